What follows belongs to an exercise in optimizing a design on an open flow for small area and a short achievable clock period; a production flow would make more cautious choices.
RTL that was checked went through simulation tests only; none was proved equivalent to the original.
Runs are listed by start time; runs that overlapped did not see each other's results, and the first one shown may already differ from the original design.
The series may have gaps, and a smaller design here may also do less where the tests do not look.
Function not checked in runs 2, 3, 6, 7, 10, 11, 17 and 31: the RTL went through the layout flow alone.

File: design/flow/config.mk
export PLATFORM = sky130hd
export DESIGN_NAME = xgmii2axis_rx
export DESIGN_NICKNAME = xgmii2axis_rx
export VERILOG_FILES = /design/flow/design.v
export SDC_FILE = /design/flow/constraint.sdc
export NUM_CORES = 4
export LEC_CHECK = 0
export CAP_MARGIN = 20
export CORE_MARGIN = 2
export CORE_UTILIZATION = 40
export CTS_CLUSTER_DIAMETER = 90
export CTS_CLUSTER_SIZE = 24
export SLEW_MARGIN = 20
export SYNTH_HIERARCHICAL = 1
File: design/flow/constraint.sdc
create_clock -name core_clock -period 15.0 [get_ports {clk}]
set_input_delay 3.0000 -clock core_clock [delete_from_list [all_inputs] [get_ports {clk}]]
set_output_delay 3.0000 -clock core_clock [all_outputs]
set_load 0.01 [all_outputs]
File: design/flow/design.v
package xgmii_rx_pkg;
    localparam logic [7:0]  XGMII_TERM  = 8'hFD;
    localparam logic [63:0] START_WORD  = 64'hD5555555555555FB;
    localparam logic [31:0] CRC_POLY_REFL = 32'hEDB88320;
    localparam logic [31:0] CRC_PRESET    = 32'hFFFFFFFF;
endpackage
module xgmii_ctrl_decode (
    input  logic [63:0] xgmii_d_i,
    input  logic [7:0]  xgmii_c_i,
    output logic        start_o,
    output logic        data_o,
    output logic [7:0]  term_at_o
);
    always_comb begin
        for (int l = 0; l < 8; l++) begin
            term_at_o[l] = (xgmii_c_i == 8'(8'hFF << l)) && (xgmii_d_i[8*l +: 8] == 8'hFD);
        end
    end
    assign data_o  = (xgmii_c_i == 8'h00);
    assign start_o = (xgmii_c_i == 8'h01) && (xgmii_d_i == 64'hD5555555555555FB);
endmodule
module xgmii_rx_xor2 (
    input  logic a_i,
    input  logic b_i,
    output logic y_o
);
    assign y_o = a_i ^ b_i;
endmodule
module crc32_d64 (
    input  logic [31:0] crc_i,
    input  logic [63:0] data_i,
    output logic [31:0] crc_o
);
    logic [63:0] din;
    logic x64, x65, x66, x67, x68, x69, x70, x71, x72, x73, x74, x75, x76, x77, x78, x79, x80, x81, x82, x83, x84, x85, x86, x87, x88, x89, x90, x91, x92, x93, x94, x95, x96, x97, x98, x99, x100, x101, x102, x103, x104, x105, x106, x107, x108, x109, x110, x111, x112, x113, x114, x115, x116, x117, x118, x119, x120, x121, x122, x123, x124, x125, x126, x127, x128, x129, x130, x131, x132, x133, x134, x135, x136, x137, x138, x139, x140, x141, x142, x143, x144, x145, x146, x147, x148, x149, x150, x151, x152, x153, x154, x155, x156, x157, x158, x159, x160, x161, x162, x163, x164, x165, x166, x167, x168, x169, x170, x171, x172, x173, x174, x175, x176, x177, x178, x179, x180, x181, x182, x183, x184, x185, x186, x187, x188, x189, x190, x191, x192, x193, x194, x195, x196, x197, x198, x199, x200, x201, x202, x203, x204, x205, x206, x207, x208, x209, x210, x211, x212, x213, x214, x215, x216, x217, x218, x219, x220, x221, x1222, x1223, x1224, x1225, x1226, x1227, x1228, x1229, x1230, x1231, x1232, x1233, x1234, x1235, x1236, x1237, x1238, x1239, x1240, x1241, x1242, x1243, x1244, x1245, x1246, x1247, x1248, x1249, x1250, x1251, x1252, x1253, x1254, x1255, x1256, x1257, x1258, x1259, x1260, x1261, x1262, x1263, x1264, x1265, x1266, x1267, x1268, x1269, x1270, x1271, x1272, x1273, x1274, x1275, x1276, x1277, x1278, x1279, x1280, x1281, x1282, x1283, x1284, x1285, x1286, x1287, x1288, x1289, x1290, x1291, x1292, x1293, x1294, x1295, x1296, x1297, x1298, x1299, x1300, x1301, x1302, x1303, x1304, x1305, x1306, x1307, x1308, x1309, x1310, x1311, x1312, x1313, x1314, x1315, x1316, x1317, x1318, x1319, x1320, x1321, x1322, x1323, x1324, x1325, x1326, x1327, x1328, x1329, x1330, x1331, x1332, x1333, x1334, x1335, x1336, x1337, x1338, x1339, x1340, x1341, x1342, x1343, x1344, x1345, x1346, x1347, x1348, x1349, x1350, x1351, x1352, x1353, x1354, x1355, x1356, x1357, x1358, x1359, x1360, x1361, x1362, x1363, x1364, x1365, x1366, x1367, x1368, x1369, x1370, x1371, x1372, x1373, x1374, x1375, x1376, x1377, x1378, x1379, x1380, x1381, x1382, x1383, x1384, x1385, x1386, x1387, x1388, x1389, x1390, x1391, x1392, x1393, x1394, x1395, x1396, x1397, x1398, x1399, x1400, x1401, x1402, x1403, x1404, x1405, x1406, x1407, x1408, x1409, x1410, x1411, x1412, x1413, x1414, x1415, x1416, x1417, x1418, x1419, x1420, x1421, x1422, x1423, x1424, x1425, x1426, x1427, x1428, x1429, x1430, x1431, x1432, x1433, x1434, x1435, x1436, x1437, x1438, x1439, x1440, x1441, x1442, x1443, x1444, x1445;
    assign din[63:32] = data_i[63:32];
    for (genvar i = 0; i < 32; i++) begin : g_in
        xgmii_rx_xor2 u_x (.a_i(data_i[i]), .b_i(crc_i[i]), .y_o(din[i]));
    end
    xgmii_rx_xor2 u_0 (.a_i(din[3]), .b_i(din[13]), .y_o(x64));
    xgmii_rx_xor2 u_1 (.a_i(din[11]), .b_i(din[12]), .y_o(x65));
    xgmii_rx_xor2 u_2 (.a_i(din[4]), .b_i(din[39]), .y_o(x66));
    xgmii_rx_xor2 u_3 (.a_i(din[32]), .b_i(din[54]), .y_o(x67));
    xgmii_rx_xor2 u_4 (.a_i(din[6]), .b_i(din[16]), .y_o(x68));
    xgmii_rx_xor2 u_5 (.a_i(din[5]), .b_i(din[31]), .y_o(x69));
    xgmii_rx_xor2 u_6 (.a_i(din[7]), .b_i(din[36]), .y_o(x70));
    xgmii_rx_xor2 u_7 (.a_i(din[8]), .b_i(din[37]), .y_o(x71));
    xgmii_rx_xor2 u_8 (.a_i(din[19]), .b_i(din[34]), .y_o(x72));
    xgmii_rx_xor2 u_9 (.a_i(din[10]), .b_i(din[56]), .y_o(x73));
    xgmii_rx_xor2 u_10 (.a_i(din[9]), .b_i(din[60]), .y_o(x74));
    xgmii_rx_xor2 u_11 (.a_i(din[47]), .b_i(x64), .y_o(x75));
    xgmii_rx_xor2 u_12 (.a_i(din[30]), .b_i(din[55]), .y_o(x76));
    xgmii_rx_xor2 u_13 (.a_i(din[15]), .b_i(din[44]), .y_o(x77));
    xgmii_rx_xor2 u_14 (.a_i(din[1]), .b_i(din[14]), .y_o(x78));
    xgmii_rx_xor2 u_15 (.a_i(din[18]), .b_i(din[38]), .y_o(x79));
    xgmii_rx_xor2 u_16 (.a_i(din[35]), .b_i(din[53]), .y_o(x80));
    xgmii_rx_xor2 u_17 (.a_i(din[57]), .b_i(din[63]), .y_o(x81));
    xgmii_rx_xor2 u_18 (.a_i(din[21]), .b_i(x65), .y_o(x82));
    xgmii_rx_xor2 u_19 (.a_i(din[17]), .b_i(x66), .y_o(x83));
    xgmii_rx_xor2 u_20 (.a_i(din[50]), .b_i(din[62]), .y_o(x84));
    xgmii_rx_xor2 u_21 (.a_i(din[25]), .b_i(din[52]), .y_o(x85));
    xgmii_rx_xor2 u_22 (.a_i(din[2]), .b_i(din[59]), .y_o(x86));
    xgmii_rx_xor2 u_23 (.a_i(din[26]), .b_i(din[46]), .y_o(x87));
    xgmii_rx_xor2 u_24 (.a_i(din[45]), .b_i(din[61]), .y_o(x88));
    xgmii_rx_xor2 u_25 (.a_i(din[42]), .b_i(din[58]), .y_o(x89));
    xgmii_rx_xor2 u_26 (.a_i(din[23]), .b_i(din[43]), .y_o(x90));
    xgmii_rx_xor2 u_27 (.a_i(din[20]), .b_i(din[40]), .y_o(x91));
    xgmii_rx_xor2 u_28 (.a_i(din[27]), .b_i(x67), .y_o(x92));
    xgmii_rx_xor2 u_29 (.a_i(din[48]), .b_i(x76), .y_o(x93));
    xgmii_rx_xor2 u_30 (.a_i(din[41]), .b_i(x82), .y_o(x94));
    xgmii_rx_xor2 u_31 (.a_i(din[49]), .b_i(x69), .y_o(x95));
    xgmii_rx_xor2 u_32 (.a_i(din[33]), .b_i(din[51]), .y_o(x96));
    xgmii_rx_xor2 u_33 (.a_i(din[22]), .b_i(x68), .y_o(x97));
    xgmii_rx_xor2 u_34 (.a_i(din[0]), .b_i(x70), .y_o(x98));
    xgmii_rx_xor2 u_35 (.a_i(din[28]), .b_i(din[29]), .y_o(x99));
    xgmii_rx_xor2 u_36 (.a_i(din[24]), .b_i(x71), .y_o(x100));
    xgmii_rx_xor2 u_37 (.a_i(x73), .b_i(x95), .y_o(x101));
    xgmii_rx_xor2 u_38 (.a_i(x74), .b_i(x80), .y_o(x102));
    xgmii_rx_xor2 u_39 (.a_i(x81), .b_i(x84), .y_o(x103));
    xgmii_rx_xor2 u_40 (.a_i(din[13]), .b_i(x83), .y_o(x104));
    xgmii_rx_xor2 u_41 (.a_i(din[32]), .b_i(x77), .y_o(x105));
    xgmii_rx_xor2 u_42 (.a_i(din[11]), .b_i(x92), .y_o(x106));
    xgmii_rx_xor2 u_43 (.a_i(din[0]), .b_i(x72), .y_o(x107));
    xgmii_rx_xor2 u_44 (.a_i(din[12]), .b_i(x90), .y_o(x108));
    xgmii_rx_xor2 u_45 (.a_i(din[5]), .b_i(x97), .y_o(x109));
    xgmii_rx_xor2 u_46 (.a_i(din[39]), .b_i(x69), .y_o(x110));
    xgmii_rx_xor2 u_47 (.a_i(din[34]), .b_i(x75), .y_o(x111));
    xgmii_rx_xor2 u_48 (.a_i(x85), .b_i(x99), .y_o(x112));
    xgmii_rx_xor2 u_49 (.a_i(x87), .b_i(x88), .y_o(x113));
    xgmii_rx_xor2 u_50 (.a_i(din[51]), .b_i(x112), .y_o(x114));
    xgmii_rx_xor2 u_51 (.a_i(din[35]), .b_i(x78), .y_o(x115));
    xgmii_rx_xor2 u_52 (.a_i(din[21]), .b_i(x100), .y_o(x116));
    xgmii_rx_xor2 u_53 (.a_i(din[7]), .b_i(din[61]), .y_o(x117));
    xgmii_rx_xor2 u_54 (.a_i(x74), .b_i(x93), .y_o(x118));
    xgmii_rx_xor2 u_55 (.a_i(din[19]), .b_i(x66), .y_o(x119));
    xgmii_rx_xor2 u_56 (.a_i(din[62]), .b_i(x79), .y_o(x120));
    xgmii_rx_xor2 u_57 (.a_i(x89), .b_i(x96), .y_o(x121));
    xgmii_rx_xor2 u_58 (.a_i(x86), .b_i(x91), .y_o(x122));
    xgmii_rx_xor2 u_59 (.a_i(x71), .b_i(x107), .y_o(x123));
    xgmii_rx_xor2 u_60 (.a_i(din[56]), .b_i(x94), .y_o(x124));
    xgmii_rx_xor2 u_61 (.a_i(din[22]), .b_i(x65), .y_o(x125));
    xgmii_rx_xor2 u_62 (.a_i(din[25]), .b_i(din[43]), .y_o(x126));
    xgmii_rx_xor2 u_63 (.a_i(din[8]), .b_i(din[24]), .y_o(x127));
    xgmii_rx_xor2 u_64 (.a_i(din[29]), .b_i(din[40]), .y_o(x128));
    xgmii_rx_xor2 u_65 (.a_i(din[46]), .b_i(din[48]), .y_o(x129));
    xgmii_rx_xor2 u_66 (.a_i(din[14]), .b_i(din[57]), .y_o(x130));
    xgmii_rx_xor2 u_67 (.a_i(din[54]), .b_i(x75), .y_o(x131));
    xgmii_rx_xor2 u_68 (.a_i(din[20]), .b_i(din[57]), .y_o(x132));
    xgmii_rx_xor2 u_69 (.a_i(din[9]), .b_i(din[10]), .y_o(x133));
    xgmii_rx_xor2 u_70 (.a_i(din[58]), .b_i(x68), .y_o(x134));
    xgmii_rx_xor2 u_71 (.a_i(din[15]), .b_i(din[49]), .y_o(x135));
    xgmii_rx_xor2 u_72 (.a_i(din[28]), .b_i(din[55]), .y_o(x136));
    xgmii_rx_xor2 u_73 (.a_i(x78), .b_i(x116), .y_o(x137));
    xgmii_rx_xor2 u_74 (.a_i(din[42]), .b_i(x128), .y_o(x138));
    xgmii_rx_xor2 u_75 (.a_i(din[36]), .b_i(x106), .y_o(x139));
    xgmii_rx_xor2 u_76 (.a_i(din[17]), .b_i(din[63]), .y_o(x140));
    xgmii_rx_xor2 u_77 (.a_i(din[27]), .b_i(x125), .y_o(x141));
    xgmii_rx_xor2 u_78 (.a_i(din[3]), .b_i(x72), .y_o(x142));
    xgmii_rx_xor2 u_79 (.a_i(din[38]), .b_i(din[41]), .y_o(x143));
    xgmii_rx_xor2 u_80 (.a_i(din[4]), .b_i(din[44]), .y_o(x144));
    xgmii_rx_xor2 u_81 (.a_i(din[15]), .b_i(x80), .y_o(x145));
    xgmii_rx_xor2 u_82 (.a_i(din[34]), .b_i(x89), .y_o(x146));
    xgmii_rx_xor2 u_83 (.a_i(din[9]), .b_i(din[16]), .y_o(x147));
    xgmii_rx_xor2 u_84 (.a_i(din[30]), .b_i(din[35]), .y_o(x148));
    xgmii_rx_xor2 u_85 (.a_i(din[47]), .b_i(x71), .y_o(x149));
    xgmii_rx_xor2 u_86 (.a_i(x64), .b_i(x146), .y_o(x150));
    xgmii_rx_xor2 u_87 (.a_i(x94), .b_i(x102), .y_o(x151));
    xgmii_rx_xor2 u_88 (.a_i(x101), .b_i(x130), .y_o(x152));
    xgmii_rx_xor2 u_89 (.a_i(din[45]), .b_i(x70), .y_o(x153));
    xgmii_rx_xor2 u_90 (.a_i(x108), .b_i(x127), .y_o(x154));
    xgmii_rx_xor2 u_91 (.a_i(din[59]), .b_i(x140), .y_o(x155));
    xgmii_rx_xor2 u_92 (.a_i(x110), .b_i(x122), .y_o(x156));
    xgmii_rx_xor2 u_93 (.a_i(din[24]), .b_i(din[48]), .y_o(x157));
    xgmii_rx_xor2 u_94 (.a_i(din[37]), .b_i(x121), .y_o(x158));
    xgmii_rx_xor2 u_95 (.a_i(x73), .b_i(x98), .y_o(x159));
    xgmii_rx_xor2 u_96 (.a_i(din[25]), .b_i(x101), .y_o(x160));
    xgmii_rx_xor2 u_97 (.a_i(x92), .b_i(x103), .y_o(x161));
    xgmii_rx_xor2 u_98 (.a_i(din[33]), .b_i(x135), .y_o(x162));
    xgmii_rx_xor2 u_99 (.a_i(din[2]), .b_i(din[23]), .y_o(x163));
    xgmii_rx_xor2 u_100 (.a_i(x91), .b_i(x139), .y_o(x164));
    xgmii_rx_xor2 u_101 (.a_i(din[63]), .b_i(x109), .y_o(x165));
    xgmii_rx_xor2 u_102 (.a_i(din[2]), .b_i(x98), .y_o(x166));
    xgmii_rx_xor2 u_103 (.a_i(din[1]), .b_i(din[8]), .y_o(x167));
    xgmii_rx_xor2 u_104 (.a_i(x97), .b_i(x102), .y_o(x168));
    xgmii_rx_xor2 u_105 (.a_i(x79), .b_i(x123), .y_o(x169));
    xgmii_rx_xor2 u_106 (.a_i(din[35]), .b_i(x138), .y_o(x170));
    xgmii_rx_xor2 u_107 (.a_i(din[59]), .b_i(x85), .y_o(x171));
    xgmii_rx_xor2 u_108 (.a_i(din[34]), .b_i(din[37]), .y_o(x172));
    xgmii_rx_xor2 u_109 (.a_i(din[31]), .b_i(x87), .y_o(x173));
    xgmii_rx_xor2 u_110 (.a_i(din[55]), .b_i(x117), .y_o(x174));
    xgmii_rx_xor2 u_111 (.a_i(din[61]), .b_i(x104), .y_o(x175));
    xgmii_rx_xor2 u_112 (.a_i(x90), .b_i(x171), .y_o(x176));
    xgmii_rx_xor2 u_113 (.a_i(x142), .b_i(x164), .y_o(x177));
    xgmii_rx_xor2 u_114 (.a_i(din[6]), .b_i(x115), .y_o(x178));
    xgmii_rx_xor2 u_115 (.a_i(x67), .b_i(x133), .y_o(x179));
    xgmii_rx_xor2 u_116 (.a_i(x106), .b_i(x144), .y_o(x180));
    xgmii_rx_xor2 u_117 (.a_i(x84), .b_i(x88), .y_o(x181));
    xgmii_rx_xor2 u_118 (.a_i(din[1]), .b_i(din[60]), .y_o(x182));
    xgmii_rx_xor2 u_119 (.a_i(x120), .b_i(x150), .y_o(x183));
    xgmii_rx_xor2 u_120 (.a_i(din[7]), .b_i(x72), .y_o(x184));
    xgmii_rx_xor2 u_121 (.a_i(din[39]), .b_i(din[50]), .y_o(x185));
    xgmii_rx_xor2 u_122 (.a_i(din[10]), .b_i(din[58]), .y_o(x186));
    xgmii_rx_xor2 u_123 (.a_i(din[26]), .b_i(x157), .y_o(x187));
    xgmii_rx_xor2 u_124 (.a_i(din[6]), .b_i(din[18]), .y_o(x188));
    xgmii_rx_xor2 u_125 (.a_i(x78), .b_i(x153), .y_o(x189));
    xgmii_rx_xor2 u_126 (.a_i(din[14]), .b_i(x103), .y_o(x190));
    xgmii_rx_xor2 u_127 (.a_i(x108), .b_i(x143), .y_o(x191));
    xgmii_rx_xor2 u_128 (.a_i(x126), .b_i(x137), .y_o(x192));
    xgmii_rx_xor2 u_129 (.a_i(x155), .b_i(x173), .y_o(x193));
    xgmii_rx_xor2 u_130 (.a_i(din[22]), .b_i(x132), .y_o(x194));
    xgmii_rx_xor2 u_131 (.a_i(x94), .b_i(x172), .y_o(x195));
    xgmii_rx_xor2 u_132 (.a_i(din[28]), .b_i(x111), .y_o(x196));
    xgmii_rx_xor2 u_133 (.a_i(din[5]), .b_i(din[30]), .y_o(x197));
    xgmii_rx_xor2 u_134 (.a_i(din[2]), .b_i(din[26]), .y_o(x198));
    xgmii_rx_xor2 u_135 (.a_i(din[23]), .b_i(x180), .y_o(x199));
    xgmii_rx_xor2 u_136 (.a_i(din[42]), .b_i(x113), .y_o(x200));
    xgmii_rx_xor2 u_137 (.a_i(din[38]), .b_i(x134), .y_o(x201));
    xgmii_rx_xor2 u_138 (.a_i(x83), .b_i(x115), .y_o(x202));
    xgmii_rx_xor2 u_139 (.a_i(din[11]), .b_i(x119), .y_o(x203));
    xgmii_rx_xor2 u_140 (.a_i(x113), .b_i(x160), .y_o(x204));
    xgmii_rx_xor2 u_141 (.a_i(din[60]), .b_i(x105), .y_o(x205));
    xgmii_rx_xor2 u_142 (.a_i(din[50]), .b_i(x182), .y_o(x206));
    xgmii_rx_xor2 u_143 (.a_i(din[33]), .b_i(x136), .y_o(x207));
    xgmii_rx_xor2 u_144 (.a_i(x93), .b_i(x205), .y_o(x208));
    xgmii_rx_xor2 u_145 (.a_i(x124), .b_i(x174), .y_o(x209));
    xgmii_rx_xor2 u_146 (.a_i(din[41]), .b_i(x184), .y_o(x210));
    xgmii_rx_xor2 u_147 (.a_i(din[29]), .b_i(x110), .y_o(x211));
    xgmii_rx_xor2 u_148 (.a_i(x104), .b_i(x107), .y_o(x212));
    xgmii_rx_xor2 u_149 (.a_i(din[52]), .b_i(x77), .y_o(x213));
    xgmii_rx_xor2 u_150 (.a_i(x70), .b_i(x120), .y_o(x214));
    xgmii_rx_xor2 u_151 (.a_i(din[16]), .b_i(x114), .y_o(x215));
    xgmii_rx_xor2 u_152 (.a_i(x86), .b_i(x190), .y_o(x216));
    xgmii_rx_xor2 u_153 (.a_i(din[31]), .b_i(din[56]), .y_o(x217));
    xgmii_rx_xor2 u_154 (.a_i(x81), .b_i(x96), .y_o(x218));
    xgmii_rx_xor2 u_155 (.a_i(din[40]), .b_i(din[45]), .y_o(x219));
    xgmii_rx_xor2 u_156 (.a_i(din[43]), .b_i(x118), .y_o(x220));
    xgmii_rx_xor2 u_157 (.a_i(x149), .b_i(x165), .y_o(x221));
    xgmii_rx_xor2 u_158 (.a_i(din[33]), .b_i(din[52]), .y_o(x1222));
    xgmii_rx_xor2 u_159 (.a_i(x1222), .b_i(x133), .y_o(x1223));
    xgmii_rx_xor2 u_160 (.a_i(x1223), .b_i(x93), .y_o(x1224));
    xgmii_rx_xor2 u_161 (.a_i(x1224), .b_i(x201), .y_o(x1225));
    xgmii_rx_xor2 u_162 (.a_i(x202), .b_i(x1225), .y_o(x1226));
    xgmii_rx_xor2 u_163 (.a_i(x1226), .b_i(x177), .y_o(crc_o[0]));
    xgmii_rx_xor2 u_164 (.a_i(din[18]), .b_i(x122), .y_o(x1227));
    xgmii_rx_xor2 u_165 (.a_i(x145), .b_i(x207), .y_o(x1228));
    xgmii_rx_xor2 u_166 (.a_i(x83), .b_i(x98), .y_o(x1229));
    xgmii_rx_xor2 u_167 (.a_i(x101), .b_i(x1227), .y_o(x1230));
    xgmii_rx_xor2 u_168 (.a_i(x1228), .b_i(x1229), .y_o(x1231));
    xgmii_rx_xor2 u_169 (.a_i(x1230), .b_i(x1231), .y_o(x1232));
    xgmii_rx_xor2 u_170 (.a_i(x195), .b_i(x1232), .y_o(crc_o[1]));
    xgmii_rx_xor2 u_171 (.a_i(din[36]), .b_i(din[57]), .y_o(x1233));
    xgmii_rx_xor2 u_172 (.a_i(x1233), .b_i(x64), .y_o(x1234));
    xgmii_rx_xor2 u_173 (.a_i(x67), .b_i(x1234), .y_o(x1235));
    xgmii_rx_xor2 u_174 (.a_i(x206), .b_i(x109), .y_o(x1236));
    xgmii_rx_xor2 u_175 (.a_i(x1235), .b_i(x170), .y_o(x1237));
    xgmii_rx_xor2 u_176 (.a_i(x1236), .b_i(x1237), .y_o(x1238));
    xgmii_rx_xor2 u_177 (.a_i(x124), .b_i(x169), .y_o(x1239));
    xgmii_rx_xor2 u_178 (.a_i(x1238), .b_i(x1239), .y_o(crc_o[2]));
    xgmii_rx_xor2 u_179 (.a_i(din[19]), .b_i(din[9]), .y_o(x1240));
    xgmii_rx_xor2 u_180 (.a_i(x1240), .b_i(x76), .y_o(x1241));
    xgmii_rx_xor2 u_181 (.a_i(x1241), .b_i(x194), .y_o(x1242));
    xgmii_rx_xor2 u_182 (.a_i(x1242), .b_i(x158), .y_o(x1243));
    xgmii_rx_xor2 u_183 (.a_i(x166), .b_i(x178), .y_o(x1244));
    xgmii_rx_xor2 u_184 (.a_i(x191), .b_i(x1243), .y_o(x1245));
    xgmii_rx_xor2 u_185 (.a_i(x1244), .b_i(x175), .y_o(x1246));
    xgmii_rx_xor2 u_186 (.a_i(x1245), .b_i(x1246), .y_o(crc_o[3]));
    xgmii_rx_xor2 u_187 (.a_i(x90), .b_i(x213), .y_o(x1247));
    xgmii_rx_xor2 u_188 (.a_i(x1247), .b_i(x156), .y_o(x1248));
    xgmii_rx_xor2 u_189 (.a_i(x159), .b_i(x1248), .y_o(x1249));
    xgmii_rx_xor2 u_190 (.a_i(x137), .b_i(x183), .y_o(x1250));
    xgmii_rx_xor2 u_191 (.a_i(x1249), .b_i(x1250), .y_o(crc_o[4]));
    xgmii_rx_xor2 u_192 (.a_i(din[3]), .b_i(x143), .y_o(x1251));
    xgmii_rx_xor2 u_193 (.a_i(x219), .b_i(x81), .y_o(x1252));
    xgmii_rx_xor2 u_194 (.a_i(x86), .b_i(x105), .y_o(x1253));
    xgmii_rx_xor2 u_195 (.a_i(x1251), .b_i(x1252), .y_o(x1254));
    xgmii_rx_xor2 u_196 (.a_i(x1253), .b_i(x1254), .y_o(x1255));
    xgmii_rx_xor2 u_197 (.a_i(x168), .b_i(x203), .y_o(x1256));
    xgmii_rx_xor2 u_198 (.a_i(x1255), .b_i(x1256), .y_o(x1257));
    xgmii_rx_xor2 u_199 (.a_i(x1257), .b_i(x192), .y_o(crc_o[5]));
    xgmii_rx_xor2 u_200 (.a_i(din[5]), .b_i(x163), .y_o(x1258));
    xgmii_rx_xor2 u_201 (.a_i(x85), .b_i(x1258), .y_o(x1259));
    xgmii_rx_xor2 u_202 (.a_i(x1259), .b_i(x141), .y_o(x1260));
    xgmii_rx_xor2 u_203 (.a_i(x178), .b_i(x200), .y_o(x1261));
    xgmii_rx_xor2 u_204 (.a_i(x210), .b_i(x1260), .y_o(x1262));
    xgmii_rx_xor2 u_205 (.a_i(x1261), .b_i(x208), .y_o(x1263));
    xgmii_rx_xor2 u_206 (.a_i(x1262), .b_i(x1263), .y_o(crc_o[6]));
    xgmii_rx_xor2 u_207 (.a_i(din[20]), .b_i(din[27]), .y_o(x1264));
    xgmii_rx_xor2 u_208 (.a_i(din[28]), .b_i(din[62]), .y_o(x1265));
    xgmii_rx_xor2 u_209 (.a_i(x1264), .b_i(x1265), .y_o(x1266));
    xgmii_rx_xor2 u_210 (.a_i(x217), .b_i(x68), .y_o(x1267));
    xgmii_rx_xor2 u_211 (.a_i(x80), .b_i(x1266), .y_o(x1268));
    xgmii_rx_xor2 u_212 (.a_i(x1267), .b_i(x162), .y_o(x1269));
    xgmii_rx_xor2 u_213 (.a_i(x75), .b_i(x1268), .y_o(x1270));
    xgmii_rx_xor2 u_214 (.a_i(x1269), .b_i(x154), .y_o(x1271));
    xgmii_rx_xor2 u_215 (.a_i(x166), .b_i(x200), .y_o(x1272));
    xgmii_rx_xor2 u_216 (.a_i(x1270), .b_i(x1271), .y_o(x1273));
    xgmii_rx_xor2 u_217 (.a_i(x1272), .b_i(x1273), .y_o(crc_o[7]));
    xgmii_rx_xor2 u_218 (.a_i(din[17]), .b_i(x129), .y_o(x1274));
    xgmii_rx_xor2 u_219 (.a_i(x144), .b_i(x147), .y_o(x1275));
    xgmii_rx_xor2 u_220 (.a_i(x70), .b_i(x99), .y_o(x1276));
    xgmii_rx_xor2 u_221 (.a_i(x1274), .b_i(x1275), .y_o(x1277));
    xgmii_rx_xor2 u_222 (.a_i(x1276), .b_i(x111), .y_o(x1278));
    xgmii_rx_xor2 u_223 (.a_i(x1277), .b_i(x161), .y_o(x1279));
    xgmii_rx_xor2 u_224 (.a_i(x1278), .b_i(x1279), .y_o(x1280));
    xgmii_rx_xor2 u_225 (.a_i(x1280), .b_i(x192), .y_o(crc_o[8]));
    xgmii_rx_xor2 u_226 (.a_i(din[18]), .b_i(din[1]), .y_o(x1281));
    xgmii_rx_xor2 u_227 (.a_i(din[39]), .b_i(din[45]), .y_o(x1282));
    xgmii_rx_xor2 u_228 (.a_i(din[49]), .b_i(x1281), .y_o(x1283));
    xgmii_rx_xor2 u_229 (.a_i(x1282), .b_i(x198), .y_o(x1284));
    xgmii_rx_xor2 u_230 (.a_i(x77), .b_i(x1283), .y_o(x1285));
    xgmii_rx_xor2 u_231 (.a_i(x1284), .b_i(x114), .y_o(x1286));
    xgmii_rx_xor2 u_232 (.a_i(x1285), .b_i(x1286), .y_o(x1287));
    xgmii_rx_xor2 u_233 (.a_i(x1287), .b_i(x221), .y_o(x1288));
    xgmii_rx_xor2 u_234 (.a_i(x1288), .b_i(x177), .y_o(crc_o[9]));
    xgmii_rx_xor2 u_235 (.a_i(din[53]), .b_i(x163), .y_o(x1289));
    xgmii_rx_xor2 u_236 (.a_i(x185), .b_i(x186), .y_o(x1290));
    xgmii_rx_xor2 u_237 (.a_i(x67), .b_i(x87), .y_o(x1291));
    xgmii_rx_xor2 u_238 (.a_i(x99), .b_i(x1289), .y_o(x1292));
    xgmii_rx_xor2 u_239 (.a_i(x1290), .b_i(x1291), .y_o(x1293));
    xgmii_rx_xor2 u_240 (.a_i(x1292), .b_i(x1293), .y_o(x1294));
    xgmii_rx_xor2 u_241 (.a_i(x189), .b_i(x1294), .y_o(x1295));
    xgmii_rx_xor2 u_242 (.a_i(x195), .b_i(x1295), .y_o(crc_o[10]));
    xgmii_rx_xor2 u_243 (.a_i(din[15]), .b_i(din[38]), .y_o(x1296));
    xgmii_rx_xor2 u_244 (.a_i(din[46]), .b_i(x1296), .y_o(x1297));
    xgmii_rx_xor2 u_245 (.a_i(x76), .b_i(x86), .y_o(x1298));
    xgmii_rx_xor2 u_246 (.a_i(x96), .b_i(x100), .y_o(x1299));
    xgmii_rx_xor2 u_247 (.a_i(x1297), .b_i(x1298), .y_o(x1300));
    xgmii_rx_xor2 u_248 (.a_i(x1299), .b_i(x1300), .y_o(x1301));
    xgmii_rx_xor2 u_249 (.a_i(x131), .b_i(x141), .y_o(x1302));
    xgmii_rx_xor2 u_250 (.a_i(x170), .b_i(x1301), .y_o(x1303));
    xgmii_rx_xor2 u_251 (.a_i(x1302), .b_i(x1303), .y_o(crc_o[11]));
    xgmii_rx_xor2 u_252 (.a_i(din[14]), .b_i(din[16]), .y_o(x1304));
    xgmii_rx_xor2 u_253 (.a_i(din[36]), .b_i(x1304), .y_o(x1305));
    xgmii_rx_xor2 u_254 (.a_i(x217), .b_i(x66), .y_o(x1306));
    xgmii_rx_xor2 u_255 (.a_i(x85), .b_i(x1305), .y_o(x1307));
    xgmii_rx_xor2 u_256 (.a_i(x1306), .b_i(x118), .y_o(x1308));
    xgmii_rx_xor2 u_257 (.a_i(x1307), .b_i(x191), .y_o(x1309));
    xgmii_rx_xor2 u_258 (.a_i(x1308), .b_i(x1309), .y_o(x1310));
    xgmii_rx_xor2 u_259 (.a_i(x196), .b_i(x1310), .y_o(crc_o[12]));
    xgmii_rx_xor2 u_260 (.a_i(din[37]), .b_i(x80), .y_o(x1311));
    xgmii_rx_xor2 u_261 (.a_i(x105), .b_i(x1311), .y_o(x1312));
    xgmii_rx_xor2 u_262 (.a_i(x138), .b_i(x187), .y_o(x1313));
    xgmii_rx_xor2 u_263 (.a_i(x1312), .b_i(x1313), .y_o(x1314));
    xgmii_rx_xor2 u_264 (.a_i(x1314), .b_i(x152), .y_o(x1315));
    xgmii_rx_xor2 u_265 (.a_i(x175), .b_i(x1315), .y_o(crc_o[13]));
    xgmii_rx_xor2 u_266 (.a_i(din[41]), .b_i(x126), .y_o(x1316));
    xgmii_rx_xor2 u_267 (.a_i(x130), .b_i(x197), .y_o(x1317));
    xgmii_rx_xor2 u_268 (.a_i(x219), .b_i(x79), .y_o(x1318));
    xgmii_rx_xor2 u_269 (.a_i(x84), .b_i(x1316), .y_o(x1319));
    xgmii_rx_xor2 u_270 (.a_i(x1317), .b_i(x1318), .y_o(x1320));
    xgmii_rx_xor2 u_271 (.a_i(x134), .b_i(x162), .y_o(x1321));
    xgmii_rx_xor2 u_272 (.a_i(x1319), .b_i(x1320), .y_o(x1322));
    xgmii_rx_xor2 u_273 (.a_i(x1321), .b_i(x1322), .y_o(x1323));
    xgmii_rx_xor2 u_274 (.a_i(x139), .b_i(x1323), .y_o(crc_o[14]));
    xgmii_rx_xor2 u_275 (.a_i(din[12]), .b_i(x136), .y_o(x1324));
    xgmii_rx_xor2 u_276 (.a_i(x185), .b_i(x68), .y_o(x1325));
    xgmii_rx_xor2 u_277 (.a_i(x77), .b_i(x1324), .y_o(x1326));
    xgmii_rx_xor2 u_278 (.a_i(x1325), .b_i(x1326), .y_o(x1327));
    xgmii_rx_xor2 u_279 (.a_i(x158), .b_i(x193), .y_o(x1328));
    xgmii_rx_xor2 u_280 (.a_i(x210), .b_i(x1327), .y_o(x1329));
    xgmii_rx_xor2 u_281 (.a_i(x1328), .b_i(x1329), .y_o(crc_o[15]));
    xgmii_rx_xor2 u_282 (.a_i(din[29]), .b_i(din[59]), .y_o(x1330));
    xgmii_rx_xor2 u_283 (.a_i(din[8]), .b_i(x1330), .y_o(x1331));
    xgmii_rx_xor2 u_284 (.a_i(x188), .b_i(x73), .y_o(x1332));
    xgmii_rx_xor2 u_285 (.a_i(x121), .b_i(x1331), .y_o(x1333));
    xgmii_rx_xor2 u_286 (.a_i(x1332), .b_i(x131), .y_o(x1334));
    xgmii_rx_xor2 u_287 (.a_i(x1333), .b_i(x189), .y_o(x1335));
    xgmii_rx_xor2 u_288 (.a_i(x203), .b_i(x1334), .y_o(x1336));
    xgmii_rx_xor2 u_289 (.a_i(x1335), .b_i(x220), .y_o(x1337));
    xgmii_rx_xor2 u_290 (.a_i(x1336), .b_i(x1337), .y_o(crc_o[16]));
    xgmii_rx_xor2 u_291 (.a_i(din[46]), .b_i(din[4]), .y_o(x1338));
    xgmii_rx_xor2 u_292 (.a_i(x117), .b_i(x1338), .y_o(x1339));
    xgmii_rx_xor2 u_293 (.a_i(x65), .b_i(x122), .y_o(x1340));
    xgmii_rx_xor2 u_294 (.a_i(x1339), .b_i(x213), .y_o(x1341));
    xgmii_rx_xor2 u_295 (.a_i(x123), .b_i(x1340), .y_o(x1342));
    xgmii_rx_xor2 u_296 (.a_i(x1341), .b_i(x1342), .y_o(x1343));
    xgmii_rx_xor2 u_297 (.a_i(x152), .b_i(x220), .y_o(x1344));
    xgmii_rx_xor2 u_298 (.a_i(x1343), .b_i(x1344), .y_o(crc_o[17]));
    xgmii_rx_xor2 u_299 (.a_i(x132), .b_i(x167), .y_o(x1345));
    xgmii_rx_xor2 u_300 (.a_i(x105), .b_i(x1345), .y_o(x1346));
    xgmii_rx_xor2 u_301 (.a_i(x181), .b_i(x75), .y_o(x1347));
    xgmii_rx_xor2 u_302 (.a_i(x101), .b_i(x1346), .y_o(x1348));
    xgmii_rx_xor2 u_303 (.a_i(x1347), .b_i(x201), .y_o(x1349));
    xgmii_rx_xor2 u_304 (.a_i(x1348), .b_i(x1349), .y_o(x1350));
    xgmii_rx_xor2 u_305 (.a_i(x151), .b_i(x1350), .y_o(crc_o[18]));
    xgmii_rx_xor2 u_306 (.a_i(x129), .b_i(x88), .y_o(x1351));
    xgmii_rx_xor2 u_307 (.a_i(x121), .b_i(x1351), .y_o(x1352));
    xgmii_rx_xor2 u_308 (.a_i(x179), .b_i(x82), .y_o(x1353));
    xgmii_rx_xor2 u_309 (.a_i(x97), .b_i(x98), .y_o(x1354));
    xgmii_rx_xor2 u_310 (.a_i(x104), .b_i(x1352), .y_o(x1355));
    xgmii_rx_xor2 u_311 (.a_i(x1353), .b_i(x1354), .y_o(x1356));
    xgmii_rx_xor2 u_312 (.a_i(x1355), .b_i(x1356), .y_o(x1357));
    xgmii_rx_xor2 u_313 (.a_i(x216), .b_i(x1357), .y_o(crc_o[19]));
    xgmii_rx_xor2 u_314 (.a_i(din[13]), .b_i(din[20]), .y_o(x1358));
    xgmii_rx_xor2 u_315 (.a_i(din[51]), .b_i(din[59]), .y_o(x1359));
    xgmii_rx_xor2 u_316 (.a_i(x129), .b_i(x135), .y_o(x1360));
    xgmii_rx_xor2 u_317 (.a_i(x1358), .b_i(x1359), .y_o(x1361));
    xgmii_rx_xor2 u_318 (.a_i(x148), .b_i(x74), .y_o(x1362));
    xgmii_rx_xor2 u_319 (.a_i(x108), .b_i(x119), .y_o(x1363));
    xgmii_rx_xor2 u_320 (.a_i(x1360), .b_i(x1361), .y_o(x1364));
    xgmii_rx_xor2 u_321 (.a_i(x1362), .b_i(x92), .y_o(x1365));
    xgmii_rx_xor2 u_322 (.a_i(x1363), .b_i(x1364), .y_o(x1366));
    xgmii_rx_xor2 u_323 (.a_i(x1365), .b_i(x214), .y_o(x1367));
    xgmii_rx_xor2 u_324 (.a_i(x1366), .b_i(x1367), .y_o(x1368));
    xgmii_rx_xor2 u_325 (.a_i(x1368), .b_i(x221), .y_o(crc_o[20]));
    xgmii_rx_xor2 u_326 (.a_i(din[0]), .b_i(din[58]), .y_o(x1369));
    xgmii_rx_xor2 u_327 (.a_i(din[63]), .b_i(x117), .y_o(x1370));
    xgmii_rx_xor2 u_328 (.a_i(x1369), .b_i(x148), .y_o(x1371));
    xgmii_rx_xor2 u_329 (.a_i(x1370), .b_i(x1371), .y_o(x1372));
    xgmii_rx_xor2 u_330 (.a_i(x206), .b_i(x95), .y_o(x1373));
    xgmii_rx_xor2 u_331 (.a_i(x116), .b_i(x1372), .y_o(x1374));
    xgmii_rx_xor2 u_332 (.a_i(x1373), .b_i(x1374), .y_o(x1375));
    xgmii_rx_xor2 u_333 (.a_i(x196), .b_i(x1375), .y_o(x1376));
    xgmii_rx_xor2 u_334 (.a_i(x199), .b_i(x1376), .y_o(crc_o[21]));
    xgmii_rx_xor2 u_335 (.a_i(din[17]), .b_i(din[30]), .y_o(x1377));
    xgmii_rx_xor2 u_336 (.a_i(din[54]), .b_i(x127), .y_o(x1378));
    xgmii_rx_xor2 u_337 (.a_i(x1377), .b_i(x186), .y_o(x1379));
    xgmii_rx_xor2 u_338 (.a_i(x1378), .b_i(x1379), .y_o(x1380));
    xgmii_rx_xor2 u_339 (.a_i(x142), .b_i(x181), .y_o(x1381));
    xgmii_rx_xor2 u_340 (.a_i(x1380), .b_i(x1381), .y_o(x1382));
    xgmii_rx_xor2 u_341 (.a_i(x141), .b_i(x156), .y_o(x1383));
    xgmii_rx_xor2 u_342 (.a_i(x1382), .b_i(x1383), .y_o(x1384));
    xgmii_rx_xor2 u_343 (.a_i(x215), .b_i(x1384), .y_o(crc_o[22]));
    xgmii_rx_xor2 u_344 (.a_i(din[0]), .b_i(din[23]), .y_o(x1385));
    xgmii_rx_xor2 u_345 (.a_i(din[32]), .b_i(din[4]), .y_o(x1386));
    xgmii_rx_xor2 u_346 (.a_i(din[62]), .b_i(x1385), .y_o(x1387));
    xgmii_rx_xor2 u_347 (.a_i(x1386), .b_i(x188), .y_o(x1388));
    xgmii_rx_xor2 u_348 (.a_i(x64), .b_i(x76), .y_o(x1389));
    xgmii_rx_xor2 u_349 (.a_i(x91), .b_i(x1387), .y_o(x1390));
    xgmii_rx_xor2 u_350 (.a_i(x1388), .b_i(x1389), .y_o(x1391));
    xgmii_rx_xor2 u_351 (.a_i(x114), .b_i(x1390), .y_o(x1392));
    xgmii_rx_xor2 u_352 (.a_i(x1391), .b_i(x193), .y_o(x1393));
    xgmii_rx_xor2 u_353 (.a_i(x1392), .b_i(x1393), .y_o(x1394));
    xgmii_rx_xor2 u_354 (.a_i(x151), .b_i(x1394), .y_o(crc_o[23]));
    xgmii_rx_xor2 u_355 (.a_i(x140), .b_i(x79), .y_o(x1395));
    xgmii_rx_xor2 u_356 (.a_i(x89), .b_i(x91), .y_o(x1396));
    xgmii_rx_xor2 u_357 (.a_i(x1395), .b_i(x1396), .y_o(x1397));
    xgmii_rx_xor2 u_358 (.a_i(x187), .b_i(x111), .y_o(x1398));
    xgmii_rx_xor2 u_359 (.a_i(x1397), .b_i(x168), .y_o(x1399));
    xgmii_rx_xor2 u_360 (.a_i(x211), .b_i(x1398), .y_o(x1400));
    xgmii_rx_xor2 u_361 (.a_i(x1399), .b_i(x1400), .y_o(x1401));
    xgmii_rx_xor2 u_362 (.a_i(x209), .b_i(x1401), .y_o(crc_o[24]));
    xgmii_rx_xor2 u_363 (.a_i(din[33]), .b_i(din[49]), .y_o(x1402));
    xgmii_rx_xor2 u_364 (.a_i(x1402), .b_i(x147), .y_o(x1403));
    xgmii_rx_xor2 u_365 (.a_i(x167), .b_i(x1403), .y_o(x1404));
    xgmii_rx_xor2 u_366 (.a_i(x194), .b_i(x1404), .y_o(x1405));
    xgmii_rx_xor2 u_367 (.a_i(x176), .b_i(x1405), .y_o(x1406));
    xgmii_rx_xor2 u_368 (.a_i(x183), .b_i(x1406), .y_o(x1407));
    xgmii_rx_xor2 u_369 (.a_i(x209), .b_i(x1407), .y_o(crc_o[25]));
    xgmii_rx_xor2 u_370 (.a_i(din[21]), .b_i(din[22]), .y_o(x1408));
    xgmii_rx_xor2 u_371 (.a_i(din[26]), .b_i(din[44]), .y_o(x1409));
    xgmii_rx_xor2 u_372 (.a_i(x1408), .b_i(x1409), .y_o(x1410));
    xgmii_rx_xor2 u_373 (.a_i(x73), .b_i(x89), .y_o(x1411));
    xgmii_rx_xor2 u_374 (.a_i(x102), .b_i(x1410), .y_o(x1412));
    xgmii_rx_xor2 u_375 (.a_i(x1411), .b_i(x1412), .y_o(x1413));
    xgmii_rx_xor2 u_376 (.a_i(x154), .b_i(x1413), .y_o(x1414));
    xgmii_rx_xor2 u_377 (.a_i(x212), .b_i(x216), .y_o(x1415));
    xgmii_rx_xor2 u_378 (.a_i(x1414), .b_i(x1415), .y_o(crc_o[26]));
    xgmii_rx_xor2 u_379 (.a_i(din[24]), .b_i(x79), .y_o(x1416));
    xgmii_rx_xor2 u_380 (.a_i(x88), .b_i(x1416), .y_o(x1417));
    xgmii_rx_xor2 u_381 (.a_i(x218), .b_i(x109), .y_o(x1418));
    xgmii_rx_xor2 u_382 (.a_i(x1417), .b_i(x176), .y_o(x1419));
    xgmii_rx_xor2 u_383 (.a_i(x1418), .b_i(x1419), .y_o(x1420));
    xgmii_rx_xor2 u_384 (.a_i(x208), .b_i(x212), .y_o(x1421));
    xgmii_rx_xor2 u_385 (.a_i(x1420), .b_i(x1421), .y_o(crc_o[27]));
    xgmii_rx_xor2 u_386 (.a_i(din[24]), .b_i(din[3]), .y_o(x1422));
    xgmii_rx_xor2 u_387 (.a_i(din[53]), .b_i(x1422), .y_o(x1423));
    xgmii_rx_xor2 u_388 (.a_i(x1423), .b_i(x118), .y_o(x1424));
    xgmii_rx_xor2 u_389 (.a_i(x214), .b_i(x1424), .y_o(x1425));
    xgmii_rx_xor2 u_390 (.a_i(x1425), .b_i(x199), .y_o(x1426));
    xgmii_rx_xor2 u_391 (.a_i(x204), .b_i(x1426), .y_o(crc_o[28]));
    xgmii_rx_xor2 u_392 (.a_i(din[47]), .b_i(din[6]), .y_o(x1427));
    xgmii_rx_xor2 u_393 (.a_i(x1427), .b_i(x65), .y_o(x1428));
    xgmii_rx_xor2 u_394 (.a_i(x100), .b_i(x119), .y_o(x1429));
    xgmii_rx_xor2 u_395 (.a_i(x1428), .b_i(x207), .y_o(x1430));
    xgmii_rx_xor2 u_396 (.a_i(x1429), .b_i(x1430), .y_o(x1431));
    xgmii_rx_xor2 u_397 (.a_i(x161), .b_i(x1431), .y_o(x1432));
    xgmii_rx_xor2 u_398 (.a_i(x1432), .b_i(x204), .y_o(crc_o[29]));
    xgmii_rx_xor2 u_399 (.a_i(din[12]), .b_i(din[19]), .y_o(x1433));
    xgmii_rx_xor2 u_400 (.a_i(x1433), .b_i(x197), .y_o(x1434));
    xgmii_rx_xor2 u_401 (.a_i(x87), .b_i(x103), .y_o(x1435));
    xgmii_rx_xor2 u_402 (.a_i(x1434), .b_i(x131), .y_o(x1436));
    xgmii_rx_xor2 u_403 (.a_i(x1435), .b_i(x159), .y_o(x1437));
    xgmii_rx_xor2 u_404 (.a_i(x202), .b_i(x1436), .y_o(x1438));
    xgmii_rx_xor2 u_405 (.a_i(x1437), .b_i(x215), .y_o(x1439));
    xgmii_rx_xor2 u_406 (.a_i(x1438), .b_i(x1439), .y_o(crc_o[30]));
    xgmii_rx_xor2 u_407 (.a_i(din[16]), .b_i(x198), .y_o(x1440));
    xgmii_rx_xor2 u_408 (.a_i(x1440), .b_i(x145), .y_o(x1441));
    xgmii_rx_xor2 u_409 (.a_i(x179), .b_i(x218), .y_o(x1442));
    xgmii_rx_xor2 u_410 (.a_i(x75), .b_i(x1441), .y_o(x1443));
    xgmii_rx_xor2 u_411 (.a_i(x1442), .b_i(x211), .y_o(x1444));
    xgmii_rx_xor2 u_412 (.a_i(x1443), .b_i(x1444), .y_o(x1445));
    xgmii_rx_xor2 u_413 (.a_i(x169), .b_i(x1445), .y_o(crc_o[31]));
endmodule
module xgmii_rx_beat (
    input  logic [63:40] xgmii_d_i,
    input  logic [7:0]   xgmii_c_i,
    input  logic         frame_i,
    input  logic         end_i,
    output logic         beat_o
);
    logic more;
    assign more = (xgmii_c_i == 8'h00)
               || ((xgmii_c_i == 8'hE0) && (xgmii_d_i[47:40] == 8'hFD))
               || ((xgmii_c_i == 8'hC0) && (xgmii_d_i[55:48] == 8'hFD))
               || ((xgmii_c_i == 8'h80) && (xgmii_d_i[63:56] == 8'hFD));
    assign beat_o = end_i || (frame_i && more);
endmodule
module xgmii2axis_rx (
    input  logic        clk,
    input  logic        inv_aresetn,
    input  logic [63:0] xgmii_d_i,
    input  logic [7:0]  xgmii_c_i,
    output logic [63:0] m_axis_tdata_o,
    output logic [7:0]  m_axis_tkeep_o,
    output logic        m_axis_tvalid_o,
    output logic        m_axis_tlast_o,
    output logic        m_axis_tuser_o,
    output logic [31:0] good_frames_o,
    output logic [31:0] bad_frames_o
);
    function automatic logic [31:0] residue_at(input logic [2:0] lane);
        case (lane)
            3'd0: residue_at = 32'h842A3990;
            3'd1: residue_at = 32'h94784E13;
            3'd2: residue_at = 32'h1C759789;
            3'd3: residue_at = 32'h19F6EB51;
            3'd4: residue_at = 32'h9ADD2096;
            3'd5: residue_at = 32'h62932081;
            3'd6: residue_at = 32'h4E3D5E5C;
            default: residue_at = 32'h39DD08E2;
        endcase
    endfunction
    function automatic logic [7:0] last_keep(input logic [2:0] lane);
        case (lane)
            3'd0: last_keep = 8'h0F;
            3'd1: last_keep = 8'h1F;
            3'd2: last_keep = 8'h3F;
            3'd3: last_keep = 8'h7F;
            3'd4: last_keep = 8'hFF;
            3'd5: last_keep = 8'h01;
            3'd6: last_keep = 8'h03;
            default: last_keep = 8'h07;
        endcase
    endfunction
    logic        x_start, x_data, x_beat;
    logic [7:0]  x_term_at;
    logic [63:0] held_q;
    logic        h_start_q, h_data_q;
    logic [7:0]  h_term_at_q;
    logic        first_q, data_q;
    logic        h_frame, h_tail, h_end;
    logic [31:0] crc_q;
    logic [31:0] crc_next;
    logic        crc_ok;
    logic [7:0]  end_keep;
    logic        end_q;
    logic [7:0]  end_term_at_q;
    logic [63:0] tdata_q;
    logic [7:0]  tkeep_q;
    logic        tvalid_q, tlast_q, tuser_q;
    logic [31:0] good_q, bad_q;
    logic [63:0] ctrl_mask;
    always_comb begin
        for (int l = 0; l < 8; l++) ctrl_mask[8*l +: 8] = {8{xgmii_c_i[l]}};
    end
    assign h_frame = (first_q || data_q) && h_data_q;
    assign h_tail  = data_q && |h_term_at_q[7:5];
    assign h_end   = data_q && !h_data_q;
    xgmii_ctrl_decode u_decode (
        .xgmii_d_i   (xgmii_d_i),
        .xgmii_c_i   (xgmii_c_i),
        .start_o     (x_start),
        .data_o      (x_data),
        .term_at_o   (x_term_at)
    );
    xgmii_rx_beat u_beat (
        .xgmii_d_i (xgmii_d_i[63:40]),
        .xgmii_c_i (xgmii_c_i),
        .frame_i   (h_frame),
        .end_i     (end_q),
        .beat_o    (x_beat)
    );
    crc32_d64 u_crc (
        .crc_i  (crc_q),
        .data_i (held_q),
        .crc_o  (crc_next)
    );
    always_comb begin
        logic [31:0] residue;
        residue  = '0;
        end_keep = 8'hFF;
        for (int l = 0; l < 8; l++) begin
            if (end_term_at_q[l]) begin
                residue  = residue | residue_at(3'(l));
                end_keep = last_keep(3'(l));
            end
        end
        crc_ok = (|end_term_at_q) && (crc_q == residue);
    end
    always_ff @(posedge clk) begin
        held_q        <= xgmii_d_i & ~ctrl_mask;
        h_term_at_q   <= x_term_at;
        crc_q         <= (h_start_q && !data_q) ? xgmii_rx_pkg::CRC_PRESET : crc_next;
        if (h_frame || h_tail) tdata_q <= held_q;
        end_term_at_q <= h_term_at_q;
        tkeep_q       <= end_q ? end_keep : 8'hFF;
        tlast_q       <= end_q;
        tuser_q       <= end_q && crc_ok;
        if (inv_aresetn) begin
            h_start_q <= 1'b0;
            h_data_q  <= 1'b0;
            first_q   <= 1'b0;
            data_q    <= 1'b0;
            end_q     <= 1'b0;
            tvalid_q  <= 1'b0;
            good_q    <= '0;
            bad_q     <= '0;
        end else begin
            h_start_q <= x_start;
            h_data_q  <= x_data;
            first_q   <= h_start_q && !data_q;
            data_q    <= h_frame;
            end_q     <= h_end;
            tvalid_q  <= x_beat;
            if (end_q) begin
                if (crc_ok) good_q <= good_q + 1'b1;
                else bad_q <= bad_q + 1'b1;
            end
        end
    end
    assign m_axis_tdata_o  = tdata_q;
    assign m_axis_tkeep_o  = tkeep_q;
    assign m_axis_tvalid_o = tvalid_q;
    assign m_axis_tlast_o  = tlast_q;
    assign m_axis_tuser_o  = tuser_q;
    assign good_frames_o   = good_q;
    assign bad_frames_o    = bad_q;
endmodule
File: design/flow/flow/run.sh
#!/bin/bash
# The standard layout, with plain buffers (not delay cells) on the ports
set -euo pipefail
bash standard.sh "BUFFER_PORTS_ARGS=-buffer_cell sky130_fd_sc_hd__buf_2" finish > layout.log 2>&1
File: design/flow/standard.sh
#!/bin/bash
# synth_recipe.tcl (not shown) runs the flow's synth.tcl, then flattens the netlist and writes it again
# the make line also repeats each setting of config.mk as NAME=value (left out here)
make -C /OpenROAD-flow-scripts/flow DESIGN_CONFIG=/design/flow/config.mk WORK_HOME=/design/flow/orfs CLKGATE_MAP_FILE= SYNTH_SCRIPT=/design/flow/synth_recipe.tcl "${@:-finish}"
==> results of run 1 <==
[area by class of cell]
type	count	area (um^2)	share of cell area [%]
Timing Repair Buffer	223	1140	7.36
Sequential cell	255	5750	37.0
Clock buffer	22	402	2.59
Tap cell	448	561	3.61
Inverter	24	90.1	0.580
Clock inverter	4	48.8	0.314
Multi-Input combinational cell	1029	7540	48.6
[flip-flops by register name, summed over array words and instances (netlist names)]
| signal | count |
|---|---|
| bad_q | 32 |
| crc_q | 32 |
| data_q | 1 |
| end_q | 1 |
| end_term_at_q | 8 |
| first_q | 1 |
| good_q | 32 |
| h_data_q | 1 |
| h_start_q | 1 |
| h_term_at_q | 8 |
| held_q | 64 |
| tdata_q | 64 |
| tkeep_q | 7 |
| tlast_q | 1 |
| tuser_q | 1 |
| tvalid_q | 1 |
[Yosys stat by module, one instance, submodules excluded, excerpt]
module,copies in the design,area [um^2],flip-flops and latches,cells
xgmii2axis_rx,1,9130,255,834
xgmii_ctrl_decode,1,368,0,55
xgmii_rx_beat,1,131,0,17
xgmii_rx_xor2,446,8.76,0,1
[metrics by stage]
| step | instance area (um^2) | worst slack [ns] | hold slack [ns] | instances | util, % |
|---|---|---|---|---|---|
| detailed placement | 15100 | 9.98 | 0.321 | 1979 | 45.1 |
| global route | 15500 | 10.40 | 0.361 | 2005 | 46.4 |
| floorplan | 13500 | 10.82 | 0.310 | 1352 | - |
| finish | 15500 | 10.52 | 0.345 | 2005 | 46.4 |
| CTS | 15500 | 10.50 | 0.352 | 2005 | 46.4 |
| global placement | 15100 | 10.04 | 0.313 | 1978 | 45.1 |
[per-layer routing]
metal  track usage (%)  wire [um]  vias up
li1                  -          -     5106
met1              32.7      19100     5181
met2              39.5      20300      369
met3              3.71       2850       61
met4              6.66       1170        2
met5                 0         13        -
[cells by family (layout without fill, tap and decap cells)]
kind of cell             count (synthesis)  in the layout  share of synthesized area (%)
other                                    1              1                         0.0277
XOR/XNOR                               457            457                           29.6
buffers and inverters                   68            273                           2.00
AND/OR/NAND/NOR                        393            393                           17.6
adder cells (fa/ha/maj)                  2              2                          0.185
multiplexers                             1              1                         0.0739
AO/OA/AOI/OAI                          175            175                           8.07
flip-flops                             255            255                           42.4
[final timing paths]
| kind | to | from | slack, ns | cells after the start |
|---|---|---|---|---|
| worst max register to register | good_q[27]$_SDFFE_PP0P_ | end_term_at_q[3]$_DFF_P_ | 10.69 | 7 |
| worst min-delay path | end_term_at_q[3]$_DFF_P_ | h_term_at_q[3]$_DFF_P_ | 0.35 | 0 |
| worst min register to register | end_term_at_q[3]$_DFF_P_ | h_term_at_q[3]$_DFF_P_ | 0.35 | 0 |
| worst max-delay path | h_start_q$_SDFF_PP0_ | xgmii_c_i[0] | 10.52 | 6 |
[cells in the final DEF, fill, tap and decap left out, types with 3 or more instances in the layout]
cell type | synthesis | final
nand4b_1 | 3 | 3
nand4_1 | 46 | 46
or3_1 | 35 | 35
or2_2 | 3 | 3
nor2b_1 | 69 | 69
edfxtp_1 | 64 | 64
nor4_1 | 13 | 13
buf_4 | 2 | 11
a31oi_1 | 8 | 8
and4_1 | 7 | 7
nor3_1 | 21 | 21
o31ai_1 | 22 | 22
a31o_2 | 12 | 12
nand4bb_1 | 3 | 3
buf_2 | 6 | 212
xor2_1 | 456 | 456
or4_1 | 29 | 29
o211ai_1 | 7 | 7
a2111oi_0 | 3 | 3
inv_1 | 23 | 23
and2_1 | 8 | 8
clkbuf_16 | 0 | 15
a21oi_1 | 66 | 66
clkbuf_1 | 32 | 7
nand2_1 | 34 | 33
and3_1 | 13 | 13
nor2_1 | 27 | 27
nor4_2 | 4 | 3
dfxtp_1 | 191 | 191
nand2b_1 | 34 | 34
nand3_1 | 30 | 30
o21ai_0 | 38 | 38
[worst max-delay path: stages]
cell and delay [ns]:
buf_2 0.27, nand3_2 0.11, nor4_1 0.64, or4b_1 0.52, nor4_2 0.23, nor2b_1 0.17
==> results.py, run 1 <==
metrics = {
    "outcome": {
        "run_status": "complete, no violations",
    },
    "floorplan": {
        "die_area_um2": 35300,
        "rows": 67,
        "pin_count": 213,
        "die_width_um": 188,
        "start_util_pct": 40.5,
        "die_h_um": 188,
        "coreArea_um2": 33400,
    },
    "grt": {
        "grt.total_usage_pct": 24.0,
        "antenna_found_initial": 1,
        "grt_pass1_vias": 10300,
        "grt_max_degree": 71,
        "grt_pass1_wl_mm": 64.1,
        "grt.overflow.total": 0,
    },
    "clock_tree": {
        "cts_root_buf": "clkbuf_16",
        "postCtsResizedCells": 0,
        "post_cts_buffers": 0,
        "clkSinkCount": 255,
        "insertion_delay_ns": 0.53,
        "clockBufferDepth": 3,
        "cts_hold_buf": 0,
        "htree_num_levels": 1,
        "path_clk_slew_ns": 0.10,
        "cts-buffers-inserted": 15,
        "cts_tree": "done",
    },
    "sta": {
        "setup_viol": 0,
        "min_period_over_period_pct": 29.9,
        "slew_headroom_pct": 36.4,
        "finalHoldViolations": 0,
        "maxSlewViolCount": 0,
        "fin_crit_ns": 4.48,
        "rsz0062_at_grt": "no",
        "finalSetupTns_ns": 0,
        "fin_worst_skew_ns": 0.0361,
        "worst_slew_pin_slew_ns": 0.951,
        "fmax_mhz": 223,
    },
    "final_layout": {
        "n_antenna_cell": 0,
        "drive_above_1_share_pct": 17.3,
        "fin_nets": 1624,
        "area_growth_pct": 14.8,
        "fillers": 3209,
    },
    "worst_hold_path": {
        "hp-class": "register to register",
    },
    "synth": {
        "synth-seq-cells": 255,
        "seq_area_frac_synth_pct": 42.4,
        "synthArstFlopShare_pct": 0,
        "avgSynthCellArea_um2": 10.0,
        "post-synth-top-count-cell": "xor2_1",
        "synth_commonest_cells": "xor2_1 (456), dfxtp_1 (191), nor2b_1 (69)",
        "synthCells": 1352,
        "synthFlopType": "dfxtp_1",
        "syn_area_um2": 13500,
        "yosysWarningCount": 8,
        "syn-num-nets": 1428,
        "synth_top_area_share_pct": 29.5,
        "synth_area_leaders": "xor2_1 (30%), dfxtp_1 (28%), edfxtp_1 (14%)",
        "synth.distinct_cells": 62,
        "synth_edf_count": 64,
        "synth.largest_area_cell": "xor2_1",
    },
    "setup_path": {
        "cp-start-kind": "input pin",
        "crit_path_max_fanout": 14,
        "required_ns": 15.46,
        "endpoint_kind": "register",
        "arrival_ns": 4.94,
        "critPathKind": "input pin to register",
    },
    "route": {
        "dr_total_vias": 10700,
        "route.detailed.drc": 0,
        "vias_per_cell": 5.35,
        "wl_per_cell_um": 21.7,
        "drt_wl_total_mm": 43.5,
        "ant_nets": 0,
        "firstDrtPassIters": 6,
        "drt_iter0_markers": 834,
    },
    "place": {
        "gp_congestion": 0.988,
        "hpwl_mm": 34.1,
        "numPortBuffers": 211,
    },
    "job": {
        "drv_cap": 0,
    },
}
Power of run 1 is not shown: the default activity estimate is doubtful for this run.
==> inputs of run 2 (changes only) <==
--- a/design/flow/design.v
+++ b/design/flow/design.v
@@ -512,10 +512,9 @@
     logic        h_frame, h_tail, h_end;
     logic [31:0] crc_q;
     logic [31:0] crc_next;
-    logic        crc_ok;
-    logic [7:0]  end_keep;
-    logic        end_q;
-    logic [7:0]  end_term_at_q;
+    logic        crc_hit;
+    logic [7:0]  h_keep;
+    logic        end_q, end_good_q;
     logic [63:0] tdata_q;
     logic [7:0]  tkeep_q;
     logic        tvalid_q, tlast_q, tuser_q;
@@ -548,25 +547,25 @@
     );
     always_comb begin
         logic [31:0] residue;
-        residue  = '0;
-        end_keep = 8'hFF;
+        residue = '0;
+        h_keep  = 8'hFF;
         for (int l = 0; l < 8; l++) begin
-            if (end_term_at_q[l]) begin
-                residue  = residue | residue_at(3'(l));
-                end_keep = last_keep(3'(l));
+            if (h_term_at_q[l]) begin
+                residue = residue | residue_at(3'(l));
+                h_keep  = last_keep(3'(l));
             end
         end
-        crc_ok = (|end_term_at_q) && (crc_q == residue);
+        crc_hit = (|h_term_at_q) && (crc_next == residue);
     end
     always_ff @(posedge clk) begin
-        held_q        <= xgmii_d_i & ~ctrl_mask;
-        h_term_at_q   <= x_term_at;
-        crc_q         <= (h_start_q && !data_q) ? xgmii_rx_pkg::CRC_PRESET : crc_next;
+        held_q      <= xgmii_d_i & ~ctrl_mask;
+        h_term_at_q <= x_term_at;
+        crc_q       <= (h_start_q && !data_q) ? xgmii_rx_pkg::CRC_PRESET : crc_next;
         if (h_frame || h_tail) tdata_q <= held_q;
-        end_term_at_q <= h_term_at_q;
-        tkeep_q       <= end_q ? end_keep : 8'hFF;
-        tlast_q       <= end_q;
-        tuser_q       <= end_q && crc_ok;
+        end_good_q  <= crc_hit;
+        if (!end_q) tkeep_q <= h_end ? h_keep : 8'hFF;
+        tlast_q     <= end_q;
+        tuser_q     <= end_q && end_good_q;
         if (inv_aresetn) begin
             h_start_q <= 1'b0;
             h_data_q  <= 1'b0;
@@ -584,7 +583,7 @@
             end_q     <= h_end;
             tvalid_q  <= x_beat;
             if (end_q) begin
-                if (crc_ok) good_q <= good_q + 1'b1;
+                if (end_good_q) good_q <= good_q + 1'b1;
                 else bad_q <= bad_q + 1'b1;
             end
         end
==> run 2 against run 1 <==
Worst hold slack better by 0.099 ns. Sequential share of layout area is 0.56 points higher. First-iteration DRC count is 11% lower. Critical path depth is 6 higher. Critical endpoint is now end_good_q$_DFF_P_. Routed wire length is 3.0% lower. Still clean. Maximum frequency is 4.1% lower.
==> results.py, run 2 <==
metrics = {
    "floorplan": {
        "pin_count": 213,
        "die_h_um": 185,
        "die_width_um": 185,
        "coreArea_um2": 32400,
        "rows": 66,
        "start_util_pct": 40.4,
        "die_area_um2": 34200,
    },
    "synth": {
        "synth-seq-cells": 248,
        "avgSynthCellArea_um2": 10.3,
        "synth_edf_count": 71,
        "synth.largest_area_cell": "xor2_1",
        "synth_commonest_cells": "xor2_1 (469), dfxtp_1 (177), nor2_1 (74)",
        "syn-num-nets": 1348,
        "seq_area_frac_synth_pct": 43.4,
        "synthFlopType": "dfxtp_1",
        "synthArstFlopShare_pct": 0,
        "synthCells": 1272,
        "synth_area_leaders": "xor2_1 (31%), dfxtp_1 (27%), edfxtp_1 (16%)",
        "syn_area_um2": 13100,
        "synth.distinct_cells": 70,
        "synth_top_area_share_pct": 31.4,
        "post-synth-top-count-cell": "xor2_1",
        "yosysWarningCount": 8,
    },
    "sta": {
        "finalSetupTns_ns": 0,
        "finalHoldViolations": 0,
        "setup_viol": 0,
        "fin_crit_ns": 4.67,
        "fin_worst_skew_ns": 0.0265,
        "slew_headroom_pct": 25.7,
        "rsz0062_at_grt": "no",
        "worst_slew_pin_slew_ns": 1.11,
        "min_period_over_period_pct": 31.2,
        "maxSlewViolCount": 0,
        "fmax_mhz": 214,
    },
    "clock_tree": {
        "cts_tree": "done",
        "cts-buffers-inserted": 15,
        "clkSinkCount": 248,
        "cts_root_buf": "clkbuf_16",
        "htree_num_levels": 1,
        "post_cts_buffers": 0,
        "path_clk_slew_ns": 0.09,
        "postCtsResizedCells": 0,
        "cts_hold_buf": 0,
        "clockBufferDepth": 3,
        "insertion_delay_ns": 0.52,
    },
    "setup_path": {
        "arrival_ns": 5.11,
        "crit_chain": "xor2_1 > xor2_1 > xor2_1 > xor2_1 > xor2_1 > xor2_1 > xor2_1 > xor2_1 > o21ai_0 > nor4b_1 > nand4_1 > nor4_2",
        "endpoint_kind": "register",
        "cp_slowest_cell": "xor2_1",
        "required_ns": 15.43,
        "r2r_end": "end_good_q$_DFF_P_",
        "r2r_slack_ns": 10.33,
        "crit_path_max_fanout": 4,
        "cp-start-kind": "register",
        "ff2ff_path_depth": 12,
        "critPathKind": "register to register",
        "r2r_start": "held_q[15]$_DFF_P_",
        "cpMostUsedCell": "xor2_1",
        "slowest_delay_ns": 0.62,
    },
    "final_layout": {
        "fin_nets": 1557,
        "final_common_cell": "xor2_1",
        "largestRegisters": "held_q: 64 flops, tdata_q: 64 flops",
        "mostFrequentLayoutCells": "xor2_1 (469), buf_2 (211), dfxtp_1 (177), nor2_1 (74), edfxtp_1 (71)",
        "area_growth_pct": 15.6,
        "drive_above_1_share_pct": 17.7,
        "fillers": 3191,
    },
    "grt": {
        "grt.overflow.total": 0,
        "grt_pass1_wl_mm": 60.5,
        "antenna_found_initial": 4,
        "grt.total_usage_pct": 24.2,
        "grt_pass1_vias": 9354,
        "grt_max_degree": 71,
    },
    "outcome": {
        "run_status": "complete, no violations",
    },
    "worst_hold_path": {
        "worst_hold_path.num_cells": 0,
        "hold_end": "tdata_q[16]$_DFFE_PP_",
        "hp-start": "held_q[16]$_DFF_P_",
        "hp-class": "register to register",
    },
    "place": {
        "hpwl_mm": 33.3,
        "numPortBuffers": 211,
        "gp_congestion": 1.03,
    },
    "route": {
        "dr_total_vias": 9864,
        "vias_per_cell": 5.10,
        "drt_wl_total_mm": 42.2,
        "drt_iter0_markers": 745,
        "wl_per_cell_um": 21.8,
        "ant_nets": 0,
        "firstDrtPassIters": 5,
        "route.detailed.drc": 0,
    },
    "job": {
        "drv_cap": 0,
    },
}
-- run 2: cell type report --
| cell class | instances | area (um^2) | area share, % |
|---|---|---|---|
| Tap cell | 442 | 553 | 3.66 |
| Sequential cell | 248 | 5680 | 37.5 |
| Clock inverter | 5 | 52.6 | 0.348 |
| Inverter | 20 | 75.1 | 0.497 |
| Timing Repair Buffer | 219 | 1120 | 7.38 |
| Clock buffer | 21 | 419 | 2.77 |
| Multi-Input combinational cell | 977 | 7220 | 47.8 |
| Antenna cell | 2 | 5.00 | 0.0331 |
-- run 2: metrics by stage --
stage          setup WS (ns)  instance area, um^2  util [%]  hold WS, ns  cells
6_report               10.33                15100      46.7        0.444   1934
5_1_grt                10.19                15100      46.7        0.454   1933
4_1_cts                10.45                15100      46.7        0.453   1932
3_5_place_dp           10.30                14600      45.2        0.440   1906
3_3_place_gp           10.33                14600      45.2        0.433   1906
2_1_floorplan          10.82                13100         -        0.404   1272
-- run 2: how the worst max path moves through the flow --
stage / start / end / depth (start not counted)
2_1_floorplan: xgmii_d_i[57] / h_start_q$_SDFF_PP0_ / 5
3_3_place_gp: xgmii_d_i[7] / h_start_q$_SDFF_PP0_ / 6
3_5_place_dp: xgmii_d_i[6] / h_start_q$_SDFF_PP0_ / 6
4_1_cts: held_q[15]$_DFF_P_ / end_good_q$_DFF_P_ / 12
5_1_grt: held_q[15]$_DFF_P_ / end_good_q$_DFF_P_ / 12
6_report: held_q[15]$_DFF_P_ / end_good_q$_DFF_P_ / 12
-- run 2: cells by family after synthesis --
| family | after synthesis | synth area share (%) |
|---|---|---|
| XOR/XNOR | 499 | 33.4 |
| AND/OR/NAND/NOR | 395 | 17.4 |
| flip-flops | 248 | 43.4 |
| AO/OA/AOI/OAI | 79 | 4.00 |
| buffers and inverters | 47 | 1.47 |
| adder cells (fa/ha/maj) | 2 | 0.191 |
| other | 1 | 0.0287 |
| multiplexers | 1 | 0.0765 |
-- run 2: modules after synthesis (local to each module, per instance), excerpt --
module / cells inside / flops+latches / copies in the design
xgmii2axis_rx: 754 / 248 / 1
xgmii_ctrl_decode: 55 / 0 / 1
xgmii_rx_beat: 17 / 0 / 1
xgmii_rx_xor2: 1 / 0 / 446
-- run 2: routing by layer --
layer	GRT usage, %	part of all wire (%)	wire (um)
met5	0	0	0
met3	3.93	6.8	2850
met4	7.27	2.7	1160
met1	35.3	47	19800
met2	36.8	44	18400
-- run 2: worst max-delay path: cells and delay by family (launching register included) --
kind	cells	cell delay, ns
flops	1	0.42
simple gates	3	0.75
xor+xnor	8	3.20
compound gates	1	0.21
Power of run 2 is not shown: default switching activity piles up to over one toggle a cycle in this logic, so the estimate is an artifact.
==> inputs of run 3 (changes only) <==
==> design/flow/flow/run.sh (replaced) <==
#!/bin/bash
# The standard layout, with plain buffers (not delay cells) on the ports, and timing repair
# aimed at a 4.25 ns period (setup margin 10.75 ns on the 15 ns clock)
set -euo pipefail
bash standard.sh "BUFFER_PORTS_ARGS=-buffer_cell sky130_fd_sc_hd__buf_2" SETUP_SLACK_MARGIN=10.75 finish > layout.log 2>&1
==> run 3 against run 2 <==
Clock skew shrank 0.0030 ns. Synthesized cell count did not move. Routed wire length shrank 0.26%. Setup slack better by 0.48 ns. Critical path type is now input pin to register.
==> results.py, run 3 <==
metrics = {
    "outcome": {
        "run_status": "complete, no violations",
    },
    "synth": {
        "synth_top_area_share_pct": 31.4,
        "avgSynthCellArea_um2": 10.3,
        "post-synth-top-count-cell": "xor2_1",
        "seq_area_frac_synth_pct": 43.4,
        "synth.largest_area_cell": "xor2_1",
        "synthArstFlopShare_pct": 0,
        "synth_area_leaders": "xor2_1 (31%), dfxtp_1 (27%), edfxtp_1 (16%)",
        "synthCells": 1272,
        "syn-num-nets": 1348,
        "yosysWarningCount": 8,
        "synth_edf_count": 71,
        "synth_commonest_cells": "xor2_1 (469), dfxtp_1 (177), nor2_1 (74)",
        "synth.distinct_cells": 70,
        "syn_area_um2": 13100,
        "synth-seq-cells": 248,
        "synthFlopType": "dfxtp_1",
    },
    "floorplan": {
        "coreArea_um2": 32400,
        "die_area_um2": 34200,
        "rows": 66,
        "pin_count": 213,
        "start_util_pct": 40.4,
        "die_width_um": 185,
        "die_h_um": 185,
    },
    "clock_tree": {
        "clkSinkCount": 248,
        "cts_root_buf": "clkbuf_16",
        "post_cts_buffers": 0,
        "cts_tree": "done",
        "insertion_delay_ns": 0.52,
        "htree_num_levels": 1,
        "path_clk_slew_ns": 0.09,
        "cts-buffers-inserted": 15,
        "clockBufferDepth": 3,
        "cts_hold_buf": 0,
    },
    "setup_path": {
        "endpoint_kind": "register",
        "cp_num_buf_inv": 1,
        "arrival_ns": 4.65,
        "r2r_start": "held_q[4]$_DFF_P_",
        "crit_chain": "buf_2 > nand4_1 > nor4_2 > or4b_1 > nor4_2 > nor2b_1",
        "required_ns": 15.45,
        "cp_num_cells": 6,
        "cp_slowest_cell": "or4b_1",
        "critPathKind": "input pin to register",
        "critical_path.startpoint": "xgmii_d_i[6]",
        "r2r_slack_ns": 10.81,
        "endpoint": "h_start_q$_SDFF_PP0_",
        "slowest_delay_ns": 0.49,
        "cp-start-kind": "input pin",
        "ff2ff_path_depth": 13,
        "r2r_end": "end_good_q$_DFF_P_",
        "cpLargestDelayFamily": "simple AND/OR/NAND/NOR gates",
        "crit_path_max_fanout": 2,
        "cpMostUsedCell": "nor4_2",
    },
    "route": {
        "firstDrtPassIters": 5,
        "wl_per_cell_um": 21.8,
        "drt_iter0_markers": 863,
        "route.detailed.drc": 0,
        "drt_wl_total_mm": 42.1,
        "ant_nets": 0,
        "dr_total_vias": 9832,
        "vias_per_cell": 5.08,
    },
    "final_layout": {
        "largestRegisters": "held_q: 64 flops, tdata_q: 64 flops",
        "mostFrequentLayoutCells": "xor2_1 (434), buf_2 (210), dfxtp_1 (177), nor2_1 (74), edfxtp_1 (71)",
        "stdcell_area_um2": 15400,
        "area_growth_pct": 18.0,
        "fin_cells": 1934,
        "drive_above_1_share_pct": 20.1,
        "fillers": 3156,
        "fin_nets": 1557,
        "final_common_cell": "xor2_1",
    },
    "grt": {
        "grt.total_usage_pct": 24.3,
        "antenna_found_initial": 4,
        "grt_max_degree": 71,
        "grt_pass1_vias": 9357,
        "grt.overflow.total": 0,
        "grt_pass1_wl_mm": 60.5,
    },
    "place": {
        "hpwl_mm": 33.3,
        "placed_cells": 1906,
        "gp_congestion": 1.03,
        "placed_area_um2": 14600,
        "numPortBuffers": 211,
    },
    "worst_hold_path": {
        "hp-class": "register to register",
        "hp-start": "held_q[16]$_DFF_P_",
    },
    "sta": {
        "setup_viol": 0,
        "fin_worst_skew_ns": 0.0235,
        "rsz0062_at_grt": "yes",
        "finalHoldViolations": 0,
        "min_period_over_period_pct": 28.0,
        "slew_headroom_pct": 28.9,
        "fin_crit_ns": 4.20,
        "maxSlewViolCount": 0,
        "finalSetupTns_ns": 0,
        "fmax_mhz": 238,
        "worst_slew_pin_slew_ns": 1.06,
    },
    "job": {
        "drv_cap": 0,
    },
}
==> run 3: cell counts after synthesis <==
Identical to the previous run, type by type.
==> run 3: kinds of logic (layout without fill, tap and decap cells) <==
group | after synthesis | in the layout | share of synthesized area (%)
AOI/OAI and AO/OA | 79 | 79 | 4.00
xor gates and xnor gates | 499 | 499 | 33.4
adders and majority gates | 2 | 2 | 0.191
buffers and inverters | 47 | 265 | 1.47
DFF | 248 | 248 | 43.4
muxes | 1 | 1 | 0.0765
other | 1 | 3 | 0.0287
and+or+nand+nor | 395 | 395 | 17.4
==> run 3: through the flow <==
stage	setup slack (ns)	utilization (%)	hold slack (ns)
2_1_floorplan	10.82	-	0.404
3_3_place_gp	10.33	45.2	0.433
3_5_place_dp	10.30	45.2	0.440
4_1_cts	10.76	46.9	0.453
5_1_grt	10.73	47.7	0.454
6_report	10.80	47.7	0.449
==> run 3: worst min-delay path by stage <==
| stage | endpoint | slack [ns] | cells after the start |
|---|---|---|---|
| 2_1_floorplan | tlast_q$_DFF_P_ | 0.40 | 0 |
| 3_3_place_gp | tdata_q[3]$_DFFE_PP_ | 0.43 | 0 |
| 3_5_place_dp | tdata_q[0]$_DFFE_PP_ | 0.44 | 0 |
| 4_1_cts | tdata_q[16]$_DFFE_PP_ | 0.45 | 0 |
| 5_1_grt | tdata_q[16]$_DFFE_PP_ | 0.45 | 0 |
| 6_report | tdata_q[16]$_DFFE_PP_ | 0.45 | 0 |
==> run 3: timing repair <==
item | 4_1_cts | 5_1_grt
pin swaps | 0 | 1
endpoints found under the setup margin | 1 | 2
gates resized for setup | 8 | 33
==> run 3: layout make-up <==
class	instances	area (um^2)	area share (%)
Antenna cell	2	5.00	0.0324
Clock buffer	21	419	2.72
Clock inverter	5	52.6	0.341
Inverter	20	75.1	0.486
Multi-Input combinational cell	977	7530	48.8
Sequential cell	248	5680	36.8
Tap cell	442	553	3.58
Timing Repair Buffer	219	1120	7.25
==> run 3: Yosys stat by module (local to each module, per instance), a selection <==
| module | cells | times used | area [um^2] | flip-flops and latches |
|---|---|---|---|---|
| xgmii_rx_xor2 | 1 | 446 | 8.76 | 0 |
| xgmii2axis_rx | 754 | 1 | 8670 | 248 |
| xgmii_rx_beat | 17 | 1 | 131 | 0 |
| xgmii_ctrl_decode | 55 | 1 | 368 | 0 |
==> run 3: layer usage <==
layer  track usage [%]  wire length [um]  vias to the layer above
met2              36.5             18300                      390
met3              4.29              3070                       71
li1                  -                 -                     4657
met5                 0                 0                        -
met1              35.1             19500                     4714
met4              7.90              1220                        0
Power of run 3 is left out for the same reason.
==> inputs of run 4 (changes only) <==
--- a/design/flow/design.v
+++ b/design/flow/design.v
@@ -512,9 +512,10 @@
     logic        h_frame, h_tail, h_end;
     logic [31:0] crc_q;
     logic [31:0] crc_next;
-    logic        crc_hit;
-    logic [7:0]  h_keep;
-    logic        end_q, end_good_q;
+    logic        crc_ok;
+    logic [7:0]  end_keep;
+    logic        end_q;
+    logic [7:0]  end_term_at_q;
     logic [63:0] tdata_q;
     logic [7:0]  tkeep_q;
     logic        tvalid_q, tlast_q, tuser_q;
@@ -547,25 +548,25 @@
     );
     always_comb begin
         logic [31:0] residue;
-        residue = '0;
-        h_keep  = 8'hFF;
+        residue  = '0;
+        end_keep = 8'hFF;
         for (int l = 0; l < 8; l++) begin
-            if (h_term_at_q[l]) begin
-                residue = residue | residue_at(3'(l));
-                h_keep  = last_keep(3'(l));
+            if (end_term_at_q[l]) begin
+                residue  = residue | residue_at(3'(l));
+                end_keep = last_keep(3'(l));
             end
         end
-        crc_hit = (|h_term_at_q) && (crc_next == residue);
+        crc_ok = (|end_term_at_q) && (crc_q == residue);
     end
     always_ff @(posedge clk) begin
-        held_q      <= xgmii_d_i & ~ctrl_mask;
-        h_term_at_q <= x_term_at;
-        crc_q       <= (h_start_q && !data_q) ? xgmii_rx_pkg::CRC_PRESET : crc_next;
+        held_q        <= xgmii_d_i & ~ctrl_mask;
+        h_term_at_q   <= x_term_at;
+        crc_q         <= (h_start_q && !data_q) ? xgmii_rx_pkg::CRC_PRESET : crc_next;
         if (h_frame || h_tail) tdata_q <= held_q;
-        end_good_q  <= crc_hit;
-        if (!end_q) tkeep_q <= h_end ? h_keep : 8'hFF;
-        tlast_q     <= end_q;
-        tuser_q     <= end_q && end_good_q;
+        end_term_at_q <= h_term_at_q;
+        tkeep_q       <= end_q ? end_keep : 8'hFF;
+        tlast_q       <= end_q;
+        tuser_q       <= end_q && crc_ok;
         if (inv_aresetn) begin
             h_start_q <= 1'b0;
             h_data_q  <= 1'b0;
@@ -583,7 +584,7 @@
             end_q     <= h_end;
             tvalid_q  <= x_beat;
             if (end_q) begin
-                if (end_good_q) good_q <= good_q + 1'b1;
+                if (crc_ok) good_q <= good_q + 1'b1;
                 else bad_q <= bad_q + 1'b1;
             end
         end
==> run 4 against run 3 <==
Still clean. Clock skew is 0.0094 ns higher. Worst hold slack worse by 0.11 ns. Die area is 3.4% higher. Synthesized area is 3.5% higher. First-iteration DRC count is 1.0% higher. Count of clock-buffer cells in the layout is 1 higher. Maximum frequency is 0.47% lower. Global-route usage is 0.23 points lower. Final area is 0.79% higher. Largest cell class unchanged. Highest routed layer unchanged.
==> results.py, run 4 <==
metrics = {
    "synth": {
        "synth_area_leaders": "xor2_1 (30%), dfxtp_1 (28%), edfxtp_1 (14%)",
        "synthFlopType": "dfxtp_1",
        "synthArstFlopShare_pct": 0,
        "synth.largest_area_cell": "xor2_1",
        "synth_top_area_share_pct": 29.5,
        "syn-num-nets": 1428,
        "avgSynthCellArea_um2": 10.0,
        "yosysWarningCount": 8,
        "synth_commonest_cells": "xor2_1 (456), dfxtp_1 (191), nor2b_1 (69)",
        "synthCells": 1352,
        "synth-seq-cells": 255,
        "post-synth-top-count-cell": "xor2_1",
        "synth_edf_count": 64,
        "synth.distinct_cells": 62,
        "seq_area_frac_synth_pct": 42.4,
        "syn_area_um2": 13500,
    },
    "grt": {
        "grt.total_usage_pct": 24.0,
        "met3_usage_pct": 3.56,
        "grt_pass1_vias": 10300,
        "grt_max_degree": 71,
        "gr-usage-met2_pct": 39.5,
        "antenna_found_initial": 0,
        "met1_usage_pct": 32.8,
        "busiest_layer": "met2",
        "grt_pass1_wl_mm": 64.2,
        "grt.overflow.total": 0,
    },
    "setup_path": {
        "cp_num_cells": 6,
        "arrival_ns": 4.67,
        "crit_path_max_fanout": 14,
        "crit_chain": "buf_2 > nand3_2 > nor4_4 > or4b_1 > nor4_2 > nor2b_1",
        "cpLargestDelayFamily": "simple AND/OR/NAND/NOR gates",
        "required_ns": 15.45,
        "r2r_start": "end_term_at_q[3]$_DFF_P_",
        "cp_num_buf_inv": 1,
        "cp-start-kind": "input pin",
        "ff2ff_path_depth": 7,
        "critical_path.startpoint": "xgmii_c_i[0]",
        "critPathKind": "input pin to register",
        "endpoint_kind": "register",
        "slowest_delay_ns": 0.50,
        "cp_slowest_cell": "or4b_1",
    },
    "sta": {
        "fmax_mhz": 237,
        "min_period_over_period_pct": 28.1,
        "setup_viol": 0,
        "fin_worst_skew_ns": 0.0329,
        "finalHoldViolations": 0,
        "rsz0062_at_grt": "yes",
        "finalSetupTns_ns": 0,
        "slew_headroom_pct": 36.2,
        "worst_slew_pin_slew_ns": 0.953,
        "fin_crit_ns": 4.22,
        "maxSlewViolCount": 0,
    },
    "floorplan": {
        "die_area_um2": 35300,
        "start_util_pct": 40.5,
        "pin_count": 213,
        "rows": 67,
        "die_width_um": 188,
        "coreArea_um2": 33400,
        "die_h_um": 188,
    },
    "clock_tree": {
        "clockBufferDepth": 3,
        "htree_num_levels": 1,
        "cts-buffers-inserted": 15,
        "cts_root_buf": "clkbuf_16",
        "path_clk_slew_ns": 0.10,
        "cts_hold_buf": 0,
        "insertion_delay_ns": 0.52,
        "clkSinkCount": 255,
        "cts_tree": "done",
    },
    "route": {
        "route.detailed.drc": 0,
        "ant_nets": 0,
        "drt_iter0_markers": 872,
        "drt_wl_total_mm": 43.6,
        "firstDrtPassIters": 5,
        "vias_per_cell": 5.34,
        "wl_per_cell_um": 21.8,
        "dr_total_vias": 10700,
    },
    "final_layout": {
        "n_antenna_cell": 0,
        "drive_above_1_share_pct": 17.5,
        "final_util_pct": 46.5,
        "largestRegisters": "held_q: 64 flops, tdata_q: 64 flops",
        "mostFrequentLayoutCells": "xor2_1 (456), buf_2 (212), dfxtp_1 (190), nor2b_1 (69), a21oi_1 (66)",
        "area_growth_pct": 14.9,
        "fillers": 3208,
        "fin_cells": 2005,
        "final_common_cell": "xor2_1",
        "fin_nets": 1624,
    },
    "place": {
        "hpwl_mm": 34.1,
        "numPortBuffers": 211,
        "gp_congestion": 0.988,
        "placed_cells": 1979,
    },
    "outcome": {
        "run_status": "complete, no violations",
    },
    "worst_hold_path": {
        "hp-start": "h_term_at_q[3]$_DFF_P_",
        "hp-class": "register to register",
        "worst_hold_path.num_cells": 0,
    },
    "job": {
        "drv_cap": 0,
    },
}
-- run 4: cell types whose count changed in the layout (fill, tap and decap cells not counted), moves of 22 or more --
cell	previous run	this run
xor2_1	434	456
or4_1	3	29
xor2_2	31	0
nor2_1	74	27
xnor2_1	30	1
a21oi_1	22	66
-- run 4: cell type report --
cell class / instances / area [um^2] / share of cell area (%)
multi-input cells: 1029 / 7560 / 48.6
clock inverters: 4 / 48.8 / 0.314
flip-flops and latches: 255 / 5750 / 36.9
repair buffers: 223 / 1140 / 7.35
clock buffers: 22 / 402 / 2.58
inverters: 24 / 90.1 / 0.579
well taps: 448 / 561 / 3.60
-- run 4: path summary, 6_finish.rpt --
path / to / slack (ns)
setup / recovery: h_start_q$_SDFF_PP0_ / 10.78
hold / removal: end_term_at_q[3]$_DFF_P_ / 0.34
setup reg to reg: good_q[27]$_SDFFE_PP0P_ / 10.99
hold reg to reg: end_term_at_q[3]$_DFF_P_ / 0.34
-- run 4: cell families after synthesis --
| family | after synthesis | share of synthesized area, % |
|---|---|---|
| xor gates and xnor gates | 457 | 29.6 |
| muxes | 1 | 0.0739 |
| and+or+nand+nor | 393 | 17.6 |
| adders and majority gates | 2 | 0.185 |
| AOI/OAI and AO/OA | 175 | 8.07 |
| buffers and inverters | 68 | 2.00 |
| other | 1 | 0.0277 |
| DFF | 255 | 42.4 |
-- run 4: metrics by stage --
stage / hold slack [ns] / instance area [um^2] / worst slack [ns]
after floorplan: 0.310 / 13500 / 10.82
after detailed placement: 0.321 / 15100 / 9.98
after global placement: 0.313 / 15100 / 10.04
after global routing: 0.361 / 15600 / 10.71
after CTS: 0.352 / 15500 / 10.69
final: 0.343 / 15600 / 10.78
-- run 4: worst register-to-register path, delay by kind of cell, from the launching register on --
kind	cells	cell delay (ns)
and+or+nand+nor	5	2.57
DFF	1	0.61
AOI/OAI and AO/OA	2	0.79
-- run 4: per-module statistics from Yosys, one instance, submodules excluded, a selection --
module / cells / flip-flops and latches / area (um^2)
xgmii2axis_rx: 834 / 255 / 9130
xgmii_ctrl_decode: 55 / 0 / 368
xgmii_rx_beat: 17 / 0 / 131
xgmii_rx_xor2: 1 / 0 / 8.76
-- run 4: per-layer routing --
layer	wire length, um	vias up
met5	0	-
met4	1190	0
met2	20400	391
met1	19300	5178
li1	-	5086
met3	2820	60
-- run 4: repair_timing --
item / CTS / global route
gates resized for setup: 2 / 2
setup buffers: 0 / 0
setup endpoints to repair: 4 / 2
Power of run 4 is not shown: the default activity estimate is doubtful for this run.
==> inputs of run 5 (changes only) <==
--- a/design/flow/design.v
+++ b/design/flow/design.v
@@ -7,7 +7,7 @@
 module xgmii_ctrl_decode (
     input  logic [63:0] xgmii_d_i,
     input  logic [7:0]  xgmii_c_i,
-    output logic        start_o,
+    output logic        start_lane0_o,
     output logic        data_o,
     output logic [7:0]  term_at_o
 );
@@ -17,7 +17,7 @@
         end
     end
     assign data_o  = (xgmii_c_i == 8'h00);
-    assign start_o = (xgmii_c_i == 8'h01) && (xgmii_d_i == 64'hD5555555555555FB);
+    assign start_lane0_o = (xgmii_c_i == 8'h01) && (xgmii_d_i[7:0] == 8'hFB);
 endmodule
 module xgmii_rx_xor2 (
     input  logic a_i,
@@ -506,7 +506,7 @@
     logic        x_start, x_data, x_beat;
     logic [7:0]  x_term_at;
     logic [63:0] held_q;
-    logic        h_start_q, h_data_q;
+    logic        h_start0_q, h_data_q, h_start;
     logic [7:0]  h_term_at_q;
     logic        first_q, data_q;
     logic        h_frame, h_tail, h_end;
@@ -524,13 +524,14 @@
     always_comb begin
         for (int l = 0; l < 8; l++) ctrl_mask[8*l +: 8] = {8{xgmii_c_i[l]}};
     end
+    assign h_start = h_start0_q && (held_q[63:8] == 56'hD5555555555555);
     assign h_frame = (first_q || data_q) && h_data_q;
     assign h_tail  = data_q && |h_term_at_q[7:5];
     assign h_end   = data_q && !h_data_q;
     xgmii_ctrl_decode u_decode (
         .xgmii_d_i   (xgmii_d_i),
         .xgmii_c_i   (xgmii_c_i),
-        .start_o     (x_start),
+        .start_lane0_o (x_start),
         .data_o      (x_data),
         .term_at_o   (x_term_at)
     );
@@ -561,14 +562,14 @@
     always_ff @(posedge clk) begin
         held_q        <= xgmii_d_i & ~ctrl_mask;
         h_term_at_q   <= x_term_at;
-        crc_q         <= (h_start_q && !data_q) ? xgmii_rx_pkg::CRC_PRESET : crc_next;
+        crc_q         <= (h_start && !data_q) ? xgmii_rx_pkg::CRC_PRESET : crc_next;
         if (h_frame || h_tail) tdata_q <= held_q;
         end_term_at_q <= h_term_at_q;
         tkeep_q       <= end_q ? end_keep : 8'hFF;
         tlast_q       <= end_q;
         tuser_q       <= end_q && crc_ok;
         if (inv_aresetn) begin
-            h_start_q <= 1'b0;
+            h_start0_q <= 1'b0;
             h_data_q  <= 1'b0;
             first_q   <= 1'b0;
             data_q    <= 1'b0;
@@ -577,9 +578,9 @@
             good_q    <= '0;
             bad_q     <= '0;
         end else begin
-            h_start_q <= x_start;
+            h_start0_q <= x_start;
             h_data_q  <= x_data;
-            first_q   <= h_start_q && !data_q;
+            first_q   <= h_start && !data_q;
             data_q    <= h_frame;
             end_q     <= h_end;
             tvalid_q  <= x_beat;
==> design/flow/flow/run.sh (replaced) <==
#!/bin/bash
# The standard layout, with plain buffers (not delay cells) on the ports, and timing repair
# aimed at a 4.2 ns period (setup margin 10.8 ns on the 15 ns clock)
set -euo pipefail
bash standard.sh "BUFFER_PORTS_ARGS=-buffer_cell sky130_fd_sc_hd__buf_2" SETUP_SLACK_MARGIN=10.8 finish > layout.log 2>&1
==> run 5 against run 4 <==
Flip-flop and latch count did not move. Highest routed layer unchanged. Critical endpoint is now good_frames_o[2]. Register-to-register slack improved by 0.08 ns. Synthesized cell count fell by 2.7%. Global-route usage rose by 0.89 points. Setup slack improved by 0.086 ns. Final area barely moved. Critical path type is now register to primary output.
==> results.py, run 5 <==
metrics = {
    "synth": {
        "syn-num-nets": 1392,
        "synth.distinct_cells": 63,
        "synthArstFlopShare_pct": 0,
        "synthFlopType": "dfxtp_1",
        "seq_area_frac_synth_pct": 42.8,
        "synth_edf_count": 64,
        "synthCells": 1316,
        "synth-seq-cells": 255,
        "yosysWarningCount": 8,
        "syn_area_um2": 13400,
        "post-synth-top-count-cell": "xor2_1",
        "synth_top_area_share_pct": 30.9,
        "avgSynthCellArea_um2": 10.2,
        "synth.largest_area_cell": "xor2_1",
        "synth_commonest_cells": "xor2_1 (474), dfxtp_1 (191), nor2b_1 (71)",
        "synth_area_leaders": "xor2_1 (31%), dfxtp_1 (28%), edfxtp_1 (14%)",
    },
    "sta": {
        "slew_headroom_pct": 37.0,
        "fmax_mhz": 242,
        "maxSlewViolCount": 0,
        "fin_crit_ns": 4.13,
        "min_period_over_period_pct": 27.5,
        "finalSetupTns_ns": 0,
        "setup_viol": 0,
        "worst_slew_pin_slew_ns": 0.942,
        "finalHoldViolations": 0,
        "rsz0062_at_grt": "no",
        "fin_worst_skew_ns": 0.0216,
        "worst_slack_ns": 10.87,
    },
    "setup_path": {
        "cp_num_cells": 1,
        "r2r_slack_ns": 11.07,
        "endpoint_kind": "primary output",
        "cp-start-kind": "register",
        "ff2ff_path_depth": 9,
        "required_ns": 12.00,
        "endpoint": "good_frames_o[2]",
        "slowest_delay_ns": 0.45,
        "crit_chain": "buf_2",
        "cp_num_buf_inv": 1,
        "critical_path.startpoint": "good_q[2]$_SDFFE_PP0P_",
        "r2r_end": "good_q[26]$_SDFFE_PP0P_",
        "cpLargestDelayFamily": "flip-flops",
        "arrival_ns": 1.13,
        "crit_path_max_fanout": 6,
        "critPathKind": "register to primary output",
        "r2r_start": "end_term_at_q[3]$_DFF_P_",
        "cp_slowest_cell": "dfxtp_1",
    },
    "job": {
        "drv_cap": 0,
    },
    "final_layout": {
        "mostFrequentLayoutCells": "xor2_1 (474), buf_2 (211), dfxtp_1 (190), nor2b_1 (71), edfxtp_1 (64)",
        "largestRegisters": "held_q: 64 flops, tdata_q: 64 flops",
        "area_growth_pct": 15.8,
        "fin_nets": 1600,
        "drive_above_1_share_pct": 19.6,
        "n_antenna_cell": 0,
        "final_common_cell": "xor2_1",
        "fillers": 3234,
    },
    "clock_tree": {
        "cts_hold_buf": 0,
        "clkSinkCount": 255,
        "path_clk_slew_ns": 0.09,
        "cts-buffers-inserted": 16,
        "clockBufferDepth": 3,
        "postCtsResizedCells": 0,
        "cts_root_buf": "clkbuf_16",
        "post_cts_buffers": 0,
        "htree_num_levels": 1,
        "insertion_delay_ns": 0.52,
        "cts_tree": "done",
    },
    "grt": {
        "grt.overflow.total": 0,
        "grt_pass1_vias": 10100,
        "grt_pass1_wl_mm": 65.7,
        "grt.total_usage_pct": 24.9,
        "antenna_found_initial": 0,
        "grt_max_degree": 71,
    },
    "worst_hold_path": {
        "hp-class": "register to register",
    },
    "floorplan": {
        "rows": 67,
        "coreArea_um2": 33300,
        "start_util_pct": 40.4,
        "die_area_um2": 35100,
        "pin_count": 213,
        "die_width_um": 187,
        "die_h_um": 187,
    },
    "route": {
        "ant_nets": 0,
        "drt_iter0_markers": 878,
        "firstDrtPassIters": 5,
        "wl_per_cell_um": 22.4,
        "drt_wl_total_mm": 44.4,
        "dr_total_vias": 10300,
        "vias_per_cell": 5.22,
        "route.detailed.drc": 0,
    },
    "place": {
        "numPortBuffers": 211,
        "gp_congestion": 1.01,
        "pre_cts_ws_ns": 10.48,
        "hpwl_mm": 34.6,
    },
    "outcome": {
        "run_status": "complete, no violations",
    },
}
run 5: cell families (layout without fill, tap and decap cells):
kind of cell    Yosys count  count (layout)  share of synthesized area (%)
mux                       1               1                         0.0838
buf+inv                  53             270                           1.60
fa+ha+maj                 2               2                          0.186
flops                   255             255                           42.8
compound gates           80              80                           3.87
other cells               1               1                         0.0279
xor+xnor                501             501                           32.7
simple gates            423             423                           18.8
run 5: Yosys stat by module (local to each module, per instance), a selection:
module | flops+latches | area, um^2 | copies in the design | cells inside
xgmii2axis_rx | 255 | 9100 | 1 | 810
xgmii_ctrl_decode | 0 | 295 | 1 | 43
xgmii_rx_beat | 0 | 131 | 1 | 17
xgmii_rx_xor2 | 0 | 8.76 | 446 | 1
run 5: how the worst min path moves through the flow:
| stage | startpoint | end | slack, ns | cells after the start |
|---|---|---|---|---|
| 2_1_floorplan | h_term_at_q[0]$_DFF_P_ | end_term_at_q[0]$_DFF_P_ | 0.31 | 0 |
| 3_3_place_gp | h_term_at_q[1]$_DFF_P_ | end_term_at_q[1]$_DFF_P_ | 0.31 | 0 |
| 3_5_place_dp | h_term_at_q[2]$_DFF_P_ | end_term_at_q[2]$_DFF_P_ | 0.31 | 0 |
| 4_1_cts | h_term_at_q[2]$_DFF_P_ | end_term_at_q[2]$_DFF_P_ | 0.33 | 0 |
| 5_1_grt | h_term_at_q[4]$_DFF_P_ | end_term_at_q[4]$_DFF_P_ | 0.34 | 0 |
| 6_report | h_term_at_q[2]$_DFF_P_ | end_term_at_q[2]$_DFF_P_ | 0.33 | 0 |
run 5: through the flow:
stage | instance area, um^2 | cells | hold slack, ns | utilization [%]
after floorplan | 13400 | 1316 | 0.310 | -
after global placement | 15000 | 1954 | 0.310 | 45.1
after detailed placement | 15000 | 1954 | 0.312 | 45.1
after CTS | 15500 | 1981 | 0.334 | 46.7
after global routing | 15600 | 1981 | 0.343 | 46.7
final | 15600 | 1981 | 0.335 | 46.7
run 5: per-layer routing:
metal / part of all wire (%) / vias up / global-route usage, %
met1: 46 / 5004 / 35.8
met4: 2.6 / 0 / 6.47
met2: 45 / 380 / 39.3
met3: 6.1 / 65 / 3.32
li1: - / 4892 / -
met5: 0 / - / 0
run 5: area by class of cell:
class	instances	area (um^2)	share of cell area, %
Clock buffer	24	472	3.03
Clock inverter	3	56.3	0.362
Inverter	16	60.1	0.386
Multi-Input combinational cell	1008	7480	48.1
Sequential cell	255	5750	37.0
Tap cell	448	561	3.60
Timing Repair Buffer	227	1180	7.56
Power of run 5 is not shown: the default activity estimate is doubtful for this run.
==> inputs of run 6 (changes only) <==
--- a/design/flow/design.v
+++ b/design/flow/design.v
@@ -512,10 +512,9 @@
     logic        h_frame, h_tail, h_end;
     logic [31:0] crc_q;
     logic [31:0] crc_next;
-    logic        crc_ok;
-    logic [7:0]  end_keep;
-    logic        end_q;
-    logic [7:0]  end_term_at_q;
+    logic        crc_hit;
+    logic [7:0]  h_keep;
+    logic        end_q, end_good_q;
     logic [63:0] tdata_q;
     logic [7:0]  tkeep_q;
     logic        tvalid_q, tlast_q, tuser_q;
@@ -549,25 +548,25 @@
     );
     always_comb begin
         logic [31:0] residue;
-        residue  = '0;
-        end_keep = 8'hFF;
+        residue = '0;
+        h_keep  = 8'hFF;
         for (int l = 0; l < 8; l++) begin
-            if (end_term_at_q[l]) begin
-                residue  = residue | residue_at(3'(l));
-                end_keep = last_keep(3'(l));
+            if (h_term_at_q[l]) begin
+                residue = residue | residue_at(3'(l));
+                h_keep  = last_keep(3'(l));
             end
         end
-        crc_ok = (|end_term_at_q) && (crc_q == residue);
+        crc_hit = (|h_term_at_q) && (crc_next == residue);
     end
     always_ff @(posedge clk) begin
-        held_q        <= xgmii_d_i & ~ctrl_mask;
-        h_term_at_q   <= x_term_at;
-        crc_q         <= (h_start && !data_q) ? xgmii_rx_pkg::CRC_PRESET : crc_next;
+        held_q      <= xgmii_d_i & ~ctrl_mask;
+        h_term_at_q <= x_term_at;
+        crc_q       <= (h_start && !data_q) ? xgmii_rx_pkg::CRC_PRESET : crc_next;
         if (h_frame || h_tail) tdata_q <= held_q;
-        end_term_at_q <= h_term_at_q;
-        tkeep_q       <= end_q ? end_keep : 8'hFF;
-        tlast_q       <= end_q;
-        tuser_q       <= end_q && crc_ok;
+        end_good_q  <= crc_hit;
+        if (!end_q) tkeep_q <= h_end ? h_keep : 8'hFF;
+        tlast_q     <= end_q;
+        tuser_q     <= end_q && end_good_q;
         if (inv_aresetn) begin
             h_start0_q <= 1'b0;
             h_data_q  <= 1'b0;
@@ -585,7 +584,7 @@
             end_q     <= h_end;
             tvalid_q  <= x_beat;
             if (end_q) begin
-                if (crc_ok) good_q <= good_q + 1'b1;
+                if (end_good_q) good_q <= good_q + 1'b1;
                 else bad_q <= bad_q + 1'b1;
             end
         end
==> run 6 against run 5 <==
Setup slack got worse by 0.022 ns. Flip-flop and latch count shrank 7. Maximum frequency shrank 0.54%. Global-route usage shrank 0.32 points. Still clean. Synthesized cell count decreased by 3.4%. Critical endpoint unchanged. Count of clock-buffer cells in the layout decreased by 3. Routed wire length down 4.7%. Critical path depth did not move.
==> results.py, run 6 <==
metrics = {
    "outcome": {
        "run_status": "complete, no violations",
    },
    "final_layout": {
        "fin_cells": 1933,
        "area_growth_pct": 19.4,
        "fin_nets": 1558,
        "final_common_cell": "xor2_1",
        "mostFrequentLayoutCells": "xor2_1 (433), buf_2 (211), dfxtp_1 (177), nor2_1 (91), edfxtp_1 (71)",
        "largestRegisters": "held_q: 64 flops, tdata_q: 64 flops",
        "drive_above_1_share_pct": 22.8,
        "fillers": 3148,
        "n_antenna_cell": 0,
        "stdcell_area_um2": 15600,
    },
    "grt": {
        "grt_max_degree": 71,
        "antenna_found_initial": 2,
        "grt_pass1_wl_mm": 61.6,
        "grt.total_usage_pct": 24.6,
        "grt_pass1_vias": 9466,
        "grt.overflow.total": 0,
    },
    "setup_path": {
        "crit_chain": "buf_2",
        "required_ns": 12.00,
        "slowest_delay_ns": 0.46,
        "arrival_ns": 1.15,
        "cpLargestDelayFamily": "flip-flops",
        "critical_path.startpoint": "good_q[2]$_SDFFE_PP0P_",
        "critPathKind": "register to primary output",
        "cp_num_buf_inv": 1,
        "cp_slowest_cell": "dfxtp_1",
        "r2r_start": "held_q[26]$_DFF_P_",
        "crit_path_max_fanout": 6,
        "cp-start-kind": "register",
        "endpoint_kind": "primary output",
    },
    "floorplan": {
        "coreArea_um2": 32400,
        "die_h_um": 185,
        "rows": 66,
        "start_util_pct": 40.4,
        "die_width_um": 185,
        "pin_count": 213,
        "die_area_um2": 34100,
    },
    "sta": {
        "min_period_over_period_pct": 27.7,
        "finalHoldViolations": 0,
        "whs_ns": 0.473,
        "setup_viol": 0,
        "fmax_mhz": 241,
        "rsz0062_at_grt": "no",
        "fin_crit_ns": 4.15,
        "slew_headroom_pct": 38.9,
        "worst_slew_pin_slew_ns": 0.910,
        "maxSlewViolCount": 0,
        "finalSetupTns_ns": 0,
        "fin_worst_skew_ns": 0.0321,
    },
    "route": {
        "vias_per_cell": 5.03,
        "firstDrtPassIters": 5,
        "route.detailed.drc": 0,
        "drt_iter0_markers": 684,
        "wl_per_cell_um": 21.9,
        "drt_wl_total_mm": 42.3,
        "ant_nets": 0,
        "dr_total_vias": 9726,
    },
    "synth": {
        "synth_commonest_cells": "xor2_1 (485), dfxtp_1 (177), nor2_1 (91)",
        "synth_top_area_share_pct": 32.5,
        "synthArstFlopShare_pct": 0,
        "syn-num-nets": 1347,
        "synthFlopType": "dfxtp_1",
        "synth.distinct_cells": 58,
        "synth.largest_area_cell": "xor2_1",
        "synth_edf_count": 71,
        "seq_area_frac_synth_pct": 43.4,
        "syn_area_um2": 13100,
        "synth-seq-cells": 248,
        "post-synth-top-count-cell": "xor2_1",
        "synth_area_leaders": "xor2_1 (33%), dfxtp_1 (27%), edfxtp_1 (16%)",
        "yosysWarningCount": 8,
        "avgSynthCellArea_um2": 10.3,
        "synthCells": 1271,
    },
    "clock_tree": {
        "clockBufferDepth": 3,
        "cts_root_buf": "clkbuf_16",
        "cts_tree": "done",
        "post_cts_buffers": 0,
        "clkSinkCount": 248,
        "htree_num_levels": 1,
        "cts-buffers-inserted": 15,
        "insertion_delay_ns": 0.51,
        "postCtsResizedCells": 15,
        "path_clk_slew_ns": 0.10,
        "cts_hold_buf": 0,
    },
    "place": {
        "placed_area_um2": 14600,
        "gp_congestion": 0.998,
        "numPortBuffers": 211,
        "hpwl_mm": 33.0,
        "placed_cells": 1907,
    },
    "worst_hold_path": {
        "hp-class": "register to register",
        "hp-start": "held_q[0]$_DFF_P_",
    },
    "job": {
        "drv_cap": 0,
    },
}
## run 6: cell count changes after synthesis, moves of 7 or more
| cell | delta |
|---|---|
| and3_1 | -9 |
| dfxtp_1 | -14 |
| edfxtp_1 | +7 |
| nand2_1 | +8 |
| nand3_1 | -11 |
| nor2_1 | +31 |
| nor4_1 | -7 |
| o31ai_1 | -7 |
| or3_1 | -7 |
| or4_1 | -7 |
| xor2_1 | +11 |
## run 6: worst register-to-register path: stages, from the launching register on
cell	delay [ns]
dfxtp_1	0.40
xor2_1	0.60
xor2_2	0.42
xor2_1	0.21
xor2_1	0.26
xor2_1	0.20
xor2_1	0.37
xor2_1	0.42
xor2_1	0.12
o31ai_1	0.23
a21oi_1	0.11
nor4_1	0.30
nand4_1	0.15
nor4b_2	0.27
## run 6: through the flow
stage                     util, %  setup WS (ns)
after floorplan                 -          10.80
after global placement       45.2          10.44
after detailed placement     45.2          10.44
after CTS                    47.1          10.81
after global routing         48.2          10.77
final                        48.2          10.85
## run 6: cell type report
cell class / count / area (um^2) / share of cell area [%]
repair buffers: 220 / 1120 / 7.21
inverters: 16 / 60.1 / 0.385
flip-flops and latches: 248 / 5680 / 36.4
clock buffers: 21 / 398 / 2.55
well taps: 442 / 553 / 3.55
multi-input cells: 981 / 7700 / 49.4
clock inverters: 5 / 78.8 / 0.506
## run 6: Yosys stat by module, one instance, submodules excluded, excerpt
module	cells inside	times used	area, um^2
xgmii2axis_rx	765	1	8730
xgmii_ctrl_decode	43	1	295
xgmii_rx_beat	17	1	131
xgmii_rx_xor2	1	446	8.76
## run 6: cell families (layout without fill, tap and decap cells)
logic type / Yosys count / count (layout) / synth area share (%)
AOI/OAI and AO/OA: 65 / 65 / 3.09
buffers and inverters: 42 / 262 / 1.25
other: 1 / 1 / 0.0287
muxes: 2 / 2 / 0.153
adders and majority gates: 2 / 2 / 0.192
and+or+nand+nor: 401 / 401 / 17.7
xor gates and xnor gates: 510 / 510 / 34.2
DFF: 248 / 248 / 43.4
## run 6: routing by layer
metal	wire length (um)	GRT usage (%)	vias up
met4	1290	7.11	2
met3	2960	4.66	77
li1	-	-	4623
met5	11	0	-
met2	19100	39.4	334
met1	18900	33.8	4690
## run 6: path summary, 6_finish.rpt
kind | end | slack [ns] | cells after the start
max | good_frames_o[2] | 10.85 | 1
min | tdata_q[0]$_DFFE_PP_ | 0.47 | 0
max reg2reg | end_good_q$_DFF_P_ | 10.87 | 13
min reg2reg | tdata_q[0]$_DFFE_PP_ | 0.47 | 0
Power of run 6 is left out: the tool's default activity adds up to more than one toggle a clock period on the data nets, which glitch-free logic cannot reach.
==> inputs of run 7 (changes only) <==
==> design/flow/flow/run.sh (replaced) <==
#!/bin/bash
# The standard layout, with plain buffers (not delay cells) on the ports, and timing repair
# aimed at a 4.2 ns period (setup margin 10.8 ns on the 15 ns clock)
set -euo pipefail
bash standard.sh "BUFFER_PORTS_ARGS=-buffer_cell sky130_fd_sc_hd__buf_1" SETUP_SLACK_MARGIN=10.8 finish > layout.log 2>&1
==> run 7 against run 6 <==
Sequential share of layout area is 0.61 points higher. Final area shrank 1.5%. Largest cell class unchanged. Register-to-register slack improved by 0.08 ns. Global-route usage is 0.31 points lower.
==> results.py, run 7 <==
metrics = {
    "route": {
        "vias_per_cell": 5.07,
        "drt_iter0_markers": 670,
        "dr_total_vias": 9842,
        "ant_nets": 0,
        "wl_per_cell_um": 21.6,
        "drt_wl_total_mm": 41.9,
        "route.detailed.drc": 0,
        "firstDrtPassIters": 5,
    },
    "synth": {
        "avgSynthCellArea_um2": 10.3,
        "synth_area_leaders": "xor2_1 (33%), dfxtp_1 (27%), edfxtp_1 (16%)",
        "synth_top_area_share_pct": 32.5,
        "synth_commonest_cells": "xor2_1 (485), dfxtp_1 (177), nor2_1 (91)",
        "synth-seq-cells": 248,
        "synthArstFlopShare_pct": 0,
        "syn-num-nets": 1347,
        "synth.largest_area_cell": "xor2_1",
        "seq_area_frac_synth_pct": 43.4,
        "synthCells": 1271,
        "yosysWarningCount": 8,
        "synth_edf_count": 71,
        "post-synth-top-count-cell": "xor2_1",
        "syn_area_um2": 13100,
        "synthFlopType": "dfxtp_1",
        "synth.distinct_cells": 58,
    },
    "clock_tree": {
        "htree_num_levels": 1,
        "clkSinkCount": 248,
        "insertion_delay_ns": 0.51,
        "path_clk_slew_ns": 0.10,
        "cts-buffers-inserted": 15,
        "cts_hold_buf": 0,
        "cts_root_buf": "clkbuf_16",
        "clockBufferDepth": 3,
        "cts_tree": "done",
    },
    "final_layout": {
        "largestRegisters": "held_q: 64 flops, tdata_q: 64 flops",
        "fillers": 3171,
        "mostFrequentLayoutCells": "xor2_1 (436), buf_1 (209), dfxtp_1 (170), nor2_1 (91), edfxtp_1 (71)",
        "area_growth_pct": 17.6,
        "fin_nets": 1566,
        "final_common_cell": "xor2_1",
        "drive_above_1_share_pct": 9.54,
        "n_antenna_cell": 0,
    },
    "floorplan": {
        "die_width_um": 185,
        "coreArea_um2": 32400,
        "start_util_pct": 40.4,
        "die_h_um": 185,
        "pin_count": 213,
        "die_area_um2": 34100,
        "rows": 66,
    },
    "sta": {
        "worst_slew_pin_slew_ns": 0.866,
        "fmax_mhz": 242,
        "finalSetupTns_ns": 0,
        "fin_crit_ns": 4.14,
        "min_period_over_period_pct": 27.6,
        "slew_headroom_pct": 41.8,
        "setup_viol": 0,
        "fin_worst_skew_ns": 0.0173,
        "maxSlewViolCount": 0,
        "finalHoldViolations": 0,
        "rsz0062_at_grt": "yes",
    },
    "place": {
        "hpwl_mm": 32.8,
        "gp_congestion": 0.963,
        "numPortBuffers": 211,
    },
    "setup_path": {
        "cpLargestDelayFamily": "flip-flops",
        "r2r_end": "end_good_q$_DFF_P_",
        "arrival_ns": 1.14,
        "critical_path.startpoint": "bad_q[3]$_SDFFE_PP0P_",
        "crit_chain": "buf_1",
        "cp-start-kind": "register",
        "critPathKind": "register to primary output",
        "cp_num_buf_inv": 1,
        "crit_path_max_fanout": 5,
        "cp_slowest_cell": "dfxtp_1",
        "r2r_start": "held_q[27]$_DFF_P_",
        "required_ns": 12.00,
        "endpoint_kind": "primary output",
        "cp_num_cells": 1,
        "r2r_slack_ns": 10.95,
        "endpoint": "bad_frames_o[3]",
        "ff2ff_path_depth": 12,
        "slowest_delay_ns": 0.42,
    },
    "worst_hold_path": {
        "hp-class": "register to register",
    },
    "grt": {
        "grt_max_degree": 71,
        "grt_pass1_vias": 9613,
        "grt.total_usage_pct": 24.3,
        "grt_pass1_wl_mm": 61.2,
        "antenna_found_initial": 1,
        "grt.overflow.total": 0,
    },
    "job": {
        "drv_cap": 0,
    },
    "outcome": {
        "run_status": "complete, no violations",
    },
}
-- run 7: cell families after synthesis --
kind of cell,share of synthesized area [%]
mux,0.153
fa+ha+maj,0.192
flops,43.4
xor+xnor,34.2
simple gates,17.7
buf+inv,1.25
other cells,0.0287
compound gates,3.09
-- run 7: worst reg2reg max path, delay by kind of cell, from the launching register on --
kind                      cells  cell delay (ns)
AOI/OAI and AO/OA             2             0.26
xor gates and xnor gates      8             2.94
DFF                           1             0.41
and+or+nand+nor               2             0.36
-- run 7: modules after synthesis, one instance, submodules excluded, a selection --
module	area [um^2]	times used
xgmii_ctrl_decode	295	1
xgmii2axis_rx	8730	1
xgmii_rx_beat	131	1
xgmii_rx_xor2	8.76	446
-- run 7: repair_timing --
item,in CTS,in global routing
gates resized for setup,18,45
setup endpoints to repair,1,8
pin swaps,0,2
setup buffers,0,3
-- run 7: layout make-up --
type	count	area, um^2	area share (%)
Tap cell	442	553	3.60
Clock inverter	4	56.3	0.367
Multi-Input combinational cell	981	7670	49.9
Timing Repair Buffer	228	922	6.00
Sequential cell	248	5680	37.0
Clock buffer	22	412	2.68
Inverter	16	60.1	0.391
-- run 7: metrics by stage --
stage               area (um^2)  utilization, %  setup WS, ns  instances  hold slack (ns)
floorplan                 13100               -         10.80       1271            0.387
global placement          14400            44.6         10.37       1912            0.436
detailed placement        14400            44.6         10.35       1912            0.444
CTS                       15000            46.4         10.80       1938            0.468
global route              15400            47.4         10.77       1941            0.494
finish                    15400            47.4         10.87       1941            0.482
-- run 7: per-layer routing --
| metal | global-route usage, % | wire length (um) |
|---|---|---|
| met3 | 4.25 | 2910 |
| met1 | 33.1 | 18300 |
| met5 | 0 | 0 |
| met2 | 38.8 | 19100 |
| met4 | 8.38 | 1600 |
-- run 7: worst min-delay path by stage --
| stage | from | end | slack, ns | cells after the start |
|---|---|---|---|---|
| final | held_q[0]$_DFF_P_ | tdata_q[0]$_DFFE_PP_ | 0.48 | 0 |
| after global routing | held_q[0]$_DFF_P_ | tdata_q[0]$_DFFE_PP_ | 0.49 | 0 |
| after CTS | held_q[7]$_DFF_P_ | tdata_q[7]$_DFFE_PP_ | 0.47 | 0 |
| after detailed placement | held_q[3]$_DFF_P_ | tdata_q[3]$_DFFE_PP_ | 0.44 | 0 |
| after global placement | held_q[7]$_DFF_P_ | tdata_q[7]$_DFFE_PP_ | 0.44 | 0 |
| after floorplan | end_q$_SDFF_PP0_ | tlast_q$_DFF_P_ | 0.39 | 0 |
Power of run 7 is left out for the same reason.
==> inputs of run 8 (changes only) <==
--- a/design/flow/design.v
+++ b/design/flow/design.v
@@ -512,9 +512,10 @@
     logic        h_frame, h_tail, h_end;
     logic [31:0] crc_q;
     logic [31:0] crc_next;
-    logic        crc_hit;
-    logic [7:0]  h_keep;
-    logic        end_q, end_good_q;
+    logic        crc_ok;
+    logic [7:0]  end_keep;
+    logic        end_q;
+    logic [7:0]  end_term_at_q;
     logic [63:0] tdata_q;
     logic [7:0]  tkeep_q;
     logic        tvalid_q, tlast_q, tuser_q;
@@ -548,25 +549,25 @@
     );
     always_comb begin
         logic [31:0] residue;
-        residue = '0;
-        h_keep  = 8'hFF;
+        residue  = '0;
+        end_keep = 8'hFF;
         for (int l = 0; l < 8; l++) begin
-            if (h_term_at_q[l]) begin
-                residue = residue | residue_at(3'(l));
-                h_keep  = last_keep(3'(l));
+            if (end_term_at_q[l]) begin
+                residue  = residue | residue_at(3'(l));
+                end_keep = last_keep(3'(l));
             end
         end
-        crc_hit = (|h_term_at_q) && (crc_next == residue);
+        crc_ok = (|end_term_at_q) && (crc_q == residue);
     end
     always_ff @(posedge clk) begin
-        held_q      <= xgmii_d_i & ~ctrl_mask;
-        h_term_at_q <= x_term_at;
-        crc_q       <= (h_start && !data_q) ? xgmii_rx_pkg::CRC_PRESET : crc_next;
+        held_q        <= xgmii_d_i & ~ctrl_mask;
+        h_term_at_q   <= x_term_at;
+        crc_q         <= (h_start && !data_q) ? xgmii_rx_pkg::CRC_PRESET : crc_next;
         if (h_frame || h_tail) tdata_q <= held_q;
-        end_good_q  <= crc_hit;
-        if (!end_q) tkeep_q <= h_end ? h_keep : 8'hFF;
-        tlast_q     <= end_q;
-        tuser_q     <= end_q && end_good_q;
+        end_term_at_q <= h_term_at_q;
+        tkeep_q       <= end_q ? end_keep : 8'hFF;
+        tlast_q       <= end_q;
+        tuser_q       <= end_q && crc_ok;
         if (inv_aresetn) begin
             h_start0_q <= 1'b0;
             h_data_q  <= 1'b0;
@@ -584,7 +585,7 @@
             end_q     <= h_end;
             tvalid_q  <= x_beat;
             if (end_q) begin
-                if (end_good_q) good_q <= good_q + 1'b1;
+                if (crc_ok) good_q <= good_q + 1'b1;
                 else bad_q <= bad_q + 1'b1;
             end
         end
==> run 8 against run 7 <==
First-iteration DRC count up 7.2%. Non-clock buffer count down 4. Maximum frequency about the same. Routed wire length up 6.1%. Utilization down 1.8 points. Setup slack better by 0.0010 ns. Synthesized cell count up 3.5%. Register-to-register slack better by 0.10 ns. Count of clock-buffer cells in the layout up 1. Cell count up 1.9%. Clock skew up 0.0085 ns. Flip-flop and latch count up 7. Highest routed layer unchanged.
==> results.py, run 8 <==
metrics = {
    "outcome": {
        "run_status": "complete, no violations",
    },
    "sta": {
        "finalSetupTns_ns": 0,
        "slew_headroom_pct": 33.2,
        "fmax_mhz": 242,
        "rsz0062_at_grt": "no",
        "worst_slew_pin_slew_ns": 0.999,
        "setup_viol": 0,
        "maxSlewViolCount": 0,
        "min_period_over_period_pct": 27.6,
        "fin_worst_skew_ns": 0.0258,
        "finalHoldViolations": 0,
        "fin_crit_ns": 4.13,
    },
    "grt": {
        "antenna_found_initial": 0,
        "grt.overflow.total": 0,
        "grt.total_usage_pct": 24.8,
        "grt_pass1_wl_mm": 65.1,
        "grt_max_degree": 71,
        "grt_pass1_vias": 10100,
    },
    "setup_path": {
        "endpoint_kind": "primary output",
        "slowest_delay_ns": 0.44,
        "crit_chain": "buf_1",
        "cp_slowest_cell": "dfxtp_1",
        "crit_path_max_fanout": 6,
        "critPathKind": "register to primary output",
        "cp_num_cells": 1,
        "cp-start-kind": "register",
        "required_ns": 12.00,
        "arrival_ns": 1.13,
        "cpLargestDelayFamily": "flip-flops",
        "cp_num_buf_inv": 1,
        "ff2ff_path_depth": 9,
    },
    "synth": {
        "syn_area_um2": 13400,
        "synth_commonest_cells": "xor2_1 (474), dfxtp_1 (191), nor2b_1 (71)",
        "post-synth-top-count-cell": "xor2_1",
        "synth_area_leaders": "xor2_1 (31%), dfxtp_1 (28%), edfxtp_1 (14%)",
        "synth-seq-cells": 255,
        "synthArstFlopShare_pct": 0,
        "synth.distinct_cells": 63,
        "synthFlopType": "dfxtp_1",
        "synthCells": 1316,
        "avgSynthCellArea_um2": 10.2,
        "seq_area_frac_synth_pct": 42.8,
        "synth_edf_count": 64,
        "synth_top_area_share_pct": 30.9,
        "syn-num-nets": 1392,
        "synth.largest_area_cell": "xor2_1",
        "yosysWarningCount": 8,
    },
    "final_layout": {
        "fillers": 3306,
        "largestRegisters": "held_q: 64 flops, tdata_q: 64 flops",
        "final_util_pct": 45.7,
        "fin_cells": 1978,
        "drive_above_1_share_pct": 5.69,
        "fin_nets": 1596,
        "mostFrequentLayoutCells": "xor2_1 (474), buf_1 (210), dfxtp_1 (188), nor2b_1 (71), edfxtp_1 (64)",
        "area_growth_pct": 13.2,
        "final_common_cell": "xor2_1",
    },
    "floorplan": {
        "coreArea_um2": 33300,
        "rows": 67,
        "die_area_um2": 35100,
        "die_width_um": 187,
        "start_util_pct": 40.4,
        "pin_count": 213,
        "die_h_um": 187,
    },
    "route": {
        "route.detailed.drc": 0,
        "drt_iter0_markers": 718,
        "firstDrtPassIters": 7,
        "ant_nets": 0,
        "wl_per_cell_um": 22.5,
        "dr_total_vias": 10300,
        "vias_per_cell": 5.19,
        "drt_wl_total_mm": 44.5,
    },
    "clock_tree": {
        "cts_tree": "done",
        "path_clk_slew_ns": 0.10,
        "clkSinkCount": 255,
        "cts-buffers-inserted": 15,
        "cts_root_buf": "clkbuf_16",
        "insertion_delay_ns": 0.51,
        "htree_num_levels": 1,
        "clockBufferDepth": 3,
    },
    "place": {
        "hpwl_mm": 34.8,
        "gp_congestion": 0.976,
        "numPortBuffers": 211,
        "placed_cells": 1951,
    },
    "worst_hold_path": {
        "worst_hold_path.num_cells": 0,
        "hp-class": "register to register",
    },
    "job": {
        "drv_cap": 0,
    },
}
-- run 8: cell types whose count changed after synthesis, sizes merged, moves of 9 or more --
cell	delta
and3	+9
xor2	-11
nand3	+11
nor2	-31
dfxtp	+14
-- run 8: routing by layer --
metal	up-vias	global-route usage [%]	routed length (um)
met1	4940	34.2	20100
met5	-	0	0
met3	74	5.20	3130
met2	365	39.0	19900
li1	4877	-	-
met4	0	7.39	1260
-- run 8: kinds of logic (layout without fill, tap and decap cells) --
kind of cell,count (synthesis),count (layout),synth area share [%]
fa+ha+maj,2,2,0.186
other cells,1,2,0.0279
compound gates,80,80,3.87
simple gates,423,423,18.8
flops,255,255,42.8
buf+inv,53,266,1.60
xor+xnor,501,501,32.7
mux,1,1,0.0838
-- run 8: final cells by class --
cell class                 instances  area, um^2  area share, %
tap                              448         561           3.69
multi-input combinational       1008        7480           49.2
timing repair buffer             224         891           5.86
clock inverter                     3        45.0          0.296
antenna                            1        2.50         0.0165
sequential                       255        5750           37.8
inverter                          16        60.1          0.395
clock buffer                      23         415           2.73
-- run 8: path summary, 6_finish.rpt --
path / startpoint / endpoint / slack (ns)
hold / removal: h_term_at_q[1]$_DFF_P_ / end_term_at_q[1]$_DFF_P_ / 0.34
setup reg to reg: crc_q[3]$_SDFF_PP1_ / crc_q[24]$_SDFF_PP1_ / 11.05
hold reg to reg: h_term_at_q[1]$_DFF_P_ / end_term_at_q[1]$_DFF_P_ / 0.34
setup / recovery: good_q[3]$_SDFFE_PP0P_ / good_frames_o[3] / 10.87
-- run 8: per-module statistics from Yosys (local to each module, per instance), excerpt --
| module | cells inside | times used | flip-flops and latches | cell area (um^2) |
|---|---|---|---|---|
| xgmii_rx_xor2 | 1 | 446 | 0 | 8.76 |
| xgmii_rx_beat | 17 | 1 | 0 | 131 |
| xgmii_ctrl_decode | 43 | 1 | 0 | 295 |
| xgmii2axis_rx | 810 | 1 | 255 | 9100 |
-- run 8: metrics by stage --
step,worst slack [ns],hold slack [ns],cell area [um^2]
after floorplan,10.80,0.310,13400
after global placement,10.40,0.314,14700
after detailed placement,10.36,0.314,14700
after CTS,10.84,0.338,15200
after global routing,10.81,0.340,15200
final,10.87,0.335,15200
-- run 8: timing repair --
item	4_1_cts	5_1_grt
setup buffers	0	0
setup endpoints to repair	0	5
resized for setup	0	3
hold buffers	0	0
Power of run 8 is not shown: the default activity estimate is doubtful for this run.
==> inputs of run 9 (changes only) <==
==> design/flow/flow/run.sh (replaced) <==
#!/bin/bash
# The standard layout, with plain buffers (not delay cells) on the ports, and timing repair
# aimed at a 4.0 ns period (setup margin 11 ns on the 15 ns clock)
set -euo pipefail
bash standard.sh "BUFFER_PORTS_ARGS=-buffer_cell sky130_fd_sc_hd__buf_1" SETUP_SLACK_MARGIN=11 finish > layout.log 2>&1
==> run 9 against run 8 <==
Still clean. Non-clock buffer count grew 68. Die area is the same. First-iteration DRC count grew 41%. Cell count grew 3.6%. Worst hold slack lost 0.0042 ns. Register-to-register slack gained 0.08 ns. Critical path type unchanged. Largest cell class unchanged. Highest routed layer unchanged.
==> results.py, run 9 <==
metrics = {
    "outcome": {
        "run_status": "complete, no violations",
    },
    "floorplan": {
        "die_h_um": 187,
        "rows": 67,
        "start_util_pct": 40.4,
        "die_area_um2": 35100,
        "coreArea_um2": 33300,
        "pin_count": 213,
        "die_width_um": 187,
    },
    "setup_path": {
        "r2r_slack_ns": 11.13,
        "critPathKind": "register to primary output",
        "cp_slowest_cell": "edfxtp_1",
        "slowest_delay_ns": 0.42,
        "cp_num_buf_inv": 1,
        "required_ns": 12.00,
        "arrival_ns": 1.07,
        "endpoint_kind": "primary output",
        "cpLargestDelayFamily": "flip-flops",
        "crit_chain": "clkbuf_2",
        "cp-start-kind": "register",
        "crit_path_max_fanout": 1,
    },
    "final_layout": {
        "fin_nets": 1664,
        "stdcell_area_um2": 16400,
        "drive_above_1_share_pct": 22.8,
        "mostFrequentLayoutCells": "xor2_1 (472), dfxtp_1 (120), buf_4 (81), buf_1 (72), nor2b_1 (71)",
        "area_growth_pct": 22.1,
        "fillers": 3147,
        "final_common_cell": "xor2_1",
        "largestRegisters": "held_q: 64 flops, tdata_q: 64 flops",
    },
    "synth": {
        "synth-simple-area-share_pct": 18.8,
        "syn_area_um2": 13400,
        "synth-seq-cells": 255,
        "synth_top_area_share_pct": 30.9,
        "synthArstFlopShare_pct": 0,
        "synth_compound_area_share_pct": 3.87,
        "syn-num-nets": 1392,
        "synth.mux.area_fraction_pct": 0.0838,
        "avgSynthCellArea_um2": 10.2,
        "synthAdderAreaFrac_pct": 0.186,
        "seq_area_frac_synth_pct": 42.8,
        "post-synth-top-count-cell": "xor2_1",
        "synth.largest_area_cell": "xor2_1",
        "yosysWarningCount": 8,
        "synth_comb_area_leader": "XOR/XNOR gates",
        "synthFlopType": "dfxtp_1",
        "synth_xor_area_share_pct": 32.7,
        "synth_commonest_cells": "xor2_1 (474), dfxtp_1 (191), nor2b_1 (71)",
        "synth_area_leaders": "xor2_1 (31%), dfxtp_1 (28%), edfxtp_1 (14%)",
        "synthCells": 1316,
        "synth.distinct_cells": 63,
        "synth_edf_count": 64,
    },
    "route": {
        "dr_total_vias": 10800,
        "firstDrtPassIters": 5,
        "vias_per_cell": 5.27,
        "ant_nets": 0,
        "drt_iter0_markers": 1012,
        "drt_wl_total_mm": 45.3,
        "route.detailed.drc": 0,
        "wl_per_cell_um": 22.1,
    },
    "sta": {
        "finalSetupTns_ns": 0,
        "worst_slew_pin_slew_ns": 1.06,
        "rsz0062_at_grt": "yes",
        "fin_crit_ns": 4.07,
        "fmax_mhz": 246,
        "whs_ns": 0.331,
        "fin_worst_skew_ns": 0.0291,
        "slew_headroom_pct": 29.2,
        "maxSlewViolCount": 0,
        "finalHoldViolations": 0,
        "setup_viol": 0,
        "min_period_over_period_pct": 27.2,
    },
    "worst_hold_path": {
        "hp-class": "register to register",
    },
    "place": {
        "gp_congestion": 0.987,
        "hpwl_mm": 34.3,
        "numPortBuffers": 211,
        "placed_area_um2": 14700,
    },
    "clock_tree": {
        "clockBufferDepth": 3,
        "cts_tree": "done",
        "cts_hold_buf": 0,
        "clkSinkCount": 255,
        "path_clk_slew_ns": 0.10,
        "cts_root_buf": "clkbuf_16",
        "insertion_delay_ns": 0.51,
        "htree_num_levels": 1,
        "cts-buffers-inserted": 15,
    },
    "grt": {
        "grt.total_usage_pct": 25.0,
        "grt_max_degree": 71,
        "grt_pass1_wl_mm": 66.1,
        "grt_pass1_vias": 10400,
        "antenna_found_initial": 2,
        "grt.overflow.total": 0,
    },
    "job": {
        "drv_cap": 0,
    },
}
run 9: path summary, 6_finish.rpt:
check	startpoint	to	depth (start not counted)
worst max-delay path	tdata_q[26]$_DFFE_PP_	m_axis_tdata_o[26]	1
worst min-delay path	h_term_at_q[1]$_DFF_P_	end_term_at_q[1]$_DFF_P_	0
worst max register to register	crc_q[6]$_SDFF_PP1_	crc_q[9]$_SDFF_PP1_	9
worst min register to register	h_term_at_q[1]$_DFF_P_	end_term_at_q[1]$_DFF_P_	0
run 9: kinds of logic (layout without fill, tap and decap cells):
| family | Yosys count | in the layout |
|---|---|---|
| xor gates and xnor gates | 501 | 501 |
| and+or+nand+nor | 423 | 423 |
| DFF | 255 | 255 |
| AOI/OAI and AO/OA | 80 | 80 |
| buffers and inverters | 53 | 334 |
| adders and majority gates | 2 | 2 |
| other | 1 | 6 |
| muxes | 1 | 1 |
run 9: routing by layer:
layer	share of wire, %	vias up	track usage [%]	wire length (um)
li1	-	5009	-	-
met1	44	5225	34.3	19800
met2	45	456	39.7	20500
met3	7.4	104	4.48	3360
met4	3.5	0	8.73	1570
met5	0	-	0	0
run 9: final cells by class:
type | count | area (um^2) | share of cell area, %
inverters | 16 | 60.1 | 0.366
multi-input cells | 1008 | 7500 | 45.7
repair buffers | 292 | 1950 | 11.9
diodes | 5 | 12.5 | 0.0763
clock buffers | 22 | 402 | 2.45
clock inverters | 4 | 55.1 | 0.336
well taps | 448 | 561 | 3.42
flip-flops and latches | 255 | 5860 | 35.7
run 9: repair_timing:
item | CTS | global route
resized for setup | 198 | 94
setup endpoints to repair | 140 | 132
pin swaps | 0 | 1
setup buffers | 55 | 14
run 9: metrics by stage:
stage,setup slack (ns),instances,utilization [%]
after floorplan,10.89,1316,-
after global placement,10.42,1950,44.3
after detailed placement,10.36,1950,44.3
after CTS,10.89,2031,48.0
after global routing,10.89,2046,49.3
final,10.93,2050,49.3
run 9: modules after synthesis, one instance, submodules excluded, excerpt:
module	cell area, um^2	cells inside	times used
xgmii2axis_rx	9100	810	1
xgmii_rx_beat	131	17	1
xgmii_rx_xor2	8.76	1	446
xgmii_ctrl_decode	295	43	1
Power of run 9 is not shown: the default activity estimate is doubtful for this run.
==> inputs of run 10 (changes only) <==
--- a/design/flow/design.v
+++ b/design/flow/design.v
@@ -466,6 +466,159 @@
                || ((xgmii_c_i == 8'h80) && (xgmii_d_i[63:56] == 8'hFD));
     assign beat_o = end_i || (frame_i && more);
 endmodule
+module xgmii_rx_or2 (
+    input  logic a_i,
+    input  logic b_i,
+    output logic y_o
+);
+    assign y_o = a_i | b_i;
+endmodule
+module xgmii_rx_or3 (
+    input  logic a_i,
+    input  logic b_i,
+    input  logic c_i,
+    output logic y_o
+);
+    assign y_o = a_i | b_i | c_i;
+endmodule
+module xgmii_rx_or4 (
+    input  logic a_i,
+    input  logic b_i,
+    input  logic c_i,
+    input  logic d_i,
+    output logic y_o
+);
+    assign y_o = a_i | b_i | c_i | d_i;
+endmodule
+module xgmii_rx_nor4 (
+    input  logic a_i,
+    input  logic b_i,
+    input  logic c_i,
+    input  logic d_i,
+    output logic y_o
+);
+    assign y_o = ~(a_i | b_i | c_i | d_i);
+endmodule
+module xgmii_rx_nand4 (
+    input  logic a_i,
+    input  logic b_i,
+    input  logic c_i,
+    input  logic d_i,
+    output logic y_o
+);
+    assign y_o = ~(a_i & b_i & c_i & d_i);
+endmodule
+module xgmii_rx_xnor2 (
+    input  logic a_i,
+    input  logic b_i,
+    output logic y_o
+);
+    assign y_o = ~(a_i ^ b_i);
+endmodule
+module xgmii_rx_and2 (
+    input  logic a_i,
+    input  logic b_i,
+    output logic y_o
+);
+    assign y_o = a_i & b_i;
+endmodule
+module xgmii_rx_nor3 (
+    input  logic a_i,
+    input  logic b_i,
+    input  logic c_i,
+    output logic y_o
+);
+    assign y_o = ~(a_i | b_i | c_i);
+endmodule
+module xgmii_rx_check (
+    input  logic [31:0] crc_i,
+    input  logic [7:0]  term_at_i,
+    output logic        ok_o
+);
+    logic [31:0] sel, mis;
+    logic [7:0]  all_ok;
+    logic [1:0]  some_bad;
+    logic        none;
+    xgmii_rx_or4 u_sel0 (.a_i(term_at_i[1]), .b_i(term_at_i[2]), .c_i(term_at_i[3]), .d_i(term_at_i[5]), .y_o(sel[0]));
+    xgmii_rx_xor2 u_mis0 (.a_i(crc_i[0]), .b_i(sel[0]), .y_o(mis[0]));
+    xgmii_rx_or3 u_sel1 (.a_i(term_at_i[1]), .b_i(term_at_i[4]), .c_i(term_at_i[7]), .y_o(sel[1]));
+    xgmii_rx_xor2 u_mis1 (.a_i(crc_i[1]), .b_i(sel[1]), .y_o(mis[1]));
+    xgmii_rx_or2 u_sel2 (.a_i(term_at_i[4]), .b_i(term_at_i[6]), .y_o(sel[2]));
+    xgmii_rx_xor2 u_mis2 (.a_i(crc_i[2]), .b_i(sel[2]), .y_o(mis[2]));
+    xgmii_rx_or2 u_sel3 (.a_i(term_at_i[2]), .b_i(term_at_i[6]), .y_o(sel[3]));
+    xgmii_rx_xor2 u_mis3 (.a_i(crc_i[3]), .b_i(sel[3]), .y_o(mis[3]));
+    xgmii_rx_or3 u_sel4 (.a_i(term_at_i[2]), .b_i(term_at_i[5]), .c_i(term_at_i[7]), .y_o(sel[4]));
+    xgmii_rx_xnor2 u_mis4 (.a_i(crc_i[4]), .b_i(sel[4]), .y_o(mis[4]));
+    assign sel[5] = term_at_i[7];
+    xgmii_rx_xor2 u_mis5 (.a_i(crc_i[5]), .b_i(sel[5]), .y_o(mis[5]));
+    xgmii_rx_or3 u_sel6 (.a_i(term_at_i[3]), .b_i(term_at_i[6]), .c_i(term_at_i[7]), .y_o(sel[6]));
+    xgmii_rx_xor2 u_mis6 (.a_i(crc_i[6]), .b_i(sel[6]), .y_o(mis[6]));
+    xgmii_rx_or3 u_sel7 (.a_i(term_at_i[1]), .b_i(term_at_i[3]), .c_i(term_at_i[6]), .y_o(sel[7]));
+    xgmii_rx_xnor2 u_mis7 (.a_i(crc_i[7]), .b_i(sel[7]), .y_o(mis[7]));
+    xgmii_rx_or3 u_sel8 (.a_i(term_at_i[0]), .b_i(term_at_i[2]), .c_i(term_at_i[3]), .y_o(sel[8]));
+    xgmii_rx_xor2 u_mis8 (.a_i(crc_i[8]), .b_i(sel[8]), .y_o(mis[8]));
+    xgmii_rx_or4 u_sel9 (.a_i(term_at_i[1]), .b_i(term_at_i[2]), .c_i(term_at_i[3]), .d_i(term_at_i[6]), .y_o(sel[9]));
+    xgmii_rx_xor2 u_mis9 (.a_i(crc_i[9]), .b_i(sel[9]), .y_o(mis[9]));
+    xgmii_rx_or3 u_sel10 (.a_i(term_at_i[1]), .b_i(term_at_i[2]), .c_i(term_at_i[6]), .y_o(sel[10]));
+    xgmii_rx_xor2 u_mis10 (.a_i(crc_i[10]), .b_i(sel[10]), .y_o(mis[10]));
+    xgmii_rx_or3 u_sel11 (.a_i(term_at_i[2]), .b_i(term_at_i[4]), .c_i(term_at_i[5]), .y_o(sel[11]));
+    xgmii_rx_xnor2 u_mis11 (.a_i(crc_i[11]), .b_i(sel[11]), .y_o(mis[11]));
+    xgmii_rx_or3 u_sel12 (.a_i(term_at_i[0]), .b_i(term_at_i[2]), .c_i(term_at_i[6]), .y_o(sel[12]));
+    xgmii_rx_xor2 u_mis12 (.a_i(crc_i[12]), .b_i(sel[12]), .y_o(mis[12]));
+    xgmii_rx_or4 u_sel13 (.a_i(term_at_i[0]), .b_i(term_at_i[3]), .c_i(term_at_i[4]), .d_i(term_at_i[5]), .y_o(sel[13]));
+    xgmii_rx_xor2 u_mis13 (.a_i(crc_i[13]), .b_i(sel[13]), .y_o(mis[13]));
+    xgmii_rx_or3 u_sel14 (.a_i(term_at_i[1]), .b_i(term_at_i[3]), .c_i(term_at_i[6]), .y_o(sel[14]));
+    xgmii_rx_xor2 u_mis14 (.a_i(crc_i[14]), .b_i(sel[14]), .y_o(mis[14]));
+    xgmii_rx_or2 u_sel15 (.a_i(term_at_i[2]), .b_i(term_at_i[3]), .y_o(sel[15]));
+    xgmii_rx_xor2 u_mis15 (.a_i(crc_i[15]), .b_i(sel[15]), .y_o(mis[15]));
+    xgmii_rx_or3 u_sel16 (.a_i(term_at_i[0]), .b_i(term_at_i[1]), .c_i(term_at_i[3]), .y_o(sel[16]));
+    xgmii_rx_xnor2 u_mis16 (.a_i(crc_i[16]), .b_i(sel[16]), .y_o(mis[16]));
+    xgmii_rx_or3 u_sel17 (.a_i(term_at_i[0]), .b_i(term_at_i[3]), .c_i(term_at_i[5]), .y_o(sel[17]));
+    xgmii_rx_xor2 u_mis17 (.a_i(crc_i[17]), .b_i(sel[17]), .y_o(mis[17]));
+    xgmii_rx_or3 u_sel18 (.a_i(term_at_i[0]), .b_i(term_at_i[1]), .c_i(term_at_i[5]), .y_o(sel[18]));
+    xgmii_rx_xnor2 u_mis18 (.a_i(crc_i[18]), .b_i(sel[18]), .y_o(mis[18]));
+    xgmii_rx_or3 u_sel19 (.a_i(term_at_i[2]), .b_i(term_at_i[3]), .c_i(term_at_i[5]), .y_o(sel[19]));
+    xgmii_rx_xnor2 u_mis19 (.a_i(crc_i[19]), .b_i(sel[19]), .y_o(mis[19]));
+    assign sel[20] = term_at_i[0];
+    xgmii_rx_xnor2 u_mis20 (.a_i(crc_i[20]), .b_i(sel[20]), .y_o(mis[20]));
+    xgmii_rx_or3 u_sel21 (.a_i(term_at_i[4]), .b_i(term_at_i[5]), .c_i(term_at_i[7]), .y_o(sel[21]));
+    xgmii_rx_xnor2 u_mis21 (.a_i(crc_i[21]), .b_i(sel[21]), .y_o(mis[21]));
+    xgmii_rx_or3 u_sel22 (.a_i(term_at_i[0]), .b_i(term_at_i[5]), .c_i(term_at_i[6]), .y_o(sel[22]));
+    xgmii_rx_xnor2 u_mis22 (.a_i(crc_i[22]), .b_i(sel[22]), .y_o(mis[22]));
+    xgmii_rx_or4 u_sel23 (.a_i(term_at_i[3]), .b_i(term_at_i[4]), .c_i(term_at_i[5]), .d_i(term_at_i[7]), .y_o(sel[23]));
+    xgmii_rx_xor2 u_mis23 (.a_i(crc_i[23]), .b_i(sel[23]), .y_o(mis[23]));
+    xgmii_rx_or2 u_sel24 (.a_i(term_at_i[3]), .b_i(term_at_i[7]), .y_o(sel[24]));
+    xgmii_rx_xor2 u_mis24 (.a_i(crc_i[24]), .b_i(sel[24]), .y_o(mis[24]));
+    xgmii_rx_or3 u_sel25 (.a_i(term_at_i[4]), .b_i(term_at_i[5]), .c_i(term_at_i[6]), .y_o(sel[25]));
+    xgmii_rx_xor2 u_mis25 (.a_i(crc_i[25]), .b_i(sel[25]), .y_o(mis[25]));
+    xgmii_rx_or4 u_sel26 (.a_i(term_at_i[0]), .b_i(term_at_i[1]), .c_i(term_at_i[2]), .d_i(term_at_i[6]), .y_o(sel[26]));
+    xgmii_rx_xor2 u_mis26 (.a_i(crc_i[26]), .b_i(sel[26]), .y_o(mis[26]));
+    xgmii_rx_or3 u_sel27 (.a_i(term_at_i[0]), .b_i(term_at_i[1]), .c_i(term_at_i[5]), .y_o(sel[27]));
+    xgmii_rx_xnor2 u_mis27 (.a_i(crc_i[27]), .b_i(sel[27]), .y_o(mis[27]));
+    xgmii_rx_or3 u_sel28 (.a_i(term_at_i[0]), .b_i(term_at_i[5]), .c_i(term_at_i[6]), .y_o(sel[28]));
+    xgmii_rx_xnor2 u_mis28 (.a_i(crc_i[28]), .b_i(sel[28]), .y_o(mis[28]));
+    xgmii_rx_or2 u_sel29 (.a_i(term_at_i[5]), .b_i(term_at_i[7]), .y_o(sel[29]));
+    xgmii_rx_xor2 u_mis29 (.a_i(crc_i[29]), .b_i(sel[29]), .y_o(mis[29]));
+    xgmii_rx_or2 u_sel30 (.a_i(term_at_i[5]), .b_i(term_at_i[6]), .y_o(sel[30]));
+    xgmii_rx_xor2 u_mis30 (.a_i(crc_i[30]), .b_i(sel[30]), .y_o(mis[30]));
+    xgmii_rx_or3 u_sel31 (.a_i(term_at_i[0]), .b_i(term_at_i[1]), .c_i(term_at_i[4]), .y_o(sel[31]));
+    xgmii_rx_xor2 u_mis31 (.a_i(crc_i[31]), .b_i(sel[31]), .y_o(mis[31]));
+    xgmii_rx_nor4 u_ok0 (.a_i(mis[0]), .b_i(mis[1]), .c_i(mis[2]), .d_i(mis[3]), .y_o(all_ok[0]));
+    xgmii_rx_nor4 u_ok1 (.a_i(mis[4]), .b_i(mis[5]), .c_i(mis[6]), .d_i(mis[7]), .y_o(all_ok[1]));
+    xgmii_rx_nor4 u_ok2 (.a_i(mis[8]), .b_i(mis[9]), .c_i(mis[10]), .d_i(mis[11]), .y_o(all_ok[2]));
+    xgmii_rx_nor4 u_ok3 (.a_i(mis[12]), .b_i(mis[13]), .c_i(mis[14]), .d_i(mis[15]), .y_o(all_ok[3]));
+    xgmii_rx_nor4 u_ok4 (.a_i(mis[16]), .b_i(mis[17]), .c_i(mis[18]), .d_i(mis[19]), .y_o(all_ok[4]));
+    xgmii_rx_nor4 u_ok5 (.a_i(mis[20]), .b_i(mis[21]), .c_i(mis[22]), .d_i(mis[23]), .y_o(all_ok[5]));
+    xgmii_rx_nor4 u_ok6 (.a_i(mis[24]), .b_i(mis[25]), .c_i(mis[26]), .d_i(mis[27]), .y_o(all_ok[6]));
+    xgmii_rx_nor4 u_ok7 (.a_i(mis[28]), .b_i(mis[29]), .c_i(mis[30]), .d_i(mis[31]), .y_o(all_ok[7]));
+    xgmii_rx_nand4 u_bad0 (.a_i(all_ok[0]), .b_i(all_ok[1]), .c_i(all_ok[2]), .d_i(all_ok[3]), .y_o(some_bad[0]));
+    xgmii_rx_nand4 u_bad1 (.a_i(all_ok[4]), .b_i(all_ok[5]), .c_i(all_ok[6]), .d_i(all_ok[7]), .y_o(some_bad[1]));
+    logic [1:0] none_half;
+    xgmii_rx_nor4 u_none0 (.a_i(term_at_i[0]), .b_i(term_at_i[1]), .c_i(term_at_i[2]), .d_i(term_at_i[3]), .y_o(none_half[0]));
+    xgmii_rx_nor4 u_none1 (.a_i(term_at_i[4]), .b_i(term_at_i[5]), .c_i(term_at_i[6]), .d_i(term_at_i[7]), .y_o(none_half[1]));
+    xgmii_rx_and2 u_none (.a_i(none_half[0]), .b_i(none_half[1]), .y_o(none));
+    xgmii_rx_nor3 u_ok (.a_i(some_bad[0]), .b_i(some_bad[1]), .c_i(none), .y_o(ok_o));
+endmodule
 module xgmii2axis_rx (
     input  logic        clk,
     input  logic        inv_aresetn,
@@ -547,17 +700,16 @@
         .data_i (held_q),
         .crc_o  (crc_next)
     );
+    xgmii_rx_check u_check (
+        .crc_i     (crc_q),
+        .term_at_i (end_term_at_q),
+        .ok_o      (crc_ok)
+    );
     always_comb begin
-        logic [31:0] residue;
-        residue  = '0;
         end_keep = 8'hFF;
         for (int l = 0; l < 8; l++) begin
-            if (end_term_at_q[l]) begin
-                residue  = residue | residue_at(3'(l));
-                end_keep = last_keep(3'(l));
-            end
+            if (end_term_at_q[l]) end_keep = last_keep(3'(l));
         end
-        crc_ok = (|end_term_at_q) && (crc_q == residue);
     end
     always_ff @(posedge clk) begin
         held_q        <= xgmii_d_i & ~ctrl_mask;
==> design/flow/flow/run.sh (replaced) <==
#!/bin/bash
# The standard layout, with plain buffers (not delay cells) on the ports, and timing repair
# aimed at a 4.2 ns period (setup margin 10.8 ns on the 15 ns clock)
set -euo pipefail
bash standard.sh "BUFFER_PORTS_ARGS=-buffer_cell sky130_fd_sc_hd__buf_1" SETUP_SLACK_MARGIN=10.8 finish > layout.log 2>&1
==> run 10 against run 9 <==
Via count fell by 7.0%. First-iteration DRC count fell by 33%. Cell count fell by 4.8%. Final area fell by 7.2%. Register-to-register slack got worse by 0.12 ns. Synthesized area fell by 0.20%. Highest routed layer unchanged. Flip-flop and latch count did not move. Clock skew fell by 0.013 ns. Utilization fell by 3.5 points. Die area fell by 0.19%.
==> results.py, run 10 <==
metrics = {
    "floorplan": {
        "die_h_um": 187,
        "pin_count": 213,
        "die_width_um": 187,
        "start_util_pct": 40.3,
        "coreArea_um2": 33300,
        "die_area_um2": 35000,
        "rows": 67,
    },
    "clock_tree": {
        "insertion_delay_ns": 0.51,
        "clockBufferDepth": 3,
        "path_clk_slew_ns": 0.10,
        "cts_tree": "done",
        "cts-buffers-inserted": 15,
        "clkSinkCount": 255,
        "cts_hold_buf": 0,
        "htree_num_levels": 1,
        "cts_root_buf": "clkbuf_16",
        "post_cts_buffers": 0,
    },
    "synth": {
        "synthCells": 1277,
        "seq_area_frac_synth_pct": 42.9,
        "synth-seq-cells": 255,
        "synth_compound_area_share_pct": 4.13,
        "synth_top_area_share_pct": 31.2,
        "synth-simple-area-share_pct": 18.8,
        "synth_area_leaders": "xor2_1 (31%), dfxtp_1 (29%), edfxtp_1 (14%)",
        "synthFlopType": "dfxtp_1",
        "synth.distinct_cells": 61,
        "synth_xor_area_share_pct": 32.3,
        "yosysWarningCount": 8,
        "synth_comb_area_leader": "XOR/XNOR gates",
        "synth_edf_count": 64,
        "synthArstFlopShare_pct": 0,
        "avgSynthCellArea_um2": 10.5,
        "synth_commonest_cells": "xor2_1 (478), dfxtp_1 (191), nor2b_1 (74)",
        "synthAdderAreaFrac_pct": 0.187,
        "synth.largest_area_cell": "xor2_1",
        "syn-num-nets": 1353,
        "synth.mux.area_fraction_pct": 0.411,
        "post-synth-top-count-cell": "xor2_1",
        "syn_area_um2": 13400,
    },
    "outcome": {
        "run_status": "complete, no violations",
    },
    "route": {
        "wl_per_cell_um": 21.4,
        "ant_nets": 0,
        "drt_wl_total_mm": 41.7,
        "dr_wl_met2_mm": 19.2,
        "vias_per_cell": 5.15,
        "wirelength_met1_mm": 19.2,
        "dr_total_vias": 10000,
        "drt_iter0_markers": 683,
        "firstDrtPassIters": 5,
        "top_layer": "met4",
        "route.detailed.drc": 0,
        "wl_met3_mm": 2.16,
    },
    "sta": {
        "rsz0062_at_grt": "no",
        "fmax_mhz": 241,
        "maxSlewViolCount": 0,
        "finalSetupTns_ns": 0,
        "min_period_over_period_pct": 27.6,
        "fin_crit_ns": 4.15,
        "slew_headroom_pct": 29.3,
        "fin_worst_skew_ns": 0.0158,
        "finalHoldViolations": 0,
        "setup_viol": 0,
        "worst_slew_pin_slew_ns": 1.06,
    },
    "place": {
        "gp_congestion": 0.981,
        "hpwl_mm": 32.1,
        "numPortBuffers": 211,
    },
    "final_layout": {
        "fillers": 3271,
        "drive_above_1_share_pct": 7.33,
        "seq_area_um2": 5750,
        "area_growth_pct": 13.6,
        "final_common_cell": "xor2_1",
        "fin_nets": 1568,
        "largestRegisters": "held_q: 64 flops, tdata_q: 64 flops",
        "multi_input_area_um2": 7520,
        "mostFrequentLayoutCells": "xor2_1 (478), buf_1 (209), dfxtp_1 (184), nor2b_1 (74), edfxtp_1 (64)",
    },
    "setup_path": {
        "cp_slowest_cell": "dfxtp_1",
        "cpLargestDelayFamily": "flip-flops",
        "required_ns": 12.00,
        "cp_num_buf_inv": 1,
        "cp-start-kind": "register",
        "crit_chain": "buf_1",
        "slowest_delay_ns": 0.44,
        "endpoint_kind": "primary output",
        "critPathKind": "register to primary output",
        "crit_path_max_fanout": 5,
        "arrival_ns": 1.15,
    },
    "grt": {
        "grt_max_degree": 76,
        "grt.overflow.total": 0,
        "grt_pass1_wl_mm": 61.1,
        "grt_pass1_vias": 9490,
        "grt.total_usage_pct": 23.1,
        "antenna_found_initial": 1,
    },
    "job": {
        "drv_cap": 0,
    },
    "worst_hold_path": {
        "hp-class": "register to register",
    },
}
-- run 10: cell count changes after synthesis, sizes merged, moves of 5 or more --
| cell | before | now |
|---|---|---|
| a21oi | 27 | 42 |
| a31oi | 6 | 1 |
| and3 | 16 | 3 |
| clkbuf | 29 | 17 |
| nand3 | 38 | 23 |
| nand4 | 39 | 31 |
| nor2 | 60 | 36 |
| nor3 | 28 | 11 |
| o31ai | 9 | 26 |
| or3 | 21 | 34 |
| or4 | 15 | 37 |
| xnor2 | 27 | 17 |
-- run 10: repair_timing --
item,in CTS,in global routing
setup endpoints to repair,5,27
gates resized for setup,1,10
cloned,0,0
-- run 10: path summary, 6_finish.rpt --
| path | start | endpoint | slack [ns] | cells past startpoint |
|---|---|---|---|---|
| setup / recovery | good_q[5]$_SDFFE_PP0P_ | good_frames_o[5] | 10.85 | 1 |
| hold / removal | h_term_at_q[2]$_DFF_P_ | end_term_at_q[2]$_DFF_P_ | 0.33 | 0 |
| setup reg to reg | end_term_at_q[1]$_DFF_P_ | good_q[31]$_SDFFE_PP0P_ | 11.01 | 9 |
| hold reg to reg | h_term_at_q[2]$_DFF_P_ | end_term_at_q[2]$_DFF_P_ | 0.33 | 0 |
-- run 10: layout make-up --
| type | instances | share of cell area, % |
|---|---|---|
| Multi-Input combinational cell | 983 | 49.4 |
| Sequential cell | 255 | 37.8 |
| Timing Repair Buffer | 222 | 5.76 |
| Tap cell | 448 | 3.68 |
| Clock buffer | 21 | 2.68 |
| Inverter | 15 | 0.370 |
| Clock inverter | 5 | 0.296 |
| Antenna cell | 2 | 0.0329 |
-- run 10: modules after synthesis (local to each module, per instance), a selection --
module	copies in the design	area, um^2	flops+latches
xgmii_rx_and2	1	6.26	0
xgmii_rx_or3	19	6.26	0
xgmii2axis_rx	1	8440	255
xgmii_ctrl_decode	1	295	0
xgmii_rx_nor4	10	12.5	0
xgmii_rx_xor2	467	8.76	0
xgmii_rx_nand4	2	6.26	0
xgmii_rx_beat	1	131	0
xgmii_rx_nor3	1	10.0	0
xgmii_rx_or4	5	7.51	0
xgmii_rx_or2	6	6.26	0
xgmii_rx_xnor2	11	8.76	0
-- run 10: metrics by stage --
stage	cell area (um^2)	setup slack, ns	hold WS (ns)	utilization, %	cells
3_5_place_dp	14700	10.37	0.313	44.3	1923
3_3_place_gp	14700	10.45	0.312	44.3	1923
2_1_floorplan	13400	10.80	0.310	-	1277
4_1_cts	15200	10.81	0.335	45.7	1949
5_1_grt	15200	10.80	0.342	45.7	1950
6_report	15200	10.85	0.334	45.7	1951
-- run 10: kinds of logic after synthesis --
family	after synthesis
buffers and inverters	39
AO/OA/AOI/OAI	91
AND/OR/NAND/NOR	389
adder cells (fa/ha/maj)	2
XOR/XNOR	495
multiplexers	5
flip-flops	255
other	1
-- run 10: metal layers --
metal,global-route usage [%],vias to the layer above
met5,0,-
met4,7.08,0
met3,3.28,62
met2,37.1,299
met1,32.3,4876
li1,-,4803
Power of run 10 is left out: the tool's default activity adds up to more than one toggle a clock period on the data nets, which glitch-free logic cannot reach.
==> inputs of run 11 (changes only) <==
--- a/design/flow/config.mk
+++ b/design/flow/config.mk
@@ -7,7 +7,7 @@
 export LEC_CHECK = 0
 export CAP_MARGIN = 20
 export CORE_MARGIN = 2
-export CORE_UTILIZATION = 40
+export CORE_UTILIZATION = 55
 export CTS_CLUSTER_DIAMETER = 90
 export CTS_CLUSTER_SIZE = 24
 export SLEW_MARGIN = 20
==> run 11 against run 10 <==
Still clean on timing, DRC and antenna. Die area down 27%. Final area shrank 0.79%. Synthesized area did not move. Critical path type is now register to register. Routed wire length is 6.9% lower. Highest routed layer unchanged. Utilization up 17 points. Critical endpoint is now crc_q[28]$_SDFF_PP1_. Largest cell class unchanged. Worst hold slack better by 0.00060 ns. Register-to-register slack got worse by 0.22 ns.
==> results.py, run 11 <==
metrics = {
    "setup_path": {
        "required_ns": 15.39,
        "r2r_start": "held_q[30]$_DFF_P_",
        "critPathKind": "register to register",
        "arrival_ns": 4.59,
        "endpoint": "crc_q[28]$_SDFF_PP1_",
        "cp-start-kind": "register",
        "ff2ff_path_depth": 9,
        "crit_chain": "xor2_1 > xor2_1 > xor2_1 > xor2_1 > xor2_1 > xor2_1 > xor2_1 > xor2_1 > or2_2",
        "endpoint_kind": "register",
        "critical_path.startpoint": "held_q[30]$_DFF_P_",
        "crit_path_max_fanout": 4,
        "cp_slowest_cell": "xor2_1",
        "cpMostUsedCell": "xor2_1",
        "slowest_delay_ns": 0.76,
        "r2r_slack_ns": 10.79,
        "r2r_end": "crc_q[28]$_SDFF_PP1_",
    },
    "grt": {
        "grt_pass1_vias": 9713,
        "grt_max_degree": 76,
        "grt.overflow.total": 0,
        "grt.total_usage_pct": 29.9,
        "grt_pass1_wl_mm": 58.3,
        "antenna_found_initial": 1,
    },
    "final_layout": {
        "area_growth_pct": 12.7,
        "largestRegisters": "held_q: 64 flops, tdata_q: 64 flops",
        "n_antenna_cell": 0,
        "fin_nets": 1568,
        "final_common_cell": "xor2_1",
        "seq_area_um2": 5750,
        "multi_input_area_um2": 7520,
        "drive_above_1_share_pct": 6.93,
        "mostFrequentLayoutCells": "xor2_1 (478), buf_1 (210), dfxtp_1 (189), nor2b_1 (74), edfxtp_1 (64)",
        "fillers": 2172,
    },
    "floorplan": {
        "die_h_um": 160,
        "coreArea_um2": 24100,
        "die_width_um": 160,
        "start_util_pct": 55.6,
        "die_area_um2": 25600,
        "rows": 57,
        "pin_count": 213,
    },
    "synth": {
        "yosysWarningCount": 8,
        "post-synth-top-count-cell": "xor2_1",
        "synth_edf_count": 64,
        "synth_area_leaders": "xor2_1 (31%), dfxtp_1 (29%), edfxtp_1 (14%)",
        "synth-seq-cells": 255,
        "synth.largest_area_cell": "xor2_1",
        "synthArstFlopShare_pct": 0,
        "synth_top_area_share_pct": 31.2,
        "avgSynthCellArea_um2": 10.5,
        "synth.distinct_cells": 61,
        "syn_area_um2": 13400,
        "seq_area_frac_synth_pct": 42.9,
        "synthCells": 1277,
        "synth_commonest_cells": "xor2_1 (478), dfxtp_1 (191), nor2b_1 (74)",
        "syn-num-nets": 1353,
        "synthFlopType": "dfxtp_1",
    },
    "place": {
        "pre_cts_ws_ns": 10.28,
        "gp_congestion": 1.02,
        "numPortBuffers": 211,
        "hpwl_mm": 30.0,
    },
    "route": {
        "route.detailed.drc": 0,
        "wl_per_cell_um": 21.3,
        "drt_wl_total_mm": 38.8,
        "ant_nets": 0,
        "drt_iter0_markers": 717,
        "firstDrtPassIters": 5,
        "dr_total_vias": 10000,
        "vias_per_cell": 5.49,
    },
    "worst_hold_path": {
        "hp-start": "h_term_at_q[0]$_DFF_P_",
        "hp-class": "register to register",
    },
    "clock_tree": {
        "clkSinkCount": 255,
        "htree_num_levels": 1,
        "cts-buffers-inserted": 15,
        "cts_tree": "done",
        "path_clk_slew_ns": 0.09,
        "insertion_delay_ns": 0.50,
        "cts_root_buf": "clkbuf_16",
        "clockBufferDepth": 3,
        "cts_hold_buf": 0,
    },
    "sta": {
        "whs_ns": 0.335,
        "rsz0062_at_grt": "no",
        "min_period_over_period_pct": 28.0,
        "fin_worst_skew_ns": 0.0227,
        "worst_slack_ns": 10.79,
        "maxSlewViolCount": 0,
        "fin_crit_ns": 4.21,
        "finalSetupTns_ns": 0,
        "fmax_mhz": 238,
        "setup_viol": 0,
        "finalHoldViolations": 0,
        "worst_slew_pin_slew_ns": 1.23,
        "slew_headroom_pct": 17.5,
    },
    "job": {
        "drv_cap": 0,
    },
    "outcome": {
        "run_status": "complete, no violations",
    },
}
-- run 11: cell types whose count changed in the layout (fill, tap and decap cells not counted), moves of 2 or more --
cell       change
inv_8          -2
bufinv_16      +2
diode_2        -2
dfxtp_1        +5
dfxtp_2        -5
-- run 11: logic make-up after synthesis --
logic type	count (synthesis)	synth area share, %
adder cells (fa/ha/maj)	2	0.187
AND/OR/NAND/NOR	389	18.8
other	1	0.0280
XOR/XNOR	495	32.3
multiplexers	5	0.411
flip-flops	255	42.9
buffers and inverters	39	1.22
AO/OA/AOI/OAI	91	4.13
-- run 11: worst max-delay path: cells and delay by family (launching register included) --
kind,cells,cell delay (ns)
XOR/XNOR,8,3.40
flip-flops,1,0.39
AND/OR/NAND/NOR,1,0.30
-- run 11: through the flow --
step / instances / utilization, % / area [um^2]
6_report: 1825 / 62.7 / 15100
5_1_grt: 1825 / 62.7 / 15100
4_1_cts: 1825 / 62.6 / 15100
3_5_place_dp: 1799 / 60.5 / 14600
3_3_place_gp: 1799 / 60.5 / 14600
2_1_floorplan: 1277 / - / 13400
-- run 11: worst min path at each step --
stage / end / slack, ns / cells after the start
after global routing: end_term_at_q[1]$_DFF_P_ / 0.34 / 0
after CTS: end_term_at_q[0]$_DFF_P_ / 0.34 / 0
after global placement: end_term_at_q[0]$_DFF_P_ / 0.31 / 0
after detailed placement: end_term_at_q[0]$_DFF_P_ / 0.31 / 0
after floorplan: end_term_at_q[0]$_DFF_P_ / 0.31 / 0
final: end_term_at_q[0]$_DFF_P_ / 0.34 / 0
-- run 11: area by class of cell --
type                            instances  share of cell area, %
Clock buffer                           21                   2.63
Clock inverter                          5                  0.646
Inverter                               15                  0.373
Multi-Input combinational cell        983                   49.8
Sequential cell                       255                   38.1
Tap cell                              324                   2.68
Timing Repair Buffer                  222                   5.80
-- run 11: per-module statistics from Yosys, one instance, submodules excluded, a selection --
module	cell area (um^2)	cells inside
xgmii_rx_nor4	12.5	1
xgmii_rx_xor2	8.76	1
xgmii_rx_xnor2	8.76	1
xgmii_rx_or3	6.26	1
xgmii_rx_beat	131	17
xgmii_rx_nand4	6.26	1
xgmii2axis_rx	8440	695
-- run 11: per-layer routing --
| metal | up-vias | part of all wire [%] | track usage [%] |
|---|---|---|---|
| met2 | 341 | 47 | 49.6 |
| met1 | 4799 | 43 | 39.7 |
| met3 | 79 | 7.1 | 5.56 |
| met5 | - | 0 | 0 |
| met4 | 0 | 3.2 | 9.46 |
| li1 | 4804 | - | - |
-- run 11: repair_timing --
action / CTS / global route
hold endpoints to repair: 0 / 0
gates resized for setup: 1 / 5
setup endpoints to repair: 9 / 21
setup buffers: 0 / 0
Power of run 11 is left out for the same reason.
==> inputs of run 12 (changes only) <==
==> design/flow/design.v: back to that of run 5 <==
==> design/flow/flow/run.sh (replaced) <==
#!/bin/bash
# The standard layout, with plain buffers (not delay cells) on the ports, and timing repair
# aimed at a 4.08 ns period (setup margin 10.92 ns on the 15 ns clock)
set -euo pipefail
bash standard.sh "BUFFER_PORTS_ARGS=-buffer_cell sky130_fd_sc_hd__buf_1" SETUP_SLACK_MARGIN=10.92 finish > layout.log 2>&1
--- a/design/flow/config.mk
+++ b/design/flow/config.mk
@@ -7,7 +7,7 @@
 export LEC_CHECK = 0
 export CAP_MARGIN = 20
 export CORE_MARGIN = 2
-export CORE_UTILIZATION = 55
+export CORE_UTILIZATION = 40
 export CTS_CLUSTER_DIAMETER = 90
 export CTS_CLUSTER_SIZE = 24
 export SLEW_MARGIN = 20
==> run 12 against run 11 <==
Still clean on timing, DRC and antenna. Die area up 37%. Sequential share of layout area fell by 0.13 points. Clock skew grew 0.0063 ns. Routed wire length is 13% higher. Count of clock-buffer cells in the layout grew 1. Non-clock buffer count is 1 higher. Via count grew 3.4%. Synthesized area grew 0.20%. Maximum frequency is 3.3% higher. Utilization is 16 points lower. Register-to-register slack better by 0.19 ns. Critical path type is now register to primary output. Critical endpoint is now m_axis_tdata_o[26]. Largest cell class unchanged. Highest routed layer unchanged.
==> results.py, run 12 <==
metrics = {
    "final_layout": {
        "fin_nets": 1595,
        "fillers": 3265,
        "seq_area_um2": 5840,
        "multi_input_area_um2": 7480,
        "largestRegisters": "held_q: 64 flops, tdata_q: 64 flops",
        "area_growth_pct": 14.6,
        "final_common_cell": "xor2_1",
        "final_util_pct": 46.2,
        "drive_above_1_share_pct": 14.1,
        "mostFrequentLayoutCells": "xor2_1 (474), dfxtp_1 (137), buf_1 (133), nor2b_1 (71), edfxtp_1 (64)",
        "fin_cells": 1978,
    },
    "route": {
        "ant_nets": 0,
        "drt_iter0_markers": 870,
        "firstDrtPassIters": 4,
        "vias_per_cell": 5.24,
        "wl_per_cell_um": 22.2,
        "route.detailed.drc": 0,
        "drt_wl_total_mm": 43.9,
        "dr_total_vias": 10400,
    },
    "clock_tree": {
        "insertion_delay_ns": 0.51,
        "post_cts_buffers": 0,
        "cts-buffers-inserted": 15,
        "clkSinkCount": 255,
        "cts_tree": "done",
        "cts_root_buf": "clkbuf_16",
        "path_clk_slew_ns": 0.10,
        "clockBufferDepth": 3,
        "htree_num_levels": 1,
    },
    "worst_hold_path": {
        "worst_hold_path.num_cells": 0,
        "hp-class": "register to register",
    },
    "setup_path": {
        "arrival_ns": 1.07,
        "critPathKind": "register to primary output",
        "cp_num_cells": 1,
        "cp-start-kind": "register",
        "crit_path_max_fanout": 1,
        "cp_slowest_cell": "edfxtp_1",
        "cp_num_buf_inv": 1,
        "endpoint_kind": "primary output",
        "required_ns": 12.00,
        "cpLargestDelayFamily": "flip-flops",
        "ff2ff_path_depth": 8,
        "slowest_delay_ns": 0.42,
        "crit_chain": "clkbuf_2",
    },
    "floorplan": {
        "start_util_pct": 40.4,
        "rows": 67,
        "die_area_um2": 35100,
        "pin_count": 213,
        "die_h_um": 187,
        "die_width_um": 187,
        "coreArea_um2": 33300,
    },
    "synth": {
        "synthArstFlopShare_pct": 0,
        "synth_commonest_cells": "xor2_1 (474), dfxtp_1 (191), nor2b_1 (71)",
        "synthFlopType": "dfxtp_1",
        "synthCells": 1316,
        "synth_edf_count": 64,
        "seq_area_frac_synth_pct": 42.8,
        "synth_area_leaders": "xor2_1 (31%), dfxtp_1 (28%), edfxtp_1 (14%)",
        "synth.distinct_cells": 63,
        "avgSynthCellArea_um2": 10.2,
        "synth_top_area_share_pct": 30.9,
        "syn_area_um2": 13400,
        "yosysWarningCount": 8,
        "syn-num-nets": 1392,
        "synth.largest_area_cell": "xor2_1",
        "synth-seq-cells": 255,
        "post-synth-top-count-cell": "xor2_1",
    },
    "grt": {
        "grt_pass1_vias": 9964,
        "grt.overflow.total": 0,
        "antenna_found_initial": 1,
        "grt_pass1_wl_mm": 64.4,
        "grt.total_usage_pct": 24.5,
        "grt_max_degree": 71,
    },
    "sta": {
        "finalSetupTns_ns": 0,
        "slew_headroom_pct": 30.2,
        "maxSlewViolCount": 0,
        "fmax_mhz": 246,
        "worst_slew_pin_slew_ns": 1.04,
        "finalHoldViolations": 0,
        "min_period_over_period_pct": 27.2,
        "setup_viol": 0,
        "fin_crit_ns": 4.07,
        "rsz0062_at_grt": "yes",
        "fin_worst_skew_ns": 0.0290,
    },
    "place": {
        "placed_cells": 1950,
        "hpwl_mm": 34.3,
        "numPortBuffers": 211,
        "gp_congestion": 0.987,
    },
    "job": {
        "drv_cap": 0,
    },
    "outcome": {
        "run_status": "complete, no violations",
    },
}
==> run 12: layer usage <==
layer / up-vias / routed length, um / global-route usage (%)
met5: - / 0 / 0
met4: 0 / 1470 / 7.81
met3: 90 / 3120 / 4.33
met2: 422 / 19700 / 38.8
met1: 4984 / 19700 / 33.8
li1: 4872 / - / -
==> run 12: worst register-to-register path, stage by stage (launching register included) <==
cell and delay [ns]:
dfxtp_1 0.47, xor2_1 0.55, xor2_1 0.53, xor2_1 0.74, xor2_1 0.56, xor2_1 0.32, xor2_1 0.23, xor2_1 0.39
or2_2 0.19
==> run 12: layout make-up <==
type / count / share of cell area [%]
inverter: 16 / 0.390
tap: 448 / 3.64
antenna: 2 / 0.0325
clock buffer: 22 / 2.61
sequential: 255 / 37.9
clock inverter: 4 / 0.358
multi-input combinational: 1008 / 48.6
timing repair buffer: 223 / 6.45
==> run 12: cell families after synthesis <==
group                    after synthesis  share of synthesized area [%]
AND/OR/NAND/NOR                      423                           18.8
AO/OA/AOI/OAI                         80                           3.87
XOR/XNOR                             501                           32.7
flip-flops                           255                           42.8
buffers and inverters                 53                           1.60
adder cells (fa/ha/maj)                2                          0.186
other                                  1                         0.0279
multiplexers                           1                         0.0838
==> run 12: per-stage QoR <==
stage	worst slack (ns)	hold WS, ns	cell area [um^2]
floorplan	10.89	0.310	13400
global placement	10.42	0.313	14700
detailed placement	10.36	0.312	14700
CTS	10.89	0.335	15300
global route	10.89	0.347	15400
finish	10.93	0.329	15400
==> run 12: path summary, 6_finish.rpt <==
check | start | to | slack (ns)
min | h_term_at_q[1]$_DFF_P_ | end_term_at_q[1]$_DFF_P_ | 0.33
max reg2reg | crc_q[13]$_SDFF_PP1_ | crc_q[21]$_SDFF_PP1_ | 10.98
max | tdata_q[26]$_DFFE_PP_ | m_axis_tdata_o[26] | 10.93
min reg2reg | h_term_at_q[1]$_DFF_P_ | end_term_at_q[1]$_DFF_P_ | 0.33
==> run 12: per-module statistics from Yosys (local to each module, per instance), a selection <==
module	cells inside	area, um^2	times used
xgmii2axis_rx	810	9100	1
xgmii_ctrl_decode	43	295	1
xgmii_rx_beat	17	131	1
xgmii_rx_xor2	1	8.76	446
==> run 12: timing repair <==
item / 4_1_cts / 5_1_grt
setup endpoints to repair: 58 / 67
gates cloned: 0 / 0
hold buffers: 0 / 0
gates resized for setup: 76 / 72
Power of run 12 is not shown: the default activity estimate is doubtful for this run.
==> inputs of run 13 (changes only) <==
==> design/flow/design.v (replaced) <==
package xgmii_rx_pkg;
    localparam logic [7:0]  XGMII_TERM  = 8'hFD;
    localparam logic [63:0] START_WORD  = 64'hD5555555555555FB;
    localparam logic [31:0] CRC_POLY_REFL = 32'hEDB88320;
    localparam logic [31:0] CRC_PRESET    = 32'hFFFFFFFF;
endpackage
module xgmii_ctrl_decode (
    input  logic [63:0] xgmii_d_i,
    input  logic [7:0]  xgmii_c_i,
    output logic        start_lane0_o,
    output logic        data_o,
    output logic [7:0]  term_at_o
);
    always_comb begin
        for (int l = 0; l < 8; l++) begin
            term_at_o[l] = (xgmii_c_i == 8'(8'hFF << l)) && (xgmii_d_i[8*l +: 8] == 8'hFD);
        end
    end
    assign data_o  = (xgmii_c_i == 8'h00);
    assign start_lane0_o = (xgmii_c_i == 8'h01) && (xgmii_d_i[15:0] == 16'h55FB);
endmodule
module xgmii_rx_xor2 (
    input  logic a_i,
    input  logic b_i,
    output logic y_o
);
    assign y_o = a_i ^ b_i;
endmodule
module crc32_d64 (
    input  logic [31:0] crc_i,
    input  logic [63:0] data_i,
    output logic [31:0] crc_o
);
    logic [63:0] din;
    logic x64, x65, x66, x67, x68, x69, x70, x71, x72, x73, x74, x75, x76, x77, x78, x79, x80, x81, x82, x83, x84, x85, x86, x87, x88, x89, x90, x91, x92, x93, x94, x95, x96, x97, x98, x99, x100, x101, x102, x103, x104, x105, x106, x107, x108, x109, x110, x111, x112, x113, x114, x115, x116, x117, x118, x119, x120, x121, x122, x123, x124, x125, x126, x127, x128, x129, x130, x131, x132, x133, x134, x135, x136, x137, x138, x139, x140, x141, x142, x143, x144, x145, x146, x147, x148, x149, x150, x151, x152, x153, x154, x155, x156, x157, x158, x159, x160, x161, x162, x163, x164, x165, x166, x167, x168, x169, x170, x171, x172, x173, x174, x175, x176, x177, x178, x179, x180, x181, x182, x183, x184, x185, x186, x187, x188, x189, x190, x191, x192, x193, x194, x195, x196, x197, x198, x199, x200, x201, x202, x203, x204, x205, x206, x207, x208, x209, x210, x211, x212, x213, x214, x215, x216, x217, x218, x219, x220, x221, x222, x223, x224, x1225, x1226, x1227, x1228, x1229, x1230, x1231, x1232, x1233, x1234, x1235, x1236, x1237, x1238, x1239, x1240, x1241, x1242, x1243, x1244, x1245, x1246, x1247, x1248, x1249, x1250, x1251, x1252, x1253, x1254, x1255, x1256, x1257, x1258, x1259, x1260, x1261, x1262, x1263, x1264, x1265, x1266, x1267, x1268, x1269, x1270, x1271, x1272, x1273, x1274, x1275, x1276, x1277, x1278, x1279, x1280, x1281, x1282, x1283, x1284, x1285, x1286, x1287, x1288, x1289, x1290, x1291, x1292, x1293, x1294, x1295, x1296, x1297, x1298, x1299, x1300, x1301, x1302, x1303, x1304, x1305, x1306, x1307, x1308, x1309, x1310, x1311, x1312, x1313, x1314, x1315, x1316, x1317, x1318, x1319, x1320, x1321, x1322, x1323, x1324, x1325, x1326, x1327, x1328, x1329, x1330, x1331, x1332, x1333, x1334, x1335, x1336, x1337, x1338, x1339, x1340, x1341, x1342, x1343, x1344, x1345, x1346, x1347, x1348, x1349, x1350, x1351, x1352, x1353, x1354, x1355, x1356, x1357, x1358, x1359, x1360, x1361, x1362, x1363, x1364, x1365, x1366, x1367, x1368, x1369, x1370, x1371, x1372, x1373, x1374, x1375, x1376, x1377, x1378, x1379, x1380, x1381, x1382, x1383, x1384, x1385, x1386, x1387, x1388, x1389, x1390, x1391, x1392, x1393, x1394, x1395, x1396, x1397, x1398, x1399, x1400, x1401, x1402, x1403, x1404, x1405, x1406, x1407, x1408, x1409, x1410, x1411, x1412, x1413, x1414, x1415, x1416, x1417, x1418, x1419, x1420, x1421, x1422, x1423, x1424, x1425, x1426, x1427, x1428, x1429, x1430, x1431, x1432, x1433, x1434, x1435, x1436, x1437, x1438, x1439, x1440, x1441;
    assign din[63:32] = data_i[63:32];
    for (genvar i = 0; i < 32; i++) begin : g_in
        xgmii_rx_xor2 u_x (.a_i(data_i[i]), .b_i(crc_i[i]), .y_o(din[i]));
    end
    xgmii_rx_xor2 u_0 (.a_i(din[3]), .b_i(din[13]), .y_o(x64));
    xgmii_rx_xor2 u_1 (.a_i(din[19]), .b_i(din[39]), .y_o(x65));
    xgmii_rx_xor2 u_2 (.a_i(din[11]), .b_i(din[32]), .y_o(x66));
    xgmii_rx_xor2 u_3 (.a_i(din[12]), .b_i(din[35]), .y_o(x67));
    xgmii_rx_xor2 u_4 (.a_i(din[4]), .b_i(din[9]), .y_o(x68));
    xgmii_rx_xor2 u_5 (.a_i(din[6]), .b_i(din[16]), .y_o(x69));
    xgmii_rx_xor2 u_6 (.a_i(din[8]), .b_i(din[37]), .y_o(x70));
    xgmii_rx_xor2 u_7 (.a_i(din[5]), .b_i(din[31]), .y_o(x71));
    xgmii_rx_xor2 u_8 (.a_i(din[36]), .b_i(din[54]), .y_o(x72));
    xgmii_rx_xor2 u_9 (.a_i(din[10]), .b_i(din[56]), .y_o(x73));
    xgmii_rx_xor2 u_10 (.a_i(din[30]), .b_i(din[55]), .y_o(x74));
    xgmii_rx_xor2 u_11 (.a_i(din[7]), .b_i(din[46]), .y_o(x75));
    xgmii_rx_xor2 u_12 (.a_i(din[47]), .b_i(x64), .y_o(x76));
    xgmii_rx_xor2 u_13 (.a_i(din[14]), .b_i(din[43]), .y_o(x77));
    xgmii_rx_xor2 u_14 (.a_i(din[21]), .b_i(din[34]), .y_o(x78));
    xgmii_rx_xor2 u_15 (.a_i(din[51]), .b_i(x65), .y_o(x79));
    xgmii_rx_xor2 u_16 (.a_i(din[15]), .b_i(din[44]), .y_o(x80));
    xgmii_rx_xor2 u_17 (.a_i(din[18]), .b_i(din[38]), .y_o(x81));
    xgmii_rx_xor2 u_18 (.a_i(din[45]), .b_i(x66), .y_o(x82));
    xgmii_rx_xor2 u_19 (.a_i(din[57]), .b_i(din[62]), .y_o(x83));
    xgmii_rx_xor2 u_20 (.a_i(din[17]), .b_i(din[63]), .y_o(x84));
    xgmii_rx_xor2 u_21 (.a_i(din[48]), .b_i(din[60]), .y_o(x85));
    xgmii_rx_xor2 u_22 (.a_i(din[22]), .b_i(din[59]), .y_o(x86));
    xgmii_rx_xor2 u_23 (.a_i(din[50]), .b_i(din[58]), .y_o(x87));
    xgmii_rx_xor2 u_24 (.a_i(din[26]), .b_i(din[53]), .y_o(x88));
    xgmii_rx_xor2 u_25 (.a_i(din[24]), .b_i(din[61]), .y_o(x89));
    xgmii_rx_xor2 u_26 (.a_i(din[0]), .b_i(din[2]), .y_o(x90));
    xgmii_rx_xor2 u_27 (.a_i(din[25]), .b_i(din[52]), .y_o(x91));
    xgmii_rx_xor2 u_28 (.a_i(din[20]), .b_i(din[40]), .y_o(x92));
    xgmii_rx_xor2 u_29 (.a_i(din[1]), .b_i(x72), .y_o(x93));
    xgmii_rx_xor2 u_30 (.a_i(x71), .b_i(x73), .y_o(x94));
    xgmii_rx_xor2 u_31 (.a_i(din[41]), .b_i(x67), .y_o(x95));
    xgmii_rx_xor2 u_32 (.a_i(x68), .b_i(x74), .y_o(x96));
    xgmii_rx_xor2 u_33 (.a_i(din[27]), .b_i(din[49]), .y_o(x97));
    xgmii_rx_xor2 u_34 (.a_i(din[33]), .b_i(din[42]), .y_o(x98));
    xgmii_rx_xor2 u_35 (.a_i(din[29]), .b_i(x93), .y_o(x99));
    xgmii_rx_xor2 u_36 (.a_i(din[63]), .b_i(x70), .y_o(x100));
    xgmii_rx_xor2 u_37 (.a_i(din[28]), .b_i(x75), .y_o(x101));
    xgmii_rx_xor2 u_38 (.a_i(din[23]), .b_i(x78), .y_o(x102));
    xgmii_rx_xor2 u_39 (.a_i(x69), .b_i(x82), .y_o(x103));
    xgmii_rx_xor2 u_40 (.a_i(din[34]), .b_i(x80), .y_o(x104));
    xgmii_rx_xor2 u_41 (.a_i(din[7]), .b_i(din[58]), .y_o(x105));
    xgmii_rx_xor2 u_42 (.a_i(din[23]), .b_i(x85), .y_o(x106));
    xgmii_rx_xor2 u_43 (.a_i(x68), .b_i(x86), .y_o(x107));
    xgmii_rx_xor2 u_44 (.a_i(din[12]), .b_i(x87), .y_o(x108));
    xgmii_rx_xor2 u_45 (.a_i(din[5]), .b_i(x79), .y_o(x109));
    xgmii_rx_xor2 u_46 (.a_i(x88), .b_i(x89), .y_o(x110));
    xgmii_rx_xor2 u_47 (.a_i(din[59]), .b_i(x92), .y_o(x111));
    xgmii_rx_xor2 u_48 (.a_i(x77), .b_i(x96), .y_o(x112));
    xgmii_rx_xor2 u_49 (.a_i(din[16]), .b_i(x76), .y_o(x113));
    xgmii_rx_xor2 u_50 (.a_i(x97), .b_i(x100), .y_o(x114));
    xgmii_rx_xor2 u_51 (.a_i(din[1]), .b_i(din[61]), .y_o(x115));
    xgmii_rx_xor2 u_52 (.a_i(din[28]), .b_i(x91), .y_o(x116));
    xgmii_rx_xor2 u_53 (.a_i(din[36]), .b_i(x90), .y_o(x117));
    xgmii_rx_xor2 u_54 (.a_i(din[24]), .b_i(x77), .y_o(x118));
    xgmii_rx_xor2 u_55 (.a_i(din[22]), .b_i(x95), .y_o(x119));
    xgmii_rx_xor2 u_56 (.a_i(x69), .b_i(x81), .y_o(x120));
    xgmii_rx_xor2 u_57 (.a_i(x83), .b_i(x84), .y_o(x121));
    xgmii_rx_xor2 u_58 (.a_i(din[49]), .b_i(x94), .y_o(x122));
    xgmii_rx_xor2 u_59 (.a_i(din[32]), .b_i(din[57]), .y_o(x123));
    xgmii_rx_xor2 u_60 (.a_i(x99), .b_i(x101), .y_o(x124));
    xgmii_rx_xor2 u_61 (.a_i(din[4]), .b_i(din[33]), .y_o(x125));
    xgmii_rx_xor2 u_62 (.a_i(din[2]), .b_i(din[3]), .y_o(x126));
    xgmii_rx_xor2 u_63 (.a_i(x79), .b_i(x98), .y_o(x127));
    xgmii_rx_xor2 u_64 (.a_i(x72), .b_i(x75), .y_o(x128));
    xgmii_rx_xor2 u_65 (.a_i(din[26]), .b_i(x104), .y_o(x129));
    xgmii_rx_xor2 u_66 (.a_i(din[39]), .b_i(din[42]), .y_o(x130));
    xgmii_rx_xor2 u_67 (.a_i(din[0]), .b_i(x66), .y_o(x131));
    xgmii_rx_xor2 u_68 (.a_i(din[11]), .b_i(din[55]), .y_o(x132));
    xgmii_rx_xor2 u_69 (.a_i(din[47]), .b_i(x114), .y_o(x133));
    xgmii_rx_xor2 u_70 (.a_i(din[17]), .b_i(din[37]), .y_o(x134));
    xgmii_rx_xor2 u_71 (.a_i(din[60]), .b_i(x87), .y_o(x135));
    xgmii_rx_xor2 u_72 (.a_i(din[29]), .b_i(din[54]), .y_o(x136));
    xgmii_rx_xor2 u_73 (.a_i(din[20]), .b_i(din[43]), .y_o(x137));
    xgmii_rx_xor2 u_74 (.a_i(din[14]), .b_i(din[48]), .y_o(x138));
    xgmii_rx_xor2 u_75 (.a_i(din[13]), .b_i(x107), .y_o(x139));
    xgmii_rx_xor2 u_76 (.a_i(din[10]), .b_i(din[34]), .y_o(x140));
    xgmii_rx_xor2 u_77 (.a_i(din[8]), .b_i(x76), .y_o(x141));
    xgmii_rx_xor2 u_78 (.a_i(din[15]), .b_i(x67), .y_o(x142));
    xgmii_rx_xor2 u_79 (.a_i(din[21]), .b_i(x103), .y_o(x143));
    xgmii_rx_xor2 u_80 (.a_i(din[53]), .b_i(x95), .y_o(x144));
    xgmii_rx_xor2 u_81 (.a_i(x91), .b_i(x115), .y_o(x145));
    xgmii_rx_xor2 u_82 (.a_i(x109), .b_i(x133), .y_o(x146));
    xgmii_rx_xor2 u_83 (.a_i(din[18]), .b_i(x99), .y_o(x147));
    xgmii_rx_xor2 u_84 (.a_i(din[19]), .b_i(din[57]), .y_o(x148));
    xgmii_rx_xor2 u_85 (.a_i(din[25]), .b_i(x94), .y_o(x149));
    xgmii_rx_xor2 u_86 (.a_i(din[27]), .b_i(x136), .y_o(x150));
    xgmii_rx_xor2 u_87 (.a_i(din[38]), .b_i(x143), .y_o(x151));
    xgmii_rx_xor2 u_88 (.a_i(din[12]), .b_i(x112), .y_o(x152));
    xgmii_rx_xor2 u_89 (.a_i(din[56]), .b_i(x120), .y_o(x153));
    xgmii_rx_xor2 u_90 (.a_i(din[62]), .b_i(x64), .y_o(x154));
    xgmii_rx_xor2 u_91 (.a_i(x117), .b_i(x134), .y_o(x155));
    xgmii_rx_xor2 u_92 (.a_i(x110), .b_i(x130), .y_o(x156));
    xgmii_rx_xor2 u_93 (.a_i(x71), .b_i(x140), .y_o(x157));
    xgmii_rx_xor2 u_94 (.a_i(din[51]), .b_i(x98), .y_o(x158));
    xgmii_rx_xor2 u_95 (.a_i(x121), .b_i(x124), .y_o(x159));
    xgmii_rx_xor2 u_96 (.a_i(din[12]), .b_i(x83), .y_o(x160));
    xgmii_rx_xor2 u_97 (.a_i(din[8]), .b_i(x86), .y_o(x161));
    xgmii_rx_xor2 u_98 (.a_i(din[40]), .b_i(din[41]), .y_o(x162));
    xgmii_rx_xor2 u_99 (.a_i(din[61]), .b_i(x90), .y_o(x163));
    xgmii_rx_xor2 u_100 (.a_i(x78), .b_i(x132), .y_o(x164));
    xgmii_rx_xor2 u_101 (.a_i(din[56]), .b_i(x137), .y_o(x165));
    xgmii_rx_xor2 u_102 (.a_i(din[28]), .b_i(x125), .y_o(x166));
    xgmii_rx_xor2 u_103 (.a_i(din[45]), .b_i(x89), .y_o(x167));
    xgmii_rx_xor2 u_104 (.a_i(din[52]), .b_i(x70), .y_o(x168));
    xgmii_rx_xor2 u_105 (.a_i(din[10]), .b_i(x108), .y_o(x169));
    xgmii_rx_xor2 u_106 (.a_i(din[62]), .b_i(x110), .y_o(x170));
    xgmii_rx_xor2 u_107 (.a_i(x105), .b_i(x127), .y_o(x171));
    xgmii_rx_xor2 u_108 (.a_i(x116), .b_i(x126), .y_o(x172));
    xgmii_rx_xor2 u_109 (.a_i(x88), .b_i(x90), .y_o(x173));
    xgmii_rx_xor2 u_110 (.a_i(x81), .b_i(x102), .y_o(x174));
    xgmii_rx_xor2 u_111 (.a_i(din[6]), .b_i(x171), .y_o(x175));
    xgmii_rx_xor2 u_112 (.a_i(din[44]), .b_i(x118), .y_o(x176));
    xgmii_rx_xor2 u_113 (.a_i(x80), .b_i(x151), .y_o(x177));
    xgmii_rx_xor2 u_114 (.a_i(din[15]), .b_i(x81), .y_o(x178));
    xgmii_rx_xor2 u_115 (.a_i(din[54]), .b_i(x89), .y_o(x179));
    xgmii_rx_xor2 u_116 (.a_i(x91), .b_i(x109), .y_o(x180));
    xgmii_rx_xor2 u_117 (.a_i(x111), .b_i(x168), .y_o(x181));
    xgmii_rx_xor2 u_118 (.a_i(din[11]), .b_i(x150), .y_o(x182));
    xgmii_rx_xor2 u_119 (.a_i(din[23]), .b_i(din[31]), .y_o(x183));
    xgmii_rx_xor2 u_120 (.a_i(din[35]), .b_i(x65), .y_o(x184));
    xgmii_rx_xor2 u_121 (.a_i(din[5]), .b_i(x119), .y_o(x185));
    xgmii_rx_xor2 u_122 (.a_i(x74), .b_i(x86), .y_o(x186));
    xgmii_rx_xor2 u_123 (.a_i(din[4]), .b_i(din[35]), .y_o(x187));
    xgmii_rx_xor2 u_124 (.a_i(din[25]), .b_i(x162), .y_o(x188));
    xgmii_rx_xor2 u_125 (.a_i(x67), .b_i(x73), .y_o(x189));
    xgmii_rx_xor2 u_126 (.a_i(x97), .b_i(x170), .y_o(x190));
    xgmii_rx_xor2 u_127 (.a_i(din[39]), .b_i(din[41]), .y_o(x191));
    xgmii_rx_xor2 u_128 (.a_i(din[2]), .b_i(x82), .y_o(x192));
    xgmii_rx_xor2 u_129 (.a_i(x122), .b_i(x144), .y_o(x193));
    xgmii_rx_xor2 u_130 (.a_i(x82), .b_i(x149), .y_o(x194));
    xgmii_rx_xor2 u_131 (.a_i(din[42]), .b_i(x185), .y_o(x195));
    xgmii_rx_xor2 u_132 (.a_i(din[16]), .b_i(x161), .y_o(x196));
    xgmii_rx_xor2 u_133 (.a_i(din[26]), .b_i(din[50]), .y_o(x197));
    xgmii_rx_xor2 u_134 (.a_i(din[50]), .b_i(x78), .y_o(x198));
    xgmii_rx_xor2 u_135 (.a_i(din[0]), .b_i(x180), .y_o(x199));
    xgmii_rx_xor2 u_136 (.a_i(x79), .b_i(x157), .y_o(x200));
    xgmii_rx_xor2 u_137 (.a_i(din[6]), .b_i(din[46]), .y_o(x201));
    xgmii_rx_xor2 u_138 (.a_i(din[45]), .b_i(x141), .y_o(x202));
    xgmii_rx_xor2 u_139 (.a_i(x128), .b_i(x139), .y_o(x203));
    xgmii_rx_xor2 u_140 (.a_i(x105), .b_i(x174), .y_o(x204));
    xgmii_rx_xor2 u_141 (.a_i(din[60]), .b_i(x131), .y_o(x205));
    xgmii_rx_xor2 u_142 (.a_i(din[1]), .b_i(x118), .y_o(x206));
    xgmii_rx_xor2 u_143 (.a_i(din[20]), .b_i(x115), .y_o(x207));
    xgmii_rx_xor2 u_144 (.a_i(din[17]), .b_i(x92), .y_o(x208));
    xgmii_rx_xor2 u_145 (.a_i(x71), .b_i(x76), .y_o(x209));
    xgmii_rx_xor2 u_146 (.a_i(din[40]), .b_i(x70), .y_o(x210));
    xgmii_rx_xor2 u_147 (.a_i(x98), .b_i(x165), .y_o(x211));
    xgmii_rx_xor2 u_148 (.a_i(din[14]), .b_i(x192), .y_o(x212));
    xgmii_rx_xor2 u_149 (.a_i(din[33]), .b_i(x178), .y_o(x213));
    xgmii_rx_xor2 u_150 (.a_i(x102), .b_i(x135), .y_o(x214));
    xgmii_rx_xor2 u_151 (.a_i(din[13]), .b_i(x123), .y_o(x215));
    xgmii_rx_xor2 u_152 (.a_i(din[3]), .b_i(x96), .y_o(x216));
    xgmii_rx_xor2 u_153 (.a_i(x112), .b_i(x175), .y_o(x217));
    xgmii_rx_xor2 u_154 (.a_i(x113), .b_i(x159), .y_o(x218));
    xgmii_rx_xor2 u_155 (.a_i(din[18]), .b_i(x111), .y_o(x219));
    xgmii_rx_xor2 u_156 (.a_i(x106), .b_i(x120), .y_o(x220));
    xgmii_rx_xor2 u_157 (.a_i(din[30]), .b_i(din[62]), .y_o(x221));
    xgmii_rx_xor2 u_158 (.a_i(din[11]), .b_i(x85), .y_o(x222));
    xgmii_rx_xor2 u_159 (.a_i(din[29]), .b_i(x156), .y_o(x223));
    xgmii_rx_xor2 u_160 (.a_i(x69), .b_i(x101), .y_o(x224));
    xgmii_rx_xor2 u_161 (.a_i(din[27]), .b_i(din[33]), .y_o(x1225));
    xgmii_rx_xor2 u_162 (.a_i(din[38]), .b_i(din[52]), .y_o(x1226));
    xgmii_rx_xor2 u_163 (.a_i(din[58]), .b_i(x1225), .y_o(x1227));
    xgmii_rx_xor2 u_164 (.a_i(x1226), .b_i(x138), .y_o(x1228));
    xgmii_rx_xor2 u_165 (.a_i(x140), .b_i(x66), .y_o(x1229));
    xgmii_rx_xor2 u_166 (.a_i(x69), .b_i(x1227), .y_o(x1230));
    xgmii_rx_xor2 u_167 (.a_i(x1228), .b_i(x1229), .y_o(x1231));
    xgmii_rx_xor2 u_168 (.a_i(x184), .b_i(x208), .y_o(x1232));
    xgmii_rx_xor2 u_169 (.a_i(x93), .b_i(x1230), .y_o(x1233));
    xgmii_rx_xor2 u_170 (.a_i(x1231), .b_i(x1232), .y_o(x1234));
    xgmii_rx_xor2 u_171 (.a_i(x216), .b_i(x1233), .y_o(x1235));
    xgmii_rx_xor2 u_172 (.a_i(x1234), .b_i(x1235), .y_o(crc_o[0]));
    xgmii_rx_xor2 u_173 (.a_i(din[15]), .b_i(din[39]), .y_o(x1236));
    xgmii_rx_xor2 u_174 (.a_i(din[7]), .b_i(x1236), .y_o(x1237));
    xgmii_rx_xor2 u_175 (.a_i(x1237), .b_i(x164), .y_o(x1238));
    xgmii_rx_xor2 u_176 (.a_i(x166), .b_i(x1238), .y_o(x1239));
    xgmii_rx_xor2 u_177 (.a_i(x155), .b_i(x219), .y_o(x1240));
    xgmii_rx_xor2 u_178 (.a_i(x1239), .b_i(x1240), .y_o(x1241));
    xgmii_rx_xor2 u_179 (.a_i(x193), .b_i(x1241), .y_o(crc_o[1]));
    xgmii_rx_xor2 u_180 (.a_i(x148), .b_i(x64), .y_o(x1242));
    xgmii_rx_xor2 u_181 (.a_i(x1242), .b_i(x198), .y_o(x1243));
    xgmii_rx_xor2 u_182 (.a_i(x210), .b_i(x1243), .y_o(x1244));
    xgmii_rx_xor2 u_183 (.a_i(x153), .b_i(x205), .y_o(x1245));
    xgmii_rx_xor2 u_184 (.a_i(x99), .b_i(x1244), .y_o(x1246));
    xgmii_rx_xor2 u_185 (.a_i(x1245), .b_i(x1246), .y_o(x1247));
    xgmii_rx_xor2 u_186 (.a_i(x195), .b_i(x1247), .y_o(crc_o[2]));
    xgmii_rx_xor2 u_187 (.a_i(din[13]), .b_i(din[23]), .y_o(x1248));
    xgmii_rx_xor2 u_188 (.a_i(din[38]), .b_i(din[57]), .y_o(x1249));
    xgmii_rx_xor2 u_189 (.a_i(x1248), .b_i(x1249), .y_o(x1250));
    xgmii_rx_xor2 u_190 (.a_i(x1250), .b_i(x207), .y_o(x1251));
    xgmii_rx_xor2 u_191 (.a_i(x119), .b_i(x1251), .y_o(x1252));
    xgmii_rx_xor2 u_192 (.a_i(x155), .b_i(x1252), .y_o(x1253));
    xgmii_rx_xor2 u_193 (.a_i(x1253), .b_i(x217), .y_o(crc_o[3]));
    xgmii_rx_xor2 u_194 (.a_i(x130), .b_i(x80), .y_o(x1254));
    xgmii_rx_xor2 u_195 (.a_i(x117), .b_i(x1254), .y_o(x1255));
    xgmii_rx_xor2 u_196 (.a_i(x154), .b_i(x94), .y_o(x1256));
    xgmii_rx_xor2 u_197 (.a_i(x1255), .b_i(x1256), .y_o(x1257));
    xgmii_rx_xor2 u_198 (.a_i(x181), .b_i(x206), .y_o(x1258));
    xgmii_rx_xor2 u_199 (.a_i(x1257), .b_i(x1258), .y_o(x1259));
    xgmii_rx_xor2 u_200 (.a_i(x204), .b_i(x1259), .y_o(crc_o[4]));
    xgmii_rx_xor2 u_201 (.a_i(din[53]), .b_i(din[57]), .y_o(x1260));
    xgmii_rx_xor2 u_202 (.a_i(din[60]), .b_i(x126), .y_o(x1261));
    xgmii_rx_xor2 u_203 (.a_i(x1260), .b_i(x100), .y_o(x1262));
    xgmii_rx_xor2 u_204 (.a_i(x107), .b_i(x1261), .y_o(x1263));
    xgmii_rx_xor2 u_205 (.a_i(x184), .b_i(x188), .y_o(x1264));
    xgmii_rx_xor2 u_206 (.a_i(x1262), .b_i(x1263), .y_o(x1265));
    xgmii_rx_xor2 u_207 (.a_i(x1264), .b_i(x206), .y_o(x1266));
    xgmii_rx_xor2 u_208 (.a_i(x1265), .b_i(x1266), .y_o(x1267));
    xgmii_rx_xor2 u_209 (.a_i(x1267), .b_i(x177), .y_o(crc_o[5]));
    xgmii_rx_xor2 u_210 (.a_i(din[19]), .b_i(din[27]), .y_o(x1268));
    xgmii_rx_xor2 u_211 (.a_i(din[6]), .b_i(x1268), .y_o(x1269));
    xgmii_rx_xor2 u_212 (.a_i(x74), .b_i(x75), .y_o(x1270));
    xgmii_rx_xor2 u_213 (.a_i(x106), .b_i(x1269), .y_o(x1271));
    xgmii_rx_xor2 u_214 (.a_i(x1270), .b_i(x145), .y_o(x1272));
    xgmii_rx_xor2 u_215 (.a_i(x1271), .b_i(x1272), .y_o(x1273));
    xgmii_rx_xor2 u_216 (.a_i(x129), .b_i(x1273), .y_o(x1274));
    xgmii_rx_xor2 u_217 (.a_i(x212), .b_i(x1274), .y_o(x1275));
    xgmii_rx_xor2 u_218 (.a_i(x195), .b_i(x1275), .y_o(crc_o[6]));
    xgmii_rx_xor2 u_219 (.a_i(x183), .b_i(x117), .y_o(x1276));
    xgmii_rx_xor2 u_220 (.a_i(x142), .b_i(x1276), .y_o(x1277));
    xgmii_rx_xor2 u_221 (.a_i(x211), .b_i(x224), .y_o(x1278));
    xgmii_rx_xor2 u_222 (.a_i(x1277), .b_i(x1278), .y_o(x1279));
    xgmii_rx_xor2 u_223 (.a_i(x190), .b_i(x202), .y_o(x1280));
    xgmii_rx_xor2 u_224 (.a_i(x1279), .b_i(x1280), .y_o(crc_o[7]));
    xgmii_rx_xor2 u_225 (.a_i(din[25]), .b_i(din[27]), .y_o(x1281));
    xgmii_rx_xor2 u_226 (.a_i(din[32]), .b_i(din[48]), .y_o(x1282));
    xgmii_rx_xor2 u_227 (.a_i(x1281), .b_i(x1282), .y_o(x1283));
    xgmii_rx_xor2 u_228 (.a_i(x68), .b_i(x70), .y_o(x1284));
    xgmii_rx_xor2 u_229 (.a_i(x1283), .b_i(x1284), .y_o(x1285));
    xgmii_rx_xor2 u_230 (.a_i(x198), .b_i(x1285), .y_o(x1286));
    xgmii_rx_xor2 u_231 (.a_i(x176), .b_i(x1286), .y_o(x1287));
    xgmii_rx_xor2 u_232 (.a_i(x1287), .b_i(x218), .y_o(crc_o[8]));
    xgmii_rx_xor2 u_233 (.a_i(din[22]), .b_i(x92), .y_o(x1288));
    xgmii_rx_xor2 u_234 (.a_i(x1288), .b_i(x103), .y_o(x1289));
    xgmii_rx_xor2 u_235 (.a_i(x129), .b_i(x172), .y_o(x1290));
    xgmii_rx_xor2 u_236 (.a_i(x1289), .b_i(x1290), .y_o(x1291));
    xgmii_rx_xor2 u_237 (.a_i(x147), .b_i(x1291), .y_o(x1292));
    xgmii_rx_xor2 u_238 (.a_i(x146), .b_i(x1292), .y_o(crc_o[9]));
    xgmii_rx_xor2 u_239 (.a_i(din[37]), .b_i(x191), .y_o(x1293));
    xgmii_rx_xor2 u_240 (.a_i(x88), .b_i(x102), .y_o(x1294));
    xgmii_rx_xor2 u_241 (.a_i(x1293), .b_i(x1294), .y_o(x1295));
    xgmii_rx_xor2 u_242 (.a_i(x169), .b_i(x124), .y_o(x1296));
    xgmii_rx_xor2 u_243 (.a_i(x1295), .b_i(x212), .y_o(x1297));
    xgmii_rx_xor2 u_244 (.a_i(x1296), .b_i(x1297), .y_o(crc_o[10]));
    xgmii_rx_xor2 u_245 (.a_i(din[24]), .b_i(din[2]), .y_o(x1298));
    xgmii_rx_xor2 u_246 (.a_i(din[38]), .b_i(din[46]), .y_o(x1299));
    xgmii_rx_xor2 u_247 (.a_i(x1298), .b_i(x1299), .y_o(x1300));
    xgmii_rx_xor2 u_248 (.a_i(x1300), .b_i(x142), .y_o(x1301));
    xgmii_rx_xor2 u_249 (.a_i(x158), .b_i(x186), .y_o(x1302));
    xgmii_rx_xor2 u_250 (.a_i(x210), .b_i(x76), .y_o(x1303));
    xgmii_rx_xor2 u_251 (.a_i(x1301), .b_i(x1302), .y_o(x1304));
    xgmii_rx_xor2 u_252 (.a_i(x1303), .b_i(x182), .y_o(x1305));
    xgmii_rx_xor2 u_253 (.a_i(x1304), .b_i(x1305), .y_o(crc_o[11]));
    xgmii_rx_xor2 u_254 (.a_i(din[31]), .b_i(din[34]), .y_o(x1306));
    xgmii_rx_xor2 u_255 (.a_i(din[36]), .b_i(din[38]), .y_o(x1307));
    xgmii_rx_xor2 u_256 (.a_i(din[56]), .b_i(x1306), .y_o(x1308));
    xgmii_rx_xor2 u_257 (.a_i(x1307), .b_i(x191), .y_o(x1309));
    xgmii_rx_xor2 u_258 (.a_i(x106), .b_i(x116), .y_o(x1310));
    xgmii_rx_xor2 u_259 (.a_i(x1308), .b_i(x1309), .y_o(x1311));
    xgmii_rx_xor2 u_260 (.a_i(x113), .b_i(x1310), .y_o(x1312));
    xgmii_rx_xor2 u_261 (.a_i(x1311), .b_i(x1312), .y_o(x1313));
    xgmii_rx_xor2 u_262 (.a_i(x152), .b_i(x1313), .y_o(crc_o[12]));
    xgmii_rx_xor2 u_263 (.a_i(din[40]), .b_i(x134), .y_o(x1314));
    xgmii_rx_xor2 u_264 (.a_i(x138), .b_i(x187), .y_o(x1315));
    xgmii_rx_xor2 u_265 (.a_i(x80), .b_i(x1314), .y_o(x1316));
    xgmii_rx_xor2 u_266 (.a_i(x1315), .b_i(x215), .y_o(x1317));
    xgmii_rx_xor2 u_267 (.a_i(x122), .b_i(x1316), .y_o(x1318));
    xgmii_rx_xor2 u_268 (.a_i(x1317), .b_i(x1318), .y_o(x1319));
    xgmii_rx_xor2 u_269 (.a_i(x223), .b_i(x1319), .y_o(crc_o[13]));
    xgmii_rx_xor2 u_270 (.a_i(din[30]), .b_i(din[5]), .y_o(x1320));
    xgmii_rx_xor2 u_271 (.a_i(x1320), .b_i(x72), .y_o(x1321));
    xgmii_rx_xor2 u_272 (.a_i(x77), .b_i(x83), .y_o(x1322));
    xgmii_rx_xor2 u_273 (.a_i(x87), .b_i(x97), .y_o(x1323));
    xgmii_rx_xor2 u_274 (.a_i(x1321), .b_i(x1322), .y_o(x1324));
    xgmii_rx_xor2 u_275 (.a_i(x1323), .b_i(x188), .y_o(x1325));
    xgmii_rx_xor2 u_276 (.a_i(x103), .b_i(x1324), .y_o(x1326));
    xgmii_rx_xor2 u_277 (.a_i(x1325), .b_i(x213), .y_o(x1327));
    xgmii_rx_xor2 u_278 (.a_i(x1326), .b_i(x1327), .y_o(crc_o[14]));
    xgmii_rx_xor2 u_279 (.a_i(din[31]), .b_i(din[37]), .y_o(x1328));
    xgmii_rx_xor2 u_280 (.a_i(din[41]), .b_i(din[55]), .y_o(x1329));
    xgmii_rx_xor2 u_281 (.a_i(din[59]), .b_i(x1328), .y_o(x1330));
    xgmii_rx_xor2 u_282 (.a_i(x1329), .b_i(x84), .y_o(x1331));
    xgmii_rx_xor2 u_283 (.a_i(x108), .b_i(x1330), .y_o(x1332));
    xgmii_rx_xor2 u_284 (.a_i(x1331), .b_i(x127), .y_o(x1333));
    xgmii_rx_xor2 u_285 (.a_i(x129), .b_i(x1332), .y_o(x1334));
    xgmii_rx_xor2 u_286 (.a_i(x224), .b_i(x1333), .y_o(x1335));
    xgmii_rx_xor2 u_287 (.a_i(x1334), .b_i(x1335), .y_o(crc_o[15]));
    xgmii_rx_xor2 u_288 (.a_i(din[59]), .b_i(x73), .y_o(x1336));
    xgmii_rx_xor2 u_289 (.a_i(x1336), .b_i(x222), .y_o(x1337));
    xgmii_rx_xor2 u_290 (.a_i(x1337), .b_i(x147), .y_o(x1338));
    xgmii_rx_xor2 u_291 (.a_i(x202), .b_i(x1338), .y_o(x1339));
    xgmii_rx_xor2 u_292 (.a_i(x1339), .b_i(x217), .y_o(crc_o[16]));
    xgmii_rx_xor2 u_293 (.a_i(x148), .b_i(x75), .y_o(x1340));
    xgmii_rx_xor2 u_294 (.a_i(x104), .b_i(x1340), .y_o(x1341));
    xgmii_rx_xor2 u_295 (.a_i(x163), .b_i(x222), .y_o(x1342));
    xgmii_rx_xor2 u_296 (.a_i(x122), .b_i(x1341), .y_o(x1343));
    xgmii_rx_xor2 u_297 (.a_i(x1342), .b_i(x181), .y_o(x1344));
    xgmii_rx_xor2 u_298 (.a_i(x1343), .b_i(x1344), .y_o(x1345));
    xgmii_rx_xor2 u_299 (.a_i(x152), .b_i(x1345), .y_o(crc_o[17]));
    xgmii_rx_xor2 u_300 (.a_i(din[9]), .b_i(x83), .y_o(x1346));
    xgmii_rx_xor2 u_301 (.a_i(x1346), .b_i(x135), .y_o(x1347));
    xgmii_rx_xor2 u_302 (.a_i(x207), .b_i(x1347), .y_o(x1348));
    xgmii_rx_xor2 u_303 (.a_i(x141), .b_i(x1348), .y_o(x1349));
    xgmii_rx_xor2 u_304 (.a_i(x193), .b_i(x1349), .y_o(x1350));
    xgmii_rx_xor2 u_305 (.a_i(x1350), .b_i(x177), .y_o(crc_o[18]));
    xgmii_rx_xor2 u_306 (.a_i(din[39]), .b_i(x138), .y_o(x1351));
    xgmii_rx_xor2 u_307 (.a_i(x121), .b_i(x1351), .y_o(x1352));
    xgmii_rx_xor2 u_308 (.a_i(x158), .b_i(x163), .y_o(x1353));
    xgmii_rx_xor2 u_309 (.a_i(x1352), .b_i(x1353), .y_o(x1354));
    xgmii_rx_xor2 u_310 (.a_i(x169), .b_i(x1354), .y_o(x1355));
    xgmii_rx_xor2 u_311 (.a_i(x143), .b_i(x203), .y_o(x1356));
    xgmii_rx_xor2 u_312 (.a_i(x1355), .b_i(x1356), .y_o(crc_o[19]));
    xgmii_rx_xor2 u_313 (.a_i(din[32]), .b_i(x137), .y_o(x1357));
    xgmii_rx_xor2 u_314 (.a_i(x221), .b_i(x1357), .y_o(x1358));
    xgmii_rx_xor2 u_315 (.a_i(x142), .b_i(x1358), .y_o(x1359));
    xgmii_rx_xor2 u_316 (.a_i(x220), .b_i(x1359), .y_o(x1360));
    xgmii_rx_xor2 u_317 (.a_i(x203), .b_i(x1360), .y_o(x1361));
    xgmii_rx_xor2 u_318 (.a_i(x146), .b_i(x1361), .y_o(crc_o[20]));
    xgmii_rx_xor2 u_319 (.a_i(din[1]), .b_i(din[28]), .y_o(x1362));
    xgmii_rx_xor2 u_320 (.a_i(din[30]), .b_i(din[44]), .y_o(x1363));
    xgmii_rx_xor2 u_321 (.a_i(din[7]), .b_i(x1362), .y_o(x1364));
    xgmii_rx_xor2 u_322 (.a_i(x1363), .b_i(x187), .y_o(x1365));
    xgmii_rx_xor2 u_323 (.a_i(x131), .b_i(x1364), .y_o(x1366));
    xgmii_rx_xor2 u_324 (.a_i(x1365), .b_i(x179), .y_o(x1367));
    xgmii_rx_xor2 u_325 (.a_i(x114), .b_i(x1366), .y_o(x1368));
    xgmii_rx_xor2 u_326 (.a_i(x1367), .b_i(x209), .y_o(x1369));
    xgmii_rx_xor2 u_327 (.a_i(x214), .b_i(x1368), .y_o(x1370));
    xgmii_rx_xor2 u_328 (.a_i(x1369), .b_i(x1370), .y_o(crc_o[21]));
    xgmii_rx_xor2 u_329 (.a_i(x221), .b_i(x108), .y_o(x1371));
    xgmii_rx_xor2 u_330 (.a_i(x167), .b_i(x208), .y_o(x1372));
    xgmii_rx_xor2 u_331 (.a_i(x1371), .b_i(x1372), .y_o(x1373));
    xgmii_rx_xor2 u_332 (.a_i(x172), .b_i(x182), .y_o(x1374));
    xgmii_rx_xor2 u_333 (.a_i(x196), .b_i(x200), .y_o(x1375));
    xgmii_rx_xor2 u_334 (.a_i(x1373), .b_i(x1374), .y_o(x1376));
    xgmii_rx_xor2 u_335 (.a_i(x1375), .b_i(x1376), .y_o(crc_o[22]));
    xgmii_rx_xor2 u_336 (.a_i(din[21]), .b_i(din[29]), .y_o(x1377));
    xgmii_rx_xor2 u_337 (.a_i(din[51]), .b_i(x1377), .y_o(x1378));
    xgmii_rx_xor2 u_338 (.a_i(x183), .b_i(x201), .y_o(x1379));
    xgmii_rx_xor2 u_339 (.a_i(x84), .b_i(x88), .y_o(x1380));
    xgmii_rx_xor2 u_340 (.a_i(x116), .b_i(x1378), .y_o(x1381));
    xgmii_rx_xor2 u_341 (.a_i(x1379), .b_i(x1380), .y_o(x1382));
    xgmii_rx_xor2 u_342 (.a_i(x154), .b_i(x95), .y_o(x1383));
    xgmii_rx_xor2 u_343 (.a_i(x96), .b_i(x1381), .y_o(x1384));
    xgmii_rx_xor2 u_344 (.a_i(x1382), .b_i(x1383), .y_o(x1385));
    xgmii_rx_xor2 u_345 (.a_i(x205), .b_i(x219), .y_o(x1386));
    xgmii_rx_xor2 u_346 (.a_i(x1384), .b_i(x1385), .y_o(x1387));
    xgmii_rx_xor2 u_347 (.a_i(x1386), .b_i(x1387), .y_o(crc_o[23]));
    xgmii_rx_xor2 u_348 (.a_i(din[9]), .b_i(x105), .y_o(x1388));
    xgmii_rx_xor2 u_349 (.a_i(x84), .b_i(x85), .y_o(x1389));
    xgmii_rx_xor2 u_350 (.a_i(x92), .b_i(x1388), .y_o(x1390));
    xgmii_rx_xor2 u_351 (.a_i(x1389), .b_i(x164), .y_o(x1391));
    xgmii_rx_xor2 u_352 (.a_i(x119), .b_i(x1390), .y_o(x1392));
    xgmii_rx_xor2 u_353 (.a_i(x1391), .b_i(x153), .y_o(x1393));
    xgmii_rx_xor2 u_354 (.a_i(x209), .b_i(x1392), .y_o(x1394));
    xgmii_rx_xor2 u_355 (.a_i(x1393), .b_i(x223), .y_o(x1395));
    xgmii_rx_xor2 u_356 (.a_i(x1394), .b_i(x1395), .y_o(crc_o[24]));
    xgmii_rx_xor2 u_357 (.a_i(din[41]), .b_i(din[49]), .y_o(x1396));
    xgmii_rx_xor2 u_358 (.a_i(din[9]), .b_i(x132), .y_o(x1397));
    xgmii_rx_xor2 u_359 (.a_i(x1396), .b_i(x64), .y_o(x1398));
    xgmii_rx_xor2 u_360 (.a_i(x1397), .b_i(x1398), .y_o(x1399));
    xgmii_rx_xor2 u_361 (.a_i(x145), .b_i(x160), .y_o(x1400));
    xgmii_rx_xor2 u_362 (.a_i(x1399), .b_i(x1400), .y_o(x1401));
    xgmii_rx_xor2 u_363 (.a_i(x196), .b_i(x211), .y_o(x1402));
    xgmii_rx_xor2 u_364 (.a_i(x1401), .b_i(x1402), .y_o(x1403));
    xgmii_rx_xor2 u_365 (.a_i(x204), .b_i(x1403), .y_o(crc_o[25]));
    xgmii_rx_xor2 u_366 (.a_i(din[42]), .b_i(din[8]), .y_o(x1404));
    xgmii_rx_xor2 u_367 (.a_i(x1404), .b_i(x65), .y_o(x1405));
    xgmii_rx_xor2 u_368 (.a_i(x121), .b_i(x1405), .y_o(x1406));
    xgmii_rx_xor2 u_369 (.a_i(x173), .b_i(x189), .y_o(x1407));
    xgmii_rx_xor2 u_370 (.a_i(x139), .b_i(x1406), .y_o(x1408));
    xgmii_rx_xor2 u_371 (.a_i(x1407), .b_i(x176), .y_o(x1409));
    xgmii_rx_xor2 u_372 (.a_i(x214), .b_i(x1408), .y_o(x1410));
    xgmii_rx_xor2 u_373 (.a_i(x1409), .b_i(x1410), .y_o(crc_o[26]));
    xgmii_rx_xor2 u_374 (.a_i(din[43]), .b_i(x125), .y_o(x1411));
    xgmii_rx_xor2 u_375 (.a_i(x84), .b_i(x104), .y_o(x1412));
    xgmii_rx_xor2 u_376 (.a_i(x1411), .b_i(x167), .y_o(x1413));
    xgmii_rx_xor2 u_377 (.a_i(x186), .b_i(x215), .y_o(x1414));
    xgmii_rx_xor2 u_378 (.a_i(x1412), .b_i(x1413), .y_o(x1415));
    xgmii_rx_xor2 u_379 (.a_i(x1414), .b_i(x220), .y_o(x1416));
    xgmii_rx_xor2 u_380 (.a_i(x1415), .b_i(x1416), .y_o(x1417));
    xgmii_rx_xor2 u_381 (.a_i(x1417), .b_i(x199), .y_o(crc_o[27]));
    xgmii_rx_xor2 u_382 (.a_i(din[44]), .b_i(x81), .y_o(x1418));
    xgmii_rx_xor2 u_383 (.a_i(x106), .b_i(x128), .y_o(x1419));
    xgmii_rx_xor2 u_384 (.a_i(x1418), .b_i(x1419), .y_o(x1420));
    xgmii_rx_xor2 u_385 (.a_i(x216), .b_i(x1420), .y_o(x1421));
    xgmii_rx_xor2 u_386 (.a_i(x190), .b_i(x194), .y_o(x1422));
    xgmii_rx_xor2 u_387 (.a_i(x1421), .b_i(x1422), .y_o(crc_o[28]));
    xgmii_rx_xor2 u_388 (.a_i(din[55]), .b_i(x197), .y_o(x1423));
    xgmii_rx_xor2 u_389 (.a_i(x201), .b_i(x65), .y_o(x1424));
    xgmii_rx_xor2 u_390 (.a_i(x1423), .b_i(x1424), .y_o(x1425));
    xgmii_rx_xor2 u_391 (.a_i(x160), .b_i(x166), .y_o(x1426));
    xgmii_rx_xor2 u_392 (.a_i(x179), .b_i(x1425), .y_o(x1427));
    xgmii_rx_xor2 u_393 (.a_i(x1426), .b_i(x133), .y_o(x1428));
    xgmii_rx_xor2 u_394 (.a_i(x1427), .b_i(x194), .y_o(x1429));
    xgmii_rx_xor2 u_395 (.a_i(x1428), .b_i(x1429), .y_o(crc_o[29]));
    xgmii_rx_xor2 u_396 (.a_i(din[14]), .b_i(din[30]), .y_o(x1430));
    xgmii_rx_xor2 u_397 (.a_i(din[4]), .b_i(x1430), .y_o(x1431));
    xgmii_rx_xor2 u_398 (.a_i(x197), .b_i(x1431), .y_o(x1432));
    xgmii_rx_xor2 u_399 (.a_i(x189), .b_i(x1432), .y_o(x1433));
    xgmii_rx_xor2 u_400 (.a_i(x1433), .b_i(x199), .y_o(x1434));
    xgmii_rx_xor2 u_401 (.a_i(x1434), .b_i(x218), .y_o(crc_o[30]));
    xgmii_rx_xor2 u_402 (.a_i(din[35]), .b_i(din[9]), .y_o(x1435));
    xgmii_rx_xor2 u_403 (.a_i(x123), .b_i(x136), .y_o(x1436));
    xgmii_rx_xor2 u_404 (.a_i(x1435), .b_i(x100), .y_o(x1437));
    xgmii_rx_xor2 u_405 (.a_i(x1436), .b_i(x173), .y_o(x1438));
    xgmii_rx_xor2 u_406 (.a_i(x113), .b_i(x1437), .y_o(x1439));
    xgmii_rx_xor2 u_407 (.a_i(x1438), .b_i(x200), .y_o(x1440));
    xgmii_rx_xor2 u_408 (.a_i(x213), .b_i(x1439), .y_o(x1441));
    xgmii_rx_xor2 u_409 (.a_i(x1440), .b_i(x1441), .y_o(crc_o[31]));
endmodule
module xgmii_rx_beat (
    input  logic [63:40] xgmii_d_i,
    input  logic [7:0]   xgmii_c_i,
    input  logic         frame_i,
    input  logic         end_i,
    output logic         beat_o
);
    logic more;
    assign more = (xgmii_c_i == 8'h00)
               || ((xgmii_c_i == 8'hE0) && (xgmii_d_i[47:40] == 8'hFD))
               || ((xgmii_c_i == 8'hC0) && (xgmii_d_i[55:48] == 8'hFD))
               || ((xgmii_c_i == 8'h80) && (xgmii_d_i[63:56] == 8'hFD));
    assign beat_o = end_i || (frame_i && more);
endmodule
module xgmii_rx_or2 (
    input  logic a_i,
    input  logic b_i,
    output logic y_o
);
    assign y_o = a_i | b_i;
endmodule
module xgmii_rx_or3 (
    input  logic a_i,
    input  logic b_i,
    input  logic c_i,
    output logic y_o
);
    assign y_o = a_i | b_i | c_i;
endmodule
module xgmii_rx_or4 (
    input  logic a_i,
    input  logic b_i,
    input  logic c_i,
    input  logic d_i,
    output logic y_o
);
    assign y_o = a_i | b_i | c_i | d_i;
endmodule
module xgmii_rx_nor4 (
    input  logic a_i,
    input  logic b_i,
    input  logic c_i,
    input  logic d_i,
    output logic y_o
);
    assign y_o = ~(a_i | b_i | c_i | d_i);
endmodule
module xgmii_rx_nand4 (
    input  logic a_i,
    input  logic b_i,
    input  logic c_i,
    input  logic d_i,
    output logic y_o
);
    assign y_o = ~(a_i & b_i & c_i & d_i);
endmodule
module xgmii_rx_xnor2 (
    input  logic a_i,
    input  logic b_i,
    output logic y_o
);
    assign y_o = ~(a_i ^ b_i);
endmodule
module xgmii_rx_and2 (
    input  logic a_i,
    input  logic b_i,
    output logic y_o
);
    assign y_o = a_i & b_i;
endmodule
module xgmii_rx_nor3 (
    input  logic a_i,
    input  logic b_i,
    input  logic c_i,
    output logic y_o
);
    assign y_o = ~(a_i | b_i | c_i);
endmodule
module xgmii_rx_check (
    input  logic [31:0] crc_i,
    input  logic [7:0]  term_at_i,
    output logic        ok_o
);
    logic [31:0] sel, mis;
    logic [7:0]  all_ok;
    logic [1:0]  some_bad;
    logic        none;
    xgmii_rx_or3 u_sel0 (.a_i(term_at_i[0]), .b_i(term_at_i[3]), .c_i(term_at_i[7]), .y_o(sel[0]));
    xgmii_rx_xor2 u_mis0 (.a_i(crc_i[0]), .b_i(sel[0]), .y_o(mis[0]));
    xgmii_rx_or3 u_sel1 (.a_i(term_at_i[3]), .b_i(term_at_i[4]), .c_i(term_at_i[6]), .y_o(sel[1]));
    xgmii_rx_xnor2 u_mis1 (.a_i(crc_i[1]), .b_i(sel[1]), .y_o(mis[1]));
    xgmii_rx_or4 u_sel2 (.a_i(term_at_i[2]), .b_i(term_at_i[3]), .c_i(term_at_i[4]), .d_i(term_at_i[6]), .y_o(sel[2]));
    xgmii_rx_xor2 u_mis2 (.a_i(crc_i[2]), .b_i(sel[2]), .y_o(mis[2]));
    xgmii_rx_or2 u_sel3 (.a_i(term_at_i[5]), .b_i(term_at_i[7]), .y_o(sel[3]));
    xgmii_rx_xnor2 u_mis3 (.a_i(crc_i[3]), .b_i(sel[3]), .y_o(mis[3]));
    assign sel[4] = term_at_i[3];
    xgmii_rx_xor2 u_mis4 (.a_i(crc_i[4]), .b_i(sel[4]), .y_o(mis[4]));
    xgmii_rx_or3 u_sel5 (.a_i(term_at_i[3]), .b_i(term_at_i[4]), .c_i(term_at_i[6]), .y_o(sel[5]));
    xgmii_rx_xor2 u_mis5 (.a_i(crc_i[5]), .b_i(sel[5]), .y_o(mis[5]));
    xgmii_rx_or3 u_sel6 (.a_i(term_at_i[2]), .b_i(term_at_i[4]), .c_i(term_at_i[7]), .y_o(sel[6]));
    xgmii_rx_xor2 u_mis6 (.a_i(crc_i[6]), .b_i(sel[6]), .y_o(mis[6]));
    xgmii_rx_or3 u_sel7 (.a_i(term_at_i[3]), .b_i(term_at_i[4]), .c_i(term_at_i[6]), .y_o(sel[7]));
    xgmii_rx_xor2 u_mis7 (.a_i(crc_i[7]), .b_i(sel[7]), .y_o(mis[7]));
    xgmii_rx_or4 u_sel8 (.a_i(term_at_i[1]), .b_i(term_at_i[2]), .c_i(term_at_i[3]), .d_i(term_at_i[6]), .y_o(sel[8]));
    xgmii_rx_xor2 u_mis8 (.a_i(crc_i[8]), .b_i(sel[8]), .y_o(mis[8]));
    xgmii_rx_or3 u_sel9 (.a_i(term_at_i[3]), .b_i(term_at_i[4]), .c_i(term_at_i[7]), .y_o(sel[9]));
    xgmii_rx_xor2 u_mis9 (.a_i(crc_i[9]), .b_i(sel[9]), .y_o(mis[9]));
    xgmii_rx_or3 u_sel10 (.a_i(term_at_i[0]), .b_i(term_at_i[5]), .c_i(term_at_i[6]), .y_o(sel[10]));
    xgmii_rx_xnor2 u_mis10 (.a_i(crc_i[10]), .b_i(sel[10]), .y_o(mis[10]));
    xgmii_rx_or4 u_sel11 (.a_i(term_at_i[0]), .b_i(term_at_i[2]), .c_i(term_at_i[3]), .d_i(term_at_i[4]), .y_o(sel[11]));
    xgmii_rx_xor2 u_mis11 (.a_i(crc_i[11]), .b_i(sel[11]), .y_o(mis[11]));
    xgmii_rx_or4 u_sel12 (.a_i(term_at_i[0]), .b_i(term_at_i[1]), .c_i(term_at_i[2]), .d_i(term_at_i[3]), .y_o(sel[12]));
    xgmii_rx_xor2 u_mis12 (.a_i(crc_i[12]), .b_i(sel[12]), .y_o(mis[12]));
    xgmii_rx_or3 u_sel13 (.a_i(term_at_i[0]), .b_i(term_at_i[3]), .c_i(term_at_i[4]), .y_o(sel[13]));
    xgmii_rx_xor2 u_mis13 (.a_i(crc_i[13]), .b_i(sel[13]), .y_o(mis[13]));
    xgmii_rx_or4 u_sel14 (.a_i(term_at_i[3]), .b_i(term_at_i[4]), .c_i(term_at_i[5]), .d_i(term_at_i[6]), .y_o(sel[14]));
    xgmii_rx_xor2 u_mis14 (.a_i(crc_i[14]), .b_i(sel[14]), .y_o(mis[14]));
    xgmii_rx_or3 u_sel15 (.a_i(term_at_i[0]), .b_i(term_at_i[1]), .c_i(term_at_i[3]), .y_o(sel[15]));
    xgmii_rx_xnor2 u_mis15 (.a_i(crc_i[15]), .b_i(sel[15]), .y_o(mis[15]));
    xgmii_rx_or2 u_sel16 (.a_i(term_at_i[0]), .b_i(term_at_i[3]), .y_o(sel[16]));
    xgmii_rx_xnor2 u_mis16 (.a_i(crc_i[16]), .b_i(sel[16]), .y_o(mis[16]));
    xgmii_rx_or3 u_sel17 (.a_i(term_at_i[3]), .b_i(term_at_i[5]), .c_i(term_at_i[6]), .y_o(sel[17]));
    xgmii_rx_xor2 u_mis17 (.a_i(crc_i[17]), .b_i(sel[17]), .y_o(mis[17]));
    xgmii_rx_or3 u_sel18 (.a_i(term_at_i[0]), .b_i(term_at_i[5]), .c_i(term_at_i[6]), .y_o(sel[18]));
    xgmii_rx_xor2 u_mis18 (.a_i(crc_i[18]), .b_i(sel[18]), .y_o(mis[18]));
    xgmii_rx_or3 u_sel19 (.a_i(term_at_i[2]), .b_i(term_at_i[5]), .c_i(term_at_i[6]), .y_o(sel[19]));
    xgmii_rx_xor2 u_mis19 (.a_i(crc_i[19]), .b_i(sel[19]), .y_o(mis[19]));
    xgmii_rx_or3 u_sel20 (.a_i(term_at_i[0]), .b_i(term_at_i[5]), .c_i(term_at_i[6]), .y_o(sel[20]));
    xgmii_rx_xnor2 u_mis20 (.a_i(crc_i[20]), .b_i(sel[20]), .y_o(mis[20]));
    xgmii_rx_or2 u_sel21 (.a_i(term_at_i[2]), .b_i(term_at_i[6]), .y_o(sel[21]));
    xgmii_rx_xor2 u_mis21 (.a_i(crc_i[21]), .b_i(sel[21]), .y_o(mis[21]));
    xgmii_rx_or2 u_sel22 (.a_i(term_at_i[5]), .b_i(term_at_i[6]), .y_o(sel[22]));
    xgmii_rx_xnor2 u_mis22 (.a_i(crc_i[22]), .b_i(sel[22]), .y_o(mis[22]));
    xgmii_rx_or4 u_sel23 (.a_i(term_at_i[1]), .b_i(term_at_i[4]), .c_i(term_at_i[5]), .d_i(term_at_i[7]), .y_o(sel[23]));
    xgmii_rx_xor2 u_mis23 (.a_i(crc_i[23]), .b_i(sel[23]), .y_o(mis[23]));
    xgmii_rx_or3 u_sel24 (.a_i(term_at_i[0]), .b_i(term_at_i[4]), .c_i(term_at_i[7]), .y_o(sel[24]));
    xgmii_rx_xnor2 u_mis24 (.a_i(crc_i[24]), .b_i(sel[24]), .y_o(mis[24]));
    xgmii_rx_or4 u_sel25 (.a_i(term_at_i[4]), .b_i(term_at_i[5]), .c_i(term_at_i[6]), .d_i(term_at_i[7]), .y_o(sel[25]));
    xgmii_rx_xor2 u_mis25 (.a_i(crc_i[25]), .b_i(sel[25]), .y_o(mis[25]));
    xgmii_rx_or4 u_sel26 (.a_i(term_at_i[2]), .b_i(term_at_i[4]), .c_i(term_at_i[5]), .d_i(term_at_i[6]), .y_o(sel[26]));
    xgmii_rx_xor2 u_mis26 (.a_i(crc_i[26]), .b_i(sel[26]), .y_o(mis[26]));
    xgmii_rx_or3 u_sel27 (.a_i(term_at_i[0]), .b_i(term_at_i[1]), .c_i(term_at_i[2]), .y_o(sel[27]));
    xgmii_rx_xnor2 u_mis27 (.a_i(crc_i[27]), .b_i(sel[27]), .y_o(mis[27]));
    xgmii_rx_or4 u_sel28 (.a_i(term_at_i[1]), .b_i(term_at_i[2]), .c_i(term_at_i[5]), .d_i(term_at_i[7]), .y_o(sel[28]));
    xgmii_rx_xor2 u_mis28 (.a_i(crc_i[28]), .b_i(sel[28]), .y_o(mis[28]));
    xgmii_rx_or2 u_sel29 (.a_i(term_at_i[1]), .b_i(term_at_i[5]), .y_o(sel[29]));
    xgmii_rx_xnor2 u_mis29 (.a_i(crc_i[29]), .b_i(sel[29]), .y_o(mis[29]));
    xgmii_rx_or3 u_sel30 (.a_i(term_at_i[1]), .b_i(term_at_i[2]), .c_i(term_at_i[3]), .y_o(sel[30]));
    xgmii_rx_xnor2 u_mis30 (.a_i(crc_i[30]), .b_i(sel[30]), .y_o(mis[30]));
    assign sel[31] = 1'b1;
    assign mis[31] = crc_i[31] ^ sel[31];
    xgmii_rx_nor4 u_ok0 (.a_i(mis[0]), .b_i(mis[1]), .c_i(mis[2]), .d_i(mis[3]), .y_o(all_ok[0]));
    xgmii_rx_nor4 u_ok1 (.a_i(mis[4]), .b_i(mis[5]), .c_i(mis[6]), .d_i(mis[7]), .y_o(all_ok[1]));
    xgmii_rx_nor4 u_ok2 (.a_i(mis[8]), .b_i(mis[9]), .c_i(mis[10]), .d_i(mis[11]), .y_o(all_ok[2]));
    xgmii_rx_nor4 u_ok3 (.a_i(mis[12]), .b_i(mis[13]), .c_i(mis[14]), .d_i(mis[15]), .y_o(all_ok[3]));
    xgmii_rx_nor4 u_ok4 (.a_i(mis[16]), .b_i(mis[17]), .c_i(mis[18]), .d_i(mis[19]), .y_o(all_ok[4]));
    xgmii_rx_nor4 u_ok5 (.a_i(mis[20]), .b_i(mis[21]), .c_i(mis[22]), .d_i(mis[23]), .y_o(all_ok[5]));
    xgmii_rx_nor4 u_ok6 (.a_i(mis[24]), .b_i(mis[25]), .c_i(mis[26]), .d_i(mis[27]), .y_o(all_ok[6]));
    xgmii_rx_nor4 u_ok7 (.a_i(mis[28]), .b_i(mis[29]), .c_i(mis[30]), .d_i(mis[31]), .y_o(all_ok[7]));
    xgmii_rx_nand4 u_bad0 (.a_i(all_ok[0]), .b_i(all_ok[1]), .c_i(all_ok[2]), .d_i(all_ok[3]), .y_o(some_bad[0]));
    xgmii_rx_nand4 u_bad1 (.a_i(all_ok[4]), .b_i(all_ok[5]), .c_i(all_ok[6]), .d_i(all_ok[7]), .y_o(some_bad[1]));
    logic [1:0] none_half;
    xgmii_rx_nor4 u_none0 (.a_i(term_at_i[0]), .b_i(term_at_i[1]), .c_i(term_at_i[2]), .d_i(term_at_i[3]), .y_o(none_half[0]));
    xgmii_rx_nor4 u_none1 (.a_i(term_at_i[4]), .b_i(term_at_i[5]), .c_i(term_at_i[6]), .d_i(term_at_i[7]), .y_o(none_half[1]));
    xgmii_rx_and2 u_none (.a_i(none_half[0]), .b_i(none_half[1]), .y_o(none));
    xgmii_rx_nor3 u_ok (.a_i(some_bad[0]), .b_i(some_bad[1]), .c_i(none), .y_o(ok_o));
endmodule
module xgmii2axis_rx (
    input  logic        clk,
    input  logic        inv_aresetn,
    input  logic [63:0] xgmii_d_i,
    input  logic [7:0]  xgmii_c_i,
    output logic [63:0] m_axis_tdata_o,
    output logic [7:0]  m_axis_tkeep_o,
    output logic        m_axis_tvalid_o,
    output logic        m_axis_tlast_o,
    output logic        m_axis_tuser_o,
    output logic [31:0] good_frames_o,
    output logic [31:0] bad_frames_o
);
    function automatic logic [7:0] last_keep(input logic [2:0] lane);
        case (lane)
            3'd0: last_keep = 8'h0F;
            3'd1: last_keep = 8'h1F;
            3'd2: last_keep = 8'h3F;
            3'd3: last_keep = 8'h7F;
            3'd4: last_keep = 8'hFF;
            3'd5: last_keep = 8'h01;
            3'd6: last_keep = 8'h03;
            default: last_keep = 8'h07;
        endcase
    endfunction
    logic        x_start, x_data, x_beat;
    logic [7:0]  x_term_at;
    logic [63:0] held_q;
    logic        h_start0_q, h_data_q, h_start;
    logic [7:0]  h_term_at_q;
    logic        first_q, data_q;
    logic        h_frame, h_tail, h_end;
    logic [31:0] crc_q;
    logic [31:0] crc_next;
    logic        crc_ok;
    logic [7:0]  end_keep;
    logic        end_q;
    logic [7:0]  end_term_at_q;
    logic [63:0] tdata_q;
    logic [7:0]  tkeep_q;
    logic        tvalid_q, tlast_q, tuser_q;
    logic [31:0] good_q, bad_q;
    logic [63:0] ctrl_mask;
    always_comb begin
        ctrl_mask[7:0] = 8'h00;
        for (int l = 1; l < 8; l++) ctrl_mask[8*l +: 8] = {8{xgmii_c_i[l-1]}};
    end
    assign h_start = h_start0_q && (held_q[63:16] == 48'hD55555555555);
    assign h_frame = (first_q || data_q) && h_data_q;
    assign h_tail  = data_q && |h_term_at_q[7:5];
    assign h_end   = data_q && !h_data_q;
    xgmii_ctrl_decode u_decode (
        .xgmii_d_i   (xgmii_d_i),
        .xgmii_c_i   (xgmii_c_i),
        .start_lane0_o (x_start),
        .data_o      (x_data),
        .term_at_o   (x_term_at)
    );
    xgmii_rx_beat u_beat (
        .xgmii_d_i (xgmii_d_i[63:40]),
        .xgmii_c_i (xgmii_c_i),
        .frame_i   (h_frame),
        .end_i     (end_q),
        .beat_o    (x_beat)
    );
    crc32_d64 u_crc (
        .crc_i  (crc_q),
        .data_i (held_q),
        .crc_o  (crc_next)
    );
    xgmii_rx_check u_check (
        .crc_i     (crc_q),
        .term_at_i (end_term_at_q),
        .ok_o      (crc_ok)
    );
    always_comb begin
        end_keep = 8'hFF;
        for (int l = 0; l < 8; l++) begin
            if (end_term_at_q[l]) end_keep = last_keep(3'(l));
        end
    end
    always_ff @(posedge clk) begin
        held_q        <= xgmii_d_i & ~ctrl_mask;
        h_term_at_q   <= x_term_at;
        crc_q         <= (h_start && !data_q) ? xgmii_rx_pkg::CRC_PRESET : crc_next;
        if (h_frame || h_tail) tdata_q <= held_q;
        end_term_at_q <= h_term_at_q;
        tkeep_q       <= end_q ? end_keep : 8'hFF;
        tlast_q       <= end_q;
        tuser_q       <= end_q && crc_ok;
        if (inv_aresetn) begin
            h_start0_q <= 1'b0;
            h_data_q  <= 1'b0;
            first_q   <= 1'b0;
            data_q    <= 1'b0;
            end_q     <= 1'b0;
            tvalid_q  <= 1'b0;
            good_q    <= '0;
            bad_q     <= '0;
        end else begin
            h_start0_q <= x_start;
            h_data_q  <= x_data;
            first_q   <= h_start && !data_q;
            data_q    <= h_frame;
            end_q     <= h_end;
            tvalid_q  <= x_beat;
            if (end_q) begin
                if (crc_ok) good_q <= good_q + 1'b1;
                else bad_q <= bad_q + 1'b1;
            end
        end
    end
    assign m_axis_tdata_o  = tdata_q;
    assign m_axis_tkeep_o  = tkeep_q;
    assign m_axis_tvalid_o = tvalid_q;
    assign m_axis_tlast_o  = tlast_q;
    assign m_axis_tuser_o  = tuser_q;
    assign good_frames_o   = good_q;
    assign bad_frames_o    = bad_q;
endmodule
==> design/flow/flow/run.sh (replaced) <==
#!/bin/bash
# The standard layout, with plain buffers (not delay cells) on the ports, and timing repair
# aimed at a 4.2 ns period (setup margin 10.8 ns on the 15 ns clock)
set -euo pipefail
bash standard.sh "BUFFER_PORTS_ARGS=-buffer_cell sky130_fd_sc_hd__buf_1" SETUP_SLACK_MARGIN=10.8 finish > layout.log 2>&1
==> run 13 against run 12 <==
Still clean on timing, DRC and antenna. Via count down 3.0%. First-iteration DRC count shrank 18%. Synthesized cell count is 4.0% lower. Largest cell class unchanged.
==> results.py, run 13 <==
metrics = {
    "synth": {
        "synthArstFlopShare_pct": 0,
        "synth-simple-area-share_pct": 18.7,
        "synth.largest_area_cell": "xor2_1",
        "post-synth-top-count-cell": "xor2_1",
        "synthAdderAreaFrac_pct": 0.187,
        "synth_area_leaders": "xor2_1 (31%), dfxtp_1 (29%), edfxtp_1 (14%)",
        "synth_commonest_cells": "xor2_1 (477), dfxtp_1 (191), nor2b_1 (66)",
        "synth.mux.area_fraction_pct": 0.487,
        "synth_edf_count": 64,
        "seq_area_frac_synth_pct": 43.0,
        "synthFlopType": "dfxtp_1",
        "synth_compound_area_share_pct": 3.94,
        "synth.distinct_cells": 56,
        "syn-num-nets": 1340,
        "synth_top_area_share_pct": 31.3,
        "avgSynthCellArea_um2": 10.6,
        "yosysWarningCount": 8,
        "synth_comb_area_leader": "XOR/XNOR gates",
        "syn_area_um2": 13300,
        "synthCells": 1264,
        "synth-seq-cells": 255,
        "synth_xor_area_share_pct": 32.3,
    },
    "place": {
        "gp_congestion": 0.982,
        "pre_cts_ws_ns": 10.29,
        "hpwl_mm": 32.6,
        "numPortBuffers": 211,
        "placed_area_um2": 14700,
    },
    "clock_tree": {
        "insertion_delay_ns": 0.50,
        "cts_tree": "done",
        "path_clk_slew_ns": 0.10,
        "cts_hold_buf": 0,
        "cts_root_buf": "clkbuf_16",
        "clkSinkCount": 255,
        "cts-buffers-inserted": 15,
        "htree_num_levels": 1,
        "post_cts_buffers": 0,
        "clockBufferDepth": 3,
    },
    "sta": {
        "finalSetupTns_ns": 0,
        "worst_slew_pin_slew_ns": 0.891,
        "finalHoldViolations": 0,
        "maxSlewViolCount": 0,
        "fmax_mhz": 242,
        "setup_viol": 0,
        "fin_worst_skew_ns": 0.0216,
        "slew_headroom_pct": 40.4,
        "fin_crit_ns": 4.13,
        "rsz0062_at_grt": "yes",
        "worst_slack_ns": 10.87,
        "min_period_over_period_pct": 27.5,
    },
    "setup_path": {
        "cp_num_buf_inv": 1,
        "cp_slowest_cell": "dfxtp_1",
        "crit_path_max_fanout": 5,
        "required_ns": 12.00,
        "endpoint_kind": "primary output",
        "slowest_delay_ns": 0.45,
        "cpLargestDelayFamily": "flip-flops",
        "arrival_ns": 1.13,
        "cp_num_cells": 1,
        "cp-start-kind": "register",
        "ff2ff_path_depth": 9,
        "crit_chain": "buf_1",
        "critPathKind": "register to primary output",
    },
    "route": {
        "drt_wl_total_mm": 41.8,
        "wl_per_cell_um": 21.7,
        "top_layer": "met4",
        "dr_total_vias": 10100,
        "wl_met3_mm": 2.50,
        "drt_iter0_markers": 712,
        "wirelength_met1_mm": 19.3,
        "firstDrtPassIters": 5,
        "vias_per_cell": 5.22,
        "ant_nets": 0,
        "dr_wl_met2_mm": 18.6,
        "route.detailed.drc": 0,
    },
    "floorplan": {
        "die_h_um": 187,
        "die_width_um": 187,
        "rows": 66,
        "coreArea_um2": 32700,
        "start_util_pct": 40.8,
        "die_area_um2": 34800,
        "pin_count": 213,
    },
    "final_layout": {
        "fin_nets": 1550,
        "final_common_cell": "xor2_1",
        "drive_above_1_share_pct": 7.29,
        "mostFrequentLayoutCells": "xor2_1 (477), buf_1 (208), dfxtp_1 (182), nor2b_1 (66), edfxtp_1 (64)",
        "final_util_pct": 46.3,
        "stdcell_area_um2": 15100,
        "area_growth_pct": 13.5,
        "largestRegisters": "held_q: 64 flops, tdata_q: 64 flops",
    },
    "worst_hold_path": {
        "hp-class": "register to register",
        "worst_hold_path.num_cells": 0,
    },
    "grt": {
        "grt_pass1_vias": 9596,
        "grt_pass1_wl_mm": 61.5,
        "grt_max_degree": 75,
        "antenna_found_initial": 2,
        "grt.total_usage_pct": 23.2,
        "grt.overflow.total": 0,
    },
    "job": {
        "drv_cap": 0,
    },
    "outcome": {
        "run_status": "complete, no violations",
    },
}
run 13: metal layers:
layer	up-vias	global-route usage [%]
li1	4758	-
met1	4902	32.6
met2	335	36.5
met3	63	3.55
met4	0	7.42
met5	-	0
run 13: final timing paths:
path / startpoint / end / slack, ns
max: good_q[10]$_SDFFE_PP0P_ / good_frames_o[10] / 10.87
min: h_term_at_q[3]$_DFF_P_ / end_term_at_q[3]$_DFF_P_ / 0.32
max reg2reg: crc_q[11]$_SDFF_PP1_ / crc_q[5]$_SDFF_PP1_ / 11.24
min reg2reg: h_term_at_q[3]$_DFF_P_ / end_term_at_q[3]$_DFF_P_ / 0.32
run 13: layout make-up:
type	instances	area (um^2)
Inverter	12	45.0
Multi-Input combinational cell	969	7450
Fill cell	3174	17600
Antenna cell	1	2.50
Clock inverter	3	33.8
Timing Repair Buffer	221	871
Clock buffer	22	433
Tap cell	442	553
Sequential cell	255	5760
run 13: logic make-up after synthesis:
group	after synthesis
xor+xnor	493
simple gates	383
flops	255
compound gates	84
buf+inv	40
mux	6
fa+ha+maj	2
other cells	1
run 13: timing repair:
| action | CTS | global route |
|---|---|---|
| gates resized for setup | 2 | 11 |
| endpoints found under the hold margin | 0 | 0 |
| endpoints found under the setup margin | 2 | 12 |
run 13: per-stage QoR:
step	hold WS (ns)	instances
2_1_floorplan	0.310	1264
3_3_place_gp	0.310	1899
3_5_place_dp	0.312	1899
4_1_cts	0.322	1924
5_1_grt	0.330	1925
6_report	0.322	1925
run 13: modules after synthesis, one instance, submodules excluded, excerpt:
module	times used	cells	flops+latches	cell area, um^2
xgmii_ctrl_decode	1	44	0	308
xgmii_rx_nor4	10	1	0	12.5
xgmii_rx_xnor2	11	1	0	8.76
xgmii_rx_xor2	462	1	0	8.76
xgmii_rx_or3	16	1	0	6.26
xgmii_rx_or2	5	1	0	6.26
xgmii_rx_or4	9	1	0	7.51
xgmii2axis_rx	1	685	255	8410
xgmii_rx_nor3	1	1	0	10.0
xgmii_rx_nand4	2	1	0	6.26
Power of run 13 is not shown: the default activity estimate is doubtful for this run.
==> inputs of run 14 (changes only) <==
==> design/flow/flow/run.sh (replaced) <==
#!/bin/bash
# The standard layout, with plain buffers (not delay cells) on the ports, and timing repair
# aimed at a 4.08 ns period (setup margin 10.92 ns on the 15 ns clock)
set -euo pipefail
bash standard.sh "BUFFER_PORTS_ARGS=-buffer_cell sky130_fd_sc_hd__buf_1" SETUP_SLACK_MARGIN=10.92 finish > layout.log 2>&1
==> run 14 against run 13 <==
Flip-flop and latch count did not move. Count of clock-buffer cells in the layout unchanged. Maximum frequency rose by 1.8%. Utilization rose by 0.81 points. Still clean on timing, DRC and antenna. Critical path type unchanged.
==> results.py, run 14 <==
metrics = {
    "setup_path": {
        "required_ns": 12.00,
        "ff2ff_path_depth": 9,
        "cp-start-kind": "register",
        "arrival_ns": 1.06,
        "cp_num_buf_inv": 1,
        "r2r_start": "crc_q[11]$_SDFF_PP1_",
        "cpLargestDelayFamily": "flip-flops",
        "slowest_delay_ns": 0.42,
        "critPathKind": "register to primary output",
        "r2r_end": "crc_q[18]$_SDFF_PP1_",
        "crit_path_max_fanout": 1,
        "endpoint_kind": "primary output",
        "crit_chain": "buf_1",
        "r2r_slack_ns": 11.04,
        "cp_slowest_cell": "edfxtp_1",
    },
    "synth": {
        "syn-num-nets": 1340,
        "synthCells": 1264,
        "avgSynthCellArea_um2": 10.6,
        "synthFlopType": "dfxtp_1",
        "seq_area_frac_synth_pct": 43.0,
        "post-synth-top-count-cell": "xor2_1",
        "yosysWarningCount": 8,
        "synth_commonest_cells": "xor2_1 (477), dfxtp_1 (191), nor2b_1 (66)",
        "synth_top_area_share_pct": 31.3,
        "synth-seq-cells": 255,
        "synth.largest_area_cell": "xor2_1",
        "synthArstFlopShare_pct": 0,
        "synth.distinct_cells": 56,
        "synth_edf_count": 64,
        "synth_area_leaders": "xor2_1 (31%), dfxtp_1 (29%), edfxtp_1 (14%)",
        "syn_area_um2": 13300,
    },
    "sta": {
        "maxSlewViolCount": 0,
        "setup_viol": 0,
        "slew_headroom_pct": 26.2,
        "fin_worst_skew_ns": 0.0216,
        "min_period_over_period_pct": 27.0,
        "rsz0062_at_grt": "yes",
        "fmax_mhz": 246,
        "fin_crit_ns": 4.06,
        "worst_slew_pin_slew_ns": 1.10,
        "finalHoldViolations": 0,
        "finalSetupTns_ns": 0,
        "whs_ns": 0.339,
    },
    "floorplan": {
        "pin_count": 213,
        "start_util_pct": 40.8,
        "die_area_um2": 34800,
        "coreArea_um2": 32700,
        "die_width_um": 187,
        "rows": 66,
        "die_h_um": 187,
    },
    "grt": {
        "antenna_found_initial": 1,
        "grt_pass1_wl_mm": 61.3,
        "grt_max_degree": 75,
        "grt.total_usage_pct": 23.2,
        "grt_pass1_vias": 9480,
        "grt.overflow.total": 0,
    },
    "route": {
        "drt_wl_total_mm": 41.7,
        "route.detailed.drc": 0,
        "wl_per_cell_um": 21.6,
        "ant_nets": 0,
        "vias_per_cell": 5.18,
        "dr_total_vias": 10000,
        "drt_iter0_markers": 706,
        "firstDrtPassIters": 5,
    },
    "job": {
        "drv_cap": 0,
    },
    "clock_tree": {
        "htree_num_levels": 1,
        "cts_hold_buf": 0,
        "clkSinkCount": 255,
        "cts_tree": "done",
        "clockBufferDepth": 3,
        "cts-buffers-inserted": 15,
        "path_clk_slew_ns": 0.09,
        "cts_root_buf": "clkbuf_16",
        "insertion_delay_ns": 0.50,
    },
    "final_layout": {
        "drive_above_1_share_pct": 15.4,
        "fin_nets": 1556,
        "largestRegisters": "held_q: 64 flops, tdata_q: 64 flops",
        "mostFrequentLayoutCells": "xor2_1 (477), buf_1 (142), dfxtp_1 (134), nor2b_1 (66), edfxtp_1 (64)",
        "area_growth_pct": 15.4,
        "fillers": 3119,
        "final_common_cell": "xor2_1",
    },
    "outcome": {
        "run_status": "complete, no violations",
    },
    "place": {
        "numPortBuffers": 211,
        "hpwl_mm": 32.7,
        "gp_congestion": 1.02,
    },
    "worst_hold_path": {
        "hp-start": "h_term_at_q[2]$_DFF_P_",
        "worst_hold_path.num_cells": 0,
        "hp-class": "register to register",
        "hold_end": "end_term_at_q[2]$_DFF_P_",
    },
}
run 14: stage by stage:
step	instances	setup WS, ns	instance area [um^2]	util, %
6_report	1932	10.94	15400	47.1
4_1_cts	1924	10.87	15200	46.6
2_1_floorplan	1264	10.86	13400	-
3_3_place_gp	1898	10.34	14700	44.8
3_5_place_dp	1898	10.27	14700	44.8
5_1_grt	1932	10.90	15400	47.1
run 14: worst max-delay path by stage:
stage	startpoint	endpoint	slack, ns	cells past startpoint
detailed placement	xgmii_c_i[6]	tvalid_q$_SDFF_PP0_	10.27	6
CTS	bad_q[2]$_SDFFE_PP0P_	bad_frames_o[2]	10.87	1
global placement	xgmii_c_i[6]	tvalid_q$_SDFF_PP0_	10.34	6
finish	tdata_q[54]$_DFFE_PP_	m_axis_tdata_o[54]	10.94	1
floorplan	xgmii_c_i[1]	h_term_at_q[7]$_DFF_P_	10.86	3
global route	tdata_q[29]$_DFFE_PP_	m_axis_tdata_o[29]	10.90	1
run 14: kinds of logic after synthesis:
logic type	count (synthesis)	share of synthesized area, %
xor gates and xnor gates	493	32.3
and+or+nand+nor	383	18.7
DFF	255	43.0
AOI/OAI and AO/OA	84	3.94
buffers and inverters	40	1.28
muxes	6	0.487
adders and majority gates	2	0.187
other	1	0.0281
run 14: per-module statistics from Yosys (local to each module, per instance), a selection:
module | flops+latches | cell area, um^2 | copies in the design | cells
xgmii_rx_nor3 | 0 | 10.0 | 1 | 1
xgmii_rx_or3 | 0 | 6.26 | 16 | 1
xgmii_rx_xnor2 | 0 | 8.76 | 11 | 1
xgmii_rx_beat | 0 | 131 | 1 | 17
xgmii_rx_or4 | 0 | 7.51 | 9 | 1
xgmii_ctrl_decode | 0 | 308 | 1 | 44
run 14: what timing repair did:
item,CTS,global route
endpoints found under the hold margin,0,0
setup buffers,0,7
endpoints found under the setup margin,60,62
gates resized for setup,86,67
run 14: cell type report:
| class | count | area (um^2) | share of cell area [%] |
|---|---|---|---|
| clock buffer | 22 | 412 | 2.67 |
| tap | 442 | 553 | 3.59 |
| clock inverter | 4 | 45.0 | 0.292 |
| antenna | 1 | 2.50 | 0.0162 |
| timing repair buffer | 227 | 998 | 6.48 |
| multi-input combinational | 969 | 7480 | 48.5 |
| inverter | 12 | 45.0 | 0.292 |
| sequential | 255 | 5870 | 38.1 |
run 14: layer usage:
layer / vias up / wire length, um / GRT usage (%)
li1: 4777 / - / -
met5: - / 0 / 0
met2: 363 / 18800 / 36.6
met4: 0 / 1210 / 6.75
met1: 4807 / 19200 / 33.0
met3: 58 / 2490 / 3.23
Power of run 14 is not shown: the default activity estimate is doubtful for this run.
==> inputs of run 15 (changes only) <==
--- a/design/flow/config.mk
+++ b/design/flow/config.mk
@@ -8,7 +8,7 @@
 export CAP_MARGIN = 20
 export CORE_MARGIN = 2
 export CORE_UTILIZATION = 40
-export CTS_CLUSTER_DIAMETER = 90
-export CTS_CLUSTER_SIZE = 24
+export CTS_CLUSTER_DIAMETER = 60
+export CTS_CLUSTER_SIZE = 18
 export SLEW_MARGIN = 20
 export SYNTH_HIERARCHICAL = 1
==> run 15 against run 14 <==
Still clean. Maximum frequency is 0.83% lower. Synthesized area stayed put. Register-to-register slack hardly changed. Sequential share of layout area is 0.76 points lower. Global-route usage is 0.15 points higher. Worst hold slack worse by 0.0052 ns. Utilization is 1.2 points higher. Count of clock-buffer cells in the layout is 7 higher. Via count is 0.26% higher. Critical path depth stayed put. Die area stayed put. Flip-flop and latch count stayed put. Critical path type unchanged.
==> results.py, run 15 <==
metrics = {
    "sta": {
        "finalHoldViolations": 0,
        "fmax_mhz": 244,
        "slew_headroom_pct": 25.1,
        "worst_slack_ns": 10.91,
        "setup_viol": 0,
        "rsz0062_at_grt": "yes",
        "fin_worst_skew_ns": 0.0208,
        "worst_slew_pin_slew_ns": 1.12,
        "min_period_over_period_pct": 27.3,
        "finalSetupTns_ns": 0,
        "fin_crit_ns": 4.09,
        "maxSlewViolCount": 0,
    },
    "route": {
        "vias_per_cell": 5.13,
        "drt_iter0_markers": 763,
        "firstDrtPassIters": 5,
        "route.detailed.drc": 0,
        "ant_nets": 0,
        "wl_per_cell_um": 21.6,
        "dr_total_vias": 10000,
        "drt_wl_total_mm": 42.1,
    },
    "setup_path": {
        "crit_path_max_fanout": 1,
        "slowest_delay_ns": 0.41,
        "crit_chain": "buf_1",
        "cp-start-kind": "register",
        "cp_slowest_cell": "edfxtp_1",
        "required_ns": 12.00,
        "endpoint_kind": "primary output",
        "cp_num_buf_inv": 1,
        "cpLargestDelayFamily": "flip-flops",
        "arrival_ns": 1.09,
        "critPathKind": "register to primary output",
    },
    "synth": {
        "synthCells": 1264,
        "post-synth-top-count-cell": "xor2_1",
        "synth-seq-cells": 255,
        "synth_area_leaders": "xor2_1 (31%), dfxtp_1 (29%), edfxtp_1 (14%)",
        "synth_top_area_share_pct": 31.3,
        "syn-num-nets": 1340,
        "synth_commonest_cells": "xor2_1 (477), dfxtp_1 (191), nor2b_1 (66)",
        "synthArstFlopShare_pct": 0,
        "syn_area_um2": 13300,
        "synthFlopType": "dfxtp_1",
        "synth.largest_area_cell": "xor2_1",
        "synth_edf_count": 64,
        "seq_area_frac_synth_pct": 43.0,
        "yosysWarningCount": 8,
        "avgSynthCellArea_um2": 10.6,
        "synth.distinct_cells": 56,
    },
    "place": {
        "pre_cts_ws_ns": 10.27,
        "hpwl_mm": 32.7,
        "placed_cells": 1898,
        "gp_congestion": 1.02,
        "numPortBuffers": 211,
    },
    "clock_tree": {
        "cts-buffers-inserted": 22,
        "path_clk_slew_ns": 0.07,
        "clockBufferDepth": 3,
        "cts_root_buf": "clkbuf_16",
        "cts_tree": "done",
        "htree_num_levels": 1,
        "cts_hold_buf": 0,
        "insertion_delay_ns": 0.53,
        "clkSinkCount": 255,
    },
    "final_layout": {
        "area_growth_pct": 18.5,
        "fin_nets": 1572,
        "drive_above_1_share_pct": 18.7,
        "fin_cells": 1955,
        "largestRegisters": "held_q: 64 flops, tdata_q: 64 flops",
        "final_common_cell": "xor2_1",
        "mostFrequentLayoutCells": "xor2_1 (476), dfxtp_1 (131), buf_1 (117), nor2b_1 (66), buf_2 (65)",
        "fillers": 3090,
    },
    "grt": {
        "busiest_layer": "met2",
        "grt.overflow.total": 0,
        "grt.total_usage_pct": 23.3,
        "met1_usage_pct": 33.1,
        "gr-usage-met2_pct": 36.6,
        "antenna_found_initial": 1,
        "grt_pass1_vias": 9579,
        "grt_max_degree": 75,
        "met3_usage_pct": 3.40,
        "grt_pass1_wl_mm": 61.8,
    },
    "floorplan": {
        "coreArea_um2": 32700,
        "die_h_um": 187,
        "die_width_um": 187,
        "pin_count": 213,
        "start_util_pct": 40.8,
        "die_area_um2": 34800,
        "rows": 66,
    },
    "outcome": {
        "run_status": "complete, no violations",
    },
    "worst_hold_path": {
        "hp-class": "register to register",
    },
    "job": {
        "drv_cap": 0,
    },
}
run 15: changes by cell type in the layout (fill, tap and decap cells not counted), moves of 7 or more:
cell and change:
dfxtp_2 -9, clkbuf_16 +9, clkbuf_2 -7, buf_2 +29, dfxtp_4 +12, buf_1 -25
buf_4 +11
run 15: worst reg2reg max path: cells and delay by family (launching register included):
kind             cells  cell delay, ns
flip-flops           1            0.43
AND/OR/NAND/NOR      1            0.30
XOR/XNOR             8            3.12
run 15: final timing paths:
kind	start	to	slack, ns	cells after the start
min	h_term_at_q[1]$_DFF_P_	end_term_at_q[1]$_DFF_P_	0.33	0
min reg2reg	h_term_at_q[1]$_DFF_P_	end_term_at_q[1]$_DFF_P_	0.33	0
max reg2reg	held_q[19]$_DFF_P_	crc_q[3]$_SDFF_PP1_	11.03	9
max	tdata_q[32]$_DFFE_PP_	m_axis_tdata_o[32]	10.91	1
run 15: per-stage QoR:
stage	area [um^2]	util, %	hold slack [ns]
floorplan	13400	-	0.310
global placement	14700	44.8	0.311
detailed placement	14700	44.8	0.317
CTS	15600	47.7	0.332
global route	15800	48.4	0.345
finish	15800	48.4	0.333
run 15: modules after synthesis, one instance, submodules excluded, excerpt:
module             times used  cells  cell area (um^2)
xgmii2axis_rx               1    685              8410
xgmii_ctrl_decode           1     44               308
xgmii_rx_beat               1     17               131
xgmii_rx_nor4              10      1              12.5
xgmii_rx_nor3               1      1              10.0
xgmii_rx_xnor2             11      1              8.76
xgmii_rx_xor2             462      1              8.76
xgmii_rx_or4                9      1              7.51
xgmii_rx_and2               1      1              6.26
xgmii_rx_nand4              2      1              6.26
xgmii_rx_or2                5      1              6.26
xgmii_rx_or3               16      1              6.26
xgmii_rx_check              1      1              3.75
run 15: routing by layer:
layer	vias to the layer above	routed length [um]
met5	-	0
met4	0	1190
met3	58	2600
met2	345	18900
met1	4813	19500
li1	4815	-
run 15: cell families after synthesis:
family | Yosys count | synth area share (%)
DFF | 255 | 43.0
AOI/OAI and AO/OA | 84 | 3.94
muxes | 6 | 0.487
other | 1 | 0.0281
adders and majority gates | 2 | 0.187
buffers and inverters | 40 | 1.28
xor gates and xnor gates | 493 | 32.3
and+or+nand+nor | 383 | 18.7
run 15: final cells by class:
cell class	instances	area [um^2]	share of cell area (%)
clock buffers	29	629	3.98
clock inverters	11	101	0.641
well taps	442	553	3.50
flip-flops and latches	255	5910	37.4
multi-input cells	969	7460	47.2
inverters	12	45.0	0.285
diodes	1	2.50	0.0158
repair buffers	236	1110	7.01
run 15: what timing repair did:
action                                  4_1_cts  5_1_grt
setup buffers                                 1       15
resized for setup                           138       56
endpoints found under the setup margin       82       77
Power of run 15 is not shown: the default activity estimate is doubtful for this run.
==> inputs of run 16 (changes only) <==
--- a/design/flow/config.mk
+++ b/design/flow/config.mk
@@ -8,7 +8,7 @@
 export CAP_MARGIN = 20
 export CORE_MARGIN = 2
 export CORE_UTILIZATION = 40
-export CTS_CLUSTER_DIAMETER = 60
-export CTS_CLUSTER_SIZE = 18
+export CTS_CLUSTER_DIAMETER = 120
+export CTS_CLUSTER_SIZE = 30
 export SLEW_MARGIN = 20
 export SYNTH_HIERARCHICAL = 1
==> run 16 against run 15 <==
Still clean. Worst hold slack improved by 0.0090 ns. Utilization decreased by 1.7 points. Synthesized cell count unchanged. Critical path type unchanged. Critical endpoint unchanged. Highest routed layer unchanged.
==> results.py, run 16 <==
metrics = {
    "route": {
        "wl_per_cell_um": 21.7,
        "dr_total_vias": 9960,
        "vias_per_cell": 5.19,
        "firstDrtPassIters": 5,
        "route.detailed.drc": 0,
        "ant_nets": 0,
        "drt_wl_total_mm": 41.6,
        "drt_iter0_markers": 689,
    },
    "synth": {
        "syn-num-nets": 1340,
        "avgSynthCellArea_um2": 10.6,
        "synth-seq-cells": 255,
        "synth_top_area_share_pct": 31.3,
        "yosysWarningCount": 8,
        "seq_area_frac_synth_pct": 43.0,
        "post-synth-top-count-cell": "xor2_1",
        "synthFlopType": "dfxtp_1",
        "synth.distinct_cells": 56,
        "synth.largest_area_cell": "xor2_1",
        "synthArstFlopShare_pct": 0,
        "syn_area_um2": 13300,
        "synthCells": 1264,
        "synth_commonest_cells": "xor2_1 (477), dfxtp_1 (191), nor2b_1 (66)",
        "synth_area_leaders": "xor2_1 (31%), dfxtp_1 (29%), edfxtp_1 (14%)",
        "synth_edf_count": 64,
    },
    "floorplan": {
        "die_width_um": 187,
        "start_util_pct": 40.8,
        "rows": 66,
        "die_h_um": 187,
        "pin_count": 213,
        "die_area_um2": 34800,
        "coreArea_um2": 32700,
    },
    "clock_tree": {
        "clockBufferDepth": 3,
        "insertion_delay_ns": 0.49,
        "cts-buffers-inserted": 12,
        "cts_tree": "done",
        "path_clk_slew_ns": 0.11,
        "clkSinkCount": 255,
        "htree_num_levels": 1,
        "cts_root_buf": "clkbuf_16",
        "cts_hold_buf": 0,
    },
    "grt": {
        "antenna_found_initial": 1,
        "grt.overflow.total": 0,
        "grt.total_usage_pct": 23.1,
        "grt_pass1_vias": 9414,
        "grt_pass1_wl_mm": 61.1,
        "grt_max_degree": 75,
    },
    "final_layout": {
        "area_growth_pct": 14.3,
        "mostFrequentLayoutCells": "xor2_1 (477), buf_1 (153), dfxtp_1 (134), nor2b_1 (66), edfxtp_1 (64)",
        "drive_above_1_share_pct": 14.1,
        "multi_input_area_um2": 7480,
        "fin_nets": 1547,
        "fillers": 3140,
        "largestRegisters": "held_q: 64 flops, tdata_q: 64 flops",
        "fin_cells": 1920,
        "seq_area_um2": 5870,
        "final_common_cell": "xor2_1",
    },
    "sta": {
        "rsz0062_at_grt": "yes",
        "finalSetupTns_ns": 0,
        "worst_slew_pin_slew_ns": 1.08,
        "maxSlewViolCount": 0,
        "fin_crit_ns": 4.06,
        "finalHoldViolations": 0,
        "slew_headroom_pct": 27.6,
        "fin_worst_skew_ns": 0.0213,
        "fmax_mhz": 246,
        "min_period_over_period_pct": 27.1,
        "setup_viol": 0,
    },
    "worst_hold_path": {
        "hp-class": "register to register",
    },
    "job": {
        "drv_cap": 0,
    },
    "place": {
        "hpwl_mm": 32.7,
        "placed_cells": 1898,
        "gp_congestion": 1.02,
        "numPortBuffers": 211,
    },
    "setup_path": {
        "required_ns": 12.00,
        "critPathKind": "register to primary output",
        "cp_num_buf_inv": 1,
        "endpoint_kind": "primary output",
        "crit_chain": "buf_1",
        "cp_slowest_cell": "edfxtp_1",
        "cp-start-kind": "register",
        "crit_path_max_fanout": 1,
        "slowest_delay_ns": 0.42,
        "arrival_ns": 1.06,
        "cpLargestDelayFamily": "flip-flops",
    },
    "outcome": {
        "run_status": "complete, no violations",
    },
}
## run 16: cell counts after synthesis
Identical to the previous run, type by type.
## run 16: per-stage QoR
stage / setup WS [ns] / utilization (%) / hold slack (ns) / instance area [um^2]
2_1_floorplan: 10.86 / - / 0.310 / 13400
3_3_place_gp: 10.34 / 44.8 / 0.311 / 14700
3_5_place_dp: 10.27 / 44.8 / 0.317 / 14700
4_1_cts: 10.88 / 46.3 / 0.344 / 15100
5_1_grt: 10.89 / 46.6 / 0.354 / 15300
6_report: 10.94 / 46.6 / 0.342 / 15300
## run 16: area by class of cell
type | count | area share (%)
clock buffer | 18 | 2.26
inverter | 12 | 0.295
sequential | 255 | 38.5
clock inverter | 2 | 0.131
timing repair buffer | 221 | 6.16
antenna | 1 | 0.0164
tap | 442 | 3.63
multi-input combinational | 969 | 49.0
## run 16: final timing paths
kind,endpoint,cells after the start,startpoint,slack (ns)
worst min-delay path,end_term_at_q[4]$_DFF_P_,0,h_term_at_q[4]$_DFF_P_,0.34
worst max-delay path,m_axis_tdata_o[32],1,tdata_q[32]$_DFFE_PP_,10.94
worst min register to register,end_term_at_q[4]$_DFF_P_,0,h_term_at_q[4]$_DFF_P_,0.34
worst max register to register,crc_q[18]$_SDFF_PP1_,9,held_q[11]$_DFF_P_,11.03
## run 16: what timing repair did
item	4_1_cts	5_1_grt
gates resized for setup	76	64
endpoints found under the setup margin	60	62
setup buffers	0	1
hold endpoints to repair	0	0
## run 16: layer usage
| metal | vias to the layer above | GRT usage [%] | wire length (um) | share of wire (%) |
|---|---|---|---|---|
| li1 | 4759 | - | - | - |
| met1 | 4834 | 33.1 | 19400 | 47 |
| met2 | 319 | 36.4 | 18800 | 45 |
| met3 | 48 | 3.18 | 2250 | 5.4 |
| met4 | 0 | 6.20 | 1090 | 2.6 |
| met5 | - | 0 | 0 | 0 |
## run 16: Yosys stat by module (local to each module, per instance), excerpt
module / flops+latches / cells inside / area, um^2
xgmii_rx_nor3: 0 / 1 / 10.0
xgmii_rx_or3: 0 / 1 / 6.26
xgmii_rx_beat: 0 / 17 / 131
xgmii_rx_xnor2: 0 / 1 / 8.76
xgmii_rx_nand4: 0 / 1 / 6.26
xgmii_ctrl_decode: 0 / 44 / 308
xgmii2axis_rx: 255 / 685 / 8410
xgmii_rx_check: 0 / 1 / 3.75
xgmii_rx_or4: 0 / 1 / 7.51
## run 16: cell families after synthesis
logic type      after synthesis  share of synthesized area, %
flops                       255                          43.0
fa+ha+maj                     2                         0.187
simple gates                383                          18.7
mux                           6                         0.487
buf+inv                      40                          1.28
xor+xnor                    493                          32.3
other cells                   1                        0.0281
compound gates               84                          3.94
Power of run 16 is not shown: the default activity estimate is doubtful for this run.
==> inputs of run 17 (changes only) <==
--- a/design/flow/design.v
+++ b/design/flow/design.v
@@ -652,7 +652,6 @@
     logic        crc_ok;
     logic [7:0]  end_keep;
     logic        end_q;
-    logic [7:0]  end_term_at_q;
     logic [63:0] tdata_q;
     logic [7:0]  tkeep_q;
     logic        tvalid_q, tlast_q, tuser_q;
@@ -687,21 +686,20 @@
     );
     xgmii_rx_check u_check (
         .crc_i     (crc_q),
-        .term_at_i (end_term_at_q),
+        .term_at_i (h_term_at_q),
         .ok_o      (crc_ok)
     );
     always_comb begin
         end_keep = 8'hFF;
         for (int l = 0; l < 8; l++) begin
-            if (end_term_at_q[l]) end_keep = last_keep(3'(l));
+            if (h_term_at_q[l]) end_keep = last_keep(3'(l));
         end
     end
     always_ff @(posedge clk) begin
         held_q        <= xgmii_d_i & ~ctrl_mask;
-        h_term_at_q   <= x_term_at;
+        if (!h_end) h_term_at_q <= x_term_at;
         crc_q         <= (h_start && !data_q) ? xgmii_rx_pkg::CRC_PRESET : crc_next;
         if (h_frame || h_tail) tdata_q <= held_q;
-        end_term_at_q <= h_term_at_q;
         tkeep_q       <= end_q ? end_keep : 8'hFF;
         tlast_q       <= end_q;
         tuser_q       <= end_q && crc_ok;
==> run 17 against run 16 <==
Utilization is 1.3 points higher. Die area down 0.14%. Count of clock-buffer cells in the layout is the same. Synthesized cell count increased by 0.55%. Sequential share of layout area fell by 1.2 points. Critical endpoint is now h_term_at_q[5]$_DFFE_PN_. Highest routed layer unchanged.
==> results.py, run 17 <==
metrics = {
    "synth": {
        "synth_area_leaders": "xor2_1 (31%), dfxtp_1 (26%), edfxtp_1 (16%)",
        "synth-simple-area-share_pct": 19.3,
        "synth_commonest_cells": "xor2_1 (469), dfxtp_1 (175), edfxtp_1 (72)",
        "synth.largest_area_cell": "xor2_1",
        "synth_top_area_share_pct": 30.8,
        "synthArstFlopShare_pct": 0,
        "synthAdderAreaFrac_pct": 0.188,
        "syn_area_um2": 13300,
        "syn-num-nets": 1347,
        "synth-seq-cells": 247,
        "avgSynthCellArea_um2": 10.5,
        "seq_area_frac_synth_pct": 42.5,
        "synth_edf_count": 72,
        "synthFlopType": "dfxtp_1",
        "synth_xor_area_share_pct": 32.6,
        "synthCells": 1271,
        "yosysWarningCount": 8,
        "synth.distinct_cells": 58,
        "synth.mux.area_fraction_pct": 0.742,
        "synth_compound_area_share_pct": 3.17,
        "post-synth-top-count-cell": "xor2_1",
        "synth_comb_area_leader": "XOR/XNOR gates",
    },
    "sta": {
        "rsz0062_at_grt": "yes",
        "min_period_over_period_pct": 27.1,
        "finalSetupTns_ns": 0,
        "setup_viol": 0,
        "maxSlewViolCount": 0,
        "fin_worst_skew_ns": 0.0280,
        "worst_slew_pin_slew_ns": 1.12,
        "fin_crit_ns": 4.07,
        "slew_headroom_pct": 25.2,
        "fmax_mhz": 246,
        "finalHoldViolations": 0,
    },
    "route": {
        "firstDrtPassIters": 5,
        "wl_per_cell_um": 22.3,
        "route.detailed.drc": 0,
        "dr_total_vias": 10200,
        "vias_per_cell": 5.18,
        "drt_iter0_markers": 661,
        "ant_nets": 0,
        "drt_wl_total_mm": 43.9,
    },
    "place": {
        "hpwl_mm": 34.3,
        "numPortBuffers": 211,
        "gp_congestion": 1.02,
    },
    "floorplan": {
        "die_h_um": 187,
        "die_width_um": 187,
        "rows": 66,
        "pin_count": 213,
        "coreArea_um2": 32700,
        "die_area_um2": 34800,
        "start_util_pct": 40.8,
    },
    "final_layout": {
        "drive_above_1_share_pct": 16.5,
        "fin_nets": 1593,
        "n_antenna_cell": 0,
        "mostFrequentLayoutCells": "xor2_1 (469), buf_1 (130), dfxtp_1 (115), edfxtp_1 (72), nor2b_1 (68)",
        "final_common_cell": "xor2_1",
        "largestRegisters": "held_q: 64 flops, tdata_q: 64 flops",
        "area_growth_pct": 17.6,
    },
    "grt": {
        "antenna_found_initial": 0,
        "grt_pass1_wl_mm": 64.4,
        "met1_usage_pct": 32.9,
        "busiest_layer": "met2",
        "grt_pass1_vias": 9859,
        "gr-usage-met2_pct": 41.2,
        "grt.total_usage_pct": 24.5,
        "grt.overflow.total": 0,
        "met3_usage_pct": 3.44,
        "grt_max_degree": 78,
    },
    "setup_path": {
        "required_ns": 15.33,
        "cp-start-kind": "input pin",
        "crit_path_max_fanout": 15,
        "arrival_ns": 4.40,
        "endpoint_kind": "register",
        "critPathKind": "input pin to register",
    },
    "clock_tree": {
        "cts_tree": "done",
        "insertion_delay_ns": 0.51,
        "clockBufferDepth": 3,
        "path_clk_slew_ns": 0.11,
        "clkSinkCount": 247,
        "htree_num_levels": 1,
        "cts_root_buf": "clkbuf_16",
        "cts-buffers-inserted": 12,
    },
    "worst_hold_path": {
        "hp-class": "register to register",
    },
    "outcome": {
        "run_status": "complete, no violations",
    },
    "job": {
        "drv_cap": 0,
    },
}
## run 17: area by class of cell
| cell class | count | area (um^2) |
|---|---|---|
| multi-input combinational | 981 | 7520 |
| clock inverter | 2 | 32.5 |
| fill | 3189 | 17000 |
| clock buffer | 18 | 344 |
| tap | 442 | 553 |
| timing repair buffer | 260 | 1330 |
| inverter | 15 | 56.3 |
| sequential | 247 | 5840 |
## run 17: worst max-delay path: stages
cell,delay [ns]
buf_2,0.20
or4_4,0.61
or3b_4,0.42
nor4_2,0.15
## run 17: kinds of logic (layout without fill, tap and decap cells)
| kind of cell | after synthesis | after routing |
|---|---|---|
| xor+xnor | 496 | 496 |
| simple gates | 402 | 402 |
| flops | 247 | 247 |
| compound gates | 71 | 71 |
| buf+inv | 43 | 295 |
| mux | 9 | 9 |
| fa+ha+maj | 2 | 2 |
| other cells | 1 | 1 |
## run 17: what timing repair did
item,CTS,global route
setup buffers,1,31
gates resized for setup,109,83
hold buffers,0,0
pin swaps,0,2
endpoints found under the setup margin,77,88
## run 17: metrics by stage
stage | instance area (um^2) | cells | hold WS [ns] | util [%] | worst slack [ns]
after floorplan | 13300 | 1271 | 0.375 | - | 10.79
after global placement | 14700 | 1911 | 0.439 | 44.9 | 10.33
after detailed placement | 14700 | 1912 | 0.439 | 45.0 | 10.27
after CTS | 15300 | 1933 | 0.466 | 46.7 | 10.92
after global routing | 15700 | 1965 | 0.482 | 47.9 | 10.89
final | 15700 | 1965 | 0.463 | 47.9 | 10.93
## run 17: worst paths after layout
kind	from	endpoint	slack, ns	depth (start not counted)
max	xgmii_c_i[1]	h_term_at_q[5]$_DFFE_PN_	10.93	4
min	held_q[9]$_DFF_P_	tdata_q[9]$_DFFE_PP_	0.46	0
max reg2reg	h_term_at_q[7]$_DFFE_PN_	good_q[22]$_SDFFE_PP0P_	11.04	9
min reg2reg	held_q[9]$_DFF_P_	tdata_q[9]$_DFFE_PP_	0.46	0
## run 17: routing by layer
metal / up-vias / wire (um)
li1: 4858 / -
met1: 4962 / 19500
met2: 301 / 20800
met3: 51 / 2280
met4: 0 / 1250
met5: - / 0
## run 17: Yosys stat by module, one instance, submodules excluded, excerpt
module / copies in the design / cells
xgmii_rx_or3: 16 / 1
xgmii_rx_or4: 9 / 1
xgmii_rx_nand4: 2 / 1
xgmii_rx_nor3: 1 / 1
xgmii_rx_or2: 5 / 1
xgmii_rx_and2: 1 / 1
xgmii_ctrl_decode: 1 / 44
xgmii_rx_xnor2: 11 / 1
xgmii_rx_nor4: 10 / 1
xgmii_rx_xor2: 462 / 1
xgmii2axis_rx: 1 / 692
xgmii_rx_beat: 1 / 17
xgmii_rx_check: 1 / 1
Power of run 17 is left out: the tool's default activity adds up to more than one toggle a clock period on the data nets, which glitch-free logic cannot reach.
==> inputs of run 18 (changes only) <==
--- a/design/flow/design.v
+++ b/design/flow/design.v
@@ -652,6 +652,7 @@
     logic        crc_ok;
     logic [7:0]  end_keep;
     logic        end_q;
+    logic [7:0]  end_term_at_q;
     logic [63:0] tdata_q;
     logic [7:0]  tkeep_q;
     logic        tvalid_q, tlast_q, tuser_q;
@@ -686,20 +687,21 @@
     );
     xgmii_rx_check u_check (
         .crc_i     (crc_q),
-        .term_at_i (h_term_at_q),
+        .term_at_i (end_term_at_q),
         .ok_o      (crc_ok)
     );
     always_comb begin
         end_keep = 8'hFF;
         for (int l = 0; l < 8; l++) begin
-            if (h_term_at_q[l]) end_keep = last_keep(3'(l));
+            if (end_term_at_q[l]) end_keep = last_keep(3'(l));
         end
     end
     always_ff @(posedge clk) begin
         held_q        <= xgmii_d_i & ~ctrl_mask;
-        if (!h_end) h_term_at_q <= x_term_at;
+        h_term_at_q   <= x_term_at;
         crc_q         <= (h_start && !data_q) ? xgmii_rx_pkg::CRC_PRESET : crc_next;
         if (h_frame || h_tail) tdata_q <= held_q;
+        end_term_at_q <= h_term_at_q;
         tkeep_q       <= end_q ? end_keep : 8'hFF;
         tlast_q       <= end_q;
         tuser_q       <= end_q && crc_ok;
--- a/design/flow/config.mk
+++ b/design/flow/config.mk
@@ -10,5 +10,6 @@
 export CORE_UTILIZATION = 40
 export CTS_CLUSTER_DIAMETER = 120
 export CTS_CLUSTER_SIZE = 30
+export GPL_TIMING_DRIVEN = 0
 export SLEW_MARGIN = 20
 export SYNTH_HIERARCHICAL = 1
==> run 18 against run 17 <==
Still clean on timing, DRC and antenna. Critical path depth unchanged. Via count down 1.1%. Register-to-register slack better by 0.14 ns. Worst hold slack worse by 0.13 ns. Final area down 1.1%. Sequential share of layout area up 0.69 points. Critical path type unchanged. Highest routed layer unchanged.
==> results.py, run 18 <==
metrics = {
    "synth": {
        "synthFlopType": "dfxtp_1",
        "synth.distinct_cells": 56,
        "synth_edf_count": 64,
        "syn_area_um2": 13300,
        "post-synth-top-count-cell": "xor2_1",
        "syn-num-nets": 1340,
        "seq_area_frac_synth_pct": 43.0,
        "yosysWarningCount": 8,
        "synth_commonest_cells": "xor2_1 (477), dfxtp_1 (191), nor2b_1 (66)",
        "synthArstFlopShare_pct": 0,
        "avgSynthCellArea_um2": 10.6,
        "synthCells": 1264,
        "synth-seq-cells": 255,
        "synth.largest_area_cell": "xor2_1",
        "synth_top_area_share_pct": 31.3,
        "synth_area_leaders": "xor2_1 (31%), dfxtp_1 (29%), edfxtp_1 (14%)",
    },
    "final_layout": {
        "n_antenna_cell": 0,
        "drive_above_1_share_pct": 15.6,
        "mostFrequentLayoutCells": "xor2_1 (476), buf_1 (143), dfxtp_1 (131), nor2b_1 (65), edfxtp_1 (64)",
        "fin_nets": 1574,
        "stdcell_area_um2": 15500,
        "final_util_pct": 47.4,
        "largestRegisters": "held_q: 64 flops, tdata_q: 64 flops",
        "area_growth_pct": 16.2,
        "fillers": 3118,
        "final_common_cell": "xor2_1",
    },
    "setup_path": {
        "required_ns": 15.41,
        "crit_path_max_fanout": 15,
        "critPathKind": "input pin to register",
        "r2r_end": "good_q[31]$_SDFFE_PP0P_",
        "r2r_slack_ns": 11.18,
        "cp-start-kind": "input pin",
        "ff2ff_path_depth": 10,
        "arrival_ns": 4.49,
        "endpoint_kind": "register",
        "r2r_start": "end_term_at_q[2]$_DFF_P_",
    },
    "grt": {
        "grt_max_degree": 36,
        "grt.overflow.total": 0,
        "grt_pass1_vias": 9609,
        "grt_pass1_wl_mm": 60.7,
        "grt.total_usage_pct": 22.9,
        "antenna_found_initial": 0,
    },
    "sta": {
        "fmax_mhz": 245,
        "fin_worst_skew_ns": 0.0245,
        "setup_viol": 0,
        "whs_ns": 0.335,
        "slew_headroom_pct": 32.1,
        "finalHoldViolations": 0,
        "min_period_over_period_pct": 27.2,
        "fin_crit_ns": 4.08,
        "worst_slew_pin_slew_ns": 1.02,
        "finalSetupTns_ns": 0,
        "maxSlewViolCount": 0,
        "rsz0062_at_grt": "yes",
    },
    "clock_tree": {
        "htree_num_levels": 1,
        "insertion_delay_ns": 0.50,
        "cts_tree": "done",
        "cts-buffers-inserted": 12,
        "clkSinkCount": 255,
        "cts_hold_buf": 0,
        "path_clk_slew_ns": 0.12,
        "clockBufferDepth": 3,
        "cts_root_buf": "clkbuf_16",
    },
    "place": {
        "gp_congestion": 1.00,
        "hpwl_mm": 32.9,
        "numPortBuffers": 211,
        "placed_area_um2": 14700,
    },
    "route": {
        "route.detailed.drc": 0,
        "firstDrtPassIters": 5,
        "vias_per_cell": 5.17,
        "drt_wl_total_mm": 41.1,
        "dr_total_vias": 10100,
        "wl_per_cell_um": 21.1,
        "ant_nets": 0,
        "drt_iter0_markers": 593,
    },
    "worst_hold_path": {
        "hp-start": "h_term_at_q[3]$_DFF_P_",
        "worst_hold_path.num_cells": 0,
        "hp-class": "register to register",
        "hold_end": "end_term_at_q[3]$_DFF_P_",
    },
    "floorplan": {
        "coreArea_um2": 32700,
        "die_width_um": 187,
        "rows": 66,
        "pin_count": 213,
        "start_util_pct": 40.8,
        "die_h_um": 187,
        "die_area_um2": 34800,
    },
    "job": {
        "drv_cap": 0,
    },
    "outcome": {
        "run_status": "complete, no violations",
    },
}
run 18: changes by cell type in the layout (fill, tap and decap cells not counted), moves of 11 or more:
cell      change
buf_1        +13
buf_4        -34
clkbuf_1     +17
dfxtp_1      +16
dfxtp_2      +14
dfxtp_4      -14
nor3_1       -11
o31ai_1      +12
or2_1        -19
or2_2        +18
xnor2_1      -11
run 18: logic make-up after synthesis:
| group | after synthesis | share of synthesized area, % |
|---|---|---|
| other | 1 | 0.0281 |
| AO/OA/AOI/OAI | 84 | 3.94 |
| adder cells (fa/ha/maj) | 2 | 0.187 |
| buffers and inverters | 40 | 1.28 |
| flip-flops | 255 | 43.0 |
| multiplexers | 6 | 0.487 |
| AND/OR/NAND/NOR | 383 | 18.7 |
| XOR/XNOR | 493 | 32.3 |
run 18: routing by layer:
| layer | GRT usage (%) | up-vias | wire [um] |
|---|---|---|---|
| met1 | 32.6 | 4797 | 19200 |
| met4 | 8.18 | 0 | 1560 |
| met2 | 35.0 | 377 | 17700 |
| met5 | 0 | - | 0 |
| li1 | - | 4818 | - |
| met3 | 3.67 | 72 | 2600 |
run 18: what timing repair did:
item                       CTS  global route
resized for setup          105            81
setup buffers                1             7
setup endpoints to repair   92           108
pin swaps                    1             2
run 18: worst max-delay path by stage:
stage	from	end	slack, ns
final	xgmii_c_i[1]	h_term_at_q[7]$_DFF_P_	10.92
after global routing	tdata_q[58]$_DFFE_PP_	m_axis_tdata_o[58]	10.89
after CTS	bad_q[2]$_SDFFE_PP0P_	bad_frames_o[2]	10.87
after detailed placement	xgmii_c_i[0]	h_term_at_q[7]$_DFF_P_	10.05
after global placement	xgmii_c_i[5]	h_start0_q$_SDFF_PP0_	10.06
after floorplan	xgmii_c_i[1]	h_term_at_q[7]$_DFF_P_	10.86
run 18: worst max-delay path, cell delays in order:
cell	delay [ns]
clkbuf_4	0.20
or4_4	0.61
or3b_4	0.45
nor3_4	0.21
run 18: Yosys stat by module (local to each module, per instance), excerpt:
| module | cells | copies in the design | cell area [um^2] |
|---|---|---|---|
| xgmii2axis_rx | 685 | 1 | 8410 |
| xgmii_ctrl_decode | 44 | 1 | 308 |
| xgmii_rx_beat | 17 | 1 | 131 |
| xgmii_rx_nor4 | 1 | 10 | 12.5 |
| xgmii_rx_nor3 | 1 | 1 | 10.0 |
| xgmii_rx_xnor2 | 1 | 11 | 8.76 |
| xgmii_rx_xor2 | 1 | 462 | 8.76 |
| xgmii_rx_or4 | 1 | 9 | 7.51 |
| xgmii_rx_and2 | 1 | 1 | 6.26 |
| xgmii_rx_nand4 | 1 | 2 | 6.26 |
| xgmii_rx_or2 | 1 | 5 | 6.26 |
| xgmii_rx_or3 | 1 | 16 | 6.26 |
| xgmii_rx_check | 1 | 1 | 3.75 |
run 18: cell type report:
| cell class | count | area, um^2 | area share, % |
|---|---|---|---|
| timing repair buffer | 220 | 975 | 6.29 |
| sequential | 255 | 5890 | 38.0 |
| clock inverter | 2 | 33.8 | 0.218 |
| tap | 442 | 553 | 3.57 |
| multi-input combinational | 969 | 7540 | 48.6 |
| buffer | 28 | 133 | 0.855 |
| clock buffer | 18 | 344 | 2.22 |
| inverter | 12 | 45.0 | 0.291 |
run 18: per-stage QoR:
| stage | worst slack, ns | cells |
|---|---|---|
| after floorplan | 10.86 | 1264 |
| after global placement | 10.06 | 1917 |
| after detailed placement | 10.05 | 1918 |
| after CTS | 10.87 | 1939 |
| after global routing | 10.89 | 1946 |
| final | 10.92 | 1946 |
Power of run 18 is not shown: the default activity estimate is doubtful for this run.
==> inputs of run 19 (changes only) <==
==> design/flow/flow/run.sh (replaced) <==
#!/bin/bash
# The standard layout, with plain buffers (not delay cells) on the ports, and timing repair
# aimed at a 4.03 ns period (setup margin 10.97 ns on the 15 ns clock)
set -euo pipefail
bash standard.sh "BUFFER_PORTS_ARGS=-buffer_cell sky130_fd_sc_hd__buf_1" SETUP_SLACK_MARGIN=10.97 finish > layout.log 2>&1
--- a/design/flow/config.mk
+++ b/design/flow/config.mk
@@ -10,6 +10,5 @@
 export CORE_UTILIZATION = 40
 export CTS_CLUSTER_DIAMETER = 120
 export CTS_CLUSTER_SIZE = 30
-export GPL_TIMING_DRIVEN = 0
 export SLEW_MARGIN = 20
 export SYNTH_HIERARCHICAL = 1
==> run 19 against run 18 <==
Still clean. First-iteration DRC count increased by 24%. Critical path depth decreased by 3. Sequential share of layout area decreased by 0.78 points. Via count increased by 2.2%. Global-route usage increased by 0.52 points. Non-clock buffer count increased by 25. Cell count increased by 1.3%. Final area increased by 2.5%. Register-to-register slack got worse by 0.14 ns. Critical path type is now register to primary output. Highest routed layer unchanged.
==> results.py, run 19 <==
metrics = {
    "outcome": {
        "run_status": "complete, no violations",
    },
    "synth": {
        "synth_edf_count": 64,
        "syn-num-nets": 1340,
        "synth.largest_area_cell": "xor2_1",
        "seq_area_frac_synth_pct": 43.0,
        "avgSynthCellArea_um2": 10.6,
        "synth-seq-cells": 255,
        "synthCells": 1264,
        "synth_commonest_cells": "xor2_1 (477), dfxtp_1 (191), nor2b_1 (66)",
        "post-synth-top-count-cell": "xor2_1",
        "synthArstFlopShare_pct": 0,
        "syn_area_um2": 13300,
        "yosysWarningCount": 8,
        "synthFlopType": "dfxtp_1",
        "synth.distinct_cells": 56,
        "synth_area_leaders": "xor2_1 (31%), dfxtp_1 (29%), edfxtp_1 (14%)",
        "synth_top_area_share_pct": 31.3,
    },
    "clock_tree": {
        "cts_root_buf": "clkbuf_16",
        "clkSinkCount": 255,
        "insertion_delay_ns": 0.49,
        "htree_num_levels": 1,
        "path_clk_slew_ns": 0.12,
        "cts_tree": "done",
        "cts-buffers-inserted": 12,
        "clockBufferDepth": 3,
    },
    "floorplan": {
        "coreArea_um2": 32700,
        "rows": 66,
        "die_h_um": 187,
        "die_area_um2": 34800,
        "start_util_pct": 40.8,
        "pin_count": 213,
        "die_width_um": 187,
    },
    "sta": {
        "fin_worst_skew_ns": 0.0230,
        "setup_viol": 0,
        "slew_headroom_pct": 27.9,
        "finalSetupTns_ns": 0,
        "fin_crit_ns": 4.06,
        "min_period_over_period_pct": 27.1,
        "maxSlewViolCount": 0,
        "worst_slew_pin_slew_ns": 1.08,
        "fmax_mhz": 246,
        "finalHoldViolations": 0,
        "rsz0062_at_grt": "yes",
    },
    "grt": {
        "grt_pass1_wl_mm": 62.1,
        "antenna_found_initial": 1,
        "grt_pass1_vias": 9649,
        "grt_max_degree": 75,
        "grt.overflow.total": 0,
        "grt.total_usage_pct": 23.4,
    },
    "setup_path": {
        "required_ns": 12.00,
        "cp_num_buf_inv": 1,
        "crit_chain": "buf_1",
        "crit_path_max_fanout": 1,
        "cpLargestDelayFamily": "flip-flops",
        "cp_slowest_cell": "edfxtp_1",
        "critPathKind": "register to primary output",
        "endpoint_kind": "primary output",
        "slowest_delay_ns": 0.42,
        "cp-start-kind": "register",
        "arrival_ns": 1.06,
    },
    "final_layout": {
        "largestRegisters": "held_q: 64 flops, tdata_q: 64 flops",
        "final_common_cell": "xor2_1",
        "area_growth_pct": 19.0,
        "mostFrequentLayoutCells": "xor2_1 (476), dfxtp_1 (127), buf_1 (90), nor2b_1 (66), buf_4 (65)",
        "fin_nets": 1599,
        "drive_above_1_share_pct": 21.6,
    },
    "place": {
        "hpwl_mm": 32.7,
        "gp_congestion": 1.02,
        "numPortBuffers": 211,
    },
    "route": {
        "wl_per_cell_um": 21.7,
        "ant_nets": 0,
        "drt_wl_total_mm": 42.8,
        "dr_total_vias": 10300,
        "firstDrtPassIters": 5,
        "route.detailed.drc": 0,
        "vias_per_cell": 5.21,
        "drt_iter0_markers": 733,
    },
    "job": {
        "drv_cap": 0,
    },
    "worst_hold_path": {
        "hp-class": "register to register",
    },
}
[run 19: cell type report]
class                           count  area [um^2]
Sequential cell                   255         5910
Antenna cell                        1         2.50
Clock buffer                       18          345
Timing Repair Buffer              273         1520
Clock inverter                      2         20.0
Inverter                           12         45.0
Fill cell                        3083        16800
Multi-Input combinational cell    969         7490
Tap cell                          442          553
[run 19: path summary, 6_finish.rpt]
kind | depth (start not counted) | from | endpoint | slack, ns
setup reg to reg | 9 | held_q[19]$_DFF_P_ | crc_q[3]$_SDFF_PP1_ | 11.04
hold reg to reg | 0 | h_term_at_q[2]$_DFF_P_ | end_term_at_q[2]$_DFF_P_ | 0.34
setup / recovery | 1 | tdata_q[32]$_DFFE_PP_ | m_axis_tdata_o[32] | 10.94
hold / removal | 0 | h_term_at_q[2]$_DFF_P_ | end_term_at_q[2]$_DFF_P_ | 0.34
[run 19: repair_timing]
action	in CTS	in global routing
gates resized for setup	179	71
endpoints found under the setup margin	106	101
hold buffers	0	0
setup buffers	27	26
pin swaps	0	2
[run 19: per-module statistics from Yosys (local to each module, per instance), excerpt]
module | area [um^2] | copies in the design | cells | flops+latches
xgmii_rx_or4 | 7.51 | 9 | 1 | 0
xgmii_rx_nor4 | 12.5 | 10 | 1 | 0
xgmii_rx_xnor2 | 8.76 | 11 | 1 | 0
xgmii_rx_beat | 131 | 1 | 17 | 0
xgmii_rx_or2 | 6.26 | 5 | 1 | 0
xgmii_rx_nor3 | 10.0 | 1 | 1 | 0
xgmii2axis_rx | 8410 | 1 | 685 | 255
xgmii_rx_or3 | 6.26 | 16 | 1 | 0
xgmii_rx_nand4 | 6.26 | 2 | 1 | 0
xgmii_rx_xor2 | 8.76 | 462 | 1 | 0
xgmii_ctrl_decode | 308 | 1 | 44 | 0
xgmii_rx_and2 | 6.26 | 1 | 1 | 0
xgmii_rx_check | 3.75 | 1 | 1 | 0
[run 19: kinds of logic (layout without fill, tap and decap cells)]
logic type	after synthesis	after routing	synth area share (%)
AOI/OAI and AO/OA	84	84	3.94
other	1	2	0.0281
adders and majority gates	2	2	0.187
and+or+nand+nor	383	383	18.7
DFF	255	255	43.0
buffers and inverters	40	305	1.28
xor gates and xnor gates	493	493	32.3
muxes	6	6	0.487
[run 19: metal layers]
layer | routed length, um | GRT usage, %
met1 | 19900 | 33.1
met5 | 0 | 0
met3 | 2240 | 3.18
met4 | 1130 | 6.38
met2 | 19600 | 37.4
[run 19: through the flow]
step                cell area [um^2]  setup slack, ns  utilization (%)  cells  hold WS [ns]
finish                         15900            10.94             48.6   1972         0.341
global route                   15900            10.91             48.6   1972         0.354
CTS                            15500            10.88             47.4   1945         0.344
detailed placement             14700            10.27             44.8   1898         0.317
global placement               14700            10.34             44.8   1898         0.311
floorplan                      13400            10.86                -   1264         0.310
Power of run 19 is not shown: the default activity estimate is doubtful for this run.
==> inputs of run 20 (changes only) <==
--- a/design/flow/design.v
+++ b/design/flow/design.v
@@ -486,23 +486,12 @@
 );
     assign y_o = a_i | b_i | c_i | d_i;
 endmodule
-module xgmii_rx_nor4 (
+module xgmii_rx_nor2 (
     input  logic a_i,
     input  logic b_i,
-    input  logic c_i,
-    input  logic d_i,
-    output logic y_o
-);
-    assign y_o = ~(a_i | b_i | c_i | d_i);
-endmodule
-module xgmii_rx_nand4 (
-    input  logic a_i,
-    input  logic b_i,
-    input  logic c_i,
-    input  logic d_i,
     output logic y_o
 );
-    assign y_o = ~(a_i & b_i & c_i & d_i);
+    assign y_o = ~(a_i | b_i);
 endmodule
 module xgmii_rx_xnor2 (
     input  logic a_i,
@@ -511,13 +500,6 @@
 );
     assign y_o = ~(a_i ^ b_i);
 endmodule
-module xgmii_rx_and2 (
-    input  logic a_i,
-    input  logic b_i,
-    output logic y_o
-);
-    assign y_o = a_i & b_i;
-endmodule
 module xgmii_rx_nor3 (
     input  logic a_i,
     input  logic b_i,
@@ -532,8 +514,8 @@
     output logic        ok_o
 );
     logic [31:0] sel, mis;
-    logic [7:0]  all_ok;
-    logic [1:0]  some_bad;
+    logic [7:0]  bad4;
+    logic [1:0]  bad16, term4;
     logic        none;
     xgmii_rx_or3 u_sel0 (.a_i(term_at_i[0]), .b_i(term_at_i[3]), .c_i(term_at_i[7]), .y_o(sel[0]));
     xgmii_rx_xor2 u_mis0 (.a_i(crc_i[0]), .b_i(sel[0]), .y_o(mis[0]));
@@ -599,21 +581,20 @@
     xgmii_rx_xnor2 u_mis30 (.a_i(crc_i[30]), .b_i(sel[30]), .y_o(mis[30]));
     assign sel[31] = 1'b1;
     assign mis[31] = crc_i[31] ^ sel[31];
-    xgmii_rx_nor4 u_ok0 (.a_i(mis[0]), .b_i(mis[1]), .c_i(mis[2]), .d_i(mis[3]), .y_o(all_ok[0]));
-    xgmii_rx_nor4 u_ok1 (.a_i(mis[4]), .b_i(mis[5]), .c_i(mis[6]), .d_i(mis[7]), .y_o(all_ok[1]));
-    xgmii_rx_nor4 u_ok2 (.a_i(mis[8]), .b_i(mis[9]), .c_i(mis[10]), .d_i(mis[11]), .y_o(all_ok[2]));
-    xgmii_rx_nor4 u_ok3 (.a_i(mis[12]), .b_i(mis[13]), .c_i(mis[14]), .d_i(mis[15]), .y_o(all_ok[3]));
-    xgmii_rx_nor4 u_ok4 (.a_i(mis[16]), .b_i(mis[17]), .c_i(mis[18]), .d_i(mis[19]), .y_o(all_ok[4]));
-    xgmii_rx_nor4 u_ok5 (.a_i(mis[20]), .b_i(mis[21]), .c_i(mis[22]), .d_i(mis[23]), .y_o(all_ok[5]));
-    xgmii_rx_nor4 u_ok6 (.a_i(mis[24]), .b_i(mis[25]), .c_i(mis[26]), .d_i(mis[27]), .y_o(all_ok[6]));
-    xgmii_rx_nor4 u_ok7 (.a_i(mis[28]), .b_i(mis[29]), .c_i(mis[30]), .d_i(mis[31]), .y_o(all_ok[7]));
-    xgmii_rx_nand4 u_bad0 (.a_i(all_ok[0]), .b_i(all_ok[1]), .c_i(all_ok[2]), .d_i(all_ok[3]), .y_o(some_bad[0]));
-    xgmii_rx_nand4 u_bad1 (.a_i(all_ok[4]), .b_i(all_ok[5]), .c_i(all_ok[6]), .d_i(all_ok[7]), .y_o(some_bad[1]));
-    logic [1:0] none_half;
-    xgmii_rx_nor4 u_none0 (.a_i(term_at_i[0]), .b_i(term_at_i[1]), .c_i(term_at_i[2]), .d_i(term_at_i[3]), .y_o(none_half[0]));
-    xgmii_rx_nor4 u_none1 (.a_i(term_at_i[4]), .b_i(term_at_i[5]), .c_i(term_at_i[6]), .d_i(term_at_i[7]), .y_o(none_half[1]));
-    xgmii_rx_and2 u_none (.a_i(none_half[0]), .b_i(none_half[1]), .y_o(none));
-    xgmii_rx_nor3 u_ok (.a_i(some_bad[0]), .b_i(some_bad[1]), .c_i(none), .y_o(ok_o));
+    xgmii_rx_or4 u_bad0 (.a_i(mis[0]), .b_i(mis[1]), .c_i(mis[2]), .d_i(mis[3]), .y_o(bad4[0]));
+    xgmii_rx_or4 u_bad1 (.a_i(mis[4]), .b_i(mis[5]), .c_i(mis[6]), .d_i(mis[7]), .y_o(bad4[1]));
+    xgmii_rx_or4 u_bad2 (.a_i(mis[8]), .b_i(mis[9]), .c_i(mis[10]), .d_i(mis[11]), .y_o(bad4[2]));
+    xgmii_rx_or4 u_bad3 (.a_i(mis[12]), .b_i(mis[13]), .c_i(mis[14]), .d_i(mis[15]), .y_o(bad4[3]));
+    xgmii_rx_or4 u_bad4 (.a_i(mis[16]), .b_i(mis[17]), .c_i(mis[18]), .d_i(mis[19]), .y_o(bad4[4]));
+    xgmii_rx_or4 u_bad5 (.a_i(mis[20]), .b_i(mis[21]), .c_i(mis[22]), .d_i(mis[23]), .y_o(bad4[5]));
+    xgmii_rx_or4 u_bad6 (.a_i(mis[24]), .b_i(mis[25]), .c_i(mis[26]), .d_i(mis[27]), .y_o(bad4[6]));
+    xgmii_rx_or4 u_bad7 (.a_i(mis[28]), .b_i(mis[29]), .c_i(mis[30]), .d_i(mis[31]), .y_o(bad4[7]));
+    xgmii_rx_or4 u_badh0 (.a_i(bad4[0]), .b_i(bad4[1]), .c_i(bad4[2]), .d_i(bad4[3]), .y_o(bad16[0]));
+    xgmii_rx_or4 u_badh1 (.a_i(bad4[4]), .b_i(bad4[5]), .c_i(bad4[6]), .d_i(bad4[7]), .y_o(bad16[1]));
+    xgmii_rx_or4 u_term0 (.a_i(term_at_i[0]), .b_i(term_at_i[1]), .c_i(term_at_i[2]), .d_i(term_at_i[3]), .y_o(term4[0]));
+    xgmii_rx_or4 u_term1 (.a_i(term_at_i[4]), .b_i(term_at_i[5]), .c_i(term_at_i[6]), .d_i(term_at_i[7]), .y_o(term4[1]));
+    xgmii_rx_nor2 u_none (.a_i(term4[0]), .b_i(term4[1]), .y_o(none));
+    xgmii_rx_nor3 u_ok (.a_i(bad16[0]), .b_i(bad16[1]), .c_i(none), .y_o(ok_o));
 endmodule
 module xgmii2axis_rx (
     input  logic        clk,
@@ -680,6 +661,12 @@
         .end_i     (end_q),
         .beat_o    (x_beat)
     );
+    logic        crc_init;
+    logic [31:0] crc_d;
+    assign crc_init = h_start && !data_q;
+    for (genvar b = 0; b < 32; b++) begin : g_init
+        xgmii_rx_or2 u_or (.a_i(crc_next[b]), .b_i(crc_init), .y_o(crc_d[b]));
+    end
     crc32_d64 u_crc (
         .crc_i  (crc_q),
         .data_i (held_q),
@@ -699,7 +686,7 @@
     always_ff @(posedge clk) begin
         held_q        <= xgmii_d_i & ~ctrl_mask;
         h_term_at_q   <= x_term_at;
-        crc_q         <= (h_start && !data_q) ? xgmii_rx_pkg::CRC_PRESET : crc_next;
+        crc_q         <= crc_d;
         if (h_frame || h_tail) tdata_q <= held_q;
         end_term_at_q <= h_term_at_q;
         tkeep_q       <= end_q ? end_keep : 8'hFF;
==> design/flow/flow/run.sh (replaced) <==
#!/bin/bash
# The standard layout, with plain buffers (not delay cells) on the ports, and timing repair
# aimed at a 4.08 ns period (setup margin 10.92 ns on the 15 ns clock)
set -euo pipefail
bash standard.sh "BUFFER_PORTS_ARGS=-buffer_cell sky130_fd_sc_hd__buf_1" SETUP_SLACK_MARGIN=10.92 finish > layout.log 2>&1
==> run 20 against run 19 <==
Utilization is 1.7 points lower. Global-route usage decreased by 0.53 points. Flip-flop and latch count did not move. Synthesized cell count decreased by 2.1%. First-iteration DRC count down 12%. Non-clock buffer count fell by 43. Critical endpoint is now m_axis_tdata_o[38]. Largest cell class unchanged.
==> results.py, run 20 <==
metrics = {
    "outcome": {
        "run_status": "complete, no violations",
    },
    "sta": {
        "maxSlewViolCount": 0,
        "worst_slew_pin_slew_ns": 0.948,
        "fmax_mhz": 245,
        "rsz0062_at_grt": "yes",
        "fin_worst_skew_ns": 0.0165,
        "setup_viol": 0,
        "finalHoldViolations": 0,
        "finalSetupTns_ns": 0,
        "min_period_over_period_pct": 27.2,
        "slew_headroom_pct": 36.6,
        "fin_crit_ns": 4.08,
    },
    "clock_tree": {
        "htree_num_levels": 1,
        "clockBufferDepth": 3,
        "cts-buffers-inserted": 12,
        "cts_tree": "done",
        "cts_hold_buf": 0,
        "insertion_delay_ns": 0.50,
        "path_clk_slew_ns": 0.11,
        "cts_root_buf": "clkbuf_16",
        "clkSinkCount": 255,
    },
    "setup_path": {
        "cpLargestDelayFamily": "flip-flops",
        "endpoint_kind": "primary output",
        "cp-start-kind": "register",
        "crit_path_max_fanout": 1,
        "slowest_delay_ns": 0.44,
        "cp_slowest_cell": "edfxtp_1",
        "arrival_ns": 1.08,
        "crit_chain": "buf_1",
        "r2r_slack_ns": 11.13,
        "required_ns": 12.00,
        "critPathKind": "register to primary output",
        "cp_num_buf_inv": 1,
    },
    "route": {
        "drt_iter0_markers": 647,
        "route.detailed.drc": 0,
        "ant_nets": 0,
        "dr_total_vias": 9748,
        "firstDrtPassIters": 5,
        "drt_wl_total_mm": 40.7,
        "wl_per_cell_um": 21.2,
        "vias_per_cell": 5.09,
    },
    "synth": {
        "synth-seq-cells": 255,
        "seq_area_frac_synth_pct": 43.9,
        "synth_commonest_cells": "xor2_1 (499), dfxtp_1 (191), nor2_1 (74)",
        "avgSynthCellArea_um2": 10.6,
        "post-synth-top-count-cell": "xor2_1",
        "synth_top_area_share_pct": 33.4,
        "yosysWarningCount": 8,
        "synthFlopType": "dfxtp_1",
        "synth.largest_area_cell": "xor2_1",
        "synth.distinct_cells": 50,
        "syn-num-nets": 1314,
        "syn_area_um2": 13100,
        "synth_edf_count": 64,
        "synthCells": 1238,
        "synth_area_leaders": "xor2_1 (33%), dfxtp_1 (29%), edfxtp_1 (15%)",
        "synthArstFlopShare_pct": 0,
    },
    "grt": {
        "grt.overflow.total": 0,
        "antenna_found_initial": 0,
        "grt.total_usage_pct": 22.9,
        "grt_max_degree": 73,
        "grt_pass1_vias": 9120,
        "grt_pass1_wl_mm": 57.7,
    },
    "place": {
        "hpwl_mm": 31.6,
        "numPortBuffers": 211,
        "gp_congestion": 1.01,
        "placed_area_um2": 14500,
    },
    "floorplan": {
        "pin_count": 213,
        "coreArea_um2": 32400,
        "die_h_um": 185,
        "die_area_um2": 34200,
        "start_util_pct": 40.4,
        "rows": 66,
        "die_width_um": 185,
    },
    "final_layout": {
        "fillers": 3153,
        "area_growth_pct": 16.0,
        "mostFrequentLayoutCells": "xor2_1 (499), buf_1 (147), dfxtp_1 (128), nor2_1 (73), nor2b_1 (65)",
        "fin_nets": 1542,
        "drive_above_1_share_pct": 12.4,
        "final_common_cell": "xor2_1",
        "largestRegisters": "held_q: 64 flops, tdata_q: 64 flops",
        "multi_input_area_um2": 7310,
        "seq_area_um2": 5880,
        "stdcell_area_um2": 15200,
    },
    "worst_hold_path": {
        "hp-class": "register to register",
    },
    "job": {
        "drv_cap": 0,
    },
}
==> run 20: metrics by stage <==
| step | setup slack (ns) | utilization [%] | hold slack, ns | std cells |
|---|---|---|---|---|
| 5_1_grt | 10.87 | 46.9 | 0.348 | 1914 |
| 6_report | 10.92 | 46.9 | 0.340 | 1917 |
| 2_1_floorplan | 10.86 | - | 0.310 | 1238 |
| 3_3_place_gp | 10.43 | 44.7 | 0.331 | 1887 |
| 4_1_cts | 10.90 | 46.2 | 0.347 | 1907 |
| 3_5_place_dp | 10.40 | 44.7 | 0.312 | 1887 |
==> run 20: final cells by class <==
class,instances,share of cell area (%)
clock inverter,2,0.272
multi-input combinational,957,48.1
antenna,3,0.0494
clock buffer,18,2.27
timing repair buffer,230,6.67
inverter,10,0.247
sequential,255,38.7
tap,442,3.64
==> run 20: path summary, 6_finish.rpt <==
kind,endpoint,cells after the start,start
min,end_term_at_q[2]$_DFF_P_,0,h_term_at_q[2]$_DFF_P_
min reg2reg,end_term_at_q[2]$_DFF_P_,0,h_term_at_q[2]$_DFF_P_
max reg2reg,good_q[24]$_SDFFE_PP0P_,12,end_term_at_q[7]$_DFF_P_
max,m_axis_tdata_o[38],1,tdata_q[38]$_DFFE_PP_
==> run 20: what timing repair did <==
action,in CTS,in global routing
cloned,0,1
setup buffers,0,6
resized for setup,72,86
pin swaps,0,4
setup endpoints to repair,69,89
==> run 20: per-module statistics from Yosys (local to each module, per instance), excerpt <==
module / cell area (um^2) / flops+latches / cells inside
xgmii_rx_nor2: 3.75 / 0 / 1
xgmii_rx_or2: 6.26 / 0 / 1
xgmii_rx_or4: 7.51 / 0 / 1
xgmii_rx_nor3: 10.0 / 0 / 1
xgmii_rx_check: 3.75 / 0 / 1
xgmii2axis_rx: 8000 / 255 / 627
xgmii_rx_xor2: 8.76 / 0 / 1
xgmii_rx_beat: 131 / 0 / 17
xgmii_rx_xnor2: 8.76 / 0 / 1
xgmii_rx_or3: 6.26 / 0 / 1
xgmii_ctrl_decode: 308 / 0 / 44
==> run 20: per-layer routing <==
metal / track usage (%) / up-vias / share of wire, %
li1: - / 4593 / -
met1: 31.8 / 4681 / 45
met2: 35.0 / 393 / 44
met3: 4.15 / 81 / 6.9
met4: 9.17 / 0 / 3.8
met5: 0 / - / 0
==> run 20: logic make-up after synthesis <==
group / synth area share [%]
xor+xnor: 35.3
simple gates: 18.6
flops: 43.9
buf+inv: 0.794
compound gates: 0.908
mux: 0.249
fa+ha+maj: 0.191
other cells: 0.0287
Power of run 20 is not shown: the default activity estimate is doubtful for this run.
==> inputs of run 21 (changes only) <==
==> design/flow/flow/run.sh (replaced) <==
#!/bin/bash
# The standard layout, with plain buffers (not delay cells) on the ports, timing repair aimed at
# a 4.08 ns period (setup margin 10.92 ns on the 15 ns clock), and one level of sink clustering in CTS
set -euo pipefail
bash standard.sh "BUFFER_PORTS_ARGS=-buffer_cell sky130_fd_sc_hd__buf_1" SETUP_SLACK_MARGIN=10.92 \
  "CTS_ARGS=-sink_clustering_enable -repair_clock_nets -sink_clustering_size 30 -sink_clustering_max_diameter 120 -sink_clustering_levels 1" \
  finish > layout.log 2>&1
==> run 21 against run 20 <==
First-iteration DRC count unchanged. Die area did not move. Synthesized area unchanged.
==> results.py, run 21 <==
metrics = {
    "synth": {
        "synth_commonest_cells": "xor2_1 (499), dfxtp_1 (191), nor2_1 (74)",
        "synth-seq-cells": 255,
        "syn_area_um2": 13100,
        "synthFlopType": "dfxtp_1",
        "avgSynthCellArea_um2": 10.6,
        "synth.largest_area_cell": "xor2_1",
        "synth_edf_count": 64,
        "synthArstFlopShare_pct": 0,
        "syn-num-nets": 1314,
        "post-synth-top-count-cell": "xor2_1",
        "synth_area_leaders": "xor2_1 (33%), dfxtp_1 (29%), edfxtp_1 (15%)",
        "synthCells": 1238,
        "yosysWarningCount": 8,
        "seq_area_frac_synth_pct": 43.9,
        "synth.distinct_cells": 50,
        "synth_top_area_share_pct": 33.4,
    },
    "clock_tree": {
        "cts-buffers-inserted": 12,
        "htree_num_levels": 1,
        "insertion_delay_ns": 0.50,
        "clockBufferDepth": 3,
        "clkSinkCount": 255,
        "cts_tree": "done",
        "cts_hold_buf": 0,
        "cts_root_buf": "clkbuf_16",
        "path_clk_slew_ns": 0.11,
    },
    "grt": {
        "grt.total_usage_pct": 22.9,
        "grt_max_degree": 73,
        "grt_pass1_vias": 9120,
        "grt_pass1_wl_mm": 57.7,
        "grt.overflow.total": 0,
        "antenna_found_initial": 0,
    },
    "setup_path": {
        "cp_num_buf_inv": 1,
        "endpoint": "m_axis_tdata_o[38]",
        "r2r_start": "end_term_at_q[7]$_DFF_P_",
        "cpLargestDelayFamily": "flip-flops",
        "crit_chain": "buf_1",
        "r2r_slack_ns": 11.13,
        "cp_num_cells": 1,
        "crit_path_max_fanout": 1,
        "arrival_ns": 1.08,
        "ff2ff_path_depth": 12,
        "cp-start-kind": "register",
        "r2r_end": "good_q[24]$_SDFFE_PP0P_",
        "critPathKind": "register to primary output",
        "critical_path.startpoint": "tdata_q[38]$_DFFE_PP_",
        "endpoint_kind": "primary output",
        "cp_slowest_cell": "edfxtp_1",
        "required_ns": 12.00,
        "slowest_delay_ns": 0.44,
    },
    "route": {
        "dr_total_vias": 9748,
        "drt_iter0_markers": 647,
        "route.detailed.drc": 0,
        "drt_wl_total_mm": 40.7,
        "ant_nets": 0,
        "firstDrtPassIters": 5,
        "vias_per_cell": 5.09,
        "wl_per_cell_um": 21.2,
    },
    "final_layout": {
        "final_common_cell": "xor2_1",
        "area_growth_pct": 16.0,
        "fillers": 3153,
        "mostFrequentLayoutCells": "xor2_1 (499), buf_1 (147), dfxtp_1 (128), nor2_1 (73), nor2b_1 (65)",
        "largestRegisters": "held_q: 64 flops, tdata_q: 64 flops",
        "drive_above_1_share_pct": 12.4,
        "final_util_pct": 46.9,
        "fin_nets": 1542,
    },
    "floorplan": {
        "die_h_um": 185,
        "pin_count": 213,
        "die_width_um": 185,
        "coreArea_um2": 32400,
        "die_area_um2": 34200,
        "start_util_pct": 40.4,
        "rows": 66,
    },
    "sta": {
        "finalSetupTns_ns": 0,
        "slew_headroom_pct": 36.6,
        "worst_slew_pin_slew_ns": 0.948,
        "worst_slack_ns": 10.92,
        "rsz0062_at_grt": "yes",
        "fin_worst_skew_ns": 0.0165,
        "fin_crit_ns": 4.08,
        "fmax_mhz": 245,
        "finalHoldViolations": 0,
        "min_period_over_period_pct": 27.2,
        "maxSlewViolCount": 0,
        "setup_viol": 0,
    },
    "place": {
        "gp_congestion": 1.01,
        "pre_cts_ws_ns": 10.40,
        "numPortBuffers": 211,
        "hpwl_mm": 31.6,
    },
    "worst_hold_path": {
        "hp-class": "register to register",
        "worst_hold_path.num_cells": 0,
    },
    "outcome": {
        "run_status": "complete, no violations",
    },
    "job": {
        "drv_cap": 0,
    },
}
==> run 21: modules after synthesis (local to each module, per instance), excerpt <==
module / cells inside / flip-flops and latches / area (um^2) / copies in the design
xgmii2axis_rx: 627 / 255 / 8000 / 1
xgmii_ctrl_decode: 44 / 0 / 308 / 1
xgmii_rx_beat: 17 / 0 / 131 / 1
xgmii_rx_check: 1 / 0 / 3.75 / 1
xgmii_rx_nor2: 1 / 0 / 3.75 / 1
xgmii_rx_nor3: 1 / 0 / 10.0 / 1
xgmii_rx_or2: 1 / 0 / 6.26 / 37
xgmii_rx_or3: 1 / 0 / 6.26 / 16
xgmii_rx_or4: 1 / 0 / 7.51 / 21
xgmii_rx_xnor2: 1 / 0 / 8.76 / 11
xgmii_rx_xor2: 1 / 0 / 8.76 / 462
==> run 21: metal layers <==
layer | part of all wire (%) | global-route usage (%)
met5 | 0 | 0
met3 | 6.9 | 4.15
met1 | 45 | 31.8
met4 | 3.8 | 9.17
met2 | 44 | 35.0
==> run 21: worst min path at each step <==
stage                                       from                  endpoint  slack, ns
after detailed placement  h_term_at_q[1]$_DFF_P_  end_term_at_q[1]$_DFF_P_       0.31
final                     h_term_at_q[2]$_DFF_P_  end_term_at_q[2]$_DFF_P_       0.34
after floorplan           h_term_at_q[0]$_DFF_P_  end_term_at_q[0]$_DFF_P_       0.31
after global placement    h_term_at_q[2]$_DFF_P_  end_term_at_q[2]$_DFF_P_       0.33
after global routing      h_term_at_q[2]$_DFF_P_  end_term_at_q[2]$_DFF_P_       0.35
after CTS                 h_term_at_q[2]$_DFF_P_  end_term_at_q[2]$_DFF_P_       0.35
==> run 21: area by class of cell <==
| type | instances | area (um^2) | area share [%] |
|---|---|---|---|
| inverters | 10 | 37.5 | 0.247 |
| clock buffers | 18 | 344 | 2.27 |
| diodes | 3 | 7.51 | 0.0494 |
| clock inverters | 2 | 41.3 | 0.272 |
| flip-flops and latches | 255 | 5880 | 38.7 |
| repair buffers | 230 | 1010 | 6.67 |
| well taps | 442 | 553 | 3.64 |
| multi-input cells | 957 | 7310 | 48.1 |
==> run 21: what timing repair did <==
item / CTS / global route
cloned: 0 / 1
endpoints found under the setup margin: 69 / 89
pin swaps: 0 / 4
gates resized for setup: 72 / 86
setup buffers: 0 / 6
==> run 21: kinds of logic after synthesis <==
logic type	synth area share [%]
mux	0.249
compound gates	0.908
buf+inv	0.794
simple gates	18.6
flops	43.9
other cells	0.0287
fa+ha+maj	0.191
xor+xnor	35.3
==> run 21: stage by stage <==
| step | cells | instance area [um^2] | hold WS [ns] |
|---|---|---|---|
| floorplan | 1238 | 13100 | 0.310 |
| global placement | 1887 | 14500 | 0.331 |
| detailed placement | 1887 | 14500 | 0.312 |
| CTS | 1907 | 15000 | 0.347 |
| global route | 1914 | 15200 | 0.348 |
| finish | 1917 | 15200 | 0.340 |
Power of run 21 is not shown: the default activity estimate is doubtful for this run.
==> inputs of run 22 (changes only) <==
==> design/flow/flow/run.sh (replaced) <==
#!/bin/bash
# The standard layout, with plain buffers (not delay cells) on the ports, timing repair aimed at
# a 4.08 ns period (setup margin 10.92 ns on the 15 ns clock), and one static layer in CTS
set -euo pipefail
bash standard.sh "BUFFER_PORTS_ARGS=-buffer_cell sky130_fd_sc_hd__buf_1" SETUP_SLACK_MARGIN=10.92 \
  "CTS_ARGS=-sink_clustering_enable -repair_clock_nets -sink_clustering_size 30 -sink_clustering_max_diameter 120 -num_static_layers 1" \
  finish > layout.log 2>&1
==> run 22 against run 21 <==
Global-route usage decreased by 0.052 points. Final area hardly changed. Critical path type is now input pin to register. Non-clock buffer count unchanged. Register-to-register slack hardly changed. Setup slack better by 0.00060 ns. First-iteration DRC count is 3.2% lower. Utilization about the same. Die area is the same. Cell count about the same. Maximum frequency about the same.
==> results.py, run 22 <==
metrics = {
    "clock_tree": {
        "htree_num_levels": 1,
        "clockBufferDepth": 3,
        "insertion_delay_ns": 0.49,
        "path_clk_slew_ns": 0.11,
        "cts-buffers-inserted": 12,
        "clkSinkCount": 255,
        "cts_tree": "done",
        "cts_root_buf": "clkbuf_16",
    },
    "synth": {
        "synth_area_leaders": "xor2_1 (33%), dfxtp_1 (29%), edfxtp_1 (15%)",
        "synth_commonest_cells": "xor2_1 (499), dfxtp_1 (191), nor2_1 (74)",
        "synth_xor_area_share_pct": 35.3,
        "synthArstFlopShare_pct": 0,
        "synth_top_area_share_pct": 33.4,
        "synth_compound_area_share_pct": 0.908,
        "seq_area_frac_synth_pct": 43.9,
        "synthCells": 1238,
        "yosysWarningCount": 8,
        "synth-seq-cells": 255,
        "syn_area_um2": 13100,
        "synth-simple-area-share_pct": 18.6,
        "syn-num-nets": 1314,
        "synth_comb_area_leader": "XOR/XNOR gates",
        "post-synth-top-count-cell": "xor2_1",
        "synthAdderAreaFrac_pct": 0.191,
        "synth_edf_count": 64,
        "synthFlopType": "dfxtp_1",
        "synth.distinct_cells": 50,
        "synth.largest_area_cell": "xor2_1",
        "avgSynthCellArea_um2": 10.6,
        "synth.mux.area_fraction_pct": 0.249,
    },
    "setup_path": {
        "slowest_delay_ns": 0.59,
        "cp_num_buf_inv": 2,
        "critPathKind": "input pin to register",
        "r2r_slack_ns": 11.12,
        "r2r_end": "good_q[24]$_SDFFE_PP0P_",
        "r2r_start": "end_term_at_q[6]$_DFF_P_",
        "crit_chain": "buf_1 > buf_4 > or4_4 > or3b_4 > nor3_2",
        "cpLargestDelayFamily": "simple AND/OR/NAND/NOR gates",
        "required_ns": 15.42,
        "cp-start-kind": "input pin",
        "ff2ff_path_depth": 12,
        "endpoint_kind": "register",
        "cp_slowest_cell": "or4_4",
        "crit_path_max_fanout": 14,
        "arrival_ns": 4.49,
    },
    "sta": {
        "fin_worst_skew_ns": 0.0163,
        "rsz0062_at_grt": "yes",
        "worst_slack_ns": 10.92,
        "finalHoldViolations": 0,
        "setup_viol": 0,
        "fin_crit_ns": 4.08,
        "finalSetupTns_ns": 0,
        "maxSlewViolCount": 0,
        "fmax_mhz": 245,
        "slew_headroom_pct": 37.7,
        "worst_slew_pin_slew_ns": 0.931,
        "min_period_over_period_pct": 27.2,
        "whs_ns": 0.337,
    },
    "final_layout": {
        "fillers": 3150,
        "final_common_cell": "xor2_1",
        "drive_above_1_share_pct": 12.3,
        "seq_area_um2": 5870,
        "mostFrequentLayoutCells": "xor2_1 (499), buf_1 (148), dfxtp_1 (129), nor2_1 (73), nor2b_1 (65)",
        "multi_input_area_um2": 7310,
        "fin_nets": 1542,
        "area_growth_pct": 15.9,
        "largestRegisters": "held_q: 64 flops, tdata_q: 64 flops",
    },
    "floorplan": {
        "die_area_um2": 34200,
        "die_h_um": 185,
        "rows": 66,
        "die_width_um": 185,
        "start_util_pct": 40.4,
        "pin_count": 213,
        "coreArea_um2": 32400,
    },
    "route": {
        "route.detailed.drc": 0,
        "dr_total_vias": 9660,
        "vias_per_cell": 5.04,
        "wl_per_cell_um": 21.2,
        "ant_nets": 0,
        "drt_wl_total_mm": 40.7,
        "firstDrtPassIters": 5,
        "drt_iter0_markers": 626,
    },
    "grt": {
        "antenna_found_initial": 0,
        "grt.overflow.total": 0,
        "grt.total_usage_pct": 22.8,
        "grt_pass1_vias": 9119,
        "grt_max_degree": 73,
        "grt_pass1_wl_mm": 57.7,
    },
    "worst_hold_path": {
        "worst_hold_path.num_cells": 0,
        "hp-start": "h_term_at_q[2]$_DFF_P_",
        "hold_end": "end_term_at_q[2]$_DFF_P_",
        "hp-class": "register to register",
    },
    "place": {
        "hpwl_mm": 31.6,
        "pre_cts_ws_ns": 10.40,
        "numPortBuffers": 211,
        "gp_congestion": 1.01,
    },
    "outcome": {
        "run_status": "complete, no violations",
    },
    "job": {
        "drv_cap": 0,
    },
}
## run 22: cell counts after synthesis
Identical to the previous run, type by type.
## run 22: metal layers
| metal | share of wire (%) | vias to the layer above | routed length [um] | track usage, % |
|---|---|---|---|---|
| li1 | - | 4595 | - | - |
| met4 | 3.6 | 0 | 1460 | 8.57 |
| met1 | 45 | 4601 | 18300 | 31.6 |
| met5 | 0 | - | 0 | 0 |
| met3 | 7.1 | 74 | 2900 | 4.42 |
| met2 | 44 | 390 | 18100 | 35.2 |
## run 22: repair_timing
action                                  in CTS  in global routing
pin swaps                                    0                  4
cloned                                       0                  1
setup buffers                                0                  6
hold buffers                                 0                  0
endpoints found under the setup margin      65                 96
resized for setup                           61                 92
## run 22: Yosys stat by module (local to each module, per instance), a selection
module,flip-flops and latches,copies in the design,cells
xgmii_rx_or3,0,16,1
xgmii2axis_rx,255,1,627
xgmii_rx_nor2,0,1,1
xgmii_ctrl_decode,0,1,44
xgmii_rx_or2,0,37,1
xgmii_rx_beat,0,1,17
xgmii_rx_xnor2,0,11,1
xgmii_rx_check,0,1,1
xgmii_rx_or4,0,21,1
## run 22: how the worst max path moves through the flow
| stage | start | endpoint | slack, ns | depth (start not counted) |
|---|---|---|---|---|
| after global placement | xgmii_c_i[6] | tvalid_q$_SDFF_PP0_ | 10.43 | 6 |
| after global routing | tdata_q[38]$_DFFE_PP_ | m_axis_tdata_o[38] | 10.88 | 1 |
| after detailed placement | xgmii_c_i[6] | tvalid_q$_SDFF_PP0_ | 10.40 | 6 |
| after floorplan | xgmii_c_i[1] | h_term_at_q[7]$_DFF_P_ | 10.86 | 3 |
| final | xgmii_c_i[0] | h_term_at_q[7]$_DFF_P_ | 10.92 | 5 |
| after CTS | tdata_q[38]$_DFFE_PP_ | m_axis_tdata_o[38] | 10.90 | 1 |
## run 22: kinds of logic after synthesis
family	after synthesis
mux	3
xor+xnor	528
flops	255
fa+ha+maj	2
simple gates	404
compound gates	19
other cells	1
buf+inv	26
## run 22: worst reg2reg max path, cell delays in order (launching register included)
cell     delay (ns)
dfxtp_1        0.48
or4_1          0.55
xor2_1         0.18
or4_1          0.42
or4_4          0.56
nor3_4         0.34
nand4_1        0.13
buf_4          0.18
nor4_4         0.32
buf_2          0.24
nand4_1        0.12
xor2_1         0.18
nor2_1         0.05
## run 22: cell type report
class / instances / area share [%]
repair buffers: 230 / 6.66
clock buffers: 18 / 2.27
inverters: 10 / 0.247
multi-input cells: 957 / 48.2
clock inverters: 2 / 0.272
diodes: 2 / 0.0330
well taps: 442 / 3.64
flip-flops and latches: 255 / 38.7
## run 22: through the flow
stage	cells	utilization, %	cell area [um^2]
2_1_floorplan	1238	-	13100
3_3_place_gp	1887	44.7	14500
3_5_place_dp	1887	44.7	14500
4_1_cts	1907	46.2	15000
5_1_grt	1914	46.9	15200
6_report	1916	46.9	15200
Power of run 22 is not shown: the default activity estimate is doubtful for this run.
==> inputs of run 23 (changes only) <==
==> design/flow/design.v: back to that of run 13 <==
==> design/flow/flow/run.sh (replaced) <==
#!/bin/bash
# The standard layout, with plain buffers (not delay cells) on the ports, and timing repair
# aimed at a 4.08 ns period (setup margin 10.92 ns on the 15 ns clock)
set -euo pipefail
bash standard.sh "BUFFER_PORTS_ARGS=-buffer_cell sky130_fd_sc_hd__buf_1" SETUP_SLACK_MARGIN=10.92 finish > layout.log 2>&1
--- a/design/flow/config.mk
+++ b/design/flow/config.mk
@@ -5,10 +5,10 @@
 export SDC_FILE = /design/flow/constraint.sdc
 export NUM_CORES = 4
 export LEC_CHECK = 0
-export CAP_MARGIN = 20
+export CAP_MARGIN = 5
 export CORE_MARGIN = 2
 export CORE_UTILIZATION = 40
 export CTS_CLUSTER_DIAMETER = 120
 export CTS_CLUSTER_SIZE = 30
-export SLEW_MARGIN = 20
+export SLEW_MARGIN = 5
 export SYNTH_HIERARCHICAL = 1
==> run 23 against run 22 <==
Clock skew increased by 0.0050 ns. First-iteration DRC count increased by 10%. Largest cell class unchanged. Critical path depth decreased by 4. Non-clock buffer count decreased by 9. Sequential share of layout area decreased by 0.21 points. Highest routed layer unchanged. Critical endpoint is now m_axis_tdata_o[32]. Still clean. Synthesized area increased by 2.0%. Die area increased by 1.9%.
==> results.py, run 23 <==
metrics = {
    "setup_path": {
        "critPathKind": "register to primary output",
        "arrival_ns": 1.06,
        "r2r_start": "held_q[11]$_DFF_P_",
        "required_ns": 12.00,
        "endpoint_kind": "primary output",
        "crit_chain": "buf_1",
        "cp_num_buf_inv": 1,
        "cpLargestDelayFamily": "flip-flops",
        "crit_path_max_fanout": 1,
        "cp-start-kind": "register",
        "slowest_delay_ns": 0.42,
        "ff2ff_path_depth": 9,
        "r2r_slack_ns": 11.03,
        "r2r_end": "crc_q[18]$_SDFF_PP1_",
        "cp_slowest_cell": "edfxtp_1",
    },
    "clock_tree": {
        "insertion_delay_ns": 0.49,
        "htree_num_levels": 1,
        "path_clk_slew_ns": 0.11,
        "cts_root_buf": "clkbuf_16",
        "clkSinkCount": 255,
        "cts-buffers-inserted": 12,
        "clockBufferDepth": 3,
        "cts_tree": "done",
    },
    "grt": {
        "grt.total_usage_pct": 23.1,
        "grt_max_degree": 75,
        "grt_pass1_wl_mm": 61.1,
        "antenna_found_initial": 1,
        "grt_pass1_vias": 9414,
        "grt.overflow.total": 0,
    },
    "sta": {
        "min_period_over_period_pct": 27.1,
        "rsz0062_at_grt": "yes",
        "fin_crit_ns": 4.06,
        "slew_headroom_pct": 27.6,
        "fmax_mhz": 246,
        "finalSetupTns_ns": 0,
        "setup_viol": 0,
        "fin_worst_skew_ns": 0.0213,
        "worst_slew_pin_slew_ns": 1.08,
        "finalHoldViolations": 0,
        "maxSlewViolCount": 0,
    },
    "final_layout": {
        "drive_above_1_share_pct": 14.1,
        "largestRegisters": "held_q: 64 flops, tdata_q: 64 flops",
        "fin_nets": 1547,
        "final_common_cell": "xor2_1",
        "area_growth_pct": 14.3,
        "mostFrequentLayoutCells": "xor2_1 (477), buf_1 (153), dfxtp_1 (134), nor2b_1 (66), edfxtp_1 (64)",
        "fillers": 3140,
        "multi_input_area_um2": 7480,
        "seq_area_um2": 5870,
    },
    "route": {
        "wirelength_met1_mm": 19.4,
        "wl_met3_mm": 2.25,
        "vias_per_cell": 5.19,
        "firstDrtPassIters": 5,
        "top_layer": "met4",
        "drt_iter0_markers": 689,
        "route.detailed.drc": 0,
        "wl_per_cell_um": 21.7,
        "dr_wl_met2_mm": 18.8,
        "drt_wl_total_mm": 41.6,
        "ant_nets": 0,
        "dr_total_vias": 9960,
    },
    "floorplan": {
        "die_h_um": 187,
        "coreArea_um2": 32700,
        "rows": 66,
        "die_area_um2": 34800,
        "pin_count": 213,
        "start_util_pct": 40.8,
        "die_width_um": 187,
    },
    "synth": {
        "seq_area_frac_synth_pct": 43.0,
        "synth_area_leaders": "xor2_1 (31%), dfxtp_1 (29%), edfxtp_1 (14%)",
        "synth_top_area_share_pct": 31.3,
        "yosysWarningCount": 8,
        "synth.distinct_cells": 56,
        "synth_commonest_cells": "xor2_1 (477), dfxtp_1 (191), nor2b_1 (66)",
        "synth-seq-cells": 255,
        "synthArstFlopShare_pct": 0,
        "synthFlopType": "dfxtp_1",
        "avgSynthCellArea_um2": 10.6,
        "syn_area_um2": 13300,
        "synth_edf_count": 64,
        "syn-num-nets": 1340,
        "synth.largest_area_cell": "xor2_1",
        "post-synth-top-count-cell": "xor2_1",
        "synthCells": 1264,
    },
    "place": {
        "hpwl_mm": 32.7,
        "numPortBuffers": 211,
        "gp_congestion": 1.02,
    },
    "worst_hold_path": {
        "worst_hold_path.num_cells": 0,
        "hp-class": "register to register",
        "hp-start": "h_term_at_q[4]$_DFF_P_",
        "hold_end": "end_term_at_q[4]$_DFF_P_",
    },
    "outcome": {
        "run_status": "complete, no violations",
    },
    "job": {
        "drv_cap": 0,
    },
}
-- run 23: changes by cell type after synthesis, sizes merged, moves of 10 or more --
cell   previous run  this run
a21oi             7        38
nor2             74        35
nor4              9        19
xnor2            29        16
o31ai             3        32
xor2            499       477
or4              27        47
-- run 23: timing repair --
item | CTS | global route
hold buffers | 0 | 0
endpoints found under the setup margin | 60 | 62
gates cloned | 0 | 0
setup buffers | 0 | 1
resized for setup | 76 | 64
-- run 23: logic make-up (layout without fill, tap and decap cells) --
logic type / count (synthesis) / in the layout / synth area share, %
buffers and inverters: 40 / 253 / 1.28
DFF: 255 / 255 / 43.0
and+or+nand+nor: 383 / 383 / 18.7
other: 1 / 2 / 0.0281
muxes: 6 / 6 / 0.487
adders and majority gates: 2 / 2 / 0.187
xor gates and xnor gates: 493 / 493 / 32.3
AOI/OAI and AO/OA: 84 / 84 / 3.94
-- run 23: layer usage --
| layer | GRT usage (%) | up-vias |
|---|---|---|
| li1 | - | 4759 |
| met3 | 3.18 | 48 |
| met1 | 33.1 | 4834 |
| met2 | 36.4 | 319 |
| met4 | 6.20 | 0 |
| met5 | 0 | - |
-- run 23: per-module statistics from Yosys, one instance, submodules excluded, a selection --
module / cells / area, um^2 / copies in the design / flops+latches
xgmii_rx_or2: 1 / 6.26 / 5 / 0
xgmii_rx_or3: 1 / 6.26 / 16 / 0
xgmii_rx_nor3: 1 / 10.0 / 1 / 0
xgmii_rx_and2: 1 / 6.26 / 1 / 0
xgmii_rx_or4: 1 / 7.51 / 9 / 0
xgmii_rx_nand4: 1 / 6.26 / 2 / 0
xgmii2axis_rx: 685 / 8410 / 1 / 255
xgmii_rx_xnor2: 1 / 8.76 / 11 / 0
xgmii_rx_xor2: 1 / 8.76 / 462 / 0
xgmii_rx_check: 1 / 3.75 / 1 / 0
xgmii_rx_beat: 17 / 131 / 1 / 0
xgmii_ctrl_decode: 44 / 308 / 1 / 0
xgmii_rx_nor4: 1 / 12.5 / 10 / 0
-- run 23: worst max-delay path by stage --
stage,to,depth (start not counted),startpoint,slack [ns]
floorplan,h_term_at_q[7]$_DFF_P_,3,xgmii_c_i[1],10.86
finish,m_axis_tdata_o[32],1,tdata_q[32]$_DFFE_PP_,10.94
global placement,tvalid_q$_SDFF_PP0_,6,xgmii_c_i[6],10.34
global route,h_start0_q$_SDFF_PP0_,5,xgmii_c_i[5],10.89
detailed placement,tvalid_q$_SDFF_PP0_,6,xgmii_c_i[6],10.27
CTS,bad_frames_o[2],1,bad_q[2]$_SDFFE_PP0P_,10.88
-- run 23: cell type report --
class	instances	share of cell area, %
Clock inverter	2	0.131
Inverter	12	0.295
Sequential cell	255	38.5
Clock buffer	18	2.26
Timing Repair Buffer	221	6.16
Tap cell	442	3.63
Antenna cell	1	0.0164
Multi-Input combinational cell	969	49.0
-- run 23: stage by stage --
stage	utilization (%)	hold slack, ns	area, um^2	cells	worst slack (ns)
final	46.6	0.342	15300	1920	10.94
after global routing	46.6	0.354	15300	1920	10.89
after CTS	46.3	0.344	15100	1918	10.88
after detailed placement	44.8	0.317	14700	1898	10.27
after global placement	44.8	0.311	14700	1898	10.34
after floorplan	-	0.310	13400	1264	10.86
Power of run 23 is not shown: the default activity estimate is doubtful for this run.
==> inputs of run 24 (changes only) <==
==> design/flow/design.v: back to that of run 20 <==
==> run 24 against run 23 <==
Synthesized cell count is 2.1% lower. Worst hold slack lost 0.0019 ns. Die area fell by 1.9%. Clock skew fell by 0.0049 ns. Critical endpoint is now m_axis_tdata_o[38]. Largest cell class unchanged.
==> results.py, run 24 <==
metrics = {
    "outcome": {
        "run_status": "complete, no violations",
    },
    "setup_path": {
        "crit_path_max_fanout": 1,
        "cpLargestDelayFamily": "flip-flops",
        "slowest_delay_ns": 0.44,
        "cp-start-kind": "register",
        "cp_slowest_cell": "edfxtp_1",
        "cp_num_buf_inv": 1,
        "endpoint_kind": "primary output",
        "required_ns": 12.00,
        "critPathKind": "register to primary output",
        "arrival_ns": 1.08,
        "crit_chain": "buf_1",
    },
    "synth": {
        "synthCells": 1238,
        "avgSynthCellArea_um2": 10.6,
        "seq_area_frac_synth_pct": 43.9,
        "synth_area_leaders": "xor2_1 (33%), dfxtp_1 (29%), edfxtp_1 (15%)",
        "synth_edf_count": 64,
        "synth_commonest_cells": "xor2_1 (499), dfxtp_1 (191), nor2_1 (74)",
        "synthArstFlopShare_pct": 0,
        "synthFlopType": "dfxtp_1",
        "syn_area_um2": 13100,
        "post-synth-top-count-cell": "xor2_1",
        "synth.distinct_cells": 50,
        "yosysWarningCount": 8,
        "synth.largest_area_cell": "xor2_1",
        "synth_top_area_share_pct": 33.4,
        "synth-seq-cells": 255,
        "syn-num-nets": 1314,
    },
    "route": {
        "wl_per_cell_um": 21.2,
        "route.detailed.drc": 0,
        "ant_nets": 0,
        "firstDrtPassIters": 5,
        "dr_total_vias": 9748,
        "vias_per_cell": 5.09,
        "drt_iter0_markers": 647,
        "drt_wl_total_mm": 40.7,
    },
    "sta": {
        "whs_ns": 0.340,
        "finalSetupTns_ns": 0,
        "min_period_over_period_pct": 27.2,
        "worst_slack_ns": 10.92,
        "fmax_mhz": 245,
        "fin_crit_ns": 4.08,
        "maxSlewViolCount": 0,
        "worst_slew_pin_slew_ns": 0.948,
        "setup_viol": 0,
        "rsz0062_at_grt": "yes",
        "finalHoldViolations": 0,
        "slew_headroom_pct": 36.6,
        "fin_worst_skew_ns": 0.0165,
    },
    "floorplan": {
        "coreArea_um2": 32400,
        "start_util_pct": 40.4,
        "die_area_um2": 34200,
        "pin_count": 213,
        "die_h_um": 185,
        "die_width_um": 185,
        "rows": 66,
    },
    "final_layout": {
        "final_common_cell": "xor2_1",
        "fin_nets": 1542,
        "largestRegisters": "held_q: 64 flops, tdata_q: 64 flops",
        "fillers": 3153,
        "drive_above_1_share_pct": 12.4,
        "mostFrequentLayoutCells": "xor2_1 (499), buf_1 (147), dfxtp_1 (128), nor2_1 (73), nor2b_1 (65)",
        "area_growth_pct": 16.0,
    },
    "grt": {
        "antenna_found_initial": 0,
        "grt.total_usage_pct": 22.9,
        "grt_pass1_vias": 9120,
        "grt_max_degree": 73,
        "grt.overflow.total": 0,
        "grt_pass1_wl_mm": 57.7,
    },
    "clock_tree": {
        "cts_tree": "done",
        "htree_num_levels": 1,
        "cts_hold_buf": 0,
        "clkSinkCount": 255,
        "cts_root_buf": "clkbuf_16",
        "cts-buffers-inserted": 12,
        "path_clk_slew_ns": 0.11,
        "insertion_delay_ns": 0.50,
        "clockBufferDepth": 3,
    },
    "place": {
        "gp_congestion": 1.01,
        "numPortBuffers": 211,
        "hpwl_mm": 31.6,
        "pre_cts_ws_ns": 10.40,
    },
    "job": {
        "drv_cap": 0,
    },
    "worst_hold_path": {
        "hp-class": "register to register",
    },
}
==> run 24: metrics by stage <==
step                      cells  util (%)  area [um^2]
after floorplan            1238         -        13100
after global placement     1887      44.7        14500
after detailed placement   1887      44.7        14500
after CTS                  1907      46.2        15000
after global routing       1914      46.9        15200
final                      1917      46.9        15200
==> run 24: logic make-up (layout without fill, tap and decap cells) <==
kind of cell	after synthesis	after routing	share of synthesized area, %
XOR/XNOR	528	528	35.3
adder cells (fa/ha/maj)	2	2	0.191
AO/OA/AOI/OAI	19	19	0.908
other	1	4	0.0287
AND/OR/NAND/NOR	404	404	18.6
buffers and inverters	26	260	0.794
multiplexers	3	3	0.249
flip-flops	255	255	43.9
==> run 24: metal layers <==
| metal | share of wire, % | vias up | global-route usage [%] |
|---|---|---|---|
| met5 | 0 | - | 0 |
| li1 | - | 4593 | - |
| met1 | 45 | 4681 | 31.8 |
| met4 | 3.8 | 0 | 9.17 |
| met3 | 6.9 | 81 | 4.15 |
| met2 | 44 | 393 | 35.0 |
==> run 24: path summary, 6_finish.rpt <==
| path | start | to | slack, ns | cells after the start |
|---|---|---|---|---|
| setup / recovery | tdata_q[38]$_DFFE_PP_ | m_axis_tdata_o[38] | 10.92 | 1 |
| hold / removal | h_term_at_q[2]$_DFF_P_ | end_term_at_q[2]$_DFF_P_ | 0.34 | 0 |
| setup reg to reg | end_term_at_q[7]$_DFF_P_ | good_q[24]$_SDFFE_PP0P_ | 11.13 | 12 |
| hold reg to reg | h_term_at_q[2]$_DFF_P_ | end_term_at_q[2]$_DFF_P_ | 0.34 | 0 |
==> run 24: area by class of cell <==
type	instances	area [um^2]	area share (%)
sequential	255	5880	38.7
clock inverter	2	41.3	0.272
inverter	10	37.5	0.247
tap	442	553	3.64
multi-input combinational	957	7310	48.1
clock buffer	18	344	2.27
antenna	3	7.51	0.0494
timing repair buffer	230	1010	6.67
==> run 24: per-module statistics from Yosys, one instance, submodules excluded, excerpt <==
module	cells	copies in the design
xgmii_rx_xnor2	1	11
xgmii_rx_or2	1	37
xgmii_rx_xor2	1	462
xgmii_rx_nor2	1	1
xgmii_rx_nor3	1	1
xgmii_ctrl_decode	44	1
xgmii_rx_or3	1	16
xgmii_rx_or4	1	21
xgmii2axis_rx	627	1
xgmii_rx_beat	17	1
xgmii_rx_check	1	1
==> run 24: timing repair <==
action | CTS | global route
pin swaps | 0 | 4
endpoints found under the hold margin | 0 | 0
setup buffers | 0 | 6
setup endpoints to repair | 69 | 89
cloned | 0 | 1
gates resized for setup | 72 | 86
Power of run 24 is not shown: the default activity estimate is doubtful for this run.
==> inputs of run 25 (changes only) <==
==> design/flow/flow/run.sh (replaced) <==
#!/bin/bash
# The standard layout, with plain buffers (not delay cells) on the ports, and timing repair
# aimed at a 4.05 ns period (setup margin 10.95 ns on the 15 ns clock)
set -euo pipefail
bash standard.sh "BUFFER_PORTS_ARGS=-buffer_cell sky130_fd_sc_hd__buf_1" SETUP_SLACK_MARGIN=10.95 finish > layout.log 2>&1
--- a/design/flow/config.mk
+++ b/design/flow/config.mk
@@ -5,10 +5,10 @@
 export SDC_FILE = /design/flow/constraint.sdc
 export NUM_CORES = 4
 export LEC_CHECK = 0
-export CAP_MARGIN = 5
+export CAP_MARGIN = 20
 export CORE_MARGIN = 2
 export CORE_UTILIZATION = 40
 export CTS_CLUSTER_DIAMETER = 120
 export CTS_CLUSTER_SIZE = 30
-export SLEW_MARGIN = 5
+export SLEW_MARGIN = 20
 export SYNTH_HIERARCHICAL = 1
==> run 25 against run 24 <==
Final area is 2.6% higher. Global-route usage hardly changed. Non-clock buffer count is 34 higher. Worst hold slack worse by 0.0018 ns. First-iteration DRC count is 9.9% higher. Sequential share of layout area is 0.74 points lower. Maximum frequency hardly changed. Via count is 1.6% higher. Count of clock-buffer cells in the layout stayed put. Critical path type unchanged.
==> results.py, run 25 <==
metrics = {
    "sta": {
        "fmax_mhz": 245,
        "maxSlewViolCount": 0,
        "slew_headroom_pct": 37.2,
        "min_period_over_period_pct": 27.2,
        "fin_crit_ns": 4.08,
        "rsz0062_at_grt": "yes",
        "finalSetupTns_ns": 0,
        "finalHoldViolations": 0,
        "fin_worst_skew_ns": 0.0171,
        "setup_viol": 0,
        "worst_slew_pin_slew_ns": 0.933,
    },
    "floorplan": {
        "pin_count": 213,
        "die_area_um2": 34200,
        "die_width_um": 185,
        "rows": 66,
        "coreArea_um2": 32400,
        "start_util_pct": 40.4,
        "die_h_um": 185,
    },
    "setup_path": {
        "crit_chain": "clkbuf_2",
        "slowest_delay_ns": 0.43,
        "critPathKind": "register to primary output",
        "cp_num_cells": 1,
        "r2r_start": "end_term_at_q[7]$_DFF_P_",
        "arrival_ns": 1.08,
        "cp_num_buf_inv": 1,
        "cp_slowest_cell": "edfxtp_1",
        "required_ns": 12.00,
        "endpoint_kind": "primary output",
        "cp-start-kind": "register",
        "critical_path.startpoint": "tdata_q[34]$_DFFE_PP_",
        "cpLargestDelayFamily": "flip-flops",
        "crit_path_max_fanout": 1,
        "ff2ff_path_depth": 12,
    },
    "job": {
        "drv_cap": 0,
    },
    "route": {
        "drt_wl_total_mm": 41.1,
        "ant_nets": 0,
        "firstDrtPassIters": 5,
        "wl_per_cell_um": 21.1,
        "drt_iter0_markers": 711,
        "dr_total_vias": 9907,
        "vias_per_cell": 5.08,
        "route.detailed.drc": 0,
    },
    "worst_hold_path": {
        "hp-start": "h_term_at_q[2]$_DFF_P_",
        "worst_hold_path.num_cells": 0,
        "hp-class": "register to register",
    },
    "synth": {
        "synthCells": 1238,
        "synth.largest_area_cell": "xor2_1",
        "seq_area_frac_synth_pct": 43.9,
        "post-synth-top-count-cell": "xor2_1",
        "synth-simple-area-share_pct": 18.6,
        "synth_area_leaders": "xor2_1 (33%), dfxtp_1 (29%), edfxtp_1 (15%)",
        "synth_top_area_share_pct": 33.4,
        "synth.mux.area_fraction_pct": 0.249,
        "synth.distinct_cells": 50,
        "synthArstFlopShare_pct": 0,
        "synthFlopType": "dfxtp_1",
        "synth_commonest_cells": "xor2_1 (499), dfxtp_1 (191), nor2_1 (74)",
        "syn_area_um2": 13100,
        "syn-num-nets": 1314,
        "synth_edf_count": 64,
        "synth_compound_area_share_pct": 0.908,
        "synth-seq-cells": 255,
        "synth_comb_area_leader": "XOR/XNOR gates",
        "synthAdderAreaFrac_pct": 0.191,
        "avgSynthCellArea_um2": 10.6,
        "yosysWarningCount": 8,
        "synth_xor_area_share_pct": 35.3,
    },
    "clock_tree": {
        "cts_hold_buf": 0,
        "path_clk_slew_ns": 0.11,
        "htree_num_levels": 1,
        "insertion_delay_ns": 0.50,
        "cts_root_buf": "clkbuf_16",
        "cts-buffers-inserted": 12,
        "cts_tree": "done",
        "clockBufferDepth": 3,
        "clkSinkCount": 255,
    },
    "final_layout": {
        "seq_area_um2": 5920,
        "fillers": 3133,
        "drive_above_1_share_pct": 17.5,
        "fin_cells": 1951,
        "final_common_cell": "xor2_1",
        "fin_nets": 1576,
        "largestRegisters": "held_q: 64 flops, tdata_q: 64 flops",
        "mostFrequentLayoutCells": "xor2_1 (499), dfxtp_1 (123), buf_1 (106), nor2_1 (73), nor2b_1 (65)",
        "multi_input_area_um2": 7320,
        "area_growth_pct": 19.0,
    },
    "grt": {
        "grt_pass1_wl_mm": 57.9,
        "grt_max_degree": 73,
        "grt_pass1_vias": 9140,
        "antenna_found_initial": 0,
        "grt.total_usage_pct": 22.9,
        "grt.overflow.total": 0,
    },
    "outcome": {
        "run_status": "complete, no violations",
    },
    "place": {
        "placed_cells": 1887,
        "hpwl_mm": 31.6,
        "numPortBuffers": 211,
        "gp_congestion": 1.01,
    },
}
-- run 25: per-layer routing --
metal	GRT usage, %	vias to the layer above	part of all wire, %
met5	0	-	0
met4	9.05	0	3.6
met3	4.11	76	6.9
met2	35.2	394	44
met1	31.9	4764	45
li1	-	4673	-
-- run 25: timing repair --
action	in CTS	in global routing
endpoints found under the setup margin	91	123
cloned	0	1
setup buffers	3	37
resized for setup	131	98
pin swaps	0	6
-- run 25: layout make-up --
cell class,instances,share of cell area [%]
multi-input combinational,957,47.0
sequential,255,38.0
timing repair buffer,264,8.74
tap,442,3.55
clock buffer,18,2.21
clock inverter,2,0.265
inverter,10,0.241
antenna,3,0.0482
-- run 25: cells by family after synthesis --
group	count (synthesis)
DFF	255
buffers and inverters	26
adders and majority gates	2
xor gates and xnor gates	528
other	1
AOI/OAI and AO/OA	19
muxes	3
and+or+nand+nor	404
-- run 25: Yosys stat by module, one instance, submodules excluded, a selection --
| module | cells inside | cell area, um^2 |
|---|---|---|
| xgmii_rx_or4 | 1 | 7.51 |
| xgmii_rx_beat | 17 | 131 |
| xgmii2axis_rx | 627 | 8000 |
| xgmii_ctrl_decode | 44 | 308 |
| xgmii_rx_xor2 | 1 | 8.76 |
| xgmii_rx_nor3 | 1 | 10.0 |
| xgmii_rx_or3 | 1 | 6.26 |
| xgmii_rx_nor2 | 1 | 3.75 |
| xgmii_rx_check | 1 | 3.75 |
| xgmii_rx_xnor2 | 1 | 8.76 |
| xgmii_rx_or2 | 1 | 6.26 |
-- run 25: through the flow --
step | hold WS, ns | worst slack (ns) | utilization (%) | instance area, um^2
finish | 0.339 | 10.92 | 48.1 | 15600
global route | 0.348 | 10.87 | 48.1 | 15600
CTS | 0.347 | 10.90 | 46.6 | 15100
detailed placement | 0.312 | 10.40 | 44.7 | 14500
global placement | 0.331 | 10.43 | 44.7 | 14500
floorplan | 0.310 | 10.86 | - | 13100
-- run 25: path summary, 6_finish.rpt --
kind / end / slack (ns)
worst max-delay path: m_axis_tdata_o[34] / 10.92
worst min-delay path: end_term_at_q[2]$_DFF_P_ / 0.34
worst max register to register: good_q[30]$_SDFFE_PP0P_ / 11.12
worst min register to register: end_term_at_q[2]$_DFF_P_ / 0.34
-- run 25: worst register-to-register path, delay by kind of cell, from the launching register on --
kind	cells	cell delay [ns]
AND/OR/NAND/NOR	8	2.50
flip-flops	1	0.45
buffers and inverters	2	0.42
XOR/XNOR	2	0.36
Power of run 25 is not shown: the default activity estimate is doubtful for this run.
==> inputs of run 26 (changes only) <==
==> design/flow/flow/run.sh (replaced) <==
#!/bin/bash
# The standard layout, with plain buffers (not delay cells) on the ports, and timing repair
# aimed at a 4.16 ns period (setup margin 10.84 ns on the 15 ns clock)
set -euo pipefail
bash standard.sh "BUFFER_PORTS_ARGS=-buffer_cell sky130_fd_sc_hd__buf_1" SETUP_SLACK_MARGIN=10.84 finish > layout.log 2>&1
==> run 26 against run 25 <==
Sequential share of layout area grew 0.61 points. Cell count shrank 1.8%. Setup slack lost 0.042 ns. Flip-flop and latch count is the same. Critical path type unchanged. Register-to-register slack lost 0.04 ns. Synthesized area is the same. Via count shrank 3.8%. Die area is the same. Still clean on timing, DRC and antenna. Maximum frequency shrank 1.0%. Routed wire length shrank 0.64%.
==> results.py, run 26 <==
metrics = {
    "outcome": {
        "run_status": "complete, no violations",
    },
    "setup_path": {
        "slowest_delay_ns": 0.42,
        "cp_num_buf_inv": 1,
        "crit_chain": "buf_1",
        "critPathKind": "register to primary output",
        "arrival_ns": 1.12,
        "endpoint_kind": "primary output",
        "cp_num_cells": 1,
        "cpLargestDelayFamily": "flip-flops",
        "crit_path_max_fanout": 5,
        "cp_slowest_cell": "dfxtp_1",
        "cp-start-kind": "register",
        "ff2ff_path_depth": 11,
        "required_ns": 12.00,
    },
    "clock_tree": {
        "cts_tree": "done",
        "htree_num_levels": 1,
        "clockBufferDepth": 3,
        "cts-buffers-inserted": 12,
        "path_clk_slew_ns": 0.12,
        "cts_hold_buf": 0,
        "cts_root_buf": "clkbuf_16",
        "insertion_delay_ns": 0.50,
        "clkSinkCount": 255,
    },
    "job": {
        "drv_cap": 0,
    },
    "route": {
        "firstDrtPassIters": 5,
        "route.detailed.drc": 0,
        "vias_per_cell": 4.97,
        "drt_wl_total_mm": 40.8,
        "dr_total_vias": 9527,
        "drt_iter0_markers": 586,
        "wl_per_cell_um": 21.3,
        "ant_nets": 0,
    },
    "synth": {
        "syn-num-nets": 1314,
        "synth.largest_area_cell": "xor2_1",
        "synthFlopType": "dfxtp_1",
        "synthCells": 1238,
        "synthArstFlopShare_pct": 0,
        "post-synth-top-count-cell": "xor2_1",
        "synth-seq-cells": 255,
        "synth_commonest_cells": "xor2_1 (499), dfxtp_1 (191), nor2_1 (74)",
        "synth_area_leaders": "xor2_1 (33%), dfxtp_1 (29%), edfxtp_1 (15%)",
        "synth.distinct_cells": 50,
        "syn_area_um2": 13100,
        "synth_top_area_share_pct": 33.4,
        "synth_edf_count": 64,
        "yosysWarningCount": 8,
        "avgSynthCellArea_um2": 10.6,
        "seq_area_frac_synth_pct": 43.9,
    },
    "sta": {
        "fin_crit_ns": 4.12,
        "slew_headroom_pct": 26.8,
        "finalHoldViolations": 0,
        "maxSlewViolCount": 0,
        "rsz0062_at_grt": "no",
        "setup_viol": 0,
        "min_period_over_period_pct": 27.5,
        "fmax_mhz": 243,
        "fin_worst_skew_ns": 0.0230,
        "finalSetupTns_ns": 0,
        "worst_slew_pin_slew_ns": 1.09,
    },
    "place": {
        "numPortBuffers": 211,
        "hpwl_mm": 32.3,
        "gp_congestion": 1.02,
    },
    "floorplan": {
        "die_width_um": 185,
        "die_h_um": 185,
        "rows": 66,
        "start_util_pct": 40.4,
        "die_area_um2": 34200,
        "pin_count": 213,
        "coreArea_um2": 32400,
    },
    "final_layout": {
        "n_antenna_cell": 0,
        "multi_input_area_um2": 7260,
        "seq_area_um2": 5770,
        "area_growth_pct": 14.3,
        "largestRegisters": "held_q: 64 flops, tdata_q: 64 flops",
        "drive_above_1_share_pct": 5.70,
        "fillers": 3165,
        "mostFrequentLayoutCells": "xor2_1 (499), buf_1 (204), dfxtp_1 (169), nor2_1 (73), nor2b_1 (65)",
        "final_common_cell": "xor2_1",
        "fin_nets": 1544,
    },
    "grt": {
        "grt_pass1_wl_mm": 59.0,
        "grt_max_degree": 73,
        "grt_pass1_vias": 9213,
        "grt.total_usage_pct": 23.4,
        "antenna_found_initial": 0,
        "grt.overflow.total": 0,
    },
    "worst_hold_path": {
        "worst_hold_path.num_cells": 0,
        "hp-class": "register to register",
    },
}
-- run 26: cell counts after synthesis --
Identical to the previous run, type by type.
-- run 26: kinds of logic (layout without fill, tap and decap cells) --
logic type	Yosys count	in the layout	share of synthesized area, %
xor+xnor	528	528	35.3
fa+ha+maj	2	2	0.191
compound gates	19	19	0.908
mux	3	3	0.249
buf+inv	26	262	0.794
simple gates	404	404	18.6
flops	255	255	43.9
other cells	1	1	0.0287
-- run 26: layer usage --
metal	up-vias	GRT usage (%)	wire length, um
li1	4590	-	-
met1	4556	34.0	19500
met2	313	36.5	18000
met3	68	2.42	1960
met4	0	6.95	1300
met5	-	0	0
-- run 26: worst reg2reg max path, stage by stage (launching register included) --
cell and delay [ns]:
dfxtp_1 0.46, or4_1 0.59, xor2_1 0.17, or4_1 0.49, or4_1 0.53, nor3_4 0.36
nand4_1 0.26, nor2_4 0.17, buf_12 0.14, nand3_1 0.09, or4_1 0.43, a21oi_1 0.14
-- run 26: path summary, 6_finish.rpt --
kind	start	endpoint	slack, ns
hold reg to reg	h_term_at_q[2]$_DFF_P_	end_term_at_q[2]$_DFF_P_	0.33
setup reg to reg	end_term_at_q[2]$_DFF_P_	good_q[29]$_SDFFE_PP0P_	11.08
hold / removal	h_term_at_q[2]$_DFF_P_	end_term_at_q[2]$_DFF_P_	0.33
setup / recovery	good_q[6]$_SDFFE_PP0P_	good_frames_o[6]	10.88
-- run 26: through the flow --
stage	area (um^2)	utilization, %	hold WS, ns	setup slack [ns]	cells
floorplan	13100	-	0.310	10.84	1238
global placement	14500	44.8	0.311	10.44	1893
detailed placement	14500	44.8	0.312	10.39	1893
CTS	14900	46.0	0.325	10.84	1913
global route	15000	46.2	0.335	10.84	1916
finish	15000	46.2	0.330	10.88	1916
-- run 26: modules after synthesis (local to each module, per instance), a selection --
module | cell area (um^2) | copies in the design | cells inside | flops+latches
xgmii_ctrl_decode | 308 | 1 | 44 | 0
xgmii_rx_check | 3.75 | 1 | 1 | 0
xgmii_rx_xnor2 | 8.76 | 11 | 1 | 0
xgmii2axis_rx | 8000 | 1 | 627 | 255
xgmii_rx_xor2 | 8.76 | 462 | 1 | 0
xgmii_rx_beat | 131 | 1 | 17 | 0
xgmii_rx_or4 | 7.51 | 21 | 1 | 0
xgmii_rx_nor2 | 3.75 | 1 | 1 | 0
xgmii_rx_or2 | 6.26 | 37 | 1 | 0
-- run 26: repair_timing --
action	4_1_cts	5_1_grt
setup buffers	0	3
setup endpoints to repair	21	40
resized for setup	9	23
pin swaps	0	1
-- run 26: final cells by class --
| class | count | share of cell area, % |
|---|---|---|
| clock inverters | 2 | 0.134 |
| inverters | 10 | 0.251 |
| repair buffers | 232 | 6.49 |
| flip-flops and latches | 255 | 38.6 |
| clock buffers | 18 | 2.30 |
| multi-input cells | 957 | 48.5 |
| well taps | 442 | 3.70 |
Power of run 26 is not shown: the default activity estimate is doubtful for this run.
==> inputs of run 27 (changes only) <==
==> design/flow/design.v: back to that of run 13 <==
==> design/flow/flow/run.sh (replaced) <==
#!/bin/bash
# The standard layout, with plain buffers (not delay cells) on the ports, and timing repair
# aimed at a 4.12 ns period (setup margin 10.88 ns on the 15 ns clock)
set -euo pipefail
bash standard.sh "BUFFER_PORTS_ARGS=-buffer_cell sky130_fd_sc_hd__buf_1" SETUP_SLACK_MARGIN=10.88 finish > layout.log 2>&1
==> run 27 against run 26 <==
First-iteration DRC count rose by 11%. Maximum frequency rose by 1.0%. Non-clock buffer count fell by 9. Setup slack improved by 0.042 ns. Synthesized area rose by 2.0%. Sequential share of layout area fell by 0.25 points. Die area rose by 1.9%. Clock skew fell by 0.0062 ns. Critical path type unchanged. Critical endpoint unchanged. Largest cell class unchanged.
==> results.py, run 27 <==
metrics = {
    "grt": {
        "grt.overflow.total": 0,
        "grt_pass1_wl_mm": 60.4,
        "grt.total_usage_pct": 22.8,
        "gr-usage-met2_pct": 36.6,
        "antenna_found_initial": 2,
        "met1_usage_pct": 32.1,
        "met3_usage_pct": 2.73,
        "busiest_layer": "met2",
        "grt_pass1_vias": 9549,
        "grt_max_degree": 75,
    },
    "setup_path": {
        "critPathKind": "register to primary output",
        "r2r_end": "good_q[31]$_SDFFE_PP0P_",
        "cp_num_buf_inv": 1,
        "endpoint_kind": "primary output",
        "cp-start-kind": "register",
        "arrival_ns": 1.08,
        "slowest_delay_ns": 0.41,
        "critical_path.startpoint": "good_q[6]$_SDFFE_PP0P_",
        "crit_path_max_fanout": 5,
        "ff2ff_path_depth": 9,
        "r2r_start": "end_term_at_q[3]$_DFF_P_",
        "r2r_slack_ns": 11.24,
        "crit_chain": "buf_1",
        "cp_slowest_cell": "dfxtp_2",
        "required_ns": 12.00,
        "cpLargestDelayFamily": "flip-flops",
    },
    "clock_tree": {
        "cts_root_buf": "clkbuf_16",
        "cts_tree": "done",
        "post_cts_buffers": 0,
        "clockBufferDepth": 3,
        "htree_num_levels": 1,
        "path_clk_slew_ns": 0.11,
        "clkSinkCount": 255,
        "insertion_delay_ns": 0.49,
        "cts-buffers-inserted": 12,
    },
    "sta": {
        "setup_viol": 0,
        "fmax_mhz": 245,
        "worst_slew_pin_slew_ns": 0.956,
        "worst_slack_ns": 10.92,
        "fin_worst_skew_ns": 0.0168,
        "fin_crit_ns": 4.08,
        "rsz0062_at_grt": "yes",
        "slew_headroom_pct": 36.1,
        "maxSlewViolCount": 0,
        "finalSetupTns_ns": 0,
        "finalHoldViolations": 0,
        "min_period_over_period_pct": 27.2,
    },
    "place": {
        "gp_congestion": 0.976,
        "pre_cts_ws_ns": 10.30,
        "numPortBuffers": 211,
        "hpwl_mm": 32.2,
    },
    "synth": {
        "post-synth-top-count-cell": "xor2_1",
        "synth.distinct_cells": 56,
        "synth.largest_area_cell": "xor2_1",
        "synthFlopType": "dfxtp_1",
        "syn-num-nets": 1340,
        "synth_top_area_share_pct": 31.3,
        "synth_area_leaders": "xor2_1 (31%), dfxtp_1 (29%), edfxtp_1 (14%)",
        "synthArstFlopShare_pct": 0,
        "synth_edf_count": 64,
        "synthCells": 1264,
        "synth_commonest_cells": "xor2_1 (477), dfxtp_1 (191), nor2b_1 (66)",
        "seq_area_frac_synth_pct": 43.0,
        "avgSynthCellArea_um2": 10.6,
        "synth-seq-cells": 255,
        "yosysWarningCount": 8,
        "syn_area_um2": 13300,
    },
    "floorplan": {
        "die_width_um": 187,
        "rows": 66,
        "start_util_pct": 40.8,
        "pin_count": 213,
        "coreArea_um2": 32700,
        "die_h_um": 187,
        "die_area_um2": 34800,
    },
    "final_layout": {
        "fillers": 3220,
        "largestRegisters": "held_q: 64 flops, tdata_q: 64 flops",
        "fin_nets": 1549,
        "area_growth_pct": 13.5,
        "final_common_cell": "xor2_1",
        "mostFrequentLayoutCells": "xor2_1 (477), buf_1 (197), dfxtp_1 (150), nor2b_1 (66), edfxtp_1 (64)",
        "drive_above_1_share_pct": 10.1,
    },
    "worst_hold_path": {
        "worst_hold_path.num_cells": 0,
        "hold_end": "end_term_at_q[3]$_DFF_P_",
        "hp-class": "register to register",
        "hp-start": "h_term_at_q[3]$_DFF_P_",
    },
    "route": {
        "firstDrtPassIters": 5,
        "dr_total_vias": 9970,
        "ant_nets": 0,
        "drt_iter0_markers": 652,
        "route.detailed.drc": 0,
        "wl_per_cell_um": 21.5,
        "drt_wl_total_mm": 41.2,
        "vias_per_cell": 5.19,
    },
    "job": {
        "drv_cap": 0,
    },
    "outcome": {
        "run_status": "complete, no violations",
    },
}
run 27: changes by cell type in the layout (fill, tap and decap cells not counted), moves of 22 or more:
cell     delta
xor2_1     -22
nor2_1     -38
o31ai_1    +29
a21oi_1    +31
or2_1      -32
or2_2      +32
run 27: layout make-up:
class / count / area, um^2 / area share (%)
diodes: 2 / 5.00 / 0.0330
clock buffers: 17 / 340 / 2.25
clock inverters: 2 / 46.3 / 0.306
inverters: 12 / 45.0 / 0.297
multi-input cells: 969 / 7450 / 49.2
flip-flops and latches: 255 / 5810 / 38.3
well taps: 442 / 553 / 3.65
repair buffers: 223 / 900 / 5.94
run 27: Yosys stat by module, one instance, submodules excluded, a selection:
module	cells inside	flops+latches	area, um^2	times used
xgmii2axis_rx	685	255	8410	1
xgmii_ctrl_decode	44	0	308	1
xgmii_rx_and2	1	0	6.26	1
xgmii_rx_beat	17	0	131	1
xgmii_rx_check	1	0	3.75	1
xgmii_rx_nand4	1	0	6.26	2
xgmii_rx_nor3	1	0	10.0	1
xgmii_rx_nor4	1	0	12.5	10
xgmii_rx_or2	1	0	6.26	5
xgmii_rx_or3	1	0	6.26	16
xgmii_rx_or4	1	0	7.51	9
xgmii_rx_xnor2	1	0	8.76	11
xgmii_rx_xor2	1	0	8.76	462
run 27: cells by family after synthesis:
| kind of cell | after synthesis | synth area share (%) |
|---|---|---|
| other cells | 1 | 0.0281 |
| flops | 255 | 43.0 |
| xor+xnor | 493 | 32.3 |
| mux | 6 | 0.487 |
| compound gates | 84 | 3.94 |
| fa+ha+maj | 2 | 0.187 |
| buf+inv | 40 | 1.28 |
| simple gates | 383 | 18.7 |
run 27: repair_timing:
action / in CTS / in global routing
hold endpoints to repair: 0 / 0
hold buffers: 0 / 0
setup endpoints to repair: 36 / 26
resized for setup: 35 / 26
run 27: per-layer routing:
metal | up-vias | share of wire, %
met5 | - | 0
met4 | 0 | 3.0
met3 | 61 | 5.2
met2 | 335 | 45
met1 | 4816 | 47
li1 | 4758 | -
run 27: stage by stage:
stage	util, %	hold slack [ns]	instance area (um^2)	instances
final	46.3	0.340	15100	1922
after global routing	46.3	0.349	15100	1922
after CTS	46.2	0.340	15100	1920
after detailed placement	44.9	0.313	14700	1901
after global placement	44.9	0.312	14700	1901
after floorplan	-	0.310	13300	1264
run 27: worst max-delay path by stage:
| stage | depth (start not counted) | end | slack (ns) |
|---|---|---|---|
| 3_3_place_gp | 6 | tvalid_q$_SDFF_PP0_ | 10.38 |
| 3_5_place_dp | 6 | tvalid_q$_SDFF_PP0_ | 10.30 |
| 6_report | 1 | good_frames_o[6] | 10.92 |
| 4_1_cts | 4 | h_term_at_q[7]$_DFF_P_ | 10.79 |
| 5_1_grt | 5 | h_start0_q$_SDFF_PP0_ | 10.86 |
| 2_1_floorplan | 3 | h_term_at_q[7]$_DFF_P_ | 10.86 |
Power of run 27 is not shown: the default activity estimate is doubtful for this run.
==> inputs of run 28 (changes only) <==
==> design/flow/design.v: back to that of run 20 <==
==> run 28 against run 27 <==
Synthesized cell count fell by 2.1%. Cell count fell by 0.42%. Flip-flop and latch count did not move. Maximum frequency fell by 0.15%. Register-to-register slack got worse by 0.23 ns. Sequential share of layout area rose by 0.44 points. Count of clock-buffer cells in the layout rose by 2. Routed wire length fell by 2.6%. Global-route usage barely moved. Via count fell by 3.7%. Largest cell class unchanged. Highest routed layer is now met5.
==> results.py, run 28 <==
metrics = {
    "sta": {
        "fin_crit_ns": 4.08,
        "finalSetupTns_ns": 0,
        "min_period_over_period_pct": 27.2,
        "fin_worst_skew_ns": 0.0221,
        "rsz0062_at_grt": "no",
        "finalHoldViolations": 0,
        "fmax_mhz": 245,
        "worst_slew_pin_slew_ns": 1.01,
        "slew_headroom_pct": 32.4,
        "setup_viol": 0,
        "maxSlewViolCount": 0,
    },
    "place": {
        "numPortBuffers": 211,
        "gp_congestion": 0.974,
        "hpwl_mm": 31.7,
    },
    "synth": {
        "yosysWarningCount": 8,
        "synth-seq-cells": 255,
        "synth_edf_count": 64,
        "avgSynthCellArea_um2": 10.6,
        "synth.distinct_cells": 50,
        "synth_top_area_share_pct": 33.4,
        "post-synth-top-count-cell": "xor2_1",
        "synthFlopType": "dfxtp_1",
        "syn-num-nets": 1314,
        "seq_area_frac_synth_pct": 43.9,
        "synthCells": 1238,
        "synth.largest_area_cell": "xor2_1",
        "synth_area_leaders": "xor2_1 (33%), dfxtp_1 (29%), edfxtp_1 (15%)",
        "syn_area_um2": 13100,
        "synthArstFlopShare_pct": 0,
        "synth_commonest_cells": "xor2_1 (499), dfxtp_1 (191), nor2_1 (74)",
    },
    "route": {
        "vias_per_cell": 5.02,
        "ant_nets": 0,
        "drt_wl_total_mm": 40.2,
        "dr_total_vias": 9603,
        "route.detailed.drc": 0,
        "firstDrtPassIters": 5,
        "drt_iter0_markers": 636,
        "wl_per_cell_um": 21.0,
    },
    "final_layout": {
        "final_common_cell": "xor2_1",
        "area_growth_pct": 14.5,
        "fillers": 3176,
        "seq_area_um2": 5810,
        "mostFrequentLayoutCells": "xor2_1 (499), buf_1 (195), dfxtp_1 (147), nor2_1 (73), nor2b_1 (65)",
        "fin_nets": 1541,
        "drive_above_1_share_pct": 7.55,
        "largestRegisters": "held_q: 64 flops, tdata_q: 64 flops",
        "multi_input_area_um2": 7260,
    },
    "floorplan": {
        "die_width_um": 185,
        "start_util_pct": 40.4,
        "die_area_um2": 34200,
        "rows": 66,
        "pin_count": 213,
        "die_h_um": 185,
        "coreArea_um2": 32400,
    },
    "setup_path": {
        "r2r_end": "good_q[25]$_SDFFE_PP0P_",
        "slowest_delay_ns": 0.40,
        "cpLargestDelayFamily": "flip-flops",
        "crit_path_max_fanout": 4,
        "arrival_ns": 1.08,
        "crit_chain": "buf_1",
        "ff2ff_path_depth": 12,
        "critPathKind": "register to primary output",
        "cp_slowest_cell": "dfxtp_1",
        "required_ns": 12.00,
        "cp_num_buf_inv": 1,
        "r2r_slack_ns": 11.01,
        "cp_num_cells": 1,
        "endpoint_kind": "primary output",
        "cp-start-kind": "register",
        "r2r_start": "end_term_at_q[1]$_DFF_P_",
    },
    "clock_tree": {
        "cts_tree": "done",
        "cts_root_buf": "clkbuf_16",
        "insertion_delay_ns": 0.50,
        "path_clk_slew_ns": 0.11,
        "clkSinkCount": 255,
        "cts-buffers-inserted": 12,
        "clockBufferDepth": 3,
        "htree_num_levels": 1,
    },
    "job": {
        "drv_cap": 0,
    },
    "grt": {
        "grt_pass1_wl_mm": 57.4,
        "grt_max_degree": 73,
        "grt.overflow.total": 0,
        "grt.total_usage_pct": 22.8,
        "grt_pass1_vias": 9144,
        "antenna_found_initial": 1,
    },
    "worst_hold_path": {
        "hp-class": "register to register",
        "hold_end": "end_term_at_q[2]$_DFF_P_",
        "worst_hold_path.num_cells": 0,
        "hp-start": "h_term_at_q[2]$_DFF_P_",
    },
    "outcome": {
        "run_status": "complete, no violations",
    },
}
run 28: changes by cell type after synthesis, sizes merged, moves of 5 or more:
cell | before | now
nor2 | 35 | 74
a21oi | 38 | 7
o31ai | 32 | 3
xor2 | 477 | 499
or4 | 47 | 27
xnor2 | 16 | 29
nor4 | 19 | 9
clkbuf | 21 | 12
nor3 | 12 | 19
and2 | 7 | 2
nand4 | 35 | 40
run 28: layer usage:
layer  wire, um  vias up  global-route usage, %
li1           -     4598                      -
met1      18400     4595                   32.1
met2      18100      347                   35.8
met3       2460       61                   3.70
met4       1240        2                   6.70
met5         13        -                      0
run 28: through the flow:
| step | setup WS, ns | hold slack (ns) | instance area, um^2 | std cells | util (%) |
|---|---|---|---|---|---|
| final | 10.92 | 0.342 | 15000 | 1914 | 46.3 |
| after global routing | 10.87 | 0.358 | 15000 | 1913 | 46.3 |
| after CTS | 10.84 | 0.349 | 14900 | 1909 | 46.0 |
| after detailed placement | 10.38 | 0.314 | 14500 | 1889 | 44.7 |
| after global placement | 10.40 | 0.311 | 14500 | 1889 | 44.7 |
| after floorplan | 10.86 | 0.310 | 13100 | 1238 | - |
run 28: logic make-up after synthesis:
kind of cell / synth area share [%]
flops: 43.9
xor+xnor: 35.3
fa+ha+maj: 0.191
compound gates: 0.908
other cells: 0.0287
buf+inv: 0.794
mux: 0.249
simple gates: 18.6
run 28: timing repair:
action                                  4_1_cts  5_1_grt
endpoints found under the hold margin         0        0
cloned                                        0        0
setup buffers                                 0        4
endpoints found under the setup margin       37       58
pin swaps                                     0        3
resized for setup                            26       40
hold buffers                                  0        0
run 28: layout make-up:
type / instances / area share, %
Clock inverter: 1 / 0.109
Multi-Input combinational cell: 957 / 48.5
Timing Repair Buffer: 229 / 6.32
Inverter: 10 / 0.250
Clock buffer: 19 / 2.39
Tap cell: 442 / 3.69
Sequential cell: 255 / 38.8
Antenna cell: 1 / 0.0167
run 28: worst max-delay path by stage:
stage                               to  slack, ns                      from
2_1_floorplan   h_term_at_q[7]$_DFF_P_      10.86              xgmii_c_i[1]
6_report               bad_frames_o[1]      10.92     bad_q[1]$_SDFFE_PP0P_
3_3_place_gp       tvalid_q$_SDFF_PP0_      10.40              xgmii_c_i[6]
3_5_place_dp       tvalid_q$_SDFF_PP0_      10.38              xgmii_c_i[6]
5_1_grt        good_q[29]$_SDFFE_PP0P_      10.87  end_term_at_q[1]$_DFF_P_
4_1_cts        good_q[29]$_SDFFE_PP0P_      10.84  end_term_at_q[3]$_DFF_P_
run 28: modules after synthesis (local to each module, per instance), excerpt:
module	area, um^2	times used	cells inside	flip-flops and latches
xgmii2axis_rx	8000	1	627	255
xgmii_rx_beat	131	1	17	0
xgmii_rx_check	3.75	1	1	0
xgmii_ctrl_decode	308	1	44	0
xgmii_rx_nor3	10.0	1	1	0
xgmii_rx_or2	6.26	37	1	0
xgmii_rx_or4	7.51	21	1	0
xgmii_rx_xor2	8.76	462	1	0
xgmii_rx_xnor2	8.76	11	1	0
xgmii_rx_nor2	3.75	1	1	0
xgmii_rx_or3	6.26	16	1	0
Power of run 28 is not shown: the default activity estimate is doubtful for this run.
==> inputs of run 29 (changes only) <==
--- a/design/flow/config.mk
+++ b/design/flow/config.mk
@@ -9,6 +9,6 @@
 export CORE_MARGIN = 2
 export CORE_UTILIZATION = 40
 export CTS_CLUSTER_DIAMETER = 120
-export CTS_CLUSTER_SIZE = 30
+export CTS_CLUSTER_SIZE = 28
 export SLEW_MARGIN = 20
 export SYNTH_HIERARCHICAL = 1
==> run 29 against run 28 <==
Critical endpoint is now h_term_at_q[7]$_DFF_P_. Die area is the same. Register-to-register slack is essentially flat. Critical path type is now input pin to register. Largest cell class unchanged. Routed wire length up 0.67%. Non-clock buffer count increased by 2. Synthesized cell count unchanged. Global-route usage increased by 0.11 points. Still clean on timing, DRC and antenna.
==> results.py, run 29 <==
metrics = {
    "synth": {
        "synth_commonest_cells": "xor2_1 (499), dfxtp_1 (191), nor2_1 (74)",
        "synth_area_leaders": "xor2_1 (33%), dfxtp_1 (29%), edfxtp_1 (15%)",
        "synthArstFlopShare_pct": 0,
        "avgSynthCellArea_um2": 10.6,
        "syn_area_um2": 13100,
        "synth.distinct_cells": 50,
        "synth-seq-cells": 255,
        "synthFlopType": "dfxtp_1",
        "synthCells": 1238,
        "synth.largest_area_cell": "xor2_1",
        "seq_area_frac_synth_pct": 43.9,
        "synth_top_area_share_pct": 33.4,
        "yosysWarningCount": 8,
        "syn-num-nets": 1314,
        "synth_edf_count": 64,
        "post-synth-top-count-cell": "xor2_1",
    },
    "route": {
        "dr_total_vias": 9691,
        "wl_per_cell_um": 21.1,
        "vias_per_cell": 5.05,
        "drt_wl_total_mm": 40.4,
        "drt_iter0_markers": 621,
        "ant_nets": 0,
        "route.detailed.drc": 0,
        "firstDrtPassIters": 5,
    },
    "clock_tree": {
        "cts_hold_buf": 0,
        "clockBufferDepth": 3,
        "path_clk_slew_ns": 0.11,
        "cts_tree": "done",
        "clkSinkCount": 255,
        "insertion_delay_ns": 0.51,
        "cts_root_buf": "clkbuf_16",
        "htree_num_levels": 1,
        "cts-buffers-inserted": 13,
    },
    "grt": {
        "grt_pass1_vias": 9149,
        "grt.overflow.total": 0,
        "grt_max_degree": 73,
        "antenna_found_initial": 0,
        "grt_pass1_wl_mm": 57.9,
        "grt.total_usage_pct": 22.9,
    },
    "setup_path": {
        "critical_path.startpoint": "xgmii_c_i[3]",
        "crit_path_max_fanout": 13,
        "critPathKind": "input pin to register",
        "arrival_ns": 4.52,
        "r2r_start": "end_term_at_q[1]$_DFF_P_",
        "cp_slowest_cell": "or4_4",
        "slowest_delay_ns": 0.62,
        "required_ns": 15.41,
        "cp_num_buf_inv": 1,
        "cpLargestDelayFamily": "simple AND/OR/NAND/NOR gates",
        "cp-start-kind": "input pin",
        "crit_chain": "buf_1 > or4_4 > or3b_4 > nor3_1",
        "endpoint_kind": "register",
    },
    "worst_hold_path": {
        "hp-class": "register to register",
        "hp-start": "h_term_at_q[2]$_DFF_P_",
    },
    "sta": {
        "worst_slew_pin_slew_ns": 0.979,
        "min_period_over_period_pct": 27.4,
        "finalHoldViolations": 0,
        "fmax_mhz": 243,
        "setup_viol": 0,
        "fin_worst_skew_ns": 0.0418,
        "rsz0062_at_grt": "yes",
        "maxSlewViolCount": 0,
        "finalSetupTns_ns": 0,
        "slew_headroom_pct": 34.5,
        "fin_crit_ns": 4.11,
    },
    "final_layout": {
        "final_common_cell": "xor2_1",
        "mostFrequentLayoutCells": "xor2_1 (499), buf_1 (174), dfxtp_1 (135), nor2_1 (73), nor2b_1 (65)",
        "drive_above_1_share_pct": 9.97,
        "area_growth_pct": 15.1,
        "stdcell_area_um2": 15100,
        "largestRegisters": "held_q: 64 flops, tdata_q: 64 flops",
        "fin_nets": 1544,
    },
    "floorplan": {
        "rows": 66,
        "coreArea_um2": 32400,
        "die_area_um2": 34200,
        "die_h_um": 185,
        "start_util_pct": 40.4,
        "pin_count": 213,
        "die_width_um": 185,
    },
    "place": {
        "gp_congestion": 0.974,
        "hpwl_mm": 31.7,
        "placed_area_um2": 14500,
        "numPortBuffers": 211,
    },
    "job": {
        "drv_cap": 0,
    },
    "outcome": {
        "run_status": "complete, no violations",
    },
}
[run 29: cell types whose count changed in the layout (fill, tap and decap cells not counted), moves of 2 or more]
cell | before | now
dfxtp_1 | 147 | 135
buf_2 | 7 | 11
clkbuf_2 | 9 | 26
dfxtp_2 | 40 | 48
dfxtp_4 | 4 | 8
buf_4 | 18 | 20
inv_6 | 0 | 2
buf_1 | 195 | 174
[run 29: kinds of logic after synthesis]
kind of cell	share of synthesized area [%]
and+or+nand+nor	18.6
muxes	0.249
xor gates and xnor gates	35.3
buffers and inverters	0.794
adders and majority gates	0.191
AOI/OAI and AO/OA	0.908
DFF	43.9
other	0.0287
[run 29: worst paths after layout]
path	slack [ns]	cells past startpoint	endpoint
hold / removal	0.33	0	end_term_at_q[2]$_DFF_P_
hold reg to reg	0.33	0	end_term_at_q[2]$_DFF_P_
setup reg to reg	11.01	12	good_q[25]$_SDFFE_PP0P_
setup / recovery	10.89	4	h_term_at_q[7]$_DFF_P_
[run 29: layout make-up]
class	instances	area [um^2]
Tap cell	442	553
Multi-Input combinational cell	957	7260
Fill cell	3184	17300
Timing Repair Buffer	231	988
Inverter	10	37.5
Antenna cell	1	2.50
Clock inverter	3	37.5
Sequential cell	255	5840
Clock buffer	19	348
[run 29: per-layer routing]
layer | routed length, um | global-route usage [%] | up-vias
met3 | 2410 | 2.48 | 52
met4 | 1010 | 6.32 | 0
li1 | - | - | 4603
met2 | 18300 | 36.2 | 360
met5 | 0 | 0 | -
met1 | 18700 | 33.0 | 4676
[run 29: stage by stage]
step | utilization [%] | worst slack (ns) | hold slack [ns] | cells
after global placement | 44.7 | 10.40 | 0.311 | 1889
final | 46.5 | 10.89 | 0.333 | 1918
after global routing | 46.5 | 10.86 | 0.339 | 1917
after detailed placement | 44.7 | 10.38 | 0.314 | 1889
after floorplan | - | 10.86 | 0.310 | 1238
after CTS | 46.1 | 10.83 | 0.341 | 1911
[run 29: what timing repair did]
item,CTS,global route
gates resized for setup,42,61
pin swaps,0,3
setup buffers,0,6
endpoints found under the setup margin,50,72
[run 29: per-module statistics from Yosys (local to each module, per instance), excerpt]
module             area, um^2  flops+latches  cells  times used
xgmii_rx_xnor2           8.76              0      1          11
xgmii_rx_or4             7.51              0      1          21
xgmii_rx_or2             6.26              0      1          37
xgmii_ctrl_decode         308              0     44           1
xgmii_rx_xor2            8.76              0      1         462
xgmii_rx_or3             6.26              0      1          16
xgmii_rx_beat             131              0     17           1
Power of run 29 is not shown: the default activity estimate is doubtful for this run.
==> inputs of run 30 (changes only) <==
--- a/design/flow/config.mk
+++ b/design/flow/config.mk
@@ -8,7 +8,7 @@
 export CAP_MARGIN = 20
 export CORE_MARGIN = 2
 export CORE_UTILIZATION = 40
-export CTS_CLUSTER_DIAMETER = 120
-export CTS_CLUSTER_SIZE = 28
+export CTS_CLUSTER_DIAMETER = 110
+export CTS_CLUSTER_SIZE = 32
 export SLEW_MARGIN = 20
 export SYNTH_HIERARCHICAL = 1
==> run 30 against run 29 <==
Still clean. Non-clock buffer count decreased by 1. Synthesized area unchanged. Critical path type is now register to primary output. Critical path depth decreased by 3. Global-route usage decreased by 0.13 points. Sequential share of layout area about the same. Setup slack improved by 0.022 ns.
==> results.py, run 30 <==
metrics = {
    "setup_path": {
        "arrival_ns": 1.09,
        "ff2ff_path_depth": 12,
        "cp_num_buf_inv": 1,
        "r2r_slack_ns": 11.02,
        "cp_slowest_cell": "dfxtp_2",
        "required_ns": 12.00,
        "r2r_start": "end_term_at_q[1]$_DFF_P_",
        "critical_path.startpoint": "bad_q[10]$_SDFFE_PP0P_",
        "endpoint_kind": "primary output",
        "crit_path_max_fanout": 6,
        "critPathKind": "register to primary output",
        "crit_chain": "buf_1",
        "cpLargestDelayFamily": "flip-flops",
        "slowest_delay_ns": 0.41,
        "cp-start-kind": "register",
        "r2r_end": "good_q[25]$_SDFFE_PP0P_",
    },
    "sta": {
        "finalHoldViolations": 0,
        "worst_slew_pin_slew_ns": 1.03,
        "finalSetupTns_ns": 0,
        "fin_worst_skew_ns": 0.0234,
        "slew_headroom_pct": 31.0,
        "min_period_over_period_pct": 27.3,
        "fin_crit_ns": 4.09,
        "fmax_mhz": 245,
        "rsz0062_at_grt": "no",
        "setup_viol": 0,
        "maxSlewViolCount": 0,
    },
    "synth": {
        "synthFlopType": "dfxtp_1",
        "synth.distinct_cells": 50,
        "synthCells": 1238,
        "post-synth-top-count-cell": "xor2_1",
        "synth_edf_count": 64,
        "synthArstFlopShare_pct": 0,
        "avgSynthCellArea_um2": 10.6,
        "synth.largest_area_cell": "xor2_1",
        "synth_top_area_share_pct": 33.4,
        "synth_area_leaders": "xor2_1 (33%), dfxtp_1 (29%), edfxtp_1 (15%)",
        "synth_commonest_cells": "xor2_1 (499), dfxtp_1 (191), nor2_1 (74)",
        "synth-seq-cells": 255,
        "syn-num-nets": 1314,
        "syn_area_um2": 13100,
        "seq_area_frac_synth_pct": 43.9,
        "yosysWarningCount": 8,
    },
    "route": {
        "ant_nets": 0,
        "dr_total_vias": 9607,
        "wl_per_cell_um": 21.0,
        "firstDrtPassIters": 5,
        "vias_per_cell": 5.02,
        "drt_iter0_markers": 736,
        "drt_wl_total_mm": 40.2,
        "route.detailed.drc": 0,
    },
    "clock_tree": {
        "htree_num_levels": 1,
        "cts_tree": "done",
        "cts_root_buf": "clkbuf_16",
        "cts_hold_buf": 0,
        "path_clk_slew_ns": 0.12,
        "clockBufferDepth": 3,
        "insertion_delay_ns": 0.50,
        "clkSinkCount": 255,
        "cts-buffers-inserted": 12,
    },
    "final_layout": {
        "final_common_cell": "xor2_1",
        "fillers": 3177,
        "seq_area_um2": 5820,
        "drive_above_1_share_pct": 8.02,
        "largestRegisters": "held_q: 64 flops, tdata_q: 64 flops",
        "fin_nets": 1542,
        "area_growth_pct": 14.7,
        "multi_input_area_um2": 7260,
        "mostFrequentLayoutCells": "xor2_1 (499), buf_1 (195), dfxtp_1 (142), nor2_1 (73), nor2b_1 (65)",
    },
    "grt": {
        "grt.total_usage_pct": 22.8,
        "antenna_found_initial": 0,
        "grt_max_degree": 73,
        "grt.overflow.total": 0,
        "grt_pass1_wl_mm": 57.5,
        "grt_pass1_vias": 9087,
    },
    "worst_hold_path": {
        "hp-class": "register to register",
        "hp-start": "h_term_at_q[2]$_DFF_P_",
        "worst_hold_path.num_cells": 0,
        "hold_end": "end_term_at_q[2]$_DFF_P_",
    },
    "floorplan": {
        "start_util_pct": 40.4,
        "die_h_um": 185,
        "die_area_um2": 34200,
        "die_width_um": 185,
        "pin_count": 213,
        "coreArea_um2": 32400,
        "rows": 66,
    },
    "place": {
        "gp_congestion": 0.974,
        "numPortBuffers": 211,
        "hpwl_mm": 31.7,
    },
    "job": {
        "drv_cap": 0,
    },
    "outcome": {
        "run_status": "complete, no violations",
    },
}
## run 30: cell types whose count changed in the layout (fill, tap and decap cells not counted), sizes merged
cell    delta
clkinv     +2
clkbuf    -20
inv        -2
buf       +17
## run 30: how the worst max path moves through the flow
stage	to	cells past startpoint
final	bad_frames_o[10]	1
after floorplan	h_term_at_q[7]$_DFF_P_	3
after CTS	good_q[29]$_SDFFE_PP0P_	10
after global placement	tvalid_q$_SDFF_PP0_	6
after detailed placement	tvalid_q$_SDFF_PP0_	6
after global routing	good_q[29]$_SDFFE_PP0P_	11
## run 30: what timing repair did
action / in CTS / in global routing
resized for setup: 32 / 40
endpoints found under the setup margin: 43 / 60
setup buffers: 0 / 5
pin swaps: 0 / 3
## run 30: kinds of logic after synthesis
family | synth area share [%]
AND/OR/NAND/NOR | 18.6
multiplexers | 0.249
AO/OA/AOI/OAI | 0.908
other | 0.0287
XOR/XNOR | 35.3
flip-flops | 43.9
adder cells (fa/ha/maj) | 0.191
buffers and inverters | 0.794
## run 30: final cells by class
type                       instances  share of cell area, %
antenna                            1                 0.0167
clock buffer                      17                   2.27
clock inverter                     3                  0.308
inverter                          10                  0.250
multi-input combinational        957                   48.4
sequential                       255                   38.8
tap                              442                   3.68
timing repair buffer             230                   6.36
## run 30: metal layers
metal / track usage, % / up-vias / wire, um
met5: 0 / - / 0
met4: 5.65 / 0 / 952
met3: 2.44 / 51 / 2020
met2: 36.2 / 314 / 18200
met1: 32.9 / 4642 / 19000
li1: - / 4600 / -
## run 30: metrics by stage
| step | std cells | utilization [%] | hold WS, ns | cell area (um^2) | setup WS (ns) |
|---|---|---|---|---|---|
| final | 1915 | 46.4 | 0.341 | 15000 | 10.91 |
| after global routing | 1914 | 46.4 | 0.347 | 15000 | 10.87 |
| after CTS | 1909 | 46.1 | 0.342 | 14900 | 10.83 |
| after detailed placement | 1889 | 44.7 | 0.314 | 14500 | 10.38 |
| after global placement | 1889 | 44.7 | 0.311 | 14500 | 10.40 |
| after floorplan | 1238 | - | 0.310 | 13100 | 10.86 |
## run 30: modules after synthesis, one instance, submodules excluded, a selection
| module | area, um^2 | flops+latches |
|---|---|---|
| xgmii_rx_beat | 131 | 0 |
| xgmii_rx_check | 3.75 | 0 |
| xgmii_rx_xnor2 | 8.76 | 0 |
| xgmii_rx_or3 | 6.26 | 0 |
| xgmii2axis_rx | 8000 | 255 |
| xgmii_ctrl_decode | 308 | 0 |
| xgmii_rx_nor3 | 10.0 | 0 |
| xgmii_rx_nor2 | 3.75 | 0 |
| xgmii_rx_or2 | 6.26 | 0 |
| xgmii_rx_or4 | 7.51 | 0 |
| xgmii_rx_xor2 | 8.76 | 0 |
Power of run 30 is not shown: the default activity estimate is doubtful for this run.
==> inputs of run 31 (changes only) <==
--- a/design/flow/design.v
+++ b/design/flow/design.v
@@ -633,7 +633,6 @@
     logic        crc_ok;
     logic [7:0]  end_keep;
     logic        end_q;
-    logic [7:0]  end_term_at_q;
     logic [63:0] tdata_q;
     logic [7:0]  tkeep_q;
     logic        tvalid_q, tlast_q, tuser_q;
@@ -674,21 +673,20 @@
     );
     xgmii_rx_check u_check (
         .crc_i     (crc_q),
-        .term_at_i (end_term_at_q),
+        .term_at_i (h_term_at_q),
         .ok_o      (crc_ok)
     );
     always_comb begin
         end_keep = 8'hFF;
         for (int l = 0; l < 8; l++) begin
-            if (end_term_at_q[l]) end_keep = last_keep(3'(l));
+            if (h_term_at_q[l]) end_keep = last_keep(3'(l));
         end
     end
     always_ff @(posedge clk) begin
         held_q        <= xgmii_d_i & ~ctrl_mask;
-        h_term_at_q   <= x_term_at;
+        if (!h_end) h_term_at_q <= x_term_at;
         crc_q         <= crc_d;
         if (h_frame || h_tail) tdata_q <= held_q;
-        end_term_at_q <= h_term_at_q;
         tkeep_q       <= end_q ? end_keep : 8'hFF;
         tlast_q       <= end_q;
         tuser_q       <= end_q && crc_ok;
--- a/design/flow/config.mk
+++ b/design/flow/config.mk
@@ -8,7 +8,7 @@
 export CAP_MARGIN = 20
 export CORE_MARGIN = 2
 export CORE_UTILIZATION = 40
-export CTS_CLUSTER_DIAMETER = 110
-export CTS_CLUSTER_SIZE = 32
+export CTS_CLUSTER_DIAMETER = 120
+export CTS_CLUSTER_SIZE = 30
 export SLEW_MARGIN = 20
 export SYNTH_HIERARCHICAL = 1
==> run 31 against run 30 <==
Setup slack lost 0.0015 ns. Cell count shrank 1.6%. Register-to-register slack improved by 0.02 ns. Flip-flop and latch count decreased by 8. Critical endpoint is now good_frames_o[12].
==> results.py, run 31 <==
metrics = {
    "clock_tree": {
        "clkSinkCount": 247,
        "cts_root_buf": "clkbuf_16",
        "insertion_delay_ns": 0.49,
        "clockBufferDepth": 3,
        "path_clk_slew_ns": 0.11,
        "cts-buffers-inserted": 12,
        "htree_num_levels": 1,
        "cts_tree": "done",
        "cts_hold_buf": 0,
    },
    "route": {
        "wirelength_met1_mm": 18.6,
        "top_layer": "met4",
        "ant_nets": 0,
        "dr_total_vias": 9631,
        "drt_wl_total_mm": 41.8,
        "vias_per_cell": 5.11,
        "wl_per_cell_um": 22.2,
        "route.detailed.drc": 0,
        "firstDrtPassIters": 5,
        "drt_iter0_markers": 641,
        "wl_met3_mm": 2.78,
        "dr_wl_met2_mm": 19.2,
    },
    "floorplan": {
        "pin_count": 213,
        "die_h_um": 184,
        "rows": 65,
        "die_area_um2": 33800,
        "start_util_pct": 40.8,
        "die_width_um": 184,
        "coreArea_um2": 31700,
    },
    "synth": {
        "post-synth-top-count-cell": "xor2_1",
        "synthFlopType": "dfxtp_1",
        "seq_area_frac_synth_pct": 43.7,
        "synth_top_area_share_pct": 34.0,
        "synth_xor_area_share_pct": 35.6,
        "synthCells": 1224,
        "synth.distinct_cells": 48,
        "syn_area_um2": 12900,
        "syn-num-nets": 1300,
        "synth.mux.area_fraction_pct": 0.0773,
        "synth_edf_count": 72,
        "synth.largest_area_cell": "xor2_1",
        "synth_commonest_cells": "xor2_1 (503), dfxtp_1 (175), edfxtp_1 (72)",
        "avgSynthCellArea_um2": 10.6,
        "synth_compound_area_share_pct": 1.12,
        "synth_comb_area_leader": "XOR/XNOR gates",
        "synthAdderAreaFrac_pct": 0.193,
        "yosysWarningCount": 8,
        "synth_area_leaders": "xor2_1 (34%), dfxtp_1 (27%), edfxtp_1 (17%)",
        "synth-seq-cells": 247,
        "synth-simple-area-share_pct": 18.5,
        "synthArstFlopShare_pct": 0,
    },
    "final_layout": {
        "fillers": 3060,
        "seq_area_um2": 5710,
        "area_growth_pct": 16.0,
        "drive_above_1_share_pct": 9.18,
        "fin_nets": 1551,
        "multi_input_area_um2": 7250,
        "mostFrequentLayoutCells": "xor2_1 (503), buf_1 (195), dfxtp_1 (138), edfxtp_1 (72), nor2_1 (70)",
        "final_common_cell": "xor2_1",
        "largestRegisters": "held_q: 64 flops, tdata_q: 64 flops",
    },
    "sta": {
        "fin_worst_skew_ns": 0.0201,
        "rsz0062_at_grt": "yes",
        "maxSlewViolCount": 0,
        "finalSetupTns_ns": 0,
        "slew_headroom_pct": 34.1,
        "finalHoldViolations": 0,
        "fin_crit_ns": 4.09,
        "setup_viol": 0,
        "min_period_over_period_pct": 27.3,
        "fmax_mhz": 244,
        "worst_slew_pin_slew_ns": 0.975,
    },
    "setup_path": {
        "arrival_ns": 1.09,
        "slowest_delay_ns": 0.44,
        "ff2ff_path_depth": 12,
        "required_ns": 12.00,
        "cp_num_buf_inv": 1,
        "endpoint": "good_frames_o[12]",
        "critical_path.startpoint": "good_q[12]$_SDFFE_PP0P_",
        "cpLargestDelayFamily": "flip-flops",
        "crit_path_max_fanout": 5,
        "r2r_slack_ns": 11.04,
        "r2r_end": "good_q[27]$_SDFFE_PP0P_",
        "cp_num_cells": 1,
        "endpoint_kind": "primary output",
        "r2r_start": "h_term_at_q[2]$_DFFE_PN_",
        "cp_slowest_cell": "dfxtp_1",
        "cp-start-kind": "register",
        "critPathKind": "register to primary output",
        "crit_chain": "buf_1",
    },
    "worst_hold_path": {
        "hp-start": "held_q[9]$_DFF_P_",
        "hp-class": "register to register",
    },
    "job": {
        "drv_cap": 0,
    },
    "grt": {
        "grt_max_degree": 71,
        "grt.total_usage_pct": 24.2,
        "grt_pass1_vias": 9344,
        "grt_pass1_wl_mm": 60.1,
        "grt.overflow.total": 0,
        "antenna_found_initial": 0,
    },
    "outcome": {
        "run_status": "complete, no violations",
    },
    "place": {
        "hpwl_mm": 32.7,
        "numPortBuffers": 211,
        "gp_congestion": 0.997,
    },
}
-- run 31: cell types whose count changed in the layout (fill, tap and decap cells not counted), sizes merged, moves of 4 or more --
cell / before / now
a21oi: 7 / 11
and4: 12 / 5
buf: 222 / 239
dfxtp: 191 / 175
edfxtp: 64 / 72
nand3: 23 / 30
nand4: 40 / 34
o21ai: 5 / 11
or3: 21 / 27
xnor2: 29 / 23
xor2: 499 / 503
-- run 31: area by class of cell --
type,instances,area share (%)
clock buffers,18,2.36
repair buffers,249,7.46
inverters,11,0.275
flip-flops and latches,247,38.1
multi-input cells,954,48.3
well taps,402,3.35
diodes,1,0.0167
clock inverters,2,0.183
-- run 31: per-stage QoR --
| step | cells | hold slack [ns] | area [um^2] | worst slack [ns] | utilization, % |
|---|---|---|---|---|---|
| finish | 1884 | 0.467 | 15000 | 10.91 | 47.3 |
| CTS | 1873 | 0.468 | 14900 | 10.88 | 46.9 |
| global placement | 1839 | 0.438 | 14300 | 10.27 | 45.1 |
| floorplan | 1224 | 0.346 | 13000 | 10.79 | - |
| detailed placement | 1839 | 0.437 | 14300 | 10.22 | 45.1 |
| global route | 1883 | 0.478 | 15000 | 10.86 | 47.3 |
-- run 31: per-module statistics from Yosys, one instance, submodules excluded, a selection --
module / flip-flops and latches / times used
xgmii_rx_or2: 0 / 37
xgmii_rx_check: 0 / 1
xgmii_rx_nor2: 0 / 1
xgmii_rx_or3: 0 / 16
xgmii_rx_or4: 0 / 21
xgmii_rx_xnor2: 0 / 11
xgmii_rx_beat: 0 / 1
xgmii_rx_nor3: 0 / 1
xgmii2axis_rx: 247 / 1
xgmii_ctrl_decode: 0 / 1
xgmii_rx_xor2: 0 / 462
-- run 31: cell families (layout without fill, tap and decap cells) --
group,count (synthesis),count (layout)
AOI/OAI and AO/OA,26,26
xor gates and xnor gates,526,526
adders and majority gates,2,2
buffers and inverters,23,280
DFF,247,247
muxes,1,1
other,1,2
and+or+nand+nor,398,398
-- run 31: routing by layer --
metal	up-vias	global-route usage [%]
met5	-	0
met2	321	39.0
li1	4592	-
met1	4665	33.1
met3	53	4.44
met4	0	7.07
-- run 31: worst min-delay path by stage --
stage                                  endpoint  slack (ns)  depth (start not counted)
after floorplan                 tlast_q$_DFF_P_        0.35                          0
after global placement     tdata_q[3]$_DFFE_PP_        0.44                          0
after detailed placement   tdata_q[4]$_DFFE_PP_        0.44                          0
after CTS                  tdata_q[9]$_DFFE_PP_        0.47                          0
after global routing      tdata_q[11]$_DFFE_PP_        0.48                          0
final                      tdata_q[9]$_DFFE_PP_        0.47                          0
-- run 31: repair_timing --
item	in CTS	in global routing
gates resized for setup	23	39
setup buffers	14	10
endpoints found under the setup margin	40	51
pin swaps	0	3
gates cloned	0	0
Power of run 31 is not shown: default switching activity piles up to over one toggle a cycle in this logic, so the estimate is an artifact.

re-timing with driven ports:
In the flow no input, the clock included, has a driving cell. The finished layouts below were timed again as built, in two steps. Step 1 (the two cells are an assumption about what drives the block):
set clk [get_ports {clk}]
set_driving_cell -lib_cell sky130_fd_sc_hd__clkbuf_16 $clk
set_driving_cell -lib_cell sky130_fd_sc_hd__buf_2 [delete_from_list [all_inputs] $clk]
Step 2 moves the port delays by t, midway between the first and last clock arrival at a register: inputs arrive t later, outputs are due t later. That takes back most of the time a late clock gives input paths. a / b / c = ideal / step 1 / step 2; a / b = the first two.
run | t, ns | setup slack, ns | worst setup path at the end
run 1 | 0.558 | 10.517 / 10.543 / 9.985 | input to register
run 2 | 0.552 | 10.326 / 10.326 / 10.281 | input to register
run 3 | 0.558 | 10.804 / 10.788 / 10.275 | input to register
run 4 | 0.557 | 10.784 / 10.754 / 10.253 | input to register
run 5 | 0.557 | 10.871 / 10.818 / 10.468 | input to register
run 6 | 0.546 | 10.848 / 10.796 / 10.445 | input to register
run 7 | 0.557 | 10.865 / 10.814 / 10.380 | input to register
run 8 | 0.551 | 10.866 / 10.814 / 10.401 | input to register
run 9 | 0.548 | 10.927 / 10.877 / 10.519 | input to register
run 10 | 0.557 | 10.854 / 10.801 / 10.340 | input to register
run 11 | 0.536 | 10.793 / 10.793 / 10.312 | input to register
run 12 | 0.548 | 10.927 / 10.877 / 10.490 | input to register
run 13 | 0.538 | 10.871 / 10.821 / 10.344 | input to register
run 14 | 0.546 | 10.943 / 10.890 / 10.454 | input to register
run 15 | 0.573 | 10.909 / 10.857 / 10.422 | input to register
run 16 | 0.530 | 10.939 / 10.888 / 10.457 | input to register
run 17 | 0.546 | 10.933 / 10.897 / 10.423 | input to register
run 18 | 0.532 | 10.924 / 10.880 / 10.420 | input to register
run 19 | 0.532 | 10.935 / 10.883 / 10.479 | input to register
run 20 | 0.540 | 10.922 / 10.871 / 10.402 | input to register
run 21 | 0.540 | 10.922 / 10.871 / 10.402 | input to register
run 22 | 0.534 | 10.923 / 10.878 / 10.417 | input to register
run 23 | 0.530 | 10.939 / 10.888 / 10.457 | input to register
run 24 | 0.540 | 10.922 / 10.871 / 10.402 | input to register
run 25 | 0.538 | 10.924 / 10.874 / 10.459 | input to register
run 26 | 0.532 | 10.882 / 10.832 / 10.427 | input to register
run 27 | 0.532 | 10.924 / 10.875 / 10.413 | input to register
run 28 | 0.531 | 10.918 / 10.871 / 10.427 | input to register
run 29 | 0.541 | 10.888 / 10.863 / 10.377 | input to register
run 30 | 0.535 | 10.910 / 10.861 / 10.427 | input to register
run 31 | 0.535 | 10.909 / 10.855 / 10.408 | input to register
After both steps every run listed still meets setup and hold. The setup slack of run 1, which loses most, moves by +0.026 ns with the drivers and by -0.532 ns with both steps.
